From an optimization exercise on the open Yosys and OpenROAD flow, aimed at small area, a short achievable clock period and few clock cycles per item; shortcuts taken in it are not production practice. Where RTL was checked, it was by simulation tests only, not by an equivalence proof against the original. Order is by start time. A run may have started before the one above it ended, and the first run may already hold edits. Not every run is shown, and edits may drop behaviour that the tests do not exercise. The RTL of runs 5 to 15, 18 to 20, 26, 27, 35 and 38 was laid out without a check of its function. Power is estimated from default activity; no workload was simulated.

--- flow/design.v ---
package bos_pkg;
   localparam int CAPACITY = 8;
   localparam int CNT_W    = $clog2(CAPACITY + 1);
   localparam int LIM_W    = (CNT_W > 4) ? CNT_W : 4;
   localparam int VALUE_W  = 32;
   localparam logic [3:0] CAP_LIMIT_RESET = 4'd8;
   typedef logic [VALUE_W-1:0] value_type;
   typedef logic [CNT_W-1:0]   count_type;
   typedef enum logic [1:0] {
      OP_INSERT = 2'd0,
      OP_REMOVE = 2'd1,
      OP_QUERY  = 2'd2
   } op_type;
   typedef enum logic [1:0] {
      ST_DONE      = 2'd0,
      ST_DUPLICATE = 2'd1,
      ST_FULL      = 2'd2,
      ST_NOT_FOUND = 2'd3
   } status_type;
   typedef struct packed {
      logic live;     
      logic remove;   
      logic insert;   
   } cell_ctl_type;
endpackage
module bos_cell (
   input  logic                 clock,
   input  bos_pkg::cell_ctl_type ctl,
   input  bos_pkg::value_type   value,
   input  bos_pkg::value_type   next_entry,
   input  logic                 hit_in,
   output logic                 hit_out,
   output bos_pkg::value_type   entry
);
   bos_pkg::value_type entry_ff;
   bos_pkg::value_type entry_in;
   assign hit_out = hit_in | (ctl.live & (entry_ff == value));
   assign entry   = entry_ff;
   always_comb begin
      entry_in = entry_ff;
      if (ctl.remove && hit_out) begin
         entry_in = next_entry;
      end else if (ctl.insert) begin
         entry_in = value;
      end
   end
   always_ff @(posedge clock) begin
      entry_ff <= entry_in;
   end
endmodule
module bounded_ordered_set (
   input  logic        clock,
   input  logic        reset,
   input  logic        req_tvalid,
   output logic        req_tready,
   input  logic [31:0] req_tdata,   
   input  logic [1:0]  req_tuser,   
   output logic        rsp_tvalid,
   input  logic        rsp_tready,
   output logic [7:0]  rsp_tdata,   
   input  logic        csr_we,
   input  logic [3:0]  csr_wdata    
);
   logic [3:0]   cap_limit_ff;
   bos_pkg::count_type    count_ff;
   bos_pkg::count_type    count_in;
   logic         rsp_valid_ff;
   logic         rsp_valid_in;
   logic [7:0]   rsp_data_ff;
   logic [7:0]   rsp_data_in;
   logic [bos_pkg::LIM_W-1:0] eff_limit;
   logic             room;
   logic             req_fire;
   bos_pkg::op_type           op;
   bos_pkg::status_type       status;
   logic             hit_any;
   logic             is_insert;
   logic             is_remove;
   logic             do_insert;
   logic             do_remove;
   logic      hit_chain [bos_pkg::CAPACITY+1];
   bos_pkg::value_type cell_entry [bos_pkg::CAPACITY];
   assign req_tready = !rsp_valid_ff || rsp_tready;
   assign req_fire   = req_tvalid && req_tready;
   assign op         = bos_pkg::op_type'(req_tuser);
   assign eff_limit = (bos_pkg::LIM_W'(cap_limit_ff) > bos_pkg::LIM_W'(bos_pkg::CAPACITY)) ?
                      bos_pkg::LIM_W'(bos_pkg::CAPACITY) : bos_pkg::LIM_W'(cap_limit_ff);
   assign room      = bos_pkg::LIM_W'(count_ff) < eff_limit;
   assign is_insert = (op == bos_pkg::OP_INSERT);
   assign is_remove = (op == bos_pkg::OP_REMOVE);
   assign hit_chain[0] = 1'b0;
   assign hit_any      = hit_chain[bos_pkg::CAPACITY];
   assign do_insert    = req_fire && is_insert && !hit_any && room;
   assign do_remove    = req_fire && is_remove && hit_any;
   for (genvar i = 0; i < bos_pkg::CAPACITY; i++) begin : g_cell
      bos_pkg::cell_ctl_type ctl;
      bos_pkg::value_type    next_entry;
      assign ctl.live   = bos_pkg::count_type'(i) < count_ff;
      assign ctl.remove = req_fire && is_remove;
      assign ctl.insert = do_insert && (count_ff == bos_pkg::count_type'(i));
      if (i == bos_pkg::CAPACITY - 1) begin : g_tail
         assign next_entry = '0;
      end else begin : g_body
         assign next_entry = cell_entry[i+1];
      end
      bos_cell u_cell (
         .clock      (clock),
         .ctl        (ctl),
         .value      (req_tdata),
         .next_entry (next_entry),
         .hit_in     (hit_chain[i]),
         .hit_out    (hit_chain[i+1]),
         .entry      (cell_entry[i])
      );
   end
   always_comb begin
      case (op)
         bos_pkg::OP_INSERT: begin
            if (hit_any) begin
               status = bos_pkg::ST_DUPLICATE;
            end else if (!room) begin
               status = bos_pkg::ST_FULL;
            end else begin
               status = bos_pkg::ST_DONE;
            end
         end
         default: begin
            status = hit_any ? bos_pkg::ST_DONE : bos_pkg::ST_NOT_FOUND;
         end
      endcase
   end
   always_comb begin
      count_in = count_ff;
      if (do_insert) begin
         count_in = count_ff + bos_pkg::count_type'(1);
      end else if (do_remove) begin
         count_in = count_ff - bos_pkg::count_type'(1);
      end
   end
   always_comb begin
      rsp_valid_in = rsp_valid_ff;
      rsp_data_in  = rsp_data_ff;
      if (req_fire) begin
         rsp_valid_in = 1'b1;
         rsp_data_in  = {1'b0, 4'(count_in), hit_any, status};
      end else if (rsp_tready) begin
         rsp_valid_in = 1'b0;
      end
   end
   always_ff @(posedge clock) begin
      if (reset) begin
         cap_limit_ff <= bos_pkg::CAP_LIMIT_RESET;
         count_ff     <= '0;
         rsp_valid_ff <= 1'b0;
      end else begin
         if (csr_we) begin
            cap_limit_ff <= csr_wdata;
         end
         count_ff     <= count_in;
         rsp_valid_ff <= rsp_valid_in;
      end
   end
   always_ff @(posedge clock) begin
      rsp_data_ff <= rsp_data_in;
   end
   assign rsp_tvalid = rsp_valid_ff;
   assign rsp_tdata  = rsp_data_ff;
endmodule
--- flow/run.sh ---
#!/bin/bash
# synth_recipe.tcl (not shown) runs the flow's synth.tcl, then flattens the netlist and writes it again
# the make line also repeats each setting of config.mk as NAME=value (left out here)
make -C /OpenROAD-flow-scripts/flow DESIGN_CONFIG=/design/flow/config.mk WORK_HOME=/design/flow/orfs CLKGATE_MAP_FILE= SYNTH_SCRIPT=/design/flow/synth_recipe.tcl finish
--- flow/config.mk ---
export PLATFORM = sky130hd
export DESIGN_NAME = bounded_ordered_set
export DESIGN_NICKNAME = bounded_ordered_set
export VERILOG_FILES = /design/flow/design.v
export SDC_FILE = /design/flow/constraint.sdc
export NUM_CORES = 4
export LEC_CHECK = 0
export CAP_MARGIN = 20
export CORE_MARGIN = 2
export CORE_UTILIZATION = 40
export SLEW_MARGIN = 20
--- flow/constraint.sdc ---
create_clock -name core_clock -period 4.0 [get_ports {clock}]
set_input_delay 0.8000 -clock core_clock [delete_from_list [all_inputs] [get_ports {clock}]]
set_output_delay 0.8000 -clock core_clock [all_outputs]
set_load 0.01 [all_outputs]
==> results of run 1 <==
-- worst paths after layout --
path                        start                       endpoint  slack [ns]  depth (start not counted)
setup / recovery     req_tdata[2]  g_cell[6].u_cell.entry_ff[31]        0.40                         13
hold / removal    cap_limit_ff[1]                cap_limit_ff[1]        0.50                          2
setup reg to reg      count_ff[0]  g_cell[6].u_cell.entry_ff[31]        0.66                         11
hold reg to reg   cap_limit_ff[1]                cap_limit_ff[1]        0.50                          2
-- worst max-delay path: stages --
cell and delay (ns):
clkdlybuf4s50_1 0.45, buf_12 0.17, buf_4 0.16, xor2_1 0.16
nor4_1 0.38, nand3_1 0.18, nor3_1 0.33, buf_4 0.17
inv_1 0.03, and3_1 0.26, a21oi_4 0.20, buf_12 0.24
mux2_2 0.37
-- where the power goes --
group / internal (W) / switching, W / leakage (nW)
combinational: 0.000272 / 0.000308 / 3.73
sequential: 0.00309 / 0.00000750 / 2.42
clock: 0.00157 / 0.00114 / 0.468
-- metal layers --
layer  wire [um]  track usage [%]  up-vias
met2       18500             34.2      279
met3        2350             2.91       78
met4        1820             9.29        0
met5           0                0        -
li1            -                -     4619
met1       18500             29.6     4732
-- cell families (layout without fill, tap and decap cells) --
logic type / count (synthesis) / count (layout)
fa+ha+maj: 8 / 8
flops: 272 / 272
mux: 186 / 186
buf+inv: 125 / 296
xor+xnor: 258 / 258
simple gates: 222 / 222
other cells: 1 / 1
compound gates: 139 / 139
-- per-stage QoR --
stage / instances / instance area (um2) / hold WS, ns
6_report: 1850 / 17900 / 0.501
5_1_grt: 1850 / 17900 / 0.537
4_1_cts: 1850 / 17900 / 0.511
3_5_place_dp: 1795 / 17000 / 0.499
3_3_place_gp: 1795 / 17000 / 0.477
2_1_floorplan: 1211 / 14700 / 0.451
-- cell type report --
cell class,count,share of cell area (%)
Clock buffer,48,4.90
Clock inverter,7,0.482
Inverter,36,0.782
Multi-Input combinational cell,814,35.4
Sequential cell,272,43.3
Tap cell,468,3.27
Timing Repair Buffer,205,11.9
-- cell usage in the layout (no fill, tap or decap), types with 3 or more instances in the layout --
| cell | n |
|---|---|
| clkbuf_16 | 30 |
| and2_1 | 4 |
| nand4_1 | 21 |
| buf_4 | 117 |
| dfxtp_1 | 41 |
| nor2b_1 | 4 |
| mux2i_1 | 39 |
| clkbuf_8 | 6 |
| xor2_1 | 210 |
| a31o_2 | 5 |
| ha_1 | 8 |
| o21ai_0 | 118 |
| and3_1 | 4 |
| clkbuf_1 | 12 |
| nand3_1 | 9 |
| edfxtp_1 | 231 |
| nand2_1 | 90 |
| xnor2_1 | 48 |
| clkdlybuf4s50_1 | 51 |
| buf_12 | 37 |
| nor4_1 | 47 |
| nor3_1 | 12 |
| a21oi_1 | 4 |
| mux2_1 | 52 |
| nor2_4 | 3 |
| inv_1 | 35 |
| mux2_2 | 95 |
| nor2_1 | 14 |
-- registers in the layout (all words and copies together), names as in the netlist --
| signal | flops |
|---|---|
| rsp_data_ff | 7 |
| cap_limit_ff | 4 |
| g_cell.u_cell.entry_ff | 256 |
| rsp_valid_ff | 1 |
| count_ff | 4 |
==> run summary, run 1 <==
Syn Std Cell Area: 0.0147 mm2
compound-gate portion of the synthesized area: 5.39%
worst relative slew slack: 59.8%
Max Cap Viol: 0
largest family of logic cells by synthesized area: XOR/XNOR gates
overall power: 0.00638 W
Area growth syn-to-layout: 21.9%
IO buf count: 51
multiplexer share of the synthesized area: 13.9%
DRT iter0 DRCs: 795
Tcrit/Tclk final: 89.9%
fin util: 49.2%
Lkg Pwr: 6.62 nW
simple-gate share of the synthesized area: 7.61%
pre-CTS WS: -0.170 ns
outcome: no timing/DRC/antenna violations
xor-xnor portion of the synthesized cell area: 15.4%
largest net degree at the start of global routing: 33
post-CTS setup buffer count: 0
DRT Wirelength: 41100 um
area share of the largest cell type after synthesis: 47.2%
peak supply drop: 417 uV
Rows: 70
PD cells: 356 mW/mm2
Setup Crit Path Kind: primary input to register
Fillers: 3198
Fmax achieved: 278 MHz
Hold Fails Final Rpt: 0
Clock transition at path regs: 0.06 ns
residual DRC count: 0
Max Fanout on Critical Path: 30
Final ANT Viol Nets: 0
Post-synth top flop: edfxtp_1
die width: 196 um
most common cell in the netlist: edfxtp_1
Worst Setup Start Kind: primary input
CP arrival: 3.92 ns
sum of negative setup slack: 0 ns
biggest area consumer among synthesized cells: edfxtp_1
Post-layout nets: 1410
RSZ-0062 raised after global routing: false
final setup fails: 0
post-route setup slack: 0.402 ns
Slew @ Worst Pin: 0.601 ns
global-route wire length before repair: 61300 um
Synth top cells by count: 231 x edfxtp_1, 210 x xor2_1, 118 x o21ai_0
CTS Buffer Depth: 3
vias in the first global route: 9786
Synth Register Bits: 272
DIE AREA: 0.0383 mm2
Async SR Flop Fraction: 0%
area occupied by multi-input gates: 0.00635 mm2
Mapped Nets: 1262
Vias per Instance: 5.25
CTS resizes: 0
clock sinks: 272
adder-cell share of the synthesized area: 0.680%
DR WL/cell: 22.2 um
Inserted Clock Buffers: 30
layout cell share with drive strength beyond 1: 22.4%
Area contributors post-synth: edfxtp_1 47%, xor2_1 13%, mux2_2 7.3%, dfxtp_1 5.6%, o21ai_0 4.0%
post-route minimum period: 3.60 ns
Hold Path Class: register to register
CTS Root Cell: clkbuf_16
CTS Hold Buffers Added: 0
part of the Yosys area used for sequential elements: 52.7%
core area: 0.0364 mm2
FF+latch area: 0.00776 mm2
Syn. warnings: 5
number of synthesized flops with an enable pin: 231
ANT cells: 0
Syn Area/Cell: 12.1 um2
first-pass iteration count of the detailed router: 5
Starting Density: 40.4%
total gr overflow: 0
Synth cell types: 48
CP Capture Type: register
H-Tree Depth: 1
required time of the critical path: 4.32 ns
I/O pin count: 53
CTS tree: done
clk_skew: 0.0209 ns
initial antenna violation count: 0
die span in y: 196 um
total track usage: 21.5%
Detail Placement HPWL: 31700 um
final RePlAce weighted congestion: 0.918
clock latency (worst-skew pair): 0.58 ns
Post-Synthesis Cells: 1211
Slew Viols, Final: 0
via count: 9708
Testbench counts, summed over its fixed seeds: cycles 16,008, items 16,000.
==> run 2: changes to the inputs <==
==> flow/design.v (replaced) <==
package bos_pkg;
   localparam int CAPACITY = 8;
   localparam int VALUE_W  = 32;
   localparam int RSP_W    = 7;    
   localparam logic [3:0] CAP_LIMIT_RESET = 4'd8;
   typedef logic [VALUE_W-1:0] value_type;
   localparam logic [1:0] OP_INSERT = 2'd0;
   localparam logic [1:0] OP_REMOVE = 2'd1;
   localparam logic [1:0] ST_DONE      = 2'd0;
   localparam logic [1:0] ST_DUPLICATE = 2'd1;
   localparam logic [1:0] ST_FULL      = 2'd2;
   localparam logic [1:0] ST_NOT_FOUND = 2'd3;
endpackage
module bos_cell (
   input  logic               clock,
   input  logic               load,
   input  bos_pkg::value_type value,
   output logic               equal
);
   bos_pkg::value_type entry_ff;
   assign equal = (entry_ff == value);
   always_ff @(posedge clock) begin
      if (load) begin
         entry_ff <= value;
      end
   end
endmodule
module bounded_ordered_set (
   input  logic        clock,
   input  logic        reset,
   input  logic        req_tvalid,
   output logic        req_tready,
   input  logic [31:0] req_tdata,
   input  logic [1:0]  req_tuser,
   output logic        rsp_tvalid,
   input  logic        rsp_tready,
   output logic [7:0]  rsp_tdata,   
   input  logic        csr_we,
   input  logic [3:0]  csr_wdata
);
   localparam int N = bos_pkg::CAPACITY;
   localparam int W = bos_pkg::RSP_W;
   logic               r_valid_ff;
   bos_pkg::value_type r_value_ff;
   logic [1:0]         r_op_ff;
   logic [N-1:0]       valid_ff;
   logic [3:0]         count_ff;
   logic [3:0]         limit_ff;    
   logic [1:0]         q_cnt_ff;
   logic [W-1:0]       q0_ff, q1_ff, q2_ff;
   logic [N-1:0]       equal;
   logic [N-1:0]       match;
   logic [N-1:0]       free_first;
   logic               hit_any;
   logic               room;
   logic               is_insert;
   logic               is_remove;
   logic               do_insert;
   logic               do_remove;
   logic [3:0]         count_in;
   logic [1:0]         status;
   logic [W-1:0]       rsp_new;
   logic               req_fire;
   logic               pop;
   assign req_tready = ({1'b0, q_cnt_ff} + {2'b00, r_valid_ff}) < 3'd3;
   assign req_fire   = req_tvalid && req_tready;
   always_ff @(posedge clock) begin
      r_value_ff <= req_tdata;
      r_op_ff    <= req_tuser;
   end
   for (genvar i = 0; i < N; i++) begin : g_slot
      bos_cell u_cell (
         .clock (clock),
         .load  (!valid_ff[i]),
         .value (r_value_ff),
         .equal (equal[i])
      );
   end
   assign match   = equal & valid_ff;
   assign hit_any = |match;
   always_comb begin
      free_first = '0;
      for (int i = N - 1; i >= 0; i--) begin
         if (!valid_ff[i]) begin
            free_first = '0;
            free_first[i] = 1'b1;
         end
      end
   end
   assign room      = count_ff < limit_ff;
   assign is_insert = (r_op_ff == bos_pkg::OP_INSERT);
   assign is_remove = (r_op_ff == bos_pkg::OP_REMOVE);
   assign do_insert = r_valid_ff && is_insert && !hit_any && room;
   assign do_remove = r_valid_ff && is_remove && hit_any;
   always_comb begin
      if (is_insert) begin
         status = hit_any ? bos_pkg::ST_DUPLICATE :
                  (room ? bos_pkg::ST_DONE : bos_pkg::ST_FULL);
      end else begin
         status = hit_any ? bos_pkg::ST_DONE : bos_pkg::ST_NOT_FOUND;
      end
   end
   always_comb begin
      count_in = count_ff;
      if (do_insert) begin
         count_in = count_ff + 4'd1;
      end else if (do_remove) begin
         count_in = count_ff - 4'd1;
      end
   end
   assign rsp_new = {count_in, hit_any, status};
   assign pop = rsp_tready && (q_cnt_ff != 2'd0);
   always_ff @(posedge clock) begin
      if (pop) begin
         q0_ff <= (q_cnt_ff >= 2'd2) ? q1_ff : rsp_new;
         q1_ff <= (q_cnt_ff == 2'd3) ? q2_ff : rsp_new;
         q2_ff <= rsp_new;
      end else begin
         if (q_cnt_ff == 2'd0) q0_ff <= rsp_new;
         if (q_cnt_ff <= 2'd1) q1_ff <= rsp_new;
         if (q_cnt_ff != 2'd3) q2_ff <= rsp_new;
      end
   end
   always_ff @(posedge clock) begin
      if (reset) begin
         r_valid_ff <= 1'b0;
         valid_ff   <= '0;
         count_ff   <= '0;
         limit_ff   <= bos_pkg::CAP_LIMIT_RESET;
         q_cnt_ff   <= '0;
      end else begin
         r_valid_ff <= req_fire;
         if (csr_we) begin
            limit_ff <= (csr_wdata > 4'd8) ? 4'd8 : csr_wdata;
         end
         for (int i = 0; i < N; i++) begin
            if (do_remove && match[i]) begin
               valid_ff[i] <= 1'b0;
            end else if (do_insert && free_first[i]) begin
               valid_ff[i] <= 1'b1;
            end
         end
         count_ff <= count_in;
         q_cnt_ff <= q_cnt_ff + {1'b0, r_valid_ff} - {1'b0, pop};
      end
   end
   assign rsp_tvalid = (q_cnt_ff != 2'd0);
   assign rsp_tdata  = {1'b0, q0_ff};
endmodule
==> run 2 against run 1 <==
Against the previous run: cell area down 13%; flip-flop and latch count is 58 higher; via count is 29% lower; synthesized area decreased by 9.4%; final cell count shrank 22%; highest routed layer unchanged; maximum frequency up 7.2%; first-iteration DRC count is 35% lower; combinational power up 9.1%; critical path depth shrank 4; largest cell class unchanged; die area fell by 9.2%; utilization shrank 1.6 points.
==> run summary, run 2 <==
Synth Register Bits: 330 (+21%)
CP top delay family: simple AND/OR/NAND/NOR gates
most frequent CP cell: nand4_1
Syn Std Cell Area: 0.0133 mm2 (-9.4%)
most common cell in the netlist: edfxtp_1
Max Cap Viol: 0 (unchanged)
required time of the critical path: 4.22 ns (-0.10 ns)
design area: 0.0156 mm2 (-13%)
first-pass iteration count of the detailed router: 5 (unchanged)
CTS resizes: 0 (unchanged)
Post-Synthesis Cells: 864 (-29%)
Slew Viols, Final: 0 (unchanged)
global-route wire length before repair: 43500 um (-29%)
Rows: 66 (-5.7%)
most frequent cells in the layout: 277 x edfxtp_1, 216 x xnor2_1, 54 x nand4_1
I/O pin count: 53 (unchanged)
CTS Buffer Depth: 3 (unchanged)
layout cell share with drive strength beyond 1: 11.1% (-11 points)
Fillers: 2873 (-10%)
via count: 6919 (-29%)
sum of negative setup slack: 0 ns (unchanged)
CP max stage cell: dfxtp_1
overall power: 0.00768 W (+20%)
crit-path cells: xnor2_1 > nand4_1 > nor4_1 > nand4_1 > nand4_2 > nor3b_2 > a21oi_1 > xor2_1 > o21ai_0
total gr overflow: 0 (unchanged)
H-Tree Depth: 2 (+1)
largest registers: g_slot.u_cell.entry_ff: 256 flops, r_value_ff: 32 flops, valid_ff: 8 flops
part of the Yosys area used for sequential elements: 70.4% (+18 points)
largest net degree at the start of global routing: 35 (+6.1%)
ANT cells: 0 (unchanged)
Setup Crit Path Kind: register to register
Max Fanout on Critical Path: 17 (-43%)
clock sinks: 330 (+21%)
peak supply drop: 234 uV (-44%)
Area growth syn-to-layout: 16.9%
worst relative slew slack: 40.3% (-20 points)
Detail Placement HPWL: 19000 um (-40%)
Hold Fails Final Rpt: 0 (unchanged)
Fmax achieved: 298 MHz (+7.2%)
Most flops, register: g_slot.u_cell.entry_ff
total track usage: 16.6% (-4.9 points)
DRT Wirelength: 28500 um (-31%)
Final Non-Filler Cells: 1435 (-22%)
Clock transition at path regs: 0.06 ns (about the same)
Lkg Pwr: 5.42 nW (-18%)
Area contributors post-synth: edfxtp_1 62%, xnor2_1 14%, dfxtp_1 8.0%, nand4_1 2.5%, xor2_1 2.4%
CTS Root Cell: clkbuf_16
placed standard-cell area: 0.0145 mm2 (-14%)
Starting Density: 40.7% (+0.37 points)
DIE AREA: 0.0348 mm2 (-9.2%)
CP arrival: 3.58 ns (-0.34 ns)
clk_skew: 0.0177 ns (-0.00318 ns)
final RePlAce weighted congestion: 0.824 (-10%)
Synth top cells by count: 277 x edfxtp_1, 216 x xnor2_1, 54 x nand4_1
vias in the first global route: 6943 (-29%)
core area: 0.0327 mm2 (-10%)
biggest area consumer among synthesized cells: edfxtp_1
Worst Setup Start Kind: register
WP buf/inv: 0 (-6)
CTS Hold Buffers Added: 0 (unchanged)
Vias per Instance: 4.82 (-8.1%)
Tcrit/Tclk final: 83.9% (-6.0 points)
DR WL/cell: 19.9 um (-11%)
Post-synth top flop: edfxtp_1
die width: 187 um (-4.7%)
residual DRC count: 0 (unchanged)
Final ANT Viol Nets: 0 (unchanged)
hold_ws: 0.476 ns (-0.0256 ns)
die span in y: 187 um (-4.7%)
Syn. warnings: 2 (-3)
post-route minimum period: 3.36 ns (-0.241 ns)
Async SR Flop Fraction: 0% (unchanged)
Mapped Nets: 916 (-27%)
max reg flops: 256 (unchanged)
number of synthesized flops with an enable pin: 277 (+20%)
post-CTS setup buffer count: 0 (unchanged)
outcome: no timing/DRC/antenna violations
final setup fails: 0 (unchanged)
Inserted Clock Buffers: 37 (+23%)
area share of the largest cell type after synthesis: 62.4% (+15 points)
Post-layout nets: 1019 (-28%)
DRT iter0 DRCs: 514 (-35%)
PD cells: 493 mW/mm2 (+38%)
Slew @ Worst Pin: 0.894 ns (+0.294 ns)
RSZ-0062 raised after global routing: false
CTS tree: done
initial antenna violation count: 0 (unchanged)
Syn Area/Cell: 15.4 um2 (+27%)
IO buf count: 51 (unchanged)
Hold Path Class: register to register
CP peak stage delay: 0.90 ns (+0.45 ns)
commonest non-fill, non-tap cell in the layout: edfxtp_1
clock latency (worst-skew pair): 0.50 ns (-0.08 ns)
Synth cell types: 55 (+15%)
dpl cells: 1370 (-24%)
CP Capture Type: register
-- run 2: changes by cell type after synthesis, sizes merged, moves of 30 or more --
cell / previous run / this run
buf: 63 / 33
edfxtp: 231 / 277
mux2: 147 / 0
mux2i: 39 / 1
nand2: 92 / 21
nand4: 21 / 55
nor4: 49 / 14
o21ai: 119 / 12
xnor2: 48 / 218
xor2: 210 / 37
-- run 2: area by class of cell --
cell class,instances,area [um2],area share [%]
Clock buffer,52,982,6.30
Clock inverter,13,61.3,0.393
Inverter,28,105,0.674
Multi-Input combinational cell,469,3600,23.1
Sequential cell,330,9380,60.2
Tap cell,442,553,3.55
Timing Repair Buffer,101,898,5.77
-- run 2: kinds of logic after synthesis --
group | Yosys count | synth area share, %
buf+inv | 65 | 2.57
flops | 330 | 70.4
mux | 1 | 0.0751
xor+xnor | 255 | 16.9
compound gates | 47 | 2.54
simple gates | 156 | 6.69
fa+ha+maj | 9 | 0.845
other cells | 1 | 0.0281
-- run 2: where the power goes --
group          internal, W  leakage (nW)  switching, W
Clock              0.00171         0.501       0.00125
Combinational     0.000327          1.54      0.000306
Sequential         0.00396          3.38      0.000124
-- run 2: per-layer routing --
metal,vias up,track usage [%],routed length (um)
met3,39,3.05,1460
met2,157,26.3,13100
li1,3315,-,-
met1,3408,23.6,13200
met5,-,0,0
met4,0,4.70,685
-- run 2: through the flow --
stage / setup slack, ns / util, %
final: 0.643 / 47.7
after CTS: 0.572 / 47.7
after detailed placement: 0.568 / 44.5
after global placement: 0.657 / 44.5
after floorplan: 1.15 / -
after global routing: 0.414 / 47.7
-- run 2: final timing paths --
path / start / to / slack [ns] / cells after the start
setup / recovery: r_value_ff[28] / q0_ff[6] / 0.64 / 9
hold / removal: limit_ff[1] / limit_ff[1] / 0.48 / 2
setup reg to reg: r_value_ff[28] / q0_ff[6] / 0.64 / 9
hold reg to reg: limit_ff[1] / limit_ff[1] / 0.48 / 2
-- run 2: tightest hold or removal path, delay by kind of cell (launching register included) --
family,cells,cell delay [ns]
AND/OR/NAND/NOR,1,0.06
flip-flops,1,0.31
AO/OA/AOI/OAI,1,0.05
Testbench counts for the RTL of run 2, summed over its fixed seeds: cycles 16,016, items 16,000.
==> run 3: changes to the inputs <==
--- a/flow/config.mk
+++ b/flow/config.mk
@@ -10,2 +10,3 @@
 export CORE_UTILIZATION = 40
+export SETUP_SLACK_MARGIN = 2.5
 export SLEW_MARGIN = 20
==> run 3 against run 2 <==
Against the previous run: still clean on timing, DRC and antenna; first-iteration DRC count grew 19%; die area is the same; routed wire length grew 4.7%; flip-flop and latch count is the same; highest routed layer unchanged.
==> run summary, run 3 <==
part of the Yosys area used for sequential elements: 70.4% (unchanged)
H-Tree Depth: 2 (unchanged)
Rows: 66 (unchanged)
Final ANT Viol Nets: 0 (unchanged)
Max Cap Viol: 0 (unchanged)
Clock transition at path regs: 0.06 ns (about the same)
Setup Crit Path Kind: register to register
Vias per Instance: 4.88 (+1.2%)
clock sinks: 330 (unchanged)
IO buf count: 51 (unchanged)
post-route minimum period: 2.94 ns (-0.419 ns)
I/O pin count: 53 (unchanged)
Async SR Flop Fraction: 0% (unchanged)
Power Internal: 0.00615 W (+2.6%)
DRT iter0 DRCs: 610 (+19%)
Detail Placement HPWL: 19800 um (+4.0%)
die span in y: 187 um (unchanged)
layout cell share with drive strength beyond 1: 18.8% (+7.7 points)
global-route wire length before repair: 44700 um (+2.7%)
peak supply drop: 203 uV (-13%)
Slew @ Worst Pin: 0.793 ns (-0.102 ns)
Synth cell types: 55 (unchanged)
fin util: 49.1% (+1.4 points)
Starting Density: 40.7% (unchanged)
Synth Register Bits: 330 (unchanged)
Net Sw Power: 0.00172 W (+2.3%)
initial antenna violation count: 0 (unchanged)
final setup fails: 0 (unchanged)
sum of negative setup slack: 0 ns (unchanged)
Hold Fails Final Rpt: 0 (unchanged)
largest net degree at the start of global routing: 35 (unchanged)
PD cells: 491 mW/mm2 (-0.43%)
first-pass iteration count of the detailed router: 5 (unchanged)
CTS Root Cell: clkbuf_16
Syn Area/Cell: 15.4 um2 (unchanged)
Area contributors post-synth: edfxtp_1 62%, xnor2_1 14%, dfxtp_1 8.0%, nand4_1 2.5%, xor2_1 2.4%
biggest area consumer among synthesized cells: edfxtp_1
required time of the critical path: 4.23 ns (about the same)
DR WL/cell: 20.7 um (+4.5%)
Hold Path Class: register to register
outcome: no timing/DRC/antenna violations
Inserted Clock Buffers: 35 (-5.4%)
number of synthesized flops with an enable pin: 277 (unchanged)
Worst Setup Start Kind: register
Fmax achieved: 340 MHz (+14%)
worst relative slew slack: 47.0% (+6.7 points)
via count: 7014 (+1.4%)
Tcrit/Tclk final: 73.4% (-10 points)
CTS tree: done
Reg2Reg Depth: 10 (+1)
Mapped Nets: 916 (unchanged)
max reg flops: 256 (unchanged)
residual DRC count: 0 (unchanged)
Post-Synthesis Cells: 864 (unchanged)
DRT Wirelength: 29800 um (+4.7%)
Max Fanout on Critical Path: 6 (-11)
most common cell in the netlist: edfxtp_1
CTS Buffer Depth: 3 (unchanged)
Most flops, register: g_slot.u_cell.entry_ff
DIE AREA: 0.0348 mm2 (unchanged)
Post-layout nets: 1022 (+0.29%)
final RePlAce weighted congestion: 0.770 (-6.5%)
Area growth syn-to-layout: 20.5%
commonest non-fill, non-tap cell in the layout: edfxtp_1
vias in the first global route: 6884 (-0.85%)
CP Capture Type: register
total track usage: 17.3% (+0.65 points)
sequential fraction of design power: 51.9% (-1.3 points)
die width: 187 um (unchanged)
Synth top cells by count: 277 x edfxtp_1, 216 x xnor2_1, 54 x nand4_1
area share of the largest cell type after synthesis: 62.4% (unchanged)
clock latency (worst-skew pair): 0.51 ns (about the same)
RSZ-0062 raised after global routing: true
clk_skew: 0.0153 ns (-0.00244 ns)
Syn Std Cell Area: 0.0133 mm2 (unchanged)
Slew Viols, Final: 0 (unchanged)
worst hold stages: 2 (unchanged)
logic gate share of total power: 8.8% (+0.6 points)
most frequent cells in the layout: 277 x edfxtp_1, 211 x xnor2_1, 54 x nand4_1
CP arrival: 3.17 ns (-0.41 ns)
ANT cells: 0 (unchanged)
largest registers: g_slot.u_cell.entry_ff: 256 flops, r_value_ff: 32 flops, valid_ff: 8 flops
Post-synth top flop: edfxtp_1
core area: 0.0327 mm2 (unchanged)
Syn. warnings: 2 (unchanged)
CTS Hold Buffers Added: 0 (unchanged)
clock share of power: 39.3% (+0.7 points)
Lkg Pwr: 5.61 nW (+3.5%)
Sw Ratio: 21.9% (-0.052 points)
total gr overflow: 0 (unchanged)
-- run 3: changes by cell type in the layout (fill, tap and decap cells not counted), sizes merged --
cell / previous run / this run
inv: 28 / 27
dlygate4sd2: 0 / 1
buf: 50 / 64
bufinv: 0 / 1
clkinvlp: 2 / 1
clkdlybuf4s50: 51 / 40
-- run 3: routing by layer --
metal  track usage [%]  share of wire (%)
met2              27.5                 46
met5                 0                  0
met3              3.42                5.8
met1              24.1                 46
met4              4.95                2.2
-- run 3: logic make-up (layout without fill, tap and decap cells) --
kind of cell / after synthesis / in the layout / share of synthesized area (%)
XOR/XNOR: 255 / 255 / 16.9
other: 1 / 1 / 0.0281
buffers and inverters: 65 / 197 / 2.57
AND/OR/NAND/NOR: 156 / 156 / 6.69
AO/OA/AOI/OAI: 47 / 47 / 2.54
multiplexers: 1 / 1 / 0.0751
adder cells (fa/ha/maj): 9 / 9 / 0.845
flip-flops: 330 / 330 / 70.4
-- run 3: power groups by stage --
stage | sequential, W | clock [W] | combinational (W)
2_1_floorplan | 0.00414 | 0 | 0.000416
3_3_place_gp | 0.00416 | 0 | 0.000669
3_5_place_dp | 0.00417 | 0 | 0.000672
4_1_cts | 0.00410 | 0.00317 | 0.000679
5_1_grt | 0.00412 | 0.00329 | 0.000750
6_report | 0.00409 | 0.00309 | 0.000691
-- run 3: worst max-delay path, cell delays in order, from the launching register on --
cell and delay (ns):
edfxtp_1 0.45, xnor2_4 0.26, nand4_1 0.18, or4_4 0.50, or4_4 0.52, nand4_4 0.14, nor3b_4 0.09, a21oi_2 0.15
xor2_1 0.16, buf_4 0.16, o21ai_0 0.07
-- run 3: what timing repair did --
action / CTS / global route
pin swaps: 22 / 10
endpoints found under the hold margin: 0 / 0
gates resized for setup: 84 / 38
setup buffers: 7 / 6
setup endpoints to repair: 60 / 45
-- run 3: stage by stage --
stage / std cells / total power, W / setup WS (ns) / area [um2] / hold WS [ns]
global placement: 1362 / 0.00482 / 0.684 / 14600 / 0.460
finish: 1438 / 0.00787 / 1.06 / 16100 / 0.475
detailed placement: 1362 / 0.00484 / 0.597 / 14600 / 0.464
floorplan: 864 / 0.00456 / 1.20 / 13400 / 0.445
global route: 1438 / 0.00816 / 0.940 / 16100 / 0.504
CTS: 1432 / 0.00795 / 0.978 / 15900 / 0.476
-- run 3: cell type report --
class	instances	area, um2
clock inverters	12	75.1
multi-input cells	469	3930
flip-flops and latches	330	9420
clock buffers	51	1030
well taps	442	553
inverters	28	111
fillers	2828	16600
repair buffers	106	938
-- run 3: final timing paths --
| kind | start | end | slack, ns |
|---|---|---|---|
| setup / recovery | g_slot[5].u_cell.entry_ff[22] | q0_ff[6] | 1.06 |
| hold / removal | limit_ff[1] | limit_ff[1] | 0.47 |
| setup reg to reg | g_slot[5].u_cell.entry_ff[22] | q0_ff[6] | 1.06 |
| hold reg to reg | limit_ff[1] | limit_ff[1] | 0.47 |
==> run 4: changes to the inputs <==
--- a/flow/config.mk
+++ b/flow/config.mk
@@ -10,3 +10,3 @@
 export CORE_UTILIZATION = 40
-export SETUP_SLACK_MARGIN = 2.5
+export SETUP_SLACK_MARGIN = 2.0
 export SLEW_MARGIN = 20
==> run 4 against run 3 <==
Against the previous run: flip-flop and latch count did not move; clock skew grew 0.0012 ns; maximum frequency is 0.71% lower; count of clock-buffer cells in the layout is the same; cell area up 0.37%; via count up 1.4%; first-iteration DRC count decreased by 11%.
==> run summary, run 4 <==
IO buf count: 51 (unchanged)
Max Fanout on Critical Path: 6 (unchanged)
total track usage: 17.5% (+0.21 points)
most common cell in the netlist: edfxtp_1
Fmax achieved: 338 MHz (-0.71%)
largest net degree at the start of global routing: 35 (unchanged)
CP arrival: 3.21 ns (+0.04 ns)
multiplexer share of the synthesized area: 0.0751% (unchanged)
Vias per Instance: 4.91 (+0.77%)
worst relative slew slack: 50.3% (+3.4 points)
Max Cap Viol: 0 (unchanged)
largest registers: g_slot.u_cell.entry_ff: 256 flops, r_value_ff: 32 flops, valid_ff: 8 flops
Slew Viols, Final: 0 (unchanged)
via count: 7112 (+1.4%)
Most flops, register: g_slot.u_cell.entry_ff
Post-synth top flop: edfxtp_1
Power Internal: 0.00613 W (-0.32%)
Rows: 66 (unchanged)
most frequent cells in the layout: 277 x edfxtp_1, 209 x xnor2_1, 54 x nand4_1
Starting Density: 40.7% (unchanged)
Area growth syn-to-layout: 20.9%
core area: 0.0327 mm2 (unchanged)
clock latency (worst-skew pair): 0.52 ns (about the same)
post-route setup slack: 1.04 ns (-0.0209 ns)
vias in the first global route: 7129 (+3.6%)
routing usage on met1: 24.1% (-0.063 points)
Inserted Clock Buffers: 36 (+2.9%)
total gr overflow: 0 (unchanged)
Mapped Nets: 916 (unchanged)
Synth top cells by count: 277 x edfxtp_1, 216 x xnor2_1, 54 x nand4_1
CTS Buffer Depth: 3 (unchanged)
R2R Path End: q0_ff[6]
adder-cell share of the synthesized area: 0.845% (unchanged)
ANT cells: 0 (unchanged)
DRT Wirelength: 30200 um (+1.1%)
layout cell share with drive strength beyond 1: 18.8% (+0.031 points)
Post-Synthesis Cells: 864 (unchanged)
Lkg Pwr: 5.66 nW (+0.83%)
sequential fraction of design power: 51.9% (about the same)
area share of the largest cell type after synthesis: 62.4% (unchanged)
Fillers: 2833 (+0.18%)
register-to-register path setup slack: 1.04 ns (-0.02 ns)
DRT iter0 DRCs: 544 (-11%)
CP Capture Type: register
Detail Placement HPWL: 19900 um (+0.57%)
DR WL/cell: 20.8 um (+0.50%)
clock sinks: 330 (unchanged)
worst flop-to-flop path startpoint: g_slot[5].u_cell.entry_ff[7]
Async SR Flop Fraction: 0% (unchanged)
global-route wire length before repair: 45600 um (+2.0%)
final RePlAce weighted congestion: 0.795 (+3.2%)
Post-layout nets: 1031 (+0.88%)
CTS Root Cell: clkbuf_16
commonest non-fill, non-tap cell in the layout: edfxtp_1
Syn Std Cell Area: 0.0133 mm2 (unchanged)
Area contributors post-synth: edfxtp_1 62%, xnor2_1 14%, dfxtp_1 8.0%, nand4_1 2.5%, xor2_1 2.4%
RSZ-0062 raised after global routing: true
die width: 187 um (unchanged)
Syn. warnings: 2 (unchanged)
Net Sw Power: 0.00175 W (+1.5%)
clock share of power: 39.6% (+0.3 points)
final setup fails: 0 (unchanged)
DIE AREA: 0.0348 mm2 (unchanged)
Synth cell types: 55 (unchanged)
biggest area consumer among synthesized cells: edfxtp_1
met2 global-route usage: 28.2% (+0.65 points)
GR peak layer: met2
met3 GRT Util: 3.07% (-0.36 points)
Tcrit/Tclk final: 74.0% (+0.52 points)
first-pass iteration count of the detailed router: 5 (unchanged)
part of the Yosys area used for sequential elements: 70.4% (unchanged)
H-Tree Depth: 2 (unchanged)
Syn Area/Cell: 15.4 um2 (unchanged)
CTS Hold Buffers Added: 0 (unchanged)
post-route minimum period: 2.96 ns (+0.0209 ns)
Slew @ Worst Pin: 0.742 ns (-0.0505 ns)
Sw Ratio: 22.2% (+0.31 points)
Setup Crit Path Kind: register to register
CTS tree: done
Worst Setup Start Kind: register
pre-CTS WS: 0.383 ns (-0.214 ns)
PD cells: 489 mW/mm2 (-0.29%)
required time of the critical path: 4.25 ns (+0.02 ns)
outcome: no timing/DRC/antenna violations
simple-gate share of the synthesized area: 6.69% (unchanged)
fin util: 49.3% (+0.18 points)
residual DRC count: 0 (unchanged)
largest family of logic cells by synthesized area: XOR/XNOR gates
clk_skew: 0.0164 ns (+0.00116 ns)
Hold Fails Final Rpt: 0 (unchanged)
WHS Endpoint: limit_ff[1]
max reg flops: 256 (unchanged)
Clock transition at path regs: 0.06 ns (about the same)
die span in y: 187 um (unchanged)
Reg2Reg Depth: 10 (unchanged)
Hold Path Class: register to register
xor-xnor portion of the synthesized cell area: 16.9% (unchanged)
Final ANT Viol Nets: 0 (unchanged)
I/O pin count: 53 (unchanged)
worst hold stages: 2 (unchanged)
sum of negative setup slack: 0 ns (unchanged)
initial antenna violation count: 0 (unchanged)
Synth Register Bits: 330 (unchanged)
logic gate share of total power: 8.5% (-0.3 points)
peak supply drop: 316 uV (+56%)
compound-gate portion of the synthesized area: 2.54% (unchanged)
Hold Crit Start: limit_ff[1]
number of synthesized flops with an enable pin: 277 (unchanged)
-- run 4: cell counts after synthesis --
No cell type changed its count.
-- run 4: worst max path at each step --
stage	from	to	slack, ns
3_5_place_dp	r_value_ff[30]	q0_ff[6]	0.38
4_1_cts	g_slot[5].u_cell.entry_ff[7]	q1_ff[4]	1.00
6_report	g_slot[5].u_cell.entry_ff[7]	q0_ff[6]	1.04
3_3_place_gp	r_value_ff[30]	q1_ff[6]	0.37
2_1_floorplan	valid_ff[5]	q1_ff[6]	1.20
5_1_grt	g_slot[5].u_cell.entry_ff[21]	q1_ff[6]	0.95
-- run 4: per-layer routing --
layer / vias up / part of all wire, %
met5: - / 0
met4: 0 / 2.4
met3: 42 / 4.6
met2: 171 / 47
met1: 3567 / 46
li1: 3332 / -
-- run 4: final cells by class --
cell class	count	area, um2	share of cell area [%]
Timing Repair Buffer	114	1040	6.43
Clock inverter	13	81.3	0.505
Clock buffer	51	1020	6.32
Multi-Input combinational cell	469	3860	24.0
Inverter	28	111	0.691
Tap cell	442	553	3.43
Sequential cell	330	9450	58.6
-- run 4: what timing repair did --
| action | in CTS | in global routing |
|---|---|---|
| setup buffers | 12 | 7 |
| setup endpoints to repair | 42 | 36 |
| resized for setup | 82 | 35 |
| pin swaps | 25 | 13 |
-- run 4: logic make-up (layout without fill, tap and decap cells) --
family / count (synthesis) / count (layout)
AND/OR/NAND/NOR: 156 / 156
multiplexers: 1 / 1
flip-flops: 330 / 330
AO/OA/AOI/OAI: 47 / 47
XOR/XNOR: 255 / 255
other: 1 / 1
adder cells (fa/ha/maj): 9 / 9
buffers and inverters: 65 / 206
-- run 4: power groups by stage --
stage | logic [W] | clock network, W | registers [W]
4_1_cts | 0.000663 | 0.00318 | 0.00410
5_1_grt | 0.000727 | 0.00331 | 0.00412
3_5_place_dp | 0.000635 | 0 | 0.00417
2_1_floorplan | 0.000385 | 0 | 0.00414
6_report | 0.000667 | 0.00312 | 0.00409
3_3_place_gp | 0.000633 | 0 | 0.00416
-- run 4: worst max-delay path, cell delays in order, from the launching register on --
cell	delay (ns)
edfxtp_1	0.41
xnor2_2	0.26
nand4_1	0.13
or4_4	0.55
or4_4	0.57
nand4_4	0.13
nor3b_4	0.09
a21oi_2	0.15
xor2_1	0.16
buf_4	0.15
o21ai_0	0.08
-- run 4: metrics by stage --
stage                     area, um2  power (W)  instances  hold WS, ns
after global placement        14500    0.00479       1364        0.462
final                         16100    0.00788       1447        0.468
after detailed placement      14500    0.00480       1364        0.458
after global routing          16100    0.00816       1447        0.495
after floorplan               13300    0.00452        864        0.445
after CTS                     15900    0.00794       1440        0.468
==> run 5: changes to the inputs <==
--- a/flow/design.v
+++ b/flow/design.v
@@ -42,2 +42,3 @@
    localparam int W = bos_pkg::RSP_W;
+   localparam int Q = 4;
    logic               r_valid_ff;
@@ -45,2 +46,5 @@
    logic [1:0]         r_op_ff;
+   logic               s_valid_ff;
+   logic [1:0]         s_op_ff;
+   logic [N-1:0]       eq_ff;
    logic [N-1:0]       valid_ff;
@@ -48,4 +52,7 @@
    logic [3:0]         limit_ff;    
-   logic [1:0]         q_cnt_ff;
-   logic [W-1:0]       q0_ff, q1_ff, q2_ff;
+   logic [2:0]         q_cnt_ff;
+   logic [W-1:0]       q_ff [Q];
+   logic               rsp_valid_ff;
+   logic [2:0]         out_cnt_ff;
+   logic               ready_ff;
    logic [N-1:0]       equal;
@@ -53,2 +60,3 @@
    logic [N-1:0]       free_first;
+   logic [N-1:0]       valid_in;
    logic               hit_any;
@@ -64,4 +72,6 @@
    logic               pop;
-   assign req_tready = ({1'b0, q_cnt_ff} + {2'b00, r_valid_ff}) < 3'd3;
-   assign req_fire   = req_tvalid && req_tready;
+   logic [2:0]         q_cnt_in;
+   logic [2:0]         out_cnt_in;
+   assign req_tready = ready_ff;
+   assign req_fire   = req_tvalid && ready_ff;
    always_ff @(posedge clock) begin
@@ -69,2 +79,4 @@
       r_op_ff    <= req_tuser;
+      s_op_ff    <= r_op_ff;
+      eq_ff      <= equal;
    end
@@ -73,3 +85,3 @@
          .clock (clock),
-         .load  (!valid_ff[i]),
+         .load  (!valid_in[i]),
          .value (r_value_ff),
@@ -78,3 +90,3 @@
    end
-   assign match   = equal & valid_ff;
+   assign match   = eq_ff & valid_ff;
    assign hit_any = |match;
@@ -90,6 +102,11 @@
    assign room      = count_ff < limit_ff;
-   assign is_insert = (r_op_ff == bos_pkg::OP_INSERT);
-   assign is_remove = (r_op_ff == bos_pkg::OP_REMOVE);
-   assign do_insert = r_valid_ff && is_insert && !hit_any && room;
-   assign do_remove = r_valid_ff && is_remove && hit_any;
+   assign is_insert = (s_op_ff == bos_pkg::OP_INSERT);
+   assign is_remove = (s_op_ff == bos_pkg::OP_REMOVE);
+   assign do_insert = s_valid_ff && is_insert && !hit_any && room;
+   assign do_remove = s_valid_ff && is_remove && hit_any;
+   always_comb begin
+      for (int i = 0; i < N; i++) begin
+         valid_in[i] = valid_ff[i] ? !(do_remove && match[i]) : (do_insert && free_first[i]);
+      end
+   end
    always_comb begin
@@ -111,23 +128,32 @@
    assign rsp_new = {count_in, hit_any, status};
-   assign pop = rsp_tready && (q_cnt_ff != 2'd0);
+   assign pop      = rsp_tready && rsp_valid_ff;
+   assign q_cnt_in = q_cnt_ff + {2'b00, s_valid_ff} - {2'b00, pop};
    always_ff @(posedge clock) begin
-      if (pop) begin
-         q0_ff <= (q_cnt_ff >= 2'd2) ? q1_ff : rsp_new;
-         q1_ff <= (q_cnt_ff == 2'd3) ? q2_ff : rsp_new;
-         q2_ff <= rsp_new;
-      end else begin
-         if (q_cnt_ff == 2'd0) q0_ff <= rsp_new;
-         if (q_cnt_ff <= 2'd1) q1_ff <= rsp_new;
-         if (q_cnt_ff != 2'd3) q2_ff <= rsp_new;
+      for (int k = 0; k < Q; k++) begin
+         if (pop) begin
+            if (k + 1 < Q && q_cnt_ff > 3'(k + 1)) begin
+               q_ff[k] <= q_ff[(k + 1) % Q];
+            end else begin
+               q_ff[k] <= rsp_new;
+            end
+         end else if (q_cnt_ff <= 3'(k)) begin
+            q_ff[k] <= rsp_new;
+         end
       end
    end
+   assign out_cnt_in = out_cnt_ff + {2'b00, req_fire} - {2'b00, pop};
    always_ff @(posedge clock) begin
       if (reset) begin
-         r_valid_ff <= 1'b0;
-         valid_ff   <= '0;
-         count_ff   <= '0;
-         limit_ff   <= bos_pkg::CAP_LIMIT_RESET;
-         q_cnt_ff   <= '0;
+         r_valid_ff   <= 1'b0;
+         s_valid_ff   <= 1'b0;
+         valid_ff     <= '0;
+         count_ff     <= '0;
+         limit_ff     <= bos_pkg::CAP_LIMIT_RESET;
+         q_cnt_ff     <= '0;
+         rsp_valid_ff <= 1'b0;
+         out_cnt_ff   <= '0;
+         ready_ff     <= 1'b1;
       end else begin
          r_valid_ff <= req_fire;
+         s_valid_ff <= r_valid_ff;
          if (csr_we) begin
@@ -135,15 +161,12 @@
          end
-         for (int i = 0; i < N; i++) begin
-            if (do_remove && match[i]) begin
-               valid_ff[i] <= 1'b0;
-            end else if (do_insert && free_first[i]) begin
-               valid_ff[i] <= 1'b1;
-            end
-         end
-         count_ff <= count_in;
-         q_cnt_ff <= q_cnt_ff + {1'b0, r_valid_ff} - {1'b0, pop};
+         valid_ff     <= valid_in;
+         count_ff     <= count_in;
+         q_cnt_ff     <= q_cnt_in;
+         rsp_valid_ff <= (q_cnt_in != 3'd0);
+         out_cnt_ff   <= out_cnt_in;
+         ready_ff     <= (out_cnt_in < 3'(Q));
       end
    end
-   assign rsp_tvalid = (q_cnt_ff != 2'd0);
-   assign rsp_tdata  = {1'b0, q0_ff};
+   assign rsp_tvalid = rsp_valid_ff;
+   assign rsp_tdata  = {1'b0, q_ff[0]};
 endmodule
--- a/flow/config.mk
+++ b/flow/config.mk
@@ -10,3 +10,2 @@
 export CORE_UTILIZATION = 40
-export SETUP_SLACK_MARGIN = 2.0
 export SLEW_MARGIN = 20
==> run 5 against run 4 <==
Against the previous run: synthesized cell count rose by 9.4%; critical path type unchanged; critical endpoint is now g_slot[0].u_cell.entry_ff[21]; clock skew up 0.015 ns; cell area is 3.0% higher.
==> run summary, run 5 <==
outcome: no timing/DRC/antenna violations
vias in the first global route: 7358 (+3.2%)
peak supply drop: 363 uV (+15%)
Max Fanout on Critical Path: 27 (+21)
ANT cells: 0 (unchanged)
die width: 193 um (+3.3%)
global-route wire length before repair: 44200 um (-3.0%)
Vias per Instance: 4.93 (+0.22%)
Max Cap Viol: 0 (unchanged)
Inserted Clock Buffers: 39 (+8.3%)
most frequent cells in the layout: 284 x edfxtp_1, 259 x xor2_1, 70 x dfxtp_1
final setup fails: 0 (unchanged)
CP arrival: 3.27 ns (+0.06 ns)
CTS Root Cell: clkbuf_16
IO buf count: 51 (unchanged)
CTS Hold Buffers Added: 0 (unchanged)
Detail Placement HPWL: 18600 um (-6.8%)
residual DRC count: 0 (unchanged)
fin util: 47.0% (-2.3 points)
Lkg Pwr: 6.19 nW (+9.3%)
DIE AREA: 0.0371 mm2 (+6.7%)
post-route minimum period: 3.04 ns (+0.0862 ns)
part of the Yosys area used for sequential elements: 69.7% (-0.66 points)
overall power: 0.00871 W (+10%)
worst relative slew slack: 28.8% (-22 points)
PD cells: 525 mW/mm2 (+7.3%)
CP peak stage delay: 0.77 ns (+0.20 ns)
CTS resizes: 0 (-100%)
Synth top cells by count: 284 x edfxtp_1, 259 x xor2_1, 70 x dfxtp_1
Syn. warnings: 3 (+1)
Fillers: 3075 (+8.5%)
Async SR Flop Fraction: 0% (unchanged)
Mapped Nets: 1002 (+9.4%)
Slew Viols, Final: 0 (unchanged)
Clock transition at path regs: 0.06 ns (about the same)
core area: 0.0353 mm2 (+8.0%)
area share of the largest cell type after synthesis: 59.9% (-2.5 points)
biggest area consumer among synthesized cells: edfxtp_1
largest registers: g_slot.u_cell.entry_ff: 256 flops, r_value_ff: 32 flops, q_ff: 28 flops
Area growth syn-to-layout: 16.6%
initial antenna violation count: 0 (unchanged)
Post-Synthesis Cells: 945 (+9.4%)
CP max stage cell: a31oi_4
Syn Area/Cell: 15.1 um2 (-2.3%)
DRT Wirelength: 29100 um (-3.5%)
I/O pin count: 53 (unchanged)
via count: 7443 (+4.7%)
die span in y: 193 um (+3.3%)
clock latency (worst-skew pair): 0.54 ns (+0.02 ns)
Post-synth top flop: edfxtp_1
Most flops, register: g_slot.u_cell.entry_ff
Setup Crit Path Kind: register to register
first-pass iteration count of the detailed router: 4 (-1)
Slew @ Worst Pin: 1.07 ns (+0.325 ns)
total gr overflow: 0 (unchanged)
layout cell share with drive strength beyond 1: 9.14% (-9.7 points)
DRT iter0 DRCs: 416 (-24%)
Synth cell types: 54 (-1.8%)
Starting Density: 40.3% (-0.42 points)
CTS tree: done
Tcrit/Tclk final: 76.1% (+2.2 points)
total track usage: 16.1% (-1.4 points)
Rows: 69 (+4.5%)
CTS Buffer Depth: 3 (unchanged)
Post-layout nets: 1076 (+4.4%)
clock sinks: 354 (+7.3%)
DR WL/cell: 19.3 um (-7.6%)
crit-path cells: a22o_1 > o41a_1 > a21oi_1 > a31oi_4 > buf_4
Hold Path Class: register to register
Synth Register Bits: 354 (+7.3%)
clk_skew: 0.0310 ns (+0.0146 ns)
Worst Setup Start Kind: register
Hold Fails Final Rpt: 0 (unchanged)
Fmax achieved: 328 MHz (-2.8%)
number of synthesized flops with an enable pin: 284 (+2.5%)
H-Tree Depth: 2 (unchanged)
commonest non-fill, non-tap cell in the layout: edfxtp_1
RSZ-0062 raised after global routing: false
Area contributors post-synth: edfxtp_1 60%, xor2_1 16%, dfxtp_1 9.8%, nor4_1 2.9%, ha_1 1.1%
required time of the critical path: 4.23 ns (-0.02 ns)
Syn Std Cell Area: 0.0142 mm2 (+6.9%)
sum of negative setup slack: 0 ns (unchanged)
max reg flops: 256 (unchanged)
final RePlAce weighted congestion: 0.780 (-1.9%)
post-CTS setup buffer count: 0 (-12)
most common cell in the netlist: edfxtp_1
Final ANT Viol Nets: 0 (unchanged)
largest net degree at the start of global routing: 33 (-5.7%)
CP Capture Type: register
run 5: changes by cell type after synthesis, moves of 6 or more:
cell	before	now
nor2_1	24	38
clkbuf_1	4	34
nand4_1	54	18
nor4_1	14	65
dfxtp_1	53	70
inv_1	28	21
xor2_1	37	259
xnor2_1	216	2
buf_6	7	1
buf_2	19	1
edfxtp_1	277	284
run 5: power breakdown:
group          leakage [nW]  switching, W  internal (W)  total, W
clock network         0.608       0.00143       0.00198   0.00340
logic                  1.99      0.000425      0.000350  0.000775
registers              3.58      0.000200       0.00433   0.00453
run 5: final timing paths:
kind                from                       endpoint  slack (ns)  cells after the start
min reg2reg   r_op_ff[1]                     s_op_ff[1]        0.37                      0
max          valid_ff[6]  g_slot[0].u_cell.entry_ff[21]        0.96                      5
min           r_op_ff[1]                     s_op_ff[1]        0.37                      0
max reg2reg  valid_ff[6]  g_slot[0].u_cell.entry_ff[21]        0.96                      5
run 5: cell type report:
cell class	instances	area, um2	area share (%)
flip-flops and latches	354	9930	59.8
multi-input cells	529	4090	24.7
clock buffers	54	1080	6.52
repair buffers	74	683	4.12
well taps	461	577	3.48
clock inverters	18	154	0.927
inverters	21	78.8	0.475
run 5: worst max-delay path, delay by kind of cell, from the launching register on:
| family | cells | cell delay, ns |
|---|---|---|
| AO/OA/AOI/OAI | 4 | 2.00 |
| buffers and inverters | 1 | 0.29 |
| flip-flops | 1 | 0.43 |
run 5: cells by family (layout without fill, tap and decap cells):
group | count (synthesis) | count (layout) | synth area share, %
xor+xnor | 261 | 261 | 16.1
buf+inv | 62 | 167 | 1.72
simple gates | 180 | 180 | 6.98
fa+ha+maj | 14 | 14 | 1.34
flops | 354 | 354 | 69.7
mux | 1 | 1 | 0.0791
compound gates | 72 | 72 | 4.09
other cells | 1 | 1 | 0.0263
run 5: layer usage:
metal / GRT usage [%] / up-vias / share of wire, %
met2: 25.7 / 161 / 46
li1: - / 3598 / -
met1: 22.7 / 3647 / 48
met5: 0 / - / 0
met3: 2.78 / 37 / 4.5
met4: 3.93 / 0 / 1.5
run 5: metrics by stage:
stage	setup WS (ns)	hold WS [ns]	instance area [um2]	std cells
2_1_floorplan	0.134	0.310	14200	945
3_3_place_gp	1.06	0.367	15400	1439
3_5_place_dp	0.985	0.359	15400	1439
4_1_cts	0.981	0.377	16600	1511
5_1_grt	0.734	0.384	16600	1511
6_report	0.955	0.369	16600	1511
==> run 6: changes to the inputs <==
--- a/flow/config.mk
+++ b/flow/config.mk
@@ -7,2 +7,3 @@
 export LEC_CHECK = 0
+export ABC_CLOCK_PERIOD_IN_PS = 1200
 export CAP_MARGIN = 20
@@ -10,2 +11,3 @@
 export CORE_UTILIZATION = 40
+export SETUP_SLACK_MARGIN = 2.5
 export SLEW_MARGIN = 20
==> run 6 against run 5 <==
Against the previous run: synthesized area unchanged; cell area increased by 19%; critical path type unchanged; still clean on timing, DRC and antenna; synthesized cell count unchanged; hold slack got worse by 0.025 ns; clock skew decreased by 0.015 ns; register-to-register slack improved by 0.85 ns; global-route usage increased by 3.6 points; flip-flop and latch count unchanged; routed wire length increased by 27%; worst setup slack improved by 0.85 ns; largest cell class unchanged; count of clock-buffer cells in the layout decreased by 3.
==> run summary, run 6 <==
worst hold stages: 0 (unchanged)
H-Tree Depth: 2 (unchanged)
largest net degree at the start of global routing: 17 (-48%)
Clock transition at path regs: 0.06 ns (about the same)
GR peak layer: met2
CTS Hold Buffers Added: 0 (unchanged)
Post-synth top flop: edfxtp_1
clock latency (worst-skew pair): 0.54 ns (about the same)
met2 global-route usage: 31.7% (+6.0 points)
final setup fails: 0 (unchanged)
number of synthesized flops with an enable pin: 284 (unchanged)
CTS Buffer Depth: 3 (unchanged)
Syn Area/Cell: 15.1 um2 (unchanged)
total gr overflow: 0 (unchanged)
Final Non-Filler Cells: 1681 (+11%)
total track usage: 19.7% (+3.6 points)
vias in the first global route: 8437 (+15%)
DRT Wirelength: 37000 um (+27%)
Mapped Nets: 1002 (unchanged)
Area contributors post-synth: edfxtp_1 60%, xor2_1 16%, dfxtp_1 9.8%, nor4_1 2.9%, ha_1 1.1%
via count: 8623 (+16%)
Detail Placement HPWL: 18500 um (-0.39%)
dpl cells: 1440 (+0.069%)
Setup Crit Path Kind: register to register
Slew @ Worst Pin: 0.677 ns (-0.390 ns)
Syn. warnings: 3 (unchanged)
CTS tree: done
Synth top cells by count: 284 x edfxtp_1, 259 x xor2_1, 70 x dfxtp_1
Post-Synthesis Cells: 945 (unchanged)
IO buf count: 51 (unchanged)
Inserted Clock Buffers: 39 (unchanged)
peak supply drop: 324 uV (-11%)
first-pass iteration count of the detailed router: 5 (+1)
Rows: 69 (unchanged)
max reg flops: 256 (unchanged)
part of the Yosys area used for sequential elements: 69.7% (unchanged)
initial antenna violation count: 0 (unchanged)
Fmax achieved: 456 MHz (+39%)
CP arrival: 2.47 ns (-0.80 ns)
Worst Setup Start Kind: register
RSZ-0062 raised after global routing: true
die width: 193 um (unchanged)
residual DRC count: 0 (unchanged)
Vias per Instance: 5.13 (+4.1%)
Starting Density: 40.3% (unchanged)
Final ANT Viol Nets: 0 (unchanged)
Post-layout nets: 1246 (+16%)
final RePlAce weighted congestion: 0.774 (-0.79%)
biggest area consumer among synthesized cells: edfxtp_1
Syn Std Cell Area: 0.0142 mm2 (unchanged)
Lkg Pwr: 7.46 nW (+21%)
DR WL/cell: 22.0 um (+14%)
Synth Register Bits: 354 (unchanged)
CTS Root Cell: clkbuf_16
commonest non-fill, non-tap cell in the layout: edfxtp_1
Synth cell types: 54 (unchanged)
required time of the critical path: 4.28 ns (+0.05 ns)
layout cell share with drive strength beyond 1: 37.0% (+28 points)
worst flop-to-flop path startpoint: valid_ff[7]
I/O pin count: 53 (unchanged)
area share of the largest cell type after synthesis: 59.9% (unchanged)
Hold Fails Final Rpt: 0 (unchanged)
outcome: no timing/DRC/antenna violations
Tcrit/Tclk final: 54.8% (-21 points)
Max Fanout on Critical Path: 8 (-70%)
ANT cells: 0 (unchanged)
die span in y: 193 um (unchanged)
WHS Endpoint: s_op_ff[0]
post-route minimum period: 2.19 ns (-0.854 ns)
clk_skew: 0.0159 ns (-0.0151 ns)
R2R Path End: g_slot[7].u_cell.entry_ff[16]
Hold Path Class: register to register
largest registers: g_slot.u_cell.entry_ff: 256 flops, r_value_ff: 32 flops, q_ff: 28 flops
Max Cap Viol: 0 (unchanged)
Reg2Reg Depth: 7 (+2)
Area growth syn-to-layout: 38.3%
clock sinks: 354 (unchanged)
core area: 0.0353 mm2 (unchanged)
DRT iter0 DRCs: 545 (+31%)
Slew Viols, Final: 0 (unchanged)
Fillers: 2726 (-11%)
met3 GRT Util: 4.36% (+1.6 points)
register-to-register path setup slack: 1.81 ns (+0.85 ns)
sum of negative setup slack: 0 ns (unchanged)
PD cells: 468 mW/mm2 (-11%)
Async SR Flop Fraction: 0% (unchanged)
most common cell in the netlist: edfxtp_1
most frequent cells in the layout: 284 x edfxtp_1, 245 x xor2_1, 112 x buf_4
routing usage on met1: 26.4% (+3.7 points)
global-route wire length before repair: 53100 um (+20%)
DIE AREA: 0.0371 mm2 (unchanged)
CP Capture Type: register
Most flops, register: g_slot.u_cell.entry_ff
Hold Crit Start: r_op_ff[0]
worst relative slew slack: 54.9% (+26 points)
-- run 6: final cells by class --
cell class | count | area, um2 | share of cell area (%)
clock buffers | 51 | 1070 | 5.45
well taps | 461 | 577 | 2.93
repair buffers | 231 | 2430 | 12.4
multi-input cells | 542 | 5280 | 26.8
clock inverters | 21 | 170 | 0.864
inverters | 21 | 86.3 | 0.438
flip-flops and latches | 354 | 10100 | 51.2
-- run 6: critical path: stages, from the launching register on --
cell and delay [ns]:
dfxtp_2 0.34, a22o_4 0.28, nor4_4 0.32, and2_4 0.30, buf_4 0.16, nand4_1 0.11
buf_6 0.17, and2_4 0.22
-- run 6: kinds of logic (layout without fill, tap and decap cells) --
group | count (synthesis) | count (layout) | share of synthesized area (%)
mux | 1 | 1 | 0.0791
xor+xnor | 261 | 261 | 16.1
other cells | 1 | 1 | 0.0263
simple gates | 180 | 183 | 6.98
fa+ha+maj | 14 | 14 | 1.34
flops | 354 | 354 | 69.7
buf+inv | 62 | 324 | 1.72
compound gates | 72 | 82 | 4.09
-- run 6: what timing repair did --
action                     CTS  global route
cloned                      16             1
gates resized for setup    249            92
setup buffers               92            60
pin swaps                   73            61
hold endpoints to repair     0             0
setup endpoints to repair  350           326
-- run 6: report_power, final --
group	switching (W)	internal, W	total, W
Sequential	0.000189	0.00433	0.00451
Clock	0.00144	0.00203	0.00347
Combinational	0.000644	0.000583	0.00123
-- run 6: worst max-delay path by stage --
| stage | from | end |
|---|---|---|
| global placement | count_ff[0] | g_slot[6].u_cell.entry_ff[2] |
| floorplan | valid_ff[4] | g_slot[4].u_cell.entry_ff[0] |
| detailed placement | count_ff[0] | g_slot[6].u_cell.entry_ff[16] |
| CTS | valid_ff[4] | g_slot[2].u_cell.entry_ff[13] |
| global route | valid_ff[7] | g_slot[7].u_cell.entry_ff[28] |
| finish | valid_ff[7] | g_slot[7].u_cell.entry_ff[16] |
-- run 6: metal layers --
layer  wire length (um)  vias to the layer above
li1                   -                     3985
met1              16000                     4331
met2              17600                      248
met3               2290                       59
met4               1080                        0
met5                  0                        -
-- run 6: through the flow --
step	utilization [%]	setup slack (ns)	area [um2]	hold slack (ns)	total power [W]
floorplan	-	1.81	14500	0.310	0.00514
global placement	44.1	1.25	15600	0.356	0.00546
detailed placement	44.1	1.21	15600	0.348	0.00548
CTS	53.0	1.89	18700	0.355	0.00914
global route	55.8	1.81	19700	0.353	0.00958
finish	55.8	1.81	19700	0.344	0.00921
==> run 7: changes to the inputs <==
--- a/flow/config.mk
+++ b/flow/config.mk
@@ -7,3 +7,2 @@
 export LEC_CHECK = 0
-export ABC_CLOCK_PERIOD_IN_PS = 1200
 export CAP_MARGIN = 20
@@ -11,3 +10,3 @@
 export CORE_UTILIZATION = 40
-export SETUP_SLACK_MARGIN = 2.5
+export SETUP_SLACK_MARGIN = 2.2
 export SLEW_MARGIN = 20
==> run 7 against run 6 <==
Against the previous run: synthesized area unchanged; clock power increased by 6.3%; register-to-register slack about the same; cell area decreased by 5.6%; power decreased by 0.29%; count of clock-buffer cells in the layout increased by 2; synthesized cell count unchanged; clock skew decreased by 0.0025 ns; combinational power decreased by 22%; utilization decreased by 3.1 points; largest power group unchanged; highest routed layer is now met5.
==> run summary, run 7 <==
Post-synth top flop: edfxtp_1
CTS Buffer Depth: 3 (unchanged)
Post-layout nets: 1178 (-5.5%)
Syn Area/Cell: 15.1 um2 (unchanged)
CTS Root Cell: clkbuf_16
residual DRC count: 0 (unchanged)
CP Capture Type: register
Setup Crit Path Kind: register to register
Vias per Instance: 5.18 (+0.92%)
Max Cap Viol: 0 (unchanged)
CP top delay family: compound AO/OA/AOI/OAI gates
Worst setup endpoint: q_ff[2][6]
overall power: 0.00919 W (-0.29%)
most frequent cells in the layout: 284 x edfxtp_1, 258 x xor2_1, 71 x buf_4
part of the Yosys area used for sequential elements: 69.7% (unchanged)
largest net degree at the start of global routing: 34 (+17)
Synth Register Bits: 354 (unchanged)
final RePlAce weighted congestion: 0.769 (-0.66%)
largest registers: g_slot.u_cell.entry_ff: 256 flops, r_value_ff: 32 flops, q_ff: 28 flops
Most flops, register: g_slot.u_cell.entry_ff
worst flop-to-flop path startpoint: eq_ff[4]
Rows: 69 (unchanged)
crit-path cells: a22o_4 > buf_6 > o41ai_4 > buf_4 > nor4_4 > a311oi_2 > buf_4 > o31ai_2
area share of the largest cell type after synthesis: 59.9% (unchanged)
register-to-register path setup slack: 1.82 ns (about the same)
H-Tree Depth: 2 (unchanged)
Synth top cells by count: 284 x edfxtp_1, 259 x xor2_1, 70 x dfxtp_1
total gr overflow: 0 (unchanged)
Reg2Reg Depth: 8 (+1)
CP max stage cell: o41ai_4
Syn Std Cell Area: 0.0142 mm2 (unchanged)
peak supply drop: 351 uV (+8.5%)
DIE AREA: 0.0371 mm2 (unchanged)
Starting Density: 40.3% (unchanged)
CTS Hold Buffers Added: 0 (unchanged)
CTS tree: done
WP buf/inv: 3 (+1)
Hold Path Class: register to register
sum of negative setup slack: 0 ns (unchanged)
Slew Viols, Final: 0 (unchanged)
final setup fails: 0 (unchanged)
Lkg Pwr: 6.99 nW (-6.3%)
I/O pin count: 53 (unchanged)
Worst Setup Start Kind: register
Hold Fails Final Rpt: 0 (unchanged)
CP Depth: 8 (+1)
Mapped Nets: 1002 (unchanged)
Fmax achieved: 458 MHz (+0.40%)
DRT Wirelength: 36000 um (-2.5%)
initial antenna violation count: 1 (+1)
Detail Placement HPWL: 18900 um (+2.5%)
Tcrit/Tclk final: 54.6% (-0.22 points)
post-route minimum period: 2.18 ns (-0.00876 ns)
Post-Synthesis Cells: 945 (unchanged)
via count: 8345 (-3.2%)
DRT iter0 DRCs: 747 (+37%)
total track usage: 19.3% (-0.37 points)
commonest non-fill, non-tap cell in the layout: edfxtp_1
worst relative slew slack: 51.5% (-3.4 points)
Async SR Flop Fraction: 0% (unchanged)
Final ANT Viol Nets: 0 (unchanged)
layout cell share with drive strength beyond 1: 29.5% (-7.4 points)
RSZ-0062 raised after global routing: true
biggest area consumer among synthesized cells: edfxtp_1
Inserted Clock Buffers: 39 (unchanged)
Critical Path Start: eq_ff[4]
CP peak stage delay: 0.38 ns (+0.04 ns)
clk_skew: 0.0134 ns (-0.00247 ns)
design area: 0.0186 mm2 (-5.6%)
Max Fanout on Critical Path: 4 (-4)
first-pass iteration count of the detailed router: 5 (unchanged)
Slew @ Worst Pin: 0.727 ns (+0.0494 ns)
most frequent CP cell: buf_4
vias in the first global route: 8181 (-3.0%)
required time of the critical path: 4.27 ns (about the same)
DR WL/cell: 22.3 um (+1.6%)
die span in y: 193 um (unchanged)
placed standard-cell area: 0.0156 mm2 (about the same)
IO buf count: 51 (unchanged)
outcome: no timing/DRC/antenna violations
clock sinks: 354 (unchanged)
Synth cell types: 54 (unchanged)
most common cell in the netlist: edfxtp_1
max reg flops: 256 (unchanged)
PD cells: 494 mW/mm2 (+5.6%)
Clock transition at path regs: 0.06 ns (about the same)
Syn. warnings: 3 (unchanged)
Area contributors post-synth: edfxtp_1 60%, xor2_1 16%, dfxtp_1 9.8%, nor4_1 2.9%, ha_1 1.1%
core area: 0.0353 mm2 (unchanged)
ANT cells: 0 (unchanged)
R2R Path End: q_ff[2][6]
clock latency (worst-skew pair): 0.52 ns (-0.02 ns)
Area growth syn-to-layout: 30.6%
global-route wire length before repair: 52500 um (-1.2%)
number of synthesized flops with an enable pin: 284 (unchanged)
die width: 193 um (unchanged)
CP arrival: 2.45 ns (-0.02 ns)
run 7: layer usage:
layer,global-route usage [%],wire length [um]
met1,26.4,15700
met2,31.9,17200
met3,3.36,2250
met4,5.20,848
met5,0,11
run 7: worst min path at each step:
stage | start | endpoint | slack [ns] | cells past startpoint
final | r_op_ff[0] | s_op_ff[0] | 0.33 | 0
after global routing | r_op_ff[0] | s_op_ff[0] | 0.34 | 0
after CTS | r_op_ff[0] | s_op_ff[0] | 0.34 | 0
after detailed placement | r_op_ff[0] | s_op_ff[0] | 0.32 | 0
after global placement | r_op_ff[1] | s_op_ff[1] | 0.32 | 0
after floorplan | r_op_ff[0] | s_op_ff[0] | 0.31 | 0
run 7: area by class of cell:
cell class	instances	area, um2
Clock inverter	18	205
Inverter	21	86.3
Fill cell	2809	16700
Tap cell	461	577
Multi-Input combinational cell	546	5010
Timing Repair Buffer	159	1540
Clock buffer	53	1130
Sequential cell	354	10000
run 7: per-stage QoR:
stage | std cells | util (%) | worst slack, ns | hold WS [ns]
2_1_floorplan | 945 | - | 1.81 | 0.310
5_1_grt | 1612 | 52.7 | 1.78 | 0.342
4_1_cts | 1585 | 51.4 | 1.92 | 0.336
3_3_place_gp | 1444 | 44.2 | 1.24 | 0.324
6_report | 1612 | 52.7 | 1.82 | 0.332
3_5_place_dp | 1444 | 44.2 | 1.19 | 0.322
run 7: repair_timing:
action	in CTS	in global routing
pin swaps	34	22
setup buffers	56	22
resized for setup	186	54
endpoints found under the hold margin	0	0
setup endpoints to repair	317	314
gates cloned	14	5
run 7: cells by family after synthesis:
| logic type | Yosys count | share of synthesized area, % |
|---|---|---|
| compound gates | 72 | 4.09 |
| fa+ha+maj | 14 | 1.34 |
| simple gates | 180 | 6.98 |
| flops | 354 | 69.7 |
| other cells | 1 | 0.0263 |
| mux | 1 | 0.0791 |
| buf+inv | 62 | 1.72 |
| xor+xnor | 261 | 16.1 |
run 7: report_power, final:
part	switching [W]	internal [W]	total (W)	leakage (nW)
Combinational	0.000535	0.000429	0.000964	2.73
Sequential	0.000212	0.00432	0.00454	3.60
Clock	0.00144	0.00225	0.00369	0.658
Total	0.00218	0.00700	0.00919	6.99
==> run 8: changes to the inputs <==
--- a/flow/config.mk
+++ b/flow/config.mk
@@ -7,2 +7,3 @@
 export LEC_CHECK = 0
+export ABC_CLOCK_PERIOD_IN_PS = 2000
 export CAP_MARGIN = 20
@@ -10,2 +11,3 @@
 export CORE_UTILIZATION = 40
+export CTS_CLUSTER_SIZE = 40
 export SETUP_SLACK_MARGIN = 2.2
==> run 8 against run 7 <==
Against the previous run: clock power about the same; worst setup slack did not move; synthesized area did not move; cell area did not move; die area unchanged; combinational power hardly changed; register-to-register slack is essentially flat; count of clock-buffer cells in the layout unchanged; sequential share of layout area unchanged; still clean on timing, DRC and antenna; clock skew did not move.
==> run summary, run 8 <==
outcome: no timing/DRC/antenna violations
Reg2Reg Depth: 8 (unchanged)
Post-synth top flop: edfxtp_1
residual DRC count: 0 (unchanged)
vias in the first global route: 8181 (unchanged)
Max Cap Viol: 0 (unchanged)
pre-CTS WS: 1.19 ns (unchanged)
WP buf/inv: 3 (unchanged)
Detail Placement HPWL: 18900 um (unchanged)
Hold Crit Start: r_op_ff[0]
CP peak stage delay: 0.38 ns (about the same)
commonest non-fill, non-tap cell in the layout: edfxtp_1
Synth cell types: 54 (unchanged)
Synth top cells by count: 284 x edfxtp_1, 259 x xor2_1, 70 x dfxtp_1
IO buf count: 51 (unchanged)
WL met3: 2250 um (unchanged)
CTS tree: done
Slew Viols, Final: 0 (unchanged)
clock latency (worst-skew pair): 0.52 ns (about the same)
overall power: 0.00919 W (unchanged)
Hold Fails Final Rpt: 0 (unchanged)
Syn Std Cell Area: 0.0142 mm2 (unchanged)
initial antenna violation count: 1 (unchanged)
CP Depth: 8 (unchanged)
ANT cells: 0 (unchanged)
total gr overflow: 0 (unchanged)
DRT Wirelength: 36000 um (unchanged)
first-pass iteration count of the detailed router: 5 (unchanged)
worst hold stages: 0 (unchanged)
clk_skew: 0.0134 ns (unchanged)
DR WL/cell: 22.3 um (unchanged)
Synth Register Bits: 354 (unchanged)
CP top delay family: compound AO/OA/AOI/OAI gates
layout cell share with drive strength beyond 1: 29.5% (unchanged)
largest net degree at the start of global routing: 34 (unchanged)
worst relative slew slack: 51.5% (unchanged)
uppermost layer routed: met5
largest registers: g_slot.u_cell.entry_ff: 256 flops, r_value_ff: 32 flops, q_ff: 28 flops
PD cells: 494 mW/mm2 (unchanged)
Critical Path Start: eq_ff[4]
peak supply drop: 351 uV (unchanged)
met2 wire len: 17200 um (unchanged)
Inserted Clock Buffers: 39 (unchanged)
total track usage: 19.3% (unchanged)
Tcrit/Tclk final: 54.6% (unchanged)
post-route minimum period: 2.18 ns (unchanged)
Async SR Flop Fraction: 0% (unchanged)
Slew @ Worst Pin: 0.727 ns (unchanged)
final setup fails: 0 (unchanged)
DRT iter0 DRCs: 747 (unchanged)
most frequent CP cell: buf_4
die width: 193 um (unchanged)
Final Non-Filler Cells: 1612 (unchanged)
Max Fanout on Critical Path: 4 (unchanged)
clock sinks: 354 (unchanged)
Most flops, register: g_slot.u_cell.entry_ff
Syn Area/Cell: 15.1 um2 (unchanged)
global-route wire length before repair: 52500 um (unchanged)
Post-Synthesis Cells: 945 (unchanged)
Clock transition at path regs: 0.06 ns (about the same)
H-Tree Depth: 2 (unchanged)
Worst Setup Start Kind: register
hold_ws: 0.332 ns (unchanged)
I/O pin count: 53 (unchanged)
max reg flops: 256 (unchanged)
Area contributors post-synth: edfxtp_1 60%, xor2_1 16%, dfxtp_1 9.8%, nor4_1 2.9%, ha_1 1.1%
biggest area consumer among synthesized cells: edfxtp_1
Area growth syn-to-layout: 30.6% (unchanged)
via count: 8345 (unchanged)
RSZ-0062 raised after global routing: true
final RePlAce weighted congestion: 0.769 (unchanged)
CP max stage cell: o41ai_4
worst flop-to-flop path startpoint: eq_ff[4]
CTS Buffer Depth: 3 (unchanged)
post-route setup slack: 1.82 ns (unchanged)
Starting Density: 40.3% (unchanged)
area share of the largest cell type after synthesis: 59.9% (unchanged)
CTS Root Cell: clkbuf_16
Rows: 69 (unchanged)
most frequent cells in the layout: 284 x edfxtp_1, 258 x xor2_1, 71 x buf_4
Setup Crit Path Kind: register to register
Vias per Instance: 5.18 (unchanged)
Post-layout nets: 1178 (unchanged)
Syn. warnings: 3 (unchanged)
crit-path cells: a22o_4 > buf_6 > o41ai_4 > buf_4 > nor4_4 > a311oi_2 > buf_4 > o31ai_2
required time of the critical path: 4.27 ns (about the same)
Final ANT Viol Nets: 0 (unchanged)
CP arrival: 2.45 ns (about the same)
die span in y: 193 um (unchanged)
CP Capture Type: register
register-to-register path setup slack: 1.82 ns (about the same)
number of synthesized flops with an enable pin: 284 (unchanged)
sum of negative setup slack: 0 ns (unchanged)
Fmax achieved: 458 MHz (unchanged)
most common cell in the netlist: edfxtp_1
part of the Yosys area used for sequential elements: 69.7% (unchanged)
Hold Path Class: register to register
dpl cells: 1444 (unchanged)
Mapped Nets: 1002 (unchanged)
Lkg Pwr: 6.99 nW (unchanged)
DRT met1 WL: 15700 um (unchanged)
DIE AREA: 0.0371 mm2 (unchanged)
core area: 0.0353 mm2 (unchanged)
-- run 8: cell counts in the layout (fill, tap and decap cells not counted) --
No cell type changed its count.
-- run 8: metal layers --
layer / up-vias / global-route usage [%]
met5: - / 0
met4: 2 / 5.20
met3: 58 / 3.36
met2: 249 / 31.9
met1: 4171 / 26.4
li1: 3865 / -
-- run 8: cell families after synthesis --
| group | count (synthesis) | synth area share, % |
|---|---|---|
| other | 1 | 0.0263 |
| AOI/OAI and AO/OA | 72 | 4.09 |
| DFF | 354 | 69.7 |
| muxes | 1 | 0.0791 |
| and+or+nand+nor | 180 | 6.98 |
| xor gates and xnor gates | 261 | 16.1 |
| adders and majority gates | 14 | 1.34 |
| buffers and inverters | 62 | 1.72 |
-- run 8: final timing paths --
check / endpoint
max: q_ff[2][6]
min: s_op_ff[0]
max reg2reg: q_ff[2][6]
min reg2reg: s_op_ff[0]
-- run 8: repair_timing --
item,CTS,global route
pin swaps,34,22
setup buffers,56,22
cloned,14,5
endpoints found under the setup margin,317,314
resized for setup,186,54
hold buffers,0,0
-- run 8: final cells by class --
class                   instances  area (um2)
fillers                      2809       16700
clock inverters                18         205
flip-flops and latches        354       10000
multi-input cells             546        5010
inverters                      21        86.3
repair buffers                159        1540
well taps                     461         577
clock buffers                  53        1130
-- run 8: power breakdown --
group	switching [W]	leakage (nW)	internal [W]
Sequential	0.000212	3.60	0.00432
Combinational	0.000535	2.73	0.000429
Clock	0.00144	0.658	0.00225
Total	0.00218	6.99	0.00700
-- run 8: stage by stage --
step | area (um2) | util (%)
finish | 18600 | 52.7
floorplan | 14500 | -
CTS | 18100 | 51.4
global route | 18600 | 52.7
global placement | 15600 | 44.2
detailed placement | 15600 | 44.2
==> run 9: changes to the inputs <==
--- a/flow/design.v
+++ b/flow/design.v
@@ -46,8 +46,8 @@
    logic [1:0]         r_op_ff;
-   logic               s_valid_ff;
-   logic [1:0]         s_op_ff;
-   logic [N-1:0]       eq_ff;
    logic [N-1:0]       valid_ff;
-   logic [3:0]         count_ff;
    logic [3:0]         limit_ff;    
+   logic               a_valid_ff;
+   logic               a_hit_ff;
+   logic               a_insert_ff;
+   logic               a_room_ff;
    logic [2:0]         q_cnt_ff;
@@ -60,13 +60,11 @@
    logic [N-1:0]       free_first;
-   logic [N-1:0]       valid_in;
    logic               hit_any;
+   logic [3:0]         count;
    logic               room;
+   logic               req_fire;
    logic               is_insert;
    logic               is_remove;
-   logic               do_insert;
-   logic               do_remove;
-   logic [3:0]         count_in;
+   logic               take;
    logic [1:0]         status;
    logic [W-1:0]       rsp_new;
-   logic               req_fire;
    logic               pop;
@@ -79,4 +77,2 @@
       r_op_ff    <= req_tuser;
-      s_op_ff    <= r_op_ff;
-      eq_ff      <= equal;
    end
@@ -85,3 +81,3 @@
          .clock (clock),
-         .load  (!valid_in[i]),
+         .load  (!valid_ff[i]),
          .value (r_value_ff),
@@ -90,3 +86,3 @@
    end
-   assign match   = eq_ff & valid_ff;
+   assign match   = equal & valid_ff;
    assign hit_any = |match;
@@ -101,31 +97,41 @@
    end
-   assign room      = count_ff < limit_ff;
-   assign is_insert = (s_op_ff == bos_pkg::OP_INSERT);
-   assign is_remove = (s_op_ff == bos_pkg::OP_REMOVE);
-   assign do_insert = s_valid_ff && is_insert && !hit_any && room;
-   assign do_remove = s_valid_ff && is_remove && hit_any;
    always_comb begin
+      count = '0;
       for (int i = 0; i < N; i++) begin
-         valid_in[i] = valid_ff[i] ? !(do_remove && match[i]) : (do_insert && free_first[i]);
+         count = count + {3'b000, valid_ff[i]};
       end
    end
-   always_comb begin
-      if (is_insert) begin
-         status = hit_any ? bos_pkg::ST_DUPLICATE :
-                  (room ? bos_pkg::ST_DONE : bos_pkg::ST_FULL);
+   assign room      = count < limit_ff;
+   assign is_insert = (r_op_ff == bos_pkg::OP_INSERT);
+   assign is_remove = (r_op_ff == bos_pkg::OP_REMOVE);
+   assign take      = r_valid_ff && is_insert && room;
+   always_ff @(posedge clock) begin
+      if (reset) begin
+         valid_ff <= '0;
       end else begin
-         status = hit_any ? bos_pkg::ST_DONE : bos_pkg::ST_NOT_FOUND;
+         for (int i = 0; i < N; i++) begin
+            if (match[i] && ((r_valid_ff && is_remove) || take)) begin
+               valid_ff[i] <= 1'b0;
+            end else if (take && free_first[i]) begin
+               valid_ff[i] <= 1'b1;
+            end
+         end
       end
    end
+   always_ff @(posedge clock) begin
+      a_hit_ff    <= hit_any;
+      a_insert_ff <= is_insert;
+      a_room_ff   <= room;
+   end
    always_comb begin
-      count_in = count_ff;
-      if (do_insert) begin
-         count_in = count_ff + 4'd1;
-      end else if (do_remove) begin
-         count_in = count_ff - 4'd1;
+      if (a_insert_ff) begin
+         status = a_hit_ff ? bos_pkg::ST_DUPLICATE :
+                  (a_room_ff ? bos_pkg::ST_DONE : bos_pkg::ST_FULL);
+      end else begin
+         status = a_hit_ff ? bos_pkg::ST_DONE : bos_pkg::ST_NOT_FOUND;
       end
    end
-   assign rsp_new = {count_in, hit_any, status};
+   assign rsp_new = {count, a_hit_ff, status};
    assign pop      = rsp_tready && rsp_valid_ff;
-   assign q_cnt_in = q_cnt_ff + {2'b00, s_valid_ff} - {2'b00, pop};
+   assign q_cnt_in = q_cnt_ff + {2'b00, a_valid_ff} - {2'b00, pop};
    always_ff @(posedge clock) begin
@@ -147,5 +153,3 @@
          r_valid_ff   <= 1'b0;
-         s_valid_ff   <= 1'b0;
-         valid_ff     <= '0;
-         count_ff     <= '0;
+         a_valid_ff   <= 1'b0;
          limit_ff     <= bos_pkg::CAP_LIMIT_RESET;
@@ -157,3 +161,3 @@
          r_valid_ff <= req_fire;
-         s_valid_ff <= r_valid_ff;
+         a_valid_ff <= r_valid_ff;
          if (csr_we) begin
@@ -161,4 +165,2 @@
          end
-         valid_ff     <= valid_in;
-         count_ff     <= count_in;
          q_cnt_ff     <= q_cnt_in;
--- a/flow/config.mk
+++ b/flow/config.mk
@@ -7,3 +7,2 @@
 export LEC_CHECK = 0
-export ABC_CLOCK_PERIOD_IN_PS = 2000
 export CAP_MARGIN = 20
@@ -11,4 +10,3 @@
 export CORE_UTILIZATION = 40
-export CTS_CLUSTER_SIZE = 40
-export SETUP_SLACK_MARGIN = 2.2
+export SETUP_SLACK_MARGIN = 2.3
 export SLEW_MARGIN = 20
==> run 9 against run 8 <==
Against the previous run: now fails the layout checks on setup timing; clock power shrank about 10%; sequential power shrank 3%; first-iteration DRC count shrank 32%; routed wire length shrank 17%; critical path depth grew 6; critical path type unchanged; sequential share of layout area grew 3.3 points; combinational power grew 5%; die area shrank 3.1%; worst setup slack lost 1.9 ns; global-route usage shrank 2.6 points; cell area shrank 8.4%; critical endpoint is now valid_ff[2].
==> run summary, run 9 <==
outcome: failed layout checks
Failing Checks: setup timing
Starting Density: 40.9% (+0.58 points)
Syn Area/Cell: 15.6 um2 (+3.6%)
final RePlAce weighted congestion: 0.749 (-2.6%)
Worst Setup Start Kind: register
Tcrit/Tclk final: 103% (+48 points)
final setup fails: 7 (+7)
clock sinks: 343 (-3.1%)
Syn. warnings: 3 (unchanged)
Hold Fails Final Rpt: 0 (unchanged)
layout cell share with drive strength beyond 1: 23.7% (-5.8 points)
Mapped Nets: 946 (-5.6%)
Post-layout nets: 1078 (-8.5%)
H-Tree Depth: 2 (unchanged)
worst flop-to-flop path startpoint: valid_ff[0]
IO buf count: 51 (unchanged)
WHS Endpoint: a_insert_ff
register-to-register path setup slack: -0.10 ns (-1.92 ns)
Fmax achieved: 244 MHz (-47%)
CTS Root Cell: clkbuf_16
Syn Std Cell Area: 0.0138 mm2 (-3.2%)
residual DRC count: 0 (unchanged)
DIE AREA: 0.0360 mm2 (-3.1%)
Reg2Reg Depth: 14 (+6)
vias in the first global route: 7234 (-12%)
total track usage: 16.7% (-2.6 points)
DRT Wirelength: 29700 um (-17%)
R2R Path End: valid_ff[2]
worst hold stages: 1 (+1)
Detail Placement HPWL: 18500 um (-2.4%)
clk_skew: 0.0132 ns (-0.000203 ns)
Synth cell types: 45 (-17%)
Synth Register Bits: 343 (-3.1%)
Hold Crit Start: r_op_ff[1]
Most flops, register: g_slot.u_cell.entry_ff
number of synthesized flops with an enable pin: 284 (unchanged)
most frequent cells in the layout: 284 x edfxtp_1, 195 x xnor2_1, 60 x buf_4
Final ANT Viol Nets: 0 (unchanged)
worst relative slew slack: 54.2% (+2.7 points)
Slew Viols, Final: 0 (unchanged)
Post-Synthesis Cells: 883 (-6.6%)
commonest non-fill, non-tap cell in the layout: edfxtp_1
pre-CTS WS: -0.0994 ns (-1.29 ns)
DRT iter0 DRCs: 511 (-32%)
die span in y: 190 um (-1.6%)
Post-synth top flop: edfxtp_1
biggest area consumer among synthesized cells: edfxtp_1
max reg flops: 256 (unchanged)
Synth top cells by count: 284 x edfxtp_1, 198 x xnor2_1, 59 x dfxtp_1
first-pass iteration count of the detailed router: 5 (unchanged)
largest net degree at the start of global routing: 36 (+5.9%)
PD cells: 513 mW/mm2 (+3.7%)
die width: 190 um (-1.6%)
part of the Yosys area used for sequential elements: 70.4% (+0.69 points)
post-route setup slack: -0.104 ns (-1.92 ns)
CP Capture Type: register
DR WL/cell: 19.9 um (-11%)
core area: 0.0337 mm2 (-4.6%)
Vias per Instance: 4.91 (-5.2%)
Max Cap Viol: 0 (unchanged)
Slew @ Worst Pin: 0.684 ns (-0.0431 ns)
most common cell in the netlist: edfxtp_1
Inserted Clock Buffers: 38 (-2.6%)
Area growth syn-to-layout: 23.5%
Area contributors post-synth: edfxtp_1 62%, xnor2_1 13%, dfxtp_1 8.6%, xor2_1 3.5%, nand4_1 2.4%
area share of the largest cell type after synthesis: 61.9% (+2.0 points)
I/O pin count: 53 (unchanged)
Async SR Flop Fraction: 0% (unchanged)
clock latency (worst-skew pair): 0.52 ns (about the same)
initial antenna violation count: 0 (-1)
via count: 7330 (-12%)
RSZ-0062 raised after global routing: true
CTS tree: done
total gr overflow: 0 (unchanged)
largest registers: g_slot.u_cell.entry_ff: 256 flops, r_value_ff: 32 flops, q_ff: 28 flops
sum of negative setup slack: -0.227 ns (-0.227 ns)
required time of the critical path: 4.43 ns (+0.16 ns)
dpl cells: 1395 (-3.4%)
Lkg Pwr: 6.09 nW (-13%)
CTS Buffer Depth: 3 (unchanged)
ANT cells: 0 (unchanged)
post-route minimum period: 4.10 ns (+1.92 ns)
CP arrival: 4.53 ns (+2.08 ns)
global-route wire length before repair: 45100 um (-14%)
Final Non-Filler Cells: 1493 (-7.4%)
Max Fanout on Critical Path: 3 (-1)
Setup Crit Path Kind: register to register
Rows: 67 (-2.9%)
peak supply drop: 316 uV (-9.9%)
Clock transition at path regs: 0.06 ns (about the same)
Hold Path Class: register to register
[run 9: metrics by stage]
| stage | utilization (%) | hold WS (ns) | power, W | instance area [um2] |
|---|---|---|---|---|
| detailed placement | 45.3 | 0.426 | 0.00538 | 15300 |
| CTS | 50.1 | 0.433 | 0.00875 | 16900 |
| finish | 50.5 | 0.426 | 0.00873 | 17000 |
| floorplan | - | 0.383 | 0.00506 | 14000 |
| global placement | 45.3 | 0.426 | 0.00536 | 15300 |
| global route | 50.5 | 0.450 | 0.00910 | 17000 |
[run 9: cells by family (layout without fill, tap and decap cells)]
group                    Yosys count  in the layout  synth area share (%)
buffers and inverters             73            235                  2.11
XOR/XNOR                         253            253                  16.1
multiplexers                      21             21                  1.72
other                              1              1                0.0272
flip-flops                       343            343                  70.4
AO/OA/AOI/OAI                     35             35                  1.94
AND/OR/NAND/NOR                  137            137                  5.57
adder cells (fa/ha/maj)           20             20                  2.14
[run 9: worst max-delay path by stage]
stage	cells after the start	start	slack, ns	end
floorplan	12	valid_ff[6]	-0.009	valid_ff[5]
global placement	14	valid_ff[0]	-0.02	valid_ff[2]
detailed placement	14	valid_ff[0]	-0.1	valid_ff[2]
CTS	14	valid_ff[0]	-0.1	valid_ff[2]
global route	14	valid_ff[0]	-0.19	valid_ff[2]
finish	14	valid_ff[0]	-0.10	valid_ff[2]
[run 9: power breakdown]
group | internal (W) | switching (W)
clock network | 0.00193 | 0.00138
logic | 0.000519 | 0.000490
registers | 0.00422 | 0.000184
total | 0.00667 | 0.00206
[run 9: metal layers]
layer / track usage (%) / share of wire, %
met5: 0 / 0
met4: 4.71 / 2.3
met3: 2.60 / 5.7
met2: 27.2 / 47
met1: 23.4 / 45
[run 9: worst max-delay path, cell delays in order (launching register included)]
cell	delay (ns)
dfxtp_2	0.33
fa_1	0.52
inv_1	0.05
fa_1	0.48
fa_1	0.51
inv_2	0.05
ha_4	0.15
fa_1	0.47
ha_1	0.30
a21o_1	0.16
a21o_1	0.19
buf_4	0.16
a2111oi_4	0.35
a31oi_1	0.13
nor3_1	0.19
[run 9: final cells by class]
| class | instances | area (um2) |
|---|---|---|
| Clock buffer | 56 | 1070 |
| Clock inverter | 14 | 118 |
| Fill cell | 2844 | 16700 |
| Inverter | 37 | 155 |
| Multi-Input combinational cell | 467 | 4190 |
| Sequential cell | 343 | 9760 |
| Tap cell | 448 | 561 |
| Timing Repair Buffer | 128 | 1170 |
[run 9: timing repair]
item                       CTS  global route
setup endpoints to repair   60            50
pin swaps                   15             7
setup buffers               20             7
hold endpoints to repair     0             0
resized for setup          130            20
hold buffers                 0             0
gates cloned                 1             0
==> run 10: changes to the inputs <==
--- a/flow/design.v
+++ b/flow/design.v
@@ -42,6 +42,3 @@
    localparam int W = bos_pkg::RSP_W;
-   localparam int Q = 4;
-   logic               r_valid_ff;
-   bos_pkg::value_type r_value_ff;
-   logic [1:0]         r_op_ff;
+   localparam int Q = 3;
    logic [N-1:0]       valid_ff;
@@ -52,6 +49,6 @@
    logic               a_room_ff;
-   logic [2:0]         q_cnt_ff;
+   logic [1:0]         q_cnt_ff;
    logic [W-1:0]       q_ff [Q];
    logic               rsp_valid_ff;
-   logic [2:0]         out_cnt_ff;
+   logic [1:0]         out_cnt_ff;
    logic               ready_ff;
@@ -70,10 +67,6 @@
    logic               pop;
-   logic [2:0]         q_cnt_in;
-   logic [2:0]         out_cnt_in;
+   logic [1:0]         q_cnt_in;
+   logic [1:0]         out_cnt_in;
    assign req_tready = ready_ff;
    assign req_fire   = req_tvalid && ready_ff;
-   always_ff @(posedge clock) begin
-      r_value_ff <= req_tdata;
-      r_op_ff    <= req_tuser;
-   end
    for (genvar i = 0; i < N; i++) begin : g_slot
@@ -82,3 +75,3 @@
          .load  (!valid_ff[i]),
-         .value (r_value_ff),
+         .value (req_tdata),
          .equal (equal[i])
@@ -104,5 +97,5 @@
    assign room      = count < limit_ff;
-   assign is_insert = (r_op_ff == bos_pkg::OP_INSERT);
-   assign is_remove = (r_op_ff == bos_pkg::OP_REMOVE);
-   assign take      = r_valid_ff && is_insert && room;
+   assign is_insert = (req_tuser == bos_pkg::OP_INSERT);
+   assign is_remove = (req_tuser == bos_pkg::OP_REMOVE);
+   assign take      = req_fire && is_insert && room;
    always_ff @(posedge clock) begin
@@ -112,3 +105,3 @@
          for (int i = 0; i < N; i++) begin
-            if (match[i] && ((r_valid_ff && is_remove) || take)) begin
+            if (match[i] && ((req_fire && is_remove) || take)) begin
                valid_ff[i] <= 1'b0;
@@ -135,3 +128,3 @@
    assign pop      = rsp_tready && rsp_valid_ff;
-   assign q_cnt_in = q_cnt_ff + {2'b00, a_valid_ff} - {2'b00, pop};
+   assign q_cnt_in = q_cnt_ff + {1'b0, a_valid_ff} - {1'b0, pop};
    always_ff @(posedge clock) begin
@@ -139,3 +132,3 @@
          if (pop) begin
-            if (k + 1 < Q && q_cnt_ff > 3'(k + 1)) begin
+            if (k + 1 < Q && q_cnt_ff > 2'(k + 1)) begin
                q_ff[k] <= q_ff[(k + 1) % Q];
@@ -144,3 +137,3 @@
             end
-         end else if (q_cnt_ff <= 3'(k)) begin
+         end else if (q_cnt_ff <= 2'(k)) begin
             q_ff[k] <= rsp_new;
@@ -149,6 +142,5 @@
    end
-   assign out_cnt_in = out_cnt_ff + {2'b00, req_fire} - {2'b00, pop};
+   assign out_cnt_in = out_cnt_ff + {1'b0, req_fire} - {1'b0, pop};
    always_ff @(posedge clock) begin
       if (reset) begin
-         r_valid_ff   <= 1'b0;
          a_valid_ff   <= 1'b0;
@@ -160,4 +152,3 @@
       end else begin
-         r_valid_ff <= req_fire;
-         a_valid_ff <= r_valid_ff;
+         a_valid_ff <= req_fire;
          if (csr_we) begin
@@ -166,5 +157,5 @@
          q_cnt_ff     <= q_cnt_in;
-         rsp_valid_ff <= (q_cnt_in != 3'd0);
+         rsp_valid_ff <= (q_cnt_in != 2'd0);
          out_cnt_ff   <= out_cnt_in;
-         ready_ff     <= (out_cnt_in < 3'(Q));
+         ready_ff     <= (out_cnt_in < 2'(Q));
       end
==> run 10 against run 9 <==
Against the previous run: still fails the layout checks on setup timing; global-route usage up 0.40 points; routed wire length fell by 6.1%; synthesized cell count down 5.3%; flip-flop and latch count down 44; hold slack improved by 0.042 ns; critical path depth unchanged; synthesized area decreased by 8.3%; via count fell by 4.6%; die area down 8.1%; power fell by 14%; final cell count fell by 5.7%; critical path type unchanged; critical endpoint is now valid_ff[7]; highest routed layer unchanged.
==> run summary, run 10 <==
outcome: failed layout checks
Failing Checks: setup timing
Synth Register Bits: 299 (-13%)
Synth cell types: 34 (-24%)
core area: 0.0313 mm2 (-7.1%)
post-route setup slack: -0.114 ns (-0.0104 ns)
CTS tree: done
final setup fails: 7 (unchanged)
DRT Wirelength: 27900 um (-6.1%)
fin util: 50.0% (-0.56 points)
largest registers: g_slot.u_cell.entry_ff: 256 flops, q_ff: 21 flops, valid_ff: 8 flops
H-Tree Depth: 2 (unchanged)
Detail Placement HPWL: 18000 um (-2.7%)
most frequent cells in the layout: 277 x edfxtp_1, 218 x xnor2_1, 65 x buf_4
pre-CTS WS: -0.125 ns (-0.0260 ns)
initial antenna violation count: 0 (unchanged)
Area growth syn-to-layout: 23.8%
layout cell share with drive strength beyond 1: 19.9% (-3.9 points)
die width: 182 um (-4.2%)
via count: 6995 (-4.6%)
first-pass iteration count of the detailed router: 5 (unchanged)
Area contributors post-synth: edfxtp_1 66%, xnor2_1 15%, dfxtp_1 3.5%, xor2_1 2.9%, nand4_1 2.8%
Slew Viols, Final: 0 (unchanged)
commonest non-fill, non-tap cell in the layout: edfxtp_1
PD cells: 478 mW/mm2 (-6.7%)
Hold Fails Final Rpt: 0 (unchanged)
vias in the first global route: 6867 (-5.1%)
Slew @ Worst Pin: 1.04 ns (+0.358 ns)
area share of the largest cell type after synthesis: 65.8% (+4.0 points)
Syn Area/Cell: 15.1 um2 (-3.2%)
total gr overflow: 0 (unchanged)
Setup Crit Path Kind: register to register
Hold Path Class: register to register
Clock transition at path regs: 0.06 ns (about the same)
clock sinks: 299 (-13%)
Sw Ratio: 23.2% (-0.39 points)
peak supply drop: 262 uV (-17%)
worst relative slew slack: 29.8% (-24 points)
CP max stage cell: fa_2
Most flops, register: g_slot.u_cell.entry_ff
Power Internal: 0.00575 W (-14%)
part of the Yosys area used for sequential elements: 69.3% (-1.1 points)
residual DRC count: 0 (unchanged)
number of synthesized flops with an enable pin: 277 (-2.5%)
total track usage: 17.1% (+0.40 points)
register-to-register path setup slack: -0.11 ns (about the same)
Starting Density: 40.4% (-0.54 points)
die span in y: 182 um (-4.2%)
RSZ-0062 raised after global routing: true
clock latency (worst-skew pair): 0.51 ns (about the same)
ANT cells: 0 (unchanged)
Vias per Instance: 4.97 (+1.2%)
Net Sw Power: 0.00173 W (-16%)
Syn Std Cell Area: 0.0126 mm2 (-8.3%)
logic gate share of total power: 11.1% (-0.5 points)
Tcrit/Tclk final: 103% (+0.26 points)
DR WL/cell: 19.8 um (-0.38%)
post-route minimum period: 4.11 ns (+0.0104 ns)
Post-Synthesis Cells: 836 (-5.3%)
Fillers: 2615 (-8.1%)
max reg flops: 256 (unchanged)
Mapped Nets: 894 (-5.5%)
Max Cap Viol: 0 (unchanged)
largest net degree at the start of global routing: 36 (unchanged)
Worst Setup Start Kind: register
Fmax achieved: 243 MHz (-0.25%)
Max Fanout on Critical Path: 3 (unchanged)
DRT iter0 DRCs: 559 (+9.4%)
clk_skew: 0.0113 ns (-0.00193 ns)
FF+latch area: 0.00877 mm2 (-10%)
Post-synth top flop: edfxtp_1
CP Capture Type: register
DIE AREA: 0.0330 mm2 (-8.1%)
CP peak stage delay: 0.55 ns (+0.03 ns)
Synth top cells by count: 277 x edfxtp_1, 220 x xnor2_1, 57 x nand4_1
crit-path cells: fa_1 > inv_2 > fa_1 > fa_1 > inv_2 > ha_4 > fa_2 > ha_4 > a21o_1 > a21o_1 > a2111oi_4 > buf_4 > a41oi_2 > a211oi_1
area occupied by multi-input gates: 0.00386 mm2 (-8.0%)
required time of the critical path: 4.41 ns (-0.02 ns)
IO buf count: 51 (unchanged)
CTS Buffer Depth: 3 (unchanged)
most frequent CP cell: fa_1
Lkg Pwr: 5.53 nW (-9.2%)
CTS Root Cell: clkbuf_16
most common cell in the netlist: edfxtp_1
final RePlAce weighted congestion: 0.738 (-1.5%)
CP arrival: 4.53 ns (about the same)
Syn. warnings: 3 (unchanged)
global-route wire length before repair: 42400 um (-6.0%)
sequential fraction of design power: 50.6% (about the same)
I/O pin count: 53 (unchanged)
clock share of power: 38.2% (+0.3 points)
Inserted Clock Buffers: 34 (-11%)
Final ANT Viol Nets: 0 (unchanged)
Rows: 65 (-3.0%)
Post-layout nets: 1038 (-3.7%)
CTS Hold Buffers Added: 0 (unchanged)
biggest area consumer among synthesized cells: edfxtp_1
Async SR Flop Fraction: 0% (unchanged)
run 10: changes by cell type after synthesis, sizes merged, moves of 4 or more:
cell	previous run	this run
dfxtp	59	22
clkbuf	31	2
buf	5	33
nand2	11	38
xnor2	198	220
mux2	21	0
inv	37	24
xor2	55	42
edfxtp	284	277
a21oi	6	11
nand4	52	57
o21ai	1	6
or4	5	0
o22ai	4	0
run 10: what timing repair did:
| item | in CTS | in global routing |
|---|---|---|
| gates resized for setup | 136 | 23 |
| pin swaps | 9 | 9 |
| cloned | 1 | 0 |
| setup endpoints to repair | 66 | 71 |
| setup buffers | 29 | 4 |
run 10: logic make-up (layout without fill, tap and decap cells):
group,Yosys count,count (layout),synth area share (%)
xor gates and xnor gates,262,262,18.2
and+or+nand+nor,170,170,7.07
other,1,1,0.0297
AOI/OAI and AO/OA,30,30,1.64
buffers and inverters,59,229,2.10
adders and majority gates,15,15,1.72
DFF,299,299,69.3
run 10: path summary, 6_finish.rpt:
kind | startpoint | end | cells past startpoint
worst max-delay path | valid_ff[0] | valid_ff[7] | 14
worst min-delay path | limit_ff[2] | limit_ff[2] | 2
worst max register to register | valid_ff[0] | valid_ff[7] | 14
worst min register to register | limit_ff[2] | limit_ff[2] | 2
run 10: layout make-up:
type / instances / share of cell area, %
timing repair buffer: 143 / 8.87
clock inverter: 13 / 0.688
multi-input combinational: 478 / 24.7
sequential: 299 / 56.0
tap: 402 / 3.21
inverter: 24 / 0.744
clock buffer: 49 / 5.80
run 10: per-stage QoR:
stage          hold slack (ns)  power, W  instance area, um2  cells  setup TNS [ns]
5_1_grt                  0.513   0.00777               15600   1408           -1.85
4_1_cts                  0.472   0.00754               15500   1404          -0.420
2_1_floorplan            0.445   0.00436               13000    836         -0.0456
6_report                 0.468   0.00749               15600   1408          -0.533
3_5_place_dp             0.462   0.00465               14100   1312          -0.628
3_3_place_gp             0.459   0.00463               14100   1312          -0.168
run 10: layer usage:
layer  GRT usage (%)  part of all wire (%)  up-vias  wire, um
li1                -                     -     3302         -
met1            24.5                    47     3525     13200
met2            27.2                    47      127     13100
met3            2.13                   3.5       41       968
met4            5.76                   2.3        0       652
met5               0                     0        -         0
run 10: power groups by stage:
stage	sequential, W	combinational [W]	clock, W
2_1_floorplan	0.00386	0.000503	0
4_1_cts	0.00379	0.000832	0.00292
6_report	0.00379	0.000834	0.00286
5_1_grt	0.00382	0.000918	0.00304
3_5_place_dp	0.00386	0.000790	0
3_3_place_gp	0.00385	0.000782	0
run 10: critical path: cells and delay by family, from the launching register on:
family	cells	cell delay (ns)
buffers and inverters	3	0.26
DFF	1	0.33
adders and majority gates	6	2.45
AOI/OAI and AO/OA	5	0.97
==> run 11: changes to the inputs <==
--- a/flow/design.v
+++ b/flow/design.v
@@ -42,3 +42,6 @@
    localparam int W = bos_pkg::RSP_W;
-   localparam int Q = 3;
+   localparam int Q = 4;
+   logic               r_valid_ff;
+   bos_pkg::value_type r_value_ff;
+   logic [1:0]         r_op_ff;
    logic [N-1:0]       valid_ff;
@@ -49,6 +52,9 @@
    logic               a_room_ff;
-   logic [1:0]         q_cnt_ff;
+   logic               a_inc_ff;    
+   logic               a_dec_ff;    
+   logic [3:0]         count_ff;    
+   logic [2:0]         q_cnt_ff;
    logic [W-1:0]       q_ff [Q];
    logic               rsp_valid_ff;
-   logic [1:0]         out_cnt_ff;
+   logic [2:0]         out_cnt_ff;
    logic               ready_ff;
@@ -67,6 +73,10 @@
    logic               pop;
-   logic [1:0]         q_cnt_in;
-   logic [1:0]         out_cnt_in;
+   logic [2:0]         q_cnt_in;
+   logic [2:0]         out_cnt_in;
    assign req_tready = ready_ff;
    assign req_fire   = req_tvalid && ready_ff;
+   always_ff @(posedge clock) begin
+      r_value_ff <= req_tdata;
+      r_op_ff    <= req_tuser;
+   end
    for (genvar i = 0; i < N; i++) begin : g_slot
@@ -75,3 +85,3 @@
          .load  (!valid_ff[i]),
-         .value (req_tdata),
+         .value (r_value_ff),
          .equal (equal[i])
@@ -91,5 +101,7 @@
    always_comb begin
-      count = '0;
-      for (int i = 0; i < N; i++) begin
-         count = count + {3'b000, valid_ff[i]};
+      count = count_ff;
+      if (a_inc_ff) begin
+         count = count_ff + 4'd1;
+      end else if (a_dec_ff) begin
+         count = count_ff - 4'd1;
       end
@@ -97,5 +109,5 @@
    assign room      = count < limit_ff;
-   assign is_insert = (req_tuser == bos_pkg::OP_INSERT);
-   assign is_remove = (req_tuser == bos_pkg::OP_REMOVE);
-   assign take      = req_fire && is_insert && room;
+   assign is_insert = (r_op_ff == bos_pkg::OP_INSERT);
+   assign is_remove = (r_op_ff == bos_pkg::OP_REMOVE);
+   assign take      = r_valid_ff && is_insert && room;
    always_ff @(posedge clock) begin
@@ -105,3 +117,3 @@
          for (int i = 0; i < N; i++) begin
-            if (match[i] && ((req_fire && is_remove) || take)) begin
+            if (match[i] && ((r_valid_ff && is_remove) || take)) begin
                valid_ff[i] <= 1'b0;
@@ -111,2 +123,13 @@
          end
+      end
+   end
+   always_ff @(posedge clock) begin
+      if (reset) begin
+         a_inc_ff <= 1'b0;
+         a_dec_ff <= 1'b0;
+         count_ff <= '0;
+      end else begin
+         a_inc_ff <= take && !hit_any;
+         a_dec_ff <= r_valid_ff && is_remove && hit_any;
+         count_ff <= count;
       end
@@ -128,3 +151,3 @@
    assign pop      = rsp_tready && rsp_valid_ff;
-   assign q_cnt_in = q_cnt_ff + {1'b0, a_valid_ff} - {1'b0, pop};
+   assign q_cnt_in = q_cnt_ff + {2'b00, a_valid_ff} - {2'b00, pop};
    always_ff @(posedge clock) begin
@@ -132,3 +155,3 @@
          if (pop) begin
-            if (k + 1 < Q && q_cnt_ff > 2'(k + 1)) begin
+            if (k + 1 < Q && q_cnt_ff > 3'(k + 1)) begin
                q_ff[k] <= q_ff[(k + 1) % Q];
@@ -137,3 +160,3 @@
             end
-         end else if (q_cnt_ff <= 2'(k)) begin
+         end else if (q_cnt_ff <= 3'(k)) begin
             q_ff[k] <= rsp_new;
@@ -142,5 +165,6 @@
    end
-   assign out_cnt_in = out_cnt_ff + {1'b0, req_fire} - {1'b0, pop};
+   assign out_cnt_in = out_cnt_ff + {2'b00, req_fire} - {2'b00, pop};
    always_ff @(posedge clock) begin
       if (reset) begin
+         r_valid_ff   <= 1'b0;
          a_valid_ff   <= 1'b0;
@@ -152,3 +176,4 @@
       end else begin
-         a_valid_ff <= req_fire;
+         r_valid_ff <= req_fire;
+         a_valid_ff <= r_valid_ff;
          if (csr_we) begin
@@ -157,5 +182,5 @@
          q_cnt_ff     <= q_cnt_in;
-         rsp_valid_ff <= (q_cnt_in != 2'd0);
+         rsp_valid_ff <= (q_cnt_in != 3'd0);
          out_cnt_ff   <= out_cnt_in;
-         ready_ff     <= (out_cnt_in < 2'(Q));
+         ready_ff     <= (out_cnt_in < 3'(Q));
       end
==> run 11 against run 10 <==
Against the previous run: now clean on timing, DRC and antenna; routed wire length grew 6.7%; hold slack worse by 0.012 ns; flip-flop and latch count increased by 50; sequential power grew 18%; utilization fell by 0.61 points; power increased by 19%; critical path depth unchanged; count of clock-buffer cells in the layout up 8; combinational power grew 21%; maximum frequency increased by 71%; highest routed layer unchanged.
==> run summary, run 11 <==
Post-layout nets: 1068 (+2.9%)
Hold Fails Final Rpt: 0 (unchanged)
CP arrival: 2.80 ns (-1.73 ns)
clock latency (worst-skew pair): 0.53 ns (+0.02 ns)
DRT Wirelength: 29800 um (+6.7%)
met2 global-route usage: 28.3% (+1.0 points)
Syn Area/Cell: 15.6 um2 (+3.2%)
total gr overflow: 0 (unchanged)
Slew Viols, Final: 0 (unchanged)
RSZ-0062 raised after global routing: true
largest net degree at the start of global routing: 34 (-5.6%)
Hold Path Class: register to register
part of the Yosys area used for sequential elements: 70.5% (+1.2 points)
most frequent CP cell: a21o_1
peak supply drop: 416 uV (+58%)
required time of the critical path: 4.39 ns (-0.02 ns)
WP buf/inv: 3 (unchanged)
most common cell in the netlist: edfxtp_1
post-route minimum period: 2.41 ns (-1.70 ns)
Syn Std Cell Area: 0.0140 mm2 (+10%)
Syn. warnings: 3 (unchanged)
vias in the first global route: 7537 (+9.8%)
CP peak stage delay: 0.37 ns (-0.18 ns)
CTS Buffer Depth: 3 (unchanged)
Starting Density: 40.5% (+0.12 points)
Post-Synthesis Cells: 894 (+6.9%)
via count: 7384 (+5.6%)
crit-path cells: inv_4 > ha_4 > nand2_2 > o21ai_2 > xor2_2 > ha_1 > a21o_1 > a21o_1 > buf_4 > buf_6 > a21oi_4 > o21ai_4 > o21ai_0 > a21oi_1
Area contributors post-synth: edfxtp_1 61%, xnor2_1 11%, dfxtp_1 9.3%, xor2_1 5.6%, nand4_1 2.1%
first-pass iteration count of the detailed router: 4 (-1)
ANT cells: 0 (unchanged)
GR peak layer: met2
sequential fraction of design power: 50.5% (about the same)
global-route wire length before repair: 45600 um (+7.6%)
IO buf count: 51 (unchanged)
Synth cell types: 48 (+41%)
outcome: no timing/DRC/antenna violations
Max Fanout on Critical Path: 6 (+3)
logic gate share of total power: 11.3% (+0.2 points)
CP top delay family: compound AO/OA/AOI/OAI gates
Max Cap Viol: 0 (unchanged)
routing usage on met1: 22.0% (-2.5 points)
initial antenna violation count: 0 (unchanged)
Fillers: 2933 (+12%)
Sw Ratio: 23.7% (+0.51 points)
Net Sw Power: 0.00210 W (+21%)
clk_skew: 0.0210 ns (+0.00972 ns)
CTS Root Cell: clkbuf_16
Setup Crit Path Kind: register to register
Clock transition at path regs: 0.06 ns (about the same)
CTS Hold Buffers Added: 0 (unchanged)
CTS tree: done
H-Tree Depth: 2 (unchanged)
clock share of power: 38.2% (about the same)
most frequent cells in the layout: 284 x edfxtp_1, 169 x xnor2_1, 88 x xor2_1
biggest area consumer among synthesized cells: edfxtp_1
core area: 0.0345 mm2 (+10%)
Fmax achieved: 415 MHz (+71%)
CP max stage cell: dfxtp_4
Area growth syn-to-layout: 21.9%
Lkg Pwr: 6.05 nW (+9.3%)
Final ANT Viol Nets: 0 (unchanged)
sum of negative setup slack: 0 ns (+0.533 ns)
I/O pin count: 53 (unchanged)
Power Internal: 0.00678 W (+18%)
worst relative slew slack: 48.2% (+18 points)
Async SR Flop Fraction: 0% (unchanged)
layout cell share with drive strength beyond 1: 23.4% (+3.6 points)
total track usage: 16.7% (-0.45 points)
Vias per Instance: 4.94 (-0.65%)
number of synthesized flops with an enable pin: 284 (+2.5%)
PD cells: 522 mW/mm2 (+9.2%)
met3 GRT Util: 2.89% (+0.76 points)
clock sinks: 349 (+17%)
Detail Placement HPWL: 19000 um (+5.4%)
post-route setup slack: 1.59 ns (+1.70 ns)
largest registers: g_slot.u_cell.entry_ff: 256 flops, r_value_ff: 32 flops, q_ff: 28 flops
commonest non-fill, non-tap cell in the layout: edfxtp_1
overall power: 0.00889 W (+19%)
final setup fails: 0 (-7)
Slew @ Worst Pin: 0.776 ns (-0.266 ns)
die width: 191 um (+4.9%)
area share of the largest cell type after synthesis: 61.1% (-4.7 points)
CP Capture Type: register
max reg flops: 256 (unchanged)
Synth top cells by count: 284 x edfxtp_1, 172 x xnor2_1, 89 x xor2_1
residual DRC count: 0 (unchanged)
Inserted Clock Buffers: 38 (+12%)
die span in y: 191 um (+4.9%)
Synth Register Bits: 349 (+17%)
Worst Setup Start Kind: register
Post-synth top flop: edfxtp_1
DIE AREA: 0.0364 mm2 (+10%)
final RePlAce weighted congestion: 0.763 (+3.5%)
Rows: 68 (+4.6%)
Most flops, register: g_slot.u_cell.entry_ff
Tcrit/Tclk final: 60.3% (-43 points)
DR WL/cell: 19.9 um (+0.39%)
Mapped Nets: 951 (+6.4%)
pre-CTS WS: 1.17 ns (+1.30 ns)
DRT iter0 DRCs: 371 (-34%)
## run 11: cell types whose count changed in the layout (fill, tap and decap cells not counted), sizes merged, moves of 10 or more
cell,delta
nand2,-25
clkdlybuf4s50,+28
xor2,+47
buf,-29
dlygate4sd2,-18
xnor2,-48
mux2,+21
nand4,-10
dfxtp,+43
## run 11: worst paths after layout
kind,from,to,slack (ns),depth (start not counted)
max reg2reg,count_ff[1],valid_ff[7],1.59,14
min reg2reg,r_op_ff[1],a_insert_ff,0.46,1
min,r_op_ff[1],a_insert_ff,0.46,1
max,count_ff[1],valid_ff[7],1.59,14
## run 11: layout make-up
| class | count | area [um2] | share of cell area, % |
|---|---|---|---|
| Clock inverter | 13 | 109 | 0.640 |
| Sequential cell | 349 | 9910 | 58.2 |
| Tap cell | 455 | 569 | 3.35 |
| Clock buffer | 57 | 1100 | 6.49 |
| Inverter | 26 | 121 | 0.713 |
| Timing Repair Buffer | 113 | 973 | 5.72 |
| Multi-Input combinational cell | 483 | 4230 | 24.8 |
## run 11: kinds of logic (layout without fill, tap and decap cells)
kind of cell    count (synthesis)  after routing  share of synthesized area [%]
mux                            21             21                           1.69
flops                         349            349                           70.5
compound gates                 39             39                           2.07
simple gates                  147            147                           6.01
xor+xnor                      261            261                           16.4
other cells                     1              1                         0.0269
buf+inv                        62            209                           2.00
fa+ha+maj                      14             14                           1.36
## run 11: timing repair
item	4_1_cts	5_1_grt
pin swaps	23	22
endpoints found under the setup margin	62	80
setup buffers	14	8
resized for setup	116	29
## run 11: power by group through the flow
stage / registers, W / logic (W) / clock network (W)
2_1_floorplan: 0.00450 / 0.000629 / 0
3_3_place_gp: 0.00455 / 0.000875 / 0
3_5_place_dp: 0.00456 / 0.000887 / 0
4_1_cts: 0.00449 / 0.000952 / 0.00348
5_1_grt: 0.00452 / 0.00111 / 0.00363
6_report: 0.00449 / 0.00101 / 0.00339
## run 11: layer usage
metal | vias to the layer above | part of all wire (%)
met5 | - | 0
met4 | 0 | 2.4
met3 | 43 | 4.6
met2 | 168 | 49
met1 | 3715 | 44
li1 | 3458 | -
## run 11: through the flow
| stage | hold slack [ns] | util [%] | area (um2) | cells |
|---|---|---|---|---|
| 3_5_place_dp | 0.444 | 44.5 | 15300 | 1404 |
| 2_1_floorplan | 0.385 | - | 14200 | 894 |
| 4_1_cts | 0.459 | 48.9 | 16800 | 1488 |
| 5_1_grt | 0.480 | 49.4 | 17000 | 1496 |
| 6_report | 0.456 | 49.4 | 17000 | 1496 |
| 3_3_place_gp | 0.453 | 44.5 | 15300 | 1404 |
==> run 12: changes to the inputs <==
--- a/flow/design.v
+++ b/flow/design.v
@@ -42,6 +42,3 @@
    localparam int W = bos_pkg::RSP_W;
-   localparam int Q = 4;
-   logic               r_valid_ff;
-   bos_pkg::value_type r_value_ff;
-   logic [1:0]         r_op_ff;
+   localparam int Q = 3;
    logic [N-1:0]       valid_ff;
@@ -55,6 +52,6 @@
    logic [3:0]         count_ff;    
-   logic [2:0]         q_cnt_ff;
+   logic [1:0]         q_cnt_ff;
    logic [W-1:0]       q_ff [Q];
    logic               rsp_valid_ff;
-   logic [2:0]         out_cnt_ff;
+   logic [1:0]         out_cnt_ff;
    logic               ready_ff;
@@ -73,10 +70,6 @@
    logic               pop;
-   logic [2:0]         q_cnt_in;
-   logic [2:0]         out_cnt_in;
+   logic [1:0]         q_cnt_in;
+   logic [1:0]         out_cnt_in;
    assign req_tready = ready_ff;
    assign req_fire   = req_tvalid && ready_ff;
-   always_ff @(posedge clock) begin
-      r_value_ff <= req_tdata;
-      r_op_ff    <= req_tuser;
-   end
    for (genvar i = 0; i < N; i++) begin : g_slot
@@ -85,3 +78,3 @@
          .load  (!valid_ff[i]),
-         .value (r_value_ff),
+         .value (req_tdata),
          .equal (equal[i])
@@ -109,5 +102,5 @@
    assign room      = count < limit_ff;
-   assign is_insert = (r_op_ff == bos_pkg::OP_INSERT);
-   assign is_remove = (r_op_ff == bos_pkg::OP_REMOVE);
-   assign take      = r_valid_ff && is_insert && room;
+   assign is_insert = (req_tuser == bos_pkg::OP_INSERT);
+   assign is_remove = (req_tuser == bos_pkg::OP_REMOVE);
+   assign take      = req_fire && is_insert && room;
    always_ff @(posedge clock) begin
@@ -117,3 +110,3 @@
          for (int i = 0; i < N; i++) begin
-            if (match[i] && ((r_valid_ff && is_remove) || take)) begin
+            if (match[i] && ((req_fire && is_remove) || take)) begin
                valid_ff[i] <= 1'b0;
@@ -132,3 +125,3 @@
          a_inc_ff <= take && !hit_any;
-         a_dec_ff <= r_valid_ff && is_remove && hit_any;
+         a_dec_ff <= req_fire && is_remove && hit_any;
          count_ff <= count;
@@ -151,3 +144,3 @@
    assign pop      = rsp_tready && rsp_valid_ff;
-   assign q_cnt_in = q_cnt_ff + {2'b00, a_valid_ff} - {2'b00, pop};
+   assign q_cnt_in = q_cnt_ff + {1'b0, a_valid_ff} - {1'b0, pop};
    always_ff @(posedge clock) begin
@@ -155,3 +148,3 @@
          if (pop) begin
-            if (k + 1 < Q && q_cnt_ff > 3'(k + 1)) begin
+            if (k + 1 < Q && q_cnt_ff > 2'(k + 1)) begin
                q_ff[k] <= q_ff[(k + 1) % Q];
@@ -160,3 +153,3 @@
             end
-         end else if (q_cnt_ff <= 3'(k)) begin
+         end else if (q_cnt_ff <= 2'(k)) begin
             q_ff[k] <= rsp_new;
@@ -165,6 +158,5 @@
    end
-   assign out_cnt_in = out_cnt_ff + {2'b00, req_fire} - {2'b00, pop};
+   assign out_cnt_in = out_cnt_ff + {1'b0, req_fire} - {1'b0, pop};
    always_ff @(posedge clock) begin
       if (reset) begin
-         r_valid_ff   <= 1'b0;
          a_valid_ff   <= 1'b0;
@@ -176,4 +168,3 @@
       end else begin
-         r_valid_ff <= req_fire;
-         a_valid_ff <= r_valid_ff;
+         a_valid_ff <= req_fire;
          if (csr_we) begin
@@ -182,5 +173,5 @@
          q_cnt_ff     <= q_cnt_in;
-         rsp_valid_ff <= (q_cnt_in != 3'd0);
+         rsp_valid_ff <= (q_cnt_in != 2'd0);
          out_cnt_ff   <= out_cnt_in;
-         ready_ff     <= (out_cnt_in < 3'(Q));
+         ready_ff     <= (out_cnt_in < 2'(Q));
       end
==> run 12 against run 11 <==
Against the previous run: power is 13% lower; utilization increased by 2.9 points; global-route usage up 2.2 points; highest routed layer unchanged; first-iteration DRC count grew 67%; combinational power down 7%; synthesized area fell by 8.2%; clock skew rose by 0.0088 ns; largest cell class unchanged; synthesized cell count decreased by 5.4%; final cell count is 4.1% lower; non-clock buffer count up 51; critical endpoint is now valid_ff[4]; count of clock-buffer cells in the layout fell by 14; flip-flop and latch count down 44.
==> run summary, run 12 <==
outcome: no timing/DRC/antenna violations
Post-layout nets: 1061 (-0.66%)
required time of the critical path: 4.42 ns (+0.03 ns)
pre-CTS WS: 0.665 ns (-0.508 ns)
global-route wire length before repair: 46200 um (+1.2%)
Syn Std Cell Area: 0.0128 mm2 (-8.2%)
DR WL/cell: 21.7 um (+8.9%)
CTS Buffer Depth: 3 (unchanged)
Inserted Clock Buffers: 34 (-11%)
DRT Wirelength: 31100 um (+4.4%)
die width: 183 um (-4.1%)
DRT iter0 DRCs: 621 (+67%)
GR peak layer: met2
Lkg Pwr: 6.02 nW (-0.57%)
Slew @ Worst Pin: 0.980 ns (+0.204 ns)
Post-Synthesis Cells: 846 (-5.4%)
Async SR Flop Fraction: 0% (unchanged)
Detail Placement HPWL: 19900 um (+4.8%)
Mapped Nets: 898 (-5.6%)
Worst setup endpoint: valid_ff[4]
Synth Register Bits: 305 (-13%)
IO buf count: 51 (unchanged)
Vias per Instance: 5.05 (+2.2%)
vias in the first global route: 7207 (-4.4%)
sequential fraction of design power: 50.1% (-0.4 points)
number of synthesized flops with an enable pin: 277 (-2.5%)
first-pass iteration count of the detailed router: 5 (+1)
Area growth syn-to-layout: 28.7%
worst relative slew slack: 34.0% (-14 points)
Rows: 65 (-4.4%)
final setup fails: 0 (unchanged)
Worst Setup Start Kind: register
Max Fanout on Critical Path: 4 (-2)
post-route minimum period: 2.36 ns (-0.0521 ns)
Max Cap Viol: 0 (unchanged)
biggest area consumer among synthesized cells: edfxtp_1
sum of negative setup slack: 0 ns (unchanged)
hold_ws: 0.472 ns (+0.0165 ns)
Starting Density: 40.6% (+0.12 points)
CP arrival: 2.78 ns (-0.02 ns)
total track usage: 18.9% (+2.2 points)
DIE AREA: 0.0335 mm2 (-8.0%)
dpl cells: 1319 (-6.1%)
logic gate share of total power: 12.2% (+0.9 points)
Area contributors post-synth: edfxtp_1 65%, xnor2_1 12%, xor2_1 6.4%, dfxtp_1 4.4%, nand4_1 2.3%
Critical Path Start: count_ff[1]
layout cell share with drive strength beyond 1: 30.6% (+7.2 points)
Synth cell types: 43 (-10%)
Hold Path Class: register to register
post-route setup slack: 1.64 ns (+0.0521 ns)
largest registers: g_slot.u_cell.entry_ff: 256 flops, q_ff: 21 flops, valid_ff: 8 flops
largest net degree at the start of global routing: 35 (+2.9%)
total gr overflow: 0 (unchanged)
Net Sw Power: 0.00183 W (-13%)
CTS Root Cell: clkbuf_16
core area: 0.0316 mm2 (-8.4%)
Setup Crit Path Kind: register to register
Reg2Reg Depth: 12 (-2)
Hold Crit Start: limit_ff[1]
Clock transition at path regs: 0.06 ns (about the same)
residual DRC count: 0 (unchanged)
max reg flops: 256 (unchanged)
Synth top cells by count: 277 x edfxtp_1, 169 x xnor2_1, 93 x xor2_1
clock sinks: 305 (-13%)
Sw Ratio: 23.7% (+0.031 points)
Hold Fails Final Rpt: 0 (unchanged)
register-to-register path setup slack: 1.64 ns (+0.05 ns)
Slew Viols, Final: 0 (unchanged)
die span in y: 183 um (-4.1%)
CP Capture Type: register
initial antenna violation count: 0 (unchanged)
peak supply drop: 373 uV (-10%)
via count: 7241 (-1.9%)
routing usage on met1: 26.1% (+4.2 points)
met2 global-route usage: 31.0% (+2.7 points)
clk_skew: 0.0298 ns (+0.00876 ns)
clock latency (worst-skew pair): 0.53 ns (about the same)
met3 GRT Util: 3.10% (+0.21 points)
Tcrit/Tclk final: 59.0% (-1.3 points)
ANT cells: 0 (unchanged)
Most flops, register: g_slot.u_cell.entry_ff
area share of the largest cell type after synthesis: 64.9% (+3.8 points)
overall power: 0.00771 W (-13%)
Syn Area/Cell: 15.1 um2 (-2.9%)
Fmax achieved: 424 MHz (+2.2%)
most frequent cells in the layout: 277 x edfxtp_1, 138 x xnor2_1, 87 x xor2_1
Power Internal: 0.00588 W (-13%)
I/O pin count: 53 (unchanged)
part of the Yosys area used for sequential elements: 69.3% (-1.2 points)
Syn. warnings: 3 (unchanged)
CTS Hold Buffers Added: 0 (unchanged)
worst hold stages: 2 (+1)
R2R Path End: valid_ff[4]
RSZ-0062 raised after global routing: true
commonest non-fill, non-tap cell in the layout: edfxtp_1
H-Tree Depth: 2 (unchanged)
PD cells: 468 mW/mm2 (-10%)
clock share of power: 37.7% (-0.5 points)
Final ANT Viol Nets: 0 (unchanged)
worst flop-to-flop path startpoint: count_ff[1]
Final Non-Filler Cells: 1435 (-4.1%)
CTS tree: done
final RePlAce weighted congestion: 0.813 (+6.5%)
Post-synth top flop: edfxtp_1
most common cell in the netlist: edfxtp_1
[run 12: changes by cell type after synthesis, moves of 3 or more]
cell,delta
buf_6,+5
or2_2,+3
buf_4,+6
xnor2_1,-3
dfxtp_1,-37
xor2_1,+4
buf_2,-11
ha_1,-3
nand2_1,+13
nor3_1,+6
and3_1,+3
mux2_2,-17
edfxtp_1,-7
[run 12: worst max-delay path: stages (launching register included)]
cell and delay [ns]:
dfxtp_4 0.37, inv_4 0.06, ha_4 0.12, inv_2 0.03, o21ai_4 0.13, xor2_2 0.23, ha_4 0.25, a21oi_4 0.13
o211ai_1 0.18, a211oi_4 0.26, and3_4 0.25, a21oi_1 0.07, nor3_1 0.18
[run 12: stage by stage]
| stage | area (um2) | util [%] |
|---|---|---|
| floorplan | 13000 | - |
| global placement | 14200 | 45.0 |
| CTS | 16000 | 50.7 |
| finish | 16500 | 52.3 |
| global route | 16500 | 52.3 |
| detailed placement | 14200 | 45.0 |
[run 12: cells by family (layout without fill, tap and decap cells)]
group                      Yosys count  count (layout)  synth area share, %
and+or+nand+nor                    168             168                 7.17
DFF                                305             305                 69.3
other                                1               1               0.0293
xor gates and xnor gates           262             262                 17.9
adders and majority gates            9               9                0.879
AOI/OAI and AO/OA                   35              35                 1.85
buffers and inverters               62             249                 2.54
muxes                                4               4                0.351
[run 12: what timing repair did]
item                       4_1_cts  5_1_grt
setup endpoints to repair       64       40
gates cloned                     2        1
setup buffers                   38       15
resized for setup              323       64
pin swaps                       55       43
[run 12: power by group through the flow]
stage          Sequential, W  Combinational [W]  Clock [W]
2_1_floorplan        0.00392           0.000476          0
3_3_place_gp         0.00391           0.000787          0
3_5_place_dp         0.00392           0.000798          0
4_1_cts              0.00386           0.000904    0.00296
5_1_grt              0.00389            0.00102    0.00311
6_report             0.00386           0.000942    0.00291
[run 12: per-layer routing]
layer	share of wire, %	vias up
li1	-	3365
met1	45	3636
met2	49	190
met3	4.9	50
met4	1.9	0
met5	0	-
[run 12: worst min path at each step]
stage	endpoint	slack, ns
after floorplan	limit_ff[1]	0.45
after global placement	limit_ff[1]	0.46
after detailed placement	limit_ff[1]	0.46
after CTS	limit_ff[1]	0.47
after global routing	g_slot[1].u_cell.entry_ff[9]	0.50
final	limit_ff[1]	0.47
[run 12: area by class of cell]
class | count | area (um2)
clock buffers | 43 | 906
clock inverters | 17 | 126
fillers | 2611 | 15100
inverters | 25 | 105
multi-input cells | 479 | 4360
well taps | 402 | 503
flip-flops and latches | 305 | 8900
repair buffers | 164 | 1590
==> run 13: changes to the inputs <==
--- a/flow/design.v
+++ b/flow/design.v
@@ -44,3 +44,4 @@
    logic [N-1:0]       valid_ff;
-   logic [3:0]         limit_ff;    
+   logic [N:0]         count_ff;    
+   logic [N-1:0]       below_ff;    
    logic               a_valid_ff;
@@ -49,5 +50,2 @@
    logic               a_room_ff;
-   logic               a_inc_ff;    
-   logic               a_dec_ff;    
-   logic [3:0]         count_ff;    
    logic [1:0]         q_cnt_ff;
@@ -94,10 +92,8 @@
    always_comb begin
-      count = count_ff;
-      if (a_inc_ff) begin
-         count = count_ff + 4'd1;
-      end else if (a_dec_ff) begin
-         count = count_ff - 4'd1;
+      count = '0;
+      for (int k = 0; k <= N; k++) begin
+         count = count | ({4{count_ff[k]}} & 4'(k));
       end
    end
-   assign room      = count < limit_ff;
+   assign room      = |(count_ff[N-1:0] & below_ff);
    assign is_insert = (req_tuser == bos_pkg::OP_INSERT);
@@ -120,9 +116,7 @@
       if (reset) begin
-         a_inc_ff <= 1'b0;
-         a_dec_ff <= 1'b0;
-         count_ff <= '0;
-      end else begin
-         a_inc_ff <= take && !hit_any;
-         a_dec_ff <= req_fire && is_remove && hit_any;
-         count_ff <= count;
+         count_ff <= (N+1)'(1);
+      end else if (take && !hit_any) begin
+         count_ff <= {count_ff[N-1:0], 1'b0};
+      end else if (req_fire && is_remove && hit_any) begin
+         count_ff <= {1'b0, count_ff[N:1]};
       end
@@ -162,3 +156,5 @@
          a_valid_ff   <= 1'b0;
-         limit_ff     <= bos_pkg::CAP_LIMIT_RESET;
+         for (int k = 0; k < N; k++) begin
+            below_ff[k] <= (4'(k) < bos_pkg::CAP_LIMIT_RESET);
+         end
          q_cnt_ff     <= '0;
@@ -170,3 +166,5 @@
          if (csr_we) begin
-            limit_ff <= (csr_wdata > 4'd8) ? 4'd8 : csr_wdata;
+            for (int k = 0; k < N; k++) begin
+               below_ff[k] <= (4'(k) < csr_wdata);
+            end
          end
--- a/flow/config.mk
+++ b/flow/config.mk
@@ -10,3 +10,3 @@
 export CORE_UTILIZATION = 40
-export SETUP_SLACK_MARGIN = 2.3
+export SETUP_SLACK_MARGIN = 2.4
 export SLEW_MARGIN = 20
==> run 13 against run 12 <==
Against the previous run: via count increased by 10%; sequential power up 4%; utilization rose by 5.0 points; synthesized cell count rose by 0.83%; count of clock-buffer cells in the layout up 6; critical endpoint is now count_ff[0]; largest cell class unchanged.
==> run summary, run 13 <==
placed standard-cell area: 0.0150 mm2 (+5.6%)
ANT cells: 0 (unchanged)
Hold Fails Final Rpt: 0 (unchanged)
worst relative slew slack: 60.0% (+26 points)
max reg flops: 256 (unchanged)
Starting Density: 40.5% (-0.11 points)
RSZ-0062 raised after global routing: true
simple-gate share of the synthesized area: 6.43% (-0.73 points)
outcome: no timing/DRC/antenna violations
worst hold stages: 2 (unchanged)
Hold Crit Start: below_ff[3]
worst flop-to-flop path startpoint: g_slot[6].u_cell.entry_ff[3]
Area growth syn-to-layout: 41.4%
Vias per Instance: 5.14 (+1.9%)
clock latency (worst-skew pair): 0.51 ns (-0.02 ns)
CTS tree: done
most frequent cells in the layout: 277 x edfxtp_1, 107 x xnor2_1, 105 x xnor2_2
area share of the largest cell type after synthesis: 63.4% (-1.5 points)
CP arrival: 2.90 ns (+0.12 ns)
CP max stage cell: mux2_4
Tcrit/Tclk final: 62.5% (+3.5 points)
die width: 185 um (+1.1%)
Max Fanout on Critical Path: 8 (+4)
number of synthesized flops with an enable pin: 277 (unchanged)
Async SR Flop Fraction: 0% (unchanged)
total track usage: 21.4% (+2.6 points)
Rows: 66 (+1.5%)
Syn. warnings: 3 (unchanged)
Synth Register Bits: 312 (+2.3%)
Hold Path Class: register to register
Final ANT Viol Nets: 0 (unchanged)
first-pass iteration count of the detailed router: 5 (unchanged)
adder-cell share of the synthesized area: 0.382% (-0.50 points)
die span in y: 185 um (+1.1%)
residual DRC count: 0 (unchanged)
DIE AREA: 0.0342 mm2 (+2.3%)
IO buf count: 51 (unchanged)
part of the Yosys area used for sequential elements: 68.8% (-0.49 points)
Syn Std Cell Area: 0.0131 mm2 (+2.3%)
Synth top cells by count: 277 x edfxtp_1, 218 x xnor2_1, 57 x nand4_1
R2R Path End: count_ff[0]
final setup fails: 0 (unchanged)
WHS Endpoint: below_ff[3]
most common cell in the netlist: edfxtp_1
fin util: 57.3% (+5.0 points)
Clock transition at path regs: 0.06 ns (about the same)
Lkg Pwr: 7.10 nW (+18%)
xor-xnor portion of the synthesized cell area: 17.5% (-0.41 points)
Post-synth top flop: edfxtp_1
Setup Crit Path Kind: primary input to register
Syn Area/Cell: 15.4 um2 (+1.5%)
vias in the first global route: 7965 (+11%)
core area: 0.0324 mm2 (+2.6%)
Slew @ Worst Pin: 0.596 ns (-0.384 ns)
CTS Buffer Depth: 3 (unchanged)
Fmax achieved: 400 MHz (-5.6%)
Worst Setup Start Kind: primary input
register-to-register path setup slack: 1.58 ns (-0.06 ns)
global-route wire length before repair: 52300 um (+13%)
CP peak stage delay: 0.33 ns (-0.04 ns)
Inserted Clock Buffers: 35 (+2.9%)
PD cells: 444 mW/mm2 (-5.0%)
total gr overflow: 0 (unchanged)
commonest non-fill, non-tap cell in the layout: edfxtp_1
Area contributors post-synth: edfxtp_1 63%, xnor2_1 15%, dfxtp_1 5.3%, xor2_1 2.8%, nand4_1 2.7%
peak supply drop: 298 uV (-20%)
CP Capture Type: register
Slew Viols, Final: 0 (unchanged)
via count: 7962 (+10%)
final RePlAce weighted congestion: 0.836 (+2.8%)
largest net degree at the start of global routing: 35 (unchanged)
crit-path cells: buf_6 > buf_12 > buf_12 > xnor2_2 > nand4_1 > nor4_2 > nand4_1 > nand4_4 > nor2_4 > mux2_4 > a221o_1
clock sinks: 312 (+2.3%)
I/O pin count: 53 (unchanged)
required time of the critical path: 4.40 ns (-0.02 ns)
layout cell share with drive strength beyond 1: 40.1% (+9.5 points)
Most flops, register: g_slot.u_cell.entry_ff
H-Tree Depth: 2 (unchanged)
Post-layout nets: 1127 (+6.2%)
design area: 0.0185 mm2 (+12%)
largest family of logic cells by synthesized area: XOR/XNOR gates
clk_skew: 0.0178 ns (-0.0120 ns)
Synth cell types: 42 (-2.3%)
Max Cap Viol: 0 (unchanged)
Reg2Reg Depth: 8 (-4)
Mapped Nets: 900 (+0.22%)
post-route minimum period: 2.50 ns (+0.141 ns)
compound-gate portion of the synthesized area: 2.52% (+0.67 points)
multiplexer share of the synthesized area: 0.878% (+0.53 points)
DRT Wirelength: 35700 um (+15%)
Detail Placement HPWL: 18800 um (-5.5%)
CTS Root Cell: clkbuf_16
DRT iter0 DRCs: 766 (+23%)
biggest area consumer among synthesized cells: edfxtp_1
sum of negative setup slack: 0 ns (unchanged)
largest registers: g_slot.u_cell.entry_ff: 256 flops, q_ff: 21 flops, count_ff: 9 flops
Post-Synthesis Cells: 853 (+0.83%)
initial antenna violation count: 1 (+1)
DR WL/cell: 23.1 um (+6.5%)
==> run 13: cell count changes after synthesis, moves of 6 or more <==
cell	change
buf_6	+18
a221oi_1	+6
nand2_1	-9
xnor2_1	+49
buf_2	-19
o41ai_1	+6
dfxtp_1	+7
nand4_1	+10
xor2_1	-51
==> run 13: final cells by class <==
type | count | area [um2]
multi-input cells | 476 | 4960
inverters | 29 | 116
clock inverters | 14 | 83.8
clock buffers | 49 | 960
repair buffers | 226 | 2830
fillers | 2488 | 13800
well taps | 442 | 553
flip-flops and latches | 312 | 9030
==> run 13: critical path: cells and delay by family <==
family                 cells  cell delay [ns]
multiplexers               1             0.33
buffers and inverters      3             0.40
AO/OA/AOI/OAI              1             0.29
XOR/XNOR                   1             0.11
AND/OR/NAND/NOR            5             0.94
==> run 13: kinds of logic after synthesis <==
kind of cell,after synthesis
xor gates and xnor gates,261
and+or+nand+nor,153
DFF,312
muxes,10
adders and majority gates,4
other,1
AOI/OAI and AO/OA,46
buffers and inverters,66
==> run 13: stage by stage <==
step,cells,setup WS [ns],hold slack (ns),power (W)
4_1_cts,1541,1.55,0.480,0.00824
3_5_place_dp,1372,0.184,0.476,0.00499
2_1_floorplan,853,1.44,0.430,0.00466
5_1_grt,1548,1.44,0.480,0.00852
3_3_place_gp,1372,0.225,0.449,0.00497
6_report,1548,1.50,0.484,0.00824
==> run 13: how the worst max path moves through the flow <==
stage | from | slack (ns) | to
finish | req_tdata[14] | 1.50 | count_ff[0]
global route | req_tdata[23] | 1.44 | count_ff[0]
CTS | req_tdata[25] | 1.55 | count_ff[0]
detailed placement | req_tdata[1] | 0.18 | count_ff[0]
global placement | req_tdata[1] | 0.23 | count_ff[0]
floorplan | req_tdata[29] | 1.44 | count_ff[0]
==> run 13: timing repair <==
action                     in CTS  in global routing
pin swaps                     108                 42
cloned                         22                  0
resized for setup             392                 42
hold buffers                    0                  0
setup endpoints to repair      58                 44
setup buffers                  84                  7
==> run 13: report_power, final <==
group | internal, W | total (W) | switching [W]
clock network | 0.00168 | 0.00297 | 0.00129
registers | 0.00386 | 0.00401 | 0.000156
logic | 0.000683 | 0.00125 | 0.000570
total | 0.00622 | 0.00824 | 0.00201
==> run 13: routing by layer <==
metal / GRT usage [%] / up-vias / part of all wire, %
met5: 0 / - / 0.028
met4: 6.67 / 2 / 2.4
met1: 27.8 / 4059 / 40
met2: 37.0 / 254 / 51
li1: - / 3591 / -
met3: 3.32 / 56 / 6.1
==> run 14: changes to the inputs <==
--- a/flow/design.v
+++ b/flow/design.v
@@ -42,3 +42,6 @@
    localparam int W = bos_pkg::RSP_W;
-   localparam int Q = 3;
+   localparam int Q = 4;
+   logic               r_valid_ff;
+   bos_pkg::value_type r_value_ff;
+   logic [1:0]         r_op_ff;
    logic [N-1:0]       valid_ff;
@@ -50,6 +53,6 @@
    logic               a_room_ff;
-   logic [1:0]         q_cnt_ff;
+   logic [2:0]         q_cnt_ff;
    logic [W-1:0]       q_ff [Q];
    logic               rsp_valid_ff;
-   logic [1:0]         out_cnt_ff;
+   logic [2:0]         out_cnt_ff;
    logic               ready_ff;
@@ -68,6 +71,10 @@
    logic               pop;
-   logic [1:0]         q_cnt_in;
-   logic [1:0]         out_cnt_in;
+   logic [2:0]         q_cnt_in;
+   logic [2:0]         out_cnt_in;
    assign req_tready = ready_ff;
    assign req_fire   = req_tvalid && ready_ff;
+   always_ff @(posedge clock) begin
+      r_value_ff <= req_tdata;
+      r_op_ff    <= req_tuser;
+   end
    for (genvar i = 0; i < N; i++) begin : g_slot
@@ -76,3 +83,3 @@
          .load  (!valid_ff[i]),
-         .value (req_tdata),
+         .value (r_value_ff),
          .equal (equal[i])
@@ -98,5 +105,5 @@
    assign room      = |(count_ff[N-1:0] & below_ff);
-   assign is_insert = (req_tuser == bos_pkg::OP_INSERT);
-   assign is_remove = (req_tuser == bos_pkg::OP_REMOVE);
-   assign take      = req_fire && is_insert && room;
+   assign is_insert = (r_op_ff == bos_pkg::OP_INSERT);
+   assign is_remove = (r_op_ff == bos_pkg::OP_REMOVE);
+   assign take      = r_valid_ff && is_insert && room;
    always_ff @(posedge clock) begin
@@ -106,3 +113,3 @@
          for (int i = 0; i < N; i++) begin
-            if (match[i] && ((req_fire && is_remove) || take)) begin
+            if (match[i] && ((r_valid_ff && is_remove) || take)) begin
                valid_ff[i] <= 1'b0;
@@ -119,3 +126,3 @@
          count_ff <= {count_ff[N-1:0], 1'b0};
-      end else if (req_fire && is_remove && hit_any) begin
+      end else if (r_valid_ff && is_remove && hit_any) begin
          count_ff <= {1'b0, count_ff[N:1]};
@@ -138,3 +145,3 @@
    assign pop      = rsp_tready && rsp_valid_ff;
-   assign q_cnt_in = q_cnt_ff + {1'b0, a_valid_ff} - {1'b0, pop};
+   assign q_cnt_in = q_cnt_ff + {2'b00, a_valid_ff} - {2'b00, pop};
    always_ff @(posedge clock) begin
@@ -142,3 +149,3 @@
          if (pop) begin
-            if (k + 1 < Q && q_cnt_ff > 2'(k + 1)) begin
+            if (k + 1 < Q && q_cnt_ff > 3'(k + 1)) begin
                q_ff[k] <= q_ff[(k + 1) % Q];
@@ -147,3 +154,3 @@
             end
-         end else if (q_cnt_ff <= 2'(k)) begin
+         end else if (q_cnt_ff <= 3'(k)) begin
             q_ff[k] <= rsp_new;
@@ -152,5 +159,6 @@
    end
-   assign out_cnt_in = out_cnt_ff + {1'b0, req_fire} - {1'b0, pop};
+   assign out_cnt_in = out_cnt_ff + {2'b00, req_fire} - {2'b00, pop};
    always_ff @(posedge clock) begin
       if (reset) begin
+         r_valid_ff   <= 1'b0;
          a_valid_ff   <= 1'b0;
@@ -164,3 +172,4 @@
       end else begin
-         a_valid_ff <= req_fire;
+         r_valid_ff <= req_fire;
+         a_valid_ff <= r_valid_ff;
          if (csr_we) begin
@@ -171,5 +180,5 @@
          q_cnt_ff     <= q_cnt_in;
-         rsp_valid_ff <= (q_cnt_in != 2'd0);
+         rsp_valid_ff <= (q_cnt_in != 3'd0);
          out_cnt_ff   <= out_cnt_in;
-         ready_ff     <= (out_cnt_in < 2'(Q));
+         ready_ff     <= (out_cnt_in < 3'(Q));
       end
==> run 14 against run 13 <==
Against the previous run: first-iteration DRC count is 21% lower; combinational power hardly changed; cell area is 2.4% higher; largest cell class unchanged; highest routed layer is now met4.
==> run summary, run 14 <==
sum of negative setup slack: 0 ns (unchanged)
CTS Buffer Depth: 3 (unchanged)
CTS Hold Buffers Added: 0 (unchanged)
Post-Synthesis Cells: 924 (+8.3%)
Worst Setup Start Kind: register
Syn Area/Cell: 15.5 um2 (+0.77%)
largest net degree at the start of global routing: 35 (unchanged)
IO buf count: 51 (unchanged)
Starting Density: 40.4% (-0.068 points)
Clock transition at path regs: 0.06 ns (about the same)
clk_skew: 0.0322 ns (+0.0144 ns)
via count: 8075 (+1.4%)
logic gate share of total power: 12.9% (-2.3 points)
Inserted Clock Buffers: 39 (+11%)
CP peak stage delay: 0.36 ns (+0.03 ns)
Net Sw Power: 0.00226 W (+12%)
final setup fails: 0 (unchanged)
clock latency (worst-skew pair): 0.54 ns (+0.03 ns)
layout cell share with drive strength beyond 1: 34.6% (-5.4 points)
max reg flops: 256 (unchanged)
global-route wire length before repair: 50100 um (-4.3%)
residual DRC count: 0 (unchanged)
required time of the critical path: 4.42 ns (+0.02 ns)
die width: 193 um (+4.4%)
Most flops, register: g_slot.u_cell.entry_ff
Syn. warnings: 3 (unchanged)
DRT Wirelength: 34600 um (-3.1%)
Setup Crit Path Kind: register to register
clock sinks: 356 (+14%)
total gr overflow: 0 (unchanged)
Sw Ratio: 23.3% (-1.1 points)
I/O pin count: 53 (unchanged)
peak supply drop: 417 uV (+40%)
Synth cell types: 46 (+9.5%)
CP max stage cell: nor4_1
Post-layout nets: 1179 (+4.6%)
most frequent cells in the layout: 284 x edfxtp_1, 122 x xor2_1, 101 x xnor2_1
sequential fraction of design power: 47.0% (-1.7 points)
Hold Path Class: register to register
worst relative slew slack: 34.6% (-25 points)
largest registers: g_slot.u_cell.entry_ff: 256 flops, r_value_ff: 32 flops, q_ff: 28 flops
core area: 0.0354 mm2 (+9.3%)
initial antenna violation count: 0 (-1)
Max Fanout on Critical Path: 8 (unchanged)
CP Capture Type: register
fin util: 53.6% (-3.6 points)
DIE AREA: 0.0373 mm2 (+9.0%)
clock share of power: 40.1% (+4.0 points)
CP arrival: 2.91 ns (about the same)
vias in the first global route: 7866 (-1.2%)
Area contributors post-synth: edfxtp_1 60%, dfxtp_1 10%, xor2_1 8.4%, xnor2_1 7.3%, nor4_1 1.6%
overall power: 0.00969 W (+18%)
crit-path cells: buf_12 > buf_12 > xor2_1 > nor4_1 > nand3_1 > nor3_4 > or4_4 > nor2_4 > or2_4 > o221a_1
Mapped Nets: 976 (+8.4%)
Power Internal: 0.00743 W (+19%)
Synth Register Bits: 356 (+14%)
CP top delay family: simple AND/OR/NAND/NOR gates
final RePlAce weighted congestion: 0.813 (-2.8%)
DRT iter0 DRCs: 604 (-21%)
Slew @ Worst Pin: 0.980 ns (+0.385 ns)
number of synthesized flops with an enable pin: 284 (+2.5%)
most common cell in the netlist: edfxtp_1
Lkg Pwr: 7.06 nW (-0.57%)
WP buf/inv: 2 (-1)
first-pass iteration count of the detailed router: 5 (unchanged)
biggest area consumer among synthesized cells: edfxtp_1
ANT cells: 0 (unchanged)
die span in y: 193 um (+4.4%)
hold_ws: 0.441 ns (-0.0427 ns)
PD cells: 510 mW/mm2 (+15%)
Rows: 69 (+4.5%)
Syn Std Cell Area: 0.0143 mm2 (+9.2%)
CTS tree: done
Tcrit/Tclk final: 62.1% (-0.38 points)
outcome: no timing/DRC/antenna violations
Vias per Instance: 4.99 (-3.0%)
Fmax achieved: 402 MHz (+0.62%)
H-Tree Depth: 2 (unchanged)
most frequent CP cell: buf_12
DR WL/cell: 21.4 um (-7.3%)
commonest non-fill, non-tap cell in the layout: edfxtp_1
Slew Viols, Final: 0 (unchanged)
Hold Fails Final Rpt: 0 (unchanged)
area share of the largest cell type after synthesis: 59.6% (-3.9 points)
RSZ-0062 raised after global routing: true
Max Cap Viol: 0 (unchanged)
total track usage: 18.4% (-3.0 points)
post-route minimum period: 2.48 ns (-0.0153 ns)
Synth top cells by count: 284 x edfxtp_1, 138 x xor2_1, 119 x xnor2_1
CTS Root Cell: clkbuf_16
Detail Placement HPWL: 20700 um (+10%)
Area growth syn-to-layout: 32.6%
Async SR Flop Fraction: 0% (unchanged)
Final ANT Viol Nets: 0 (unchanged)
Post-synth top flop: edfxtp_1
part of the Yosys area used for sequential elements: 69.7% (+0.87 points)
run 14: what timing repair did:
item | CTS | global route
cloned | 1 | 1
setup endpoints to repair | 69 | 70
setup buffers | 74 | 39
pin swaps | 48 | 62
resized for setup | 190 | 76
run 14: final timing paths:
path                        from     endpoint  slack, ns  cells after the start
setup / recovery  r_value_ff[22]  count_ff[2]       1.52                     10
hold reg to reg       r_op_ff[1]  a_insert_ff       0.44                      1
hold / removal        r_op_ff[1]  a_insert_ff       0.44                      1
setup reg to reg  r_value_ff[22]  count_ff[2]       1.52                     10
run 14: layout make-up:
| cell class | instances | area, um2 |
|---|---|---|
| Fill cell | 2879 | 16400 |
| Sequential cell | 356 | 10100 |
| Multi-Input combinational cell | 494 | 4750 |
| Timing Repair Buffer | 200 | 1990 |
| Clock buffer | 57 | 1140 |
| Tap cell | 461 | 577 |
| Clock inverter | 15 | 260 |
| Inverter | 36 | 158 |
run 14: worst reg2reg max path, delay by kind of cell, from the launching register on:
family	cells	cell delay (ns)
AO/OA/AOI/OAI	1	0.27
XOR/XNOR	1	0.16
buffers and inverters	2	0.27
flip-flops	1	0.35
AND/OR/NAND/NOR	6	1.32
run 14: logic make-up (layout without fill, tap and decap cells):
group	after synthesis	after routing	synth area share, %
adders and majority gates	9	9	0.892
muxes	22	22	1.72
buffers and inverters	75	308	3.25
xor gates and xnor gates	257	257	15.7
AOI/OAI and AO/OA	49	50	2.54
DFF	356	356	69.7
and+or+nand+nor	155	155	6.18
other	1	1	0.0262
run 14: power groups by stage:
| stage | Sequential [W] | Clock, W | Combinational (W) |
|---|---|---|---|
| 6_report | 0.00456 | 0.00389 | 0.00125 |
| 5_1_grt | 0.00460 | 0.00411 | 0.00136 |
| 4_1_cts | 0.00456 | 0.00395 | 0.00112 |
| 3_5_place_dp | 0.00465 | 0 | 0.000927 |
| 3_3_place_gp | 0.00464 | 0 | 0.000912 |
| 2_1_floorplan | 0.00460 | 0 | 0.000673 |
run 14: routing by layer:
layer / track usage, % / part of all wire, % / wire, um / vias up
met5: 0 / 0 / 0 / -
met4: 5.24 / 3.3 / 1140 / 0
met3: 2.73 / 4.6 / 1590 / 60
met2: 31.1 / 49 / 17000 / 212
met1: 24.7 / 43 / 14900 / 4068
li1: - / - / - / 3735
run 14: metrics by stage:
step | std cells | cell area, um2 | setup slack (ns)
floorplan | 924 | 14600 | 1.80
global placement | 1432 | 15600 | 0.865
detailed placement | 1432 | 15600 | 0.824
CTS | 1579 | 18300 | 1.51
global route | 1619 | 19000 | 1.44
finish | 1619 | 19000 | 1.52
==> run 15: changes to the inputs <==
--- a/flow/design.v
+++ b/flow/design.v
@@ -48,2 +48,3 @@
    logic [N:0]         count_ff;    
+   logic [N:0]         count_now;
    logic [N-1:0]       below_ff;    
@@ -53,2 +54,4 @@
    logic               a_room_ff;
+   logic               a_inc_ff;
+   logic               a_dec_ff;
    logic [2:0]         q_cnt_ff;
@@ -101,6 +104,6 @@
       for (int k = 0; k <= N; k++) begin
-         count = count | ({4{count_ff[k]}} & 4'(k));
-      end
-   end
-   assign room      = |(count_ff[N-1:0] & below_ff);
+         count = count | ({4{count_now[k]}} & 4'(k));
+      end
+   end
+   assign room      = |(count_now[N-1:0] & below_ff);
    assign is_insert = (r_op_ff == bos_pkg::OP_INSERT);
@@ -121,2 +124,10 @@
    end
+   always_comb begin
+      count_now = count_ff;
+      if (a_inc_ff) begin
+         count_now = {count_ff[N-1:0], 1'b0};
+      end else if (a_dec_ff) begin
+         count_now = {1'b0, count_ff[N:1]};
+      end
+   end
    always_ff @(posedge clock) begin
@@ -124,6 +135,8 @@
          count_ff <= (N+1)'(1);
-      end else if (take && !hit_any) begin
-         count_ff <= {count_ff[N-1:0], 1'b0};
-      end else if (r_valid_ff && is_remove && hit_any) begin
-         count_ff <= {1'b0, count_ff[N:1]};
+         a_inc_ff <= 1'b0;
+         a_dec_ff <= 1'b0;
+      end else begin
+         count_ff <= count_now;
+         a_inc_ff <= take && !hit_any;
+         a_dec_ff <= r_valid_ff && is_remove && hit_any;
       end
--- a/flow/config.mk
+++ b/flow/config.mk
@@ -10,3 +10,3 @@
 export CORE_UTILIZATION = 40
-export SETUP_SLACK_MARGIN = 2.4
+export SETUP_SLACK_MARGIN = 2.2
 export SLEW_MARGIN = 20
==> run 15 against run 14 <==
Against the previous run: worst setup slack gained 0.19 ns; flip-flop and latch count grew 2; synthesized cell count grew 3.1%; power shrank 4.8%; routed wire length shrank 0.68%; highest routed layer unchanged; count of clock-buffer cells in the layout shrank 6; die area grew 0.10%; maximum frequency grew 8.3%; still clean; critical path depth shrank 3; final cell count shrank 2.5%; largest cell class unchanged.
==> run summary, run 15 <==
clock latency (worst-skew pair): 0.53 ns (about the same)
placed standard-cell area: 0.0157 mm2 (+0.53%)
Worst Setup Start Kind: register
RSZ-0062 raised after global routing: true
part of the Yosys area used for sequential elements: 69.9% (+0.21 points)
worst hold stages: 1 (unchanged)
core area: 0.0354 mm2 (unchanged)
Tcrit/Tclk final: 57.4% (-4.8 points)
outcome: no timing/DRC/antenna violations
Fmax achieved: 436 MHz (+8.3%)
Final Non-Filler Cells: 1579 (-2.5%)
total gr overflow: 0 (unchanged)
Reg2Reg Depth: 7 (-3)
Post-layout nets: 1141 (-3.2%)
Synth top cells by count: 284 x edfxtp_1, 193 x xnor2_1, 74 x dfxtp_1
DRT Wirelength: 34400 um (-0.68%)
post-route setup slack: 1.71 ns (+0.190 ns)
biggest area consumer among synthesized cells: edfxtp_1
Hold Fails Final Rpt: 0 (unchanged)
CP max stage cell: or4_4
Syn Area/Cell: 15.0 um2 (-2.9%)
Most flops, register: g_slot.u_cell.entry_ff
CP arrival: 2.74 ns (-0.17 ns)
worst flop-to-flop path startpoint: a_dec_ff
Mapped Nets: 1005 (+3.0%)
CP Capture Type: register
most common cell in the netlist: edfxtp_1
layout cell share with drive strength beyond 1: 25.7% (-9.0 points)
required time of the critical path: 4.44 ns (+0.02 ns)
worst relative slew slack: 43.1% (+8.5 points)
Final ANT Viol Nets: 0 (unchanged)
global-route wire length before repair: 51600 um (+3.2%)
PD cells: 513 mW/mm2 (+0.58%)
first-pass iteration count of the detailed router: 5 (unchanged)
number of synthesized flops with an enable pin: 284 (unchanged)
DIE AREA: 0.0373 mm2 (+0.10%)
Starting Density: 40.5% (+0.042 points)
Post-synth top flop: edfxtp_1
Detail Placement HPWL: 21800 um (+5.3%)
Synth cell types: 52 (+13%)
R2R Path End: valid_ff[0]
overall power: 0.00922 W (-4.8%)
Hold Crit Start: r_op_ff[1]
sum of negative setup slack: 0 ns (unchanged)
Vias per Instance: 5.04 (+1.1%)
via count: 7960 (-1.4%)
die span in y: 193 um (about the same)
design area: 0.0180 mm2 (-5.4%)
CTS Buffer Depth: 3 (unchanged)
clock sinks: 358 (+0.56%)
dpl cells: 1461 (+2.0%)
Rows: 69 (unchanged)
Area contributors post-synth: edfxtp_1 60%, xnor2_1 12%, dfxtp_1 10%, xor2_1 3.7%, nand4_1 2.4%
Area growth syn-to-layout: 25.4%
largest registers: g_slot.u_cell.entry_ff: 256 flops, r_value_ff: 32 flops, q_ff: 28 flops
H-Tree Depth: 2 (unchanged)
ANT cells: 0 (unchanged)
pre-CTS WS: 1.12 ns (+0.293 ns)
commonest non-fill, non-tap cell in the layout: edfxtp_1
most frequent CP cell: buf_6
post-route minimum period: 2.29 ns (-0.190 ns)
DR WL/cell: 21.8 um (+1.8%)
DRT iter0 DRCs: 558 (-7.6%)
max reg flops: 256 (unchanged)
Syn Std Cell Area: 0.0143 mm2 (+0.10%)
initial antenna violation count: 0 (unchanged)
CP top delay family: simple AND/OR/NAND/NOR gates
residual DRC count: 0 (unchanged)
CTS Hold Buffers Added: 0 (unchanged)
final setup fails: 0 (unchanged)
Inserted Clock Buffers: 39 (unchanged)
CP peak stage delay: 0.54 ns (+0.18 ns)
peak supply drop: 362 uV (-13%)
most frequent cells in the layout: 284 x edfxtp_1, 189 x xnor2_1, 57 x xor2_1
IO buf count: 51 (unchanged)
die width: 193 um (about the same)
crit-path cells: buf_6 > buf_6 > a211o_1 > a32o_2 > or4_4 > or3_1 > a31oi_1
Post-Synthesis Cells: 953 (+3.1%)
WHS Endpoint: a_insert_ff
CTS Root Cell: clkbuf_16
Hold Path Class: register to register
Clock transition at path regs: 0.06 ns (about the same)
Syn. warnings: 3 (unchanged)
Synth Register Bits: 358 (+0.56%)
register-to-register path setup slack: 1.71 ns (+0.19 ns)
clk_skew: 0.0190 ns (-0.0132 ns)
area share of the largest cell type after synthesis: 59.5% (-0.062 points)
largest net degree at the start of global routing: 34 (-2.9%)
total track usage: 18.3% (-0.059 points)
I/O pin count: 53 (unchanged)
Setup Crit Path Kind: register to register
CTS tree: done
WP buf/inv: 2 (unchanged)
Async SR Flop Fraction: 0% (unchanged)
Slew @ Worst Pin: 0.848 ns (-0.132 ns)
vias in the first global route: 7964 (+1.2%)
Lkg Pwr: 6.40 nW (-9.3%)
Max Fanout on Critical Path: 6 (-2)
Max Cap Viol: 0 (unchanged)
final RePlAce weighted congestion: 0.808 (-0.53%)
Slew Viols, Final: 0 (unchanged)
## run 15: changes by cell type in the layout (fill, tap and decap cells not counted), sizes merged, moves of 7 or more
cell   change
buf       -62
nand4     +19
nor4      -17
o21ai      +7
o221a      -9
xnor2     +74
xor2      -78
## run 15: stage by stage
stage	utilization (%)	hold WS [ns]
floorplan	-	0.407
CTS	50.1	0.441
detailed placement	44.2	0.420
global placement	44.2	0.420
global route	50.7	0.467
finish	50.7	0.453
## run 15: logic make-up after synthesis
kind of cell,Yosys count,share of synthesized area (%)
flip-flops,358,69.9
multiplexers,29,2.24
XOR/XNOR,253,15.5
adder cells (fa/ha/maj),9,0.891
other,1,0.0262
AND/OR/NAND/NOR,172,6.69
AO/OA/AOI/OAI,57,2.79
buffers and inverters,74,2.03
## run 15: how the worst max path moves through the flow
stage	start	endpoint	slack [ns]	cells after the start
finish	a_dec_ff	valid_ff[0]	1.71	7
global route	a_dec_ff	valid_ff[0]	1.63	7
CTS	a_dec_ff	valid_ff[0]	1.73	7
detailed placement	rsp_tready	ready_ff	1.12	12
global placement	rsp_tready	ready_ff	1.12	12
floorplan	a_dec_ff	valid_ff[0]	1.77	8
## run 15: final cells by class
| class | instances | area (um2) |
|---|---|---|
| clock inverters | 19 | 180 |
| flip-flops and latches | 358 | 10100 |
| multi-input cells | 521 | 4530 |
| well taps | 461 | 577 |
| repair buffers | 137 | 1340 |
| inverters | 32 | 135 |
| fillers | 3005 | 17400 |
| clock buffers | 51 | 1110 |
## run 15: timing repair
item,in CTS,in global routing
pin swaps,31,28
setup buffers,38,10
gates cloned,0,0
resized for setup,174,42
endpoints found under the hold margin,0,0
setup endpoints to repair,47,64
## run 15: per-layer routing
metal	share of wire, %	track usage (%)	up-vias
met5	0	0	-
met4	2.4	4.98	0
li1	-	-	3717
met1	45	26.1	3992
met2	47	29.4	198
met3	5.5	2.84	53
## run 15: report_power, final
part / internal, W / switching [W]
Combinational: 0.000509 / 0.000555
Sequential: 0.00438 / 0.000173
Clock: 0.00215 / 0.00145
==> run 16: changes to the inputs <==
--- a/flow/design.v
+++ b/flow/design.v
@@ -42,6 +42,3 @@
    localparam int W = bos_pkg::RSP_W;
-   localparam int Q = 4;
-   logic               r_valid_ff;
-   bos_pkg::value_type r_value_ff;
-   logic [1:0]         r_op_ff;
+   localparam int Q = 3;
    logic [N-1:0]       valid_ff;
@@ -56,6 +53,6 @@
    logic               a_dec_ff;
-   logic [2:0]         q_cnt_ff;
+   logic [1:0]         q_cnt_ff;
    logic [W-1:0]       q_ff [Q];
    logic               rsp_valid_ff;
-   logic [2:0]         out_cnt_ff;
+   logic [1:0]         out_cnt_ff;
    logic               ready_ff;
@@ -74,10 +71,6 @@
    logic               pop;
-   logic [2:0]         q_cnt_in;
-   logic [2:0]         out_cnt_in;
+   logic [1:0]         q_cnt_in;
+   logic [1:0]         out_cnt_in;
    assign req_tready = ready_ff;
    assign req_fire   = req_tvalid && ready_ff;
-   always_ff @(posedge clock) begin
-      r_value_ff <= req_tdata;
-      r_op_ff    <= req_tuser;
-   end
    for (genvar i = 0; i < N; i++) begin : g_slot
@@ -86,3 +79,3 @@
          .load  (!valid_ff[i]),
-         .value (r_value_ff),
+         .value (req_tdata),
          .equal (equal[i])
@@ -108,5 +101,5 @@
    assign room      = |(count_now[N-1:0] & below_ff);
-   assign is_insert = (r_op_ff == bos_pkg::OP_INSERT);
-   assign is_remove = (r_op_ff == bos_pkg::OP_REMOVE);
-   assign take      = r_valid_ff && is_insert && room;
+   assign is_insert = (req_tuser == bos_pkg::OP_INSERT);
+   assign is_remove = (req_tuser == bos_pkg::OP_REMOVE);
+   assign take      = req_fire && is_insert && room;
    always_ff @(posedge clock) begin
@@ -116,3 +109,3 @@
          for (int i = 0; i < N; i++) begin
-            if (match[i] && ((r_valid_ff && is_remove) || take)) begin
+            if (match[i] && ((req_fire && is_remove) || take)) begin
                valid_ff[i] <= 1'b0;
@@ -140,3 +133,3 @@
          a_inc_ff <= take && !hit_any;
-         a_dec_ff <= r_valid_ff && is_remove && hit_any;
+         a_dec_ff <= req_fire && is_remove && hit_any;
       end
@@ -158,3 +151,3 @@
    assign pop      = rsp_tready && rsp_valid_ff;
-   assign q_cnt_in = q_cnt_ff + {2'b00, a_valid_ff} - {2'b00, pop};
+   assign q_cnt_in = q_cnt_ff + {1'b0, a_valid_ff} - {1'b0, pop};
    always_ff @(posedge clock) begin
@@ -162,3 +155,3 @@
          if (pop) begin
-            if (k + 1 < Q && q_cnt_ff > 3'(k + 1)) begin
+            if (k + 1 < Q && q_cnt_ff > 2'(k + 1)) begin
                q_ff[k] <= q_ff[(k + 1) % Q];
@@ -167,3 +160,3 @@
             end
-         end else if (q_cnt_ff <= 3'(k)) begin
+         end else if (q_cnt_ff <= 2'(k)) begin
             q_ff[k] <= rsp_new;
@@ -172,6 +165,5 @@
    end
-   assign out_cnt_in = out_cnt_ff + {2'b00, req_fire} - {2'b00, pop};
+   assign out_cnt_in = out_cnt_ff + {1'b0, req_fire} - {1'b0, pop};
    always_ff @(posedge clock) begin
       if (reset) begin
-         r_valid_ff   <= 1'b0;
          a_valid_ff   <= 1'b0;
@@ -185,4 +177,3 @@
       end else begin
-         r_valid_ff <= req_fire;
-         a_valid_ff <= r_valid_ff;
+         a_valid_ff <= req_fire;
          if (csr_we) begin
@@ -193,5 +184,5 @@
          q_cnt_ff     <= q_cnt_in;
-         rsp_valid_ff <= (q_cnt_in != 3'd0);
+         rsp_valid_ff <= (q_cnt_in != 2'd0);
          out_cnt_ff   <= out_cnt_in;
-         ready_ff     <= (out_cnt_in < 3'(Q));
+         ready_ff     <= (out_cnt_in < 2'(Q));
       end
--- a/flow/config.mk
+++ b/flow/config.mk
@@ -10,3 +10,3 @@
 export CORE_UTILIZATION = 40
-export SETUP_SLACK_MARGIN = 2.2
+export SETUP_SLACK_MARGIN = 2.0
 export SLEW_MARGIN = 20
==> run 16 against run 15 <==
Against the previous run: still clean; maximum frequency increased by 11%; combinational power is 7% lower; worst setup slack gained 0.23 ns; flip-flop and latch count shrank 44; sequential power is 13% lower; utilization up 0.94 points; synthesized area shrank 7.3%; critical path type is now primary input to register; critical endpoint unchanged; largest cell class unchanged.
==> run summary, run 16 <==
I/O pin count: 53 (unchanged)
design area: 0.0169 mm2 (-6.1%)
Synth top cells by count: 277 x edfxtp_1, 216 x xnor2_1, 58 x nand4_1
final setup fails: 0 (unchanged)
pre-CTS WS: 0.345 ns (-0.773 ns)
layout cell share with drive strength beyond 1: 26.5% (+0.84 points)
Tcrit/Tclk final: 51.6% (-5.8 points)
RSZ-0062 raised after global routing: true
H-Tree Depth: 2 (unchanged)
Max Fanout on Critical Path: 12 (+6)
Syn. warnings: 3 (unchanged)
clock sinks: 314 (-12%)
DR WL/cell: 21.9 um (+0.47%)
most frequent cells in the layout: 277 x edfxtp_1, 187 x xnor2_1, 69 x buf_4
peak supply drop: 327 uV (-9.7%)
Power Internal: 0.00619 W (-12%)
PD cells: 481 mW/mm2 (-6.4%)
Hold Fails Final Rpt: 0 (unchanged)
IO buf count: 51 (unchanged)
Max Cap Viol: 0 (unchanged)
post-route minimum period: 2.06 ns (-0.230 ns)
final RePlAce weighted congestion: 0.853 (+5.5%)
Post-synth top flop: edfxtp_1
part of the Yosys area used for sequential elements: 68.2% (-1.6 points)
number of synthesized flops with an enable pin: 277 (-2.5%)
Final ANT Viol Nets: 0 (unchanged)
CP max stage cell: nor4_2
overall power: 0.00810 W (-12%)
Synth Register Bits: 314 (-12%)
logic gate share of total power: 12.1% (+0.6 points)
Area growth syn-to-layout: 27.0%
die width: 186 um (-3.7%)
outcome: no timing/DRC/antenna violations
WP buf/inv: 4 (+2)
total track usage: 19.2% (+0.89 points)
Net Sw Power: 0.00191 W (-12%)
clock share of power: 38.7% (-0.3 points)
DRT iter0 DRCs: 555 (-0.54%)
Hold Path Class: register to register
vias in the first global route: 7468 (-6.2%)
Starting Density: 40.7% (+0.22 points)
DRT Wirelength: 32800 um (-4.7%)
worst relative slew slack: 51.9% (+8.8 points)
clock latency (worst-skew pair): 0.52 ns (about the same)
CTS Hold Buffers Added: 0 (unchanged)
CTS Root Cell: clkbuf_16
Syn Std Cell Area: 0.0133 mm2 (-7.3%)
post-route setup slack: 1.94 ns (+0.230 ns)
Slew @ Worst Pin: 0.719 ns (-0.129 ns)
placed standard-cell area: 0.0146 mm2 (-6.8%)
first-pass iteration count of the detailed router: 4 (-1)
Slew Viols, Final: 0 (unchanged)
max reg flops: 256 (unchanged)
Post-layout nets: 1075 (-5.8%)
residual DRC count: 0 (unchanged)
Inserted Clock Buffers: 36 (-7.7%)
CP arrival: 2.42 ns (-0.32 ns)
largest registers: g_slot.u_cell.entry_ff: 256 flops, q_ff: 21 flops, count_ff: 9 flops
clk_skew: 0.0266 ns (+0.00762 ns)
commonest non-fill, non-tap cell in the layout: edfxtp_1
Worst Setup Start Kind: primary input
DIE AREA: 0.0347 mm2 (-7.2%)
core area: 0.0326 mm2 (-7.8%)
CP peak stage delay: 0.31 ns (-0.23 ns)
CTS Buffer Depth: 3 (unchanged)
Mapped Nets: 933 (-7.2%)
global-route wire length before repair: 48300 um (-6.5%)
crit-path cells: buf_12 > buf_6 > buf_4 > xnor2_1 > nand4_1 > nor4_2 > nand4_1 > buf_4 > nor2_4 > a211oi_2
sequential fraction of design power: 49.2% (-0.2 points)
Post-Synthesis Cells: 886 (-7.0%)
Sw Ratio: 23.6% (about the same)
Most flops, register: g_slot.u_cell.entry_ff
Fillers: 2722 (-9.4%)
initial antenna violation count: 0 (unchanged)
CP top delay family: simple AND/OR/NAND/NOR gates
largest net degree at the start of global routing: 35 (+2.9%)
Syn Area/Cell: 15.0 um2 (-0.34%)
most common cell in the netlist: edfxtp_1
ANT cells: 0 (unchanged)
Async SR Flop Fraction: 0% (unchanged)
Detail Placement HPWL: 20500 um (-6.0%)
biggest area consumer among synthesized cells: edfxtp_1
sum of negative setup slack: 0 ns (unchanged)
Lkg Pwr: 6.09 nW (-5.0%)
Vias per Instance: 5.05 (+0.18%)
total gr overflow: 0 (unchanged)
via count: 7565 (-5.0%)
Fmax achieved: 484 MHz (+11%)
CTS tree: done
Synth cell types: 58 (+12%)
Clock transition at path regs: 0.06 ns (about the same)
area share of the largest cell type after synthesis: 62.7% (+3.1 points)
Rows: 66 (-4.3%)
required time of the critical path: 4.36 ns (-0.08 ns)
Setup Crit Path Kind: primary input to register
CP Capture Type: register
Area contributors post-synth: edfxtp_1 63%, xnor2_1 14%, dfxtp_1 5.6%, nand4_1 2.7%, xor2_1 2.5%
die span in y: 186 um (-3.7%)
## run 16: worst paths after layout
check	slack [ns]	from	cells after the start	to
worst max-delay path	1.94	req_tdata[20]	10	valid_ff[0]
worst min-delay path	0.49	below_ff[2]	2	below_ff[2]
worst max register to register	1.98	a_dec_ff	8	valid_ff[5]
worst min register to register	0.49	below_ff[2]	2	below_ff[2]
## run 16: layout make-up
class                   instances  area [um2]  area share, %
multi-input cells             505        4500           26.7
flip-flops and latches        314        9070           53.8
clock buffers                  53        1030           6.09
well taps                     442         553           3.28
repair buffers                144        1500           8.88
clock inverters                13        98.8          0.586
inverters                      27         118          0.698
## run 16: cell families (layout without fill, tap and decap cells)
group / after synthesis / count (layout) / synth area share (%)
AO/OA/AOI/OAI: 50 / 50 / 3.06
AND/OR/NAND/NOR: 175 / 175 / 7.43
flip-flops: 314 / 314 / 68.2
buffers and inverters: 67 / 237 / 2.30
multiplexers: 21 / 21 / 1.80
adder cells (fa/ha/maj): 4 / 4 / 0.377
other: 1 / 1 / 0.0283
XOR/XNOR: 254 / 254 / 16.8
## run 16: through the flow
stage               hold WS, ns  utilization (%)  std cells
detailed placement        0.477             44.7       1388
CTS                       0.496             50.1       1485
floorplan                 0.459                -        886
finish                    0.489             51.7       1498
global placement          0.482             44.7       1388
global route              0.504             51.7       1498
## run 16: tightest hold or removal path, cell delays in order (launching register included)
cell and delay [ns]:
dfxtp_1 0.32, o21ai_0 0.08, nand2_1 0.06
## run 16: power by group through the flow
stage	logic (W)	clock network, W	registers [W]
global placement	0.000854	0	0.00404
global route	0.00107	0.00333	0.00401
finish	0.000981	0.00314	0.00398
detailed placement	0.000862	0	0.00405
CTS	0.000930	0.00320	0.00398
floorplan	0.000539	0	0.00404
## run 16: what timing repair did
action	CTS	global route
cloned	4	1
gates resized for setup	263	103
pin swaps	44	44
setup endpoints to repair	27	21
setup buffers	27	12
## run 16: metal layers
layer	wire, um	GRT usage (%)
met1	14600	26.3
met2	16000	32.4
met3	1660	3.00
met4	595	4.57
met5	0	0
Testbench counts for the RTL of run 16, summed over its fixed seeds: cycles 16,016, items 16,000.
==> run 17: changes to the inputs <==
--- a/flow/config.mk
+++ b/flow/config.mk
@@ -10,3 +10,3 @@
 export CORE_UTILIZATION = 40
-export SETUP_SLACK_MARGIN = 2.0
+export SETUP_SLACK_MARGIN = 2.2
 export SLEW_MARGIN = 20
==> run 17 against run 16 <==
Against the previous run: cell area up 0.96%; largest power group unchanged; largest cell class unchanged; hold slack worse by 0.0039 ns; critical endpoint is now a_dec_ff; worst setup slack better by 0.024 ns; flip-flop and latch count unchanged; sequential share of layout area down 0.49 points; synthesized area unchanged; utilization up 0.49 points; sequential power about the same; clock power up 2%; non-clock buffer count up 14; count of clock-buffer cells in the layout down 11.
==> run summary, run 17 <==
Post-layout nets: 1088 (+1.2%)
layout cell share with drive strength beyond 1: 29.2% (+2.7 points)
Synth cell types: 58 (unchanged)
CTS Root Cell: clkbuf_16
RSZ-0062 raised after global routing: true
total gr overflow: 0 (unchanged)
sum of negative setup slack: 0 ns (unchanged)
CP Capture Type: register
CP arrival: 2.48 ns (+0.06 ns)
Synth top cells by count: 277 x edfxtp_1, 216 x xnor2_1, 58 x nand4_1
global-route wire length before repair: 50100 um (+3.8%)
Detail Placement HPWL: 20800 um (+1.5%)
part of the Yosys area used for sequential elements: 68.2% (unchanged)
most common cell in the netlist: edfxtp_1
Syn. warnings: 3 (unchanged)
initial antenna violation count: 0 (unchanged)
fin util: 52.2% (+0.49 points)
clock latency (worst-skew pair): 0.52 ns (about the same)
Slew @ Worst Pin: 0.989 ns (+0.270 ns)
post-route setup slack: 1.96 ns (+0.0236 ns)
Hold Path Class: primary input to register
commonest non-fill, non-tap cell in the layout: edfxtp_1
Area contributors post-synth: edfxtp_1 63%, xnor2_1 14%, dfxtp_1 5.6%, nand4_1 2.7%, xor2_1 2.5%
Max Cap Viol: 0 (unchanged)
Syn Area/Cell: 15.0 um2 (unchanged)
peak supply drop: 288 uV (-12%)
DR WL/cell: 22.2 um (+1.5%)
residual DRC count: 0 (unchanged)
outcome: no timing/DRC/antenna violations
Fmax achieved: 490 MHz (+1.2%)
post-route minimum period: 2.04 ns (-0.0236 ns)
core area: 0.0326 mm2 (unchanged)
Clock transition at path regs: 0.06 ns (about the same)
die width: 186 um (unchanged)
Setup Crit Path Kind: primary input to register
die span in y: 186 um (unchanged)
DRT iter0 DRCs: 604 (+8.8%)
Mapped Nets: 933 (unchanged)
final RePlAce weighted congestion: 0.831 (-2.6%)
ANT cells: 0 (unchanged)
Area growth syn-to-layout: 28.2%
PD cells: 483 mW/mm2 (+0.49%)
worst relative slew slack: 33.4% (-19 points)
CTS Buffer Depth: 3 (unchanged)
final setup fails: 0 (unchanged)
clock sinks: 314 (unchanged)
largest registers: g_slot.u_cell.entry_ff: 256 flops, q_ff: 21 flops, count_ff: 9 flops
Most flops, register: g_slot.u_cell.entry_ff
Vias per Instance: 5.08 (+0.66%)
CTS tree: done
Tcrit/Tclk final: 51.0% (-0.59 points)
clk_skew: 0.0181 ns (-0.00844 ns)
overall power: 0.00822 W (+1.5%)
hold_ws: 0.485 ns (-0.00392 ns)
most frequent cells in the layout: 277 x edfxtp_1, 182 x xnor2_1, 80 x buf_4
DIE AREA: 0.0347 mm2 (unchanged)
Fillers: 2686 (-1.3%)
first-pass iteration count of the detailed router: 5 (+1)
Async SR Flop Fraction: 0% (unchanged)
CTS Hold Buffers Added: 0 (unchanged)
Synth Register Bits: 314 (unchanged)
Syn Std Cell Area: 0.0133 mm2 (unchanged)
Post-synth top flop: edfxtp_1
number of synthesized flops with an enable pin: 277 (unchanged)
vias in the first global route: 7659 (+2.6%)
H-Tree Depth: 2 (unchanged)
via count: 7671 (+1.4%)
required time of the critical path: 4.44 ns (+0.08 ns)
pre-CTS WS: 0.493 ns (+0.149 ns)
Slew Viols, Final: 0 (unchanged)
largest net degree at the start of global routing: 35 (unchanged)
Hold Fails Final Rpt: 0 (unchanged)
DRT Wirelength: 33500 um (+2.2%)
Post-Synthesis Cells: 886 (unchanged)
area share of the largest cell type after synthesis: 62.7% (unchanged)
Final ANT Viol Nets: 0 (unchanged)
Lkg Pwr: 6.22 nW (+2.2%)
biggest area consumer among synthesized cells: edfxtp_1
IO buf count: 51 (unchanged)
Starting Density: 40.7% (unchanged)
I/O pin count: 53 (unchanged)
Inserted Clock Buffers: 35 (-2.8%)
max reg flops: 256 (unchanged)
Rows: 66 (unchanged)
total track usage: 20.1% (+0.87 points)
Worst Setup Start Kind: primary input
Max Fanout on Critical Path: 5 (-7)
run 17: routing by layer:
layer	up-vias	GRT usage (%)	share of wire [%]
li1	3539	-	-
met1	3832	27.4	44
met2	245	33.0	47
met3	55	3.37	5.9
met4	0	6.43	2.8
met5	-	0	0
run 17: layout make-up:
class | count | area, um2 | share of cell area, %
Clock buffer | 42 | 923 | 5.43
Clock inverter | 21 | 218 | 1.28
Inverter | 27 | 114 | 0.669
Multi-Input combinational cell | 505 | 4490 | 26.4
Sequential cell | 314 | 9070 | 53.3
Tap cell | 442 | 553 | 3.25
Timing Repair Buffer | 158 | 1650 | 9.72
run 17: through the flow:
| step | instance area [um2] | instances |
|---|---|---|
| finish | 17000 | 1509 |
| global route | 17000 | 1509 |
| CTS | 16800 | 1500 |
| detailed placement | 14700 | 1395 |
| global placement | 14700 | 1395 |
| floorplan | 13600 | 886 |
run 17: power breakdown:
group	total (W)	internal, W	switching, W
sequential	0.00398	0.00386	0.000118
clock	0.00320	0.00191	0.00129
combinational	0.00103	0.000513	0.000521
run 17: what timing repair did:
action                                  4_1_cts  5_1_grt
endpoints found under the setup margin       48       29
hold endpoints to repair                      0        0
pin swaps                                    48       27
cloned                                        9        0
setup buffers                                33        9
gates resized for setup                     341       33
run 17: worst max-delay path, cell delays in order:
cell	delay, ns
buf_8	0.12
buf_6	0.12
xor2_1	0.13
a211o_1	0.31
nor4_4	0.35
and4_1	0.26
nand4b_1	0.18
o2111a_1	0.19
run 17: path summary, 6_finish.rpt:
check	endpoint	from	cells past startpoint	slack [ns]
max	a_dec_ff	req_tdata[31]	8	1.96
min	g_slot[5].u_cell.entry_ff[13]	req_tdata[13]	1	0.49
max reg2reg	valid_ff[2]	a_dec_ff	7	1.99
min reg2reg	below_ff[2]	below_ff[2]	2	0.49
run 17: logic make-up after synthesis:
logic type / after synthesis / share of synthesized area, %
flops: 314 / 68.2
xor+xnor: 254 / 16.8
simple gates: 175 / 7.43
buf+inv: 67 / 2.30
compound gates: 50 / 3.06
mux: 21 / 1.80
fa+ha+maj: 4 / 0.377
other cells: 1 / 0.0283
==> run 18: changes to the inputs <==
--- a/flow/design.v
+++ b/flow/design.v
@@ -48,7 +48,10 @@
    logic               a_valid_ff;
-   logic               a_hit_ff;
    logic               a_insert_ff;
    logic               a_room_ff;
-   logic               a_inc_ff;
-   logic               a_dec_ff;
+   logic [N-1:0]       a_match_ff;  
+   logic               a_take_ff;   
+   logic               a_remove_ff;
+   logic               a_hit;
+   logic               a_inc;       
+   logic               a_dec;       
    logic [1:0]         q_cnt_ff;
@@ -61,3 +64,2 @@
    logic [N-1:0]       free_first;
-   logic               hit_any;
    logic [3:0]         count;
@@ -84,3 +86,2 @@
    assign match   = equal & valid_ff;
-   assign hit_any = |match;
    always_comb begin
@@ -117,7 +118,10 @@
    end
+   assign a_hit = |a_match_ff;
+   assign a_inc = a_take_ff && !a_hit;
+   assign a_dec = a_remove_ff && a_hit;
    always_comb begin
       count_now = count_ff;
-      if (a_inc_ff) begin
+      if (a_inc) begin
          count_now = {count_ff[N-1:0], 1'b0};
-      end else if (a_dec_ff) begin
+      end else if (a_dec) begin
          count_now = {1'b0, count_ff[N:1]};
@@ -128,8 +132,8 @@
          count_ff <= (N+1)'(1);
-         a_inc_ff <= 1'b0;
-         a_dec_ff <= 1'b0;
+         a_take_ff   <= 1'b0;
+         a_remove_ff <= 1'b0;
       end else begin
-         count_ff <= count_now;
-         a_inc_ff <= take && !hit_any;
-         a_dec_ff <= req_fire && is_remove && hit_any;
+         count_ff    <= count_now;
+         a_take_ff   <= take;
+         a_remove_ff <= req_fire && is_remove;
       end
@@ -137,3 +141,3 @@
    always_ff @(posedge clock) begin
-      a_hit_ff    <= hit_any;
+      a_match_ff  <= match;
       a_insert_ff <= is_insert;
@@ -143,9 +147,9 @@
       if (a_insert_ff) begin
-         status = a_hit_ff ? bos_pkg::ST_DUPLICATE :
+         status = a_hit ? bos_pkg::ST_DUPLICATE :
                   (a_room_ff ? bos_pkg::ST_DONE : bos_pkg::ST_FULL);
       end else begin
-         status = a_hit_ff ? bos_pkg::ST_DONE : bos_pkg::ST_NOT_FOUND;
+         status = a_hit ? bos_pkg::ST_DONE : bos_pkg::ST_NOT_FOUND;
       end
    end
-   assign rsp_new = {count, a_hit_ff, status};
+   assign rsp_new = {count, a_hit, status};
    assign pop      = rsp_tready && rsp_valid_ff;
--- a/flow/config.mk
+++ b/flow/config.mk
@@ -10,3 +10,3 @@
 export CORE_UTILIZATION = 40
-export SETUP_SLACK_MARGIN = 2.2
+export SETUP_SLACK_MARGIN = 2.3
 export SLEW_MARGIN = 20
==> run 18 against run 17 <==
Against the previous run: routed wire length rose by 3.9%; count of clock-buffer cells in the layout rose by 10; sequential power rose by 3%; clock power barely moved; power rose by 2.7%; critical path depth fell by 2; cell area rose by 5.6%; die area rose by 2.4%; first-iteration DRC count fell by 9.4%; clock skew barely moved; global-route usage fell by 0.49 points; critical path type is now register to register; critical endpoint is now q_ff[0][5].
==> run summary, run 18 <==
Async SR Flop Fraction: 0% (unchanged)
CTS Buffer Depth: 3 (unchanged)
multiplexer share of the synthesized area: 1.37% (-0.43 points)
Final ANT Viol Nets: 0 (unchanged)
Clock transition at path regs: 0.06 ns (about the same)
total gr overflow: 0 (unchanged)
Detail Placement HPWL: 23000 um (+10%)
Max Cap Viol: 0 (unchanged)
CTS Root Cell: clkbuf_16
core area: 0.0335 mm2 (+2.8%)
Fillers: 2774 (+3.3%)
DRT Wirelength: 34800 um (+3.9%)
total track usage: 19.6% (-0.49 points)
area occupied by multi-input gates: 0.00523 mm2 (+17%)
WL met3: 1690 um (-15%)
Vias per Instance: 5.21 (+2.6%)
xor-xnor portion of the synthesized cell area: 16.8% (+0.051 points)
Setup Crit Path Kind: register to register
peak supply drop: 324 uV (+13%)
CTS Hold Buffers Added: 0 (unchanged)
Starting Density: 40.6% (-0.14 points)
I/O pin count: 53 (unchanged)
Slew @ Worst Pin: 0.980 ns (-0.00938 ns)
met2 wire len: 17100 um (+7.9%)
clock latency (worst-skew pair): 0.52 ns (about the same)
global-route wire length before repair: 52000 um (+3.8%)
final setup fails: 0 (unchanged)
FF+latch area: 0.00922 mm2 (+1.6%)
most frequent cells in the layout: 277 x edfxtp_1, 113 x xnor2_1, 94 x buf_4
biggest area consumer among synthesized cells: edfxtp_1
Post-synth top flop: edfxtp_1
Rows: 67 (+1.5%)
clock sinks: 321 (+2.2%)
final RePlAce weighted congestion: 0.919 (+11%)
Tcrit/Tclk final: 55.2% (+4.2 points)
largest family of logic cells by synthesized area: XOR/XNOR gates
largest net degree at the start of global routing: 34 (-2.9%)
Syn Std Cell Area: 0.0136 mm2 (+2.4%)
IO buf count: 51 (unchanged)
design area: 0.0180 mm2 (+5.6%)
Post-Synthesis Cells: 933 (+5.3%)
DIE AREA: 0.0355 mm2 (+2.4%)
Inserted Clock Buffers: 36 (+2.9%)
largest registers: g_slot.u_cell.entry_ff: 256 flops, q_ff: 21 flops, count_ff: 9 flops
max reg flops: 256 (unchanged)
Max Fanout on Critical Path: 8 (+3)
Hold Path Class: primary input to register
compound-gate portion of the synthesized area: 3.45% (+0.39 points)
worst relative slew slack: 34.0% (+0.63 points)
H-Tree Depth: 2 (unchanged)
via count: 8233 (+7.3%)
DRT met1 WL: 15300 um (+3.5%)
dpl cells: 1443 (+3.4%)
Mapped Nets: 980 (+5.0%)
simple-gate share of the synthesized area: 8.32% (+0.89 points)
Most flops, register: g_slot.u_cell.entry_ff
Synth Register Bits: 321 (+2.2%)
CP Capture Type: register
layout cell share with drive strength beyond 1: 33.2% (+4.0 points)
Area contributors post-synth: edfxtp_1 61%, xnor2_1 11%, dfxtp_1 6.5%, xor2_1 5.9%, nand4_1 2.3%
outcome: no timing/DRC/antenna violations
CTS tree: done
Synth top cells by count: 277 x edfxtp_1, 169 x xnor2_1, 92 x xor2_1
CP arrival: 2.47 ns (about the same)
number of synthesized flops with an enable pin: 277 (unchanged)
RSZ-0062 raised after global routing: true
clk_skew: 0.0178 ns (-0.000337 ns)
DR WL/cell: 22.1 um (-0.73%)
Hold Fails Final Rpt: 0 (unchanged)
area share of the largest cell type after synthesis: 61.2% (-1.5 points)
adder-cell share of the synthesized area: 0.368% (-0.0090 points)
Slew Viols, Final: 0 (unchanged)
most common cell in the netlist: edfxtp_1
uppermost layer routed: met4
die width: 188 um (+1.2%)
commonest non-fill, non-tap cell in the layout: edfxtp_1
Lkg Pwr: 6.62 nW (+6.5%)
Area growth syn-to-layout: 32.1%
Synth cell types: 58 (unchanged)
required time of the critical path: 4.26 ns (-0.18 ns)
vias in the first global route: 8125 (+6.1%)
Fmax achieved: 453 MHz (-7.5%)
die span in y: 188 um (+1.2%)
part of the Yosys area used for sequential elements: 67.6% (-0.60 points)
fin util: 53.6% (+1.4 points)
post-route minimum period: 2.21 ns (+0.167 ns)
initial antenna violation count: 0 (unchanged)
first-pass iteration count of the detailed router: 7 (+2)
Syn. warnings: 3 (unchanged)
placed standard-cell area: 0.0153 mm2 (+4.1%)
Worst Setup Start Kind: register
Post-layout nets: 1151 (+5.8%)
Final Non-Filler Cells: 1579 (+4.6%)
PD cells: 470 mW/mm2 (-2.7%)
ANT cells: 0 (unchanged)
DRT iter0 DRCs: 547 (-9.4%)
Syn Area/Cell: 14.6 um2 (-2.7%)
sum of negative setup slack: 0 ns (unchanged)
residual DRC count: 0 (unchanged)
==> run 18: changes by cell type after synthesis, sizes merged, moves of 11 or more <==
cell / before / now
nand2b: 12 / 1
xor2: 38 / 92
clkbuf: 4 / 37
buf: 36 / 6
nor4: 16 / 39
xnor2: 216 / 169
==> run 18: cell type report <==
type | count | share of cell area [%]
timing repair buffer | 176 | 9.47
clock buffer | 52 | 5.64
tap | 448 | 3.12
multi-input combinational | 545 | 29.1
inverter | 24 | 0.641
clock inverter | 13 | 0.690
sequential | 321 | 51.3
==> run 18: per-layer routing <==
metal | global-route usage, % | vias up
li1 | - | 3788
met1 | 26.9 | 4163
met2 | 32.9 | 240
met3 | 2.74 | 42
met4 | 5.29 | 0
met5 | 0 | -
==> run 18: where the power goes <==
group	switching (W)	total, W	internal, W
sequential	0.000153	0.00410	0.00395
clock	0.00130	0.00319	0.00190
combinational	0.000584	0.00116	0.000571
==> run 18: final timing paths <==
path	slack, ns	endpoint	cells past startpoint	start
hold / removal	0.46	g_slot[3].u_cell.entry_ff[26]	1	req_tdata[26]
setup / recovery	1.79	q_ff[0][5]	6	a_match_ff[6]
setup reg to reg	1.79	q_ff[0][5]	6	a_match_ff[6]
hold reg to reg	0.50	count_ff[0]	2	count_ff[0]
==> run 18: timing repair <==
| action | in CTS | in global routing |
|---|---|---|
| setup endpoints to repair | 108 | 82 |
| pin swaps | 65 | 47 |
| setup buffers | 36 | 34 |
| resized for setup | 369 | 80 |
| cloned | 0 | 1 |
==> run 18: stage by stage <==
stage	hold WS [ns]	total power, W	setup slack [ns]
after detailed placement	0.475	0.00510	0.384
after CTS	0.447	0.00841	1.84
after floorplan	0.433	0.00476	1.61
final	0.461	0.00845	1.79
after global routing	0.454	0.00875	1.72
after global placement	0.470	0.00508	0.336
==> run 18: cells by family (layout without fill, tap and decap cells) <==
| group | count (synthesis) | after routing |
|---|---|---|
| DFF | 321 | 321 |
| xor gates and xnor gates | 261 | 261 |
| and+or+nand+nor | 198 | 198 |
| buffers and inverters | 67 | 265 |
| AOI/OAI and AO/OA | 64 | 64 |
| muxes | 17 | 17 |
| adders and majority gates | 4 | 4 |
| other | 1 | 1 |
==> run 18: critical path: stages, from the launching register on <==
cell and delay, ns:
dfxtp_2 0.32, or4_4 0.59, o21ai_4 0.23, nand2_4 0.13, o31ai_4 0.27, nand3_2 0.15
mux2_4 0.28
==> run 19: changes to the inputs <==
--- a/flow/config.mk
+++ b/flow/config.mk
@@ -9,3 +9,4 @@
 export CORE_MARGIN = 2
-export CORE_UTILIZATION = 40
+export CORE_UTILIZATION = 60
+export CTS_BUF_LIST = sky130_fd_sc_hd__clkbuf_8 sky130_fd_sc_hd__clkbuf_16
 export SETUP_SLACK_MARGIN = 2.3
==> run 19 against run 18 <==
Against the previous run: still clean; hold slack improved by 0.026 ns; combinational power about the same; flip-flop and latch count unchanged; routed wire length increased by 4.5%; count of clock-buffer cells in the layout decreased by 10; die area decreased by 33%; clock skew increased by 0.00064 ns; synthesized area unchanged; global-route usage increased by 11 points; cell area decreased by 0.44%; largest cell class unchanged; largest power group unchanged.
==> run summary, run 19 <==
required time of the critical path: 4.40 ns (+0.14 ns)
largest registers: g_slot.u_cell.entry_ff: 256 flops, q_ff: 21 flops, count_ff: 9 flops
part of the Yosys area used for sequential elements: 67.6% (unchanged)
CTS tree: done
number of synthesized flops with an enable pin: 277 (unchanged)
Clock transition at path regs: 0.06 ns (about the same)
Net Sw Power: 0.00202 W (-0.87%)
Fmax achieved: 449 MHz (-1.0%)
design area: 0.0179 mm2 (-0.44%)
Max Cap Viol: 0 (unchanged)
Synth Register Bits: 321 (unchanged)
xor-xnor portion of the synthesized cell area: 16.8% (unchanged)
Starting Density: 60.6% (+20 points)
Syn Std Cell Area: 0.0136 mm2 (unchanged)
Post-layout nets: 1159 (+0.70%)
Detail Placement HPWL: 23400 um (+2.1%)
commonest non-fill, non-tap cell in the layout: edfxtp_1
Async SR Flop Fraction: 0% (unchanged)
CTS Hold Buffers Added: 0 (unchanged)
multiplexer share of the synthesized area: 1.37% (unchanged)
largest family of logic cells by synthesized area: XOR/XNOR gates
Sw Ratio: 24.1% (about the same)
placed standard-cell area: 0.0151 mm2 (-1.0%)
IO buf count: 51 (unchanged)
Hold Path Class: register to register
die width: 155 um (-18%)
area occupied by multi-input gates: 0.00532 mm2 (+1.8%)
Tcrit/Tclk final: 55.7% (+0.56 points)
final setup fails: 0 (unchanged)
FF+latch area: 0.00921 mm2 (about the same)
Area contributors post-synth: edfxtp_1 61%, xnor2_1 11%, dfxtp_1 6.5%, xor2_1 5.9%, nand4_1 2.3%
worst relative slew slack: 39.2% (+5.2 points)
Fillers: 1239 (-55%)
clock sinks: 321 (unchanged)
DRT iter0 DRCs: 794 (+45%)
CP arrival: 2.62 ns (+0.15 ns)
I/O pin count: 53 (unchanged)
sequential fraction of design power: 48.9% (+0.4 points)
adder-cell share of the synthesized area: 0.368% (unchanged)
DIE AREA: 0.0239 mm2 (-33%)
initial antenna violation count: 0 (unchanged)
simple-gate share of the synthesized area: 8.32% (unchanged)
H-Tree Depth: 2 (unchanged)
area share of the largest cell type after synthesis: 61.2% (unchanged)
layout cell share with drive strength beyond 1: 35.7% (+2.5 points)
clock latency (worst-skew pair): 0.51 ns (about the same)
outcome: no timing/DRC/antenna violations
dpl cells: 1286 (-11%)
post-route minimum period: 2.23 ns (+0.0223 ns)
total gr overflow: 0 (unchanged)
Most flops, register: g_slot.u_cell.entry_ff
ANT cells: 0 (unchanged)
Final ANT Viol Nets: 0 (unchanged)
Worst Setup Start Kind: primary input
Area growth syn-to-layout: 31.5%
logic gate share of total power: 14.1% (+0.4 points)
CTS Buffer Depth: 3 (unchanged)
Max Fanout on Critical Path: 10 (+2)
max reg flops: 256 (unchanged)
Lkg Pwr: 6.74 nW (+1.8%)
first-pass iteration count of the detailed router: 7 (unchanged)
global-route wire length before repair: 53100 um (+2.1%)
biggest area consumer among synthesized cells: edfxtp_1
clk_skew: 0.0184 ns (+0.000639 ns)
vias in the first global route: 8527 (+4.9%)
Post-Synthesis Cells: 933 (unchanged)
total track usage: 30.5% (+11 points)
die span in y: 155 um (-18%)
Post-synth top flop: edfxtp_1
Synth top cells by count: 277 x edfxtp_1, 169 x xnor2_1, 92 x xor2_1
Setup Crit Path Kind: primary input to register
Inserted Clock Buffers: 34 (-5.6%)
Power Internal: 0.00636 W (-0.74%)
CTS Root Cell: clkbuf_16
RSZ-0062 raised after global routing: true
Synth cell types: 58 (unchanged)
Slew Viols, Final: 0 (unchanged)
Vias per Instance: 6.07 (+16%)
largest net degree at the start of global routing: 35 (+2.9%)
PD cells: 469 mW/mm2 (-0.33%)
most frequent cells in the layout: 277 x edfxtp_1, 118 x xnor2_1, 94 x buf_4
sum of negative setup slack: 0 ns (unchanged)
via count: 8636 (+4.9%)
Hold Fails Final Rpt: 0 (unchanged)
DRT Wirelength: 36400 um (+4.5%)
Rows: 55 (-18%)
clock share of power: 37.0% (-0.8 points)
residual DRC count: 0 (unchanged)
Syn Area/Cell: 14.6 um2 (unchanged)
DR WL/cell: 25.6 um (+16%)
Final Non-Filler Cells: 1422 (-9.9%)
peak supply drop: 459 uV (+42%)
core area: 0.0224 mm2 (-33%)
Slew @ Worst Pin: 0.902 ns (-0.0772 ns)
compound-gate portion of the synthesized area: 3.45% (unchanged)
most common cell in the netlist: edfxtp_1
Syn. warnings: 3 (unchanged)
Mapped Nets: 980 (unchanged)
CP Capture Type: register
final RePlAce weighted congestion: 0.945 (+2.8%)
-- run 19: kinds of logic after synthesis --
logic type | Yosys count
AO/OA/AOI/OAI | 64
XOR/XNOR | 261
adder cells (fa/ha/maj) | 4
buffers and inverters | 67
flip-flops | 321
multiplexers | 17
other | 1
AND/OR/NAND/NOR | 198
-- run 19: worst max-delay path, cell delays in order --
cell	delay, ns
buf_4	0.17
xor2_1	0.20
or4_1	0.59
nor4_4	0.37
o2111ai_2	0.18
a32o_2	0.30
-- run 19: final timing paths --
kind | slack, ns | endpoint | start | cells after the start
max reg2reg | 1.78 | q_ff[1][5] | a_match_ff[2] | 6
max | 1.77 | valid_ff[1] | req_tdata[16] | 6
min reg2reg | 0.49 | count_ff[0] | count_ff[0] | 2
min | 0.49 | count_ff[0] | count_ff[0] | 2
-- run 19: per-layer routing --
layer	part of all wire, %	track usage (%)	vias up
met5	0	0	-
met4	4.4	11.0	0
met3	6.1	4.74	106
met2	49	51.1	355
met1	40	41.0	4376
li1	-	-	3799
-- run 19: power by group through the flow --
stage	sequential [W]	clock (W)	combinational, W
after global placement	0.00414	0	0.000921
after detailed placement	0.00415	0	0.000950
after floorplan	0.00413	0	0.000626
after CTS	0.00410	0.00313	0.00110
final	0.00410	0.00310	0.00118
after global routing	0.00412	0.00326	0.00125
-- run 19: final cells by class --
type | count | area share, %
inverters | 24 | 0.609
clock inverters | 19 | 0.581
clock buffers | 42 | 5.69
flip-flops and latches | 321 | 51.5
repair buffers | 186 | 9.85
well taps | 285 | 1.99
multi-input cells | 545 | 29.8
-- run 19: metrics by stage --
stage	setup WS, ns	total power [W]	utilization (%)	hold WS [ns]
2_1_floorplan	1.61	0.00476	-	0.433
3_3_place_gp	0.391	0.00506	67.4	0.470
3_5_place_dp	0.383	0.00510	67.4	0.480
4_1_cts	1.70	0.00833	77.4	0.485
5_1_grt	1.73	0.00864	79.7	0.493
6_report	1.77	0.00838	79.7	0.486
-- run 19: timing repair --
action                                  in CTS  in global routing
gates resized for setup                    394                 72
pin swaps                                   72                 53
endpoints found under the setup margin      77                 62
hold endpoints to repair                     0                  0
setup buffers                               51                 24
==> run 20: changes to the inputs <==
--- a/flow/design.v
+++ b/flow/design.v
@@ -46,2 +46,10 @@
    logic [N:0]         count_now;
+   logic [N:0]         count_inc;
+   logic [N:0]         count_dec;
+   logic               room_same;
+   logic               room_inc;
+   logic               room_dec;
+   logic [3:0]         bin_same;
+   logic [3:0]         bin_inc;
+   logic [3:0]         bin_dec;
    logic [N-1:0]       below_ff;    
@@ -95,9 +103,2 @@
    end
-   always_comb begin
-      count = '0;
-      for (int k = 0; k <= N; k++) begin
-         count = count | ({4{count_now[k]}} & 4'(k));
-      end
-   end
-   assign room      = |(count_now[N-1:0] & below_ff);
    assign is_insert = (req_tuser == bos_pkg::OP_INSERT);
@@ -121,8 +122,30 @@
    assign a_dec = a_remove_ff && a_hit;
-   always_comb begin
-      count_now = count_ff;
+   assign count_inc = {count_ff[N-1:0], 1'b0};
+   assign count_dec = {1'b0, count_ff[N:1]};
+   assign room_same = |(count_ff[N-1:0]  & below_ff);
+   assign room_inc  = |(count_inc[N-1:0] & below_ff);
+   assign room_dec  = |(count_dec[N-1:0] & below_ff);
+   always_comb begin
+      bin_same = '0;
+      bin_inc  = '0;
+      bin_dec  = '0;
+      for (int k = 0; k <= N; k++) begin
+         bin_same = bin_same | ({4{count_ff[k]}}  & 4'(k));
+         bin_inc  = bin_inc  | ({4{count_inc[k]}} & 4'(k));
+         bin_dec  = bin_dec  | ({4{count_dec[k]}} & 4'(k));
+      end
+   end
+   always_comb begin
       if (a_inc) begin
-         count_now = {count_ff[N-1:0], 1'b0};
+         count_now = count_inc;
+         room      = room_inc;
+         count     = bin_inc;
       end else if (a_dec) begin
-         count_now = {1'b0, count_ff[N:1]};
+         count_now = count_dec;
+         room      = room_dec;
+         count     = bin_dec;
+      end else begin
+         count_now = count_ff;
+         room      = room_same;
+         count     = bin_same;
       end
--- a/flow/config.mk
+++ b/flow/config.mk
@@ -9,5 +9,4 @@
 export CORE_MARGIN = 2
-export CORE_UTILIZATION = 60
-export CTS_BUF_LIST = sky130_fd_sc_hd__clkbuf_8 sky130_fd_sc_hd__clkbuf_16
-export SETUP_SLACK_MARGIN = 2.3
+export CORE_UTILIZATION = 40
+export SETUP_SLACK_MARGIN = 2.2
 export SLEW_MARGIN = 20
==> run 20 against run 19 <==
Against the previous run: critical path depth grew 1; clock skew grew 0.0020 ns; hold slack got worse by 0.026 ns; clock power increased by 6%; count of clock-buffer cells in the layout rose by 9; largest cell class unchanged; non-clock buffer count rose by 1.
==> run summary, run 20 <==
CTS Root Cell: clkbuf_16
placed standard-cell area: 0.0150 mm2 (-0.97%)
commonest non-fill, non-tap cell in the layout: edfxtp_1
Fmax achieved: 482 MHz (+7.5%)
Critical Path Start: a_match_ff[0]
Hold Crit Start: req_tuser[1]
RSZ-0062 raised after global routing: true
worst relative slew slack: 37.3% (-1.9 points)
WHS Endpoint: a_insert_ff
fin util: 53.9% (-26 points)
Post-layout nets: 1143 (-1.4%)
Max Fanout on Critical Path: 8 (-2)
clk_skew: 0.0204 ns (+0.00200 ns)
clock share of power: 39.2% (+2.2 points)
core area: 0.0327 mm2 (+46%)
Tcrit/Tclk final: 51.8% (-3.9 points)
CTS Buffer Depth: 3 (unchanged)
PD cells: 475 mW/mm2 (+1.5%)
max reg flops: 256 (unchanged)
Vias per Instance: 5.13 (-15%)
Syn Area/Cell: 14.6 um2 (about the same)
largest net degree at the start of global routing: 33 (-5.7%)
Mapped Nets: 963 (-1.7%)
I/O pin count: 53 (unchanged)
Syn Std Cell Area: 0.0134 mm2 (-1.7%)
Hold Fails Final Rpt: 0 (unchanged)
Detail Placement HPWL: 21700 um (-7.5%)
via count: 8035 (-7.0%)
CTS tree: done
Slew @ Worst Pin: 0.931 ns (+0.0289 ns)
total track usage: 19.6% (-11 points)
Setup Crit Path Kind: register to register
design area: 0.0176 mm2 (-1.4%)
CP peak stage delay: 0.61 ns (+0.02 ns)
Synth cell types: 48 (-17%)
Post-synth top flop: edfxtp_1
first-pass iteration count of the detailed router: 5 (-2)
clock latency (worst-skew pair): 0.52 ns (about the same)
Max Cap Viol: 0 (unchanged)
layout cell share with drive strength beyond 1: 31.7% (-4.0 points)
part of the Yosys area used for sequential elements: 68.9% (+1.2 points)
Net Sw Power: 0.00200 W (-1.1%)
residual DRC count: 0 (unchanged)
area share of the largest cell type after synthesis: 62.3% (+1.1 points)
hold_ws: 0.460 ns (-0.0259 ns)
Area growth syn-to-layout: 31.9%
Reg2Reg Depth: 7 (+1)
number of synthesized flops with an enable pin: 277 (unchanged)
CP arrival: 2.46 ns (-0.16 ns)
Hold Path Class: primary input to register
pre-CTS WS: 0.260 ns (-0.123 ns)
initial antenna violation count: 0 (unchanged)
Fillers: 2687 (+120%)
total gr overflow: 0 (unchanged)
post-route setup slack: 1.93 ns (+0.156 ns)
H-Tree Depth: 2 (unchanged)
Async SR Flop Fraction: 0% (unchanged)
largest registers: g_slot.u_cell.entry_ff: 256 flops, q_ff: 21 flops, count_ff: 9 flops
IO buf count: 51 (unchanged)
Most flops, register: g_slot.u_cell.entry_ff
Area contributors post-synth: edfxtp_1 62%, xor2_1 9.3%, xnor2_1 7.8%, dfxtp_1 6.6%, nor4_1 1.9%
DIE AREA: 0.0349 mm2 (+46%)
outcome: no timing/DRC/antenna violations
DRT Wirelength: 34300 um (-5.7%)
biggest area consumer among synthesized cells: edfxtp_1
post-route minimum period: 2.07 ns (-0.156 ns)
final setup fails: 0 (unchanged)
DRT iter0 DRCs: 618 (-22%)
CP Capture Type: register
Worst Setup Start Kind: register
required time of the critical path: 4.39 ns (about the same)
peak supply drop: 306 uV (-33%)
crit-path cells: nor4_4 > buf_6 > a21bo_4 > mux2i_4 > a311oi_4 > nand2b_1 > a21oi_1
Rows: 66 (+20%)
ANT cells: 0 (unchanged)
R2R Path End: valid_ff[3]
final RePlAce weighted congestion: 0.824 (-13%)
most common cell in the netlist: edfxtp_1
Clock transition at path regs: 0.06 ns (about the same)
sum of negative setup slack: 0 ns (unchanged)
Sw Ratio: 23.8% (-0.25 points)
register-to-register path setup slack: 1.93 ns (+0.15 ns)
most frequent cells in the layout: 277 x edfxtp_1, 136 x xor2_1, 90 x buf_4
clock sinks: 321 (unchanged)
CP max stage cell: a311oi_4
Starting Density: 40.9% (-20 points)
DR WL/cell: 21.9 um (-14%)
die span in y: 187 um (+21%)
Synth top cells by count: 277 x edfxtp_1, 142 x xor2_1, 119 x xnor2_1
Synth Register Bits: 321 (unchanged)
Post-Synthesis Cells: 916 (-1.8%)
global-route wire length before repair: 51200 um (-3.7%)
worst hold stages: 2 (unchanged)
die width: 187 um (+21%)
Lkg Pwr: 6.58 nW (-2.5%)
Power Internal: 0.00639 W (+0.33%)
Syn. warnings: 3 (unchanged)
Inserted Clock Buffers: 36 (+5.9%)
logic gate share of total power: 12.3% (-1.8 points)
vias in the first global route: 7882 (-7.6%)
Final ANT Viol Nets: 0 (unchanged)
Slew Viols, Final: 0 (unchanged)
worst flop-to-flop path startpoint: a_match_ff[0]
sequential fraction of design power: 48.5% (-0.4 points)
[run 20: cell types whose count changed after synthesis, sizes merged, moves of 5 or more]
cell	delta
a211oi	+5
a21oi	+6
a22oi	+8
clkbuf	+6
mux2	-13
nand2	+11
nand3	-6
nand4	-13
or4	-6
xnor2	-50
xor2	+50
[run 20: how the worst max path moves through the flow]
stage | endpoint | depth (start not counted)
floorplan | valid_ff[7] | 6
global placement | valid_ff[6] | 8
detailed placement | valid_ff[6] | 8
CTS | a_match_ff[6] | 9
global route | valid_ff[3] | 7
finish | valid_ff[3] | 7
[run 20: final cells by class]
type	instances	area (um2)	share of cell area, %
multi-input combinational	524	4780	27.1
sequential	321	9210	52.3
timing repair buffer	187	1780	10.1
clock inverter	14	139	0.788
timing repair inverter	1	5.00	0.0284
inverter	25	109	0.618
tap	442	553	3.14
clock buffer	51	1050	5.95
[run 20: stage by stage]
| stage | total power (W) | instances |
|---|---|---|
| finish | 0.00838 | 1565 |
| global route | 0.00868 | 1565 |
| CTS | 0.00839 | 1549 |
| detailed placement | 0.00500 | 1416 |
| global placement | 0.00498 | 1416 |
| floorplan | 0.00468 | 916 |
[run 20: layer usage]
metal  track usage (%)  vias to the layer above  wire, um
met3              3.05                       53      1670
met5                 0                        -         0
li1                  -                     3703         -
met2              32.2                      212     16600
met1              26.9                     4067     15100
met4              5.80                        0       896
[run 20: power by group through the flow]
stage | registers [W] | clock network [W] | logic (W)
after floorplan | 0.00412 | 0 | 0.000557
after global placement | 0.00412 | 0 | 0.000856
after detailed placement | 0.00413 | 0 | 0.000866
after CTS | 0.00406 | 0.00334 | 0.000986
after global routing | 0.00410 | 0.00347 | 0.00111
final | 0.00407 | 0.00329 | 0.00103
[run 20: cells by family after synthesis]
group / share of synthesized area [%]
AO/OA/AOI/OAI: 4.04
buffers and inverters: 2.12
flip-flops: 68.9
adder cells (fa/ha/maj): 0.375
AND/OR/NAND/NOR: 7.23
XOR/XNOR: 17.1
other: 0.0281
multiplexers: 0.253
[run 20: worst max-delay path, delay by kind of cell (launching register included)]
| kind | cells | cell delay (ns) |
|---|---|---|
| multiplexers | 1 | 0.13 |
| flip-flops | 1 | 0.33 |
| AND/OR/NAND/NOR | 2 | 0.48 |
| buffers and inverters | 1 | 0.17 |
| AO/OA/AOI/OAI | 3 | 0.83 |
[run 20: repair_timing]
action | CTS | global route
pin swaps | 78 | 35
gates resized for setup | 375 | 46
hold buffers | 0 | 0
setup buffers | 66 | 16
cloned | 2 | 0
endpoints found under the setup margin | 85 | 44
==> run 21: changes to the inputs <==
==> flow/design.v: back to that of run 16 <==
--- a/flow/config.mk
+++ b/flow/config.mk
@@ -7,2 +7,3 @@
 export LEC_CHECK = 0
+export ABC_AREA = 1
 export CAP_MARGIN = 20
==> run 21 against run 20 <==
Against the previous run: register-to-register slack gained 0.34 ns; global-route usage up 7.7 points; cell area rose by 6.5%; die area is 15% higher; count of clock-buffer cells in the layout shrank 6; hold slack got worse by 0.0039 ns; combinational power up 19%; clock power rose by 2%; clock skew is 0.0050 ns lower; routed wire length is 55% higher; non-clock buffer count is 58 lower; largest power group unchanged; via count is 51% higher.
==> run summary, run 21 <==
Syn Std Cell Area: 0.0154 mm2 (+15%)
Clock transition at path regs: 0.06 ns (about the same)
final setup fails: 0 (unchanged)
Fmax achieved: 536 MHz (+11%)
register-to-register path setup slack: 2.27 ns (+0.34 ns)
RSZ-0062 raised after global routing: true
Slew Viols, Final: 0 (unchanged)
Power Internal: 0.00630 W (-1.4%)
clock sinks: 314 (-2.2%)
DRT Wirelength: 53300 um (+55%)
peak supply drop: 348 uV (+14%)
Area contributors post-synth: edfxtp_1 54%, nand2_1 13%, inv_1 5.6%, dfxtp_1 4.8%, xnor2_1 4.6%
number of synthesized flops with an enable pin: 277 (unchanged)
Reg2Reg Depth: 10 (+3)
total track usage: 27.3% (+7.7 points)
vias in the first global route: 11400 (+45%)
biggest area consumer among synthesized cells: edfxtp_1
Post-Synthesis Cells: 1669 (+82%)
PD cells: 457 mW/mm2 (-3.9%)
global-route wire length before repair: 76900 um (+50%)
final RePlAce weighted congestion: 0.992 (+20%)
worst flop-to-flop path startpoint: g_slot[7].u_cell.entry_ff[20]
Lkg Pwr: 8.17 nW (+24%)
Hold Path Class: register to register
Async SR Flop Fraction: 0% (unchanged)
CP Depth: 1 (-6)
Post-synth top flop: edfxtp_1
Vias per Instance: 5.20 (+1.3%)
CTS Buffer Depth: 3 (unchanged)
WP buf/inv: 1 (unchanged)
worst relative slew slack: 41.7% (+4.4 points)
design area: 0.0188 mm2 (+6.5%)
IO buf count: 51 (unchanged)
DR WL/cell: 22.8 um (+4.1%)
Mapped Nets: 1716 (+78%)
Synth Register Bits: 314 (-2.2%)
Hold Fails Final Rpt: 0 (unchanged)
core area: 0.0378 mm2 (+15%)
post-route setup slack: 2.13 ns (+0.207 ns)
CP peak stage delay: 0.37 ns (-0.24 ns)
Worst Setup Start Kind: register
first-pass iteration count of the detailed router: 5 (unchanged)
sum of negative setup slack: 0 ns (unchanged)
Setup Crit Path Kind: register to primary output
Max Fanout on Critical Path: 1 (-7)
R2R Path End: valid_ff[7]
initial antenna violation count: 2 (+2)
Rows: 71 (+7.6%)
CP max stage cell: edfxtp_1
most frequent cells in the layout: 500 x nand2_1, 277 x edfxtp_1, 216 x inv_1
CTS tree: done
area share of the largest cell type after synthesis: 54.1% (-8.2 points)
clock latency (worst-skew pair): 0.55 ns (+0.03 ns)
Synth top cells by count: 541 x nand2_1, 277 x edfxtp_1, 231 x inv_1
outcome: no timing/DRC/antenna violations
pre-CTS WS: 0.728 ns (+0.468 ns)
die width: 200 um (+7.1%)
max reg flops: 256 (unchanged)
layout cell share with drive strength beyond 1: 19.5% (-12 points)
largest registers: g_slot.u_cell.entry_ff: 256 flops, q_ff: 21 flops, count_ff: 9 flops
Critical Path Start: q_ff[0][0]
Detail Placement HPWL: 39100 um (+80%)
die span in y: 200 um (+7.1%)
required time of the critical path: 3.20 ns (-1.19 ns)
Syn. warnings: 3 (unchanged)
H-Tree Depth: 2 (unchanged)
commonest non-fill, non-tap cell in the layout: nand2_1
via count: 12200 (+51%)
clock share of power: 39.0% (-0.2 points)
CP Capture Type: primary output
CP arrival: 1.07 ns (-1.39 ns)
CP top delay family: flip-flops
Synth cell types: 43 (-10%)
largest net degree at the start of global routing: 39 (+18%)
Tcrit/Tclk final: 46.7% (-5.2 points)
Worst setup endpoint: rsp_tdata[0]
Area growth syn-to-layout: 22.0%
dpl cells: 2238 (+58%)
post-route minimum period: 1.87 ns (-0.207 ns)
Inserted Clock Buffers: 37 (+2.8%)
CTS Root Cell: clkbuf_16
logic gate share of total power: 14.3% (+2.0 points)
Post-layout nets: 1844 (+61%)
Most flops, register: g_slot.u_cell.entry_ff
Final Non-Filler Cells: 2336 (+49%)
Net Sw Power: 0.00228 W (+14%)
crit-path cells: buf_2
residual DRC count: 0 (unchanged)
Starting Density: 40.7% (-0.12 points)
placed standard-cell area: 0.0167 mm2 (+11%)
Syn Area/Cell: 9.21 um2 (-37%)
hold_ws: 0.457 ns (-0.00395 ns)
DIE AREA: 0.0400 mm2 (+15%)
Sw Ratio: 26.6% (+2.8 points)
sequential fraction of design power: 46.7% (-1.8 points)
CTS Hold Buffers Added: 0 (unchanged)
total gr overflow: 0 (unchanged)
DRT iter0 DRCs: 1247 (+100%)
Final ANT Viol Nets: 0 (unchanged)
I/O pin count: 53 (unchanged)
part of the Yosys area used for sequential elements: 58.9% (-9.9 points)
Max Cap Viol: 0 (unchanged)
clk_skew: 0.0154 ns (-0.00501 ns)
most common cell in the netlist: nand2_1
Slew @ Worst Pin: 0.866 ns (-0.0653 ns)
-- run 21: cell count changes after synthesis, moves of 38 or more --
cell	before	now
clkbuf_1	43	2
inv_1	25	231
nand2_1	32	541
nor2_1	28	152
nor4_1	41	1
xnor2_1	119	81
xor2_1	142	8
-- run 21: cells by family after synthesis --
group / synth area share [%]
AO/OA/AOI/OAI: 3.21
XOR/XNOR: 5.07
adder cells (fa/ha/maj): 0.325
buffers and inverters: 7.98
flip-flops: 58.9
other: 0.0244
AND/OR/NAND/NOR: 24.5
-- run 21: worst min path at each step --
stage / to / cells after the start / from
after floorplan: below_ff[7] / 2 / below_ff[7]
after CTS: below_ff[7] / 2 / below_ff[7]
after detailed placement: below_ff[7] / 2 / below_ff[7]
final: below_ff[7] / 2 / below_ff[7]
after global placement: below_ff[7] / 2 / below_ff[7]
after global routing: below_ff[7] / 2 / below_ff[7]
-- run 21: layout make-up --
type	count	area, um2
Tap cell	511	639
Timing Repair Buffer	129	1150
Multi-Input combinational cell	1061	5700
Clock inverter	21	175
Sequential cell	314	9070
Inverter	254	1010
Antenna cell	1	2.50
Clock buffer	45	1010
Fill cell	3531	19000
-- run 21: power groups by stage --
| stage | combinational [W] | sequential (W) | clock, W |
|---|---|---|---|
| after floorplan | 0.000644 | 0.00405 | 0 |
| after global placement | 0.00112 | 0.00405 | 0 |
| after detailed placement | 0.00112 | 0.00406 | 0 |
| after CTS | 0.00117 | 0.00400 | 0.00339 |
| after global routing | 0.00135 | 0.00404 | 0.00350 |
| final | 0.00123 | 0.00400 | 0.00334 |
-- run 21: through the flow --
stage	utilization (%)	total power [W]
floorplan	-	0.00469
detailed placement	44.2	0.00518
global placement	44.2	0.00517
CTS	48.9	0.00856
global route	49.7	0.00889
finish	49.7	0.00858
-- run 21: layer usage --
layer,GRT usage (%),up-vias,wire length [um]
met4,9.30,2,1880
li1,-,5658,-
met5,0,-,11
met3,5.38,89,4880
met1,39.5,5867,23500
met2,41.2,538,23100
-- run 21: what timing repair did --
| action | CTS | global route |
|---|---|---|
| setup endpoints to repair | 41 | 31 |
| setup buffers | 20 | 7 |
| gates resized for setup | 283 | 109 |
| cloned | 2 | 2 |
| pin swaps | 37 | 43 |
Testbench counts for the RTL of run 21, summed over its fixed seeds: cycles 16,016, items 16,000.
==> run 22: changes to the inputs <==
--- a/flow/config.mk
+++ b/flow/config.mk
@@ -7,6 +7,5 @@
 export LEC_CHECK = 0
-export ABC_AREA = 1
 export CAP_MARGIN = 20
 export CORE_MARGIN = 2
-export CORE_UTILIZATION = 40
+export CORE_UTILIZATION = 55
 export SETUP_SLACK_MARGIN = 2.2
==> run 22 against run 21 <==
Against the previous run: cell area fell by 10%; non-clock buffer count rose by 26; die area fell by 37%; power fell by 6.4%; clock skew rose by 0.0033 ns; hold slack improved by 0.036 ns; final cell count fell by 41%; largest cell class unchanged; largest power group unchanged.
==> run summary, run 22 <==
outcome: no timing/DRC/antenna violations
clock sinks: 314 (unchanged)
total gr overflow: 0 (unchanged)
CP max stage cell: nor4_4
Syn Std Cell Area: 0.0133 mm2 (-14%)
DR WL/cell: 24.2 um (+5.9%)
Area growth syn-to-layout: 26.9%
Synth cell types: 58 (+35%)
RSZ-0062 raised after global routing: true
H-Tree Depth: 2 (unchanged)
Detail Placement HPWL: 21200 um (-46%)
DRT iter0 DRCs: 729 (-42%)
Critical Path Start: req_tdata[16]
CTS Buffer Depth: 3 (unchanged)
most common cell in the netlist: edfxtp_1
DRT Wirelength: 33300 um (-37%)
Post-layout nets: 1084 (-41%)
initial antenna violation count: 1 (-1)
biggest area consumer among synthesized cells: edfxtp_1
Area contributors post-synth: edfxtp_1 63%, xnor2_1 14%, dfxtp_1 5.6%, nand4_1 2.7%, xor2_1 2.5%
vias in the first global route: 7898 (-31%)
die span in y: 159 um (-20%)
crit-path cells: buf_2 > buf_6 > xnor2_1 > nand4_1 > nor4_4 > nand4_1 > nand4_1 > o2111a_1
Max Cap Viol: 0 (unchanged)
Syn. warnings: 3 (unchanged)
Lkg Pwr: 6.18 nW (-24%)
Starting Density: 56.2% (+15 points)
Setup Crit Path Kind: primary input to register
Final ANT Viol Nets: 0 (unchanged)
worst relative slew slack: 42.1% (+0.43 points)
CTS Root Cell: clkbuf_16
die width: 159 um (-20%)
global-route wire length before repair: 49600 um (-36%)
final RePlAce weighted congestion: 0.899 (-9.5%)
first-pass iteration count of the detailed router: 5 (unchanged)
max reg flops: 256 (unchanged)
worst flop-to-flop path startpoint: a_dec_ff
Mapped Nets: 933 (-46%)
CP Capture Type: register
CTS tree: done
Async SR Flop Fraction: 0% (unchanged)
clk_skew: 0.0187 ns (+0.00330 ns)
Inserted Clock Buffers: 34 (-8.1%)
CP top delay family: simple AND/OR/NAND/NOR gates
CP peak stage delay: 0.41 ns (+0.04 ns)
Post-Synthesis Cells: 886 (-47%)
required time of the critical path: 4.44 ns (+1.24 ns)
commonest non-fill, non-tap cell in the layout: edfxtp_1
I/O pin count: 53 (unchanged)
Reg2Reg Depth: 8 (-2)
R2R Path End: valid_ff[4]
post-route setup slack: 1.92 ns (-0.210 ns)
residual DRC count: 0 (unchanged)
dpl cells: 1265 (-43%)
Final Non-Filler Cells: 1379 (-41%)
pre-CTS WS: 0.255 ns (-0.473 ns)
WP buf/inv: 2 (+1)
post-route minimum period: 2.08 ns (+0.210 ns)
final setup fails: 0 (unchanged)
Clock transition at path regs: 0.06 ns (about the same)
Syn Area/Cell: 15.0 um2 (+63%)
clock latency (worst-skew pair): 0.51 ns (-0.04 ns)
Hold Path Class: register to register
Fmax achieved: 482 MHz (-10%)
Rows: 56 (-21%)
CP arrival: 2.51 ns (+1.44 ns)
largest net degree at the start of global routing: 35 (-10%)
IO buf count: 51 (unchanged)
Slew @ Worst Pin: 0.869 ns (+0.00277 ns)
register-to-register path setup slack: 1.96 ns (-0.31 ns)
most frequent cells in the layout: 277 x edfxtp_1, 183 x xnor2_1, 74 x buf_4
most frequent CP cell: nand4_1
DIE AREA: 0.0254 mm2 (-37%)
part of the Yosys area used for sequential elements: 68.2% (+9.3 points)
largest registers: g_slot.u_cell.entry_ff: 256 flops, q_ff: 21 flops, count_ff: 9 flops
Vias per Instance: 5.62 (+8.1%)
WHS Endpoint: a_valid_ff
Synth Register Bits: 314 (unchanged)
Post-synth top flop: edfxtp_1
Hold Fails Final Rpt: 0 (unchanged)
sum of negative setup slack: 0 ns (unchanged)
Worst Setup Start Kind: primary input
CTS Hold Buffers Added: 0 (unchanged)
via count: 7755 (-36%)
layout cell share with drive strength beyond 1: 30.0% (+10 points)
core area: 0.0236 mm2 (-37%)
Most flops, register: g_slot.u_cell.entry_ff
worst hold stages: 2 (unchanged)
peak supply drop: 473 uV (+36%)
area share of the largest cell type after synthesis: 62.7% (+8.6 points)
ANT cells: 0 (-1)
Hold Crit Start: ready_ff
Synth top cells by count: 277 x edfxtp_1, 216 x xnor2_1, 58 x nand4_1
Max Fanout on Critical Path: 6 (+5)
Slew Viols, Final: 0 (unchanged)
number of synthesized flops with an enable pin: 277 (unchanged)
PD cells: 477 mW/mm2 (+4.3%)
Tcrit/Tclk final: 51.9% (+5.2 points)
total track usage: 26.3% (-1.1 points)
==> run 22: cell count changes after synthesis, sizes merged, moves of 12 or more <==
| cell | delta |
|---|---|
| nand2b | +12 |
| nand3 | -41 |
| nor4 | +15 |
| nand2 | -534 |
| or2 | -17 |
| nor2 | -134 |
| inv | -223 |
| mux2 | +17 |
| xor2 | +30 |
| o21ai | -27 |
| xnor2 | +135 |
==> run 22: area by class of cell <==
cell class / instances / area [um2]
Clock buffer: 43 / 916
Timing Repair Buffer: 155 / 1560
Tap cell: 319 / 399
Sequential cell: 314 / 9070
Clock inverter: 16 / 134
Fill cell: 1622 / 6770
Inverter: 27 / 114
Multi-Input combinational cell: 505 / 4650
==> run 22: worst max-delay path by stage <==
stage	end	slack, ns	cells after the start
floorplan	valid_ff[3]	1.84	5
global placement	a_dec_ff	0.36	8
detailed placement	a_dec_ff	0.26	8
CTS	valid_ff[0]	1.96	8
global route	valid_ff[4]	1.90	8
finish	a_dec_ff	1.92	8
==> run 22: power breakdown <==
group	switching, W	internal, W	leakage [nW]
clock network	0.00124	0.00175	0.513
registers	0.000129	0.00387	3.24
logic	0.000533	0.000508	2.43
total	0.00190	0.00612	6.18
==> run 22: per-layer routing <==
layer,up-vias,GRT usage (%),wire length [um]
met3,43,3.57,2080
met1,3920,36.0,13800
met2,265,45.1,16800
li1,3527,-,-
met4,0,6.12,659
met5,-,0,0
==> run 22: worst min-delay path: cells and delay by family (launching register included) <==
| kind | cells | cell delay (ns) |
|---|---|---|
| DFF | 1 | 0.34 |
| and+or+nand+nor | 2 | 0.12 |
==> run 22: logic make-up (layout without fill, tap and decap cells) <==
| kind of cell | Yosys count | after routing | share of synthesized area (%) |
|---|---|---|---|
| xor+xnor | 254 | 254 | 16.8 |
| other cells | 1 | 1 | 0.0283 |
| simple gates | 175 | 175 | 7.43 |
| mux | 21 | 21 | 1.80 |
| flops | 314 | 314 | 68.2 |
| fa+ha+maj | 4 | 4 | 0.377 |
| buf+inv | 67 | 241 | 2.30 |
| compound gates | 50 | 50 | 3.06 |
==> run 22: metrics by stage <==
step	instance area, um2	total power, W	hold slack [ns]	util (%)
final	16800	0.00803	0.493	71.3
after global routing	16800	0.00830	0.503	71.3
after CTS	16400	0.00801	0.497	69.4
after detailed placement	14500	0.00493	0.481	61.2
after global placement	14500	0.00489	0.485	61.2
after floorplan	13600	0.00460	0.459	-
==> run 22: repair_timing <==
item | CTS | global route
resized for setup | 332 | 77
cloned | 4 | 0
endpoints found under the setup margin | 51 | 46
pin swaps | 53 | 45
setup buffers | 35 | 16
==> run 23: changes to the inputs <==
--- a/flow/config.mk
+++ b/flow/config.mk
@@ -7,6 +7,7 @@
 export LEC_CHECK = 0
+export ABC_AREA = 1
 export CAP_MARGIN = 20
 export CORE_MARGIN = 2
-export CORE_UTILIZATION = 55
-export SETUP_SLACK_MARGIN = 2.2
+export CORE_UTILIZATION = 40
+export SETUP_SLACK_MARGIN = 2.35
 export SLEW_MARGIN = 20
==> run 23 against run 22 <==
Against the previous run: count of clock-buffer cells in the layout rose by 6; utilization fell by 17 points; die area rose by 58%; critical path depth fell by 7; global-route usage rose by 2.1 points; still clean on timing, DRC and antenna; power rose by 9.6%; sequential share of layout area fell by 9.7 points; final cell count rose by 73%; synthesized area rose by 16%; flip-flop and latch count did not move.
==> run summary, run 23 <==
CP arrival: 1.05 ns (-1.46 ns)
Post-synth top flop: edfxtp_1
DRT met1 WL: 23500 um (+70%)
CP top delay family: flip-flops
met2 wire len: 26400 um (+57%)
sum of negative setup slack: 0 ns (unchanged)
overall power: 0.00880 W (+9.6%)
Setup Crit Path Kind: register to primary output
Hold Fails Final Rpt: 0 (unchanged)
Tcrit/Tclk final: 46.3% (-5.6 points)
Slew @ Worst Pin: 0.888 ns (+0.0194 ns)
uppermost layer routed: met4
Synth cell types: 43 (-26%)
Area growth syn-to-layout: 33.8%
crit-path cells: buf_2
Vias per Instance: 5.26 (-6.4%)
Async SR Flop Fraction: 0% (unchanged)
die width: 200 um (+26%)
Starting Density: 40.7% (-15 points)
clock sinks: 314 (unchanged)
Area contributors post-synth: edfxtp_1 54%, nand2_1 13%, inv_1 5.6%, dfxtp_1 4.8%, xnor2_1 4.6%
Hold Path Class: register to register
DRT Wirelength: 57100 um (+71%)
Hold Crit Start: below_ff[7]
DIE AREA: 0.0400 mm2 (+58%)
CTS Buffer Depth: 3 (unchanged)
global-route wire length before repair: 79400 um (+60%)
final RePlAce weighted congestion: 1.01 (+12%)
Clock transition at path regs: 0.06 ns (about the same)
xor-xnor portion of the synthesized cell area: 5.07% (-12 points)
Syn Std Cell Area: 0.0154 mm2 (+16%)
Detail Placement HPWL: 39200 um (+85%)
DR WL/cell: 23.9 um (-1.0%)
worst flop-to-flop path startpoint: g_slot[4].u_cell.entry_ff[15]
residual DRC count: 0 (unchanged)
CTS Root Cell: clkbuf_16
adder-cell share of the synthesized area: 0.325% (-0.052 points)
Final ANT Viol Nets: 0 (unchanged)
worst relative slew slack: 40.2% (-1.9 points)
H-Tree Depth: 2 (unchanged)
Synth Register Bits: 314 (unchanged)
multiplexer share of the synthesized area: 0% (-1.8 points)
core area: 0.0378 mm2 (+60%)
most common cell in the netlist: nand2_1
CP Capture Type: primary output
via count: 12600 (+62%)
initial antenna violation count: 0 (-1)
ANT cells: 0 (unchanged)
clock latency (worst-skew pair): 0.56 ns (+0.05 ns)
commonest non-fill, non-tap cell in the layout: nand2_1
Lkg Pwr: 8.92 nW (+44%)
pre-CTS WS: 0.648 ns (+0.393 ns)
layout cell share with drive strength beyond 1: 29.7% (-0.28 points)
most frequent cells in the layout: 433 x nand2_1, 277 x edfxtp_1, 203 x inv_1
CTS tree: done
Rows: 71 (+27%)
required time of the critical path: 3.20 ns (-1.24 ns)
fin util: 54.5% (-17 points)
I/O pin count: 53 (unchanged)
outcome: no timing/DRC/antenna violations
Fmax achieved: 540 MHz (+12%)
clk_skew: 0.0204 ns (+0.00170 ns)
first-pass iteration count of the detailed router: 5 (unchanged)
largest net degree at the start of global routing: 40 (+14%)
simple-gate share of the synthesized area: 24.5% (+17 points)
Post-Synthesis Cells: 1669 (+88%)
IO buf count: 51 (unchanged)
RSZ-0062 raised after global routing: true
Syn Area/Cell: 9.21 um2 (-38%)
PD cells: 428 mW/mm2 (-10%)
CP max stage cell: edfxtp_1
Max Fanout on Critical Path: 1 (-5)
Max Cap Viol: 0 (unchanged)
number of synthesized flops with an enable pin: 277 (unchanged)
final setup fails: 0 (unchanged)
Slew Viols, Final: 0 (unchanged)
Synth top cells by count: 541 x nand2_1, 277 x edfxtp_1, 231 x inv_1
CP peak stage delay: 0.35 ns (-0.06 ns)
Critical Path Start: q_ff[0][0]
vias in the first global route: 11600 (+47%)
post-route setup slack: 2.15 ns (+0.224 ns)
largest registers: g_slot.u_cell.entry_ff: 256 flops, q_ff: 21 flops, count_ff: 9 flops
DRT iter0 DRCs: 1444 (+98%)
total track usage: 28.4% (+2.1 points)
total gr overflow: 0 (unchanged)
Worst Setup Start Kind: register
Most flops, register: g_slot.u_cell.entry_ff
area share of the largest cell type after synthesis: 54.1% (-8.6 points)
die span in y: 200 um (+26%)
Syn. warnings: 3 (unchanged)
Mapped Nets: 1716 (+84%)
compound-gate portion of the synthesized area: 3.21% (+0.14 points)
peak supply drop: 317 uV (-33%)
Post-layout nets: 1900 (+75%)
Inserted Clock Buffers: 37 (+8.8%)
max reg flops: 256 (unchanged)
post-route minimum period: 1.85 ns (-0.224 ns)
largest family of logic cells by synthesized area: simple AND/OR/NAND/NOR gates
biggest area consumer among synthesized cells: edfxtp_1
WL met3: 5400 um (+160%)
part of the Yosys area used for sequential elements: 58.9% (-9.3 points)
WP buf/inv: 1 (-1)
CTS Hold Buffers Added: 0 (unchanged)
==> run 23: cell count changes in the layout (fill, tap and decap cells not counted), moves of 44 or more <==
cell	change
nor2_2	+44
nor2_1	+73
nand2_1	+422
inv_1	+181
xnor2_1	-140
nand2_2	+83
==> run 23: metrics by stage <==
stage               cell area (um2)  std cells  hold slack [ns]
floorplan                     15700       1669            0.427
global placement              16800       2239            0.444
detailed placement            16800       2239            0.450
CTS                           19400       2361            0.458
global route                  20600       2385            0.452
finish                        20600       2385            0.454
==> run 23: cell type report <==
cell class | count | area (um2)
clock buffer | 49 | 1020
clock inverter | 11 | 105
fill | 3366 | 17200
inverter | 254 | 1080
multi-input combinational | 1061 | 6440
sequential | 314 | 9080
tap | 511 | 639
timing repair buffer | 181 | 2170
timing repair inverter | 4 | 25.0
==> run 23: cell families (layout without fill, tap and decap cells) <==
| group | Yosys count | in the layout |
|---|---|---|
| and+or+nand+nor | 884 | 884 |
| DFF | 314 | 314 |
| buffers and inverters | 294 | 499 |
| xor gates and xnor gates | 89 | 89 |
| AOI/OAI and AO/OA | 83 | 83 |
| adders and majority gates | 4 | 4 |
| other | 1 | 1 |
==> run 23: path summary, 6_finish.rpt <==
kind	endpoint	slack, ns	cells past startpoint
worst max-delay path	rsp_tdata[0]	2.15	1
worst max register to register	a_inc_ff	2.36	11
worst min-delay path	below_ff[7]	0.45	2
worst min register to register	below_ff[7]	0.45	2
==> run 23: routing by layer <==
metal | track usage, % | vias to the layer above
met3 | 5.01 | 101
met5 | 0 | -
met1 | 39.7 | 6044
li1 | - | 5772
met4 | 8.50 | 0
met2 | 45.3 | 637
==> run 23: repair_timing <==
| action | in CTS | in global routing |
|---|---|---|
| setup endpoints to repair | 107 | 22 |
| resized for setup | 439 | 272 |
| setup buffers | 54 | 16 |
| gates cloned | 8 | 8 |
| endpoints found under the hold margin | 0 | 0 |
| pin swaps | 70 | 124 |
==> run 23: worst min-delay path: stages, from the launching register on <==
cell and delay (ns):
dfxtp_1 0.31, nand2_1 0.06, nand2_1 0.04
==> run 23: power breakdown <==
| part | total (W) | leakage, nW | switching, W | internal, W |
|---|---|---|---|---|
| combinational | 0.00150 | 5.13 | 0.000893 | 0.000610 |
| clock | 0.00327 | 0.555 | 0.00135 | 0.00191 |
| sequential | 0.00403 | 3.24 | 0.000151 | 0.00388 |
==> run 24: changes to the inputs <==
--- a/flow/config.mk
+++ b/flow/config.mk
@@ -11,3 +11,3 @@
 export CORE_UTILIZATION = 40
-export SETUP_SLACK_MARGIN = 2.35
+export SETUP_SLACK_MARGIN = 2.0
 export SLEW_MARGIN = 20
==> run 24 against run 23 <==
Against the previous run: first-iteration DRC count fell by 5.1%; critical path type is now primary input to register; critical path depth grew 12; still clean on timing, DRC and antenna; largest cell class unchanged; critical endpoint is now a_inc_ff; combinational power shrank 21%; routed wire length fell by 5.8%; clock power barely moved.
==> run summary, run 24 <==
largest registers: g_slot.u_cell.entry_ff: 256 flops, q_ff: 21 flops, count_ff: 9 flops
H-Tree Depth: 2 (unchanged)
total gr overflow: 0 (unchanged)
die width: 200 um (unchanged)
DR WL/cell: 22.9 um (-4.2%)
xor-xnor portion of the synthesized cell area: 5.07% (unchanged)
Post-layout nets: 1854 (-2.4%)
DIE AREA: 0.0400 mm2 (unchanged)
Syn Area/Cell: 9.21 um2 (unchanged)
CTS Hold Buffers Added: 0 (unchanged)
Synth cell types: 43 (unchanged)
CP max stage cell: dlygate4sd2_1
layout cell share with drive strength beyond 1: 15.5% (-14 points)
simple-gate share of the synthesized area: 24.5% (unchanged)
Tcrit/Tclk final: 50.4% (+4.1 points)
clock latency (worst-skew pair): 0.57 ns (about the same)
global-route wire length before repair: 77400 um (-2.5%)
Clock transition at path regs: 0.05 ns (about the same)
CP peak stage delay: 0.26 ns (-0.09 ns)
outcome: no timing/DRC/antenna violations
ANT cells: 0 (unchanged)
Post-Synthesis Cells: 1669 (unchanged)
clock share of power: 38.9% (+1.7 points)
Post-synth top flop: edfxtp_1
DRT Wirelength: 53800 um (-5.8%)
Power Internal: 0.00622 W (-2.8%)
PD cells: 459 mW/mm2 (+7.3%)
logic gate share of total power: 13.9% (-3.2 points)
Detail Placement HPWL: 38900 um (-0.77%)
clock sinks: 314 (unchanged)
largest net degree at the start of global routing: 39 (-2.5%)
vias in the first global route: 11400 (-2.2%)
max reg flops: 256 (unchanged)
Fmax achieved: 496 MHz (-8.1%)
multiplexer share of the synthesized area: 0% (unchanged)
CTS Buffer Depth: 3 (unchanged)
Async SR Flop Fraction: 0% (unchanged)
Final ANT Viol Nets: 0 (unchanged)
Vias per Instance: 5.17 (-1.9%)
first-pass iteration count of the detailed router: 6 (+1)
Area growth syn-to-layout: 20.1%
Area contributors post-synth: edfxtp_1 54%, nand2_1 13%, inv_1 5.6%, dfxtp_1 4.8%, xnor2_1 4.6%
CTS Root Cell: clkbuf_16
Net Sw Power: 0.00226 W (-5.9%)
Max Fanout on Critical Path: 8 (+7)
part of the Yosys area used for sequential elements: 58.9% (unchanged)
sum of negative setup slack: 0 ns (unchanged)
DRT iter0 DRCs: 1370 (-5.1%)
Slew Viols, Final: 0 (unchanged)
I/O pin count: 53 (unchanged)
Max Cap Viol: 0 (unchanged)
die span in y: 200 um (unchanged)
Inserted Clock Buffers: 37 (unchanged)
adder-cell share of the synthesized area: 0.325% (unchanged)
Lkg Pwr: 8.08 nW (-9.4%)
commonest non-fill, non-tap cell in the layout: nand2_1
Syn. warnings: 3 (unchanged)
peak supply drop: 251 uV (-21%)
worst relative slew slack: 40.5% (+0.32 points)
area share of the largest cell type after synthesis: 54.1% (unchanged)
most frequent CP cell: nand2_1
via count: 12100 (-3.5%)
sequential fraction of design power: 47.2% (+1.4 points)
Sw Ratio: 26.6% (-0.64 points)
number of synthesized flops with an enable pin: 277 (unchanged)
CTS tree: done
required time of the critical path: 4.44 ns (+1.24 ns)
IO buf count: 51 (unchanged)
Slew @ Worst Pin: 0.884 ns (-0.00469 ns)
initial antenna violation count: 0 (unchanged)
Synth Register Bits: 314 (unchanged)
Hold Fails Final Rpt: 0 (unchanged)
CP Capture Type: register
biggest area consumer among synthesized cells: edfxtp_1
core area: 0.0378 mm2 (unchanged)
residual DRC count: 0 (unchanged)
most frequent cells in the layout: 530 x nand2_1, 277 x edfxtp_1, 220 x inv_1
post-route minimum period: 2.02 ns (+0.164 ns)
Rows: 71 (unchanged)
CP arrival: 2.46 ns (+1.41 ns)
RSZ-0062 raised after global routing: true
Most flops, register: g_slot.u_cell.entry_ff
Mapped Nets: 1716 (unchanged)
Worst Setup Start Kind: primary input
Syn Std Cell Area: 0.0154 mm2 (unchanged)
most common cell in the netlist: nand2_1
Synth top cells by count: 541 x nand2_1, 277 x edfxtp_1, 231 x inv_1
Starting Density: 40.7% (unchanged)
Hold Path Class: register to register
final setup fails: 0 (unchanged)
crit-path cells: dlygate4sd2_1 > buf_12 > buf_4 > nand2_1 > nand4_1 > nor2_1 > nand2_1 > nor2_1 > nand3_1 > nand2_1 > nor2_2 > nand2_2 > nor2_2
overall power: 0.00847 W (-3.7%)
clk_skew: 0.0261 ns (+0.00566 ns)
largest family of logic cells by synthesized area: simple AND/OR/NAND/NOR gates
final RePlAce weighted congestion: 0.990 (-2.0%)
Setup Crit Path Kind: primary input to register
compound-gate portion of the synthesized area: 3.21% (unchanged)
total track usage: 27.7% (-0.72 points)
==> run 24: changes by cell type in the layout (fill, tap and decap cells not counted), moves of 18 or more <==
cell and delta:
nand2_1 +97, nand2_2 -70, nor2_1 +29, buf_6 -27, nand2_4 -24, xnor2_1 +24, nor2_2 -18
==> run 24: critical path, delay by kind of cell <==
| kind | cells | cell delay, ns |
|---|---|---|
| buffers and inverters | 3 | 0.56 |
| AND/OR/NAND/NOR | 10 | 1.09 |
==> run 24: cells by family after synthesis <==
family	count (synthesis)
simple gates	884
flops	314
fa+ha+maj	4
buf+inv	294
other cells	1
compound gates	83
xor+xnor	89
==> run 24: per-layer routing <==
metal,vias to the layer above,GRT usage (%),share of wire [%]
met3,82,4.82,8.6
met5,-,0,0
met2,553,42.7,45
met4,0,10.1,3.2
met1,5806,39.2,43
li1,5672,-,-
==> run 24: cell type report <==
class | count | area (um2)
timing repair buffer | 139 | 1230
inverter | 254 | 1000
tap | 511 | 639
multi-input combinational | 1061 | 5390
sequential | 314 | 9060
clock buffer | 48 | 987
fill | 3608 | 19300
clock inverter | 18 | 161
==> run 24: stage by stage <==
step                      hold WS (ns)  cell area, um2  std cells  utilization (%)  setup slack (ns)
after global placement           0.447           16600       2236             44.0             0.699
after CTS                        0.455           18300       2338             48.5              1.99
after floorplan                  0.427           15400       1669                -              2.12
after detailed placement         0.446           16600       2236             44.0             0.655
after global routing             0.468           18500       2345             48.9              1.97
final                            0.458           18500       2345             48.9              1.98
==> run 24: worst paths after layout <==
kind                              startpoint          end  slack [ns]  depth (start not counted)
worst max-delay path            req_tdata[9]     a_inc_ff        1.98                         13
worst min-delay path             below_ff[7]  below_ff[7]        0.46                          2
worst max register to register   valid_ff[5]  valid_ff[5]        2.14                         12
worst min register to register   below_ff[7]  below_ff[7]        0.46                          2
==> run 24: what timing repair did <==
action / 4_1_cts / 5_1_grt
resized for setup: 169 / 86
setup buffers: 34 / 7
setup endpoints to repair: 25 / 29
pin swaps: 10 / 13
gates cloned: 2 / 0
==> run 24: power by group through the flow <==
stage | Sequential [W] | Clock (W) | Combinational, W
final | 0.00400 | 0.00329 | 0.00118
after global routing | 0.00403 | 0.00347 | 0.00129
after CTS | 0.00400 | 0.00334 | 0.00115
after detailed placement | 0.00406 | 0 | 0.00111
after global placement | 0.00406 | 0 | 0.00111
after floorplan | 0.00405 | 0 | 0.000627
==> run 25: changes to the inputs <==
--- a/flow/config.mk
+++ b/flow/config.mk
@@ -11,3 +11,4 @@
 export CORE_UTILIZATION = 40
-export SETUP_SLACK_MARGIN = 2.0
+export CTS_BUF_LIST = sky130_fd_sc_hd__clkbuf_8
+export SETUP_SLACK_MARGIN = 2.2
 export SLEW_MARGIN = 20
==> run 25 against run 24 <==
Against the previous run: still clean; sequential power hardly changed; sequential share of layout area is 0.094 points higher; global-route usage is 0.16 points lower; maximum frequency is 3.2% higher; routed wire length is 0.18% lower; final cell count is 1.3% higher; die area stayed put; critical path depth is 12 lower; hold slack worse by 0.020 ns; count of clock-buffer cells in the layout is 6 higher; via count is 0.91% higher; largest cell class unchanged.
==> run summary, run 25 <==
IO buf count: 51 (unchanged)
CP top delay family: flip-flops
met3 GRT Util: 4.23% (-0.59 points)
Max Fanout on Critical Path: 1 (-7)
Final ANT Viol Nets: 0 (unchanged)
most common cell in the netlist: nand2_1
DR WL/cell: 22.6 um (-1.5%)
most frequent cells in the layout: 508 x nand2_1, 277 x edfxtp_1, 235 x inv_1
Post-layout nets: 1868 (+0.76%)
largest net degree at the start of global routing: 39 (unchanged)
Synth cell types: 43 (unchanged)
CP max stage cell: edfxtp_1
required time of the critical path: 3.20 ns (-1.24 ns)
Synth Register Bits: 314 (unchanged)
Post-synth top flop: edfxtp_1
Slew @ Worst Pin: 0.868 ns (-0.0158 ns)
H-Tree Depth: 2 (unchanged)
Fmax achieved: 511 MHz (+3.2%)
Syn. warnings: 3 (unchanged)
met2 global-route usage: 41.4% (-1.4 points)
CTS Buffer Depth: 3 (unchanged)
Synth top cells by count: 541 x nand2_1, 277 x edfxtp_1, 231 x inv_1
die width: 200 um (unchanged)
dpl cells: 2238 (+0.089%)
DIE AREA: 0.0400 mm2 (unchanged)
Most flops, register: g_slot.u_cell.entry_ff
Setup Crit Path Kind: register to primary output
Starting Density: 40.7% (unchanged)
CTS Root Cell: clkbuf_8
Rows: 71 (unchanged)
Async SR Flop Fraction: 0% (unchanged)
DRT Wirelength: 53700 um (-0.18%)
Hold Path Class: primary input to register
Syn Area/Cell: 9.21 um2 (unchanged)
Lkg Pwr: 8.15 nW (+0.76%)
max reg flops: 256 (unchanged)
Area contributors post-synth: edfxtp_1 54%, nand2_1 13%, inv_1 5.6%, dfxtp_1 4.8%, xnor2_1 4.6%
commonest non-fill, non-tap cell in the layout: nand2_1
worst relative slew slack: 41.5% (+1.1 points)
ANT cells: 0 (unchanged)
core area: 0.0378 mm2 (unchanged)
number of synthesized flops with an enable pin: 277 (unchanged)
CTS tree: done
area share of the largest cell type after synthesis: 54.1% (unchanged)
Area growth syn-to-layout: 20.0%
crit-path cells: buf_2
die span in y: 200 um (unchanged)
Detail Placement HPWL: 39100 um (+0.52%)
CP peak stage delay: 0.36 ns (+0.10 ns)
CTS Hold Buffers Added: 0 (unchanged)
initial antenna violation count: 0 (unchanged)
Final Non-Filler Cells: 2376 (+1.3%)
WP buf/inv: 1 (-2)
GR peak layer: met2
Hold Fails Final Rpt: 0 (unchanged)
via count: 12200 (+0.91%)
global-route wire length before repair: 77500 um (about the same)
largest registers: g_slot.u_cell.entry_ff: 256 flops, q_ff: 21 flops, count_ff: 9 flops
CP arrival: 1.16 ns (-1.30 ns)
first-pass iteration count of the detailed router: 5 (-1)
final setup fails: 0 (unchanged)
sum of negative setup slack: 0 ns (unchanged)
Syn Std Cell Area: 0.0154 mm2 (unchanged)
Post-Synthesis Cells: 1669 (unchanged)
CP Capture Type: primary output
Inserted Clock Buffers: 54 (+46%)
post-route minimum period: 1.96 ns (-0.0619 ns)
PD cells: 429 mW/mm2 (-6.5%)
final RePlAce weighted congestion: 0.992 (+0.20%)
part of the Yosys area used for sequential elements: 58.9% (unchanged)
layout cell share with drive strength beyond 1: 19.1% (+3.6 points)
Tcrit/Tclk final: 48.9% (-1.5 points)
vias in the first global route: 11600 (+1.7%)
Vias per Instance: 5.14 (-0.41%)
routing usage on met1: 40.1% (+0.89 points)
I/O pin count: 53 (unchanged)
Mapped Nets: 1716 (unchanged)
RSZ-0062 raised after global routing: true
peak supply drop: 269 uV (+7.1%)
outcome: no timing/DRC/antenna violations
DRT iter0 DRCs: 1376 (+0.44%)
clk_skew: 0.0149 ns (-0.0112 ns)
total gr overflow: 0 (unchanged)
clock sinks: 314 (unchanged)
Max Cap Viol: 0 (unchanged)
Clock transition at path regs: 0.06 ns (about the same)
clock latency (worst-skew pair): 0.65 ns (+0.08 ns)
Slew Viols, Final: 0 (unchanged)
residual DRC count: 0 (unchanged)
total track usage: 27.5% (-0.16 points)
Worst Setup Start Kind: register
biggest area consumer among synthesized cells: edfxtp_1
[run 25: cell counts after synthesis]
Identical to the previous run, type by type.
[run 25: per-stage QoR]
stage	instance area, um2	hold slack (ns)	total power (W)	setup WS [ns]	utilization [%]
5_1_grt	18500	0.430	0.00824	2.00	48.9
2_1_floorplan	15500	0.427	0.00469	2.17	-
3_5_place_dp	16700	0.450	0.00518	0.728	44.2
3_3_place_gp	16700	0.443	0.00517	0.748	44.2
6_report	18500	0.438	0.00791	2.04	48.9
4_1_cts	18100	0.422	0.00790	1.98	48.0
[run 25: path summary, 6_finish.rpt]
path / end / from / slack [ns] / cells after the start
worst min-delay path: g_slot[3].u_cell.entry_ff[23] / req_tdata[23] / 0.44 / 1
worst max register to register: a_inc_ff / valid_ff[3] / 2.27 / 11
worst max-delay path: rsp_tdata[0] / q_ff[0][0] / 2.04 / 1
worst min register to register: below_ff[7] / below_ff[7] / 0.46 / 2
[run 25: per-layer routing]
| layer | wire, um | up-vias | part of all wire [%] |
|---|---|---|---|
| li1 | - | 5705 | - |
| met1 | 24000 | 5902 | 45 |
| met2 | 23400 | 543 | 44 |
| met3 | 4340 | 73 | 8.1 |
| met4 | 1920 | 0 | 3.6 |
| met5 | 0 | - | 0 |
[run 25: power breakdown]
| part | internal, W | switching [W] | leakage [nW] |
|---|---|---|---|
| combinational | 0.000435 | 0.000784 | 4.36 |
| sequential | 0.00387 | 0.000127 | 3.23 |
| clock | 0.00132 | 0.00137 | 0.553 |
| total | 0.00563 | 0.00228 | 8.15 |
[run 25: cells by family (layout without fill, tap and decap cells)]
group	after synthesis	in the layout	share of synthesized area [%]
fa+ha+maj	4	4	0.325
buf+inv	294	490	7.98
compound gates	83	83	3.21
flops	314	314	58.9
xor+xnor	89	89	5.07
other cells	1	1	0.0244
simple gates	884	884	24.5
[run 25: final cells by class]
type,instances,area [um2]
Fill cell,3630,19300
Inverter,254,1020
Timing Repair inverter,1,7.51
Clock buffer,54,743
Tap cell,511,639
Sequential cell,314,9070
Multi-Input combinational cell,1061,5590
Clock inverter,46,220
Timing Repair Buffer,135,1170
[run 25: what timing repair did]
item,CTS,global route
cloned,1,2
resized for setup,215,111
pin swaps,26,31
endpoints found under the setup margin,41,35
setup buffers,24,11
==> run 26: changes to the inputs <==
==> flow/design.v: back to that of run 20 <==
--- a/flow/config.mk
+++ b/flow/config.mk
@@ -11,3 +11,2 @@
 export CORE_UTILIZATION = 40
-export CTS_BUF_LIST = sky130_fd_sc_hd__clkbuf_8
 export SETUP_SLACK_MARGIN = 2.2
==> run 26 against run 25 <==
Against the previous run: non-clock buffer count rose by 52; synthesized cell count shrank 3.4%; global-route usage shrank 0.40 points; cell area is 5.9% higher; register-to-register slack about the same; combinational power about the same; sequential share of layout area decreased by 2.0 points; highest routed layer unchanged; clock power rose by 34%; final cell count is 1.3% lower; via count up 3.4%; synthesized area up 0.35%.
==> run summary, run 26 <==
Lkg Pwr: 8.17 nW (+0.33%)
Most flops, register: g_slot.u_cell.entry_ff
total gr overflow: 0 (unchanged)
GR peak layer: met2
Starting Density: 40.8% (+0.047 points)
Hold Path Class: register to register
H-Tree Depth: 2 (unchanged)
Async SR Flop Fraction: 0% (unchanged)
vias in the first global route: 12000 (+3.7%)
Fillers: 3489 (-3.9%)
post-route minimum period: 1.84 ns (-0.116 ns)
Slew @ Worst Pin: 0.878 ns (+0.0104 ns)
DR WL/cell: 23.8 um (+5.2%)
CP max stage cell: edfxtp_1
CP arrival: 1.04 ns (-0.12 ns)
DRT iter0 DRCs: 1344 (-2.3%)
met2 global-route usage: 43.8% (+2.4 points)
largest net degree at the start of global routing: 37 (-5.1%)
design area: 0.0195 mm2 (+5.9%)
Max Fanout on Critical Path: 1 (unchanged)
largest registers: g_slot.u_cell.entry_ff: 256 flops, q_ff: 21 flops, count_ff: 9 flops
Max Cap Viol: 0 (unchanged)
first-pass iteration count of the detailed router: 5 (unchanged)
RSZ-0062 raised after global routing: true
Synth cell types: 46 (+7.0%)
clock sinks: 321 (+2.2%)
area occupied by multi-input gates: 0.00581 mm2 (+3.9%)
pre-CTS WS: 0.874 ns (+0.147 ns)
sum of negative setup slack: 0 ns (unchanged)
Worst Setup Start Kind: register
most frequent cells in the layout: 446 x nand2_1, 277 x edfxtp_1, 157 x nor2_1
Post-layout nets: 1850 (-0.96%)
DRT Wirelength: 55700 um (+3.8%)
Clock transition at path regs: 0.06 ns (about the same)
required time of the critical path: 3.20 ns (about the same)
Vias per Instance: 5.39 (+4.8%)
post-route setup slack: 2.16 ns (+0.116 ns)
core area: 0.0378 mm2 (+0.24%)
die width: 200 um (+0.17%)
initial antenna violation count: 2 (+2)
crit-path cells: buf_2
Fmax achieved: 544 MHz (+6.3%)
die span in y: 200 um (+0.17%)
CTS Hold Buffers Added: 0 (unchanged)
Setup Crit Path Kind: register to primary output
global-route wire length before repair: 79400 um (+2.4%)
via count: 12600 (+3.4%)
total track usage: 27.1% (-0.40 points)
I/O pin count: 53 (unchanged)
part of the Yosys area used for sequential elements: 59.6% (+0.70 points)
Syn. warnings: 3 (unchanged)
Inserted Clock Buffers: 38 (-30%)
Area growth syn-to-layout: 26.6%
met3 GRT Util: 5.49% (+1.3 points)
register-to-register path setup slack: 2.26 ns (about the same)
most common cell in the netlist: nand2_1
Synth top cells by count: 460 x nand2_1, 277 x edfxtp_1, 178 x nor2_1
placed standard-cell area: 0.0169 mm2 (+1.2%)
Mapped Nets: 1660 (-3.3%)
Post-synth top flop: edfxtp_1
commonest non-fill, non-tap cell in the layout: nand2_1
Final ANT Viol Nets: 0 (unchanged)
clk_skew: 0.0143 ns (-0.000570 ns)
outcome: no timing/DRC/antenna violations
CTS Root Cell: clkbuf_16
Area contributors post-synth: edfxtp_1 54%, nand2_1 11%, dfxtp_1 5.7%, nor2_1 4.3%, inv_1 4.1%
IO buf count: 51 (unchanged)
Detail Placement HPWL: 37000 um (-5.5%)
Hold Fails Final Rpt: 0 (unchanged)
Tcrit/Tclk final: 46.0% (-2.9 points)
FF+latch area: 0.00920 mm2 (+1.5%)
peak supply drop: 292 uV (+8.4%)
clock latency (worst-skew pair): 0.55 ns (-0.10 ns)
layout cell share with drive strength beyond 1: 21.8% (+2.6 points)
residual DRC count: 0 (unchanged)
WP buf/inv: 1 (unchanged)
Slew Viols, Final: 0 (unchanged)
Syn Std Cell Area: 0.0154 mm2 (+0.35%)
Rows: 71 (unchanged)
PD cells: 456 mW/mm2 (+6.3%)
worst relative slew slack: 40.8% (-0.70 points)
final setup fails: 0 (unchanged)
Post-Synthesis Cells: 1613 (-3.4%)
DIE AREA: 0.0402 mm2 (+0.35%)
Syn Area/Cell: 9.57 um2 (+3.8%)
area share of the largest cell type after synthesis: 53.9% (-0.19 points)
final RePlAce weighted congestion: 0.963 (-3.0%)
CP top delay family: flip-flops
max reg flops: 256 (unchanged)
CP Capture Type: primary output
routing usage on met1: 35.7% (-4.4 points)
CP peak stage delay: 0.35 ns (about the same)
biggest area consumer among synthesized cells: edfxtp_1
CTS Buffer Depth: 3 (unchanged)
ANT cells: 0 (unchanged)
Synth Register Bits: 321 (+2.2%)
CTS tree: done
number of synthesized flops with an enable pin: 277 (unchanged)
-- run 26: cell types whose count changed after synthesis, sizes merged, moves of 11 or more --
cell	previous run	this run
nand2	547	467
inv	250	178
nor2	164	183
or2	20	39
xor2	8	27
xnor2	81	67
nor3	12	25
nor4	1	12
-- run 26: area by class of cell --
cell class / instances / share of cell area [%]
Multi-Input combinational cell: 1073 / 29.7
Tap cell: 511 / 3.27
Clock buffer: 50 / 5.74
Sequential cell: 321 / 47.1
Clock inverter: 20 / 0.922
Timing Repair inverter: 1 / 0.0256
Timing Repair Buffer: 187 / 9.20
Inverter: 181 / 4.02
-- run 26: what timing repair did --
item                       CTS  global route
cloned                       2             3
setup buffers               62            16
setup endpoints to repair   58            59
pin swaps                   18            31
resized for setup          233           106
-- run 26: final timing paths --
check,startpoint,to,cells after the start
min,below_ff[7],below_ff[7],2
max reg2reg,a_match_ff[1],q_ff[0][5],10
max,q_ff[0][0],rsp_tdata[0],1
min reg2reg,below_ff[7],below_ff[7],2
-- run 26: cells by family after synthesis --
| kind of cell | after synthesis | share of synthesized area [%] |
|---|---|---|
| other | 1 | 0.0243 |
| AOI/OAI and AO/OA | 104 | 4.10 |
| and+or+nand+nor | 870 | 24.9 |
| buffers and inverters | 219 | 5.72 |
| adders and majority gates | 4 | 0.324 |
| xor gates and xnor gates | 94 | 5.33 |
| DFF | 321 | 59.6 |
-- run 26: stage by stage --
step                hold slack (ns)  cells  utilization [%]  power (W)
floorplan                     0.458   1613                -    0.00472
global placement              0.477   2191             44.6    0.00519
detailed placement            0.495   2191             44.6    0.00520
CTS                           0.504   2325             50.6    0.00890
global route                  0.544   2344             51.6    0.00921
finish                        0.501   2344             51.6    0.00891
-- run 26: routing by layer --
| metal | vias to the layer above | share of wire, % |
|---|---|---|
| met4 | 0 | 4.6 |
| li1 | 5786 | - |
| met3 | 124 | 8.2 |
| met1 | 6099 | 42 |
| met5 | - | 0 |
| met2 | 630 | 46 |
-- run 26: power breakdown --
group	internal (W)	switching [W]	total, W
clock	0.00218	0.00143	0.00360
combinational	0.000478	0.000770	0.00125
sequential	0.00392	0.000133	0.00406
total	0.00658	0.00233	0.00891
==> run 27: changes to the inputs <==
--- a/flow/config.mk
+++ b/flow/config.mk
@@ -11,3 +11,3 @@
 export CORE_UTILIZATION = 40
-export SETUP_SLACK_MARGIN = 2.2
+export SETUP_SLACK_MARGIN = 2.4
 export SLEW_MARGIN = 20
==> run 27 against run 26 <==
Against the previous run: global-route usage grew 3.7 points; clock power barely moved; non-clock buffer count rose by 46; final cell count up 2.0%; via count is 2.2% higher; register-to-register slack better by 0.03 ns; combinational power increased by 17%; maximum frequency is 2.1% lower.
==> run summary, run 27 <==
outcome: no timing/DRC/antenna violations
WHS Endpoint: below_ff[3]
CP Depth: 1 (unchanged)
Post-synth top flop: edfxtp_1
Fillers: 3372 (-3.4%)
CP peak stage delay: 0.37 ns (+0.02 ns)
Starting Density: 40.8% (unchanged)
Hold Crit Start: below_ff[3]
Most flops, register: g_slot.u_cell.entry_ff
clock sinks: 321 (unchanged)
PD cells: 440 mW/mm2 (-3.5%)
Vias per Instance: 5.40 (+0.11%)
I/O pin count: 53 (unchanged)
CTS Hold Buffers Added: 0 (unchanged)
commonest non-fill, non-tap cell in the layout: nand2_1
peak supply drop: 300 uV (+2.8%)
Max Fanout on Critical Path: 1 (unchanged)
worst relative slew slack: 52.1% (+11 points)
Async SR Flop Fraction: 0% (unchanged)
core area: 0.0378 mm2 (unchanged)
initial antenna violation count: 0 (-2)
Mapped Nets: 1660 (unchanged)
Final Non-Filler Cells: 2392 (+2.0%)
Inserted Clock Buffers: 38 (unchanged)
Setup Crit Path Kind: register to primary output
crit-path cells: buf_2
DRT Wirelength: 62600 um (+12%)
Area contributors post-synth: edfxtp_1 54%, nand2_1 11%, dfxtp_1 5.7%, nor2_1 4.3%, inv_1 4.1%
clk_skew: 0.0135 ns (-0.000799 ns)
sum of negative setup slack: 0 ns (unchanged)
Critical Path Start: q_ff[0][2]
Power Internal: 0.00669 W (+1.7%)
IO buf count: 51 (unchanged)
total gr overflow: 0 (unchanged)
Synth cell types: 46 (unchanged)
Syn. warnings: 3 (unchanged)
most common cell in the netlist: nand2_1
Slew Viols, Final: 0 (unchanged)
CTS Buffer Depth: 3 (unchanged)
dpl cells: 2194 (+0.14%)
Final ANT Viol Nets: 0 (unchanged)
clock share of power: 39.3% (-1.1 points)
biggest area consumer among synthesized cells: edfxtp_1
total track usage: 30.9% (+3.7 points)
DR WL/cell: 26.2 um (+10%)
clock latency (worst-skew pair): 0.56 ns (about the same)
most frequent cells in the layout: 417 x nand2_1, 277 x edfxtp_1, 140 x nor2_1
Max Cap Viol: 0 (unchanged)
CP top delay family: flip-flops
max reg flops: 256 (unchanged)
Tcrit/Tclk final: 47.0% (+1.0 points)
Area growth syn-to-layout: 34.8%
Post-layout nets: 1899 (+2.6%)
largest registers: g_slot.u_cell.entry_ff: 256 flops, q_ff: 21 flops, count_ff: 9 flops
WP buf/inv: 1 (unchanged)
Syn Std Cell Area: 0.0154 mm2 (unchanged)
CP Capture Type: primary output
sequential fraction of design power: 44.7% (-0.8 points)
logic gate share of total power: 16.0% (+2.0 points)
vias in the first global route: 12300 (+2.4%)
CTS Root Cell: clkbuf_16
Synth Register Bits: 321 (unchanged)
die span in y: 200 um (unchanged)
part of the Yosys area used for sequential elements: 59.6% (unchanged)
RSZ-0062 raised after global routing: true
Synth top cells by count: 460 x nand2_1, 277 x edfxtp_1, 178 x nor2_1
first-pass iteration count of the detailed router: 7 (+2)
Rows: 71 (unchanged)
required time of the critical path: 3.20 ns (about the same)
Syn Area/Cell: 9.57 um2 (unchanged)
Lkg Pwr: 8.66 nW (+6.0%)
Worst Setup Start Kind: register
DRT iter0 DRCs: 1440 (+7.1%)
area share of the largest cell type after synthesis: 53.9% (unchanged)
R2R Path End: valid_ff[3]
Sw Ratio: 26.9% (+0.70 points)
CP arrival: 1.08 ns (+0.04 ns)
post-route minimum period: 1.88 ns (+0.0400 ns)
final RePlAce weighted congestion: 0.972 (+0.90%)
Hold Fails Final Rpt: 0 (unchanged)
worst hold stages: 2 (unchanged)
residual DRC count: 0 (unchanged)
Net Sw Power: 0.00246 W (+5.5%)
global-route wire length before repair: 88000 um (+11%)
Fmax achieved: 532 MHz (-2.1%)
ANT cells: 0 (unchanged)
CTS tree: done
via count: 12900 (+2.2%)
Slew @ Worst Pin: 0.714 ns (-0.164 ns)
DIE AREA: 0.0402 mm2 (unchanged)
largest net degree at the start of global routing: 35 (-5.4%)
H-Tree Depth: 2 (unchanged)
Post-Synthesis Cells: 1613 (unchanged)
register-to-register path setup slack: 2.29 ns (+0.03 ns)
CP max stage cell: edfxtp_1
fin util: 55.0% (+3.3 points)
worst flop-to-flop path startpoint: a_match_ff[1]
Reg2Reg Depth: 11 (+1)
overall power: 0.00915 W (+2.7%)
die width: 200 um (unchanged)
area occupied by multi-input gates: 0.00654 mm2 (+13%)
layout cell share with drive strength beyond 1: 29.9% (+8.1 points)
Clock transition at path regs: 0.06 ns (about the same)
FF+latch area: 0.00922 mm2 (+0.12%)
Hold Path Class: register to register
number of synthesized flops with an enable pin: 277 (unchanged)
final setup fails: 0 (unchanged)
Detail Placement HPWL: 42800 um (+16%)
hold_ws: 0.490 ns (-0.0112 ns)
[run 27: cell counts after synthesis]
No cell type changed its count.
[run 27: kinds of logic after synthesis]
group	synth area share, %
flops	59.6
xor+xnor	5.33
buf+inv	5.72
compound gates	4.10
other cells	0.0243
fa+ha+maj	0.324
simple gates	24.9
[run 27: area by class of cell]
type | instances | share of cell area [%]
clock inverter | 17 | 1.12
tap | 511 | 3.07
sequential | 321 | 44.3
clock buffer | 52 | 4.93
inverter | 181 | 4.06
multi-input combinational | 1073 | 31.4
timing repair buffer | 233 | 11.0
timing repair inverter | 4 | 0.114
[run 27: worst max path at each step]
stage / end / slack (ns)
floorplan: ready_ff / 2.14
global placement: valid_ff[5] / 0.76
detailed placement: valid_ff[1] / 0.74
CTS: rsp_tdata[1] / 2.10
global route: rsp_tdata[1] / 2.09
finish: rsp_tdata[2] / 2.12
[run 27: power by group through the flow]
stage	logic, W	registers [W]	clock network, W
after global routing	0.00156	0.00412	0.00377
final	0.00146	0.00409	0.00360
after floorplan	0.000689	0.00412	0
after CTS	0.00136	0.00408	0.00364
after global placement	0.00117	0.00413	0
after detailed placement	0.00118	0.00414	0
[run 27: what timing repair did]
| item | 4_1_cts | 5_1_grt |
|---|---|---|
| setup buffers | 94 | 30 |
| resized for setup | 419 | 103 |
| setup endpoints to repair | 170 | 70 |
| cloned | 5 | 0 |
| pin swaps | 75 | 82 |
| endpoints found under the hold margin | 0 | 0 |
[run 27: metrics by stage]
step | area [um2] | setup slack, ns
6_report | 20800 | 2.12
5_1_grt | 20800 | 2.09
4_1_cts | 20200 | 2.10
3_5_place_dp | 17300 | 0.740
3_3_place_gp | 17300 | 0.762
2_1_floorplan | 16200 | 2.14
[run 27: routing by layer]
metal | part of all wire, % | wire length [um] | up-vias | track usage, %
met5 | 0 | 0 | - | 0
li1 | - | - | 5902 | -
met1 | 40 | 25300 | 6274 | 41.3
met2 | 47 | 29100 | 616 | 49.8
met4 | 4.5 | 2800 | 0 | 12.7
met3 | 8.6 | 5370 | 120 | 5.47
==> run 28: changes to the inputs <==
==> flow/design.v: back to that of run 16 <==
--- a/flow/config.mk
+++ b/flow/config.mk
@@ -7,3 +7,2 @@
 export LEC_CHECK = 0
-export ABC_AREA = 1
 export CAP_MARGIN = 20
@@ -11,3 +10,5 @@
 export CORE_UTILIZATION = 40
-export SETUP_SLACK_MARGIN = 2.4
+export CTS_CLUSTER_DIAMETER = 120
+export CTS_CLUSTER_SIZE = 25
+export SETUP_SLACK_MARGIN = 2.2
 export SLEW_MARGIN = 20
==> run 28 against run 27 <==
Against the previous run: maximum frequency decreased by 9.5%; largest cell class unchanged; highest routed layer unchanged; hold slack better by 0.0029 ns; clock skew increased by 0.013 ns.
==> run summary, run 28 <==
CTS tree: done
Slew Viols, Final: 0 (unchanged)
Final ANT Viol Nets: 0 (unchanged)
Area contributors post-synth: edfxtp_1 63%, xnor2_1 14%, dfxtp_1 5.6%, nand4_1 2.7%, xor2_1 2.5%
design area: 0.0164 mm2 (-21%)
vias in the first global route: 7441 (-40%)
DIE AREA: 0.0347 mm2 (-14%)
clk_skew: 0.0267 ns (+0.0132 ns)
area share of the largest cell type after synthesis: 62.7% (+8.8 points)
number of synthesized flops with an enable pin: 277 (unchanged)
DRT iter0 DRCs: 610 (-58%)
largest net degree at the start of global routing: 35 (unchanged)
Tcrit/Tclk final: 51.9% (+4.9 points)
Synth Register Bits: 314 (-2.2%)
Fmax achieved: 481 MHz (-9.5%)
H-Tree Depth: 1 (-1)
final setup fails: 0 (unchanged)
CP Capture Type: register
final RePlAce weighted congestion: 0.831 (-15%)
Async SR Flop Fraction: 0% (unchanged)
commonest non-fill, non-tap cell in the layout: edfxtp_1
area occupied by multi-input gates: 0.00453 mm2 (-31%)
outcome: no timing/DRC/antenna violations
Lkg Pwr: 5.88 nW (-32%)
Syn. warnings: 3 (unchanged)
logic gate share of total power: 15.2% (-0.8 points)
Setup Crit Path Kind: primary input to register
clock latency (worst-skew pair): 0.52 ns (-0.04 ns)
total track usage: 19.6% (-11 points)
Net Sw Power: 0.00166 W (-33%)
clock sinks: 314 (-2.2%)
Mapped Nets: 933 (-44%)
total gr overflow: 0 (unchanged)
Power Internal: 0.00518 W (-23%)
Sw Ratio: 24.2% (-2.6 points)
Syn Area/Cell: 15.0 um2 (+57%)
placed standard-cell area: 0.0147 mm2 (-15%)
Syn Std Cell Area: 0.0133 mm2 (-14%)
die width: 186 um (-7.1%)
Starting Density: 40.7% (-0.085 points)
ANT cells: 0 (unchanged)
die span in y: 186 um (-7.1%)
Fillers: 2743 (-19%)
FF+latch area: 0.00907 mm2 (-1.6%)
Synth cell types: 58 (+26%)
CP arrival: 2.52 ns (+1.44 ns)
CTS Hold Buffers Added: 0 (unchanged)
Max Cap Viol: 0 (unchanged)
Max Fanout on Critical Path: 4 (+3)
clock share of power: 26.7% (-13 points)
core area: 0.0326 mm2 (-14%)
Synth top cells by count: 277 x edfxtp_1, 216 x xnor2_1, 58 x nand4_1
max reg flops: 256 (unchanged)
required time of the critical path: 4.44 ns (+1.24 ns)
most common cell in the netlist: edfxtp_1
residual DRC count: 0 (unchanged)
Post-synth top flop: edfxtp_1
RSZ-0062 raised after global routing: true
part of the Yosys area used for sequential elements: 68.2% (+8.6 points)
Vias per Instance: 5.09 (-5.7%)
initial antenna violation count: 0 (unchanged)
sequential fraction of design power: 58.1% (+13 points)
post-route minimum period: 2.08 ns (+0.198 ns)
Detail Placement HPWL: 20800 um (-51%)
via count: 7526 (-42%)
Rows: 66 (-7.0%)
IO buf count: 51 (unchanged)
DRT Wirelength: 33100 um (-47%)
Clock transition at path regs: 0.10 ns (+0.04 ns)
global-route wire length before repair: 49100 um (-44%)
Area growth syn-to-layout: 23.7%
most frequent cells in the layout: 277 x edfxtp_1, 185 x xnor2_1, 83 x buf_4
Post-Synthesis Cells: 886 (-45%)
sum of negative setup slack: 0 ns (unchanged)
Most flops, register: g_slot.u_cell.entry_ff
worst relative slew slack: 36.9% (-15 points)
PD cells: 417 mW/mm2 (-5.3%)
CTS Buffer Depth: 3 (unchanged)
Post-layout nets: 1073 (-43%)
Slew @ Worst Pin: 0.937 ns (+0.223 ns)
peak supply drop: 342 uV (+14%)
DR WL/cell: 22.4 um (-14%)
Hold Path Class: register to register
layout cell share with drive strength beyond 1: 28.2% (-1.7 points)
largest registers: g_slot.u_cell.entry_ff: 256 flops, q_ff: 21 flops, count_ff: 9 flops
Inserted Clock Buffers: 16 (-58%)
Hold Fails Final Rpt: 0 (unchanged)
first-pass iteration count of the detailed router: 4 (-3)
biggest area consumer among synthesized cells: edfxtp_1
CTS Root Cell: clkbuf_16
Worst Setup Start Kind: primary input
I/O pin count: 53 (unchanged)
## run 28: repair_timing
action / in CTS / in global routing
resized for setup: 322 / 42
cloned: 7 / 1
pin swaps: 47 / 34
endpoints found under the setup margin: 48 / 32
setup buffers: 29 / 18
hold endpoints to repair: 0 / 0
## run 28: layer usage
| metal | GRT usage (%) | up-vias | wire [um] |
|---|---|---|---|
| met2 | 32.3 | 196 | 15800 |
| met4 | 5.98 | 0 | 1110 |
| met3 | 2.36 | 62 | 1430 |
| li1 | - | 3490 | - |
| met1 | 27.4 | 3778 | 14800 |
| met5 | 0 | - | 0 |
## run 28: power by group through the flow
stage | Combinational, W | Clock, W | Sequential, W
6_report | 0.00104 | 0.00183 | 0.00397
5_1_grt | 0.00113 | 0.00199 | 0.00401
4_1_cts | 0.00100 | 0.00188 | 0.00397
3_5_place_dp | 0.000881 | 0 | 0.00405
3_3_place_gp | 0.000872 | 0 | 0.00404
2_1_floorplan | 0.000558 | 0 | 0.00404
## run 28: area by class of cell
cell class / count / share of cell area, %
Clock inverter: 1 / 0.0686
Tap cell: 442 / 3.37
Sequential cell: 314 / 55.3
Inverter: 27 / 0.716
Timing Repair Buffer: 162 / 10.2
Clock buffer: 27 / 2.82
Multi-Input combinational cell: 505 / 27.6
## run 28: final timing paths
check | startpoint | cells past startpoint | slack [ns] | endpoint
setup / recovery | req_tdata[16] | 9 | 1.92 | a_dec_ff
hold / removal | ready_ff | 2 | 0.49 | a_valid_ff
setup reg to reg | a_dec_ff | 9 | 1.95 | valid_ff[0]
hold reg to reg | ready_ff | 2 | 0.49 | a_valid_ff
## run 28: worst max-delay path: stages
cell	delay, ns
clkdlybuf4s15_2	0.25
buf_4	0.19
xnor2_2	0.15
nand4_1	0.16
nor4_1	0.29
nand4_1	0.12
buf_4	0.18
nand4b_1	0.16
o2111a_1	0.21
## run 28: cell families (layout without fill, tap and decap cells)
kind of cell / after synthesis / in the layout / synth area share [%]
fa+ha+maj: 4 / 4 / 0.377
buf+inv: 67 / 217 / 2.30
compound gates: 50 / 50 / 3.06
mux: 21 / 21 / 1.80
simple gates: 175 / 175 / 7.43
flops: 314 / 314 / 68.2
xor+xnor: 254 / 254 / 16.8
other cells: 1 / 1 / 0.0283
## run 28: per-stage QoR
stage | instances | hold slack [ns] | worst slack, ns | util [%] | total power (W)
after floorplan | 886 | 0.459 | 1.84 | - | 0.00460
after global placement | 1395 | 0.482 | 0.511 | 45.0 | 0.00491
after detailed placement | 1395 | 0.479 | 0.493 | 45.0 | 0.00493
after CTS | 1459 | 0.483 | 1.93 | 49.3 | 0.00686
after global routing | 1478 | 0.511 | 1.86 | 50.3 | 0.00712
final | 1478 | 0.493 | 1.92 | 50.3 | 0.00684
Testbench counts for the RTL of run 28, summed over its fixed seeds: cycles 16,016, items 16,000.
==> run 29: changes to the inputs <==
--- a/flow/design.v
+++ b/flow/design.v
@@ -17,6 +17,8 @@
    input  bos_pkg::value_type value,
-   output logic               equal
+   output logic               equal_lo,
+   output logic               equal_hi
 );
    bos_pkg::value_type entry_ff;
-   assign equal = (entry_ff == value);
+   assign equal_lo = (entry_ff[15:0]  == value[15:0]);
+   assign equal_hi = (entry_ff[31:16] == value[31:16]);
    always_ff @(posedge clock) begin
@@ -45,10 +47,8 @@
    logic [N:0]         count_ff;    
-   logic [N:0]         count_now;
    logic [N-1:0]       below_ff;    
    logic               a_valid_ff;
-   logic               a_hit_ff;
    logic               a_insert_ff;
-   logic               a_room_ff;
-   logic               a_inc_ff;
-   logic               a_dec_ff;
+   logic               a_remove_ff;
+   logic [N-1:0]       a_equal_lo_ff;
+   logic [N-1:0]       a_equal_hi_ff;
    logic [1:0]         q_cnt_ff;
@@ -58,14 +58,22 @@
    logic               ready_ff;
-   logic [N-1:0]       equal;
+   logic [N-1:0]       equal_lo;
+   logic [N-1:0]       equal_hi;
    logic [N-1:0]       match;
    logic [N-1:0]       free_first;
+   logic [N-1:0]       valid_in;
    logic               hit_any;
-   logic [3:0]         count;
    logic               room;
-   logic               req_fire;
-   logic               is_insert;
-   logic               is_remove;
    logic               take;
+   logic               do_remove;
+   logic               inc;
+   logic               dec;
+   logic [N:0]         count_inc;
+   logic [N:0]         count_dec;
+   logic [3:0]         bin_same;
+   logic [3:0]         bin_inc;
+   logic [3:0]         bin_dec;
+   logic [3:0]         count_out;
    logic [1:0]         status;
    logic [W-1:0]       rsp_new;
+   logic               req_fire;
    logic               pop;
@@ -77,10 +85,20 @@
       bos_cell u_cell (
-         .clock (clock),
-         .load  (!valid_ff[i]),
-         .value (req_tdata),
-         .equal (equal[i])
+         .clock    (clock),
+         .load     (!valid_in[i]),
+         .value    (req_tdata),
+         .equal_lo (equal_lo[i]),
+         .equal_hi (equal_hi[i])
       );
    end
-   assign match   = equal & valid_ff;
-   assign hit_any = |match;
+   always_ff @(posedge clock) begin
+      a_equal_lo_ff <= equal_lo;
+      a_equal_hi_ff <= equal_hi;
+      a_insert_ff   <= (req_tuser == bos_pkg::OP_INSERT);
+      a_remove_ff   <= (req_tuser == bos_pkg::OP_REMOVE);
+   end
+   assign match     = a_equal_lo_ff & a_equal_hi_ff & valid_ff;
+   assign hit_any   = |match;
+   assign room      = |(count_ff[N-1:0] & below_ff);
+   assign take      = a_valid_ff && a_insert_ff && room;
+   assign do_remove = a_valid_ff && a_remove_ff;
    always_comb begin
@@ -95,21 +113,9 @@
    always_comb begin
-      count = '0;
-      for (int k = 0; k <= N; k++) begin
-         count = count | ({4{count_now[k]}} & 4'(k));
-      end
-   end
-   assign room      = |(count_now[N-1:0] & below_ff);
-   assign is_insert = (req_tuser == bos_pkg::OP_INSERT);
-   assign is_remove = (req_tuser == bos_pkg::OP_REMOVE);
-   assign take      = req_fire && is_insert && room;
-   always_ff @(posedge clock) begin
-      if (reset) begin
-         valid_ff <= '0;
-      end else begin
-         for (int i = 0; i < N; i++) begin
-            if (match[i] && ((req_fire && is_remove) || take)) begin
-               valid_ff[i] <= 1'b0;
-            end else if (take && free_first[i]) begin
-               valid_ff[i] <= 1'b1;
-            end
+      for (int i = 0; i < N; i++) begin
+         if (match[i] && (do_remove || take)) begin
+            valid_in[i] = 1'b0;
+         end else if (take && free_first[i]) begin
+            valid_in[i] = 1'b1;
+         end else begin
+            valid_in[i] = valid_ff[i];
          end
@@ -117,35 +123,26 @@
    end
+   assign inc       = take && !hit_any;
+   assign dec       = do_remove && hit_any;
+   assign count_inc = {count_ff[N-1:0], 1'b0};
+   assign count_dec = {1'b0, count_ff[N:1]};
    always_comb begin
-      count_now = count_ff;
-      if (a_inc_ff) begin
-         count_now = {count_ff[N-1:0], 1'b0};
-      end else if (a_dec_ff) begin
-         count_now = {1'b0, count_ff[N:1]};
+      bin_same = '0;
+      bin_inc  = '0;
+      bin_dec  = '0;
+      for (int k = 0; k <= N; k++) begin
+         bin_same = bin_same | ({4{count_ff[k]}}  & 4'(k));
+         bin_inc  = bin_inc  | ({4{count_inc[k]}} & 4'(k));
+         bin_dec  = bin_dec  | ({4{count_dec[k]}} & 4'(k));
       end
    end
-   always_ff @(posedge clock) begin
-      if (reset) begin
-         count_ff <= (N+1)'(1);
-         a_inc_ff <= 1'b0;
-         a_dec_ff <= 1'b0;
+   assign count_out = inc ? bin_inc : (dec ? bin_dec : bin_same);
+   always_comb begin
+      if (a_insert_ff) begin
+         status = hit_any ? bos_pkg::ST_DUPLICATE :
+                  (room ? bos_pkg::ST_DONE : bos_pkg::ST_FULL);
       end else begin
-         count_ff <= count_now;
-         a_inc_ff <= take && !hit_any;
-         a_dec_ff <= req_fire && is_remove && hit_any;
+         status = hit_any ? bos_pkg::ST_DONE : bos_pkg::ST_NOT_FOUND;
       end
    end
-   always_ff @(posedge clock) begin
-      a_hit_ff    <= hit_any;
-      a_insert_ff <= is_insert;
-      a_room_ff   <= room;
-   end
-   always_comb begin
-      if (a_insert_ff) begin
-         status = a_hit_ff ? bos_pkg::ST_DUPLICATE :
-                  (a_room_ff ? bos_pkg::ST_DONE : bos_pkg::ST_FULL);
-      end else begin
-         status = a_hit_ff ? bos_pkg::ST_DONE : bos_pkg::ST_NOT_FOUND;
-      end
-   end
-   assign rsp_new = {count, a_hit_ff, status};
+   assign rsp_new = {count_out, hit_any, status};
    assign pop      = rsp_tready && rsp_valid_ff;
@@ -168,3 +165,4 @@
       if (reset) begin
-         a_valid_ff   <= 1'b0;
+         valid_ff     <= '0;
+         count_ff     <= (N+1)'(1);
          for (int k = 0; k < N; k++) begin
@@ -172,2 +170,3 @@
          end
+         a_valid_ff   <= 1'b0;
          q_cnt_ff     <= '0;
@@ -177,3 +176,8 @@
       end else begin
-         a_valid_ff <= req_fire;
+         valid_ff   <= valid_in;
+         if (inc) begin
+            count_ff <= count_inc;
+         end else if (dec) begin
+            count_ff <= count_dec;
+         end
          if (csr_we) begin
@@ -183,2 +187,3 @@
          end
+         a_valid_ff   <= req_fire;
          q_cnt_ff     <= q_cnt_in;
--- a/flow/config.mk
+++ b/flow/config.mk
@@ -10,4 +10,2 @@
 export CORE_UTILIZATION = 40
-export CTS_CLUSTER_DIAMETER = 120
-export CTS_CLUSTER_SIZE = 25
 export SETUP_SLACK_MARGIN = 2.2
==> run 29 against run 28 <==
Against the previous run: flip-flop and latch count grew 13; die area grew 1.2%; power grew 20%; clock skew shrank 0.0072 ns; still clean; combinational power shrank 13%; synthesized area grew 1.2%; register-to-register slack lost 0.11 ns; hold slack lost 0.018 ns; final cell count grew 1.8%; non-clock buffer count shrank 34; largest power group unchanged.
==> run summary, run 29 <==
CTS Buffer Depth: 3 (unchanged)
Lkg Pwr: 5.80 nW (-1.4%)
initial antenna violation count: 0 (unchanged)
via count: 7523 (-0.040%)
number of synthesized flops with an enable pin: 277 (unchanged)
CP peak stage delay: 0.54 ns (+0.25 ns)
CTS Hold Buffers Added: 0 (unchanged)
Area growth syn-to-layout: 24.9%
DRT Wirelength: 28900 um (-13%)
PD cells: 491 mW/mm2 (+18%)
ANT cells: 0 (unchanged)
Hold Path Class: register to register
most common cell in the netlist: edfxtp_1
die span in y: 187 um (+0.61%)
Slew @ Worst Pin: 0.896 ns (-0.0408 ns)
most frequent cells in the layout: 277 x edfxtp_1, 259 x xnor2_1, 67 x nand4_1
Tcrit/Tclk final: 54.1% (+2.1 points)
RSZ-0062 raised after global routing: true
clock sinks: 327 (+4.1%)
total gr overflow: 0 (unchanged)
Max Cap Viol: 0 (unchanged)
CTS tree: done
crit-path cells: a22o_4 > o41a_4 > o21ai_4 > buf_6 > o22ai_4 > buf_12 > clkbuf_16
dpl cells: 1388 (-0.50%)
Synth top cells by count: 277 x edfxtp_1, 259 x xnor2_1, 67 x nand4_1
total track usage: 16.5% (-3.1 points)
Hold Fails Final Rpt: 0 (unchanged)
sum of negative setup slack: 0 ns (unchanged)
Detail Placement HPWL: 17300 um (-17%)
final setup fails: 0 (unchanged)
outcome: no timing/DRC/antenna violations
worst relative slew slack: 39.6% (+2.8 points)
global-route wire length before repair: 45000 um (-8.3%)
Synth cell types: 53 (-8.6%)
Final Non-Filler Cells: 1505 (+1.8%)
Post-synth top flop: edfxtp_1
Max Fanout on Critical Path: 7 (+3)
max reg flops: 256 (unchanged)
CP Capture Type: register
Syn Area/Cell: 15.0 um2 (about the same)
layout cell share with drive strength beyond 1: 23.8% (-4.3 points)
final RePlAce weighted congestion: 0.781 (-6.0%)
vias in the first global route: 7364 (-1.0%)
Syn Std Cell Area: 0.0134 mm2 (+1.2%)
biggest area consumer among synthesized cells: edfxtp_1
Slew Viols, Final: 0 (unchanged)
required time of the critical path: 4.28 ns (-0.16 ns)
Worst Setup Start Kind: register
clock latency (worst-skew pair): 0.52 ns (about the same)
Mapped Nets: 944 (+1.2%)
Fillers: 2834 (+3.3%)
CP arrival: 2.44 ns (-0.08 ns)
DR WL/cell: 19.2 um (-14%)
area share of the largest cell type after synthesis: 61.9% (-0.77 points)
IO buf count: 51 (unchanged)
commonest non-fill, non-tap cell in the layout: edfxtp_1
residual DRC count: 0 (unchanged)
Post-layout nets: 1076 (+0.28%)
Fmax achieved: 462 MHz (-4.0%)
peak supply drop: 309 uV (-9.7%)
CTS Root Cell: clkbuf_16
Clock transition at path regs: 0.06 ns (-0.04 ns)
Post-Synthesis Cells: 897 (+1.2%)
Most flops, register: g_slot.u_cell.entry_ff
Syn. warnings: 3 (unchanged)
Vias per Instance: 5.00 (-1.8%)
Final ANT Viol Nets: 0 (unchanged)
Async SR Flop Fraction: 0% (unchanged)
Setup Crit Path Kind: register to register
die width: 187 um (+0.61%)
clk_skew: 0.0196 ns (-0.00718 ns)
core area: 0.0333 mm2 (+2.0%)
I/O pin count: 53 (unchanged)
CP max stage cell: o41a_4
H-Tree Depth: 2 (+1)
Synth Register Bits: 327 (+4.1%)
Rows: 67 (+1.5%)
DRT iter0 DRCs: 478 (-22%)
first-pass iteration count of the detailed router: 5 (+1)
largest registers: g_slot.u_cell.entry_ff: 256 flops, q_ff: 21 flops, count_ff: 9 flops
part of the Yosys area used for sequential elements: 69.3% (+1.1 points)
largest net degree at the start of global routing: 34 (-2.9%)
Inserted Clock Buffers: 36 (+20)
DIE AREA: 0.0351 mm2 (+1.2%)
post-route minimum period: 2.16 ns (+0.0855 ns)
Area contributors post-synth: edfxtp_1 62%, xnor2_1 17%, dfxtp_1 7.4%, nand4_1 3.1%, nor4_1 0.93%
Starting Density: 40.4% (-0.31 points)
## run 29: cell types whose count changed in the layout (fill, tap and decap cells not counted), moves of 8 or more
cell,change
clkdlybuf4s15_2,+10
clkbuf_16,+21
nor4_1,+8
nand2_1,+11
xnor2_2,-29
buf_2,-10
xor2_1,-36
nor2_1,-8
xnor2_1,+74
nand2b_1,-11
clkbuf_2,+14
nand4_1,+9
buf_4,-45
## run 29: metal layers
metal | up-vias | track usage, % | part of all wire [%]
met2 | 154 | 25.5 | 46
li1 | 3569 | - | -
met5 | - | 0 | 0
met4 | 0 | 4.21 | 2.0
met3 | 35 | 2.42 | 4.0
met1 | 3765 | 24.4 | 48
## run 29: where the power goes
| group | internal (W) | switching [W] | total [W] |
|---|---|---|---|
| clock network | 0.00192 | 0.00131 | 0.00323 |
| logic | 0.000439 | 0.000465 | 0.000903 |
| registers | 0.00399 | 0.000113 | 0.00410 |
| total | 0.00635 | 0.00189 | 0.00824 |
## run 29: worst paths after layout
check | start | end | cells past startpoint | slack (ns)
min reg2reg | below_ff[3] | below_ff[3] | 2 | 0.48
max reg2reg | count_ff[3] | g_slot[5].u_cell.entry_ff[10] | 7 | 1.84
max | count_ff[3] | g_slot[5].u_cell.entry_ff[10] | 7 | 1.84
min | below_ff[3] | below_ff[3] | 2 | 0.48
## run 29: layout make-up
type / instances / area [um2] / share of cell area (%)
clock inverters: 19 / 199 / 1.19
well taps: 448 / 561 / 3.34
clock buffers: 47 / 972 / 5.79
flip-flops and latches: 327 / 9350 / 55.7
repair buffers: 128 / 1300 / 7.75
multi-input cells: 516 / 4320 / 25.8
inverters: 20 / 77.6 / 0.462
## run 29: worst max-delay path, delay by kind of cell (launching register included)
family | cells | cell delay [ns]
compound gates | 4 | 1.07
buf+inv | 3 | 0.50
flops | 1 | 0.34
## run 29: kinds of logic (layout without fill, tap and decap cells)
family / Yosys count / in the layout / synth area share (%)
adders and majority gates: 4 / 4 / 0.372
and+or+nand+nor: 173 / 180 / 7.17
muxes: 6 / 6 / 0.493
xor gates and xnor gates: 261 / 261 / 17.0
buffers and inverters: 61 / 214 / 1.83
AOI/OAI and AO/OA: 64 / 64 / 3.75
DFF: 327 / 327 / 69.3
other: 1 / 1 / 0.0279
## run 29: repair_timing
action,in CTS,in global routing
pin swaps,28,21
setup buffers,29,8
endpoints found under the setup margin,320,315
resized for setup,169,72
cloned,9,5
## run 29: stage by stage
stage	util, %	hold slack, ns	worst slack [ns]	total power, W	area [um2]
after floorplan	-	0.442	1.36	0.00472	13600
after detailed placement	44.4	0.477	1.23	0.00503	14800
after global routing	50.4	0.510	1.77	0.00857	16800
after global placement	44.2	0.477	1.19	0.00501	14700
final	50.4	0.475	1.84	0.00824	16800
after CTS	49.6	0.484	1.85	0.00828	16500
Testbench counts for the RTL of run 29, summed over its fixed seeds: cycles 16,016, items 16,000.
==> run 30: changes to the inputs <==
--- a/flow/config.mk
+++ b/flow/config.mk
@@ -7,2 +7,3 @@
 export LEC_CHECK = 0
+export ABC_AREA = 1
 export CAP_MARGIN = 20
@@ -10,2 +11,4 @@
 export CORE_UTILIZATION = 40
+export CTS_CLUSTER_DIAMETER = 120
+export CTS_CLUSTER_SIZE = 25
 export SETUP_SLACK_MARGIN = 2.2
==> run 30 against run 29 <==
Against the previous run: register-to-register slack better by 0.34 ns; cell area down 1.8%; routed wire length up 4.5%; first-iteration DRC count up 21%; hold slack worse by 0.010 ns; power down 18%; utilization down 2.4 points; die area up 2.9%; combinational power down 13%; flip-flop and latch count unchanged; non-clock buffer count down 10; synthesized cell count up 20%; largest power group unchanged; highest routed layer unchanged.
==> run summary, run 30 <==
outcome: no timing/DRC/antenna violations
Syn Std Cell Area: 0.0138 mm2 (+3.0%)
Hold Fails Final Rpt: 0 (unchanged)
commonest non-fill, non-tap cell in the layout: edfxtp_1
required time of the critical path: 4.28 ns (about the same)
ANT cells: 0 (unchanged)
final setup fails: 0 (unchanged)
Most flops, register: g_slot.u_cell.entry_ff
Inserted Clock Buffers: 17 (-53%)
Syn Area/Cell: 12.9 um2 (-14%)
number of synthesized flops with an enable pin: 277 (unchanged)
simple-gate share of the synthesized area: 15.2% (+8.1 points)
hold_ws: 0.465 ns (-0.00999 ns)
Vias per Instance: 4.95 (-0.88%)
most frequent cells in the layout: 277 x edfxtp_1, 161 x xnor2_1, 160 x nand2_1
largest family of logic cells by synthesized area: simple AND/OR/NAND/NOR gates
Tcrit/Tclk final: 45.6% (-8.5 points)
worst relative slew slack: 46.2% (+6.5 points)
IO buf count: 51 (unchanged)
overall power: 0.00674 W (-18%)
Hold Path Class: register to register
Post-Synthesis Cells: 1077 (+20%)
Synth cell types: 37 (-30%)
total track usage: 16.7% (+0.24 points)
CP peak stage delay: 0.37 ns (-0.17 ns)
Area contributors post-synth: edfxtp_1 60%, xnor2_1 10%, dfxtp_1 7.2%, nand2_1 4.8%, xor2_1 2.7%
peak supply drop: 319 uV (+3.2%)
compound-gate portion of the synthesized area: 1.64% (-2.1 points)
PD cells: 409 mW/mm2 (-17%)
sum of negative setup slack: 0 ns (unchanged)
Max Cap Viol: 0 (unchanged)
Async SR Flop Fraction: 0% (unchanged)
Worst Setup Start Kind: register
crit-path cells: nand2_2 > nand2_2 > nor2_4 > nand2_2 > nand2_4 > nor2_4 > buf_6 > nand3_4 > nand2_4 > nand2_4 > clkbuf_16
DIE AREA: 0.0361 mm2 (+2.9%)
Slew @ Worst Pin: 0.799 ns (-0.0972 ns)
initial antenna violation count: 0 (unchanged)
Synth top cells by count: 277 x edfxtp_1, 178 x nand2_1, 161 x xnor2_1
total gr overflow: 0 (unchanged)
DR WL/cell: 18.3 um (-4.9%)
Syn. warnings: 3 (unchanged)
largest registers: g_slot.u_cell.entry_ff: 256 flops, q_ff: 21 flops, count_ff: 9 flops
biggest area consumer among synthesized cells: edfxtp_1
dpl cells: 1554 (+12%)
clock latency (worst-skew pair): 0.51 ns (about the same)
Clock transition at path regs: 0.10 ns (+0.04 ns)
DRT Wirelength: 30200 um (+4.5%)
RSZ-0062 raised after global routing: true
CP arrival: 2.10 ns (-0.34 ns)
final RePlAce weighted congestion: 0.766 (-2.0%)
largest net degree at the start of global routing: 27 (-21%)
Area growth syn-to-layout: 19.1%
Lkg Pwr: 5.94 nW (+2.4%)
Starting Density: 40.4% (about the same)
global-route wire length before repair: 46200 um (+2.8%)
multiplexer share of the synthesized area: 0% (-0.49 points)
area share of the largest cell type after synthesis: 60.1% (-1.8 points)
Synth Register Bits: 327 (unchanged)
first-pass iteration count of the detailed router: 4 (-1)
most common cell in the netlist: edfxtp_1
post-route minimum period: 1.82 ns (-0.340 ns)
die span in y: 190 um (+1.5%)
Rows: 68 (+1.5%)
Slew Viols, Final: 0 (unchanged)
Max Fanout on Critical Path: 7 (unchanged)
Mapped Nets: 1124 (+19%)
H-Tree Depth: 1 (-1)
CTS Buffer Depth: 3 (unchanged)
layout cell share with drive strength beyond 1: 23.6% (-0.22 points)
core area: 0.0343 mm2 (+3.0%)
die width: 190 um (+1.5%)
clock sinks: 327 (unchanged)
Post-synth top flop: edfxtp_1
CP Capture Type: register
part of the Yosys area used for sequential elements: 67.3% (-2.0 points)
clk_skew: 0.0353 ns (+0.0158 ns)
adder-cell share of the synthesized area: 0.362% (-0.011 points)
Fillers: 2955 (+4.3%)
Fmax achieved: 549 MHz (+19%)
Detail Placement HPWL: 17700 um (+2.3%)
residual DRC count: 0 (unchanged)
CP max stage cell: dfxtp_4
CTS Root Cell: clkbuf_16
via count: 8190 (+8.9%)
Final ANT Viol Nets: 0 (unchanged)
Setup Crit Path Kind: register to register
max reg flops: 256 (unchanged)
Final Non-Filler Cells: 1653 (+9.8%)
xor-xnor portion of the synthesized cell area: 12.9% (-4.1 points)
DRT iter0 DRCs: 576 (+21%)
vias in the first global route: 7988 (+8.5%)
I/O pin count: 53 (unchanged)
Post-layout nets: 1235 (+15%)
CTS tree: done
run 30: changes by cell type after synthesis, sizes merged, moves of 8 or more:
cell    delta
nand2    +162
xnor2     -98
or2       +50
xor2      +41
nand3     +36
clkbuf    -28
buf       +24
nor3      +17
inv       +16
nor2      +13
nand4     -10
a211oi     -8
nor4       -8
o22ai      -8
run 30: critical path, delay by kind of cell (launching register included):
| family | cells | cell delay (ns) |
|---|---|---|
| DFF | 1 | 0.37 |
| and+or+nand+nor | 9 | 0.90 |
| buffers and inverters | 2 | 0.32 |
run 30: cell families (layout without fill, tap and decap cells):
group                      Yosys count  after routing
and+or+nand+nor                    431            439
AOI/OAI and AO/OA                   35             37
adders and majority gates            4              4
DFF                                327            327
other                                1              1
buffers and inverters               75            186
xor gates and xnor gates           204            204
run 30: layout make-up:
class	count	area [um2]	area share (%)
well taps	455	569	3.45
repair inverters	1	7.51	0.0455
clock inverters	1	30.0	0.182
clock buffers	28	467	2.83
flip-flops and latches	327	9370	56.8
inverters	38	174	1.06
multi-input cells	685	4690	28.4
repair buffers	118	1180	7.17
run 30: worst paths after layout:
path | slack [ns] | from | depth (start not counted) | endpoint
max | 2.18 | count_ff[0] | 11 | g_slot[3].u_cell.entry_ff[18]
min | 0.47 | below_ff[7] | 2 | below_ff[7]
max reg2reg | 2.18 | count_ff[0] | 11 | g_slot[3].u_cell.entry_ff[18]
min reg2reg | 0.47 | below_ff[7] | 2 | below_ff[7]
run 30: metrics by stage:
stage,area (um2),util [%],setup slack [ns]
floorplan,14000,-,2.09
global placement,14900,43.5,1.05
detailed placement,14900,43.5,1.00
CTS,16100,47.0,2.15
global route,16500,48.1,2.11
finish,16500,48.1,2.18
run 30: what timing repair did:
item | in CTS | in global routing
endpoints found under the hold margin | 0 | 0
cloned | 10 | 2
setup buffers | 40 | 18
setup endpoints to repair | 302 | 283
hold buffers | 0 | 0
pin swaps | 24 | 26
resized for setup | 179 | 62
run 30: report_power, final:
group	total, W	switching [W]	internal (W)
Combinational	0.000790	0.000442	0.000348
Sequential	0.00408	0.000109	0.00397
Clock	0.00187	0.00105	0.000824
run 30: routing by layer:
layer / track usage, % / wire, um / part of all wire [%] / up-vias
met5: 0 / 0 / 0 / -
li1: - / - / - / 3983
met4: 5.52 / 867 / 2.9 / 0
met3: 2.21 / 1270 / 4.2 / 38
met1: 22.8 / 13600 / 45 / 4004
met2: 27.7 / 14500 / 48 / 165
==> run 31: changes to the inputs <==
--- a/flow/config.mk
+++ b/flow/config.mk
@@ -11,4 +11,2 @@
 export CORE_UTILIZATION = 40
-export CTS_CLUSTER_DIAMETER = 120
-export CTS_CLUSTER_SIZE = 25
 export SETUP_SLACK_MARGIN = 2.2
==> run 31 against run 30 <==
Against the previous run: non-clock buffer count up 9; utilization up 2.1 points; critical path depth decreased by 10; global-route usage increased by 0.73 points; final cell count increased by 2.7%; synthesized cell count unchanged; highest routed layer unchanged; critical path type is now register to primary output; register-to-register slack gained 0.04 ns; maximum frequency grew 0.89%; clock power grew 76%; sequential power hardly changed; flip-flop and latch count unchanged.
==> run summary, run 31 <==
Area contributors post-synth: edfxtp_1 60%, xnor2_1 10%, dfxtp_1 7.2%, nand2_1 4.8%, xor2_1 2.7%
first-pass iteration count of the detailed router: 5 (+1)
Synth Register Bits: 327 (unchanged)
Max Fanout on Critical Path: 1 (-6)
total track usage: 17.4% (+0.73 points)
Reg2Reg Depth: 11 (unchanged)
Syn Area/Cell: 12.9 um2 (unchanged)
overall power: 0.00817 W (+21%)
CTS tree: done
biggest area consumer among synthesized cells: edfxtp_1
R2R Path End: g_slot[4].u_cell.entry_ff[10]
peak supply drop: 359 uV (+13%)
compound-gate portion of the synthesized area: 1.64% (unchanged)
die span in y: 190 um (unchanged)
Vias per Instance: 4.94 (-0.21%)
CP top delay family: flip-flops
Synth top cells by count: 277 x edfxtp_1, 178 x nand2_1, 161 x xnor2_1
final setup fails: 0 (unchanged)
CP max stage cell: edfxtp_1
sum of negative setup slack: 0 ns (unchanged)
initial antenna violation count: 0 (unchanged)
Post-layout nets: 1262 (+2.2%)
ANT cells: 0 (unchanged)
area share of the largest cell type after synthesis: 60.1% (unchanged)
number of synthesized flops with an enable pin: 277 (unchanged)
commonest non-fill, non-tap cell in the layout: edfxtp_1
CP Capture Type: primary output
worst hold stages: 2 (unchanged)
vias in the first global route: 8345 (+4.5%)
clock sinks: 327 (unchanged)
Fmax achieved: 553 MHz (+0.89%)
DR WL/cell: 18.3 um (-0.14%)
Hold Fails Final Rpt: 0 (unchanged)
clk_skew: 0.0381 ns (+0.00278 ns)
simple-gate share of the synthesized area: 15.2% (unchanged)
fin util: 50.2% (+2.1 points)
xor-xnor portion of the synthesized cell area: 12.9% (unchanged)
CTS Buffer Depth: 3 (unchanged)
WHS Endpoint: below_ff[7]
Clock transition at path regs: 0.06 ns (-0.04 ns)
RSZ-0062 raised after global routing: true
DRT iter0 DRCs: 546 (-5.2%)
largest net degree at the start of global routing: 23 (-15%)
Most flops, register: g_slot.u_cell.entry_ff
part of the Yosys area used for sequential elements: 67.3% (unchanged)
final RePlAce weighted congestion: 0.766 (unchanged)
crit-path cells: buf_2
CP arrival: 1.01 ns (-1.09 ns)
hold_ws: 0.473 ns (+0.00769 ns)
Lkg Pwr: 6.34 nW (+6.8%)
WP buf/inv: 1 (-1)
Final ANT Viol Nets: 0 (unchanged)
CTS Root Cell: clkbuf_16
total gr overflow: 0 (unchanged)
Slew @ Worst Pin: 0.800 ns (+0.00107 ns)
Hold Path Class: register to register
Detail Placement HPWL: 17700 um (unchanged)
Syn. warnings: 3 (unchanged)
DIE AREA: 0.0361 mm2 (unchanged)
largest registers: g_slot.u_cell.entry_ff: 256 flops, q_ff: 21 flops, count_ff: 9 flops
via count: 8395 (+2.5%)
Post-Synthesis Cells: 1077 (unchanged)
Max Cap Viol: 0 (unchanged)
Slew Viols, Final: 0 (unchanged)
Async SR Flop Fraction: 0% (unchanged)
Inserted Clock Buffers: 36 (+19)
outcome: no timing/DRC/antenna violations
adder-cell share of the synthesized area: 0.362% (unchanged)
PD cells: 475 mW/mm2 (+16%)
required time of the critical path: 3.20 ns (-1.08 ns)
most frequent cells in the layout: 277 x edfxtp_1, 161 x nand2_1, 159 x xnor2_1
Synth cell types: 37 (unchanged)
Post-synth top flop: edfxtp_1
Worst Setup Start Kind: register
core area: 0.0343 mm2 (unchanged)
max reg flops: 256 (unchanged)
Area growth syn-to-layout: 24.3%
Hold Crit Start: below_ff[7]
worst flop-to-flop path startpoint: count_ff[7]
clock latency (worst-skew pair): 0.54 ns (+0.03 ns)
CP peak stage delay: 0.35 ns (-0.02 ns)
Rows: 68 (unchanged)
layout cell share with drive strength beyond 1: 25.9% (+2.3 points)
worst relative slew slack: 46.1% (-0.072 points)
I/O pin count: 53 (unchanged)
IO buf count: 51 (unchanged)
global-route wire length before repair: 48000 um (+3.9%)
Setup Crit Path Kind: register to primary output
Mapped Nets: 1124 (unchanged)
residual DRC count: 0 (unchanged)
multiplexer share of the synthesized area: 0% (unchanged)
H-Tree Depth: 2 (+1)
die width: 190 um (unchanged)
Syn Std Cell Area: 0.0138 mm2 (unchanged)
DRT Wirelength: 31000 um (+2.6%)
Critical Path Start: q_ff[0][2]
most common cell in the netlist: edfxtp_1
Starting Density: 40.4% (unchanged)
register-to-register path setup slack: 2.22 ns (+0.04 ns)
Final Non-Filler Cells: 1698 (+2.7%)
CTS Hold Buffers Added: 0 (unchanged)
dpl cells: 1554 (unchanged)
post-route minimum period: 1.81 ns (-0.0160 ns)
Tcrit/Tclk final: 45.2% (-0.40 points)
largest family of logic cells by synthesized area: simple AND/OR/NAND/NOR gates
run 31: cell counts after synthesis:
No cell type changed its count.
run 31: repair_timing:
action / 4_1_cts / 5_1_grt
cloned: 11 / 0
pin swaps: 27 / 16
endpoints found under the hold margin: 0 / 0
endpoints found under the setup margin: 306 / 284
setup buffers: 55 / 12
gates resized for setup: 176 / 51
run 31: worst max path at each step:
| stage | end | cells after the start |
|---|---|---|
| after floorplan | g_slot[1].u_cell.entry_ff[0] | 8 |
| after global placement | a_equal_hi_ff[5] | 6 |
| after detailed placement | a_equal_hi_ff[5] | 6 |
| after CTS | rsp_tdata[2] | 1 |
| after global routing | g_slot[4].u_cell.entry_ff[11] | 11 |
| final | rsp_tdata[2] | 1 |
run 31: where the power goes:
part	leakage [nW]	internal [W]	total, W	switching, W
registers	3.35	0.00398	0.00409	0.000109
clock network	0.597	0.00198	0.00329	0.00131
logic	2.40	0.000347	0.000791	0.000444
total	6.34	0.00631	0.00817	0.00186
run 31: metrics by stage:
step	setup WS [ns]	instance area, um2
final	2.19	17200
after global routing	2.15	17200
after CTS	2.17	17000
after detailed placement	1.00	14900
after global placement	1.05	14900
after floorplan	2.09	14000
run 31: layout make-up:
type / count / area [um2]
clock buffers: 56 / 1110
clock inverters: 10 / 108
fillers: 2897 / 17100
inverters: 38 / 168
multi-input cells: 684 / 4660
flip-flops and latches: 327 / 9360
well taps: 455 / 569
repair buffers: 127 / 1230
repair inverters: 1 / 7.51
run 31: logic make-up after synthesis:
logic type                 Yosys count
AOI/OAI and AO/OA                   35
other                                1
and+or+nand+nor                    431
buffers and inverters               75
xor gates and xnor gates           204
adders and majority gates            4
DFF                                327
run 31: worst register-to-register path, stage by stage (launching register included):
cell and delay (ns):
dfxtp_4 0.35, nand2_2 0.06, nand2_2 0.06, nor2_4 0.11, nand2_2 0.08, nand2_4 0.11, nor2_4 0.05, buf_12 0.14
nand3b_1 0.12, nand2_4 0.13, nand2_4 0.15, buf_12 0.14
run 31: per-layer routing:
layer  GRT usage (%)  vias up  part of all wire [%]
met3            2.60       60                   4.5
met4            6.53        0                   3.5
met1            23.5     4063                    44
met5               0        -                     0
met2            28.6      212                    48
li1                -     4060                     -
==> run 32: changes to the inputs <==
--- a/flow/design.v
+++ b/flow/design.v
@@ -48,2 +48,3 @@
    logic [N-1:0]       below_ff;    
+   logic               room_ff;     
    logic               a_valid_ff;
@@ -75,2 +76,4 @@
    logic [3:0]         count_out;
+   logic [N-1:0]       below_in;
+   logic               room_in;
    logic [1:0]         status;
@@ -100,3 +103,3 @@
    assign hit_any   = |match;
-   assign room      = |(count_ff[N-1:0] & below_ff);
+   assign room      = room_ff;
    assign take      = a_valid_ff && a_insert_ff && room;
@@ -138,2 +141,16 @@
    assign count_out = inc ? bin_inc : (dec ? bin_dec : bin_same);
+   always_comb begin
+      for (int k = 0; k < N; k++) begin
+         below_in[k] = csr_we ? (4'(k) < csr_wdata) : below_ff[k];
+      end
+      if (csr_we) begin
+         room_in = |(count_ff[N-1:0] & below_in);
+      end else if (inc) begin
+         room_in = |(count_inc[N-1:0] & below_ff);
+      end else if (dec) begin
+         room_in = |(count_dec[N-1:0] & below_ff);
+      end else begin
+         room_in = room_ff;
+      end
+   end
    always_comb begin
@@ -170,2 +187,3 @@
          end
+         room_ff      <= 1'b1;
          a_valid_ff   <= 1'b0;
@@ -182,7 +200,4 @@
          end
-         if (csr_we) begin
-            for (int k = 0; k < N; k++) begin
-               below_ff[k] <= (4'(k) < csr_wdata);
-            end
-         end
+         below_ff     <= below_in;
+         room_ff      <= room_in;
          a_valid_ff   <= req_fire;
--- a/flow/config.mk
+++ b/flow/config.mk
@@ -11,2 +11,4 @@
 export CORE_UTILIZATION = 40
+export CTS_CLUSTER_DIAMETER = 120
+export CTS_CLUSTER_SIZE = 25
 export SETUP_SLACK_MARGIN = 2.2
==> run 32 against run 31 <==
Against the previous run: critical path depth stayed put; first-iteration DRC count is 36% higher; highest routed layer unchanged; sequential power hardly changed.
==> run summary, run 32 <==
most common cell in the netlist: edfxtp_1
Syn Area/Cell: 12.6 um2 (-1.9%)
die width: 191 um (+0.67%)
compound-gate portion of the synthesized area: 2.13% (+0.49 points)
Max Cap Viol: 0 (unchanged)
peak supply drop: 221 uV (-38%)
Vias per Instance: 4.85 (-1.8%)
final RePlAce weighted congestion: 0.881 (+15%)
residual DRC count: 0 (unchanged)
via count: 8208 (-2.2%)
Fmax achieved: 549 MHz (-0.88%)
simple-gate share of the synthesized area: 15.6% (+0.41 points)
Post-Synthesis Cells: 1113 (+3.3%)
die span in y: 191 um (+0.67%)
Most flops, register: g_slot.u_cell.entry_ff
Post-synth top flop: edfxtp_1
required time of the critical path: 3.20 ns (about the same)
post-route minimum period: 1.82 ns (+0.0161 ns)
Area contributors post-synth: edfxtp_1 59%, xnor2_1 11%, dfxtp_1 7.3%, nand2_1 4.9%, nand4_1 2.4%
register-to-register path setup slack: 2.27 ns (+0.05 ns)
most frequent cells in the layout: 277 x edfxtp_1, 184 x xnor2_1, 179 x nand2_1
H-Tree Depth: 1 (-1)
DRT iter0 DRCs: 740 (+36%)
Slew @ Worst Pin: 0.837 ns (+0.0367 ns)
Post-layout nets: 1271 (+0.71%)
Lkg Pwr: 6.01 nW (-5.3%)
Rows: 68 (unchanged)
IO buf count: 51 (unchanged)
clock sinks: 328 (+0.31%)
Synth cell types: 39 (+5.4%)
Clock transition at path regs: 0.09 ns (+0.03 ns)
total gr overflow: 0 (unchanged)
Synth Register Bits: 328 (+0.31%)
adder-cell share of the synthesized area: 0.357% (-0.0049 points)
CP max stage cell: edfxtp_1
commonest non-fill, non-tap cell in the layout: edfxtp_1
PD cells: 409 mW/mm2 (-14%)
largest family of logic cells by synthesized area: simple AND/OR/NAND/NOR gates
xor-xnor portion of the synthesized cell area: 12.7% (-0.24 points)
multiplexer share of the synthesized area: 0% (unchanged)
Hold Fails Final Rpt: 0 (unchanged)
DR WL/cell: 17.0 um (-6.7%)
CTS Buffer Depth: 3 (unchanged)
CP top delay family: flip-flops
Worst setup endpoint: rsp_tdata[5]
global-route wire length before repair: 45000 um (-6.3%)
Setup Crit Path Kind: register to primary output
clk_skew: 0.0271 ns (-0.0110 ns)
CTS Root Cell: clkbuf_16
worst relative slew slack: 43.6% (-2.5 points)
first-pass iteration count of the detailed router: 5 (unchanged)
Synth top cells by count: 277 x edfxtp_1, 184 x nand2_1, 184 x xnor2_1
hold_ws: 0.529 ns (+0.0558 ns)
largest net degree at the start of global routing: 34 (+48%)
Critical Path Start: q_ff[0][5]
outcome: no timing/DRC/antenna violations
R2R Path End: g_slot[5].u_cell.entry_ff[9]
core area: 0.0345 mm2 (+0.74%)
worst flop-to-flop path startpoint: a_valid_ff
CTS Hold Buffers Added: 0 (unchanged)
CP peak stage delay: 0.37 ns (+0.02 ns)
largest registers: g_slot.u_cell.entry_ff: 256 flops, q_ff: 21 flops, count_ff: 9 flops
Detail Placement HPWL: 18200 um (+3.3%)
fin util: 47.8% (-2.4 points)
initial antenna violation count: 0 (unchanged)
Starting Density: 40.6% (+0.25 points)
CTS tree: done
Fillers: 3089 (+6.6%)
Syn Std Cell Area: 0.0140 mm2 (+1.4%)
I/O pin count: 53 (unchanged)
Tcrit/Tclk final: 45.6% (+0.40 points)
Hold Path Class: register to register
Syn. warnings: 3 (unchanged)
Worst Setup Start Kind: register
Max Fanout on Critical Path: 1 (unchanged)
area share of the largest cell type after synthesis: 59.3% (-0.81 points)
overall power: 0.00675 W (-17%)
max reg flops: 256 (unchanged)
biggest area consumer among synthesized cells: edfxtp_1
sum of negative setup slack: 0 ns (unchanged)
CP Depth: 1 (unchanged)
Inserted Clock Buffers: 17 (-53%)
final setup fails: 0 (unchanged)
vias in the first global route: 7874 (-5.6%)
Reg2Reg Depth: 8 (-3)
WP buf/inv: 1 (unchanged)
CP arrival: 1.02 ns (about the same)
CP Capture Type: primary output
RSZ-0062 raised after global routing: true
part of the Yosys area used for sequential elements: 66.5% (-0.77 points)
clock latency (worst-skew pair): 0.52 ns (-0.02 ns)
layout cell share with drive strength beyond 1: 21.5% (-4.4 points)
number of synthesized flops with an enable pin: 277 (unchanged)
Area growth syn-to-layout: 17.6%
DRT Wirelength: 28800 um (-7.0%)
Final ANT Viol Nets: 0 (unchanged)
Slew Viols, Final: 0 (unchanged)
Async SR Flop Fraction: 0% (unchanged)
Mapped Nets: 1160 (+3.2%)
total track usage: 15.8% (-1.6 points)
crit-path cells: buf_2
DIE AREA: 0.0366 mm2 (+1.3%)
run 32: cell types whose count changed after synthesis, sizes merged, moves of 11 or more:
cell   before  now
inv        36   47
xnor2     161  184
xor2       43   19
nor2       38   64
o21ai      10   26
run 32: what timing repair did:
| action | in CTS | in global routing |
|---|---|---|
| pin swaps | 16 | 18 |
| setup endpoints to repair | 267 | 251 |
| gates resized for setup | 128 | 68 |
| cloned | 4 | 1 |
| setup buffers | 23 | 21 |
run 32: logic make-up (layout without fill, tap and decap cells):
family                   count (synthesis)  after routing
AO/OA/AOI/OAI                           50             51
XOR/XNOR                               203            203
adder cells (fa/ha/maj)                  4              4
buffers and inverters                   85            206
flip-flops                             328            328
other                                    1              2
AND/OR/NAND/NOR                        442            442
run 32: how the worst min path moves through the flow:
stage	slack, ns	endpoint	start	cells past startpoint
6_report	0.53	q_ff[0][0]	q_ff[1][0]	2
5_1_grt	0.55	q_ff[1][6]	q_ff[2][6]	2
4_1_cts	0.53	q_ff[1][6]	q_ff[2][6]	2
3_5_place_dp	0.48	a_valid_ff	ready_ff	2
3_3_place_gp	0.48	a_valid_ff	ready_ff	2
2_1_floorplan	0.46	below_ff[0]	below_ff[0]	2
run 32: report_power, final:
part	leakage, nW	internal [W]	switching (W)
Clock	0.235	0.000821	0.00106
Sequential	3.35	0.00397	0.000105
Combinational	2.42	0.000365	0.000437
Total	6.01	0.00515	0.00160
run 32: layout make-up:
class                   instances  area (um2)  area share (%)
multi-input cells             701        4710            28.5
clock inverters                 4        36.3           0.220
inverters                      47         209            1.27
diodes                          1        2.50          0.0152
repair inverters                3        22.5           0.137
well taps                     455         569            3.45
clock buffers                  26         459            2.78
repair buffers                126        1130            6.84
flip-flops and latches        328        9360            56.7
run 32: through the flow:
step	instances	setup WS [ns]	cell area, um2
final	1691	2.18	16500
after global routing	1690	2.14	16500
after CTS	1668	1.98	16100
after detailed placement	1611	1.19	15300
after global placement	1610	1.22	15300
after floorplan	1113	2.01	14100
run 32: layer usage:
| layer | vias up | wire length [um] | track usage (%) |
|---|---|---|---|
| li1 | 4053 | - | - |
| met1 | 4017 | 13700 | 22.9 |
| met2 | 113 | 13800 | 26.0 |
| met3 | 25 | 972 | 1.62 |
| met4 | 0 | 365 | 3.25 |
| met5 | - | 0 | 0 |
Testbench counts for the RTL of run 32, summed over its fixed seeds: cycles 16,016, items 16,000.
==> run 33: changes to the inputs <==
--- a/flow/config.mk
+++ b/flow/config.mk
@@ -13,3 +13,3 @@
 export CTS_CLUSTER_SIZE = 25
-export SETUP_SLACK_MARGIN = 2.2
+export SETUP_SLACK_MARGIN = 2.0
 export SLEW_MARGIN = 20
==> run 33 against run 32 <==
Against the previous run: highest routed layer unchanged; count of clock-buffer cells in the layout up 1; hold slack got worse by 0.037 ns; non-clock buffer count is 42 lower; via count shrank 2.0%; largest cell class unchanged; synthesized cell count stayed put; utilization is 1.6 points lower; final cell count down 2.6%.
==> run summary, run 33 <==
dpl cells: 1596 (-0.93%)
total track usage: 15.5% (-0.37 points)
Slew @ Worst Pin: 0.909 ns (+0.0728 ns)
Synth cell types: 39 (unchanged)
CP arrival: 2.18 ns (+1.16 ns)
required time of the critical path: 4.15 ns (+0.95 ns)
largest registers: g_slot.u_cell.entry_ff: 256 flops, q_ff: 21 flops, count_ff: 9 flops
clock sinks: 328 (unchanged)
design area: 0.0159 mm2 (-3.4%)
Post-layout nets: 1229 (-3.3%)
worst relative slew slack: 39.4% (-4.3 points)
Sw Ratio: 23.4% (-0.29 points)
Hold Crit Start: ready_ff
R2R Path End: g_slot[6].u_cell.entry_ff[29]
initial antenna violation count: 0 (unchanged)
Hold Path Class: register to register
ANT cells: 0 (-1)
CTS Buffer Depth: 3 (unchanged)
CP peak stage delay: 0.80 ns (+0.43 ns)
Fmax achieved: 491 MHz (-11%)
Starting Density: 40.6% (unchanged)
commonest non-fill, non-tap cell in the layout: edfxtp_1
Clock transition at path regs: 0.10 ns (about the same)
Synth Register Bits: 328 (unchanged)
DRT Wirelength: 28000 um (-2.9%)
RSZ-0062 raised after global routing: true
CTS tree: done
die width: 191 um (unchanged)
DRT met1 WL: 13500 um (-1.1%)
hold_ws: 0.492 ns (-0.0371 ns)
Post-synth top flop: edfxtp_1
sequential fraction of design power: 61.0% (+0.7 points)
Final Non-Filler Cells: 1647 (-2.6%)
Net Sw Power: 0.00156 W (-2.4%)
clock share of power: 28.2% (+0.4 points)
die span in y: 191 um (unchanged)
Mapped Nets: 1160 (unchanged)
residual DRC count: 0 (unchanged)
total gr overflow: 0 (unchanged)
outcome: no timing/DRC/antenna violations
Inserted Clock Buffers: 17 (unchanged)
DR WL/cell: 17.0 um (-0.26%)
max reg flops: 256 (unchanged)
peak supply drop: 268 uV (+21%)
Power Internal: 0.00511 W (-0.85%)
CTS Hold Buffers Added: 0 (unchanged)
first-pass iteration count of the detailed router: 5 (unchanged)
Syn Std Cell Area: 0.0140 mm2 (unchanged)
final RePlAce weighted congestion: 0.855 (-2.9%)
uppermost layer routed: met4
Final ANT Viol Nets: 0 (unchanged)
sum of negative setup slack: 0 ns (unchanged)
number of synthesized flops with an enable pin: 277 (unchanged)
Worst Setup Start Kind: register
CP max stage cell: o21ai_2
H-Tree Depth: 1 (unchanged)
final setup fails: 0 (unchanged)
biggest area consumer among synthesized cells: edfxtp_1
IO buf count: 51 (unchanged)
DIE AREA: 0.0366 mm2 (unchanged)
register-to-register path setup slack: 1.96 ns (-0.31 ns)
largest net degree at the start of global routing: 27 (-21%)
DRT iter0 DRCs: 557 (-25%)
worst hold stages: 2 (unchanged)
Synth top cells by count: 277 x edfxtp_1, 184 x nand2_1, 184 x xnor2_1
Post-Synthesis Cells: 1113 (unchanged)
placed standard-cell area: 0.0152 mm2 (-1.1%)
Max Fanout on Critical Path: 13 (+12)
part of the Yosys area used for sequential elements: 66.5% (unchanged)
Syn. warnings: 3 (unchanged)
crit-path cells: nand3_4 > nand2_1 > inv_2 > o21ai_2
Async SR Flop Fraction: 0% (unchanged)
I/O pin count: 53 (unchanged)
Rows: 68 (unchanged)
CTS Root Cell: clkbuf_16
Area growth syn-to-layout: 13.6%
clk_skew: 0.0212 ns (-0.00599 ns)
global-route wire length before repair: 43700 um (-2.9%)
CP top delay family: compound AO/OA/AOI/OAI gates
worst flop-to-flop path startpoint: a_insert_ff
WHS Endpoint: a_valid_ff
Most flops, register: g_slot.u_cell.entry_ff
Vias per Instance: 4.88 (+0.61%)
most common cell in the netlist: edfxtp_1
met2 wire len: 13000 um (-5.8%)
area share of the largest cell type after synthesis: 59.3% (unchanged)
vias in the first global route: 7677 (-2.5%)
WL met3: 971 um (-0.10%)
CP Capture Type: register
Reg2Reg Depth: 4 (-4)
layout cell share with drive strength beyond 1: 15.0% (-6.5 points)
Setup Crit Path Kind: register to register
Slew Viols, Final: 0 (unchanged)
logic gate share of total power: 10.9% (-1.0 points)
Detail Placement HPWL: 17700 um (-2.8%)
post-route minimum period: 2.04 ns (+0.214 ns)
PD cells: 418 mW/mm2 (+2.2%)
Hold Fails Final Rpt: 0 (unchanged)
Max Cap Viol: 0 (unchanged)
WP buf/inv: 1 (unchanged)
Area contributors post-synth: edfxtp_1 59%, xnor2_1 11%, dfxtp_1 7.3%, nand2_1 4.9%, nand4_1 2.4%
core area: 0.0345 mm2 (unchanged)
Lkg Pwr: 5.78 nW (-3.9%)
clock latency (worst-skew pair): 0.52 ns (about the same)
Tcrit/Tclk final: 50.9% (+5.4 points)
Syn Area/Cell: 12.6 um2 (unchanged)
via count: 8043 (-2.0%)
most frequent cells in the layout: 277 x edfxtp_1, 184 x xnor2_1, 182 x nand2_1
## run 33: power groups by stage
stage	Sequential [W]	Clock, W	Combinational (W)
6_report	0.00407	0.00188	0.000725
5_1_grt	0.00409	0.00206	0.000817
4_1_cts	0.00406	0.00195	0.000706
3_5_place_dp	0.00414	0	0.000718
3_3_place_gp	0.00414	0	0.000709
2_1_floorplan	0.00414	0	0.000459
## run 33: how the worst max path moves through the flow
stage / start / endpoint / cells after the start
after detailed placement: req_tdata[27] / a_equal_hi_ff[7] / 6
after floorplan: a_insert_ff / g_slot[0].u_cell.entry_ff[0] / 4
after CTS: req_tdata[22] / a_equal_hi_ff[7] / 5
after global placement: req_tdata[27] / a_equal_hi_ff[7] / 6
final: a_insert_ff / g_slot[6].u_cell.entry_ff[29] / 4
after global routing: a_insert_ff / g_slot[6].u_cell.entry_ff[3] / 4
## run 33: through the flow
stage	setup slack, ns	total power [W]	util, %
6_report	1.96	0.00667	46.1
5_1_grt	1.86	0.00697	46.1
4_1_cts	1.88	0.00672	45.8
3_5_place_dp	0.973	0.00486	43.9
3_3_place_gp	1.04	0.00484	43.8
2_1_floorplan	1.30	0.00460	-
## run 33: layer usage
layer	GRT usage, %	up-vias
met1	22.2	3908
met2	25.2	121
met4	3.31	0
met3	1.89	35
met5	0	-
li1	-	3979
## run 33: worst register-to-register path, delay by kind of cell (launching register included)
kind	cells	cell delay, ns
flip-flops	1	0.42
AO/OA/AOI/OAI	1	0.81
AND/OR/NAND/NOR	2	0.24
buffers and inverters	1	0.21
## run 33: kinds of logic after synthesis
family | count (synthesis) | share of synthesized area (%)
and+or+nand+nor | 442 | 15.6
other | 1 | 0.0267
adders and majority gates | 4 | 0.357
DFF | 328 | 66.5
buffers and inverters | 85 | 2.64
AOI/OAI and AO/OA | 50 | 2.13
xor gates and xnor gates | 203 | 12.7
## run 33: cell type report
class | instances | area (um2)
Clock inverter | 2 | 25.0
Timing Repair Buffer | 84 | 787
Inverter | 47 | 191
Timing Repair inverter | 1 | 5.00
Clock buffer | 27 | 463
Sequential cell | 328 | 9340
Fill cell | 3168 | 18600
Multi-Input combinational cell | 703 | 4560
Tap cell | 455 | 569
## run 33: repair_timing
item | in CTS | in global routing
hold endpoints to repair | 0 | 0
endpoints found under the setup margin | 208 | 118
pin swaps | 9 | 4
setup buffers | 12 | 6
cloned | 3 | 1
resized for setup | 54 | 43
==> run 34: changes to the inputs <==
--- a/flow/config.mk
+++ b/flow/config.mk
@@ -13,3 +13,3 @@
 export CTS_CLUSTER_SIZE = 25
-export SETUP_SLACK_MARGIN = 2.0
+export SETUP_SLACK_MARGIN = 2.4
 export SLEW_MARGIN = 20
==> run 34 against run 33 <==
Against the previous run: worst setup slack improved by 0.21 ns; sequential power hardly changed; routed wire length increased by 7.5%; largest cell class unchanged.
==> run summary, run 34 <==
Inserted Clock Buffers: 17 (unchanged)
required time of the critical path: 3.20 ns (-0.95 ns)
peak supply drop: 242 uV (-9.7%)
Clock transition at path regs: 0.09 ns (about the same)
PD cells: 400 mW/mm2 (-4.3%)
Max Cap Viol: 0 (unchanged)
crit-path cells: buf_2
CTS Root Cell: clkbuf_16
die width: 191 um (unchanged)
Fillers: 3005 (-5.1%)
clock sinks: 328 (unchanged)
Most flops, register: g_slot.u_cell.entry_ff
via count: 8384 (+4.2%)
CTS Buffer Depth: 3 (unchanged)
Max Fanout on Critical Path: 1 (-12)
Area contributors post-synth: edfxtp_1 59%, xnor2_1 11%, dfxtp_1 7.3%, nand2_1 4.9%, nand4_1 2.4%
Hold Crit Start: q_ff[2][5]
Worst Setup Start Kind: register
register-to-register path setup slack: 2.29 ns (+0.33 ns)
worst relative slew slack: 44.6% (+5.3 points)
area share of the largest cell type after synthesis: 59.3% (unchanged)
die span in y: 191 um (unchanged)
CP Depth: 1 (-3)
biggest area consumer among synthesized cells: edfxtp_1
final RePlAce weighted congestion: 0.852 (-0.37%)
clock share of power: 28.0% (-0.2 points)
RSZ-0062 raised after global routing: true
Syn Std Cell Area: 0.0140 mm2 (unchanged)
global-route wire length before repair: 45600 um (+4.4%)
Worst setup endpoint: rsp_tdata[6]
Rows: 68 (unchanged)
DRT iter0 DRCs: 633 (+14%)
outcome: no timing/DRC/antenna violations
Final ANT Viol Nets: 0 (unchanged)
most frequent cells in the layout: 277 x edfxtp_1, 183 x xnor2_1, 173 x nand2_1
clk_skew: 0.0217 ns (+0.000524 ns)
H-Tree Depth: 1 (unchanged)
Power Internal: 0.00515 W (+0.91%)
Async SR Flop Fraction: 0% (unchanged)
core area: 0.0345 mm2 (unchanged)
Hold Path Class: register to register
total track usage: 16.3% (+0.79 points)
CTS tree: done
CP max stage cell: edfxtp_1
Detail Placement HPWL: 18100 um (+2.1%)
pre-CTS WS: 1.10 ns (+0.130 ns)
largest registers: g_slot.u_cell.entry_ff: 256 flops, q_ff: 21 flops, count_ff: 9 flops
sum of negative setup slack: 0 ns (unchanged)
sequential fraction of design power: 60.1% (-0.9 points)
Setup Crit Path Kind: register to primary output
logic gate share of total power: 11.9% (+1.0 points)
number of synthesized flops with an enable pin: 277 (unchanged)
Fmax achieved: 547 MHz (+11%)
Mapped Nets: 1160 (unchanged)
CP arrival: 1.03 ns (-1.15 ns)
DR WL/cell: 17.7 um (+4.2%)
Slew @ Worst Pin: 0.822 ns (-0.0875 ns)
part of the Yosys area used for sequential elements: 66.5% (unchanged)
Post-Synthesis Cells: 1113 (unchanged)
area occupied by multi-input gates: 0.00480 mm2 (+5.2%)
IO buf count: 51 (unchanged)
WP buf/inv: 1 (unchanged)
Critical Path Start: q_ff[0][6]
post-route minimum period: 1.83 ns (-0.208 ns)
Net Sw Power: 0.00162 W (+3.6%)
CP peak stage delay: 0.37 ns (-0.43 ns)
CP top delay family: flip-flops
hold_ws: 0.531 ns (+0.0389 ns)
Post-layout nets: 1279 (+4.1%)
post-route setup slack: 2.17 ns (+0.208 ns)
I/O pin count: 53 (unchanged)
Vias per Instance: 4.94 (+1.1%)
first-pass iteration count of the detailed router: 6 (+1)
initial antenna violation count: 0 (unchanged)
FF+latch area: 0.00938 mm2 (+0.44%)
DIE AREA: 0.0366 mm2 (unchanged)
most common cell in the netlist: edfxtp_1
ANT cells: 0 (unchanged)
max reg flops: 256 (unchanged)
CP Capture Type: primary output
Syn Area/Cell: 12.6 um2 (unchanged)
total gr overflow: 0 (unchanged)
DRT Wirelength: 30100 um (+7.5%)
Sw Ratio: 23.9% (+0.48 points)
largest net degree at the start of global routing: 27 (unchanged)
worst flop-to-flop path startpoint: room_ff
Slew Viols, Final: 0 (unchanged)
R2R Path End: g_slot[4].u_cell.entry_ff[29]
final setup fails: 0 (unchanged)
commonest non-fill, non-tap cell in the layout: edfxtp_1
Synth top cells by count: 277 x edfxtp_1, 184 x nand2_1, 184 x xnor2_1
Lkg Pwr: 6.17 nW (+6.9%)
Tcrit/Tclk final: 45.7% (-5.2 points)
clock latency (worst-skew pair): 0.52 ns (about the same)
Hold Fails Final Rpt: 0 (unchanged)
residual DRC count: 0 (unchanged)
Reg2Reg Depth: 9 (+5)
Syn. warnings: 3 (unchanged)
Area growth syn-to-layout: 20.5%
Synth cell types: 39 (unchanged)
vias in the first global route: 7890 (+2.8%)
Post-synth top flop: edfxtp_1
Starting Density: 40.6% (unchanged)
Synth Register Bits: 328 (unchanged)
layout cell share with drive strength beyond 1: 24.5% (+9.4 points)
-- run 34: cell counts after synthesis --
No cell type changed its count.
-- run 34: worst min-delay path, delay by kind of cell (launching register included) --
family,cells,cell delay (ns)
flip-flops,1,0.33
AND/OR/NAND/NOR,2,0.10
-- run 34: worst min path at each step --
stage                        endpoint  slack [ns]  depth (start not counted)
after floorplan           below_ff[0]        0.46                          2
after global placement     a_valid_ff        0.47                          2
after detailed placement   a_valid_ff        0.49                          2
after CTS                  q_ff[1][4]        0.53                          2
after global routing       q_ff[0][3]        0.56                          2
final                      q_ff[1][5]        0.53                          2
-- run 34: power by group through the flow --
stage               logic (W)  clock network [W]  registers [W]
floorplan            0.000502                  0        0.00415
global placement     0.000749                  0        0.00415
detailed placement   0.000760                  0        0.00415
CTS                  0.000781            0.00196        0.00407
global route         0.000895            0.00206        0.00410
finish               0.000808            0.00189        0.00407
-- run 34: cell type report --
class,count,area share [%]
clock buffers,27,2.74
inverters,47,1.29
well taps,455,3.37
multi-input cells,701,28.4
repair buffers,136,8.54
repair inverters,1,0.0444
clock inverters,3,0.207
flip-flops and latches,328,55.5
-- run 34: cell families (layout without fill, tap and decap cells) --
kind of cell / count (synthesis) / count (layout) / synth area share (%)
compound gates: 50 / 51 / 2.13
xor+xnor: 203 / 203 / 12.7
fa+ha+maj: 4 / 4 / 0.357
buf+inv: 85 / 214 / 2.64
flops: 328 / 328 / 66.5
other cells: 1 / 1 / 0.0267
simple gates: 442 / 442 / 15.6
-- run 34: metrics by stage --
step | utilization [%] | cell area [um2] | power [W] | cells
6_report | 49.0 | 16900 | 0.00677 | 1698
5_1_grt | 49.0 | 16900 | 0.00705 | 1698
4_1_cts | 47.7 | 16500 | 0.00681 | 1670
3_5_place_dp | 44.1 | 15200 | 0.00491 | 1595
3_3_place_gp | 44.1 | 15200 | 0.00490 | 1595
2_1_floorplan | - | 14300 | 0.00465 | 1113
-- run 34: what timing repair did --
| item | CTS | global route |
|---|---|---|
| resized for setup | 221 | 84 |
| pin swaps | 21 | 20 |
| hold buffers | 0 | 0 |
| gates cloned | 7 | 4 |
| endpoints found under the setup margin | 295 | 207 |
| setup buffers | 38 | 24 |
-- run 34: layer usage --
metal	wire, um	global-route usage (%)	vias to the layer above
met2	14300	26.9	162
met5	0	0	-
met3	1090	1.62	28
li1	-	-	4087
met1	14200	23.3	4107
met4	495	3.55	0
==> run 35: changes to the inputs <==
--- a/flow/design.v
+++ b/flow/design.v
@@ -80,2 +80,4 @@
    logic [W-1:0]       rsp_new;
+   logic [W-1:0]       head_src;
+   logic               head_load;
    logic               req_fire;
@@ -166,4 +168,9 @@
    assign q_cnt_in = q_cnt_ff + {1'b0, a_valid_ff} - {1'b0, pop};
-   always_ff @(posedge clock) begin
-      for (int k = 0; k < Q; k++) begin
+   always_comb begin
+      head_src  = (q_cnt_ff >= 2'd2) ? q_ff[1] : rsp_new;
+      head_load = pop || (q_cnt_ff == 2'd0);
+   end
+   always_ff @(posedge clock) begin
+      q_ff[0] <= q_ff[0] ^ ({W{head_load}} & (q_ff[0] ^ head_src));
+      for (int k = 1; k < Q; k++) begin
          if (pop) begin
--- a/flow/config.mk
+++ b/flow/config.mk
@@ -13,3 +13,3 @@
 export CTS_CLUSTER_SIZE = 25
-export SETUP_SLACK_MARGIN = 2.4
+export SETUP_SLACK_MARGIN = 2.2
 export SLEW_MARGIN = 20
==> run 35 against run 34 <==
Against the previous run: still clean; clock skew shrank 0.00060 ns; power decreased by 0.33%; non-clock buffer count shrank 30; sequential share of layout area rose by 1.9 points; maximum frequency up 0.19%; synthesized cell count is 0.72% higher; sequential power barely moved; first-iteration DRC count decreased by 11%; hold slack got worse by 0.0087 ns; worst setup slack better by 0.0036 ns; flip-flop and latch count is the same; combinational power is 2% lower; highest routed layer unchanged.
==> run summary, run 35 <==
outcome: no timing/DRC/antenna violations
Max Cap Viol: 0 (unchanged)
RSZ-0062 raised after global routing: true
Syn. warnings: 3 (unchanged)
required time of the critical path: 3.20 ns (about the same)
final RePlAce weighted congestion: 0.851 (about the same)
largest family of logic cells by synthesized area: simple AND/OR/NAND/NOR gates
Slew @ Worst Pin: 0.838 ns (+0.0157 ns)
residual DRC count: 0 (unchanged)
clock share of power: 27.6% (-0.4 points)
Starting Density: 40.6% (about the same)
Fmax achieved: 548 MHz (+0.19%)
WP buf/inv: 1 (unchanged)
Lkg Pwr: 5.83 nW (-5.5%)
Synth Register Bits: 328 (unchanged)
total gr overflow: 0 (unchanged)
Net Sw Power: 0.00160 W (-0.92%)
post-route setup slack: 2.17 ns (+0.00355 ns)
CTS Buffer Depth: 3 (unchanged)
total track usage: 16.4% (+0.086 points)
pre-CTS WS: 1.08 ns (-0.0268 ns)
most frequent cells in the layout: 277 x edfxtp_1, 200 x nand2_1, 177 x xnor2_1
Vias per Instance: 4.97 (+0.72%)
Rows: 68 (unchanged)
biggest area consumer among synthesized cells: edfxtp_1
via count: 8325 (-0.70%)
logic gate share of total power: 11.8% (about the same)
CP peak stage delay: 0.37 ns (about the same)
CP arrival: 1.03 ns (about the same)
Setup Crit Path Kind: register to primary output
most common cell in the netlist: edfxtp_1
adder-cell share of the synthesized area: 0.358% (+0.0011 points)
CTS Hold Buffers Added: 0 (unchanged)
area share of the largest cell type after synthesis: 59.5% (+0.19 points)
DR WL/cell: 17.9 um (+0.82%)
Synth cell types: 40 (+2.6%)
compound-gate portion of the synthesized area: 1.98% (-0.15 points)
IO buf count: 51 (unchanged)
vias in the first global route: 7803 (-1.1%)
Async SR Flop Fraction: 0% (unchanged)
Clock transition at path regs: 0.10 ns (about the same)
Tcrit/Tclk final: 45.6% (-0.089 points)
routing usage on met1: 23.7% (+0.40 points)
DIE AREA: 0.0365 mm2 (-0.30%)
final setup fails: 0 (unchanged)
Max Fanout on Critical Path: 1 (unchanged)
max reg flops: 256 (unchanged)
Inserted Clock Buffers: 17 (unchanged)
number of synthesized flops with an enable pin: 277 (unchanged)
peak supply drop: 259 uV (+6.8%)
Power Internal: 0.00515 W (-0.14%)
CP Capture Type: primary output
die width: 191 um (-0.15%)
Hold Path Class: register to register
Post-Synthesis Cells: 1121 (+0.72%)
Hold Crit Start: g_slot[7].u_cell.entry_ff[5]
PD cells: 413 mW/mm2 (+3.3%)
Syn Area/Cell: 12.5 um2 (-1.0%)
part of the Yosys area used for sequential elements: 66.8% (+0.21 points)
CP max stage cell: edfxtp_1
core area: 0.0345 mm2 (-0.25%)
crit-path cells: buf_2
layout cell share with drive strength beyond 1: 20.2% (-4.3 points)
GR peak layer: met2
worst relative slew slack: 43.6% (-1.1 points)
largest registers: g_slot.u_cell.entry_ff: 256 flops, q_ff: 14 flops, count_ff: 9 flops
clk_skew: 0.0211 ns (-0.000603 ns)
xor-xnor portion of the synthesized cell area: 12.3% (-0.40 points)
sum of negative setup slack: 0 ns (unchanged)
global-route wire length before repair: 45700 um (+0.20%)
Final ANT Viol Nets: 0 (unchanged)
clock latency (worst-skew pair): 0.51 ns (about the same)
Post-layout nets: 1257 (-1.7%)
Synth top cells by count: 277 x edfxtp_1, 206 x nand2_1, 177 x xnor2_1
post-route minimum period: 1.83 ns (-0.00355 ns)
DRT Wirelength: 29900 um (-0.60%)
DRT iter0 DRCs: 562 (-11%)
I/O pin count: 53 (unchanged)
CP top delay family: flip-flops
Mapped Nets: 1168 (+0.69%)
Post-synth top flop: edfxtp_1
multiplexer share of the synthesized area: 0% (unchanged)
die span in y: 191 um (-0.15%)
Sw Ratio: 23.8% (-0.14 points)
clock sinks: 328 (unchanged)
Syn Std Cell Area: 0.0140 mm2 (-0.31%)
largest net degree at the start of global routing: 30 (+11%)
Worst Setup Start Kind: register
sequential fraction of design power: 60.6% (+0.5 points)
ANT cells: 0 (unchanged)
initial antenna violation count: 0 (unchanged)
Hold Fails Final Rpt: 0 (unchanged)
Most flops, register: g_slot.u_cell.entry_ff
commonest non-fill, non-tap cell in the layout: edfxtp_1
hold_ws: 0.522 ns (-0.00870 ns)
Slew Viols, Final: 0 (unchanged)
CTS tree: done
Area contributors post-synth: edfxtp_1 59%, xnor2_1 11%, dfxtp_1 7.3%, nand2_1 5.5%, or2_2 2.6%
met2 global-route usage: 26.4% (-0.52 points)
first-pass iteration count of the detailed router: 5 (-1)
H-Tree Depth: 1 (unchanged)
CTS Root Cell: clkbuf_16
worst flop-to-flop path startpoint: room_ff
met3 GRT Util: 1.89% (+0.28 points)
simple-gate share of the synthesized area: 16.1% (+0.46 points)
Area growth syn-to-layout: 16.7%
Detail Placement HPWL: 18400 um (+1.4%)
[run 35: area by class of cell]
type / count / area, um2
Multi-Input combinational cell: 715 / 4710
Sequential cell: 328 / 9360
Tap cell: 455 / 569
Timing Repair Buffer: 106 / 1020
Inverter: 42 / 194
Fill cell: 3090 / 18100
Clock buffer: 26 / 459
Clock inverter: 2 / 25.0
[run 35: logic make-up (layout without fill, tap and decap cells)]
group	count (synthesis)	count (layout)
flip-flops	328	328
AO/OA/AOI/OAI	44	47
buffers and inverters	81	176
XOR/XNOR	196	196
adder cells (fa/ha/maj)	4	4
AND/OR/NAND/NOR	467	467
other	1	1
[run 35: power groups by stage]
stage	combinational (W)	clock, W	sequential (W)
after floorplan	0.000499	0	0.00416
after global placement	0.000759	0	0.00416
after detailed placement	0.000770	0	0.00417
after CTS	0.000791	0.00193	0.00409
after global routing	0.000888	0.00204	0.00412
final	0.000795	0.00187	0.00409
[run 35: per-layer routing]
metal | vias to the layer above | share of wire, % | wire (um)
met5 | - | 0 | 0
met1 | 4064 | 47 | 14100
met2 | 169 | 47 | 14000
met4 | 0 | 2.1 | 638
li1 | 4054 | - | -
met3 | 38 | 3.9 | 1170
[run 35: worst register-to-register path, delay by kind of cell, from the launching register on]
family / cells / cell delay, ns
flip-flops: 1 / 0.38
AND/OR/NAND/NOR: 2 / 0.21
buffers and inverters: 5 / 0.71
AO/OA/AOI/OAI: 1 / 0.16
[run 35: stage by stage]
stage | std cells | cell area, um2 | total power [W] | utilization [%]
after detailed placement | 1600 | 15100 | 0.00494 | 43.9
after floorplan | 1121 | 14100 | 0.00466 | -
after CTS | 1668 | 16100 | 0.00682 | 46.9
final | 1674 | 16300 | 0.00675 | 47.4
after global routing | 1674 | 16300 | 0.00705 | 47.4
after global placement | 1600 | 15100 | 0.00492 | 43.9
[run 35: worst paths after layout]
check / endpoint / slack, ns / depth (start not counted)
setup / recovery: rsp_tdata[5] / 2.17 / 1
hold / removal: a_equal_lo_ff[7] / 0.52 / 3
setup reg to reg: g_slot[6].u_cell.entry_ff[1] / 2.23 / 8
hold reg to reg: a_equal_lo_ff[7] / 0.52 / 3
[run 35: timing repair]
item / 4_1_cts / 5_1_grt
endpoints found under the setup margin: 298 / 193
setup buffers: 37 / 6
pin swaps: 16 / 8
gates cloned: 3 / 0
resized for setup: 172 / 43
==> run 36: changes to the inputs <==
--- a/flow/design.v
+++ b/flow/design.v
@@ -80,4 +80,2 @@
    logic [W-1:0]       rsp_new;
-   logic [W-1:0]       head_src;
-   logic               head_load;
    logic               req_fire;
@@ -168,9 +166,4 @@
    assign q_cnt_in = q_cnt_ff + {1'b0, a_valid_ff} - {1'b0, pop};
-   always_comb begin
-      head_src  = (q_cnt_ff >= 2'd2) ? q_ff[1] : rsp_new;
-      head_load = pop || (q_cnt_ff == 2'd0);
-   end
-   always_ff @(posedge clock) begin
-      q_ff[0] <= q_ff[0] ^ ({W{head_load}} & (q_ff[0] ^ head_src));
-      for (int k = 1; k < Q; k++) begin
+   always_ff @(posedge clock) begin
+      for (int k = 0; k < Q; k++) begin
          if (pop) begin
--- a/flow/config.mk
+++ b/flow/config.mk
@@ -10,3 +10,3 @@
 export CORE_MARGIN = 2
-export CORE_UTILIZATION = 40
+export CORE_UTILIZATION = 60
 export CTS_CLUSTER_DIAMETER = 120
==> run 36 against run 35 <==
Against the previous run: still clean on timing, DRC and antenna; register-to-register slack better by 0.04 ns; non-clock buffer count is 3 lower; global-route usage is 7.5 points higher; power is 0.77% lower; sequential share of layout area is 1.1 points higher; worst setup slack worse by 0.012 ns; combinational power is 2% lower; utilization is 23 points higher; sequential power hardly changed; critical endpoint is now rsp_tdata[4].
==> run summary, run 36 <==
outcome: no timing/DRC/antenna violations
post-route setup slack: 2.16 ns (-0.0124 ns)
Post-Synthesis Cells: 1113 (-0.71%)
PD cells: 418 mW/mm2 (+1.1%)
most frequent cells in the layout: 277 x edfxtp_1, 184 x xnor2_1, 182 x nand2_1
Net Sw Power: 0.00157 W (-2.3%)
DRT iter0 DRCs: 553 (-1.6%)
Vias per Instance: 5.44 (+9.3%)
Fillers: 1612 (-48%)
Detail Placement HPWL: 18200 um (-0.88%)
final RePlAce weighted congestion: 0.843 (-0.89%)
layout cell share with drive strength beyond 1: 19.6% (-0.63 points)
via count: 8298 (-0.32%)
CP arrival: 1.04 ns (about the same)
clock sinks: 328 (unchanged)
most common cell in the netlist: edfxtp_1
DIE AREA: 0.0246 mm2 (-32%)
Power Internal: 0.00513 W (-0.29%)
number of synthesized flops with an enable pin: 277 (unchanged)
part of the Yosys area used for sequential elements: 66.5% (-0.21 points)
Setup Crit Path Kind: register to primary output
Rows: 55 (-19%)
total gr overflow: 0 (unchanged)
Synth cell types: 39 (-2.5%)
Slew @ Worst Pin: 0.830 ns (-0.00741 ns)
DRT Wirelength: 28700 um (-4.1%)
Syn Std Cell Area: 0.0140 mm2 (+0.31%)
pre-CTS WS: 1.09 ns (+0.0176 ns)
required time of the critical path: 3.20 ns (about the same)
residual DRC count: 0 (unchanged)
WP buf/inv: 1 (unchanged)
CTS Buffer Depth: 3 (unchanged)
Async SR Flop Fraction: 0% (unchanged)
Hold Fails Final Rpt: 0 (unchanged)
I/O pin count: 53 (unchanged)
fin util: 70.3% (+23 points)
die span in y: 157 um (-18%)
Max Fanout on Critical Path: 1 (unchanged)
total track usage: 23.9% (+7.5 points)
core area: 0.0228 mm2 (-34%)
Syn. warnings: 3 (unchanged)
Post-layout nets: 1249 (-0.64%)
final setup fails: 0 (unchanged)
max reg flops: 256 (unchanged)
largest net degree at the start of global routing: 34 (+13%)
sum of negative setup slack: 0 ns (unchanged)
Clock transition at path regs: 0.09 ns (about the same)
Syn Area/Cell: 12.6 um2 (+1.0%)
Mapped Nets: 1160 (-0.68%)
RSZ-0062 raised after global routing: true
Final ANT Viol Nets: 0 (unchanged)
Slew Viols, Final: 0 (unchanged)
initial antenna violation count: 1 (+1)
logic gate share of total power: 11.6% (-0.2 points)
simple-gate share of the synthesized area: 15.6% (-0.46 points)
adder-cell share of the synthesized area: 0.357% (-0.0011 points)
Area contributors post-synth: edfxtp_1 59%, xnor2_1 11%, dfxtp_1 7.3%, nand2_1 4.9%, nand4_1 2.4%
largest family of logic cells by synthesized area: simple AND/OR/NAND/NOR gates
crit-path cells: buf_2
Inserted Clock Buffers: 17 (unchanged)
clock latency (worst-skew pair): 0.52 ns (about the same)
CTS Root Cell: clkbuf_16
vias in the first global route: 7813 (+0.13%)
multiplexer share of the synthesized area: 0% (unchanged)
post-route minimum period: 1.84 ns (+0.0124 ns)
Starting Density: 61.6% (+21 points)
largest registers: g_slot.u_cell.entry_ff: 256 flops, q_ff: 21 flops, count_ff: 9 flops
CP top delay family: flip-flops
commonest non-fill, non-tap cell in the layout: edfxtp_1
first-pass iteration count of the detailed router: 5 (unchanged)
xor-xnor portion of the synthesized cell area: 12.7% (+0.40 points)
CP max stage cell: edfxtp_1
dpl cells: 1456 (-9.0%)
compound-gate portion of the synthesized area: 2.13% (+0.15 points)
DR WL/cell: 18.8 um (+5.2%)
worst relative slew slack: 44.7% (+1.1 points)
clk_skew: 0.0501 ns (+0.0291 ns)
IO buf count: 51 (unchanged)
Fmax achieved: 544 MHz (-0.67%)
peak supply drop: 341 uV (+32%)
CTS tree: done
area occupied by multi-input gates: 0.00469 mm2 (-0.40%)
Synth Register Bits: 328 (unchanged)
die width: 157 um (-18%)
Worst Setup Start Kind: register
Tcrit/Tclk final: 45.9% (+0.31 points)
Area growth syn-to-layout: 14.1%
Hold Path Class: register to register
Lkg Pwr: 5.83 nW (-0.13%)
clock share of power: 27.5% (about the same)
CP Capture Type: primary output
H-Tree Depth: 1 (unchanged)
sequential fraction of design power: 60.8% (+0.2 points)
area share of the largest cell type after synthesis: 59.3% (-0.19 points)
Synth top cells by count: 277 x edfxtp_1, 184 x nand2_1, 184 x xnor2_1
CTS Hold Buffers Added: 0 (unchanged)
global-route wire length before repair: 44000 um (-3.8%)
FF+latch area: 0.00936 mm2 (about the same)
Sw Ratio: 23.4% (-0.37 points)
Most flops, register: g_slot.u_cell.entry_ff
CP peak stage delay: 0.38 ns (about the same)
Post-synth top flop: edfxtp_1
biggest area consumer among synthesized cells: edfxtp_1
Final Non-Filler Cells: 1526 (-8.8%)
Max Cap Viol: 0 (unchanged)
[run 36: cell types whose count changed after synthesis, sizes merged, moves of 6 or more]
cell / change
o211ai: +6
inv: +6
o21ai: +6
nor3b: +6
o2111ai: -8
or2: -6
xnor2: +7
nand2: -20
[run 36: layout make-up]
type | instances | area share, %
sequential | 328 | 58.4
multi-input combinational | 703 | 29.3
timing repair buffer | 103 | 5.41
clock buffer | 28 | 2.91
tap | 313 | 2.44
inverter | 47 | 1.28
clock inverter | 1 | 0.187
timing repair inverter | 2 | 0.0781
antenna | 1 | 0.0156
[run 36: logic make-up (layout without fill, tap and decap cells)]
logic type,after synthesis,after routing
adder cells (fa/ha/maj),4,4
AND/OR/NAND/NOR,442,442
other,1,2
AO/OA/AOI/OAI,50,53
buffers and inverters,85,181
XOR/XNOR,203,203
flip-flops,328,328
[run 36: metal layers]
metal,wire length [um],vias to the layer above,GRT usage (%)
met4,629,0,6.33
met1,13100,4012,36.2
met5,0,-,0
met2,13100,232,37.3
met3,1870,36,2.53
li1,-,4018,-
[run 36: worst paths after layout]
check                                 start                       endpoint  slack (ns)  cells past startpoint
worst max register to register      room_ff  g_slot[7].u_cell.entry_ff[13]        2.27                      8
worst max-delay path             q_ff[0][4]                   rsp_tdata[4]        2.16                      1
worst min register to register  below_ff[0]                    below_ff[0]        0.52                      2
worst min-delay path            below_ff[0]                    below_ff[0]        0.52                      2
[run 36: metrics by stage]
| step | instance area (um2) | hold WS [ns] | total power (W) |
|---|---|---|---|
| CTS | 15900 | 0.523 | 0.00671 |
| global placement | 15000 | 0.475 | 0.00488 |
| finish | 16000 | 0.515 | 0.00670 |
| global route | 16000 | 0.559 | 0.00697 |
| detailed placement | 15000 | 0.477 | 0.00490 |
| floorplan | 14100 | 0.460 | 0.00463 |
[run 36: timing repair]
action                                  4_1_cts  5_1_grt
endpoints found under the setup margin      276      106
setup buffers                                25        9
resized for setup                           132       59
gates cloned                                  5        1
pin swaps                                    15        4
[run 36: power by group through the flow]
stage,Combinational [W],Clock [W],Sequential [W]
6_report,0.000780,0.00185,0.00407
5_1_grt,0.000866,0.00200,0.00410
4_1_cts,0.000753,0.00188,0.00408
3_5_place_dp,0.000747,0,0.00416
3_3_place_gp,0.000735,0,0.00415
2_1_floorplan,0.000479,0,0.00415
Testbench counts for the RTL of run 36, summed over its fixed seeds: cycles 16,016, items 16,000.
==> run 37: changes to the inputs <==
--- a/flow/config.mk
+++ b/flow/config.mk
@@ -10,6 +10,6 @@
 export CORE_MARGIN = 2
-export CORE_UTILIZATION = 60
+export CORE_UTILIZATION = 40
 export CTS_CLUSTER_DIAMETER = 120
 export CTS_CLUSTER_SIZE = 25
-export SETUP_SLACK_MARGIN = 2.2
+export SETUP_SLACK_MARGIN = 2.25
 export SLEW_MARGIN = 20
==> run 37 against run 36 <==
Against the previous run: still clean on timing, DRC and antenna; combinational power about the same; critical path depth unchanged; global-route usage down 7.7 points; worst setup slack better by 0.018 ns; utilization down 23 points; clock skew down 0.025 ns; clock power up 3%; register-to-register slack about the same; non-clock buffer count up 16; largest cell class unchanged.
==> run summary, run 37 <==
Slew Viols, Final: 0 (unchanged)
Fmax achieved: 549 MHz (+0.97%)
die width: 191 um (+22%)
die span in y: 191 um (+22%)
first-pass iteration count of the detailed router: 4 (-1)
logic gate share of total power: 11.6% (about the same)
Syn Area/Cell: 12.6 um2 (unchanged)
final RePlAce weighted congestion: 0.883 (+4.7%)
Post-Synthesis Cells: 1113 (unchanged)
Tcrit/Tclk final: 45.5% (-0.44 points)
Area contributors post-synth: edfxtp_1 59%, xnor2_1 11%, dfxtp_1 7.3%, nand2_1 4.9%, nand4_1 2.4%
initial antenna violation count: 1 (unchanged)
most common cell in the netlist: edfxtp_1
Fillers: 3072 (+91%)
Clock transition at path regs: 0.10 ns (about the same)
Final ANT Viol Nets: 0 (unchanged)
Net Sw Power: 0.00161 W (+2.9%)
WP buf/inv: 1 (unchanged)
final setup fails: 0 (unchanged)
Synth Register Bits: 328 (unchanged)
via count: 8314 (+0.19%)
sequential fraction of design power: 60.2% (-0.6 points)
total track usage: 16.1% (-7.7 points)
clock sinks: 328 (unchanged)
hold_ws: 0.527 ns (+0.0118 ns)
Rows: 68 (+24%)
layout cell share with drive strength beyond 1: 20.9% (+1.4 points)
dpl cells: 1606 (+10%)
Hold Fails Final Rpt: 0 (unchanged)
post-route minimum period: 1.82 ns (-0.0176 ns)
Max Fanout on Critical Path: 1 (unchanged)
Power Internal: 0.00515 W (+0.26%)
part of the Yosys area used for sequential elements: 66.5% (unchanged)
global-route wire length before repair: 45700 um (+3.9%)
biggest area consumer among synthesized cells: edfxtp_1
Async SR Flop Fraction: 0% (unchanged)
total gr overflow: 0 (unchanged)
area share of the largest cell type after synthesis: 59.3% (unchanged)
PD cells: 411 mW/mm2 (-1.7%)
I/O pin count: 53 (unchanged)
ANT cells: 0 (-1)
Syn. warnings: 3 (unchanged)
H-Tree Depth: 1 (unchanged)
Most flops, register: g_slot.u_cell.entry_ff
most frequent cells in the layout: 277 x edfxtp_1, 184 x xnor2_1, 181 x nand2_1
largest net degree at the start of global routing: 27 (-21%)
Post-layout nets: 1265 (+1.3%)
outcome: no timing/DRC/antenna violations
CTS Hold Buffers Added: 0 (unchanged)
max reg flops: 256 (unchanged)
Sw Ratio: 23.9% (+0.47 points)
sum of negative setup slack: 0 ns (unchanged)
CTS Root Cell: clkbuf_16
Vias per Instance: 4.94 (-9.2%)
CP Capture Type: primary output
Hold Path Class: register to register
Lkg Pwr: 5.96 nW (+2.4%)
CP peak stage delay: 0.37 ns (about the same)
clk_skew: 0.0250 ns (-0.0251 ns)
Final Non-Filler Cells: 1684 (+10%)
Detail Placement HPWL: 17800 um (-2.0%)
Post-synth top flop: edfxtp_1
Setup Crit Path Kind: register to primary output
Inserted Clock Buffers: 17 (unchanged)
DRT iter0 DRCs: 562 (+1.6%)
Slew @ Worst Pin: 0.832 ns (+0.00231 ns)
Mapped Nets: 1160 (unchanged)
Synth cell types: 39 (unchanged)
Max Cap Viol: 0 (unchanged)
commonest non-fill, non-tap cell in the layout: edfxtp_1
Synth top cells by count: 277 x edfxtp_1, 184 x nand2_1, 184 x xnor2_1
Worst Setup Start Kind: register
CTS Buffer Depth: 3 (unchanged)
worst relative slew slack: 43.9% (-0.74 points)
vias in the first global route: 7958 (+1.9%)
CTS tree: done
required time of the critical path: 3.20 ns (about the same)
peak supply drop: 258 uV (-24%)
design area: 0.0164 mm2 (+2.6%)
Starting Density: 40.6% (-21 points)
number of synthesized flops with an enable pin: 277 (unchanged)
clock share of power: 28.2% (+0.7 points)
IO buf count: 51 (unchanged)
largest registers: g_slot.u_cell.entry_ff: 256 flops, q_ff: 21 flops, count_ff: 9 flops
DR WL/cell: 17.4 um (-7.4%)
crit-path cells: buf_2
Syn Std Cell Area: 0.0140 mm2 (unchanged)
CP arrival: 1.02 ns (-0.02 ns)
placed standard-cell area: 0.0153 mm2 (+1.6%)
DRT Wirelength: 29300 um (+2.2%)
CP max stage cell: edfxtp_1
RSZ-0062 raised after global routing: true
DIE AREA: 0.0366 mm2 (+49%)
CP top delay family: flip-flops
core area: 0.0345 mm2 (+52%)
residual DRC count: 0 (unchanged)
clock latency (worst-skew pair): 0.53 ns (about the same)
Area growth syn-to-layout: 17.1%
## run 37: area by class of cell
| type | count | area (um2) | share of cell area [%] |
|---|---|---|---|
| repair buffers | 119 | 1050 | 6.40 |
| flip-flops and latches | 328 | 9370 | 57.0 |
| well taps | 455 | 569 | 3.46 |
| clock buffers | 28 | 467 | 2.84 |
| repair inverters | 1 | 5.00 | 0.0305 |
| inverters | 47 | 203 | 1.23 |
| multi-input cells | 704 | 4740 | 28.8 |
| clock inverters | 2 | 38.8 | 0.236 |
## run 37: metrics by stage
step	power, W	setup WS, ns	utilization, %
6_report	0.00676	2.18	47.6
5_1_grt	0.00705	2.13	47.6
4_1_cts	0.00681	2.00	46.8
3_5_place_dp	0.00490	1.13	44.2
3_3_place_gp	0.00489	1.14	44.2
2_1_floorplan	0.00463	2.01	-
## run 37: cell families after synthesis
logic type,share of synthesized area [%]
AO/OA/AOI/OAI,2.13
XOR/XNOR,12.7
adder cells (fa/ha/maj),0.357
buffers and inverters,2.64
flip-flops,66.5
other,0.0267
AND/OR/NAND/NOR,15.6
## run 37: path summary, 6_finish.rpt
check | start | endpoint | slack (ns) | cells past startpoint
worst max-delay path | q_ff[0][2] | rsp_tdata[2] | 2.18 | 1
worst min-delay path | q_ff[1][4] | q_ff[0][4] | 0.53 | 2
worst max register to register | room_ff | g_slot[1].u_cell.entry_ff[2] | 2.26 | 6
worst min register to register | q_ff[1][4] | q_ff[0][4] | 0.53 | 2
## run 37: repair_timing
item | CTS | global route
hold endpoints to repair | 0 | 0
setup buffers | 23 | 19
resized for setup | 158 | 49
gates cloned | 4 | 2
endpoints found under the setup margin | 291 | 205
pin swaps | 21 | 10
## run 37: power groups by stage
stage	Sequential (W)	Combinational, W	Clock [W]
6_report	0.00407	0.000782	0.00191
5_1_grt	0.00410	0.000871	0.00209
4_1_cts	0.00407	0.000764	0.00198
3_5_place_dp	0.00415	0.000753	0
3_3_place_gp	0.00414	0.000743	0
2_1_floorplan	0.00415	0.000481	0
## run 37: metal layers
layer / track usage [%] / share of wire (%)
met3: 1.95 / 3.8
met2: 26.2 / 46
met4: 3.70 / 2.0
met1: 23.2 / 48
met5: 0 / 0
## run 37: worst min-delay path, cell delays in order (launching register included)
cell and delay [ns]:
edfxtp_1 0.33, nand2_1 0.05, nand2_1 0.05
==> run 38: changes to the inputs <==
--- a/flow/design.v
+++ b/flow/design.v
@@ -17,8 +17,8 @@
    input  bos_pkg::value_type value,
-   output logic               equal_lo,
-   output logic               equal_hi
+   output logic [3:0]         equal_q
 );
    bos_pkg::value_type entry_ff;
-   assign equal_lo = (entry_ff[15:0]  == value[15:0]);
-   assign equal_hi = (entry_ff[31:16] == value[31:16]);
+   for (genvar j = 0; j < 4; j++) begin : g_q
+      assign equal_q[j] = (entry_ff[8*j +: 8] == value[8*j +: 8]);
+   end
    always_ff @(posedge clock) begin
@@ -52,4 +52,3 @@
    logic               a_remove_ff;
-   logic [N-1:0]       a_equal_lo_ff;
-   logic [N-1:0]       a_equal_hi_ff;
+   logic [4*N-1:0]     a_equal_ff;    
    logic [1:0]         q_cnt_ff;
@@ -59,4 +58,3 @@
    logic               ready_ff;
-   logic [N-1:0]       equal_lo;
-   logic [N-1:0]       equal_hi;
+   logic [4*N-1:0]     equal_q;
    logic [N-1:0]       match;
@@ -91,4 +89,3 @@
          .value    (req_tdata),
-         .equal_lo (equal_lo[i]),
-         .equal_hi (equal_hi[i])
+         .equal_q  (equal_q[4*i +: 4])
       );
@@ -96,4 +93,3 @@
    always_ff @(posedge clock) begin
-      a_equal_lo_ff <= equal_lo;
-      a_equal_hi_ff <= equal_hi;
+      a_equal_ff    <= equal_q;
       a_insert_ff   <= (req_tuser == bos_pkg::OP_INSERT);
@@ -101,3 +97,5 @@
    end
-   assign match     = a_equal_lo_ff & a_equal_hi_ff & valid_ff;
+   for (genvar i = 0; i < N; i++) begin : g_match
+      assign match[i] = (&a_equal_ff[4*i +: 4]) && valid_ff[i];
+   end
    assign hit_any   = |match;
--- a/flow/config.mk
+++ b/flow/config.mk
@@ -10,6 +10,6 @@
 export CORE_MARGIN = 2
-export CORE_UTILIZATION = 40
+export CORE_UTILIZATION = 60
 export CTS_CLUSTER_DIAMETER = 120
 export CTS_CLUSTER_SIZE = 25
-export SETUP_SLACK_MARGIN = 2.25
+export SETUP_SLACK_MARGIN = 2.2
 export SLEW_MARGIN = 20
==> run 38 against run 37 <==
Against the previous run: critical path depth grew 10; largest power group unchanged; synthesized cell count decreased by 4.3%; register-to-register slack got worse by 0.25 ns; critical endpoint is now g_slot[1].u_cell.entry_ff[6]; clock power about the same; still clean; critical path type is now register to register.
==> run summary, run 38 <==
outcome: no timing/DRC/antenna violations
global-route wire length before repair: 44600 um (-2.4%)
most frequent cells in the layout: 277 x edfxtp_1, 234 x xnor2_1, 101 x nand2_1
compound-gate portion of the synthesized area: 2.14% (+0.014 points)
Area contributors post-synth: edfxtp_1 59%, xnor2_1 15%, dfxtp_1 9.5%, nand2_1 3.3%, nand4_1 2.9%
Mapped Nets: 1112 (-4.1%)
Most flops, register: g_slot.u_cell.entry_ff
DRT Wirelength: 31600 um (+8.0%)
required time of the critical path: 4.24 ns (+1.04 ns)
crit-path cells: inv_2 > nor2_4 > inv_2 > nand2_2 > clkinvlp_4 > buf_12 > buf_8 > o21bai_4 > buf_6 > buf_6 > buf_8
biggest area consumer among synthesized cells: edfxtp_1
xor-xnor portion of the synthesized cell area: 15.4% (+2.8 points)
CP max stage cell: dfxtp_2
adder-cell share of the synthesized area: 0.354% (-0.0022 points)
clock sinks: 344 (+4.9%)
Synth Register Bits: 344 (+4.9%)
number of synthesized flops with an enable pin: 277 (unchanged)
Setup Crit Path Kind: register to register
vias in the first global route: 7875 (-1.0%)
hold_ws: 0.515 ns (-0.0116 ns)
DIE AREA: 0.0248 mm2 (-32%)
CP peak stage delay: 0.35 ns (-0.02 ns)
clk_skew: 0.0136 ns (-0.0115 ns)
peak supply drop: 354 uV (+37%)
Syn Area/Cell: 13.3 um2 (+5.1%)
final RePlAce weighted congestion: 0.844 (-4.4%)
core area: 0.0233 mm2 (-33%)
Max Cap Viol: 0 (unchanged)
final setup fails: 0 (unchanged)
CP arrival: 2.23 ns (+1.21 ns)
CTS tree: done
largest family of logic cells by synthesized area: XOR/XNOR gates
Area growth syn-to-layout: 24.0%
Worst Setup Start Kind: register
Syn. warnings: 3 (unchanged)
DR WL/cell: 20.2 um (+16%)
Slew @ Worst Pin: 0.967 ns (+0.134 ns)
ANT cells: 0 (unchanged)
CTS Root Cell: clkbuf_16
area share of the largest cell type after synthesis: 58.9% (-0.36 points)
Syn Std Cell Area: 0.0141 mm2 (+0.62%)
initial antenna violation count: 0 (-1)
layout cell share with drive strength beyond 1: 21.8% (+0.88 points)
Clock transition at path regs: 0.11 ns (about the same)
IO buf count: 51 (unchanged)
PD cells: 402 mW/mm2 (-2.3%)
worst relative slew slack: 34.9% (-9.0 points)
max reg flops: 256 (unchanged)
CTS Buffer Depth: 3 (unchanged)
post-route minimum period: 1.99 ns (+0.169 ns)
Fmax achieved: 503 MHz (-8.5%)
via count: 8525 (+2.5%)
RSZ-0062 raised after global routing: true
Post-synth top flop: edfxtp_1
Synth top cells by count: 277 x edfxtp_1, 234 x xnor2_1, 124 x nand2_1
H-Tree Depth: 1 (unchanged)
first-pass iteration count of the detailed router: 5 (+1)
DRT iter0 DRCs: 650 (+16%)
commonest non-fill, non-tap cell in the layout: edfxtp_1
die span in y: 157 um (-18%)
Vias per Instance: 5.44 (+10%)
Hold Path Class: register to register
WP buf/inv: 8 (+7)
most common cell in the netlist: edfxtp_1
Async SR Flop Fraction: 0% (unchanged)
residual DRC count: 0 (unchanged)
CP top delay family: buffers and inverters
Post-layout nets: 1285 (+1.6%)
Inserted Clock Buffers: 17 (unchanged)
fin util: 75.3% (+28 points)
total track usage: 24.1% (+8.0 points)
largest net degree at the start of global routing: 27 (unchanged)
Tcrit/Tclk final: 49.7% (+4.2 points)
sum of negative setup slack: 0 ns (unchanged)
I/O pin count: 53 (unchanged)
Hold Fails Final Rpt: 0 (unchanged)
Rows: 56 (-18%)
Final ANT Viol Nets: 0 (unchanged)
part of the Yosys area used for sequential elements: 68.4% (+1.9 points)
Starting Density: 60.7% (+20 points)
largest registers: g_slot.u_cell.entry_ff: 256 flops, a_equal_ff: 32 flops, q_ff: 21 flops
CP Capture Type: register
clock latency (worst-skew pair): 0.52 ns (about the same)
simple-gate share of the synthesized area: 11.2% (-4.4 points)
die width: 157 um (-18%)
Lkg Pwr: 6.55 nW (+9.8%)
total gr overflow: 0 (unchanged)
Max Fanout on Critical Path: 7 (+6)
Detail Placement HPWL: 16200 um (-9.1%)
Slew Viols, Final: 0 (unchanged)
Post-Synthesis Cells: 1065 (-4.3%)
Synth cell types: 41 (+5.1%)
multiplexer share of the synthesized area: 0% (unchanged)
[run 38: cell type report]
| cell class | instances | area (um2) |
|---|---|---|
| multi-input combinational | 638 | 4570 |
| sequential | 344 | 9670 |
| fill | 1485 | 5750 |
| clock buffer | 27 | 463 |
| inverter | 51 | 201 |
| clock inverter | 2 | 17.5 |
| tap | 319 | 399 |
| timing repair buffer | 186 | 2180 |
[run 38: worst min-delay path, stage by stage, from the launching register on]
cell and delay, ns:
edfxtp_1 0.33, nand2_1 0.05, nand2_1 0.05
[run 38: final timing paths]
| kind | slack, ns | startpoint | endpoint | cells past startpoint |
|---|---|---|---|---|
| hold / removal | 0.52 | q_ff[1][4] | q_ff[0][4] | 2 |
| setup / recovery | 2.01 | room_ff | g_slot[1].u_cell.entry_ff[6] | 11 |
| setup reg to reg | 2.01 | room_ff | g_slot[1].u_cell.entry_ff[6] | 11 |
| hold reg to reg | 0.52 | q_ff[1][4] | q_ff[0][4] | 2 |
[run 38: what timing repair did]
action | in CTS | in global routing
setup buffers | 71 | 27
endpoints found under the setup margin | 331 | 298
cloned | 14 | 9
hold buffers | 0 | 0
pin swaps | 29 | 29
gates resized for setup | 142 | 85
[run 38: power by group]
part	internal [W]	switching [W]	total, W	leakage, nW
Clock	0.000814	0.00107	0.00188	0.230
Combinational	0.000424	0.000470	0.000893	2.84
Sequential	0.00414	0.000113	0.00425	3.48
[run 38: cell families after synthesis]
group,Yosys count
AO/OA/AOI/OAI,49
flip-flops,344
AND/OR/NAND/NOR,330
adder cells (fa/ha/maj),4
buffers and inverters,89
XOR/XNOR,248
other,1
[run 38: layer usage]
layer,up-vias,wire length [um],track usage [%]
li1,4033,-,-
met1,4222,13700,33.7
met2,211,15600,40.5
met3,59,1190,2.95
met4,0,1030,6.36
met5,-,0,0
[run 38: metrics by stage]
step,total power (W),instances,cell area [um2],worst slack (ns)
after floorplan,0.00483,1065,14300,1.86
after global placement,0.00508,1417,15200,1.39
after detailed placement,0.00510,1417,15200,1.36
after CTS,0.00700,1531,16800,2.14
after global routing,0.00727,1567,17500,1.94
final,0.00703,1567,17500,2.01
==> run 39: changes to the inputs <==
--- a/flow/design.v
+++ b/flow/design.v
@@ -17,8 +17,8 @@
    input  bos_pkg::value_type value,
-   output logic [3:0]         equal_q
+   output logic               equal_lo,
+   output logic               equal_hi
 );
    bos_pkg::value_type entry_ff;
-   for (genvar j = 0; j < 4; j++) begin : g_q
-      assign equal_q[j] = (entry_ff[8*j +: 8] == value[8*j +: 8]);
-   end
+   assign equal_lo = (entry_ff[15:0]  == value[15:0]);
+   assign equal_hi = (entry_ff[31:16] == value[31:16]);
    always_ff @(posedge clock) begin
@@ -52,3 +52,4 @@
    logic               a_remove_ff;
-   logic [4*N-1:0]     a_equal_ff;    
+   logic [N-1:0]       a_equal_lo_ff;
+   logic [N-1:0]       a_equal_hi_ff;
    logic [1:0]         q_cnt_ff;
@@ -58,3 +59,4 @@
    logic               ready_ff;
-   logic [4*N-1:0]     equal_q;
+   logic [N-1:0]       equal_lo;
+   logic [N-1:0]       equal_hi;
    logic [N-1:0]       match;
@@ -89,3 +91,4 @@
          .value    (req_tdata),
-         .equal_q  (equal_q[4*i +: 4])
+         .equal_lo (equal_lo[i]),
+         .equal_hi (equal_hi[i])
       );
@@ -93,3 +96,4 @@
    always_ff @(posedge clock) begin
-      a_equal_ff    <= equal_q;
+      a_equal_lo_ff <= equal_lo;
+      a_equal_hi_ff <= equal_hi;
       a_insert_ff   <= (req_tuser == bos_pkg::OP_INSERT);
@@ -97,5 +101,3 @@
    end
-   for (genvar i = 0; i < N; i++) begin : g_match
-      assign match[i] = (&a_equal_ff[4*i +: 4]) && valid_ff[i];
-   end
+   assign match     = a_equal_lo_ff & a_equal_hi_ff & valid_ff;
    assign hit_any   = |match;
--- a/flow/config.mk
+++ b/flow/config.mk
@@ -13,3 +13,3 @@
 export CTS_CLUSTER_SIZE = 25
-export SETUP_SLACK_MARGIN = 2.2
+export SETUP_SLACK_MARGIN = 2.25
 export SLEW_MARGIN = 20
==> run 39 against run 38 <==
Against the previous run: still clean on timing, DRC and antenna; via count down 3.4%; register-to-register slack better by 0.28 ns; critical path depth is 10 lower; sequential share of layout area grew 3.2 points; hold slack got worse by 0.0039 ns; critical endpoint is now rsp_tvalid; largest cell class unchanged; largest power group unchanged.
==> run summary, run 39 <==
Post-Synthesis Cells: 1113 (+4.5%)
Setup Crit Path Kind: register to primary output
Syn Area/Cell: 12.6 um2 (-4.9%)
Max Cap Viol: 0 (unchanged)
H-Tree Depth: 1 (unchanged)
Mapped Nets: 1160 (+4.3%)
initial antenna violation count: 0 (unchanged)
Starting Density: 61.6% (+0.91 points)
die span in y: 157 um (-0.30%)
final setup fails: 0 (unchanged)
global-route wire length before repair: 43200 um (-3.3%)
Post-layout nets: 1232 (-4.1%)
Synth cell types: 39 (-4.9%)
RSZ-0062 raised after global routing: true
clock latency (worst-skew pair): 0.52 ns (about the same)
Slew Viols, Final: 0 (unchanged)
CP peak stage delay: 0.38 ns (+0.03 ns)
CTS Root Cell: clkbuf_16
Post-synth top flop: edfxtp_1
layout cell share with drive strength beyond 1: 18.8% (-3.0 points)
Area growth syn-to-layout: 14.1%
Max Fanout on Critical Path: 2 (-5)
sum of negative setup slack: 0 ns (unchanged)
Most flops, register: g_slot.u_cell.entry_ff
biggest area consumer among synthesized cells: edfxtp_1
clock sinks: 328 (-4.7%)
via count: 8234 (-3.4%)
CP max stage cell: dfxtp_4
number of synthesized flops with an enable pin: 277 (unchanged)
CTS tree: done
Inserted Clock Buffers: 17 (unchanged)
CTS Buffer Depth: 3 (unchanged)
residual DRC count: 0 (unchanged)
post-route minimum period: 1.83 ns (-0.160 ns)
Area contributors post-synth: edfxtp_1 59%, xnor2_1 11%, dfxtp_1 7.3%, nand2_1 4.9%, nand4_1 2.4%
most frequent cells in the layout: 277 x edfxtp_1, 184 x xnor2_1, 182 x nand2_1
DR WL/cell: 18.7 um (-7.5%)
Hold Fails Final Rpt: 0 (unchanged)
worst relative slew slack: 36.1% (+1.2 points)
Reg2Reg Depth: 6 (-5)
Synth Register Bits: 328 (-4.7%)
Lkg Pwr: 5.80 nW (-11%)
Worst Setup Start Kind: register
peak supply drop: 415 uV (+17%)
worst hold stages: 2 (unchanged)
largest registers: g_slot.u_cell.entry_ff: 256 flops, q_ff: 21 flops, count_ff: 9 flops
Final ANT Viol Nets: 0 (unchanged)
die width: 157 um (-0.30%)
area share of the largest cell type after synthesis: 59.3% (+0.36 points)
Async SR Flop Fraction: 0% (unchanged)
largest net degree at the start of global routing: 34 (+26%)
CP Depth: 1 (-10)
Tcrit/Tclk final: 45.8% (-4.0 points)
crit-path cells: clkbuf_2
Fmax achieved: 546 MHz (+8.7%)
outcome: no timing/DRC/antenna violations
Detail Placement HPWL: 17900 um (+10%)
WP buf/inv: 1 (-7)
Slew @ Worst Pin: 0.949 ns (-0.0180 ns)
CP top delay family: flip-flops
max reg flops: 256 (unchanged)
final RePlAce weighted congestion: 0.833 (-1.4%)
required time of the critical path: 3.20 ns (-1.04 ns)
total track usage: 23.2% (-0.86 points)
DRT iter0 DRCs: 615 (-5.4%)
ANT cells: 0 (unchanged)
Hold Path Class: register to register
vias in the first global route: 7705 (-2.2%)
total gr overflow: 0 (unchanged)
Rows: 55 (-1.8%)
clk_skew: 0.0342 ns (+0.0206 ns)
Syn Std Cell Area: 0.0140 mm2 (-0.61%)
IO buf count: 51 (unchanged)
overall power: 0.00672 W (-4.5%)
PD cells: 420 mW/mm2 (+4.5%)
Vias per Instance: 5.46 (+0.30%)
core area: 0.0228 mm2 (-2.1%)
most common cell in the netlist: edfxtp_1
CP Capture Type: primary output
Clock transition at path regs: 0.10 ns (about the same)
Syn. warnings: 3 (unchanged)
commonest non-fill, non-tap cell in the layout: edfxtp_1
CP arrival: 1.03 ns (-1.20 ns)
DIE AREA: 0.0246 mm2 (-0.60%)
DRT Wirelength: 28200 um (-11%)
I/O pin count: 53 (unchanged)
first-pass iteration count of the detailed router: 5 (unchanged)
Synth top cells by count: 277 x edfxtp_1, 184 x nand2_1, 184 x xnor2_1
part of the Yosys area used for sequential elements: 66.5% (-1.9 points)
==> run 39: cell types whose count changed after synthesis, sizes merged, moves of 5 or more <==
cell    previous run  this run
nand4             65        53
nor2              83        64
nand2            134       194
clkbuf            29         4
xor2              13        19
or2               12        52
buf                9        34
nor3b              0        10
xnor2            235       184
nor3               4        18
nand3             22        44
dfxtp             67        51
o211ai             2         7
==> run 39: kinds of logic (layout without fill, tap and decap cells) <==
group	Yosys count	count (layout)	synth area share, %
XOR/XNOR	203	203	12.7
flip-flops	328	328	66.5
adder cells (fa/ha/maj)	4	4	0.357
AO/OA/AOI/OAI	50	53	2.13
buffers and inverters	85	165	2.64
other	1	1	0.0267
AND/OR/NAND/NOR	442	442	15.6
==> run 39: cell type report <==
class / instances / area, um2
Sequential cell: 328 / 9360
Fill cell: 1587 / 6770
Multi-Input combinational cell: 703 / 4720
Timing Repair Buffer: 87 / 823
Clock buffer: 28 / 467
Tap cell: 313 / 392
Inverter: 47 / 203
Clock inverter: 2 / 38.8
Timing Repair inverter: 1 / 7.51
==> run 39: metal layers <==
metal	vias to the layer above	GRT usage, %	wire, um
met4	0	4.81	469
met3	30	3.06	1350
met2	203	36.5	13100
met1	4021	35.3	13300
li1	3980	-	-
met5	-	0	0
==> run 39: per-stage QoR <==
stage	setup slack (ns)	cells	area (um2)	utilization, %	hold WS [ns]
after detailed placement	1.21	1453	15000	65.9	0.480
after floorplan	2.01	1113	14100	-	0.460
after global routing	2.12	1509	16000	70.3	0.544
after CTS	2.00	1499	15800	69.4	0.518
final	2.17	1509	16000	70.3	0.512
after global placement	1.25	1453	15000	65.9	0.472
==> run 39: what timing repair did <==
action,in CTS,in global routing
setup buffers,12,9
pin swaps,13,8
hold buffers,0,0
cloned,4,1
endpoints found under the setup margin,286,77
resized for setup,166,46
==> run 39: path summary, 6_finish.rpt <==
kind           startpoint                             to  slack, ns
max          rsp_valid_ff                     rsp_tvalid       2.17
min           below_ff[0]                    below_ff[0]       0.51
max reg2reg       room_ff  g_slot[1].u_cell.entry_ff[11]       2.29
min reg2reg   below_ff[0]                    below_ff[0]       0.51
==> run 39: power breakdown <==
group / internal, W / switching [W] / leakage [nW] / total, W
Sequential: 0.00397 / 0.000113 / 3.35 / 0.00408
Clock: 0.000829 / 0.00105 / 0.238 / 0.00188
Combinational: 0.000334 / 0.000423 / 2.21 / 0.000757
==> run 39: tightest hold or removal path: stages (launching register included) <==
cell     delay [ns]
dfxtp_1        0.36
o21ai_0        0.08
nand2_1        0.05
Testbench counts for the RTL of run 39, summed over its fixed seeds: cycles 16,016, items 16,000.
==> run 40: changes to the inputs <==
--- a/flow/config.mk
+++ b/flow/config.mk
@@ -7,3 +7,2 @@
 export LEC_CHECK = 0
-export ABC_AREA = 1
 export CAP_MARGIN = 20
==> run 40 against run 39 <==
Against the previous run: still clean on timing, DRC and antenna; combinational power increased by 14%; clock skew decreased by 0.0070 ns; non-clock buffer count increased by 57; final cell count decreased by 12%; first-iteration DRC count increased by 7.3%; synthesized area decreased by 2.8%; utilization increased by 2.4 points; sequential share of layout area decreased by 1.0 points; routed wire length increased by 4.8%; sequential power about the same; largest cell class unchanged; highest routed layer unchanged.
==> run summary, run 40 <==
IO buf count: 51 (unchanged)
Inserted Clock Buffers: 17 (unchanged)
outcome: no timing/DRC/antenna violations
CP arrival: 1.03 ns (about the same)
clock latency (worst-skew pair): 0.50 ns (-0.02 ns)
Synth cell types: 59 (+51%)
Area growth syn-to-layout: 20.0%
DR WL/cell: 22.3 um (+19%)
biggest area consumer among synthesized cells: edfxtp_1
global-route wire length before repair: 43800 um (+1.6%)
CP max stage cell: edfxtp_1
ANT cells: 0 (unchanged)
die width: 155 um (-1.4%)
I/O pin count: 53 (unchanged)
Slew @ Worst Pin: 1.00 ns (+0.0528 ns)
Final ANT Viol Nets: 0 (unchanged)
final setup fails: 0 (unchanged)
Syn Std Cell Area: 0.0136 mm2 (-2.8%)
WP buf/inv: 1 (unchanged)
Starting Density: 60.6% (-1.0 points)
max reg flops: 256 (unchanged)
H-Tree Depth: 1 (unchanged)
Rows: 55 (unchanged)
total track usage: 24.2% (+0.95 points)
initial antenna violation count: 0 (unchanged)
total gr overflow: 0 (unchanged)
Area contributors post-synth: edfxtp_1 61%, xnor2_1 17%, dfxtp_1 7.5%, nand4_1 3.0%, nor2_1 0.88%
most frequent cells in the layout: 277 x edfxtp_1, 258 x xnor2_1, 66 x nand4_1
peak supply drop: 315 uV (-24%)
clock sinks: 328 (unchanged)
part of the Yosys area used for sequential elements: 68.5% (+1.9 points)
Fmax achieved: 546 MHz (about the same)
number of synthesized flops with an enable pin: 277 (unchanged)
sum of negative setup slack: 0 ns (unchanged)
largest registers: g_slot.u_cell.entry_ff: 256 flops, q_ff: 21 flops, count_ff: 9 flops
Post-Synthesis Cells: 910 (-18%)
CP Capture Type: primary output
crit-path cells: buf_2
PD cells: 417 mW/mm2 (-0.60%)
Vias per Instance: 5.85 (+7.2%)
Mapped Nets: 957 (-18%)
commonest non-fill, non-tap cell in the layout: edfxtp_1
Post-synth top flop: edfxtp_1
Max Fanout on Critical Path: 1 (-1)
vias in the first global route: 7495 (-2.7%)
core area: 0.0225 mm2 (-1.2%)
CP top delay family: flip-flops
Syn. warnings: 3 (unchanged)
Async SR Flop Fraction: 0% (unchanged)
DRT Wirelength: 29500 um (+4.8%)
Hold Path Class: register to register
Synth Register Bits: 328 (unchanged)
layout cell share with drive strength beyond 1: 25.2% (+6.4 points)
placed standard-cell area: 0.0146 mm2 (-2.4%)
Detail Placement HPWL: 17500 um (-2.1%)
Max Cap Viol: 0 (unchanged)
DIE AREA: 0.0239 mm2 (-2.8%)
CTS Hold Buffers Added: 0 (unchanged)
RSZ-0062 raised after global routing: true
CTS Root Cell: clkbuf_16
Post-layout nets: 1075 (-13%)
clk_skew: 0.0272 ns (-0.00696 ns)
CTS Buffer Depth: 3 (unchanged)
overall power: 0.00682 W (+1.6%)
first-pass iteration count of the detailed router: 5 (unchanged)
final RePlAce weighted congestion: 0.858 (+3.0%)
largest net degree at the start of global routing: 34 (unchanged)
required time of the critical path: 3.20 ns (about the same)
Hold Fails Final Rpt: 0 (unchanged)
worst relative slew slack: 32.5% (-3.6 points)
post-route minimum period: 1.83 ns (+0.000830 ns)
CP peak stage delay: 0.38 ns (about the same)
fin util: 72.7% (+2.4 points)
Setup Crit Path Kind: register to primary output
CTS tree: done
design area: 0.0164 mm2 (+2.2%)
Most flops, register: g_slot.u_cell.entry_ff
Clock transition at path regs: 0.10 ns (about the same)
most common cell in the netlist: edfxtp_1
Slew Viols, Final: 0 (unchanged)
Lkg Pwr: 5.62 nW (-3.1%)
area share of the largest cell type after synthesis: 61.0% (+1.7 points)
Syn Area/Cell: 15.0 um2 (+19%)
Tcrit/Tclk final: 45.8% (about the same)
DRT iter0 DRCs: 660 (+7.3%)
via count: 7741 (-6.0%)
Synth top cells by count: 277 x edfxtp_1, 259 x xnor2_1, 66 x nand4_1
residual DRC count: 0 (unchanged)
Worst Setup Start Kind: register
die span in y: 155 um (-1.4%)
run 40: repair_timing:
| action | in CTS | in global routing |
|---|---|---|
| cloned | 6 | 3 |
| resized for setup | 210 | 68 |
| pin swaps | 24 | 34 |
| setup buffers | 35 | 25 |
| endpoints found under the setup margin | 320 | 184 |
run 40: cell type report:
class / count / area [um2]
Sequential cell: 328 / 9400
Fill cell: 1442 / 6140
Multi-Input combinational cell: 528 / 4580
Timing Repair Buffer: 144 / 1490
Clock buffer: 28 / 467
Tap cell: 285 / 357
Inverter: 9 / 41.3
Clock inverter: 1 / 30.0
run 40: metrics by stage:
step / worst slack, ns / instances / hold WS [ns]
floorplan: 2.00 / 910 / 0.468
global placement: 1.17 / 1224 / 0.445
detailed placement: 1.09 / 1224 / 0.465
CTS: 2.13 / 1294 / 0.523
global route: 2.13 / 1323 / 0.575
finish: 2.17 / 1323 / 0.522
run 40: cell families (layout without fill, tap and decap cells):
logic type      after synthesis  count (layout)  synth area share (%)
other cells                   1               1                0.0275
fa+ha+maj                     4               4                 0.367
flops                       328             328                  68.5
compound gates               68              71                  3.58
simple gates                182             182                  7.90
buf+inv                      57             182                  2.04
mux                           9               9                 0.826
xor+xnor                    261             261                  16.8
run 40: worst reg2reg max path, delay by kind of cell (launching register included):
kind / cells / cell delay, ns
simple gates: 2 / 0.44
compound gates: 2 / 0.42
flops: 1 / 0.41
mux: 1 / 0.28
run 40: path summary, 6_finish.rpt:
kind / startpoint / endpoint / slack [ns] / cells past startpoint
max: q_ff[0][1] / rsp_tdata[1] / 2.17 / 1
min: below_ff[5] / below_ff[5] / 0.52 / 2
min reg2reg: below_ff[5] / below_ff[5] / 0.52 / 2
max reg2reg: room_ff / q_ff[0][4] / 2.22 / 5
run 40: where the power goes:
group          internal, W  total [W]  switching, W
Sequential         0.00398    0.00410      0.000124
Clock             0.000823    0.00186       0.00103
Combinational     0.000428   0.000866      0.000438
run 40: routing by layer:
metal / routed length, um / part of all wire, % / vias up / GRT usage (%)
li1: - / - / 3573 / -
met1: 13100 / 44 / 3906 / 35.6
met2: 14300 / 49 / 212 / 39.3
met3: 1500 / 5.1 / 50 / 2.91
met4: 625 / 2.1 / 0 / 5.56
met5: 0 / 0 / - / 0
==> run 41: changes to the inputs <==
--- a/flow/config.mk
+++ b/flow/config.mk
@@ -7,2 +7,3 @@
 export LEC_CHECK = 0
+export ABC_AREA = 1
 export CAP_MARGIN = 20
@@ -10,4 +11,4 @@
 export CORE_UTILIZATION = 60
-export CTS_CLUSTER_DIAMETER = 120
-export CTS_CLUSTER_SIZE = 25
+export CTS_CLUSTER_DIAMETER = 150
+export CTS_CLUSTER_SIZE = 30
 export SETUP_SLACK_MARGIN = 2.25
==> run 41 against run 40 <==
Against the previous run: sequential share of layout area increased by 1.2 points; maximum frequency increased by 0.35%; flip-flop and latch count unchanged; hold slack got worse by 0.0062 ns; routed wire length decreased by 4.3%; die area increased by 2.9%; register-to-register slack improved by 0.05 ns; synthesized cell count increased by 22%; worst setup slack improved by 0.0063 ns; combinational power decreased by 12%; critical path type unchanged; final cell count increased by 14%; first-iteration DRC count decreased by 0.15%.
==> run summary, run 41 <==
total gr overflow: 0 (unchanged)
Syn Std Cell Area: 0.0140 mm2 (+2.9%)
pre-CTS WS: 1.21 ns (+0.117 ns)
CP max stage cell: edfxtp_1
H-Tree Depth: 1 (unchanged)
RSZ-0062 raised after global routing: true
Syn. warnings: 3 (unchanged)
largest net degree at the start of global routing: 34 (unchanged)
initial antenna violation count: 0 (unchanged)
CP Capture Type: primary output
IO buf count: 51 (unchanged)
die span in y: 157 um (+1.4%)
clk_skew: 0.0140 ns (-0.0132 ns)
layout cell share with drive strength beyond 1: 18.7% (-6.5 points)
CTS Buffer Depth: 3 (unchanged)
Slew @ Worst Pin: 0.948 ns (-0.0532 ns)
area share of the largest cell type after synthesis: 59.3% (-1.7 points)
Fillers: 1578 (+9.4%)
outcome: no timing/DRC/antenna violations
Syn Area/Cell: 12.6 um2 (-16%)
design area: 0.0159 mm2 (-2.5%)
Fmax achieved: 548 MHz (+0.35%)
DIE AREA: 0.0246 mm2 (+2.9%)
CTS tree: done
DRT iter0 DRCs: 659 (-0.15%)
Starting Density: 61.6% (+1.0 points)
first-pass iteration count of the detailed router: 5 (unchanged)
crit-path cells: buf_2
Worst Setup Start Kind: register
required time of the critical path: 3.20 ns (about the same)
Post-synth top flop: edfxtp_1
vias in the first global route: 7686 (+2.5%)
WP buf/inv: 1 (unchanged)
PD cells: 411 mW/mm2 (-1.4%)
Hold Path Class: register to register
CTS Root Cell: clkbuf_16
Slew Viols, Final: 0 (unchanged)
Hold Fails Final Rpt: 0 (unchanged)
Synth top cells by count: 277 x edfxtp_1, 184 x nand2_1, 184 x xnor2_1
DR WL/cell: 18.7 um (-16%)
total track usage: 23.1% (-1.1 points)
Hold Crit Start: below_ff[0]
sum of negative setup slack: 0 ns (unchanged)
global-route wire length before repair: 42800 um (-2.3%)
Detail Placement HPWL: 17900 um (+2.1%)
CP peak stage delay: 0.38 ns (about the same)
CP arrival: 1.02 ns (about the same)
I/O pin count: 53 (unchanged)
core area: 0.0228 mm2 (+1.2%)
Most flops, register: g_slot.u_cell.entry_ff
Post-layout nets: 1235 (+15%)
worst flop-to-flop path startpoint: room_ff
CP top delay family: flip-flops
Async SR Flop Fraction: 0% (unchanged)
number of synthesized flops with an enable pin: 277 (unchanged)
die width: 157 um (+1.4%)
CTS Hold Buffers Added: 0 (unchanged)
Tcrit/Tclk final: 45.6% (-0.16 points)
hold_ws: 0.515 ns (-0.00623 ns)
DRT Wirelength: 28200 um (-4.3%)
peak supply drop: 346 uV (+9.9%)
post-route minimum period: 1.82 ns (-0.00634 ns)
Post-Synthesis Cells: 1113 (+22%)
Area growth syn-to-layout: 13.6%
Area contributors post-synth: edfxtp_1 59%, xnor2_1 11%, dfxtp_1 7.3%, nand2_1 4.9%, nand4_1 2.4%
Lkg Pwr: 5.80 nW (+3.2%)
residual DRC count: 0 (unchanged)
clock latency (worst-skew pair): 0.51 ns (about the same)
Final ANT Viol Nets: 0 (unchanged)
Setup Crit Path Kind: register to primary output
placed standard-cell area: 0.0150 mm2 (+2.5%)
part of the Yosys area used for sequential elements: 66.5% (-1.9 points)
Vias per Instance: 5.44 (-7.0%)
Clock transition at path regs: 0.12 ns (+0.02 ns)
Synth Register Bits: 328 (unchanged)
most common cell in the netlist: edfxtp_1
final RePlAce weighted congestion: 0.833 (-3.0%)
Rows: 55 (unchanged)
max reg flops: 256 (unchanged)
ANT cells: 0 (unchanged)
via count: 8213 (+6.1%)
Inserted Clock Buffers: 14 (-3)
Max Fanout on Critical Path: 1 (unchanged)
largest registers: g_slot.u_cell.entry_ff: 256 flops, q_ff: 21 flops, count_ff: 9 flops
clock sinks: 328 (unchanged)
Critical Path Start: q_ff[0][6]
worst relative slew slack: 36.1% (+3.6 points)
biggest area consumer among synthesized cells: edfxtp_1
Max Cap Viol: 0 (unchanged)
final setup fails: 0 (unchanged)
Mapped Nets: 1160 (+21%)
Synth cell types: 39 (-34%)
commonest non-fill, non-tap cell in the layout: edfxtp_1
most frequent cells in the layout: 277 x edfxtp_1, 184 x xnor2_1, 181 x nand2_1
post-route setup slack: 2.18 ns (+0.00634 ns)
[run 41: cell types whose count changed in the layout (fill, tap and decap cells not counted), sizes merged, moves of 15 or more]
| cell | previous run | this run |
|---|---|---|
| buf | 104 | 55 |
| inv | 9 | 46 |
| nand2 | 14 | 194 |
| nand3 | 20 | 44 |
| nand4 | 68 | 53 |
| nor2 | 33 | 64 |
| o21ai | 7 | 27 |
| or2 | 7 | 52 |
| xnor2 | 259 | 184 |
| xor2 | 2 | 19 |
[run 41: stage by stage]
step | utilization (%) | total power, W | instances
2_1_floorplan | - | 0.00463 | 1113
3_5_place_dp | 65.9 | 0.00490 | 1453
5_1_grt | 70.0 | 0.00681 | 1509
6_report | 70.0 | 0.00655 | 1509
4_1_cts | 69.2 | 0.00658 | 1495
3_3_place_gp | 65.9 | 0.00488 | 1453
[run 41: layout make-up]
cell class              count  area, um2  area share [%]
clock buffers              24        419            2.63
inverters                  47        203            1.27
multi-input cells         703       4680            29.4
flip-flops and latches    328       9360            58.7
well taps                 313        392            2.46
repair buffers             94        895            5.61
[run 41: repair_timing]
| action | CTS | global route |
|---|---|---|
| pin swaps | 11 | 9 |
| gates resized for setup | 160 | 54 |
| endpoints found under the setup margin | 288 | 161 |
| setup buffers | 14 | 14 |
| gates cloned | 4 | 0 |
[run 41: kinds of logic after synthesis]
group                      Yosys count  share of synthesized area (%)
and+or+nand+nor                    442                           15.6
other                                1                         0.0267
adders and majority gates            4                          0.357
AOI/OAI and AO/OA                   50                           2.13
buffers and inverters               85                           2.64
DFF                                328                           66.5
xor gates and xnor gates           203                           12.7
[run 41: worst register-to-register path: stages, from the launching register on]
cell	delay (ns)
dfxtp_4	0.38
nand3_4	0.13
inv_6	0.05
buf_4	0.16
a21oi_1	0.29
o21bai_4	0.22
buf_12	0.19
[run 41: report_power, final]
part / total (W) / switching [W] / internal (W)
Combinational: 0.000760 / 0.000424 / 0.000336
Sequential: 0.00408 / 0.000113 / 0.00397
Clock: 0.00172 / 0.000987 / 0.000730
[run 41: routing by layer]
metal | part of all wire, % | wire length (um) | global-route usage [%]
met5 | 0 | 0 | 0
met4 | 1.5 | 414 | 4.33
met3 | 6.0 | 1680 | 3.69
met2 | 46 | 13100 | 36.3
met1 | 46 | 13000 | 34.7
[run 41: final timing paths]
check                           cells after the start                             to  slack (ns)
worst max-delay path                                1                   rsp_tdata[6]        2.18
worst min-delay path                                2                    below_ff[0]        0.52
worst max register to register                      6  g_slot[1].u_cell.entry_ff[24]        2.27
worst min register to register                      2                    below_ff[0]        0.52

[re-timing with driven ports]
How much do the figures lean on ideal ports? The routed layouts below were timed once more, with nothing changed but the port constraints.
Step 1: set_driving_cell puts a clkbuf_16 on clock and a buf_2 on each other input, an assumption about the parent block.
Step 2 moves the port delays by t, midway between the first and last clock arrival at a register: inputs arrive t later, outputs are due t later. That takes back most of the time a late clock gives input paths.
Slacks: ideal / step 1 / step 2; pairs: ideal / step 1.
| run | t, ns | slack for setup (ns) | latest minus earliest clock arrival (ns) |
|---|---|---|---|
| run 1 | 0.623 | 0.402 / 0.433 / -0.190 | 0.021 / 0.021 |
| run 2 | 0.537 | 0.643 / 0.643 / 0.643 | 0.018 / 0.018 |
| run 3 | 0.550 | 1.063 / 1.063 / 1.063 | 0.017 / 0.017 |
| run 4 | 0.557 | 1.042 / 1.042 / 1.042 | 0.017 / 0.017 |
| run 5 | 0.581 | 0.955 / 0.955 / 0.955 | 0.033 / 0.033 |
| run 6 | 0.581 | 1.809 / 1.809 / 1.741 | 0.017 / 0.017 |
| run 7 | 0.565 | 1.818 / 1.818 / 1.721 | 0.014 / 0.014 |
| run 8 | 0.565 | 1.818 / 1.818 / 1.721 | 0.014 / 0.014 |
| run 9 | 0.561 | -0.104 / -0.104 / -0.104 | 0.015 / 0.015 |
| run 10 | 0.552 | -0.114 / -0.114 / -0.114 | 0.014 / 0.015 |
| run 11 | 0.575 | 1.589 / 1.589 / 1.589 | 0.025 / 0.025 |
| run 12 | 0.565 | 1.641 / 1.641 / 1.349 | 0.030 / 0.031 |
| run 13 | 0.559 | 1.500 / 1.517 / 0.958 | 0.026 / 0.026 |
| run 14 | 0.576 | 1.515 / 1.515 / 1.515 | 0.036 / 0.037 |
| run 15 | 0.568 | 1.706 / 1.706 / 1.218 | 0.021 / 0.020 |
| run 16 | 0.554 | 1.936 / 1.935 / 1.381 | 0.028 / 0.028 |
| run 17 | 0.558 | 1.959 / 1.969 / 1.411 | 0.018 / 0.019 |
| run 18 | 0.562 | 1.793 / 1.793 / 1.302 | 0.020 / 0.021 |
| run 19 | 0.551 | 1.771 / 1.784 / 1.247 | 0.018 / 0.018 |
| run 20 | 0.561 | 1.926 / 1.926 / 1.411 | 0.023 / 0.023 |
| run 21 | 0.601 | 2.133 / 2.081 / 1.618 | 0.020 / 0.019 |
| run 22 | 0.553 | 1.923 / 1.952 / 1.398 | 0.018 / 0.019 |
| run 23 | 0.601 | 2.147 / 2.100 / 1.750 | 0.023 / 0.023 |
| run 24 | 0.605 | 1.983 / 2.003 / 1.414 | 0.031 / 0.031 |
| run 25 | 0.693 | 2.045 / 1.997 / 1.550 | 0.019 / 0.020 |
| run 26 | 0.598 | 2.161 / 2.106 / 1.641 | 0.014 / 0.014 |
| run 27 | 0.605 | 2.121 / 2.070 / 1.715 | 0.015 / 0.015 |
| run 28 | 0.554 | 1.923 / 1.943 / 1.389 | 0.030 / 0.030 |
| run 29 | 0.558 | 1.838 / 1.838 / 1.712 | 0.020 / 0.020 |
| run 30 | 0.548 | 2.177 / 2.135 / 1.738 | 0.036 / 0.036 |
| run 31 | 0.568 | 2.193 / 2.143 / 1.731 | 0.038 / 0.038 |
| run 32 | 0.556 | 2.177 / 2.131 / 1.687 | 0.027 / 0.027 |
| run 33 | 0.558 | 1.963 / 1.963 / 1.503 | 0.024 / 0.024 |
| run 34 | 0.558 | 2.171 / 2.122 / 1.869 | 0.022 / 0.022 |
| run 35 | 0.550 | 2.174 / 2.126 / 1.706 | 0.021 / 0.021 |
| run 36 | 0.543 | 2.162 / 2.115 / 1.707 | 0.051 / 0.050 |
| run 37 | 0.555 | 2.180 / 2.133 / 1.768 | 0.046 / 0.046 |
| run 38 | 0.562 | 2.010 / 2.010 / 1.698 | 0.015 / 0.016 |
| run 39 | 0.550 | 2.170 / 2.123 / 1.761 | 0.035 / 0.034 |
| run 40 | 0.538 | 2.169 / 2.122 / 1.755 | 0.027 / 0.027 |
| run 41 | 0.546 | 2.175 / 2.128 / 1.734 | 0.017 / 0.017 |
With both steps, setup timing fails in run 1, where it was met with ideal ports. The setup slack of run 1, which loses most, moves by +0.031 ns with the drivers and by -0.592 ns with both steps.
